From an optimization exercise on the open Yosys and OpenROAD flow, aimed at small area and a short achievable clock period; shortcuts taken in it are not production practice. At most, simulation tests tie the RTL to the original design; equivalence was not proved. The runs stand in the order in which they began. Some may have run side by side, so a run need not build on the results above it, and the first need not be the original design. The series may have gaps, and a smaller design here may also do less where the tests do not look. For runs 5 to 16, 18, 20, 21, 23, 25 and 31, only the layout was checked, not whether the RTL still works.

==> design/flow/design.v <==
package lc3b_types;
    typedef enum logic [3:0] {
        op_br   = 4'b0000,
        op_add  = 4'b0001,
        op_ldb  = 4'b0010,
        op_stb  = 4'b0011,
        op_jsr  = 4'b0100,
        op_and  = 4'b0101,
        op_ldr  = 4'b0110,
        op_str  = 4'b0111,
        op_rti  = 4'b1000,
        op_not  = 4'b1001,
        op_ldi  = 4'b1010,
        op_sti  = 4'b1011,
        op_jmp  = 4'b1100,
        op_shf  = 4'b1101,
        op_lea  = 4'b1110,
        op_trap = 4'b1111
    } lc3b_opcode;
    typedef enum logic [1:0] {
        x_base = 2'b00,
        x_ext1 = 2'b01,
        x_ext2 = 2'b10,
        x_ext3 = 2'b11
    } lc3b_lc3x;
    typedef enum logic [2:0] {
        alu_add,
        alu_sub,
        alu_mul,
        alu_and,
        alu_or,
        alu_xor,
        alu_not,
        alu_shf  
    } lc3b_aluop;
endpackage
`timescale 1ns/1ps
module control_rom
(
    input  lc3b_types::lc3b_opcode opcode,
    input  lc3b_types::lc3b_lc3x   lc3x_check,
    input  logic                   imm_enable,
    input  logic                   d_enable,
    input  logic                   flush_enable,
    output logic                   load_regfile,
    output logic                   load_cc,
    output lc3b_types::lc3b_aluop  aluop,
    output logic                   alumux_imm,
    output logic                   shift_right,
    output logic                   shift_arith
);
    always_comb
    begin
        load_regfile = 1'b0;  
        load_cc      = 1'b0;
        aluop        = lc3b_types::alu_add;
        alumux_imm   = 1'b0;
        shift_right  = 1'b0;
        shift_arith  = 1'b0;
        if (!flush_enable)
        begin
            case (opcode)
                lc3b_types::op_add:
                begin
                    load_regfile = 1'b1;
                    load_cc      = 1'b1;
                    if (imm_enable)
                    begin
                        alumux_imm = 1'b1;  
                    end
                    else
                    begin
                        case (lc3x_check)
                            lc3b_types::x_base:  aluop = lc3b_types::alu_add;
                            lc3b_types::x_ext1:  aluop = lc3b_types::alu_mul;   
                            default: aluop = lc3b_types::alu_sub;   
                        endcase
                    end
                end
                lc3b_types::op_and:
                begin
                    aluop        = lc3b_types::alu_and;
                    load_regfile = 1'b1;
                    load_cc      = 1'b1;
                    if (imm_enable)
                    begin
                        alumux_imm = 1'b1;
                    end
                    else
                    begin
                        case (lc3x_check)
                            lc3b_types::x_base: aluop = lc3b_types::alu_and;
                            lc3b_types::x_ext1: aluop = lc3b_types::alu_or;
                            lc3b_types::x_ext2: aluop = lc3b_types::alu_xor;
                            default:
                            begin
                                aluop        = lc3b_types::alu_add;  
                                load_regfile = 1'b0;
                                load_cc      = 1'b0;
                            end
                        endcase
                    end
                end
                lc3b_types::op_not:
                begin
                    aluop        = lc3b_types::alu_not;
                    load_regfile = 1'b1;
                    load_cc      = 1'b1;
                end
                lc3b_types::op_shf:
                begin
                    aluop        = lc3b_types::alu_shf;
                    shift_right  = d_enable;               
                    shift_arith  = d_enable & imm_enable;  
                    load_regfile = 1'b1;
                    load_cc      = 1'b1;
                end
                default:
                begin
                    load_regfile = 1'b0;
                end
            endcase
        end
    end
endmodule
`timescale 1ns/1ps
module decode_stage
(
    input  logic                    clk,
    input  logic                    arst_n,
    input  logic                    instr_valid,
    input  logic [16-1:0]   instr,
    input  logic                    flush,
    output logic                    d_valid,
    output lc3b_types::lc3b_aluop   d_aluop,
    output logic                    d_use_imm,
    output logic [16-1:0]   d_imm,
    output logic                    d_shift_right,
    output logic                    d_shift_arith,
    output logic [3:0]              d_shamt,
    output logic [3-1:0]  d_dest,
    output logic [3-1:0]  d_sr1,
    output logic [3-1:0]  d_sr2
);
    lc3b_types::lc3b_opcode            opcode;
    lc3b_types::lc3b_lc3x              lc3x;
    logic [16-1:0] imm_sext;
    logic                  rom_load_regfile;
    logic                  rom_load_cc;
    lc3b_types::lc3b_aluop             rom_aluop;
    logic                  rom_alumux_imm;
    logic                  rom_shift_right;
    logic                  rom_shift_arith;
    assign opcode   = lc3b_types::lc3b_opcode'(instr[15:12]);
    assign lc3x     = lc3b_types::lc3b_lc3x'(instr[4:3]);
    assign imm_sext = {{(16-5){instr[4]}}, instr[4:0]};  
    control_rom u_rom
    (
        .opcode       (opcode),
        .lc3x_check   (lc3x),
        .imm_enable   (instr[5]),
        .d_enable     (instr[4]),
        .flush_enable (flush),
        .load_regfile (rom_load_regfile),
        .load_cc      (rom_load_cc),
        .aluop        (rom_aluop),
        .alumux_imm   (rom_alumux_imm),
        .shift_right  (rom_shift_right),
        .shift_arith  (rom_shift_arith)
    );
    always_ff @(posedge clk or negedge arst_n)
    begin
        if (!arst_n)
        begin
            d_valid <= 1'b0;
        end
        else
        begin
            d_valid <= instr_valid & rom_load_regfile & rom_load_cc;
        end
    end
    always_ff @(posedge clk)
    begin
        d_aluop       <= rom_aluop;
        d_use_imm     <= rom_alumux_imm;
        d_imm         <= imm_sext;
        d_shift_right <= rom_shift_right;
        d_shift_arith <= rom_shift_arith;
        d_shamt       <= instr[3:0];
        d_dest        <= instr[11:9];
        d_sr1         <= instr[8:6];
        d_sr2         <= instr[2:0];
    end
endmodule
`timescale 1ns/1ps
module execute_stage
(
    input  logic                    clk,
    input  logic                    arst_n,
    input  logic                    d_valid,
    input  lc3b_types::lc3b_aluop   d_aluop,
    input  logic                    d_use_imm,
    input  logic [16-1:0]   d_imm,
    input  logic                    d_shift_right,
    input  logic                    d_shift_arith,
    input  logic [3:0]              d_shamt,
    input  logic [3-1:0]  d_dest,
    input  logic [3-1:0]  d_sr1,
    input  logic [3-1:0]  d_sr2,
    input  logic [16-1:0]   rd_data1,
    input  logic [16-1:0]   rd_data2,
    output logic [3-1:0]  rd_addr1,
    output logic [3-1:0]  rd_addr2,
    output logic                    wb_valid,
    output logic [3-1:0]  wb_dest,
    output logic [16-1:0]   wb_data
);
    logic [16-1:0] op_a;
    logic [16-1:0] op_b;
    logic [16-1:0] alu_b;
    logic [16-1:0] product;
    logic [16-1:0] shf_out;
    logic [16-1:0] alu_out;
    assign rd_addr1 = d_sr1;
    assign rd_addr2 = d_sr2;
    assign op_a = (wb_valid && wb_dest == d_sr1) ? wb_data : rd_data1;
    assign op_b = (wb_valid && wb_dest == d_sr2) ? wb_data : rd_data2;
    assign alu_b   = d_use_imm ? d_imm : op_b;
    assign product = op_a * alu_b;  
    always_comb
    begin
        if (!d_shift_right)
            shf_out = op_a << d_shamt;
        else if (d_shift_arith)
            shf_out = $signed(op_a) >>> d_shamt;  
        else
            shf_out = op_a >> d_shamt;
    end
    always_comb
    begin
        case (d_aluop)
            lc3b_types::alu_add: alu_out = op_a + alu_b;
            lc3b_types::alu_sub: alu_out = op_a - alu_b;
            lc3b_types::alu_mul: alu_out = product;
            lc3b_types::alu_and: alu_out = op_a & alu_b;
            lc3b_types::alu_or:  alu_out = op_a | alu_b;
            lc3b_types::alu_xor: alu_out = op_a ^ alu_b;
            lc3b_types::alu_not: alu_out = ~op_a;
            default: alu_out = shf_out;
        endcase
    end
    always_ff @(posedge clk or negedge arst_n)
    begin
        if (!arst_n)
        begin
            wb_valid <= 1'b0;
        end
        else
        begin
            wb_valid <= d_valid;
        end
    end
    always_ff @(posedge clk)
    begin
        wb_dest <= d_dest;
        wb_data <= alu_out;
    end
endmodule
`timescale 1ns/1ps
module result_stage
(
    input  logic                    clk,
    input  logic                    arst_n,
    input  logic [3-1:0]  rd_addr1,
    input  logic [3-1:0]  rd_addr2,
    input  logic                    wb_valid,
    input  logic [3-1:0]  wb_dest,
    input  logic [16-1:0]   wb_data,
    output logic [16-1:0]   rd_data1,
    output logic [16-1:0]   rd_data2,
    output logic [2:0]              cc
);
    logic [16-1:0] regs [8];
    logic [2:0]            nzp;
    assign rd_data1 = regs[rd_addr1];  
    assign rd_data2 = regs[rd_addr2];
    assign nzp = wb_data[16-1] ? 3'b100 :
                 (wb_data == '0)       ? 3'b010 :
                                         3'b001;
    always_ff @(posedge clk or negedge arst_n)
    begin
        if (!arst_n)
        begin
            for (int i = 0; i < 8; i++)
            begin
                regs[i] <= '0;
            end
            cc <= 3'b010;  
        end
        else if (wb_valid)
        begin
            regs[wb_dest] <= wb_data;
            cc            <= nzp;
        end
    end
endmodule
`timescale 1ns/1ps
module lc3b_alu_pipe
(
    input  logic                    clk,
    input  logic                    arst_n,
    input  logic                    instr_valid,
    input  logic [16-1:0]   instr,
    input  logic                    flush,
    output logic                    wb_valid,
    output logic [3-1:0]  wb_dest,
    output logic [16-1:0]   wb_data,
    output logic [2:0]              cc
);
    logic                   d_valid;
    lc3b_types::lc3b_aluop              d_aluop;
    logic                   d_use_imm;
    logic [16-1:0]  d_imm;
    logic                   d_shift_right;
    logic                   d_shift_arith;
    logic [3:0]             d_shamt;
    logic [3-1:0] d_dest;
    logic [3-1:0] d_sr1;
    logic [3-1:0] d_sr2;
    logic [3-1:0] rd_addr1;
    logic [3-1:0] rd_addr2;
    logic [16-1:0]  rd_data1;
    logic [16-1:0]  rd_data2;
    decode_stage u_decode
    (
        .clk           (clk),
        .arst_n        (arst_n),
        .instr_valid   (instr_valid),
        .instr         (instr),
        .flush         (flush),
        .d_valid       (d_valid),
        .d_aluop       (d_aluop),
        .d_use_imm     (d_use_imm),
        .d_imm         (d_imm),
        .d_shift_right (d_shift_right),
        .d_shift_arith (d_shift_arith),
        .d_shamt       (d_shamt),
        .d_dest        (d_dest),
        .d_sr1         (d_sr1),
        .d_sr2         (d_sr2)
    );
    execute_stage u_execute
    (
        .clk           (clk),
        .arst_n        (arst_n),
        .d_valid       (d_valid),
        .d_aluop       (d_aluop),
        .d_use_imm     (d_use_imm),
        .d_imm         (d_imm),
        .d_shift_right (d_shift_right),
        .d_shift_arith (d_shift_arith),
        .d_shamt       (d_shamt),
        .d_dest        (d_dest),
        .d_sr1         (d_sr1),
        .d_sr2         (d_sr2),
        .rd_data1      (rd_data1),
        .rd_data2      (rd_data2),
        .rd_addr1      (rd_addr1),
        .rd_addr2      (rd_addr2),
        .wb_valid      (wb_valid),
        .wb_dest       (wb_dest),
        .wb_data       (wb_data)
    );
    result_stage u_result
    (
        .clk      (clk),
        .arst_n   (arst_n),
        .rd_addr1 (rd_addr1),
        .rd_addr2 (rd_addr2),
        .wb_valid (wb_valid),
        .wb_dest  (wb_dest),
        .wb_data  (wb_data),
        .rd_data1 (rd_data1),
        .rd_data2 (rd_data2),
        .cc       (cc)
    );
endmodule
==> design/flow/run.sh <==
#!/bin/bash
# synth_recipe.tcl (not shown) runs the flow's synth.tcl, then flattens the netlist and writes it again
# the make line also repeats each setting of config.mk as NAME=value (left out here)
make -C /OpenROAD-flow-scripts/flow DESIGN_CONFIG=/design/flow/config.mk WORK_HOME=/design/flow/orfs CLKGATE_MAP_FILE= SYNTH_SCRIPT=/design/flow/synth_recipe.tcl finish
==> design/flow/config.mk <==
export PLATFORM = sky130hd
export DESIGN_NAME = lc3b_alu_pipe
export DESIGN_NICKNAME = lc3b_alu_pipe
export VERILOG_FILES = /design/flow/design.v
export SDC_FILE = /design/flow/constraint.sdc
export NUM_CORES = 4
export LEC_CHECK = 0
export CAP_MARGIN = 20
export CORE_MARGIN = 2
export CORE_UTILIZATION = 40
export SLEW_MARGIN = 20
==> design/flow/constraint.sdc <==
create_clock -name core_clock -period 7.0 [get_ports {clk}]
set_input_delay 1.4000 -clock core_clock [delete_from_list [all_inputs] [get_ports {clk}]]
set_output_delay 1.4000 -clock core_clock [all_outputs]
set_load 0.01 [all_outputs]
==> results of run 1 <==
## path summary, 6_finish.rpt
| path | slack, ps | endpoint | cells after the start |
|---|---|---|---|
| max | 180 | u_execute.wb_data[15] | 27 |
| min | 330 | u_execute.wb_dest[2] | 0 |
| max reg2reg | 180 | u_execute.wb_data[15] | 27 |
| min reg2reg | 330 | u_execute.wb_dest[2] | 0 |
| max in group asynchronous | 4730 | u_result.regs[6][4] | 2 |
| min in group asynchronous | 900 | u_result.cc[0] | 1 |
## timing repair
action / in CTS / in global routing
gates cloned: 0 / 2
gates resized for setup: 28 / 80
endpoints found under the setup margin: 3 / 7
pin swaps: 11 / 40
setup buffers: 6 / 27
## routing by layer
| layer | track usage, % | up-vias |
|---|---|---|
| met5 | 0 | - |
| met4 | 11.8 | 2 |
| met3 | 3.56 | 140 |
| met2 | 47.1 | 619 |
| met1 | 34.5 | 7140 |
| li1 | - | 6361 |
## cells in the mapped netlist (6+ instances only)
| cell type | number |
|---|---|
| clkbuf_1 | 72 |
| nor2_1 | 180 |
| nand3b_1 | 8 |
| a21oi_1 | 82 |
| o211ai_1 | 11 |
| dfrtp_1 | 132 |
| nand3_1 | 12 |
| mux2i_1 | 56 |
| a211oi_1 | 24 |
| nand2b_1 | 12 |
| buf_6 | 11 |
| buf_2 | 26 |
| xnor2_1 | 49 |
| o31ai_1 | 10 |
| inv_1 | 171 |
| xor2_1 | 9 |
| mux2_2 | 126 |
| a221oi_1 | 19 |
| o21ai_0 | 100 |
| dfxtp_1 | 36 |
| o22ai_1 | 6 |
| nor2b_1 | 12 |
| nor3_1 | 24 |
| fa_1 | 81 |
| a31oi_1 | 17 |
| a22o_1 | 6 |
| ha_1 | 101 |
| buf_4 | 9 |
| mux4_2 | 33 |
| inv_2 | 7 |
| o221ai_1 | 10 |
| nand2_1 | 163 |
| clkinv_1 | 6 |
## area by class of cell
class                      count  area (um^2)
clock buffer                  19          433
clock inverter                13          191
fill                        3736        20100
inverter                     184          698
multi-input combinational   1270        11000
sequential                   169         4070
tap                          525          657
timing repair buffer         270         2360
## registers in the layout, indices dropped and copies added, names as in the netlist
name	count
u_decode.d_valid	1
u_execute.wb_valid	1
u_decode.d_sr1	3
u_decode.d_dest	3
u_execute.wb_data	16
u_result.cc	3
u_execute.wb_dest	3
u_decode.d_shift_right	1
u_result.regs	128
u_decode.d_aluop	3
u_decode.d_use_imm	1
u_decode.d_shift_arith	1
u_decode.d_imm	5
## logic make-up after synthesis
group	after synthesis	share of synthesized area (%)
buffers and inverters	306	8.12
multiplexers	216	17.1
adder cells (fa/ha/maj)	182	18.0
AND/OR/NAND/NOR	451	12.4
XOR/XNOR	64	3.99
flip-flops	169	25.3
AO/OA/AOI/OAI	357	15.0
## stage by stage
stage	TNS, ps	cell area (um^2)	hold slack, ps	std cells
5_1_grt	-27.6	19400	331	2450
3_3_place_gp	-97.6	18100	317	2386
3_5_place_dp	-342	18100	312	2386
6_report	0	19400	326	2450
4_1_cts	-2.25	18900	327	2424
2_1_floorplan	0	16000	310	1745
## cells in the final DEF, fill, tap and decap left out, drive strengths merged, types with 6 or more instances in the layout
master,instances
a21oi,83
xnor2,50
a221oi,19
clkdlybuf4s50,41
fa,81
mux2,126
inv,183
buf,228
mux4,33
o22ai,6
o21ai,104
clkbuf,20
a31oi,18
nand2b,12
nand3,12
a211oi,25
dfrtp,132
nor2b,12
mux2i,57
ha,101
nor3,24
o211ai,11
nand3b,8
nand2,163
o221ai,10
xor2,9
dfxtp,36
a22o,6
o31ai,16
nor2,180
==> metrics.md, run 1 <==
| Metric | Value |
|---|---|
| Antenna diode instance count | 0 |
| Layout Nets | approximately 2100 |
| Root Buffer | clkbuf_16 |
| Family with the most delay on the worst path | adder cells |
| CTS H-tree lvls | 4 |
| Synthesized area per cell | a little over 9 um^2 |
| Top Layer Used | met5 |
| Predominant post-synthesis flop cell | dfrtp_1 |
| Pins Over Slew Limit | 0 |
| CTS tree | built |
| Total of max-cap violations | 0 |
| Flops & latches, synth | 169 |
| Synth Instances | 1745 |
| HPWL after detailed placement | around 43000 um |
| Max FO, Critical Path | 8 |
| M1 wire length | about 23000 um |
| Clock Path Buffers | 2 |
| Place WS | -231 ps |
| Slew HR | 34.4% |
| Width of the chip | just over 200 um |
| Slowest CP cell | mux4_2 |
| CTS buffer count | 17 |
| Worst r2r src | u_decode.d_imm[1] |
| RSZ-0062 raised after global routing | yes |
| Post-synthesis sequential area ratio | between 20% and 30% |
| Yosys warnings | 5 |
| DIE HEIGHT | between 200 and 250 um |
| Critical Path Most Common Cell | fa_1 |
| DRT antenna net count | 0 |
| Top-area cell type share of the netlist area | 20.7% |
| Crit path from | u_decode.d_imm[1] |
| Post-route DRC | 0 |
| Setup WS post-layout | 180 ps |
| I/O pins | 43 |
| First-pass GRT wire length | ~87000 um |
| Initial antenna violation count | 1 |
| Initial Util | between 40% and 50% |
| Largest net degree at the start of global routing | 77 |
| Yosys cell types | 84 |
| Vias in the first global route | 14500 |
| DR WL met3 | between 3000 and 4000 um |
| Final GP Congestion | ~1 |
| Iter 0 DRT Violations | 1315 |
| Total gr overflow | 0 |
| Tmin final | 6820 ps |
| Setup crit end kind | flip-flop |
| Fin util | between 40% and 50% |
| Final setup fails | 0 |
| Hold Crit Start | u_decode.d_dest[2] |
| IO buf count | 42 |
| WS Path Type | flip-flop to flip-flop |
| Layout cell share with drive strength beyond 1 | between 20% and 30% |
| Final Hold Fails | 0 |
| Critical Path RT | 7390 ps |
| Number of hold buffers added after cts | 0 |
| HP Class | flip-flop to flip-flop |
| Routed wl met2 | roughly 28000 um |
| Status | finished clean |
| Die area | between 40000 and 50000 um^2 |
| Largest stage delay on the critical path | about 550 ps |
| Critical path arrival | between 7000 and 8000 ps |
| Max Fclk | between 0.1 and 0.15 GHz |
| Number of enable flip-flop cells after synthesis | 0 |
| Area growth syn-to-layout | 21.5% |
| WL per Instance | roughly 23 um |
| DR pass1 iterations | 5 |
| Buf/Inv on CP | 9 |
| Gr usage total | a little over a quarter |
| Fin crit share | between 90% and 100% |
| Crit start category | flip-flop |
| Placement Rows | between 70 and 80 |
| Async SR Flop Fraction | between 70% and 80% |
| Area leader, netlist | dfrtp_1 |
| Clock latency at the later pin of the worst-skew pair | roughly 450 ps |
| Cell Area, Synth | around 16000 um^2 |
| Clock sink count | 169 |
| WL final | ~56000 um |
| Main area contributors after synthesis | dfrtp_1, fa_1, mux2_2 |
| Vias per inst | just under 6 |
| Via count | ~14000 |
| Slew @ Worst Pin | between 900 and 1000 ps |
| Reg clk slew, reported paths | 70 ps |
| Setup Skew | ~14 ps |
| Core Footprint | roughly 40000 um^2 |
| Syn Nets | 1947 |
Power of run 1 is not shown: the default activity estimate is doubtful for this run.
==> run 2, diff against run 1 <==
==> design/flow/design.v (replaced) <==
package lc3b_types;
    typedef enum logic [3:0] {
        op_br   = 4'b0000,
        op_add  = 4'b0001,
        op_ldb  = 4'b0010,
        op_stb  = 4'b0011,
        op_jsr  = 4'b0100,
        op_and  = 4'b0101,
        op_ldr  = 4'b0110,
        op_str  = 4'b0111,
        op_rti  = 4'b1000,
        op_not  = 4'b1001,
        op_ldi  = 4'b1010,
        op_sti  = 4'b1011,
        op_jmp  = 4'b1100,
        op_shf  = 4'b1101,
        op_lea  = 4'b1110,
        op_trap = 4'b1111
    } lc3b_opcode;
    typedef enum logic [1:0] {
        x_base = 2'b00,
        x_ext1 = 2'b01,
        x_ext2 = 2'b10,
        x_ext3 = 2'b11
    } lc3b_lc3x;
    typedef enum logic [2:0] {
        alu_add,
        alu_sub,
        alu_mul,
        alu_and,
        alu_or,
        alu_xor,
        alu_not,
        alu_shf  
    } lc3b_aluop;
endpackage
`timescale 1ns/1ps
module control_rom
(
    input  logic [15:0] instr,
    output logic        writes,     
    output logic        k_mul,      
    output logic        k_as,       
    output logic        k_sub,      
    output logic        k_log,      
    output logic        k_shf,      
    output logic [1:0]  lsel,       
    output logic        use_imm,    
    output logic        use_sr2     
);
    logic [3:0] opcode;
    logic       i5;
    logic [1:0] x43;
    assign opcode = instr[15:12];
    assign i5     = instr[5];
    assign x43    = instr[4:3];
    always_comb
    begin
        writes  = 1'b0;
        k_mul   = 1'b0;
        k_as    = 1'b0;
        k_sub   = 1'b0;
        k_log   = 1'b0;
        k_shf   = 1'b0;
        lsel    = 2'b00;
        use_imm = 1'b0;
        use_sr2 = 1'b0;
        case (opcode)
            4'b0001:
            begin
                writes = 1'b1;
                if (i5)
                begin
                    k_as    = 1'b1;
                    use_imm = 1'b1;
                end
                else
                begin
                    use_sr2 = 1'b1;
                    if (x43 == 2'b01)
                        k_mul = 1'b1;
                    else
                    begin
                        k_as  = 1'b1;
                        k_sub = x43[1];
                    end
                end
            end
            4'b0101:
            begin
                k_log = 1'b1;
                if (i5)
                begin
                    writes  = 1'b1;
                    use_imm = 1'b1;
                    lsel    = 2'b00;
                end
                else
                begin
                    writes  = (x43 != 2'b11);
                    use_sr2 = 1'b1;
                    lsel    = x43;
                end
            end
            4'b1001:
            begin
                writes = 1'b1;
                k_log  = 1'b1;
                lsel   = 2'b11;
            end
            4'b1101:
            begin
                writes = 1'b1;
                k_shf  = 1'b1;
            end
            default: ;
        endcase
    end
endmodule
`timescale 1ns/1ps
module decode_stage
(
    input  logic                    clk,
    input  logic                    arst_n,
    input  logic                    instr_valid,
    input  logic [16-1:0]   instr,
    input  logic                    flush,
    input  logic [16-1:0]   rd_data1,
    input  logic [16-1:0]   rd_data2,
    input  logic                    wb_valid,
    input  logic [3-1:0]  wb_dest,
    input  logic [16-1:0]   wb_data,
    output logic                    d_valid,
    output logic [3-1:0]  d_dest,
    output logic [16-1:0]   d_opa,
    output logic [16-1:0]   d_opb,
    output logic                    d_fwd_a,
    output logic                    d_fwd_b,
    output logic                    d_mul,
    output logic                    d_as,
    output logic                    d_sub,
    output logic                    d_log,
    output logic                    d_shf,
    output logic [1:0]              d_lsel
);
    logic                   writes;
    logic                   k_mul, k_as, k_sub, k_log, k_shf, use_imm, use_sr2;
    logic [1:0]             lsel;
    logic [3-1:0] sr1, sr2;
    logic [16-1:0]  va, vb, opb;
    control_rom u_rom
    (
        .instr   (instr),
        .writes  (writes),
        .k_mul   (k_mul),
        .k_as    (k_as),
        .k_sub   (k_sub),
        .k_log   (k_log),
        .k_shf   (k_shf),
        .lsel    (lsel),
        .use_imm (use_imm),
        .use_sr2 (use_sr2)
    );
    assign sr1 = instr[8:6];
    assign sr2 = instr[2:0];
    assign va = (wb_valid && wb_dest == sr1) ? wb_data : rd_data1;
    assign vb = (wb_valid && wb_dest == sr2) ? wb_data : rd_data2;
    assign opb = use_imm ? {{(16-5){instr[4]}}, instr[4:0]} :
                 use_sr2 ? vb :
                           {{(16-6){1'b0}}, instr[5:0]};
    always_ff @(posedge clk or negedge arst_n)
    begin
        if (!arst_n)
            d_valid <= 1'b0;
        else
            d_valid <= instr_valid & ~flush & writes;
    end
    always_ff @(posedge clk)
    begin
        d_dest  <= instr[11:9];
        d_opa   <= va;
        d_opb   <= opb;
        d_fwd_a <= d_valid && d_dest == sr1;
        d_fwd_b <= use_sr2 && d_valid && d_dest == sr2;
        d_mul   <= k_mul;
        d_as    <= k_as;
        d_sub   <= k_sub;
        d_log   <= k_log;
        d_shf   <= k_shf;
        d_lsel  <= lsel;
    end
endmodule
`timescale 1ns/1ps
module mul_tree
(
    input  logic [15:0] x,
    input  logic [7:0]  one,
    input  logic [7:0]  two,
    input  logic [7:0]  neg,
    input  logic        cin0,
    input  logic [15:0] r,
    output logic [15:0] sa,
    output logic [15:0] sb
);
    wire pp0_0 = ((x[0] & one[0]) | (1'b0 & two[0])) ^ neg[0];
    wire pp0_1 = ((x[1] & one[0]) | (x[0] & two[0])) ^ neg[0];
    wire pp0_2 = ((x[2] & one[0]) | (x[1] & two[0])) ^ neg[0];
    wire pp0_3 = ((x[3] & one[0]) | (x[2] & two[0])) ^ neg[0];
    wire pp0_4 = ((x[4] & one[0]) | (x[3] & two[0])) ^ neg[0];
    wire pp0_5 = ((x[5] & one[0]) | (x[4] & two[0])) ^ neg[0];
    wire pp0_6 = ((x[6] & one[0]) | (x[5] & two[0])) ^ neg[0];
    wire pp0_7 = ((x[7] & one[0]) | (x[6] & two[0])) ^ neg[0];
    wire pp0_8 = ((x[8] & one[0]) | (x[7] & two[0])) ^ neg[0];
    wire pp0_9 = ((x[9] & one[0]) | (x[8] & two[0])) ^ neg[0];
    wire pp0_10 = ((x[10] & one[0]) | (x[9] & two[0])) ^ neg[0];
    wire pp0_11 = ((x[11] & one[0]) | (x[10] & two[0])) ^ neg[0];
    wire pp0_12 = ((x[12] & one[0]) | (x[11] & two[0])) ^ neg[0];
    wire pp0_13 = ((x[13] & one[0]) | (x[12] & two[0])) ^ neg[0];
    wire pp0_14 = ((x[14] & one[0]) | (x[13] & two[0])) ^ neg[0];
    wire pp0_15 = ((x[15] & one[0]) | (x[14] & two[0])) ^ neg[0];
    wire pp1_0 = ((x[0] & one[1]) | (1'b0 & two[1])) ^ neg[1];
    wire pp1_1 = ((x[1] & one[1]) | (x[0] & two[1])) ^ neg[1];
    wire pp1_2 = ((x[2] & one[1]) | (x[1] & two[1])) ^ neg[1];
    wire pp1_3 = ((x[3] & one[1]) | (x[2] & two[1])) ^ neg[1];
    wire pp1_4 = ((x[4] & one[1]) | (x[3] & two[1])) ^ neg[1];
    wire pp1_5 = ((x[5] & one[1]) | (x[4] & two[1])) ^ neg[1];
    wire pp1_6 = ((x[6] & one[1]) | (x[5] & two[1])) ^ neg[1];
    wire pp1_7 = ((x[7] & one[1]) | (x[6] & two[1])) ^ neg[1];
    wire pp1_8 = ((x[8] & one[1]) | (x[7] & two[1])) ^ neg[1];
    wire pp1_9 = ((x[9] & one[1]) | (x[8] & two[1])) ^ neg[1];
    wire pp1_10 = ((x[10] & one[1]) | (x[9] & two[1])) ^ neg[1];
    wire pp1_11 = ((x[11] & one[1]) | (x[10] & two[1])) ^ neg[1];
    wire pp1_12 = ((x[12] & one[1]) | (x[11] & two[1])) ^ neg[1];
    wire pp1_13 = ((x[13] & one[1]) | (x[12] & two[1])) ^ neg[1];
    wire pp2_0 = ((x[0] & one[2]) | (1'b0 & two[2])) ^ neg[2];
    wire pp2_1 = ((x[1] & one[2]) | (x[0] & two[2])) ^ neg[2];
    wire pp2_2 = ((x[2] & one[2]) | (x[1] & two[2])) ^ neg[2];
    wire pp2_3 = ((x[3] & one[2]) | (x[2] & two[2])) ^ neg[2];
    wire pp2_4 = ((x[4] & one[2]) | (x[3] & two[2])) ^ neg[2];
    wire pp2_5 = ((x[5] & one[2]) | (x[4] & two[2])) ^ neg[2];
    wire pp2_6 = ((x[6] & one[2]) | (x[5] & two[2])) ^ neg[2];
    wire pp2_7 = ((x[7] & one[2]) | (x[6] & two[2])) ^ neg[2];
    wire pp2_8 = ((x[8] & one[2]) | (x[7] & two[2])) ^ neg[2];
    wire pp2_9 = ((x[9] & one[2]) | (x[8] & two[2])) ^ neg[2];
    wire pp2_10 = ((x[10] & one[2]) | (x[9] & two[2])) ^ neg[2];
    wire pp2_11 = ((x[11] & one[2]) | (x[10] & two[2])) ^ neg[2];
    wire pp3_0 = ((x[0] & one[3]) | (1'b0 & two[3])) ^ neg[3];
    wire pp3_1 = ((x[1] & one[3]) | (x[0] & two[3])) ^ neg[3];
    wire pp3_2 = ((x[2] & one[3]) | (x[1] & two[3])) ^ neg[3];
    wire pp3_3 = ((x[3] & one[3]) | (x[2] & two[3])) ^ neg[3];
    wire pp3_4 = ((x[4] & one[3]) | (x[3] & two[3])) ^ neg[3];
    wire pp3_5 = ((x[5] & one[3]) | (x[4] & two[3])) ^ neg[3];
    wire pp3_6 = ((x[6] & one[3]) | (x[5] & two[3])) ^ neg[3];
    wire pp3_7 = ((x[7] & one[3]) | (x[6] & two[3])) ^ neg[3];
    wire pp3_8 = ((x[8] & one[3]) | (x[7] & two[3])) ^ neg[3];
    wire pp3_9 = ((x[9] & one[3]) | (x[8] & two[3])) ^ neg[3];
    wire pp4_0 = ((x[0] & one[4]) | (1'b0 & two[4])) ^ neg[4];
    wire pp4_1 = ((x[1] & one[4]) | (x[0] & two[4])) ^ neg[4];
    wire pp4_2 = ((x[2] & one[4]) | (x[1] & two[4])) ^ neg[4];
    wire pp4_3 = ((x[3] & one[4]) | (x[2] & two[4])) ^ neg[4];
    wire pp4_4 = ((x[4] & one[4]) | (x[3] & two[4])) ^ neg[4];
    wire pp4_5 = ((x[5] & one[4]) | (x[4] & two[4])) ^ neg[4];
    wire pp4_6 = ((x[6] & one[4]) | (x[5] & two[4])) ^ neg[4];
    wire pp4_7 = ((x[7] & one[4]) | (x[6] & two[4])) ^ neg[4];
    wire pp5_0 = ((x[0] & one[5]) | (1'b0 & two[5])) ^ neg[5];
    wire pp5_1 = ((x[1] & one[5]) | (x[0] & two[5])) ^ neg[5];
    wire pp5_2 = ((x[2] & one[5]) | (x[1] & two[5])) ^ neg[5];
    wire pp5_3 = ((x[3] & one[5]) | (x[2] & two[5])) ^ neg[5];
    wire pp5_4 = ((x[4] & one[5]) | (x[3] & two[5])) ^ neg[5];
    wire pp5_5 = ((x[5] & one[5]) | (x[4] & two[5])) ^ neg[5];
    wire pp6_0 = ((x[0] & one[6]) | (1'b0 & two[6])) ^ neg[6];
    wire pp6_1 = ((x[1] & one[6]) | (x[0] & two[6])) ^ neg[6];
    wire pp6_2 = ((x[2] & one[6]) | (x[1] & two[6])) ^ neg[6];
    wire pp6_3 = ((x[3] & one[6]) | (x[2] & two[6])) ^ neg[6];
    wire r7b0 = ((x[1] & one[7]) | (x[0] & two[7])) ^ neg[7];
    wire pp7_0 = x[0] & one[7];
    wire pp7_1 = r7b0 ^ (neg[7] & ~pp7_0);
    wire h0_8_0 = pp0_8 ^ pp1_6;
    wire k0_8_0 = pp0_8 & pp1_6;
    wire h0_9_1 = pp0_9 ^ pp1_7;
    wire k0_9_1 = pp0_9 & pp1_7;
    wire s0_10_0 = pp0_10 ^ pp1_8 ^ pp2_6;
    wire c0_10_0 = (pp0_10 & pp1_8) | (pp0_10 & pp2_6) | (pp1_8 & pp2_6);
    wire h0_10_2 = pp3_4 ^ pp4_2;
    wire k0_10_2 = pp3_4 & pp4_2;
    wire s0_11_1 = pp0_11 ^ pp1_9 ^ pp2_7;
    wire c0_11_1 = (pp0_11 & pp1_9) | (pp0_11 & pp2_7) | (pp1_9 & pp2_7);
    wire h0_11_3 = pp3_5 ^ pp4_3;
    wire k0_11_3 = pp3_5 & pp4_3;
    wire s0_12_2 = pp0_12 ^ pp1_10 ^ pp2_8;
    wire c0_12_2 = (pp0_12 & pp1_10) | (pp0_12 & pp2_8) | (pp1_10 & pp2_8);
    wire s0_12_3 = pp3_6 ^ pp4_4 ^ pp5_2;
    wire c0_12_3 = (pp3_6 & pp4_4) | (pp3_6 & pp5_2) | (pp4_4 & pp5_2);
    wire h0_12_4 = pp6_0 ^ neg[6];
    wire k0_12_4 = pp6_0 & neg[6];
    wire s0_13_4 = pp0_13 ^ pp1_11 ^ pp2_9;
    wire c0_13_4 = (pp0_13 & pp1_11) | (pp0_13 & pp2_9) | (pp1_11 & pp2_9);
    wire s0_13_5 = pp3_7 ^ pp4_5 ^ pp5_3;
    wire c0_13_5 = (pp3_7 & pp4_5) | (pp3_7 & pp5_3) | (pp4_5 & pp5_3);
    wire h0_13_5 = pp6_1 ^ r[13];
    wire k0_13_5 = pp6_1 & r[13];
    wire s0_14_6 = pp0_14 ^ pp1_12 ^ pp2_10;
    wire c0_14_6 = (pp0_14 & pp1_12) | (pp0_14 & pp2_10) | (pp1_12 & pp2_10);
    wire s0_14_7 = pp3_8 ^ pp4_6 ^ pp5_4;
    wire c0_14_7 = (pp3_8 & pp4_6) | (pp3_8 & pp5_4) | (pp4_6 & pp5_4);
    wire s0_14_8 = pp6_2 ^ pp7_0 ^ r[14];
    wire c0_14_8 = (pp6_2 & pp7_0) | (pp6_2 & r[14]) | (pp7_0 & r[14]);
    wire s0_15_9 = pp0_15 ^ pp1_13 ^ pp2_11;
    wire s0_15_10 = pp3_9 ^ pp4_7 ^ pp5_5;
    wire s0_15_11 = pp6_3 ^ pp7_1 ^ r[15];
    wire h1_4_6 = pp0_4 ^ pp1_2;
    wire k1_4_6 = pp0_4 & pp1_2;
    wire h1_5_7 = pp0_5 ^ pp1_3;
    wire k1_5_7 = pp0_5 & pp1_3;
    wire s1_6_12 = pp0_6 ^ pp1_4 ^ pp2_2;
    wire c1_6_12 = (pp0_6 & pp1_4) | (pp0_6 & pp2_2) | (pp1_4 & pp2_2);
    wire h1_6_8 = pp3_0 ^ neg[3];
    wire k1_6_8 = pp3_0 & neg[3];
    wire s1_7_13 = pp0_7 ^ pp1_5 ^ pp2_3;
    wire c1_7_13 = (pp0_7 & pp1_5) | (pp0_7 & pp2_3) | (pp1_5 & pp2_3);
    wire h1_7_9 = pp3_1 ^ r[7];
    wire k1_7_9 = pp3_1 & r[7];
    wire s1_8_14 = h0_8_0 ^ pp2_4 ^ pp3_2;
    wire c1_8_14 = (h0_8_0 & pp2_4) | (h0_8_0 & pp3_2) | (pp2_4 & pp3_2);
    wire s1_8_15 = pp4_0 ^ neg[4] ^ r[8];
    wire c1_8_15 = (pp4_0 & neg[4]) | (pp4_0 & r[8]) | (neg[4] & r[8]);
    wire s1_9_16 = k0_8_0 ^ h0_9_1 ^ pp2_5;
    wire c1_9_16 = (k0_8_0 & h0_9_1) | (k0_8_0 & pp2_5) | (h0_9_1 & pp2_5);
    wire s1_9_17 = pp3_3 ^ pp4_1 ^ r[9];
    wire c1_9_17 = (pp3_3 & pp4_1) | (pp3_3 & r[9]) | (pp4_1 & r[9]);
    wire s1_10_18 = k0_9_1 ^ s0_10_0 ^ h0_10_2;
    wire c1_10_18 = (k0_9_1 & s0_10_0) | (k0_9_1 & h0_10_2) | (s0_10_0 & h0_10_2);
    wire s1_10_19 = pp5_0 ^ neg[5] ^ r[10];
    wire c1_10_19 = (pp5_0 & neg[5]) | (pp5_0 & r[10]) | (neg[5] & r[10]);
    wire s1_11_20 = c0_10_0 ^ k0_10_2 ^ s0_11_1;
    wire c1_11_20 = (c0_10_0 & k0_10_2) | (c0_10_0 & s0_11_1) | (k0_10_2 & s0_11_1);
    wire s1_11_21 = h0_11_3 ^ pp5_1 ^ r[11];
    wire c1_11_21 = (h0_11_3 & pp5_1) | (h0_11_3 & r[11]) | (pp5_1 & r[11]);
    wire s1_12_22 = c0_11_1 ^ k0_11_3 ^ s0_12_2;
    wire c1_12_22 = (c0_11_1 & k0_11_3) | (c0_11_1 & s0_12_2) | (k0_11_3 & s0_12_2);
    wire s1_12_23 = s0_12_3 ^ h0_12_4 ^ r[12];
    wire c1_12_23 = (s0_12_3 & h0_12_4) | (s0_12_3 & r[12]) | (h0_12_4 & r[12]);
    wire s1_13_24 = c0_12_2 ^ c0_12_3 ^ k0_12_4;
    wire c1_13_24 = (c0_12_2 & c0_12_3) | (c0_12_2 & k0_12_4) | (c0_12_3 & k0_12_4);
    wire s1_13_25 = s0_13_4 ^ s0_13_5 ^ h0_13_5;
    wire c1_13_25 = (s0_13_4 & s0_13_5) | (s0_13_4 & h0_13_5) | (s0_13_5 & h0_13_5);
    wire s1_14_26 = c0_13_4 ^ c0_13_5 ^ k0_13_5;
    wire c1_14_26 = (c0_13_4 & c0_13_5) | (c0_13_4 & k0_13_5) | (c0_13_5 & k0_13_5);
    wire s1_14_27 = s0_14_6 ^ s0_14_7 ^ s0_14_8;
    wire c1_14_27 = (s0_14_6 & s0_14_7) | (s0_14_6 & s0_14_8) | (s0_14_7 & s0_14_8);
    wire s1_15_28 = c0_14_6 ^ c0_14_7 ^ c0_14_8;
    wire s1_15_29 = s0_15_9 ^ s0_15_10 ^ s0_15_11;
    wire h2_2_10 = pp0_2 ^ pp1_0;
    wire k2_2_10 = pp0_2 & pp1_0;
    wire h2_3_11 = pp0_3 ^ pp1_1;
    wire k2_3_11 = pp0_3 & pp1_1;
    wire s2_4_30 = h1_4_6 ^ pp2_0 ^ neg[2];
    wire c2_4_30 = (h1_4_6 & pp2_0) | (h1_4_6 & neg[2]) | (pp2_0 & neg[2]);
    wire s2_5_31 = k1_4_6 ^ h1_5_7 ^ pp2_1;
    wire c2_5_31 = (k1_4_6 & h1_5_7) | (k1_4_6 & pp2_1) | (h1_5_7 & pp2_1);
    wire s2_6_32 = k1_5_7 ^ s1_6_12 ^ h1_6_8;
    wire c2_6_32 = (k1_5_7 & s1_6_12) | (k1_5_7 & h1_6_8) | (s1_6_12 & h1_6_8);
    wire s2_7_33 = c1_6_12 ^ k1_6_8 ^ s1_7_13;
    wire c2_7_33 = (c1_6_12 & k1_6_8) | (c1_6_12 & s1_7_13) | (k1_6_8 & s1_7_13);
    wire s2_8_34 = c1_7_13 ^ k1_7_9 ^ s1_8_14;
    wire c2_8_34 = (c1_7_13 & k1_7_9) | (c1_7_13 & s1_8_14) | (k1_7_9 & s1_8_14);
    wire s2_9_35 = c1_8_14 ^ c1_8_15 ^ s1_9_16;
    wire c2_9_35 = (c1_8_14 & c1_8_15) | (c1_8_14 & s1_9_16) | (c1_8_15 & s1_9_16);
    wire s2_10_36 = c1_9_16 ^ c1_9_17 ^ s1_10_18;
    wire c2_10_36 = (c1_9_16 & c1_9_17) | (c1_9_16 & s1_10_18) | (c1_9_17 & s1_10_18);
    wire s2_11_37 = c1_10_18 ^ c1_10_19 ^ s1_11_20;
    wire c2_11_37 = (c1_10_18 & c1_10_19) | (c1_10_18 & s1_11_20) | (c1_10_19 & s1_11_20);
    wire s2_12_38 = c1_11_20 ^ c1_11_21 ^ s1_12_22;
    wire c2_12_38 = (c1_11_20 & c1_11_21) | (c1_11_20 & s1_12_22) | (c1_11_21 & s1_12_22);
    wire s2_13_39 = c1_12_22 ^ c1_12_23 ^ s1_13_24;
    wire c2_13_39 = (c1_12_22 & c1_12_23) | (c1_12_22 & s1_13_24) | (c1_12_23 & s1_13_24);
    wire s2_14_40 = c1_13_24 ^ c1_13_25 ^ s1_14_26;
    wire c2_14_40 = (c1_13_24 & c1_13_25) | (c1_13_24 & s1_14_26) | (c1_13_25 & s1_14_26);
    wire s2_15_41 = c1_14_26 ^ c1_14_27 ^ s1_15_28;
    wire h3_0_12 = pp0_0 ^ cin0;
    wire k3_0_12 = pp0_0 & cin0;
    wire h3_1_13 = pp0_1 ^ r[1];
    wire k3_1_13 = pp0_1 & r[1];
    wire s3_2_42 = h2_2_10 ^ neg[1] ^ r[2];
    wire c3_2_42 = (h2_2_10 & neg[1]) | (h2_2_10 & r[2]) | (neg[1] & r[2]);
    wire s3_3_43 = k2_2_10 ^ h2_3_11 ^ r[3];
    wire c3_3_43 = (k2_2_10 & h2_3_11) | (k2_2_10 & r[3]) | (h2_3_11 & r[3]);
    wire s3_4_44 = k2_3_11 ^ s2_4_30 ^ r[4];
    wire c3_4_44 = (k2_3_11 & s2_4_30) | (k2_3_11 & r[4]) | (s2_4_30 & r[4]);
    wire s3_5_45 = c2_4_30 ^ s2_5_31 ^ r[5];
    wire c3_5_45 = (c2_4_30 & s2_5_31) | (c2_4_30 & r[5]) | (s2_5_31 & r[5]);
    wire s3_6_46 = c2_5_31 ^ s2_6_32 ^ r[6];
    wire c3_6_46 = (c2_5_31 & s2_6_32) | (c2_5_31 & r[6]) | (s2_6_32 & r[6]);
    wire s3_7_47 = c2_6_32 ^ s2_7_33 ^ h1_7_9;
    wire c3_7_47 = (c2_6_32 & s2_7_33) | (c2_6_32 & h1_7_9) | (s2_7_33 & h1_7_9);
    wire s3_8_48 = c2_7_33 ^ s2_8_34 ^ s1_8_15;
    wire c3_8_48 = (c2_7_33 & s2_8_34) | (c2_7_33 & s1_8_15) | (s2_8_34 & s1_8_15);
    wire s3_9_49 = c2_8_34 ^ s2_9_35 ^ s1_9_17;
    wire c3_9_49 = (c2_8_34 & s2_9_35) | (c2_8_34 & s1_9_17) | (s2_9_35 & s1_9_17);
    wire s3_10_50 = c2_9_35 ^ s2_10_36 ^ s1_10_19;
    wire c3_10_50 = (c2_9_35 & s2_10_36) | (c2_9_35 & s1_10_19) | (s2_10_36 & s1_10_19);
    wire s3_11_51 = c2_10_36 ^ s2_11_37 ^ s1_11_21;
    wire c3_11_51 = (c2_10_36 & s2_11_37) | (c2_10_36 & s1_11_21) | (s2_11_37 & s1_11_21);
    wire s3_12_52 = c2_11_37 ^ s2_12_38 ^ s1_12_23;
    wire c3_12_52 = (c2_11_37 & s2_12_38) | (c2_11_37 & s1_12_23) | (s2_12_38 & s1_12_23);
    wire s3_13_53 = c2_12_38 ^ s2_13_39 ^ s1_13_25;
    wire c3_13_53 = (c2_12_38 & s2_13_39) | (c2_12_38 & s1_13_25) | (s2_13_39 & s1_13_25);
    wire s3_14_54 = c2_13_39 ^ s2_14_40 ^ s1_14_27;
    wire c3_14_54 = (c2_13_39 & s2_14_40) | (c2_13_39 & s1_14_27) | (s2_14_40 & s1_14_27);
    wire s3_15_55 = c2_14_40 ^ s2_15_41 ^ s1_15_29;
    assign sa[0] = h3_0_12;
    assign sb[0] = r[0];
    assign sa[1] = k3_0_12;
    assign sb[1] = h3_1_13;
    assign sa[2] = k3_1_13;
    assign sb[2] = s3_2_42;
    assign sa[3] = c3_2_42;
    assign sb[3] = s3_3_43;
    assign sa[4] = c3_3_43;
    assign sb[4] = s3_4_44;
    assign sa[5] = c3_4_44;
    assign sb[5] = s3_5_45;
    assign sa[6] = c3_5_45;
    assign sb[6] = s3_6_46;
    assign sa[7] = c3_6_46;
    assign sb[7] = s3_7_47;
    assign sa[8] = c3_7_47;
    assign sb[8] = s3_8_48;
    assign sa[9] = c3_8_48;
    assign sb[9] = s3_9_49;
    assign sa[10] = c3_9_49;
    assign sb[10] = s3_10_50;
    assign sa[11] = c3_10_50;
    assign sb[11] = s3_11_51;
    assign sa[12] = c3_11_51;
    assign sb[12] = s3_12_52;
    assign sa[13] = c3_12_52;
    assign sb[13] = s3_13_53;
    assign sa[14] = c3_13_53;
    assign sb[14] = s3_14_54;
    assign sa[15] = c3_14_54;
    assign sb[15] = s3_15_55;
endmodule
module execute_stage
(
    input  logic                    clk,
    input  logic                    arst_n,
    input  logic                    d_valid,
    input  logic [3-1:0]  d_dest,
    input  logic [16-1:0]   d_opa,
    input  logic [16-1:0]   d_opb,
    input  logic                    d_fwd_a,
    input  logic                    d_fwd_b,
    input  logic                    d_mul,
    input  logic                    d_as,
    input  logic                    d_sub,
    input  logic                    d_log,
    input  logic                    d_shf,
    input  logic [1:0]              d_lsel,
    output logic                    wb_valid,
    output logic [3-1:0]  wb_dest,
    output logic [16-1:0]   wb_data
);
    logic [15:0] a, b;
    logic [7:0]  one, two, neg;
    logic [16:0] yb;
    logic [15:0] r, sa, sb, arith, logic_out, shf_out, alu_out;
    logic        cin0;
    assign a = d_fwd_a ? wb_data : d_opa;
    assign b = d_fwd_b ? wb_data : d_opb;
    assign yb = {b, 1'b0};
    always_comb
    begin
        for (int j = 0; j < 8; j++)
        begin
            one[j] = d_mul & (yb[2*j+1] ^ yb[2*j]);
            two[j] = d_mul & ((yb[2*j+2] & ~yb[2*j+1] & ~yb[2*j]) |
                              (~yb[2*j+2] & yb[2*j+1] & yb[2*j]));
            neg[j] = d_mul & yb[2*j+2];
        end
        one[0] = (d_mul & b[0]) | d_as;
    end
    assign r    = {16{d_as}} & (b ^ {16{d_sub}});
    assign cin0 = neg[0] | d_sub;
    mul_tree u_tree
    (
        .x    (a),
        .one  (one),
        .two  (two),
        .neg  (neg),
        .cin0 (cin0),
        .r    (r),
        .sa   (sa),
        .sb   (sb)
    );
    assign arith = sa + sb;
    always_comb
    begin
        case (d_lsel)
            2'b00:   logic_out = a & b;
            2'b01:   logic_out = a | b;
            2'b10:   logic_out = a ^ b;
            default: logic_out = ~a;
        endcase
    end
    always_comb
    begin
        if (!b[4])
            shf_out = a << b[3:0];
        else if (b[5])
            shf_out = $signed(a) >>> b[3:0];
        else
            shf_out = a >> b[3:0];
    end
    assign alu_out = d_log ? logic_out : d_shf ? shf_out : arith;
    always_ff @(posedge clk or negedge arst_n)
    begin
        if (!arst_n)
            wb_valid <= 1'b0;
        else
            wb_valid <= d_valid;
    end
    always_ff @(posedge clk)
    begin
        wb_dest <= d_dest;
        wb_data <= alu_out;
    end
endmodule
`timescale 1ns/1ps
module result_stage
(
    input  logic                    clk,
    input  logic                    arst_n,
    input  logic [3-1:0]  rd_addr1,
    input  logic [3-1:0]  rd_addr2,
    input  logic                    wb_valid,
    input  logic [3-1:0]  wb_dest,
    input  logic [16-1:0]   wb_data,
    output logic [16-1:0]   rd_data1,
    output logic [16-1:0]   rd_data2,
    output logic [2:0]              cc
);
    logic [16-1:0] regs [8];
    logic [8-1:0] written;
    logic [2:0]            nzp;
    always_comb
    begin
        rd_data1 = '0;
        rd_data2 = '0;
        for (int i = 0; i < 8; i++)
        begin
            rd_data1 = rd_data1 | (regs[i] & {16{written[i] && rd_addr1 == i}});
            rd_data2 = rd_data2 | (regs[i] & {16{written[i] && rd_addr2 == i}});
        end
    end
    assign nzp = wb_data[16-1] ? 3'b100 :
                 (wb_data == '0)       ? 3'b010 :
                                         3'b001;
    always_ff @(posedge clk)
    begin
        for (int i = 0; i < 8; i++)
            if (wb_valid && wb_dest == i)
                regs[i] <= wb_data;
    end
    always_ff @(posedge clk or negedge arst_n)
    begin
        if (!arst_n)
        begin
            written <= '0;
            cc      <= 3'b010;  
        end
        else if (wb_valid)
        begin
            written[wb_dest] <= 1'b1;
            cc               <= nzp;
        end
    end
endmodule
`timescale 1ns/1ps
module lc3b_alu_pipe
(
    input  logic                    clk,
    input  logic                    arst_n,
    input  logic                    instr_valid,
    input  logic [16-1:0]   instr,
    input  logic                    flush,
    output logic                    wb_valid,
    output logic [3-1:0]  wb_dest,
    output logic [16-1:0]   wb_data,
    output logic [2:0]              cc
);
    logic                   d_valid;
    logic [3-1:0] d_dest;
    logic [16-1:0]  d_opa;
    logic [16-1:0]  d_opb;
    logic                   d_fwd_a;
    logic                   d_fwd_b;
    logic                   d_mul;
    logic                   d_as;
    logic                   d_sub;
    logic                   d_log;
    logic                   d_shf;
    logic [1:0]             d_lsel;
    logic [16-1:0]  rd_data1;
    logic [16-1:0]  rd_data2;
    decode_stage u_decode
    (
        .clk         (clk),
        .arst_n      (arst_n),
        .instr_valid (instr_valid),
        .instr       (instr),
        .flush       (flush),
        .rd_data1    (rd_data1),
        .rd_data2    (rd_data2),
        .wb_valid    (wb_valid),
        .wb_dest     (wb_dest),
        .wb_data     (wb_data),
        .d_valid     (d_valid),
        .d_dest      (d_dest),
        .d_opa       (d_opa),
        .d_opb       (d_opb),
        .d_fwd_a     (d_fwd_a),
        .d_fwd_b     (d_fwd_b),
        .d_mul       (d_mul),
        .d_as        (d_as),
        .d_sub       (d_sub),
        .d_log       (d_log),
        .d_shf       (d_shf),
        .d_lsel      (d_lsel)
    );
    execute_stage u_execute
    (
        .clk      (clk),
        .arst_n   (arst_n),
        .d_valid  (d_valid),
        .d_dest   (d_dest),
        .d_opa    (d_opa),
        .d_opb    (d_opb),
        .d_fwd_a  (d_fwd_a),
        .d_fwd_b  (d_fwd_b),
        .d_mul    (d_mul),
        .d_as     (d_as),
        .d_sub    (d_sub),
        .d_log    (d_log),
        .d_shf    (d_shf),
        .d_lsel   (d_lsel),
        .wb_valid (wb_valid),
        .wb_dest  (wb_dest),
        .wb_data  (wb_data)
    );
    result_stage u_result
    (
        .clk      (clk),
        .arst_n   (arst_n),
        .rd_addr1 (instr[8:6]),
        .rd_addr2 (instr[2:0]),
        .wb_valid (wb_valid),
        .wb_dest  (wb_dest),
        .wb_data  (wb_data),
        .rd_data1 (rd_data1),
        .rd_data2 (rd_data2),
        .cc       (cc)
    );
endmodule
==> metrics.md, run 2 <==
| Metric | Value |
|---|---|
| Status | finished clean |
| WS Path Type | flip-flop to flip-flop |
| RSZ-0062 raised after global routing | no |
| Area leader, netlist | edfxtp_1 |
| Critical Path Most Common Cell | a21oi_1 |
| Post-synthesis sequential area ratio | roughly a third |
| Number of enable flip-flop cells after synthesis | around 130 |
| Post-cts resize count | 0 |
| Max FO, Critical Path | 24 |
| Placement Rows | between 70 and 80 |
| CTS tree | built |
| Flops & latches, synth | 204 |
| Slew @ Worst Pin | approximately 1200 ps |
| Total of max-cap violations | 0 |
| DIE HEIGHT | 203 um |
| WHS | between 300 and 400 ps |
| Clock Path Buffers | 3 |
| Slew HR | about 23% |
| HP Class | flip-flop to flip-flop |
| Core Footprint | about 40000 um^2 |
| Setup crit end kind | flip-flop |
| Commonest cells after routing, fill and taps aside | o21ai_0, edfxtp_1, nand2_1, nor2_1, a21oi_1 |
| Vias in the first global route | ~14000 |
| Layout Nets | roughly 1800 |
| CTS H-tree lvls | 1 |
| Top-area cell type share of the netlist area | between 20% and 30% |
| Largest net degree at the start of global routing | a little over 50 |
| Antenna diode instance count | 0 |
| Yosys warnings | 5 |
| Placed cells | around 2200 |
| Reg2reg setup slack | roughly 550 ps |
| Largest stage delay on the critical path | approximately 650 ps |
| Clock latency at the later pin of the worst-skew pair | between 500 and 600 ps |
| Largest family of logic cells by synthesized area | compound AO/OA/AOI/OAI gates |
| Layout cell share with drive strength beyond 1 | a little over a tenth |
| DRT antenna net count | 0 |
| Most common cell in the netlist | o21ai_0 |
| Final Hold Fails | 0 |
| Initial antenna violation count | 0 |
| IO buf count | 42 |
| Final GP Congestion | about 0.94 |
| Fin crit share | a little over 90% |
| Vias per inst | between 6 and 7 |
| Die area | about 41000 um^2 |
| Final setup fails | 0 |
| Critical path arrival | ~6800 ps |
| Cell Area, Synth | ~16000 um^2 |
| Post-synthesis mux area share | ~7.5% |
| Yosys cell types | 82 |
| Width of the chip | 203 um |
| Setup TNS | 0 ps |
| Synth cell count leaders | o21ai_0, clkbuf_1, edfxtp_1 |
| WL final | 56100 um |
| Clock sink count | between 200 and 250 |
| Total gr overflow | 0 |
| Crit start category | flip-flop |
| Synthesized-area fraction occupied by adder cells | 11.3% |
| DR pass1 iterations | 6 |
| Number of hold buffers added after cts | 0 |
| Fin util | between 40% and 50% |
| Max Fclk | approximately 0.15 GHz |
| Critical Path RT | 7390 ps |
| First-pass GRT wire length | ~85000 um |
| Async SR Flop Fraction | under 10% |
| WL per Instance | 25.3 um |
| Xor/xnor cell area share of the yosys netlist | around 3.6% |
| Slowest CP cell | dfxtp_1 |
| Gr usage total | between 20% and 30% |
| Post-route DRC | 0 |
| Postcts setup bufs | 0 |
| Pins Over Slew Limit | 0 |
| Buf/Inv on CP | 3 |
| Root Buffer | clkbuf_16 |
| Post-synthesis compound-gate area fraction | around a quarter |
| Simple-Gate Fraction of Synth Area | between 10% and 20% |
| Reg with most FFs | u_result.regs |
| Area growth syn-to-layout | 10.9% |
| Iter 0 DRT Violations | around 2000 |
| Setup Skew | 22.5 ps |
| HPWL after detailed placement | between 30000 and 40000 um |
| I/O pins | 43 |
| Reg clk slew, reported paths | 60 ps |
| Synth Instances | roughly 1700 |
| CTS buffer count | 22 |
| Max reg flops | about 130 |
| Syn Nets | 1845 |
| Commonest non-fill, non-tap cell in the layout | o21ai_0 |
| Tmin final | 6450 ps |
| Synthesized area per cell | 9.28 um^2 |
| Post-route insts no fill | ~2200 |
| Via count | about 14000 |
| Family with the most delay on the worst path | compound AO/OA/AOI/OAI gates |
| Initial Util | between 40 and 50% |
| Cell-by-cell trace of the critical path | mux2i_2 -> buf_4 -> inv_1 -> a21oi_1 -> a21oi_1 -> o21ai_0 -> nand2_1 -> fa_1 -> fa_1 -> inv_1 -> fa_1 -> ha_1 -> a21o_1 -> a21oi_1 -> a2bb2oi_1 -> o311ai_0 -> a41o_1 -> or3_1 -> a21oi_1 -> o41ai_2 |
| Main area contributors after synthesis | edfxtp_1, dfxtp_1, fa_1 |
| Predominant post-synthesis flop cell | edfxtp_1 |
==> run 2: cell count changes after synthesis, sizes merged, moves of 48 or more <==
cell,previous run,this run
clkbuf,72,133
mux2,126,10
inv,178,109
nor2,180,112
nand2,163,115
edfxtp,0,128
dfrtp,132,12
==> run 2: worst paths after layout <==
| check | startpoint | to | cells after the start |
|---|---|---|---|
| min in group asynchronous | arst_n | u_result.cc[2] | 1 |
| max reg2reg | u_decode.d_fwd_a | u_execute.wb_data[15] | 20 |
| min | u_decode.d_dest[1] | u_execute.wb_dest[1] | 0 |
| max | u_decode.d_fwd_a | u_execute.wb_data[15] | 20 |
| min reg2reg | u_decode.d_dest[1] | u_execute.wb_dest[1] | 0 |
| max in group asynchronous | arst_n | u_result.written[1] | 1 |
==> run 2: final cells by class <==
cell class | instances | area, um^2
repair buffers | 106 | 901
clock inverters | 13 | 134
flip-flops and latches | 204 | 5430
fillers | 3792 | 21300
clock buffers | 27 | 569
well taps | 518 | 648
inverters | 109 | 414
multi-input cells | 1235 | 9500
==> run 2: worst register-to-register path: stages, from the launching register on <==
cell	delay (ps)
dfxtp_1	650
mux2i_2	270
buf_4	330
inv_1	410
a21oi_1	250
a21oi_1	50
o21ai_0	380
nand2_1	180
fa_1	460
fa_1	540
inv_1	50
fa_1	450
ha_1	350
a21o_1	180
a21oi_1	240
a2bb2oi_1	230
o311ai_0	300
a41o_1	340
or3_1	350
a21oi_1	190
o41ai_2	100
==> run 2: kinds of logic (layout without fill, tap and decap cells) <==
kind of cell             after synthesis  after routing
multiplexers                          87             87
XOR/XNOR                              63             63
AND/OR/NAND/NOR                      358            358
AO/OA/AOI/OAI                        612            612
buffers and inverters                271            255
adder cells (fa/ha/maj)              115            115
flip-flops                           204            204
==> run 2: metrics by stage <==
step / setup WS, ps / area (um^2)
3_3_place_gp: 701 / 16900
5_1_grt: 219 / 17600
6_report: 547 / 17600
2_1_floorplan: 1100 / 15900
3_5_place_dp: 680 / 16900
4_1_cts: 674 / 17600
==> run 2: routing by layer <==
layer  track usage [%]  routed length [um]  share of wire [%]  up-vias
li1                  -                   -                  -     6371
met4              8.81                1740                3.1        0
met5                 0                   0                  0        -
met3              6.17                6710                 12      136
met2              39.8               23900                 43      957
met1              39.0               23700                 42     6990
Power of run 2 is not shown: the default activity estimate is doubtful for this run.
==> run 3, diff against run 2 <==
--- a/design/flow/design.v
+++ b/design/flow/design.v
@@ -45,3 +45,4 @@
     output logic        k_log,      
-    output logic        k_shf,      
+    output logic        k_shl,      
+    output logic        k_shr,      
     output logic [1:0]  lsel,       
@@ -63,3 +64,4 @@
         k_log   = 1'b0;
-        k_shf   = 1'b0;
+        k_shl   = 1'b0;
+        k_shr   = 1'b0;
         lsel    = 2'b00;
@@ -113,3 +115,4 @@
                 writes = 1'b1;
-                k_shf  = 1'b1;
+                k_shl  = ~instr[4];
+                k_shr  = instr[4];
             end
@@ -138,3 +141,3 @@
     output logic                    d_fwd_b,
-    output logic                    d_mul,
+    output logic                    d_mb,
     output logic                    d_as,
@@ -142,3 +145,4 @@
     output logic                    d_log,
-    output logic                    d_shf,
+    output logic                    d_shr,
+    output logic                    d_sra,
     output logic [1:0]              d_lsel
@@ -146,6 +150,6 @@
     logic                   writes;
-    logic                   k_mul, k_as, k_sub, k_log, k_shf, use_imm, use_sr2;
+    logic                   k_mul, k_as, k_sub, k_log, k_shl, k_shr, use_imm, use_sr2;
     logic [1:0]             lsel;
     logic [3-1:0] sr1, sr2;
-    logic [16-1:0]  va, vb, opb;
+    logic [16-1:0]  va, vb, va_rev, opb;
     control_rom u_rom
@@ -158,3 +162,4 @@
         .k_log   (k_log),
-        .k_shf   (k_shf),
+        .k_shl   (k_shl),
+        .k_shr   (k_shr),
         .lsel    (lsel),
@@ -167,5 +172,8 @@
     assign vb = (wb_valid && wb_dest == sr2) ? wb_data : rd_data2;
+    always_comb
+        for (int i = 0; i < 16; i++)
+            va_rev[i] = va[16-1-i];
     assign opb = use_imm ? {{(16-5){instr[4]}}, instr[4:0]} :
                  use_sr2 ? vb :
-                           {{(16-6){1'b0}}, instr[5:0]};
+                           (16'(1) << instr[3:0]);
     always_ff @(posedge clk or negedge arst_n)
@@ -180,3 +188,3 @@
         d_dest  <= instr[11:9];
-        d_opa   <= va;
+        d_opa   <= k_shr ? va_rev : va;
         d_opb   <= opb;
@@ -184,3 +192,3 @@
         d_fwd_b <= use_sr2 && d_valid && d_dest == sr2;
-        d_mul   <= k_mul;
+        d_mb    <= k_mul | k_shl | k_shr;
         d_as    <= k_as;
@@ -188,3 +196,4 @@
         d_log   <= k_log;
-        d_shf   <= k_shf;
+        d_shr   <= k_shr;
+        d_sra   <= k_shr & instr[5];
         d_lsel  <= lsel;
@@ -453,3 +462,3 @@
     input  logic                    d_fwd_b,
-    input  logic                    d_mul,
+    input  logic                    d_mb,
     input  logic                    d_as,
@@ -457,3 +466,4 @@
     input  logic                    d_log,
-    input  logic                    d_shf,
+    input  logic                    d_shr,
+    input  logic                    d_sra,
     input  logic [1:0]              d_lsel,
@@ -466,5 +476,7 @@
     logic [16:0] yb;
-    logic [15:0] r, sa, sb, arith, logic_out, shf_out, alu_out;
+    logic [15:0] r, sa, sb, arith, arith_rev, fill, logic_out, alu_out;
     logic        cin0;
-    assign a = d_fwd_a ? wb_data : d_opa;
+    always_comb
+        for (int i = 0; i < 16; i++)
+            a[i] = d_fwd_a ? (d_shr ? wb_data[15-i] : wb_data[i]) : d_opa[i];
     assign b = d_fwd_b ? wb_data : d_opb;
@@ -475,8 +487,8 @@
         begin
-            one[j] = d_mul & (yb[2*j+1] ^ yb[2*j]);
-            two[j] = d_mul & ((yb[2*j+2] & ~yb[2*j+1] & ~yb[2*j]) |
+            one[j] = d_mb & (yb[2*j+1] ^ yb[2*j]);
+            two[j] = d_mb & ((yb[2*j+2] & ~yb[2*j+1] & ~yb[2*j]) |
                               (~yb[2*j+2] & yb[2*j+1] & yb[2*j]));
-            neg[j] = d_mul & yb[2*j+2];
+            neg[j] = d_mb & yb[2*j+2];
         end
-        one[0] = (d_mul & b[0]) | d_as;
+        one[0] = (d_mb & b[0]) | d_as;
     end
@@ -507,10 +519,11 @@
     begin
-        if (!b[4])
-            shf_out = a << b[3:0];
-        else if (b[5])
-            shf_out = $signed(a) >>> b[3:0];
-        else
-            shf_out = a >> b[3:0];
-    end
-    assign alu_out = d_log ? logic_out : d_shf ? shf_out : arith;
+        for (int i = 0; i < 16; i++)
+            arith_rev[i] = arith[15-i];
+        fill[0] = 1'b0;
+        for (int i = 1; i < 16; i++)
+            fill[i] = fill[i-1] | b[16-i];
+    end
+    assign alu_out = d_log ? logic_out :
+                     d_shr ? (arith_rev | (fill & {16{d_sra & a[0]}})) :
+                             arith;
     always_ff @(posedge clk or negedge arst_n)
@@ -597,3 +610,3 @@
     logic                   d_fwd_b;
-    logic                   d_mul;
+    logic                   d_mb;
     logic                   d_as;
@@ -601,3 +614,4 @@
     logic                   d_log;
-    logic                   d_shf;
+    logic                   d_shr;
+    logic                   d_sra;
     logic [1:0]             d_lsel;
@@ -623,3 +637,3 @@
         .d_fwd_b     (d_fwd_b),
-        .d_mul       (d_mul),
+        .d_mb        (d_mb),
         .d_as        (d_as),
@@ -627,3 +641,4 @@
         .d_log       (d_log),
-        .d_shf       (d_shf),
+        .d_shr       (d_shr),
+        .d_sra       (d_sra),
         .d_lsel      (d_lsel)
@@ -640,3 +655,3 @@
         .d_fwd_b  (d_fwd_b),
-        .d_mul    (d_mul),
+        .d_mb     (d_mb),
         .d_as     (d_as),
@@ -644,3 +659,4 @@
         .d_log    (d_log),
-        .d_shf    (d_shf),
+        .d_shr    (d_shr),
+        .d_sra    (d_sra),
         .d_lsel   (d_lsel),
==> metrics.md, run 3 <==
| Metric | Value |
|---|---|
| Area leader, netlist | edfxtp_1 |
| Critical Path RT | 7380 ps |
| Slew HR | a little over a fifth |
| Final setup fails | 0 |
| WS Path Type | flip-flop to flip-flop |
| Cell-by-cell trace of the critical path | mux2i_1 -> a21oi_1 -> clkinv_1 -> nor2_1 -> a21oi_1 -> o22ai_1 -> o21a_1 -> fa_1 -> fa_1 -> fa_1 -> ha_1 -> a21o_1 -> a221o_1 -> a31oi_1 -> o21ai_0 -> a2111oi_0 -> nor3_1 -> xnor3_1 -> nor2_1 -> o31ai_2 |
| Largest net degree at the start of global routing | 44 |
| Max FO, Critical Path | 18 |
| Post-route DRC | 0 |
| Final Hold Fails | 0 |
| Post-cts resize count | 0 |
| WL per Instance | between 20 and 30 um |
| HPWL after detailed placement | 35300 um |
| Status | finished clean |
| Initial Util | roughly two fifths |
| First-pass GRT wire length | between 70000 and 80000 um |
| Largest stage delay on the critical path | around 650 ps |
| Pins Over Slew Limit | 0 |
| Crit start category | flip-flop |
| Yosys warnings | 5 |
| Number of enable flip-flop cells after synthesis | 128 |
| Core Footprint | 36300 um^2 |
| Async SR Flop Fraction | 6.34% |
| Antenna diode instance count | 0 |
| Predominant post-synthesis flop cell | edfxtp_1 |
| Hold Crit Depth | 0 |
| Worst r2r src | u_decode.d_shr |
| Slew @ Worst Pin | roughly 1200 ps |
| CTS buffer count | 22 |
| Main area contributors after synthesis | edfxtp_1, dfxtp_1, fa_1 |
| Syn Nets | about 1600 |
| Root Buffer | clkbuf_16 |
| Hold Crit Start | u_decode.d_dest[0] |
| RSZ-0062 raised after global routing | no |
| Number of hold buffers added after cts | 0 |
| Most common cell in the netlist | edfxtp_1 |
| RR Endpoint | u_execute.wb_data[15] |
| Width of the chip | around 200 um |
| Initial antenna violation count | 0 |
| Final GP Congestion | between 0.9 and 1 |
| Commonest cells after routing, fill and taps aside | edfxtp_1, nand2_1, a21oi_1, inv_1, xnor2_1 |
| Clock sink count | 205 |
| Max reg flops | 128 |
| Tmin final | about 6500 ps |
| Post-synthesis compound-gate area fraction | 23.0% |
| DIE HEIGHT | 195 um |
| Slowest CP cell | dfxtp_2 |
| Via count | about 13000 |
| Total gr overflow | 0 |
| Cell Area, Synth | about 15000 um^2 |
| Synth Instances | roughly 1500 |
| Critical Path Most Common Cell | fa_1 |
| Xor/xnor cell area share of the yosys netlist | approximately 5.9% |
| Vias per inst | between 6 and 7 |
| Layout Nets | 1650 |
| Area growth syn-to-layout | 12.3% |
| Iter 0 DRT Violations | 1805 |
| Top-area cell type share of the netlist area | 26.2% |
| IO buf count | 42 |
| DRT antenna net count | 0 |
| Placed Area | 15800 um^2 |
| Reg clk slew, reported paths | approximately 60 ps |
| DR pass1 iterations | 5 |
| Postcts setup bufs | 0 |
| Total of max-cap violations | 0 |
| Vias in the first global route | between 10000 and 15000 |
| Setup TNS | 0 ps |
| Placed cells | roughly 2000 |
| Yosys cell types | between 70 and 80 |
| Post-synthesis sequential area ratio | 37.2% |
| Critical path arrival | about 6900 ps |
| Gr usage total | roughly a quarter |
| HP Class | flip-flop to flip-flop |
| Flops & latches, synth | approximately 210 |
| Final instance area | roughly 16000 um^2 |
| Fin crit share | between 90% and 100% |
| I/O pins | 43 |
| CTS tree | built |
| Die area | between 30000 and 40000 um^2 |
| Post-route insts no fill | 2000 |
| Commonest non-fill, non-tap cell in the layout | edfxtp_1 |
| Placement Rows | 70 |
| Reg2Reg Depth | 20 |
| Layout cell share with drive strength beyond 1 | between 10% and 20% |
| Largest family of logic cells by synthesized area | compound AO/OA/AOI/OAI gates |
| Clock Path Buffers | 3 |
| Simple-Gate Fraction of Synth Area | approximately a tenth |
| Clock latency at the later pin of the worst-skew pair | 520 ps |
| Synth cell count leaders | edfxtp_1, clkbuf_1, nand2_1 |
| Setup Skew | ~23 ps |
| Reg with most FFs | u_result.regs |
| WL final | between 50000 and 60000 um |
| Hold EP | u_execute.wb_dest[0] |
| Setup crit end kind | flip-flop |
| Synthesized area per cell | roughly 10 um^2 |
| Post-synthesis mux area share | approximately 5.6% |
| Synthesized-area fraction occupied by adder cells | around an eighth |
| CTS H-tree lvls | 1 |
| Reg2reg setup slack | about 450 ps |
| Max Fclk | 0.153 GHz |
==> run 3: how the worst max path moves through the flow <==
stage                                     from                    end
after global routing          u_decode.d_fwd_b  u_execute.wb_data[15]
after global placement        u_decode.d_fwd_b  u_execute.wb_data[15]
after detailed placement        u_decode.d_shr  u_execute.wb_data[15]
final                           u_decode.d_shr  u_execute.wb_data[15]
after floorplan           u_execute.wb_data[5]  u_execute.wb_data[15]
after CTS                       u_decode.d_shr  u_execute.wb_data[15]
==> run 3: layout make-up <==
cell class / count / area [um^2]
fillers: 3392 / 19900
multi-input cells: 1079 / 8390
flip-flops and latches: 205 / 5450
repair buffers: 115 / 983
clock buffers: 28 / 606
well taps: 468 / 586
inverters: 95 / 357
clock inverters: 10 / 81.3
==> run 3: through the flow <==
| step | util (%) | worst slack (ps) | hold slack [ps] |
|---|---|---|---|
| floorplan | - | 1060 | 373 |
| global placement | 43.3 | 650 | 385 |
| detailed placement | 43.3 | 524 | 387 |
| CTS | 45.2 | 482 | 395 |
| global route | 45.3 | 30.3 | 400 |
| finish | 45.3 | 453 | 391 |
==> run 3: kinds of logic (layout without fill, tap and decap cells) <==
family | after synthesis | after routing
buffers and inverters | 223 | 248
adders and majority gates | 112 | 112
muxes | 63 | 63
DFF | 205 | 205
xor gates and xnor gates | 97 | 97
and+or+nand+nor | 315 | 315
AOI/OAI and AO/OA | 492 | 492
==> run 3: metal layers <==
layer / wire, um / global-route usage (%)
met4: 1210 / 6.45
met5: 0 / 0
met1: 22200 / 38.7
met3: 5040 / 4.25
met2: 21700 / 39.4
==> run 3: critical path: cells and delay by family (launching register included) <==
kind,cells,cell delay (ps)
buffers and inverters,1,580
AO/OA/AOI/OAI,10,2260
multiplexers,1,140
adder cells (fa/ha/maj),4,1730
flip-flops,1,650
XOR/XNOR,1,380
AND/OR/NAND/NOR,3,660
Power of run 3 is not shown: the default activity estimate is doubtful for this run.
==> run 4, diff against run 3 <==
--- a/design/flow/config.mk
+++ b/design/flow/config.mk
@@ -7,2 +7,3 @@
 export LEC_CHECK = 0
+export ABC_CLOCK_PERIOD_IN_PS = 4500
 export CAP_MARGIN = 20
==> metrics.md, run 4 <==
| Metric | Value |
|---|---|
| Number of enable flip-flop cells after synthesis | approximately 130 |
| Largest net degree at the start of global routing | 44 |
| Max reg flops | 128 |
| Syn Nets | 1639 |
| DIE HEIGHT | between 150 and 200 um |
| Synthesized area per cell | a little under 10 um^2 |
| WS Path Type | flip-flop to flip-flop |
| RSZ-0062 raised after global routing | no |
| Initial antenna violation count | 0 |
| Reg clk slew, reported paths | about 60 ps |
| Root Buffer | clkbuf_16 |
| Flops & latches, synth | between 200 and 250 |
| Tmin final | between 6000 and 7000 ps |
| Clock latency at the later pin of the worst-skew pair | between 500 and 600 ps |
| Slew HR | 21.0% |
| Post-synthesis compound-gate area fraction | between 20% and 30% |
| Xor/xnor cell area share of the yosys netlist | 5.89% |
| WL per Instance | between 20 and 30 um |
| Synthesized-area fraction occupied by adder cells | 12.0% |
| Gr usage total | roughly a quarter |
| Yosys cell types | 71 |
| Final GP Congestion | roughly 0.95 |
| DRT antenna net count | 0 |
| Iter 0 DRT Violations | roughly 1800 |
| Post-route DRC | 0 |
| Initial Util | 40.3% |
| Clock sink count | roughly 210 |
| Commonest non-fill, non-tap cell in the layout | edfxtp_1 |
| Width of the chip | ~200 um |
| Clock Path Buffers | 3 |
| Yosys warnings | 5 |
| Total of max-cap violations | 0 |
| Pins Over Slew Limit | 0 |
| Layout cell share with drive strength beyond 1 | approximately 10% |
| Die area | between 30000 and 40000 um^2 |
| First-pass GRT wire length | around 76000 um |
| Fillers | 3392 |
| Predominant post-synthesis flop cell | edfxtp_1 |
| Status | finished clean |
| Post-cts resize count | 0 |
| Fin crit share | about 94% |
| Antenna diode instance count | 0 |
| Synth cell count leaders | edfxtp_1, clkbuf_1, nand2_1 |
| Total gr overflow | 0 |
| Max FO, Critical Path | 18 |
| CTS buffer count | 22 |
| Via count | approximately 13000 |
| CTS H-tree lvls | 1 |
| Reg with most FFs | u_result.regs |
| IO buf count | 42 |
| Main area contributors after synthesis | edfxtp_1, dfxtp_1, fa_1 |
| HP Class | flip-flop to flip-flop |
| Async SR Flop Fraction | between 6 and 7% |
| I/O pins | 43 |
| Final setup fails | 0 |
| Critical Path RT | ~7400 ps |
| CTS tree | built |
| Largest family of logic cells by synthesized area | compound AO/OA/AOI/OAI gates |
| Vias in the first global route | around 12000 |
| Post-synthesis mux area share | 5.56% |
| Area leader, netlist | edfxtp_1 |
| Post-synthesis sequential area ratio | between 30% and 40% |
| Most common cell in the netlist | edfxtp_1 |
| Final Hold Fails | 0 |
| Synth Instances | roughly 1500 |
| Slew @ Worst Pin | between 1000 and 1500 ps |
| Placement Rows | 70 |
| Top-area cell type share of the netlist area | a little over a quarter |
| Crit start category | flip-flop |
| Cell Area, Synth | ~15000 um^2 |
| Layout Nets | around 1700 |
| Critical path arrival | around 6900 ps |
| Simple-Gate Fraction of Synth Area | 10.4% |
| WL final | approximately 50000 um |
| Max Fclk | about 0.15 GHz |
| Postcts setup bufs | 0 |
| Setup Skew | about 23 ps |
| Core Footprint | between 30000 and 40000 um^2 |
| Vias per inst | 6.35 |
| Number of hold buffers added after cts | 0 |
| Area growth syn-to-layout | 12.3% |
| Setup crit end kind | flip-flop |
| HPWL after detailed placement | 35300 um |
| Commonest cells after routing, fill and taps aside | edfxtp_1, nand2_1, a21oi_1, inv_1, xnor2_1 |
| DR pass1 iterations | 5 |
| Setup TNS | 0 ps |
[run 4: final timing paths]
| path | from | to | slack [ps] | depth (start not counted) |
|---|---|---|---|---|
| min reg2reg | u_decode.d_dest[0] | u_execute.wb_dest[0] | 390 | 0 |
| max reg2reg | u_decode.d_shr | u_execute.wb_data[15] | 450 | 20 |
| min | u_decode.d_dest[0] | u_execute.wb_dest[0] | 390 | 0 |
| min in group asynchronous | arst_n | u_result.cc[2] | 1270 | 1 |
| max | u_decode.d_shr | u_execute.wb_data[15] | 450 | 20 |
| max in group asynchronous | arst_n | u_result.written[7] | 5360 | 1 |
[run 4: critical path, stage by stage, from the launching register on]
cell	delay [ps]
dfxtp_2	650
mux2i_1	140
a21oi_1	240
clkinv_1	580
nor2_1	420
a21oi_1	130
o22ai_1	160
o21a_1	190
fa_1	450
fa_1	520
fa_1	420
ha_1	340
a21o_1	200
a221o_1	340
a31oi_1	230
o21ai_0	240
a2111oi_0	460
nor3_1	110
xnor3_1	380
nor2_1	130
o31ai_2	70
[run 4: metrics by stage]
step | setup WS [ps] | area, um^2 | hold slack [ps] | cells | utilization, %
finish | 453 | 16500 | 391 | 2000 | 45.3
CTS | 482 | 16400 | 395 | 1999 | 45.2
detailed placement | 524 | 15800 | 387 | 1961 | 43.3
global route | 30.3 | 16500 | 400 | 2000 | 45.3
global placement | 650 | 15700 | 385 | 1960 | 43.3
floorplan | 1060 | 14700 | 373 | 1507 | -
[run 4: logic make-up after synthesis]
family / count (synthesis)
buffers and inverters: 223
muxes: 63
AOI/OAI and AO/OA: 492
DFF: 205
and+or+nand+nor: 315
adders and majority gates: 112
xor gates and xnor gates: 97
[run 4: final cells by class]
type | count | area [um^2] | share of cell area, %
Multi-Input combinational cell | 1079 | 8390 | 51.0
Tap cell | 468 | 586 | 3.56
Clock inverter | 10 | 81.3 | 0.494
Timing Repair Buffer | 115 | 983 | 5.98
Inverter | 95 | 357 | 2.17
Clock buffer | 28 | 606 | 3.68
Sequential cell | 205 | 5450 | 33.2
[run 4: routing by layer]
layer	share of wire (%)	routed length, um	track usage [%]
met1	44	22200	38.7
met2	43	21700	39.4
met3	10	5040	4.25
met4	2.4	1210	6.45
met5	0	0	0
Power of run 4 is not shown: the default activity estimate is doubtful for this run.
==> run 5, diff against run 4 <==
--- a/design/flow/design.v
+++ b/design/flow/design.v
@@ -132,5 +132,2 @@
     input  logic [16-1:0]   rd_data2,
-    input  logic                    wb_valid,
-    input  logic [3-1:0]  wb_dest,
-    input  logic [16-1:0]   wb_data,
     output logic                    d_valid,
@@ -170,4 +167,4 @@
     assign sr2 = instr[2:0];
-    assign va = (wb_valid && wb_dest == sr1) ? wb_data : rd_data1;
-    assign vb = (wb_valid && wb_dest == sr2) ? wb_data : rd_data2;
+    assign va = rd_data1;
+    assign vb = rd_data2;
     always_comb
@@ -469,2 +466,3 @@
     input  logic [1:0]              d_lsel,
+    output logic [16-1:0]   alu_out,
     output logic                    wb_valid,
@@ -476,3 +474,3 @@
     logic [16:0] yb;
-    logic [15:0] r, sa, sb, arith, arith_rev, fill, logic_out, alu_out;
+    logic [15:0] r, sa, sb, arith, arith_rev, fill, logic_out;
     logic        cin0;
@@ -548,4 +546,6 @@
     input  logic [3-1:0]  rd_addr2,
+    input  logic                    we,
+    input  logic [3-1:0]  waddr,
+    input  logic [16-1:0]   wdata,
     input  logic                    wb_valid,
-    input  logic [3-1:0]  wb_dest,
     input  logic [16-1:0]   wb_data,
@@ -574,4 +574,4 @@
         for (int i = 0; i < 8; i++)
-            if (wb_valid && wb_dest == i)
-                regs[i] <= wb_data;
+            if (we && waddr == i)
+                regs[i] <= wdata;
     end
@@ -584,6 +584,8 @@
         end
-        else if (wb_valid)
+        else
         begin
-            written[wb_dest] <= 1'b1;
-            cc               <= nzp;
+            if (we)
+                written[waddr] <= 1'b1;
+            if (wb_valid)
+                cc <= nzp;
         end
@@ -617,2 +619,3 @@
     logic [1:0]             d_lsel;
+    logic [16-1:0]  alu_out;
     logic [16-1:0]  rd_data1;
@@ -628,5 +631,2 @@
         .rd_data2    (rd_data2),
-        .wb_valid    (wb_valid),
-        .wb_dest     (wb_dest),
-        .wb_data     (wb_data),
         .d_valid     (d_valid),
@@ -662,2 +662,3 @@
         .d_lsel   (d_lsel),
+        .alu_out  (alu_out),
         .wb_valid (wb_valid),
@@ -672,4 +673,6 @@
         .rd_addr2 (instr[2:0]),
+        .we       (d_valid),
+        .waddr    (d_dest),
+        .wdata    (alu_out),
         .wb_valid (wb_valid),
-        .wb_dest  (wb_dest),
         .wb_data  (wb_data),
--- a/design/flow/config.mk
+++ b/design/flow/config.mk
@@ -7,3 +7,2 @@
 export LEC_CHECK = 0
-export ABC_CLOCK_PERIOD_IN_PS = 4500
 export CAP_MARGIN = 20
@@ -11,2 +10,3 @@
 export CORE_UTILIZATION = 40
+export SETUP_SLACK_MARGIN = 3.5
 export SLEW_MARGIN = 20
==> metrics.md, run 5 <==
| Metric | Value |
|---|---|
| Initial antenna violation count | 1 |
| Area leader, netlist | edfxtp_1 |
| Post-route DRC | 0 |
| Syn Nets | approximately 1600 |
| Worst r2r src | u_decode.d_fwd_b |
| Width of the chip | 193 um |
| Hold Crit Start | u_decode.d_dest[1] |
| Crit start category | flip-flop |
| Vias per inst | approximately 6.2 |
| Reg with most FFs | u_result.regs |
| Slew HR | 26.1% |
| Synthesized area per cell | 9.68 um^2 |
| DRT antenna net count | 0 |
| Critical path arrival | just over 6000 ps |
| Fin crit share | a little over four fifths |
| Slew @ Worst Pin | around 1100 ps |
| Clock sink count | between 200 and 250 |
| Total of max-cap violations | 0 |
| Largest stage delay on the critical path | ~540 ps |
| HPWL after detailed placement | ~34000 um |
| Final setup fails | 0 |
| Predominant post-synthesis flop cell | edfxtp_1 |
| Setup crit end kind | flip-flop |
| Post-synthesis sequential area ratio | around two fifths |
| WL final | 51700 um |
| Main area contributors after synthesis | edfxtp_1, dfxtp_1, fa_1 |
| Yosys warnings | 5 |
| Clock latency at the later pin of the worst-skew pair | around 500 ps |
| Hold EP | u_execute.wb_dest[1] |
| Commonest non-fill, non-tap cell in the layout | edfxtp_1 |
| Final Hold Fails | 0 |
| DIE HEIGHT | 193 um |
| Top-area cell type share of the netlist area | 27.0% |
| Max FO, Critical Path | 9 |
| Setup TNS | 0 ps |
| Crit path from | u_decode.d_fwd_b |
| Critical Path RT | 7230 ps |
| Async SR Flop Fraction | under 10% |
| Layout cell share with drive strength beyond 1 | approximately a quarter |
| Via count | 12900 |
| Synth Instances | roughly 1500 |
| Reg clk slew, reported paths | roughly 60 ps |
| WL per Instance | 25.0 um |
| I/O pins | 43 |
| Vias in the first global route | ~13000 |
| Family with the most delay on the worst path | adder cells |
| Tmin final | 5890 ps |
| Hold Crit Depth | 0 |
| Status | finished clean |
| Yosys cell types | 71 |
| Max Fclk | between 0.15 and 0.2 GHz |
| Gr usage total | 27.2% |
| Reg2reg setup slack | approximately 1100 ps |
| Synth cell count leaders | edfxtp_1, nand2_1, a22oi_1 |
| IO buf count | 42 |
| Cell Area, Synth | roughly 14000 um^2 |
| Layout Nets | roughly 1700 |
| DR pass1 iterations | 12 |
| Root Buffer | clkbuf_16 |
| Max reg flops | between 100 and 150 |
| Core Footprint | 35300 um^2 |
| RR Endpoint | u_result.regs[4][12] |
| Largest net degree at the start of global routing | between 40 and 50 |
| HP Class | flip-flop to flip-flop |
| Die area | 37100 um^2 |
| Flops & latches, synth | 205 |
| First-pass GRT wire length | around 76000 um |
| Area growth syn-to-layout | 27.6% |
| Clock Path Buffers | 3 |
| WS Path Type | flip-flop to flip-flop |
| Number of enable flip-flop cells after synthesis | about 130 |
| Critical Path Most Common Cell | fa_1 |
| Final GP Congestion | 0.955 |
| Reg2Reg Depth | 25 |
| Slowest CP cell | fa_1 |
| Buf/Inv on CP | 9 |
| Fin util | 51.4% |
| Commonest cells after routing, fill and taps aside | edfxtp_1, buf_4, nand2_1, a22oi_1, inv_1 |
| Total gr overflow | 0 |
| CTS buffer count | 21 |
| Initial Util | between 40% and 50% |
| Placement Rows | between 60 and 70 |
| Most common cell in the netlist | edfxtp_1 |
| CTS H-tree lvls | 1 |
| Iter 0 DRT Violations | around 1700 |
| CTS tree | built |
| Setup Skew | 14.0 ps |
| RSZ-0062 raised after global routing | yes |
| Pins Over Slew Limit | 0 |
[run 5: how the worst max path moves through the flow]
stage	to	slack, ps	cells past startpoint
after global routing	u_result.regs[7][15]	990	25
after global placement	u_result.regs[3][2]	620	19
after CTS	u_result.regs[2][4]	1290	22
after detailed placement	u_result.regs[1][2]	550	19
final	u_result.regs[4][12]	1110	25
after floorplan	u_result.regs[0][4]	1640	21
[run 5: cells by family after synthesis]
kind of cell,after synthesis,share of synthesized area [%]
simple gates,333,11.2
flops,205,38.3
buf+inv,216,5.90
compound gates,458,21.3
xor+xnor,86,5.68
mux,59,5.25
fa+ha+maj,112,12.3
[run 5: area by class of cell]
class	count	area [um^2]
antenna	1	2.50
inverter	102	402
tap	461	577
clock buffer	23	533
sequential	205	5480
timing repair buffer	204	1940
timing repair inverter	2	15.0
fill	3150	17200
clock inverter	14	131
multi-input combinational	1051	9070
[run 5: per-stage QoR]
| step | cell area, um^2 | cells | hold slack [ps] | worst slack (ps) |
|---|---|---|---|---|
| 3_5_place_dp | 15600 | 1922 | 472 | 548 |
| 5_1_grt | 18100 | 2062 | 497 | 986 |
| 2_1_floorplan | 14500 | 1469 | 352 | 1640 |
| 6_report | 18100 | 2063 | 494 | 1110 |
| 4_1_cts | 17600 | 2034 | 481 | 1290 |
| 3_3_place_gp | 15600 | 1922 | 477 | 622 |
[run 5: what timing repair did]
item | CTS | global route
endpoints found under the setup margin | 159 | 156
cloned | 7 | 3
gates resized for setup | 143 | 71
setup buffers | 68 | 25
hold buffers | 0 | 0
pin swaps | 37 | 33
[run 5: metal layers]
| layer | GRT usage (%) | wire length, um | share of wire (%) |
|---|---|---|---|
| met5 | 0 | 0 | 0 |
| met4 | 14.0 | 2960 | 5.7 |
| met3 | 4.38 | 4650 | 9.0 |
| met2 | 45.5 | 24300 | 47 |
| met1 | 33.9 | 19800 | 38 |
[run 5: worst reg2reg max path, delay by kind of cell, from the launching register on]
kind | cells | cell delay [ps]
AOI/OAI and AO/OA | 6 | 930
xor gates and xnor gates | 1 | 200
adders and majority gates | 5 | 2010
buffers and inverters | 9 | 1230
DFF | 1 | 370
muxes | 1 | 410
and+or+nand+nor | 3 | 470
Power of run 5 is not shown: the default activity estimate is doubtful for this run.
==> run 6, diff against run 5 <==
--- a/design/flow/config.mk
+++ b/design/flow/config.mk
@@ -10,3 +10,3 @@
 export CORE_UTILIZATION = 40
-export SETUP_SLACK_MARGIN = 3.5
+export SETUP_SLACK_MARGIN = 2.5
 export SLEW_MARGIN = 20
==> metrics.md, run 6 <==
| Metric | Value |
|---|---|
| Clock sink count | just over 200 |
| Fin crit share | between 80% and 90% |
| Synthesized area per cell | between 9 and 10 um^2 |
| Flops & latches, synth | 205 |
| Placed Area | 15600 um^2 |
| Number of enable flip-flop cells after synthesis | 128 |
| Die area | roughly 37000 um^2 |
| Post-route DRC | 0 |
| Simple-Gate Fraction of Synth Area | 11.2% |
| Critical path arrival | between 6000 and 7000 ps |
| Max Fclk | between 0.15 and 0.2 GHz |
| Final Hold Fails | 0 |
| Setup TNS | 0 ps |
| Max reg flops | roughly 130 |
| Layout Nets | 1712 |
| Syn Nets | roughly 1600 |
| Reg with most FFs | u_result.regs |
| Core Footprint | around 35000 um^2 |
| Initial Util | 40.3% |
| Post-synthesis compound-gate area fraction | a little over a fifth |
| Slowest CP cell | dfxtp_1 |
| HP Class | flip-flop to flip-flop |
| Status | finished clean |
| Place WS | 482 ps |
| Reg clk slew, reported paths | approximately 60 ps |
| Yosys cell types | 71 |
| WS Path Type | flip-flop to flip-flop |
| I/O pins | between 40 and 50 |
| CTS tree | built |
| Tmin final | 5810 ps |
| Xor/xnor cell area share of the yosys netlist | under 10% |
| Post-synthesis sequential area ratio | a little under two fifths |
| Slew @ Worst Pin | between 1000 and 1500 ps |
| Via count | about 13000 |
| First-pass GRT wire length | just under 80000 um |
| Final setup fails | 0 |
| Synth Instances | about 1500 |
| Initial antenna violation count | 1 |
| Vias in the first global route | between 10000 and 15000 |
| Synth cell count leaders | edfxtp_1, nand2_1, a22oi_1 |
| DRT antenna net count | 0 |
| HPWL after detailed placement | between 30000 and 40000 um |
| DR pass1 iterations | 7 |
| RSZ-0062 raised after global routing | yes |
| Pins Over Slew Limit | 0 |
| Post-route insts no fill | roughly 2100 |
| Total of max-cap violations | 0 |
| Async SR Flop Fraction | 6.34% |
| WL per Instance | between 20 and 25 um |
| Gr usage total | a little over a quarter |
| Max FO, Critical Path | 11 |
| Main area contributors after synthesis | edfxtp_1, dfxtp_1, fa_1 |
| Setup Skew | approximately 15 ps |
| Commonest cells after routing, fill and taps aside | edfxtp_1, buf_4, nand2_1, a22oi_1, inv_1 |
| Reg2Reg Depth | 26 |
| Top-area cell type share of the netlist area | 27.0% |
| Setup crit end kind | flip-flop |
| Crit start category | flip-flop |
| Final instance area | roughly 18000 um^2 |
| Iter 0 DRT Violations | 1600 |
| Final GP Congestion | around 0.93 |
| Area leader, netlist | edfxtp_1 |
| Cell Area, Synth | roughly 14000 um^2 |
| Slew HR | around 27% |
| Critical Path RT | between 7000 and 8000 ps |
| Hold Crit Depth | 2 |
| Total gr overflow | 0 |
| Area growth syn-to-layout | 26.7% |
| Predominant post-synthesis flop cell | edfxtp_1 |
| WL final | 51100 um |
| Placement Rows | between 60 and 70 |
| Antenna diode instance count | 0 |
| Vias per inst | between 6 and 7 |
| Width of the chip | 193 um |
| Yosys warnings | 5 |
| DIE HEIGHT | 193 um |
| IO buf count | 42 |
| Placed cells | just under 2000 |
| Most common cell in the netlist | edfxtp_1 |
| Commonest non-fill, non-tap cell in the layout | edfxtp_1 |
| Largest stage delay on the critical path | around 630 ps |
| CTS buffer count | 20 |
| Post-synthesis mux area share | under 10% |
| Root Buffer | clkbuf_16 |
| CTS H-tree lvls | 1 |
| Largest family of logic cells by synthesized area | compound AO/OA/AOI/OAI gates |
| Number of hold buffers added after cts | 0 |
| Largest net degree at the start of global routing | 48 |
| Synthesized-area fraction occupied by adder cells | 12.3% |
| Clock latency at the later pin of the worst-skew pair | 500 ps |
| Layout cell share with drive strength beyond 1 | 23.8% |
| Setup WS post-layout | between 1000 and 1500 ps |
| Clock Path Buffers | 3 |
## run 6: cell families after synthesis
| group | Yosys count |
|---|---|
| multiplexers | 59 |
| XOR/XNOR | 86 |
| AND/OR/NAND/NOR | 333 |
| adder cells (fa/ha/maj) | 112 |
| AO/OA/AOI/OAI | 458 |
| buffers and inverters | 216 |
| flip-flops | 205 |
## run 6: worst max-delay path, delay by kind of cell (launching register included)
family,cells,cell delay (ps)
adders and majority gates,5,2000
AOI/OAI and AO/OA,8,1110
buffers and inverters,7,970
DFF,1,630
and+or+nand+nor,4,520
muxes,1,170
xor gates and xnor gates,1,160
## run 6: layout make-up
type | instances | area (um^2)
clock buffer | 31 | 664
clock inverter | 5 | 52.6
inverter | 102 | 402
fill | 3113 | 17300
timing repair buffer | 200 | 1930
multi-input combinational | 1051 | 8930
sequential | 205 | 5470
tap | 461 | 577
## run 6: layer usage
layer	track usage, %	up-vias	share of wire, %
li1	-	5674	-
met1	35.0	6211	39
met2	45.6	735	47
met3	4.07	169	8.5
met4	13.5	2	5.5
met5	0	-	0.020
## run 6: stage by stage
step / util [%] / hold WS [ps]
2_1_floorplan: - / 352
3_3_place_gp: 44.1 / 473
3_5_place_dp: 44.1 / 480
4_1_cts: 50.3 / 492
5_1_grt: 51.0 / 510
6_report: 51.0 / 496
## run 6: worst paths after layout
check / startpoint / to / slack, ps
setup / recovery: u_execute.wb_data[4] / u_result.regs[6][12] / 1190
hold / removal: u_result.written[0] / u_result.written[0] / 500
setup reg to reg: u_execute.wb_data[4] / u_result.regs[6][12] / 1190
hold reg to reg: u_result.written[0] / u_result.written[0] / 500
max in group asynchronous: arst_n / u_result.written[7] / 5300
min in group asynchronous: arst_n / u_execute.wb_valid / 1290
## run 6: what timing repair did
item / CTS / global route
gates cloned: 8 / 2
pin swaps: 51 / 22
gates resized for setup: 146 / 36
endpoints found under the setup margin: 144 / 144
endpoints found under the hold margin: 0 / 0
setup buffers: 74 / 11
Power of run 6 is not shown: the default activity estimate is doubtful for this run.
==> run 7, diff against run 6 <==
--- a/design/flow/design.v
+++ b/design/flow/design.v
@@ -132,2 +132,3 @@
     input  logic [16-1:0]   rd_data2,
+    input  logic [16-1:0]   alu_out,
     output logic                    d_valid,
@@ -136,4 +137,2 @@
     output logic [16-1:0]   d_opb,
-    output logic                    d_fwd_a,
-    output logic                    d_fwd_b,
     output logic                    d_mb,
@@ -150,3 +149,4 @@
     logic [3-1:0] sr1, sr2;
-    logic [16-1:0]  va, vb, va_rev, opb;
+    logic [16-1:0]  va, vb, va_rev, opb, alu_rev;
+    logic                   fwd_a, fwd_b;
     control_rom u_rom
@@ -171,3 +171,8 @@
         for (int i = 0; i < 16; i++)
-            va_rev[i] = va[16-1-i];
+        begin
+            va_rev[i]  = va[16-1-i];
+            alu_rev[i] = alu_out[16-1-i];
+        end
+    assign fwd_a = d_valid && d_dest == sr1;
+    assign fwd_b = use_sr2 && d_valid && d_dest == sr2;
     assign opb = use_imm ? {{(16-5){instr[4]}}, instr[4:0]} :
@@ -185,6 +190,4 @@
         d_dest  <= instr[11:9];
-        d_opa   <= k_shr ? va_rev : va;
-        d_opb   <= opb;
-        d_fwd_a <= d_valid && d_dest == sr1;
-        d_fwd_b <= use_sr2 && d_valid && d_dest == sr2;
+        d_opa   <= fwd_a ? (k_shr ? alu_rev : alu_out) : (k_shr ? va_rev : va);
+        d_opb   <= fwd_b ? alu_out : opb;
         d_mb    <= k_mul | k_shl | k_shr;
@@ -449,2 +452,10 @@
 endmodule
+module cpa16
+(
+    input  logic [15:0] a,
+    input  logic [15:0] b,
+    output logic [15:0] s
+);
+    assign s = a + b;
+endmodule
 module execute_stage
@@ -457,4 +468,2 @@
     input  logic [16-1:0]   d_opb,
-    input  logic                    d_fwd_a,
-    input  logic                    d_fwd_b,
     input  logic                    d_mb,
@@ -476,6 +485,4 @@
     logic        cin0;
-    always_comb
-        for (int i = 0; i < 16; i++)
-            a[i] = d_fwd_a ? (d_shr ? wb_data[15-i] : wb_data[i]) : d_opa[i];
-    assign b = d_fwd_b ? wb_data : d_opb;
+    assign a = d_opa;
+    assign b = d_opb;
     assign yb = {b, 1'b0};
@@ -505,3 +512,8 @@
     );
-    assign arith = sa + sb;
+    cpa16 u_cpa
+    (
+        .a (sa),
+        .b (sb),
+        .s (arith)
+    );
     always_comb
@@ -610,4 +622,2 @@
     logic [16-1:0]  d_opb;
-    logic                   d_fwd_a;
-    logic                   d_fwd_b;
     logic                   d_mb;
@@ -631,2 +641,3 @@
         .rd_data2    (rd_data2),
+        .alu_out     (alu_out),
         .d_valid     (d_valid),
@@ -635,4 +646,2 @@
         .d_opb       (d_opb),
-        .d_fwd_a     (d_fwd_a),
-        .d_fwd_b     (d_fwd_b),
         .d_mb        (d_mb),
@@ -653,4 +662,2 @@
         .d_opb    (d_opb),
-        .d_fwd_a  (d_fwd_a),
-        .d_fwd_b  (d_fwd_b),
         .d_mb     (d_mb),
--- a/design/flow/config.mk
+++ b/design/flow/config.mk
@@ -10,3 +10,2 @@
 export CORE_UTILIZATION = 40
-export SETUP_SLACK_MARGIN = 2.5
 export SLEW_MARGIN = 20
==> metrics.md, run 7 <==
| Metric | Value |
|---|---|
| Status | finished clean |
| Layout cell share with drive strength beyond 1 | between 8 and 9% |
| Cell-by-cell trace of the critical path | buf_4 -> xor2_1 -> and2_1 -> nand2_1 -> o211ai_1 -> nand2_1 -> fa_1 -> fa_1 -> fa_1 -> inv_1 -> fa_1 -> xnor2_1 -> xnor2_1 -> xnor3_1 -> xnor2_1 -> xnor2_1 -> xnor2_1 -> xnor3_1 -> o21ai_0 -> nand2_1 |
| Main area contributors after synthesis | edfxtp_1, dfxtp_1, fa_1 |
| Worst r2r src | u_decode.d_opb[5] |
| WS Path Type | flip-flop to flip-flop |
| Pins Over Slew Limit | 0 |
| Via count | about 13000 |
| Slowest CP cell | dfxtp_1 |
| Yosys warnings | 5 |
| DRT antenna net count | 0 |
| Placement Rows | 70 |
| WL final | slightly above 50000 um |
| Clock latency at the later pin of the worst-skew pair | 510 ps |
| Crit path from | u_decode.d_opb[5] |
| Antenna diode instance count | 0 |
| Max reg flops | approximately 130 |
| Gr usage total | roughly a quarter |
| Commonest non-fill, non-tap cell in the layout | edfxtp_1 |
| Crit start category | flip-flop |
| Max FO, Critical Path | 20 |
| Initial antenna violation count | 0 |
| Critical Path RT | between 7000 and 8000 ps |
| Die area | between 30000 and 40000 um^2 |
| CTS tree | built |
| Core Footprint | around 36000 um^2 |
| CP endpoint | u_result.regs[3][15] |
| Post-synthesis sequential area ratio | a little under two fifths |
| Total of max-cap violations | 0 |
| Predominant post-synthesis flop cell | edfxtp_1 |
| CTS H-tree lvls | 1 |
| Flops & latches, synth | 203 |
| CTS buffer count | 21 |
| Vias per inst | 6.41 |
| WHS | 480 ps |
| Most common cell in the netlist | edfxtp_1 |
| Number of enable flip-flop cells after synthesis | around 130 |
| Critical path arrival | about 6500 ps |
| Post-route DRC | 0 |
| Cell Area, Synth | ~15000 um^2 |
| Yosys cell types | slightly below 80 |
| Area leader, netlist | edfxtp_1 |
| RR Endpoint | u_result.regs[3][15] |
| Tmin final | 6340 ps |
| HPWL after detailed placement | approximately 35000 um |
| Largest stage delay on the critical path | between 600 and 700 ps |
| Synth cell count leaders | edfxtp_1, nand2_1, inv_1 |
| Iter 0 DRT Violations | between 1000 and 1500 |
| Width of the chip | about 200 um |
| Root Buffer | clkbuf_16 |
| Final Hold Fails | 0 |
| Final GP Congestion | 0.928 |
| Final setup fails | 0 |
| Reg with most FFs | u_result.regs |
| Total gr overflow | 0 |
| Post-cts resize count | 0 |
| Syn Nets | around 1700 |
| Initial Util | a little over 40% |
| Reg clk slew, reported paths | 70 ps |
| DIE HEIGHT | 196 um |
| Fillers | 3485 |
| Setup Skew | 18.2 ps |
| Fin crit share | 90.6% |
| Reg2reg setup slack | between 600 and 700 ps |
| Setup TNS | 0 ps |
| Top-area cell type share of the netlist area | between 20% and 30% |
| Reg2Reg Depth | 20 |
| Area growth syn-to-layout | 10.4% |
| Vias in the first global route | approximately 12000 |
| Synthesized area per cell | about 9.6 um^2 |
| Clock sink count | roughly 200 |
| Layout Nets | between 1500 and 2000 |
| IO buf count | 42 |
| Critical Path Most Common Cell | xnor2_1 |
| I/O pins | between 40 and 50 |
| DR pass1 iterations | 8 |
| Slew @ Worst Pin | 1120 ps |
| First-pass GRT wire length | between 70000 and 80000 um |
| Number of hold buffers added after cts | 0 |
| Max Fclk | 0.158 GHz |
| RSZ-0062 raised after global routing | no |
| Setup crit end kind | flip-flop |
| HP Class | flip-flop to flip-flop |
| Synth Instances | roughly 1500 |
| Clock Path Buffers | 3 |
| Commonest cells after routing, fill and taps aside | edfxtp_1, nand2_1, inv_1, nor2_1, a21oi_1 |
| WL per Instance | about 25 um |
| Slew HR | around 26% |
| Async SR Flop Fraction | 6.40% |
| Postcts setup bufs | 0 |
| Largest net degree at the start of global routing | between 50 and 60 |
| Fin util | 44.6% |
run 7: changes by cell type in the layout (fill, tap and decap cells not counted), moves of 20 or more:
cell,previous run,this run
a221oi_1,13,74
o21ai_0,51,75
xnor2_1,55,35
nor2_1,73,93
o21a_1,3,23
inv_1,80,103
o22ai_1,65,13
buf_6,22,0
a22oi_1,94,73
buf_4,118,44
a22o_1,4,35
run 7: critical path: cells and delay by family, from the launching register on:
kind / cells / cell delay (ps)
flops: 1 / 680
fa+ha+maj: 4 / 1870
buf+inv: 2 / 390
simple gates: 4 / 680
compound gates: 2 / 450
xor+xnor: 8 / 1930
run 7: routing by layer:
layer / global-route usage [%] / up-vias / wire length [um]
li1: - / 5687 / -
met1: 35.6 / 6292 / 21100
met2: 42.2 / 680 / 23400
met3: 3.44 / 117 / 4180
met4: 9.54 / 0 / 1790
met5: 0 / - / 0
run 7: cells by family after synthesis:
group	share of synthesized area, %
simple gates	11.9
mux	3.25
flops	36.8
xor+xnor	4.02
fa+ha+maj	12.7
compound gates	24.8
buf+inv	6.48
run 7: worst min-delay path by stage:
stage                              startpoint              endpoint  slack (ps)  depth (start not counted)
after CTS                 u_result.written[6]   u_result.written[6]         470                          1
after floorplan            u_decode.d_dest[2]  u_execute.wb_dest[2]         350                          0
after global routing      u_result.written[5]   u_result.written[5]         510                          1
after global placement    u_result.written[6]   u_result.written[6]         460                          1
final                     u_result.written[6]   u_result.written[6]         480                          1
after detailed placement  u_result.written[6]   u_result.written[6]         460                          1
run 7: area by class of cell:
class	instances	area [um^2]	share of cell area, %
Clock inverter	8	48.8	0.301
Timing Repair Buffer	87	771	4.75
Inverter	110	413	2.54
Multi-Input combinational cell	1088	8430	51.9
Clock buffer	29	576	3.54
Sequential cell	203	5410	33.3
Tap cell	468	586	3.61
run 7: stage by stage:
stage | area, um^2 | instances | setup slack, ps
floorplan | 14700 | 1535 | 1550
global placement | 15600 | 1956 | 789
detailed placement | 15600 | 1956 | 758
CTS | 16200 | 1993 | 711
global route | 16200 | 1993 | 392
finish | 16200 | 1993 | 656
Power of run 7 is not shown: the default activity estimate is doubtful for this run.
==> run 8, diff against run 7 <==
--- a/design/flow/design.v
+++ b/design/flow/design.v
@@ -365,25 +365,37 @@
     wire k2_3_11 = pp0_3 & pp1_1;
-    wire s2_4_30 = h1_4_6 ^ pp2_0 ^ neg[2];
-    wire c2_4_30 = (h1_4_6 & pp2_0) | (h1_4_6 & neg[2]) | (pp2_0 & neg[2]);
-    wire s2_5_31 = k1_4_6 ^ h1_5_7 ^ pp2_1;
-    wire c2_5_31 = (k1_4_6 & h1_5_7) | (k1_4_6 & pp2_1) | (h1_5_7 & pp2_1);
-    wire s2_6_32 = k1_5_7 ^ s1_6_12 ^ h1_6_8;
-    wire c2_6_32 = (k1_5_7 & s1_6_12) | (k1_5_7 & h1_6_8) | (s1_6_12 & h1_6_8);
-    wire s2_7_33 = c1_6_12 ^ k1_6_8 ^ s1_7_13;
-    wire c2_7_33 = (c1_6_12 & k1_6_8) | (c1_6_12 & s1_7_13) | (k1_6_8 & s1_7_13);
-    wire s2_8_34 = c1_7_13 ^ k1_7_9 ^ s1_8_14;
-    wire c2_8_34 = (c1_7_13 & k1_7_9) | (c1_7_13 & s1_8_14) | (k1_7_9 & s1_8_14);
-    wire s2_9_35 = c1_8_14 ^ c1_8_15 ^ s1_9_16;
-    wire c2_9_35 = (c1_8_14 & c1_8_15) | (c1_8_14 & s1_9_16) | (c1_8_15 & s1_9_16);
-    wire s2_10_36 = c1_9_16 ^ c1_9_17 ^ s1_10_18;
-    wire c2_10_36 = (c1_9_16 & c1_9_17) | (c1_9_16 & s1_10_18) | (c1_9_17 & s1_10_18);
-    wire s2_11_37 = c1_10_18 ^ c1_10_19 ^ s1_11_20;
-    wire c2_11_37 = (c1_10_18 & c1_10_19) | (c1_10_18 & s1_11_20) | (c1_10_19 & s1_11_20);
-    wire s2_12_38 = c1_11_20 ^ c1_11_21 ^ s1_12_22;
-    wire c2_12_38 = (c1_11_20 & c1_11_21) | (c1_11_20 & s1_12_22) | (c1_11_21 & s1_12_22);
-    wire s2_13_39 = c1_12_22 ^ c1_12_23 ^ s1_13_24;
-    wire c2_13_39 = (c1_12_22 & c1_12_23) | (c1_12_22 & s1_13_24) | (c1_12_23 & s1_13_24);
-    wire s2_14_40 = c1_13_24 ^ c1_13_25 ^ s1_14_26;
-    wire c2_14_40 = (c1_13_24 & c1_13_25) | (c1_13_24 & s1_14_26) | (c1_13_25 & s1_14_26);
-    wire s2_15_41 = c1_14_26 ^ c1_14_27 ^ s1_15_28;
+    wire ts2_4_30 = h1_4_6 ^ pp2_0;
+    wire s2_4_30 = neg[2] ? ~ts2_4_30 : ts2_4_30;
+    wire c2_4_30 = ts2_4_30 ? neg[2] : h1_4_6;
+    wire ts2_5_31 = k1_4_6 ^ h1_5_7;
+    wire s2_5_31 = pp2_1 ? ~ts2_5_31 : ts2_5_31;
+    wire c2_5_31 = ts2_5_31 ? pp2_1 : k1_4_6;
+    wire ts2_6_32 = k1_5_7 ^ s1_6_12;
+    wire s2_6_32 = h1_6_8 ? ~ts2_6_32 : ts2_6_32;
+    wire c2_6_32 = ts2_6_32 ? h1_6_8 : k1_5_7;
+    wire ts2_7_33 = c1_6_12 ^ k1_6_8;
+    wire s2_7_33 = s1_7_13 ? ~ts2_7_33 : ts2_7_33;
+    wire c2_7_33 = ts2_7_33 ? s1_7_13 : c1_6_12;
+    wire ts2_8_34 = c1_7_13 ^ k1_7_9;
+    wire s2_8_34 = s1_8_14 ? ~ts2_8_34 : ts2_8_34;
+    wire c2_8_34 = ts2_8_34 ? s1_8_14 : c1_7_13;
+    wire ts2_9_35 = c1_8_14 ^ c1_8_15;
+    wire s2_9_35 = s1_9_16 ? ~ts2_9_35 : ts2_9_35;
+    wire c2_9_35 = ts2_9_35 ? s1_9_16 : c1_8_14;
+    wire ts2_10_36 = c1_9_16 ^ c1_9_17;
+    wire s2_10_36 = s1_10_18 ? ~ts2_10_36 : ts2_10_36;
+    wire c2_10_36 = ts2_10_36 ? s1_10_18 : c1_9_16;
+    wire ts2_11_37 = c1_10_18 ^ c1_10_19;
+    wire s2_11_37 = s1_11_20 ? ~ts2_11_37 : ts2_11_37;
+    wire c2_11_37 = ts2_11_37 ? s1_11_20 : c1_10_18;
+    wire ts2_12_38 = c1_11_20 ^ c1_11_21;
+    wire s2_12_38 = s1_12_22 ? ~ts2_12_38 : ts2_12_38;
+    wire c2_12_38 = ts2_12_38 ? s1_12_22 : c1_11_20;
+    wire ts2_13_39 = c1_12_22 ^ c1_12_23;
+    wire s2_13_39 = s1_13_24 ? ~ts2_13_39 : ts2_13_39;
+    wire c2_13_39 = ts2_13_39 ? s1_13_24 : c1_12_22;
+    wire ts2_14_40 = c1_13_24 ^ c1_13_25;
+    wire s2_14_40 = s1_14_26 ? ~ts2_14_40 : ts2_14_40;
+    wire c2_14_40 = ts2_14_40 ? s1_14_26 : c1_13_24;
+    wire ts2_15_41 = c1_14_26 ^ c1_14_27;
+    wire s2_15_41 = s1_15_28 ? ~ts2_15_41 : ts2_15_41;
     wire h3_0_12 = pp0_0 ^ cin0;
@@ -392,29 +404,43 @@
     wire k3_1_13 = pp0_1 & r[1];
-    wire s3_2_42 = h2_2_10 ^ neg[1] ^ r[2];
-    wire c3_2_42 = (h2_2_10 & neg[1]) | (h2_2_10 & r[2]) | (neg[1] & r[2]);
-    wire s3_3_43 = k2_2_10 ^ h2_3_11 ^ r[3];
-    wire c3_3_43 = (k2_2_10 & h2_3_11) | (k2_2_10 & r[3]) | (h2_3_11 & r[3]);
-    wire s3_4_44 = k2_3_11 ^ s2_4_30 ^ r[4];
-    wire c3_4_44 = (k2_3_11 & s2_4_30) | (k2_3_11 & r[4]) | (s2_4_30 & r[4]);
-    wire s3_5_45 = c2_4_30 ^ s2_5_31 ^ r[5];
-    wire c3_5_45 = (c2_4_30 & s2_5_31) | (c2_4_30 & r[5]) | (s2_5_31 & r[5]);
-    wire s3_6_46 = c2_5_31 ^ s2_6_32 ^ r[6];
-    wire c3_6_46 = (c2_5_31 & s2_6_32) | (c2_5_31 & r[6]) | (s2_6_32 & r[6]);
-    wire s3_7_47 = c2_6_32 ^ s2_7_33 ^ h1_7_9;
-    wire c3_7_47 = (c2_6_32 & s2_7_33) | (c2_6_32 & h1_7_9) | (s2_7_33 & h1_7_9);
-    wire s3_8_48 = c2_7_33 ^ s2_8_34 ^ s1_8_15;
-    wire c3_8_48 = (c2_7_33 & s2_8_34) | (c2_7_33 & s1_8_15) | (s2_8_34 & s1_8_15);
-    wire s3_9_49 = c2_8_34 ^ s2_9_35 ^ s1_9_17;
-    wire c3_9_49 = (c2_8_34 & s2_9_35) | (c2_8_34 & s1_9_17) | (s2_9_35 & s1_9_17);
-    wire s3_10_50 = c2_9_35 ^ s2_10_36 ^ s1_10_19;
-    wire c3_10_50 = (c2_9_35 & s2_10_36) | (c2_9_35 & s1_10_19) | (s2_10_36 & s1_10_19);
-    wire s3_11_51 = c2_10_36 ^ s2_11_37 ^ s1_11_21;
-    wire c3_11_51 = (c2_10_36 & s2_11_37) | (c2_10_36 & s1_11_21) | (s2_11_37 & s1_11_21);
-    wire s3_12_52 = c2_11_37 ^ s2_12_38 ^ s1_12_23;
-    wire c3_12_52 = (c2_11_37 & s2_12_38) | (c2_11_37 & s1_12_23) | (s2_12_38 & s1_12_23);
-    wire s3_13_53 = c2_12_38 ^ s2_13_39 ^ s1_13_25;
-    wire c3_13_53 = (c2_12_38 & s2_13_39) | (c2_12_38 & s1_13_25) | (s2_13_39 & s1_13_25);
-    wire s3_14_54 = c2_13_39 ^ s2_14_40 ^ s1_14_27;
-    wire c3_14_54 = (c2_13_39 & s2_14_40) | (c2_13_39 & s1_14_27) | (s2_14_40 & s1_14_27);
-    wire s3_15_55 = c2_14_40 ^ s2_15_41 ^ s1_15_29;
+    wire ts3_2_42 = h2_2_10 ^ neg[1];
+    wire s3_2_42 = r[2] ? ~ts3_2_42 : ts3_2_42;
+    wire c3_2_42 = ts3_2_42 ? r[2] : h2_2_10;
+    wire ts3_3_43 = k2_2_10 ^ h2_3_11;
+    wire s3_3_43 = r[3] ? ~ts3_3_43 : ts3_3_43;
+    wire c3_3_43 = ts3_3_43 ? r[3] : k2_2_10;
+    wire ts3_4_44 = k2_3_11 ^ s2_4_30;
+    wire s3_4_44 = r[4] ? ~ts3_4_44 : ts3_4_44;
+    wire c3_4_44 = ts3_4_44 ? r[4] : k2_3_11;
+    wire ts3_5_45 = c2_4_30 ^ s2_5_31;
+    wire s3_5_45 = r[5] ? ~ts3_5_45 : ts3_5_45;
+    wire c3_5_45 = ts3_5_45 ? r[5] : c2_4_30;
+    wire ts3_6_46 = c2_5_31 ^ s2_6_32;
+    wire s3_6_46 = r[6] ? ~ts3_6_46 : ts3_6_46;
+    wire c3_6_46 = ts3_6_46 ? r[6] : c2_5_31;
+    wire ts3_7_47 = c2_6_32 ^ s2_7_33;
+    wire s3_7_47 = h1_7_9 ? ~ts3_7_47 : ts3_7_47;
+    wire c3_7_47 = ts3_7_47 ? h1_7_9 : c2_6_32;
+    wire ts3_8_48 = c2_7_33 ^ s2_8_34;
+    wire s3_8_48 = s1_8_15 ? ~ts3_8_48 : ts3_8_48;
+    wire c3_8_48 = ts3_8_48 ? s1_8_15 : c2_7_33;
+    wire ts3_9_49 = c2_8_34 ^ s2_9_35;
+    wire s3_9_49 = s1_9_17 ? ~ts3_9_49 : ts3_9_49;
+    wire c3_9_49 = ts3_9_49 ? s1_9_17 : c2_8_34;
+    wire ts3_10_50 = c2_9_35 ^ s2_10_36;
+    wire s3_10_50 = s1_10_19 ? ~ts3_10_50 : ts3_10_50;
+    wire c3_10_50 = ts3_10_50 ? s1_10_19 : c2_9_35;
+    wire ts3_11_51 = c2_10_36 ^ s2_11_37;
+    wire s3_11_51 = s1_11_21 ? ~ts3_11_51 : ts3_11_51;
+    wire c3_11_51 = ts3_11_51 ? s1_11_21 : c2_10_36;
+    wire ts3_12_52 = c2_11_37 ^ s2_12_38;
+    wire s3_12_52 = s1_12_23 ? ~ts3_12_52 : ts3_12_52;
+    wire c3_12_52 = ts3_12_52 ? s1_12_23 : c2_11_37;
+    wire ts3_13_53 = c2_12_38 ^ s2_13_39;
+    wire s3_13_53 = s1_13_25 ? ~ts3_13_53 : ts3_13_53;
+    wire c3_13_53 = ts3_13_53 ? s1_13_25 : c2_12_38;
+    wire ts3_14_54 = c2_13_39 ^ s2_14_40;
+    wire s3_14_54 = s1_14_27 ? ~ts3_14_54 : ts3_14_54;
+    wire c3_14_54 = ts3_14_54 ? s1_14_27 : c2_13_39;
+    wire ts3_15_55 = c2_14_40 ^ s2_15_41;
+    wire s3_15_55 = s1_15_29 ? ~ts3_15_55 : ts3_15_55;
     assign sa[0] = h3_0_12;
@@ -458,3 +484,89 @@
 );
-    assign s = a + b;
+    logic [15:0] p, g;
+    always_comb
+        for (int i = 0; i < 16; i++)
+        begin
+            p[i] = b[i] ? ~a[i] : a[i];
+            g[i] = a[i] & b[i];
+        end
+    wire G0_1 = g[1] | (p[1] & g[0]);
+    wire P0_1 = p[1] & p[0];
+    wire G0_3 = g[3] | (p[3] & g[2]);
+    wire P0_3 = p[3] & p[2];
+    wire G0_5 = g[5] | (p[5] & g[4]);
+    wire P0_5 = p[5] & p[4];
+    wire G0_7 = g[7] | (p[7] & g[6]);
+    wire P0_7 = p[7] & p[6];
+    wire G0_9 = g[9] | (p[9] & g[8]);
+    wire P0_9 = p[9] & p[8];
+    wire G0_11 = g[11] | (p[11] & g[10]);
+    wire P0_11 = p[11] & p[10];
+    wire G0_13 = g[13] | (p[13] & g[12]);
+    wire P0_13 = p[13] & p[12];
+    wire G0_15 = g[15] | (p[15] & g[14]);
+    wire P0_15 = p[15] & p[14];
+    wire G1_2 = g[2] | (p[2] & G0_1);
+    wire P1_2 = p[2] & P0_1;
+    wire G1_3 = G0_3 | (P0_3 & G0_1);
+    wire P1_3 = P0_3 & P0_1;
+    wire G1_6 = g[6] | (p[6] & G0_5);
+    wire P1_6 = p[6] & P0_5;
+    wire G1_7 = G0_7 | (P0_7 & G0_5);
+    wire P1_7 = P0_7 & P0_5;
+    wire G1_10 = g[10] | (p[10] & G0_9);
+    wire P1_10 = p[10] & P0_9;
+    wire G1_11 = G0_11 | (P0_11 & G0_9);
+    wire P1_11 = P0_11 & P0_9;
+    wire G1_14 = g[14] | (p[14] & G0_13);
+    wire P1_14 = p[14] & P0_13;
+    wire G1_15 = G0_15 | (P0_15 & G0_13);
+    wire P1_15 = P0_15 & P0_13;
+    wire G2_4 = g[4] | (p[4] & G1_3);
+    wire P2_4 = p[4] & P1_3;
+    wire G2_5 = G0_5 | (P0_5 & G1_3);
+    wire P2_5 = P0_5 & P1_3;
+    wire G2_6 = G1_6 | (P1_6 & G1_3);
+    wire P2_6 = P1_6 & P1_3;
+    wire G2_7 = G1_7 | (P1_7 & G1_3);
+    wire P2_7 = P1_7 & P1_3;
+    wire G2_12 = g[12] | (p[12] & G1_11);
+    wire P2_12 = p[12] & P1_11;
+    wire G2_13 = G0_13 | (P0_13 & G1_11);
+    wire P2_13 = P0_13 & P1_11;
+    wire G2_14 = G1_14 | (P1_14 & G1_11);
+    wire P2_14 = P1_14 & P1_11;
+    wire G2_15 = G1_15 | (P1_15 & G1_11);
+    wire P2_15 = P1_15 & P1_11;
+    wire G3_8 = g[8] | (p[8] & G2_7);
+    wire P3_8 = p[8] & P2_7;
+    wire G3_9 = G0_9 | (P0_9 & G2_7);
+    wire P3_9 = P0_9 & P2_7;
+    wire G3_10 = G1_10 | (P1_10 & G2_7);
+    wire P3_10 = P1_10 & P2_7;
+    wire G3_11 = G1_11 | (P1_11 & G2_7);
+    wire P3_11 = P1_11 & P2_7;
+    wire G3_12 = G2_12 | (P2_12 & G2_7);
+    wire P3_12 = P2_12 & P2_7;
+    wire G3_13 = G2_13 | (P2_13 & G2_7);
+    wire P3_13 = P2_13 & P2_7;
+    wire G3_14 = G2_14 | (P2_14 & G2_7);
+    wire P3_14 = P2_14 & P2_7;
+    wire G3_15 = G2_15 | (P2_15 & G2_7);
+    wire P3_15 = P2_15 & P2_7;
+    assign s[0] = p[0];
+    assign s[1] = g[0] ? ~p[1] : p[1];
+    assign s[2] = G0_1 ? ~p[2] : p[2];
+    assign s[3] = G1_2 ? ~p[3] : p[3];
+    assign s[4] = G1_3 ? ~p[4] : p[4];
+    assign s[5] = G2_4 ? ~p[5] : p[5];
+    assign s[6] = G2_5 ? ~p[6] : p[6];
+    assign s[7] = G2_6 ? ~p[7] : p[7];
+    assign s[8] = G2_7 ? ~p[8] : p[8];
+    assign s[9] = G3_8 ? ~p[9] : p[9];
+    assign s[10] = G3_9 ? ~p[10] : p[10];
+    assign s[11] = G3_10 ? ~p[11] : p[11];
+    assign s[12] = G3_11 ? ~p[12] : p[12];
+    assign s[13] = G3_12 ? ~p[13] : p[13];
+    assign s[14] = G3_13 ? ~p[14] : p[14];
+    assign s[15] = G3_14 ? ~p[15] : p[15];
 endmodule
==> metrics.md, run 8 <==
| Metric | Value |
|---|---|
| WL final | approximately 51000 um |
| Max FO, Critical Path | 28 |
| HPWL after detailed placement | about 35000 um |
| Max reg flops | around 130 |
| RSZ-0062 raised after global routing | no |
| Number of enable flip-flop cells after synthesis | between 100 and 150 |
| Antenna diode instance count | 0 |
| Cell Area, Synth | between 10000 and 15000 um^2 |
| Largest net degree at the start of global routing | 56 |
| DR WL met3 | just under 5000 um |
| Post-cts resize count | 0 |
| Final Hold Fails | 0 |
| Area growth syn-to-layout | 10.1% |
| Total of max-cap violations | 0 |
| Routed wl met2 | 23300 um |
| Vias in the first global route | 12200 |
| WS Path Type | flip-flop to flip-flop |
| Post-route DRC | 0 |
| Via count | 12900 |
| Critical path arrival | between 6000 and 7000 ps |
| Iter 0 DRT Violations | around 1700 |
| Reg with most FFs | u_result.regs |
| Main area contributors after synthesis | edfxtp_1, dfxtp_1, ha_1 |
| Clock latency at the later pin of the worst-skew pair | around 530 ps |
| Fillers | between 3000 and 4000 |
| Reg clk slew, reported paths | approximately 60 ps |
| Most common cell in the netlist | nor2_1 |
| Final setup fails | 0 |
| Area leader, netlist | edfxtp_1 |
| I/O pins | 43 |
| Post-synthesis sequential area ratio | a little under two fifths |
| Top Layer Used | met4 |
| Setup crit end kind | flip-flop |
| Tmin final | between 5000 and 6000 ps |
| Initial antenna violation count | 1 |
| Cell-by-cell trace of the critical path | inv_1 -> buf_4 -> maj3_1 -> o22ai_1 -> nand2_1 -> fa_1 -> xnor2_1 -> xnor2_1 -> xor2_1 -> xnor2_1 -> ha_1 -> or3_1 -> o211ai_1 -> a21boi_0 -> o21ai_0 -> a211oi_1 -> o31ai_1 -> a22oi_1 -> mux2_2 |
| Top-area cell type share of the netlist area | between 20% and 30% |
| CTS H-tree lvls | 1 |
| Crit start category | flip-flop |
| Core Footprint | between 30000 and 40000 um^2 |
| Largest stage delay on the critical path | 760 ps |
| Predominant post-synthesis flop cell | edfxtp_1 |
| Slew @ Worst Pin | between 1000 and 1500 ps |
| Yosys warnings | 6 |
| M1 wire length | a little over 20000 um |
| HP Class | flip-flop to flip-flop |
| Width of the chip | roughly 200 um |
| DRT antenna net count | 0 |
| Initial Util | 40.4% |
| Clock sink count | 203 |
| Die area | ~38000 um^2 |
| WL per Instance | around 25 um |
| CTS buffer count | 22 |
| Setup TNS | 0 ps |
| Slew HR | about a quarter |
| Root Buffer | clkbuf_16 |
| Number of hold buffers added after cts | 0 |
| Fin crit share | 83.9% |
| Slowest CP cell | o31ai_1 |
| Status | finished clean |
| Commonest cells after routing, fill and taps aside | nor2_1, edfxtp_1, nand2_1, a21oi_1, a22oi_1 |
| Pins Over Slew Limit | 0 |
| Layout Nets | between 1500 and 2000 |
| Setup Skew | 21.6 ps |
| Synth cell count leaders | nor2_1, edfxtp_1, nand2_1 |
| Flops & latches, synth | between 200 and 250 |
| Synthesized area per cell | slightly above 9 um^2 |
| Postcts setup bufs | 0 |
| Total gr overflow | 0 |
| IO buf count | 42 |
| Syn Nets | 1700 |
| Placement Rows | 70 |
| CTS tree | built |
| Clock Path Buffers | 3 |
| DIE HEIGHT | 196 um |
| Layout cell share with drive strength beyond 1 | ~7.3% |
| Max Fclk | around 0.17 GHz |
| Async SR Flop Fraction | ~6.4% |
| First-pass GRT wire length | between 70000 and 80000 um |
| Yosys cell types | 75 |
| Critical Path RT | 7390 ps |
| Final GP Congestion | 0.956 |
| Vias per inst | roughly 6.3 |
| DR pass1 iterations | 6 |
| Commonest non-fill, non-tap cell in the layout | nor2_1 |
| Gr usage total | approximately 26% |
| Critical Path Most Common Cell | xnor2_1 |
| Synth Instances | ~1600 |
-- run 8: stage by stage --
stage	worst slack [ps]	cell area (um^2)	std cells	hold slack (ps)	util (%)
2_1_floorplan	1950	14700	1588	352	-
3_3_place_gp	1260	15400	1995	470	42.5
3_5_place_dp	1220	15400	1995	477	42.5
4_1_cts	1190	16200	2035	494	44.5
5_1_grt	699	16200	2035	511	44.5
6_report	1120	16200	2035	488	44.5
-- run 8: worst max-delay path: cells and delay by family (launching register included) --
| kind | cells | cell delay [ps] |
|---|---|---|
| simple gates | 2 | 430 |
| fa+ha+maj | 3 | 1080 |
| buf+inv | 2 | 470 |
| compound gates | 7 | 2020 |
| flops | 1 | 700 |
| mux | 1 | 380 |
| xor+xnor | 4 | 670 |
-- run 8: path summary, 6_finish.rpt --
check | from | endpoint | slack (ps) | cells after the start
worst max register to register | u_decode.d_opb[1] | u_decode.d_opa[5] | 1120 | 19
max in group asynchronous | arst_n | u_result.written[4] | 5230 | 1
min in group asynchronous | arst_n | u_result.written[7] | 1300 | 1
worst min-delay path | u_result.written[2] | u_result.written[2] | 490 | 1
worst min register to register | u_result.written[2] | u_result.written[2] | 490 | 1
worst max-delay path | u_decode.d_opb[1] | u_decode.d_opa[5] | 1120 | 19
-- run 8: kinds of logic after synthesis --
group,share of synthesized area (%)
xor gates and xnor gates,6.69
and+or+nand+nor,12.3
AOI/OAI and AO/OA,24.0
adders and majority gates,10.4
muxes,3.56
buffers and inverters,6.25
DFF,36.8
-- run 8: area by class of cell --
type                            instances  area (um^2)  share of cell area (%)
Multi-Input combinational cell       1152         8420                    52.0
Clock buffer                           29          597                    3.69
Sequential cell                       203         5410                    33.5
Clock inverter                         11          133                   0.820
Inverter                               96          360                    2.23
Tap cell                              468          586                    3.62
Timing Repair Buffer                   76          676                    4.18
-- run 8: metal layers --
metal,vias up,global-route usage [%]
met4,0,10.3
met2,713,41.8
met5,-,0
met3,129,4.16
met1,6256,35.1
li1,5770,-
Power of run 8 is not shown: the default activity estimate is doubtful for this run.
## Run 9: large edit since run 8, in outline
design/flow/design.v: 802 -> 772 lines; modules unchanged: 6
  mul_tree: edited, 276 -> 246 lines
==> module mul_tree as of run 9 <==
module mul_tree
(
    input  logic [15:0] x,
    input  logic [7:0]  one,
    input  logic [7:0]  two,
    input  logic [7:0]  neg,
    input  logic        cin0,
    input  logic [15:0] r,
    output logic [15:0] sa,
    output logic [15:0] sb
);
    wire pp0_0 = ((x[0] & one[0]) | (1'b0 & two[0])) ^ neg[0];
    wire pp0_1 = ((x[1] & one[0]) | (x[0] & two[0])) ^ neg[0];
    wire pp0_2 = ((x[2] & one[0]) | (x[1] & two[0])) ^ neg[0];
    wire pp0_3 = ((x[3] & one[0]) | (x[2] & two[0])) ^ neg[0];
    wire pp0_4 = ((x[4] & one[0]) | (x[3] & two[0])) ^ neg[0];
    wire pp0_5 = ((x[5] & one[0]) | (x[4] & two[0])) ^ neg[0];
    wire pp0_6 = ((x[6] & one[0]) | (x[5] & two[0])) ^ neg[0];
    wire pp0_7 = ((x[7] & one[0]) | (x[6] & two[0])) ^ neg[0];
    wire pp0_8 = ((x[8] & one[0]) | (x[7] & two[0])) ^ neg[0];
    wire pp0_9 = ((x[9] & one[0]) | (x[8] & two[0])) ^ neg[0];
    wire pp0_10 = ((x[10] & one[0]) | (x[9] & two[0])) ^ neg[0];
    wire pp0_11 = ((x[11] & one[0]) | (x[10] & two[0])) ^ neg[0];
    wire pp0_12 = ((x[12] & one[0]) | (x[11] & two[0])) ^ neg[0];
    wire pp0_13 = ((x[13] & one[0]) | (x[12] & two[0])) ^ neg[0];
    wire pp0_14 = ((x[14] & one[0]) | (x[13] & two[0])) ^ neg[0];
    wire pp0_15 = ((x[15] & one[0]) | (x[14] & two[0])) ^ neg[0];
    wire pp1_0 = ((x[0] & one[1]) | (1'b0 & two[1]) | r[2]) ^ neg[1];
    wire pp1_1 = ((x[1] & one[1]) | (x[0] & two[1]) | r[3]) ^ neg[1];
    wire pp1_2 = ((x[2] & one[1]) | (x[1] & two[1]) | r[4]) ^ neg[1];
    wire pp1_3 = ((x[3] & one[1]) | (x[2] & two[1]) | r[5]) ^ neg[1];
    wire pp1_4 = ((x[4] & one[1]) | (x[3] & two[1]) | r[6]) ^ neg[1];
    wire pp1_5 = ((x[5] & one[1]) | (x[4] & two[1]) | r[7]) ^ neg[1];
    wire pp1_6 = ((x[6] & one[1]) | (x[5] & two[1]) | r[8]) ^ neg[1];
    wire pp1_7 = ((x[7] & one[1]) | (x[6] & two[1]) | r[9]) ^ neg[1];
    wire pp1_8 = ((x[8] & one[1]) | (x[7] & two[1]) | r[10]) ^ neg[1];
    wire pp1_9 = ((x[9] & one[1]) | (x[8] & two[1]) | r[11]) ^ neg[1];
    wire pp1_10 = ((x[10] & one[1]) | (x[9] & two[1]) | r[12]) ^ neg[1];
    wire pp1_11 = ((x[11] & one[1]) | (x[10] & two[1]) | r[13]) ^ neg[1];
    wire pp1_12 = ((x[12] & one[1]) | (x[11] & two[1]) | r[14]) ^ neg[1];
    wire pp1_13 = ((x[13] & one[1]) | (x[12] & two[1]) | r[15]) ^ neg[1];
    wire pp2_0 = ((x[0] & one[2]) | (1'b0 & two[2])) ^ neg[2];
    wire pp2_1 = ((x[1] & one[2]) | (x[0] & two[2])) ^ neg[2];
    wire pp2_2 = ((x[2] & one[2]) | (x[1] & two[2])) ^ neg[2];
    wire pp2_3 = ((x[3] & one[2]) | (x[2] & two[2])) ^ neg[2];
    wire pp2_4 = ((x[4] & one[2]) | (x[3] & two[2])) ^ neg[2];
    wire pp2_5 = ((x[5] & one[2]) | (x[4] & two[2])) ^ neg[2];
    wire pp2_6 = ((x[6] & one[2]) | (x[5] & two[2])) ^ neg[2];
    wire pp2_7 = ((x[7] & one[2]) | (x[6] & two[2])) ^ neg[2];
    wire pp2_8 = ((x[8] & one[2]) | (x[7] & two[2])) ^ neg[2];
    wire pp2_9 = ((x[9] & one[2]) | (x[8] & two[2])) ^ neg[2];
    wire pp2_10 = ((x[10] & one[2]) | (x[9] & two[2])) ^ neg[2];
    wire pp2_11 = ((x[11] & one[2]) | (x[10] & two[2])) ^ neg[2];
    wire pp3_0 = ((x[0] & one[3]) | (1'b0 & two[3])) ^ neg[3];
    wire pp3_1 = ((x[1] & one[3]) | (x[0] & two[3])) ^ neg[3];
    wire pp3_2 = ((x[2] & one[3]) | (x[1] & two[3])) ^ neg[3];
    wire pp3_3 = ((x[3] & one[3]) | (x[2] & two[3])) ^ neg[3];
    wire pp3_4 = ((x[4] & one[3]) | (x[3] & two[3])) ^ neg[3];
    wire pp3_5 = ((x[5] & one[3]) | (x[4] & two[3])) ^ neg[3];
    wire pp3_6 = ((x[6] & one[3]) | (x[5] & two[3])) ^ neg[3];
    wire pp3_7 = ((x[7] & one[3]) | (x[6] & two[3])) ^ neg[3];
    wire pp3_8 = ((x[8] & one[3]) | (x[7] & two[3])) ^ neg[3];
    wire pp3_9 = ((x[9] & one[3]) | (x[8] & two[3])) ^ neg[3];
    wire pp4_0 = ((x[0] & one[4]) | (1'b0 & two[4])) ^ neg[4];
    wire pp4_1 = ((x[1] & one[4]) | (x[0] & two[4])) ^ neg[4];
    wire pp4_2 = ((x[2] & one[4]) | (x[1] & two[4])) ^ neg[4];
    wire pp4_3 = ((x[3] & one[4]) | (x[2] & two[4])) ^ neg[4];
    wire pp4_4 = ((x[4] & one[4]) | (x[3] & two[4])) ^ neg[4];
    wire pp4_5 = ((x[5] & one[4]) | (x[4] & two[4])) ^ neg[4];
    wire pp4_6 = ((x[6] & one[4]) | (x[5] & two[4])) ^ neg[4];
    wire pp4_7 = ((x[7] & one[4]) | (x[6] & two[4])) ^ neg[4];
    wire pp5_0 = ((x[0] & one[5]) | (1'b0 & two[5])) ^ neg[5];
    wire pp5_1 = ((x[1] & one[5]) | (x[0] & two[5])) ^ neg[5];
    wire pp5_2 = ((x[2] & one[5]) | (x[1] & two[5])) ^ neg[5];
    wire pp5_3 = ((x[3] & one[5]) | (x[2] & two[5])) ^ neg[5];
    wire pp5_4 = ((x[4] & one[5]) | (x[3] & two[5])) ^ neg[5];
    wire pp5_5 = ((x[5] & one[5]) | (x[4] & two[5])) ^ neg[5];
    wire pp6_0 = ((x[0] & one[6]) | (1'b0 & two[6])) ^ neg[6];
    wire pp6_1 = ((x[1] & one[6]) | (x[0] & two[6])) ^ neg[6];
    wire pp6_2 = ((x[2] & one[6]) | (x[1] & two[6])) ^ neg[6];
    wire pp6_3 = ((x[3] & one[6]) | (x[2] & two[6])) ^ neg[6];
    wire r7b0 = ((x[1] & one[7]) | (x[0] & two[7])) ^ neg[7];
    wire pp7_0 = x[0] & one[7];
    wire pp7_1 = r7b0 ^ (neg[7] & ~pp7_0);
    wire h0_10_0 = pp0_10 ^ pp1_8;
    wire k0_10_0 = pp0_10 & pp1_8;
    wire h0_11_1 = pp0_11 ^ pp1_9;
    wire k0_11_1 = pp0_11 & pp1_9;
    wire s0_12_0 = pp0_12 ^ pp1_10 ^ pp2_8;
    wire c0_12_0 = (pp0_12 & pp1_10) | (pp0_12 & pp2_8) | (pp1_10 & pp2_8);
    wire h0_12_2 = pp3_6 ^ pp4_4;
    wire k0_12_2 = pp3_6 & pp4_4;
    wire s0_13_1 = pp0_13 ^ pp1_11 ^ pp2_9;
    wire c0_13_1 = (pp0_13 & pp1_11) | (pp0_13 & pp2_9) | (pp1_11 & pp2_9);
    wire h0_13_3 = pp3_7 ^ pp4_5;
    wire k0_13_3 = pp3_7 & pp4_5;
    wire s0_14_2 = pp0_14 ^ pp1_12 ^ pp2_10;
    wire c0_14_2 = (pp0_14 & pp1_12) | (pp0_14 & pp2_10) | (pp1_12 & pp2_10);
    wire s0_14_3 = pp3_8 ^ pp4_6 ^ pp5_4;
    wire c0_14_3 = (pp3_8 & pp4_6) | (pp3_8 & pp5_4) | (pp4_6 & pp5_4);
    wire s0_15_4 = pp0_15 ^ pp1_13 ^ pp2_11;
    wire s0_15_5 = pp3_9 ^ pp4_7 ^ pp5_5;
    wire h1_6_4 = pp0_6 ^ pp1_4;
    wire k1_6_4 = pp0_6 & pp1_4;
    wire h1_7_5 = pp0_7 ^ pp1_5;
    wire k1_7_5 = pp0_7 & pp1_5;
    wire s1_8_6 = pp0_8 ^ pp1_6 ^ pp2_4;
    wire c1_8_6 = (pp0_8 & pp1_6) | (pp0_8 & pp2_4) | (pp1_6 & pp2_4);
    wire h1_8_6 = pp3_2 ^ pp4_0;
    wire k1_8_6 = pp3_2 & pp4_0;
    wire s1_9_7 = pp0_9 ^ pp1_7 ^ pp2_5;
    wire c1_9_7 = (pp0_9 & pp1_7) | (pp0_9 & pp2_5) | (pp1_7 & pp2_5);
    wire h1_9_7 = pp3_3 ^ pp4_1;
    wire k1_9_7 = pp3_3 & pp4_1;
    wire s1_10_8 = h0_10_0 ^ pp2_6 ^ pp3_4;
    wire c1_10_8 = (h0_10_0 & pp2_6) | (h0_10_0 & pp3_4) | (pp2_6 & pp3_4);
    wire s1_10_9 = pp4_2 ^ pp5_0 ^ neg[5];
    wire c1_10_9 = (pp4_2 & pp5_0) | (pp4_2 & neg[5]) | (pp5_0 & neg[5]);
    wire s1_11_10 = k0_10_0 ^ h0_11_1 ^ pp2_7;
    wire c1_11_10 = (k0_10_0 & h0_11_1) | (k0_10_0 & pp2_7) | (h0_11_1 & pp2_7);
    wire s1_11_11 = pp3_5 ^ pp4_3 ^ pp5_1;
    wire c1_11_11 = (pp3_5 & pp4_3) | (pp3_5 & pp5_1) | (pp4_3 & pp5_1);
    wire s1_12_12 = k0_11_1 ^ s0_12_0 ^ h0_12_2;
    wire c1_12_12 = (k0_11_1 & s0_12_0) | (k0_11_1 & h0_12_2) | (s0_12_0 & h0_12_2);
    wire s1_12_13 = pp5_2 ^ pp6_0 ^ neg[6];
    wire c1_12_13 = (pp5_2 & pp6_0) | (pp5_2 & neg[6]) | (pp6_0 & neg[6]);
    wire s1_13_14 = c0_12_0 ^ k0_12_2 ^ s0_13_1;
    wire c1_13_14 = (c0_12_0 & k0_12_2) | (c0_12_0 & s0_13_1) | (k0_12_2 & s0_13_1);
    wire s1_13_15 = h0_13_3 ^ pp5_3 ^ pp6_1;
    wire c1_13_15 = (h0_13_3 & pp5_3) | (h0_13_3 & pp6_1) | (pp5_3 & pp6_1);
    wire s1_14_16 = c0_13_1 ^ k0_13_3 ^ s0_14_2;
    wire c1_14_16 = (c0_13_1 & k0_13_3) | (c0_13_1 & s0_14_2) | (k0_13_3 & s0_14_2);
    wire s1_14_17 = s0_14_3 ^ pp6_2 ^ pp7_0;
    wire c1_14_17 = (s0_14_3 & pp6_2) | (s0_14_3 & pp7_0) | (pp6_2 & pp7_0);
    wire s1_15_18 = c0_14_2 ^ c0_14_3 ^ s0_15_4;
    wire s1_15_19 = s0_15_5 ^ pp6_3 ^ pp7_1;
    wire h2_4_8 = pp0_4 ^ pp1_2;
    wire k2_4_8 = pp0_4 & pp1_2;
    wire h2_5_9 = pp0_5 ^ pp1_3;
    wire k2_5_9 = pp0_5 & pp1_3;
    wire ts2_6_20 = h1_6_4 ^ pp2_2;
    wire s2_6_20 = pp3_0 ? ~ts2_6_20 : ts2_6_20;
    wire c2_6_20 = ts2_6_20 ? pp3_0 : h1_6_4;
    wire ts2_7_21 = k1_6_4 ^ h1_7_5;
    wire s2_7_21 = pp2_3 ? ~ts2_7_21 : ts2_7_21;
    wire c2_7_21 = ts2_7_21 ? pp2_3 : k1_6_4;
    wire ts2_8_22 = k1_7_5 ^ s1_8_6;
    wire s2_8_22 = h1_8_6 ? ~ts2_8_22 : ts2_8_22;
    wire c2_8_22 = ts2_8_22 ? h1_8_6 : k1_7_5;
    wire ts2_9_23 = c1_8_6 ^ k1_8_6;
    wire s2_9_23 = s1_9_7 ? ~ts2_9_23 : ts2_9_23;
    wire c2_9_23 = ts2_9_23 ? s1_9_7 : c1_8_6;
    wire ts2_10_24 = c1_9_7 ^ k1_9_7;
    wire s2_10_24 = s1_10_8 ? ~ts2_10_24 : ts2_10_24;
    wire c2_10_24 = ts2_10_24 ? s1_10_8 : c1_9_7;
    wire ts2_11_25 = c1_10_8 ^ c1_10_9;
    wire s2_11_25 = s1_11_10 ? ~ts2_11_25 : ts2_11_25;
    wire c2_11_25 = ts2_11_25 ? s1_11_10 : c1_10_8;
    wire ts2_12_26 = c1_11_10 ^ c1_11_11;
    wire s2_12_26 = s1_12_12 ? ~ts2_12_26 : ts2_12_26;
    wire c2_12_26 = ts2_12_26 ? s1_12_12 : c1_11_10;
    wire ts2_13_27 = c1_12_12 ^ c1_12_13;
    wire s2_13_27 = s1_13_14 ? ~ts2_13_27 : ts2_13_27;
    wire c2_13_27 = ts2_13_27 ? s1_13_14 : c1_12_12;
    wire ts2_14_28 = c1_13_14 ^ c1_13_15;
    wire s2_14_28 = s1_14_16 ? ~ts2_14_28 : ts2_14_28;
    wire c2_14_28 = ts2_14_28 ? s1_14_16 : c1_13_14;
    wire ts2_15_29 = c1_14_16 ^ c1_14_17;
    wire s2_15_29 = s1_15_18 ? ~ts2_15_29 : ts2_15_29;
    wire h3_0_10 = pp0_0 ^ cin0;
    wire k3_0_10 = pp0_0 & cin0;
    wire h3_1_11 = pp0_1 ^ r[1];
    wire k3_1_11 = pp0_1 & r[1];
    wire ts3_2_30 = pp0_2 ^ pp1_0;
    wire s3_2_30 = neg[1] ? ~ts3_2_30 : ts3_2_30;
    wire c3_2_30 = ts3_2_30 ? neg[1] : pp0_2;
    wire h3_3_12 = pp0_3 ^ pp1_1;
    wire k3_3_12 = pp0_3 & pp1_1;
    wire ts3_4_31 = h2_4_8 ^ pp2_0;
    wire s3_4_31 = neg[2] ? ~ts3_4_31 : ts3_4_31;
    wire c3_4_31 = ts3_4_31 ? neg[2] : h2_4_8;
    wire ts3_5_32 = k2_4_8 ^ h2_5_9;
    wire s3_5_32 = pp2_1 ? ~ts3_5_32 : ts3_5_32;
    wire c3_5_32 = ts3_5_32 ? pp2_1 : k2_4_8;
    wire ts3_6_33 = k2_5_9 ^ s2_6_20;
    wire s3_6_33 = neg[3] ? ~ts3_6_33 : ts3_6_33;
    wire c3_6_33 = ts3_6_33 ? neg[3] : k2_5_9;
    wire ts3_7_34 = c2_6_20 ^ s2_7_21;
    wire s3_7_34 = pp3_1 ? ~ts3_7_34 : ts3_7_34;
    wire c3_7_34 = ts3_7_34 ? pp3_1 : c2_6_20;
    wire ts3_8_35 = c2_7_21 ^ s2_8_22;
    wire s3_8_35 = neg[4] ? ~ts3_8_35 : ts3_8_35;
    wire c3_8_35 = ts3_8_35 ? neg[4] : c2_7_21;
    wire ts3_9_36 = c2_8_22 ^ s2_9_23;
    wire s3_9_36 = h1_9_7 ? ~ts3_9_36 : ts3_9_36;
    wire c3_9_36 = ts3_9_36 ? h1_9_7 : c2_8_22;
    wire ts3_10_37 = c2_9_23 ^ s2_10_24;
    wire s3_10_37 = s1_10_9 ? ~ts3_10_37 : ts3_10_37;
    wire c3_10_37 = ts3_10_37 ? s1_10_9 : c2_9_23;
    wire ts3_11_38 = c2_10_24 ^ s2_11_25;
    wire s3_11_38 = s1_11_11 ? ~ts3_11_38 : ts3_11_38;
    wire c3_11_38 = ts3_11_38 ? s1_11_11 : c2_10_24;
    wire ts3_12_39 = c2_11_25 ^ s2_12_26;
    wire s3_12_39 = s1_12_13 ? ~ts3_12_39 : ts3_12_39;
    wire c3_12_39 = ts3_12_39 ? s1_12_13 : c2_11_25;
    wire ts3_13_40 = c2_12_26 ^ s2_13_27;
    wire s3_13_40 = s1_13_15 ? ~ts3_13_40 : ts3_13_40;
    wire c3_13_40 = ts3_13_40 ? s1_13_15 : c2_12_26;
    wire ts3_14_41 = c2_13_27 ^ s2_14_28;
    wire s3_14_41 = s1_14_17 ? ~ts3_14_41 : ts3_14_41;
    wire c3_14_41 = ts3_14_41 ? s1_14_17 : c2_13_27;
    wire ts3_15_42 = c2_14_28 ^ s2_15_29;
    wire s3_15_42 = s1_15_19 ? ~ts3_15_42 : ts3_15_42;
    assign sa[0] = h3_0_10;
    assign sb[0] = r[0];
    assign sa[1] = k3_0_10;
    assign sb[1] = h3_1_11;
    assign sa[2] = k3_1_11;
    assign sb[2] = s3_2_30;
    assign sa[3] = c3_2_30;
    assign sb[3] = h3_3_12;
    assign sa[4] = k3_3_12;
    assign sb[4] = s3_4_31;
    assign sa[5] = c3_4_31;
    assign sb[5] = s3_5_32;
    assign sa[6] = c3_5_32;
    assign sb[6] = s3_6_33;
    assign sa[7] = c3_6_33;
    assign sb[7] = s3_7_34;
    assign sa[8] = c3_7_34;
    assign sb[8] = s3_8_35;
    assign sa[9] = c3_8_35;
    assign sb[9] = s3_9_36;
    assign sa[10] = c3_9_36;
    assign sb[10] = s3_10_37;
    assign sa[11] = c3_10_37;
    assign sb[11] = s3_11_38;
    assign sa[12] = c3_11_38;
    assign sb[12] = s3_12_39;
    assign sa[13] = c3_12_39;
    assign sb[13] = s3_13_40;
    assign sa[14] = c3_13_40;
    assign sb[14] = s3_14_41;
    assign sa[15] = c3_14_41;
    assign sb[15] = s3_15_42;
endmodule
==> metrics.md, run 9 <==
| Metric | Value |
|---|---|
| Antenna diode instance count | 0 |
| Reg clk slew, reported paths | approximately 60 ps |
| Syn Nets | between 1500 and 2000 |
| Slew @ Worst Pin | between 1000 and 1500 ps |
| Area growth syn-to-layout | 11.5% |
| RR Endpoint | u_decode.d_opa[14] |
| Critical path arrival | roughly 6700 ps |
| HP Class | flip-flop to flip-flop |
| Fin util | 45.1% |
| Status | finished clean |
| Family with the most delay on the worst path | simple AND/OR/NAND/NOR gates |
| Core Footprint | about 34000 um^2 |
| Total of max-cap violations | 0 |
| DR pass1 iterations | 10 |
| Synth cell count leaders | edfxtp_1, clkbuf_1, a21oi_1, o21ai_0, inv_1 |
| Crit path from | u_decode.d_opb[4] |
| DRT antenna net count | 0 |
| Cell-by-cell trace of the critical path | clkinv_1 -> nor2_1 -> a222oi_1 -> nor2_1 -> fa_1 -> fa_1 -> xor2_1 -> xnor2_1 -> a21oi_1 -> nand2b_1 -> xor2_1 -> ha_1 -> or3_1 -> o211ai_1 -> and3_1 -> o21ai_0 -> a22oi_1 -> mux2i_1 -> mux2_2 |
| Hold Crit Depth | 1 |
| Width of the chip | about 190 um |
| Fin crit share | around nine tenths |
| IO buf count | 42 |
| Cell Area, Synth | around 14000 um^2 |
| Gr usage total | 25.0% |
| Die area | 36100 um^2 |
| I/O pins | 43 |
| WL final | 46000 um |
| Final Hold Fails | 0 |
| Commonest cells after routing, fill and taps aside | edfxtp_1, o21ai_0, a21oi_1, inv_1, nand2_1 |
| Number of hold buffers added after cts | 0 |
| CTS H-tree lvls | 1 |
| Tmin final | around 6300 ps |
| Max reg flops | 128 |
| Vias in the first global route | 11200 |
| Root Buffer | clkbuf_16 |
| Predominant post-synthesis flop cell | edfxtp_1 |
| Main area contributors after synthesis | edfxtp_1, dfxtp_1, ha_1 |
| Clock Path Buffers | 3 |
| Setup crit end kind | flip-flop |
| Number of enable flip-flop cells after synthesis | 128 |
| Yosys warnings | 6 |
| Layout Nets | around 1500 |
| CTS tree | built |
| Synthesized area per cell | just under 10 um^2 |
| Reg2reg setup slack | 720 ps |
| Area leader, netlist | edfxtp_1 |
| DIE HEIGHT | roughly 190 um |
| WL per Instance | between 20 and 25 um |
| Final setup fails | 0 |
| Placed Area | 14700 um^2 |
| Total gr overflow | 0 |
| Synth Instances | 1404 |
| Reg2Reg Depth | 19 |
| Setup Skew | around 16 ps |
| Layout cell share with drive strength beyond 1 | between 9 and 10% |
| Async SR Flop Fraction | approximately 6.4% |
| Worst r2r src | u_decode.d_opb[4] |
| Largest stage delay on the critical path | approximately 870 ps |
| Via count | about 12000 |
| Hold EP | u_result.written[2] |
| Clock latency at the later pin of the worst-skew pair | roughly 510 ps |
| Yosys cell types | between 70 and 80 |
| Initial antenna violation count | 2 |
| CTS buffer count | 22 |
| Top-area cell type share of the netlist area | 27.7% |
| Final instance area | between 15000 and 20000 um^2 |
| Reg with most FFs | u_result.regs |
| Slowest CP cell | dfxtp_1 |
| Slew HR | 21.1% |
| Max Fclk | between 0.15 and 0.2 GHz |
| Crit start category | flip-flop |
| Largest net degree at the start of global routing | 39 |
| Post-synthesis sequential area ratio | between 30% and 40% |
| Critical Path RT | approximately 7400 ps |
| Hold Crit Start | u_result.written[2] |
| HPWL after detailed placement | 31200 um |
| Final GP Congestion | about 0.95 |
| Most common cell in the netlist | edfxtp_1 |
| Post-cts resize count | 0 |
| Post-route DRC | 0 |
| Initial Util | between 40% and 50% |
| WS Path Type | flip-flop to flip-flop |
| Commonest non-fill, non-tap cell in the layout | edfxtp_1 |
| Buf/Inv on CP | 1 |
| First-pass GRT wire length | slightly below 70000 um |
| RSZ-0062 raised after global routing | no |
| Placement Rows | 68 |
| Flops & latches, synth | between 200 and 250 |
| Setup TNS | 0 ps |
| Clock sink count | around 200 |
| Iter 0 DRT Violations | approximately 1600 |
| Postcts setup bufs | 0 |
| Pins Over Slew Limit | 0 |
| Max FO, Critical Path | 21 |
| Vias per inst | 6.34 |
run 9: changes by cell type after synthesis, sizes merged, moves of 12 or more:
cell / previous run / this run
a221oi: 65 / 53
nor2: 132 / 79
a22o: 21 / 37
a21boi: 16 / 1
a21oi: 110 / 82
a222oi: 1 / 43
nand2: 112 / 80
a22oi: 102 / 33
nand3: 29 / 13
run 9: worst max path at each step:
| stage | cells after the start | to |
|---|---|---|
| floorplan | 22 | u_decode.d_opa[1] |
| finish | 19 | u_decode.d_opa[14] |
| CTS | 19 | u_decode.d_opa[14] |
| detailed placement | 19 | u_decode.d_opa[14] |
| global route | 20 | u_result.regs[4][14] |
| global placement | 19 | u_decode.d_opa[14] |
run 9: kinds of logic after synthesis:
logic type | share of synthesized area, %
AO/OA/AOI/OAI | 23.4
AND/OR/NAND/NOR | 11.2
buffers and inverters | 5.69
flip-flops | 39.1
XOR/XNOR | 7.06
adder cells (fa/ha/maj) | 9.05
multiplexers | 4.58
run 9: final cells by class:
type | instances | area (um^2)
Clock buffer | 30 | 652
Clock inverter | 9 | 97.6
Fill cell | 3281 | 18800
Inverter | 84 | 315
Multi-Input combinational cell | 996 | 7720
Sequential cell | 203 | 5410
Tap cell | 455 | 569
Timing Repair Buffer | 77 | 683
run 9: layer usage:
| layer | track usage, % | up-vias | wire (um) |
|---|---|---|---|
| met4 | 9.63 | 2 | 1780 |
| met3 | 3.43 | 115 | 3870 |
| met5 | 0 | - | 13 |
| met1 | 33.1 | 5740 | 18700 |
| li1 | - | 5279 | - |
| met2 | 41.6 | 626 | 21600 |
run 9: metrics by stage:
stage | instances | worst slack [ps] | hold slack (ps)
2_1_floorplan | 1404 | 1720 | 354
3_3_place_gp | 1815 | 926 | 480
3_5_place_dp | 1815 | 839 | 475
4_1_cts | 1854 | 784 | 489
5_1_grt | 1854 | 304 | 517
6_report | 1854 | 723 | 485
Power of run 9 is not shown: the default activity estimate is doubtful for this run.
==> run 10, diff against run 9 <==
--- a/design/flow/config.mk
+++ b/design/flow/config.mk
@@ -10,2 +10,3 @@
 export CORE_UTILIZATION = 40
+export SETUP_SLACK_MARGIN = 1.5
 export SLEW_MARGIN = 20
==> metrics.md, run 10 <==
| Metric | Value |
|---|---|
| Largest net degree at the start of global routing | 39 |
| Crit path from | u_decode.d_opb[3] |
| Setup crit end kind | flip-flop |
| Yosys cell types | roughly 80 |
| RSZ-0062 raised after global routing | no |
| Synthesized area per cell | ~10 um^2 |
| Placement Rows | between 60 and 70 |
| Post-route DRC | 0 |
| Slowest CP cell | a21oi_1 |
| Width of the chip | roughly 190 um |
| Max reg flops | between 100 and 150 |
| First-pass GRT wire length | approximately 69000 um |
| Final setup fails | 0 |
| CTS buffer count | 22 |
| Layout Nets | about 1500 |
| Initial antenna violation count | 2 |
| Max FO, Critical Path | 19 |
| Iter 0 DRT Violations | between 1500 and 2000 |
| Commonest non-fill, non-tap cell in the layout | edfxtp_1 |
| Routed wl met2 | around 22000 um |
| M1 wire length | 18900 um |
| Via count | between 10000 and 15000 |
| Area leader, netlist | edfxtp_1 |
| Area growth syn-to-layout | 13.5% |
| Yosys warnings | 6 |
| Antenna diode instance count | 0 |
| Max Fclk | between 0.15 and 0.2 GHz |
| Final instance area | about 16000 um^2 |
| I/O pins | 43 |
| Vias in the first global route | roughly 11000 |
| IO buf count | 42 |
| Flops & latches, synth | around 200 |
| Fin crit share | ~76% |
| Setup Skew | 14.2 ps |
| Post-synthesis compound-gate area fraction | 23.4% |
| Post-synthesis sequential area ratio | 39.1% |
| Reg with most FFs | u_result.regs |
| Reg clk slew, reported paths | 60 ps |
| Synthesized-area fraction occupied by adder cells | 9.05% |
| Most common cell in the netlist | edfxtp_1 |
| Gr usage total | 25.1% |
| Slew @ Worst Pin | approximately 1200 ps |
| Commonest cells after routing, fill and taps aside | edfxtp_1, a21oi_1, inv_1, o21ai_0, nand2_1 |
| Clock latency at the later pin of the worst-skew pair | a little over 500 ps |
| Crit start category | flip-flop |
| Status | finished clean |
| Number of enable flip-flop cells after synthesis | approximately 130 |
| CTS H-tree lvls | 1 |
| Number of hold buffers added after cts | 0 |
| Synth cell count leaders | edfxtp_1, clkbuf_1, a21oi_1, o21ai_0, inv_1 |
| Simple-Gate Fraction of Synth Area | about 11% |
| Family with the most delay on the worst path | compound AO/OA/AOI/OAI gates |
| Layout cell share with drive strength beyond 1 | 12.1% |
| Total of max-cap violations | 0 |
| DR WL met3 | around 3700 um |
| Cell-by-cell trace of the critical path | buf_8 -> nand4b_1 -> o31ai_4 -> buf_4 -> a222oi_1 -> xor2_1 -> ha_1 -> xnor2_1 -> xnor2_1 -> xnor2_1 -> ha_1 -> o21a_1 -> a21oi_1 -> inv_1 -> a21oi_1 -> fa_1 -> xnor2_2 -> o22ai_1 -> nor2_1 -> a21oi_1 -> mux2i_1 -> mux2_2 |
| WL final | 46400 um |
| Critical Path RT | roughly 7400 ps |
| Root Buffer | clkbuf_16 |
| Vias per inst | around 6.4 |
| Largest family of logic cells by synthesized area | compound AO/OA/AOI/OAI gates |
| Clock sink count | 203 |
| Clock Path Buffers | 3 |
| Top-area cell type share of the netlist area | around 28% |
| CTS tree | built |
| Buf/Inv on CP | 3 |
| Xor/xnor cell area share of the yosys netlist | under 10% |
| Tmin final | approximately 5300 ps |
| Top Layer Used | met5 |
| DIE HEIGHT | approximately 190 um |
| Largest stage delay on the critical path | ~500 ps |
| Cell Area, Synth | between 10000 and 15000 um^2 |
| Main area contributors after synthesis | edfxtp_1, dfxtp_1, ha_1 |
| Slew HR | between 20% and 30% |
| HP Class | flip-flop to flip-flop |
| Worst r2r src | u_decode.d_opb[3] |
| Post-synthesis mux area share | ~4.6% |
| Final GP Congestion | around 0.95 |
| Final Hold Fails | 0 |
| Hold Crit Start | u_result.written[2] |
| DRT antenna net count | 0 |
| Syn Nets | approximately 1500 |
| WS Path Type | flip-flop to flip-flop |
| Pins Over Slew Limit | 0 |
| Synth Instances | 1404 |
| Async SR Flop Fraction | about 6.4% |
| Predominant post-synthesis flop cell | edfxtp_1 |
| Core Footprint | ~34000 um^2 |
| Setup TNS | 0 ps |
| Die area | between 30000 and 40000 um^2 |
| HPWL after detailed placement | between 30000 and 40000 um |
| DR pass1 iterations | 8 |
| Initial Util | approximately 40% |
| Critical path arrival | 5730 ps |
| Total gr overflow | 0 |
| WL per Instance | 24.9 um |
| Placed Area | roughly 15000 um^2 |
[run 10: cells by family after synthesis]
| kind of cell | Yosys count |
|---|---|
| buffers and inverters | 205 |
| XOR/XNOR | 107 |
| AO/OA/AOI/OAI | 451 |
| adder cells (fa/ha/maj) | 91 |
| multiplexers | 45 |
| AND/OR/NAND/NOR | 302 |
| flip-flops | 203 |
[run 10: timing repair]
action	in CTS	in global routing
setup endpoints to repair	144	109
setup buffers	3	7
cloned	0	1
pin swaps	1	12
resized for setup	9	43
endpoints found under the hold margin	0	0
[run 10: path summary, 6_finish.rpt]
kind | to | slack [ps] | cells after the start
setup / recovery | u_decode.d_opa[6] | 1660 | 22
hold / removal | u_result.written[2] | 480 | 1
setup reg to reg | u_decode.d_opa[6] | 1660 | 22
hold reg to reg | u_result.written[2] | 480 | 1
max in group asynchronous | u_result.cc[0] | 5330 | 1
min in group asynchronous | u_execute.wb_valid | 1270 | 1
[run 10: area by class of cell]
cell class                 count  area [um^2]
clock inverter                 9         97.6
inverter                      84          328
fill                        3261        18600
sequential                   203         5430
multi-input combinational    996         7830
tap                          455          569
timing repair buffer          88          811
clock buffer                  30          652
[run 10: routing by layer]
metal  vias to the layer above  track usage, %
met2                       655            41.8
met4                         2            9.63
met3                       128            3.36
li1                       5315               -
met1                      5771            33.1
met5                         -               0
[run 10: metrics by stage]
stage               hold slack [ps]  utilization [%]  worst slack [ps]  instances
finish                          484             45.8              1660       1865
global route                    517             45.8              1480       1865
CTS                             489             45.2              1540       1857
detailed placement              475             42.9               839       1815
global placement                480             42.9               926       1815
floorplan                       354                -              1720       1404
Power of run 10 is not shown: the default activity estimate is doubtful for this run.
==> run 11, diff against run 10 <==
--- a/design/flow/config.mk
+++ b/design/flow/config.mk
@@ -10,3 +10,3 @@
 export CORE_UTILIZATION = 40
-export SETUP_SLACK_MARGIN = 1.5
+export SETUP_SLACK_MARGIN = 2.5
 export SLEW_MARGIN = 20
==> metrics.md, run 11 <==
| Metric | Value |
|---|---|
| Clock latency at the later pin of the worst-skew pair | ~500 ps |
| Clock sink count | roughly 200 |
| Crit start category | flip-flop |
| Reg clk slew, reported paths | ~60 ps |
| Final GP Congestion | 0.933 |
| Layout cell share with drive strength beyond 1 | 19.8% |
| IO buf count | 42 |
| Syn Nets | about 1500 |
| Most common cell in the netlist | edfxtp_1 |
| Pins Over Slew Limit | 0 |
| Antenna diode instance count | 0 |
| Setup crit end kind | flip-flop |
| Setup TNS | 0 ps |
| Initial antenna violation count | 0 |
| Synthesized area per cell | slightly below 10 um^2 |
| Vias per inst | 6.35 |
| Reg2reg setup slack | just under 2000 ps |
| Final setup fails | 0 |
| Critical Path RT | 7390 ps |
| Status | finished clean |
| Width of the chip | ~190 um |
| Tmin final | 5070 ps |
| DRT antenna net count | 0 |
| Initial Util | between 40% and 50% |
| Top-area cell type share of the netlist area | 27.7% |
| Number of enable flip-flop cells after synthesis | 128 |
| Total gr overflow | 0 |
| Max FO, Critical Path | 12 |
| Slew HR | roughly a quarter |
| Layout Nets | 1555 |
| Placement Rows | ~70 |
| Slowest CP cell | fa_1 |
| Via count | roughly 12000 |
| Xor/xnor cell area share of the yosys netlist | between 7 and 8% |
| Clock Path Buffers | 3 |
| Post-synthesis mux area share | between 4 and 5% |
| Critical Path Most Common Cell | xor2_1 |
| HPWL after detailed placement | about 31000 um |
| Buf/Inv on CP | 2 |
| Cell-by-cell trace of the critical path | buf_12 -> buf_4 -> o21ai_0 -> o221ai_1 -> a222oi_1 -> nor2_1 -> fa_1 -> fa_1 -> xor2_1 -> xnor2_1 -> a21oi_1 -> nand2b_1 -> xor2_1 -> ha_2 -> or3_4 -> o211ai_1 -> o21ai_1 -> xor2_1 -> o21ai_2 -> a21oi_2 -> mux2_2 |
| Main area contributors after synthesis | edfxtp_1, dfxtp_1, ha_1 |
| Post-synthesis sequential area ratio | between 30% and 40% |
| Post-route DRC | 0 |
| Crit path from | u_decode.d_opb[3] |
| Max reg flops | 128 |
| Post-synthesis compound-gate area fraction | between 20% and 30% |
| Die area | 36100 um^2 |
| DIE HEIGHT | 190 um |
| Critical path arrival | roughly 5500 ps |
| Synth cell count leaders | edfxtp_1, clkbuf_1, a21oi_1, o21ai_0, inv_1 |
| Total of max-cap violations | 0 |
| WL final | 47700 um |
| Root Buffer | clkbuf_16 |
| Area leader, netlist | edfxtp_1 |
| Cell Area, Synth | 13900 um^2 |
| Commonest non-fill, non-tap cell in the layout | edfxtp_1 |
| Synthesized-area fraction occupied by adder cells | between 9 and 10% |
| Simple-Gate Fraction of Synth Area | between 10% and 20% |
| Slew @ Worst Pin | 1100 ps |
| Core Footprint | approximately 34000 um^2 |
| Reg with most FFs | u_result.regs |
| Fin crit share | around 72% |
| Yosys cell types | approximately 80 |
| Final Hold Fails | 0 |
| I/O pins | 43 |
| Largest family of logic cells by synthesized area | compound AO/OA/AOI/OAI gates |
| CTS buffer count | 21 |
| Area growth syn-to-layout | 20.2% |
| Synth Instances | ~1400 |
| CTS tree | built |
| Largest stage delay on the critical path | roughly 510 ps |
| Max Fclk | just under 0.2 GHz |
| RSZ-0062 raised after global routing | yes |
| First-pass GRT wire length | roughly 71000 um |
| WL per Instance | roughly 25 um |
| Yosys warnings | 6 |
| Vias in the first global route | roughly 12000 |
| CTS H-tree lvls | 1 |
| Largest net degree at the start of global routing | 39 |
| Hold Crit Start | u_result.written[6] |
| HP Class | flip-flop to flip-flop |
| DR pass1 iterations | 8 |
| Async SR Flop Fraction | approximately 6.4% |
| Family with the most delay on the worst path | compound AO/OA/AOI/OAI gates |
| Commonest cells after routing, fill and taps aside | edfxtp_1, nand2_1, buf_4, inv_1, a21oi_1 |
| Worst r2r src | u_decode.d_opb[3] |
| Gr usage total | between 20% and 30% |
| WS Path Type | flip-flop to flip-flop |
| Iter 0 DRT Violations | approximately 1600 |
| Flops & latches, synth | slightly above 200 |
| Predominant post-synthesis flop cell | edfxtp_1 |
| Setup Skew | around 8.3 ps |
[run 11: repair_timing]
item,in CTS,in global routing
setup buffers,59,11
pin swaps,58,30
hold buffers,0,0
hold endpoints to repair,0,0
setup endpoints to repair,176,176
cloned,6,1
resized for setup,143,24
[run 11: final timing paths]
kind	endpoint	cells past startpoint
setup / recovery	u_decode.d_opa[0]	21
hold / removal	u_result.written[6]	1
setup reg to reg	u_decode.d_opa[0]	21
hold reg to reg	u_result.written[6]	1
max in group asynchronous	u_result.cc[0]	1
min in group asynchronous	u_result.written[4]	1
[run 11: cell type report]
| class | count | area [um^2] |
|---|---|---|
| Timing Repair inverter | 2 | 15.0 |
| Fill cell | 3139 | 17600 |
| Multi-Input combinational cell | 997 | 8280 |
| Inverter | 84 | 333 |
| Timing Repair Buffer | 143 | 1320 |
| Tap cell | 455 | 569 |
| Clock inverter | 6 | 57.6 |
| Clock buffer | 32 | 619 |
| Sequential cell | 203 | 5460 |
[run 11: kinds of logic after synthesis]
kind of cell / Yosys count
buf+inv: 205
simple gates: 302
fa+ha+maj: 91
xor+xnor: 107
flops: 203
compound gates: 451
mux: 45
[run 11: per-layer routing]
metal,share of wire [%],global-route usage (%),vias up,wire length (um)
met3,9.4,4.54,147,4500
li1,-,-,5413,-
met4,4.8,12.3,0,2280
met1,40,33.8,5950,18900
met5,0,0,-,0
met2,46,41.8,700,22000
[run 11: per-stage QoR]
stage / utilization (%) / hold slack (ps) / cell area (um^2) / setup slack [ps] / std cells
after detailed placement: 42.8 / 476 / 14700 / 1070 / 1807
after global routing: 48.6 / 512 / 16600 / 1780 / 1922
after global placement: 42.8 / 468 / 14700 / 1060 / 1807
after floorplan: - / 354 / 13900 / 2230 / 1404
after CTS: 47.9 / 487 / 16400 / 2050 / 1910
final: 48.6 / 495 / 16600 / 1930 / 1922
Power of run 11 is not shown: the default activity estimate is doubtful for this run.
==> run 12, diff against run 11 <==
--- a/design/flow/config.mk
+++ b/design/flow/config.mk
@@ -10,3 +10,3 @@
 export CORE_UTILIZATION = 40
-export SETUP_SLACK_MARGIN = 2.5
+export SETUP_SLACK_MARGIN = 3.5
 export SLEW_MARGIN = 20
==> metrics.md, run 12 <==
| Metric | Value |
|---|---|
| Status | finished clean |
| Flops & latches, synth | about 200 |
| Synth cell count leaders | edfxtp_1, clkbuf_1, a21oi_1, o21ai_0, inv_1 |
| Most common cell in the netlist | edfxtp_1 |
| Vias in the first global route | 11900 |
| Area growth syn-to-layout | 24.9% |
| Clock latency at the later pin of the worst-skew pair | slightly below 500 ps |
| Clock Path Buffers | 3 |
| Setup TNS | 0 ps |
| Reg with most FFs | u_result.regs |
| IO buf count | 42 |
| Final Hold Fails | 0 |
| Commonest non-fill, non-tap cell in the layout | edfxtp_1 |
| CTS tree | built |
| Gr usage total | a little over a quarter |
| First-pass GRT wire length | 73700 um |
| Fin crit share | 73.8% |
| DIE HEIGHT | around 190 um |
| Antenna diode instance count | 0 |
| RSZ-0062 raised after global routing | yes |
| Max Fclk | about 0.19 GHz |
| Layout Nets | approximately 1600 |
| CTS buffer count | 21 |
| Width of the chip | between 150 and 200 um |
| CTS H-tree lvls | 1 |
| Synthesized area per cell | slightly below 10 um^2 |
| Root Buffer | clkbuf_16 |
| Vias per inst | between 6 and 7 |
| Via count | 12600 |
| Hold Crit Start | u_result.written[6] |
| Reg2reg setup slack | 1840 ps |
| HP Class | flip-flop to flip-flop |
| Main area contributors after synthesis | edfxtp_1, dfxtp_1, ha_1 |
| Iter 0 DRT Violations | roughly 1600 |
| DRT antenna net count | 0 |
| Slew HR | a little over a fifth |
| Number of enable flip-flop cells after synthesis | between 100 and 150 |
| Placement Rows | approximately 70 |
| Pins Over Slew Limit | 0 |
| Top Layer Used | met4 |
| I/O pins | 43 |
| Number of hold buffers added after cts | 0 |
| Total gr overflow | 0 |
| Critical Path RT | approximately 7400 ps |
| Slew @ Worst Pin | around 1200 ps |
| Layout cell share with drive strength beyond 1 | about a quarter |
| Initial antenna violation count | 0 |
| Async SR Flop Fraction | about 6.4% |
| Yosys cell types | 79 |
| Worst r2r src | u_decode.d_mb |
| Setup crit end kind | flip-flop |
| HPWL after detailed placement | ~31000 um |
| Total of max-cap violations | 0 |
| M1 wire length | 19800 um |
| Initial Util | 40.4% |
| Core Footprint | around 34000 um^2 |
| WL per Instance | 25.6 um |
| WL final | 49900 um |
| Post-route DRC | 0 |
| Cell Area, Synth | around 14000 um^2 |
| Synth Instances | approximately 1400 |
| DR pass1 iterations | 9 |
| Area leader, netlist | edfxtp_1 |
| RR Endpoint | u_decode.d_opa[1] |
| DR WL met3 | 4830 um |
| WS Path Type | flip-flop to flip-flop |
| Crit start category | flip-flop |
| Post-synthesis sequential area ratio | between 30% and 40% |
| Clock sink count | 203 |
| Max FO, Critical Path | 4 |
| Tmin final | 5160 ps |
| Final GP Congestion | a little under 1 |
| Die area | 36100 um^2 |
| Routed wl met2 | about 23000 um |
| Setup Skew | about 13 ps |
| Syn Nets | about 1500 |
| Critical path arrival | 5550 ps |
| Top-area cell type share of the netlist area | 27.7% |
| Predominant post-synthesis flop cell | edfxtp_1 |
| Max reg flops | 128 |
| Final setup fails | 0 |
| Reg clk slew, reported paths | approximately 70 ps |
| Hold EP | u_result.written[6] |
| Largest net degree at the start of global routing | 39 |
| Hold Crit Depth | 1 |
| Commonest cells after routing, fill and taps aside | edfxtp_1, buf_4, nand2_1, a21oi_1 |
| Yosys warnings | 6 |
| Reg2Reg Depth | 24 |
run 12: cell type report:
cell class / count / area (um^2)
tap: 455 / 569
timing repair buffer: 168 / 1650
multi-input combinational: 997 / 8570
clock buffer: 28 / 602
sequential: 203 / 5460
timing repair inverter: 2 / 15.0
inverter: 84 / 345
clock inverter: 9 / 93.8
fill: 3053 / 17000
run 12: worst max-delay path: stages (launching register included):
cell	delay, ps
dfxtp_4	380
buf_12	130
nand4b_1	120
o31ai_4	100
buf_6	130
a222oi_1	360
xor2_1	160
fa_1	580
fa_1	460
xor2_1	190
xnor2_1	220
a21oi_1	90
nand2b_4	170
xor2_2	140
ha_2	350
o21ai_1	70
nand2b_1	110
o211ai_1	100
buf_4	160
buf_6	120
a21oi_4	180
o21ai_2	100
a22oi_2	210
mux2i_1	130
mux2_2	290
run 12: metal layers:
metal	up-vias	track usage, %
li1	5471	-
met1	6154	36.0
met2	772	42.3
met3	170	4.33
met4	0	12.9
met5	-	0
run 12: logic make-up (layout without fill, tap and decap cells):
group                    count (synthesis)  in the layout  share of synthesized area, %
multiplexers                            45             45                          4.58
XOR/XNOR                               107            107                          7.06
AO/OA/AOI/OAI                          451            451                          23.4
buffers and inverters                  205            291                          5.69
adder cells (fa/ha/maj)                 91             91                          9.05
AND/OR/NAND/NOR                        302            303                          11.2
flip-flops                             203            203                          39.1
run 12: metrics by stage:
stage          utilization, %  area (um^2)  setup slack [ps]  hold slack (ps)  instances
2_1_floorplan               -        14000              2230              354       1404
3_3_place_gp             42.8        14700              1210              456       1802
3_5_place_dp             42.8        14700              1110              460       1802
4_1_cts                  48.9        16800              1990              474       1915
5_1_grt                  50.5        17300              1590              486       1946
6_report                 50.5        17300              1840              473       1946
run 12: timing repair:
action                                 4_1_cts  5_1_grt
setup endpoints to repair                  176      176
endpoints found under the hold margin        0        0
setup buffers                               71       26
pin swaps                                   55       19
gates resized for setup                    173       57
gates cloned                                 5        4
run 12: worst max-delay path by stage:
stage / startpoint / endpoint
final: u_decode.d_mb / u_decode.d_opa[1]
after floorplan: u_decode.d_opb[3] / u_decode.d_opa[14]
after detailed placement: u_decode.d_opb[4] / u_decode.d_opa[2]
after CTS: u_decode.d_mb / u_decode.d_opb[15]
after global routing: u_decode.d_mb / u_decode.d_opa[1]
after global placement: u_decode.d_opb[4] / u_decode.d_opa[1]
Power of run 12 is not shown: the default activity estimate is doubtful for this run.
==> run 13, diff against run 12 <==
--- a/design/flow/design.v
+++ b/design/flow/design.v
@@ -142,3 +142,2 @@
     output logic                    d_shr,
-    output logic                    d_sra,
     output logic [1:0]              d_lsel
@@ -149,3 +148,3 @@
     logic [3-1:0] sr1, sr2;
-    logic [16-1:0]  va, vb, va_rev, opb, alu_rev;
+    logic [16-1:0]  va, vb, opb;
     logic                   fwd_a, fwd_b;
@@ -169,8 +168,2 @@
     assign vb = rd_data2;
-    always_comb
-        for (int i = 0; i < 16; i++)
-        begin
-            va_rev[i]  = va[16-1-i];
-            alu_rev[i] = alu_out[16-1-i];
-        end
     assign fwd_a = d_valid && d_dest == sr1;
@@ -179,3 +172,4 @@
                  use_sr2 ? vb :
-                           (16'(1) << instr[3:0]);
+                 k_shl   ? (16'(1) << instr[3:0]) :
+                           {{(16-6){1'b0}}, instr[5:0]};
     always_ff @(posedge clk or negedge arst_n)
@@ -190,5 +184,5 @@
         d_dest  <= instr[11:9];
-        d_opa   <= fwd_a ? (k_shr ? alu_rev : alu_out) : (k_shr ? va_rev : va);
+        d_opa   <= fwd_a ? alu_out : va;
         d_opb   <= fwd_b ? alu_out : opb;
-        d_mb    <= k_mul | k_shl | k_shr;
+        d_mb    <= k_mul | k_shl;
         d_as    <= k_as;
@@ -197,3 +191,2 @@
         d_shr   <= k_shr;
-        d_sra   <= k_shr & instr[5];
         d_lsel  <= lsel;
@@ -286,82 +279,82 @@
     wire pp7_1 = r7b0 ^ (neg[7] & ~pp7_0);
-    wire h0_10_0 = pp0_10 ^ pp1_8;
-    wire k0_10_0 = pp0_10 & pp1_8;
-    wire h0_11_1 = pp0_11 ^ pp1_9;
-    wire k0_11_1 = pp0_11 & pp1_9;
-    wire s0_12_0 = pp0_12 ^ pp1_10 ^ pp2_8;
-    wire c0_12_0 = (pp0_12 & pp1_10) | (pp0_12 & pp2_8) | (pp1_10 & pp2_8);
+    wire h0_10_0 = neg[5] ^ pp0_10;
+    wire k0_10_0 = neg[5] & pp0_10;
+    wire h0_11_1 = pp0_11 ^ pp2_7;
+    wire k0_11_1 = pp0_11 & pp2_7;
+    wire s0_12_0 = neg[6] ^ pp0_12 ^ pp2_8;
+    wire c0_12_0 = (neg[6] & pp0_12) | (neg[6] & pp2_8) | (pp0_12 & pp2_8);
     wire h0_12_2 = pp3_6 ^ pp4_4;
     wire k0_12_2 = pp3_6 & pp4_4;
-    wire s0_13_1 = pp0_13 ^ pp1_11 ^ pp2_9;
-    wire c0_13_1 = (pp0_13 & pp1_11) | (pp0_13 & pp2_9) | (pp1_11 & pp2_9);
-    wire h0_13_3 = pp3_7 ^ pp4_5;
-    wire k0_13_3 = pp3_7 & pp4_5;
-    wire s0_14_2 = pp0_14 ^ pp1_12 ^ pp2_10;
-    wire c0_14_2 = (pp0_14 & pp1_12) | (pp0_14 & pp2_10) | (pp1_12 & pp2_10);
-    wire s0_14_3 = pp3_8 ^ pp4_6 ^ pp5_4;
-    wire c0_14_3 = (pp3_8 & pp4_6) | (pp3_8 & pp5_4) | (pp4_6 & pp5_4);
-    wire s0_15_4 = pp0_15 ^ pp1_13 ^ pp2_11;
-    wire s0_15_5 = pp3_9 ^ pp4_7 ^ pp5_5;
-    wire h1_6_4 = pp0_6 ^ pp1_4;
-    wire k1_6_4 = pp0_6 & pp1_4;
-    wire h1_7_5 = pp0_7 ^ pp1_5;
-    wire k1_7_5 = pp0_7 & pp1_5;
-    wire s1_8_6 = pp0_8 ^ pp1_6 ^ pp2_4;
-    wire c1_8_6 = (pp0_8 & pp1_6) | (pp0_8 & pp2_4) | (pp1_6 & pp2_4);
+    wire s0_13_1 = pp0_13 ^ pp2_9 ^ pp3_7;
+    wire c0_13_1 = (pp0_13 & pp2_9) | (pp0_13 & pp3_7) | (pp2_9 & pp3_7);
+    wire h0_13_3 = pp4_5 ^ pp5_3;
+    wire k0_13_3 = pp4_5 & pp5_3;
+    wire s0_14_2 = pp0_14 ^ pp2_10 ^ pp3_8;
+    wire c0_14_2 = (pp0_14 & pp2_10) | (pp0_14 & pp3_8) | (pp2_10 & pp3_8);
+    wire s0_14_3 = pp4_6 ^ pp5_4 ^ pp6_2;
+    wire c0_14_3 = (pp4_6 & pp5_4) | (pp4_6 & pp6_2) | (pp5_4 & pp6_2);
+    wire s0_15_4 = pp0_15 ^ pp2_11 ^ pp3_9;
+    wire s0_15_5 = pp4_7 ^ pp5_5 ^ pp6_3;
+    wire h1_6_4 = neg[3] ^ pp0_6;
+    wire k1_6_4 = neg[3] & pp0_6;
+    wire h1_7_5 = pp0_7 ^ pp2_3;
+    wire k1_7_5 = pp0_7 & pp2_3;
+    wire s1_8_6 = neg[4] ^ pp0_8 ^ pp2_4;
+    wire c1_8_6 = (neg[4] & pp0_8) | (neg[4] & pp2_4) | (pp0_8 & pp2_4);
     wire h1_8_6 = pp3_2 ^ pp4_0;
     wire k1_8_6 = pp3_2 & pp4_0;
-    wire s1_9_7 = pp0_9 ^ pp1_7 ^ pp2_5;
-    wire c1_9_7 = (pp0_9 & pp1_7) | (pp0_9 & pp2_5) | (pp1_7 & pp2_5);
-    wire h1_9_7 = pp3_3 ^ pp4_1;
-    wire k1_9_7 = pp3_3 & pp4_1;
-    wire s1_10_8 = h0_10_0 ^ pp2_6 ^ pp3_4;
-    wire c1_10_8 = (h0_10_0 & pp2_6) | (h0_10_0 & pp3_4) | (pp2_6 & pp3_4);
-    wire s1_10_9 = pp4_2 ^ pp5_0 ^ neg[5];
-    wire c1_10_9 = (pp4_2 & pp5_0) | (pp4_2 & neg[5]) | (pp5_0 & neg[5]);
-    wire s1_11_10 = k0_10_0 ^ h0_11_1 ^ pp2_7;
-    wire c1_11_10 = (k0_10_0 & h0_11_1) | (k0_10_0 & pp2_7) | (h0_11_1 & pp2_7);
-    wire s1_11_11 = pp3_5 ^ pp4_3 ^ pp5_1;
-    wire c1_11_11 = (pp3_5 & pp4_3) | (pp3_5 & pp5_1) | (pp4_3 & pp5_1);
-    wire s1_12_12 = k0_11_1 ^ s0_12_0 ^ h0_12_2;
-    wire c1_12_12 = (k0_11_1 & s0_12_0) | (k0_11_1 & h0_12_2) | (s0_12_0 & h0_12_2);
-    wire s1_12_13 = pp5_2 ^ pp6_0 ^ neg[6];
-    wire c1_12_13 = (pp5_2 & pp6_0) | (pp5_2 & neg[6]) | (pp6_0 & neg[6]);
-    wire s1_13_14 = c0_12_0 ^ k0_12_2 ^ s0_13_1;
-    wire c1_13_14 = (c0_12_0 & k0_12_2) | (c0_12_0 & s0_13_1) | (k0_12_2 & s0_13_1);
-    wire s1_13_15 = h0_13_3 ^ pp5_3 ^ pp6_1;
-    wire c1_13_15 = (h0_13_3 & pp5_3) | (h0_13_3 & pp6_1) | (pp5_3 & pp6_1);
-    wire s1_14_16 = c0_13_1 ^ k0_13_3 ^ s0_14_2;
-    wire c1_14_16 = (c0_13_1 & k0_13_3) | (c0_13_1 & s0_14_2) | (k0_13_3 & s0_14_2);
-    wire s1_14_17 = s0_14_3 ^ pp6_2 ^ pp7_0;
-    wire c1_14_17 = (s0_14_3 & pp6_2) | (s0_14_3 & pp7_0) | (pp6_2 & pp7_0);
-    wire s1_15_18 = c0_14_2 ^ c0_14_3 ^ s0_15_4;
-    wire s1_15_19 = s0_15_5 ^ pp6_3 ^ pp7_1;
-    wire h2_4_8 = pp0_4 ^ pp1_2;
-    wire k2_4_8 = pp0_4 & pp1_2;
-    wire h2_5_9 = pp0_5 ^ pp1_3;
-    wire k2_5_9 = pp0_5 & pp1_3;
-    wire ts2_6_20 = h1_6_4 ^ pp2_2;
-    wire s2_6_20 = pp3_0 ? ~ts2_6_20 : ts2_6_20;
-    wire c2_6_20 = ts2_6_20 ? pp3_0 : h1_6_4;
-    wire ts2_7_21 = k1_6_4 ^ h1_7_5;
-    wire s2_7_21 = pp2_3 ? ~ts2_7_21 : ts2_7_21;
-    wire c2_7_21 = ts2_7_21 ? pp2_3 : k1_6_4;
-    wire ts2_8_22 = k1_7_5 ^ s1_8_6;
-    wire s2_8_22 = h1_8_6 ? ~ts2_8_22 : ts2_8_22;
-    wire c2_8_22 = ts2_8_22 ? h1_8_6 : k1_7_5;
-    wire ts2_9_23 = c1_8_6 ^ k1_8_6;
+    wire s1_9_7 = pp0_9 ^ pp2_5 ^ pp3_3;
+    wire c1_9_7 = (pp0_9 & pp2_5) | (pp0_9 & pp3_3) | (pp2_5 & pp3_3);
+    wire h1_9_7 = pp4_1 ^ pp1_7;
+    wire k1_9_7 = pp4_1 & pp1_7;
+    wire s1_10_8 = pp2_6 ^ pp3_4 ^ pp4_2;
+    wire c1_10_8 = (pp2_6 & pp3_4) | (pp2_6 & pp4_2) | (pp3_4 & pp4_2);
+    wire s1_10_9 = pp5_0 ^ h0_10_0 ^ pp1_8;
+    wire c1_10_9 = (pp5_0 & h0_10_0) | (pp5_0 & pp1_8) | (h0_10_0 & pp1_8);
+    wire s1_11_10 = pp3_5 ^ pp4_3 ^ pp5_1;
+    wire c1_11_10 = (pp3_5 & pp4_3) | (pp3_5 & pp5_1) | (pp4_3 & pp5_1);
+    wire s1_11_11 = k0_10_0 ^ h0_11_1 ^ pp1_9;
+    wire c1_11_11 = (k0_10_0 & h0_11_1) | (k0_10_0 & pp1_9) | (h0_11_1 & pp1_9);
+    wire s1_12_12 = pp5_2 ^ pp6_0 ^ k0_11_1;
+    wire c1_12_12 = (pp5_2 & pp6_0) | (pp5_2 & k0_11_1) | (pp6_0 & k0_11_1);
+    wire s1_12_13 = h0_12_2 ^ s0_12_0 ^ pp1_10;
+    wire c1_12_13 = (h0_12_2 & s0_12_0) | (h0_12_2 & pp1_10) | (s0_12_0 & pp1_10);
+    wire s1_13_14 = pp6_1 ^ k0_12_2 ^ h0_13_3;
+    wire c1_13_14 = (pp6_1 & k0_12_2) | (pp6_1 & h0_13_3) | (k0_12_2 & h0_13_3);
+    wire s1_13_15 = c0_12_0 ^ s0_13_1 ^ pp1_11;
+    wire c1_13_15 = (c0_12_0 & s0_13_1) | (c0_12_0 & pp1_11) | (s0_13_1 & pp1_11);
+    wire s1_14_16 = pp7_0 ^ k0_13_3 ^ c0_13_1;
+    wire c1_14_16 = (pp7_0 & k0_13_3) | (pp7_0 & c0_13_1) | (k0_13_3 & c0_13_1);
+    wire s1_14_17 = s0_14_2 ^ s0_14_3 ^ pp1_12;
+    wire c1_14_17 = (s0_14_2 & s0_14_3) | (s0_14_2 & pp1_12) | (s0_14_3 & pp1_12);
+    wire s1_15_18 = pp7_1 ^ c0_14_2 ^ c0_14_3;
+    wire s1_15_19 = s0_15_4 ^ s0_15_5 ^ pp1_13;
+    wire h2_4_8 = neg[2] ^ pp0_4;
+    wire k2_4_8 = neg[2] & pp0_4;
+    wire h2_5_9 = pp0_5 ^ pp2_1;
+    wire k2_5_9 = pp0_5 & pp2_1;
+    wire ts2_6_20 = pp2_2 ^ pp3_0;
+    wire s2_6_20 = h1_6_4 ? ~ts2_6_20 : ts2_6_20;
+    wire c2_6_20 = ts2_6_20 ? h1_6_4 : pp2_2;
+    wire ts2_7_21 = pp3_1 ^ k1_6_4;
+    wire s2_7_21 = h1_7_5 ? ~ts2_7_21 : ts2_7_21;
+    wire c2_7_21 = ts2_7_21 ? h1_7_5 : pp3_1;
+    wire ts2_8_22 = k1_7_5 ^ h1_8_6;
+    wire s2_8_22 = s1_8_6 ? ~ts2_8_22 : ts2_8_22;
+    wire c2_8_22 = ts2_8_22 ? s1_8_6 : k1_7_5;
+    wire ts2_9_23 = k1_8_6 ^ c1_8_6;
     wire s2_9_23 = s1_9_7 ? ~ts2_9_23 : ts2_9_23;
-    wire c2_9_23 = ts2_9_23 ? s1_9_7 : c1_8_6;
-    wire ts2_10_24 = c1_9_7 ^ k1_9_7;
-    wire s2_10_24 = s1_10_8 ? ~ts2_10_24 : ts2_10_24;
-    wire c2_10_24 = ts2_10_24 ? s1_10_8 : c1_9_7;
-    wire ts2_11_25 = c1_10_8 ^ c1_10_9;
-    wire s2_11_25 = s1_11_10 ? ~ts2_11_25 : ts2_11_25;
-    wire c2_11_25 = ts2_11_25 ? s1_11_10 : c1_10_8;
-    wire ts2_12_26 = c1_11_10 ^ c1_11_11;
-    wire s2_12_26 = s1_12_12 ? ~ts2_12_26 : ts2_12_26;
-    wire c2_12_26 = ts2_12_26 ? s1_12_12 : c1_11_10;
-    wire ts2_13_27 = c1_12_12 ^ c1_12_13;
-    wire s2_13_27 = s1_13_14 ? ~ts2_13_27 : ts2_13_27;
-    wire c2_13_27 = ts2_13_27 ? s1_13_14 : c1_12_12;
+    wire c2_9_23 = ts2_9_23 ? s1_9_7 : k1_8_6;
+    wire ts2_10_24 = c1_9_7 ^ s1_10_8;
+    wire s2_10_24 = k1_9_7 ? ~ts2_10_24 : ts2_10_24;
+    wire c2_10_24 = ts2_10_24 ? k1_9_7 : c1_9_7;
+    wire ts2_11_25 = c1_10_8 ^ s1_11_10;
+    wire s2_11_25 = c1_10_9 ? ~ts2_11_25 : ts2_11_25;
+    wire c2_11_25 = ts2_11_25 ? c1_10_9 : c1_10_8;
+    wire ts2_12_26 = c1_11_10 ^ s1_12_12;
+    wire s2_12_26 = c1_11_11 ? ~ts2_12_26 : ts2_12_26;
+    wire c2_12_26 = ts2_12_26 ? c1_11_11 : c1_11_10;
+    wire ts2_13_27 = c1_12_12 ^ s1_13_14;
+    wire s2_13_27 = c1_12_13 ? ~ts2_13_27 : ts2_13_27;
+    wire c2_13_27 = ts2_13_27 ? c1_12_13 : c1_12_12;
     wire ts2_14_28 = c1_13_14 ^ c1_13_15;
@@ -371,46 +364,46 @@
     wire s2_15_29 = s1_15_18 ? ~ts2_15_29 : ts2_15_29;
-    wire h3_0_10 = pp0_0 ^ cin0;
-    wire k3_0_10 = pp0_0 & cin0;
+    wire h3_0_10 = cin0 ^ pp0_0;
+    wire k3_0_10 = cin0 & pp0_0;
     wire h3_1_11 = pp0_1 ^ r[1];
     wire k3_1_11 = pp0_1 & r[1];
-    wire ts3_2_30 = pp0_2 ^ pp1_0;
-    wire s3_2_30 = neg[1] ? ~ts3_2_30 : ts3_2_30;
-    wire c3_2_30 = ts3_2_30 ? neg[1] : pp0_2;
+    wire ts3_2_30 = neg[1] ^ pp0_2;
+    wire s3_2_30 = pp1_0 ? ~ts3_2_30 : ts3_2_30;
+    wire c3_2_30 = ts3_2_30 ? pp1_0 : neg[1];
     wire h3_3_12 = pp0_3 ^ pp1_1;
     wire k3_3_12 = pp0_3 & pp1_1;
-    wire ts3_4_31 = h2_4_8 ^ pp2_0;
-    wire s3_4_31 = neg[2] ? ~ts3_4_31 : ts3_4_31;
-    wire c3_4_31 = ts3_4_31 ? neg[2] : h2_4_8;
+    wire ts3_4_31 = pp2_0 ^ h2_4_8;
+    wire s3_4_31 = pp1_2 ? ~ts3_4_31 : ts3_4_31;
+    wire c3_4_31 = ts3_4_31 ? pp1_2 : pp2_0;
     wire ts3_5_32 = k2_4_8 ^ h2_5_9;
-    wire s3_5_32 = pp2_1 ? ~ts3_5_32 : ts3_5_32;
-    wire c3_5_32 = ts3_5_32 ? pp2_1 : k2_4_8;
-    wire ts3_6_33 = k2_5_9 ^ s2_6_20;
-    wire s3_6_33 = neg[3] ? ~ts3_6_33 : ts3_6_33;
-    wire c3_6_33 = ts3_6_33 ? neg[3] : k2_5_9;
-    wire ts3_7_34 = c2_6_20 ^ s2_7_21;
-    wire s3_7_34 = pp3_1 ? ~ts3_7_34 : ts3_7_34;
-    wire c3_7_34 = ts3_7_34 ? pp3_1 : c2_6_20;
-    wire ts3_8_35 = c2_7_21 ^ s2_8_22;
-    wire s3_8_35 = neg[4] ? ~ts3_8_35 : ts3_8_35;
-    wire c3_8_35 = ts3_8_35 ? neg[4] : c2_7_21;
-    wire ts3_9_36 = c2_8_22 ^ s2_9_23;
-    wire s3_9_36 = h1_9_7 ? ~ts3_9_36 : ts3_9_36;
-    wire c3_9_36 = ts3_9_36 ? h1_9_7 : c2_8_22;
-    wire ts3_10_37 = c2_9_23 ^ s2_10_24;
-    wire s3_10_37 = s1_10_9 ? ~ts3_10_37 : ts3_10_37;
-    wire c3_10_37 = ts3_10_37 ? s1_10_9 : c2_9_23;
-    wire ts3_11_38 = c2_10_24 ^ s2_11_25;
-    wire s3_11_38 = s1_11_11 ? ~ts3_11_38 : ts3_11_38;
-    wire c3_11_38 = ts3_11_38 ? s1_11_11 : c2_10_24;
-    wire ts3_12_39 = c2_11_25 ^ s2_12_26;
-    wire s3_12_39 = s1_12_13 ? ~ts3_12_39 : ts3_12_39;
-    wire c3_12_39 = ts3_12_39 ? s1_12_13 : c2_11_25;
-    wire ts3_13_40 = c2_12_26 ^ s2_13_27;
-    wire s3_13_40 = s1_13_15 ? ~ts3_13_40 : ts3_13_40;
-    wire c3_13_40 = ts3_13_40 ? s1_13_15 : c2_12_26;
-    wire ts3_14_41 = c2_13_27 ^ s2_14_28;
-    wire s3_14_41 = s1_14_17 ? ~ts3_14_41 : ts3_14_41;
-    wire c3_14_41 = ts3_14_41 ? s1_14_17 : c2_13_27;
-    wire ts3_15_42 = c2_14_28 ^ s2_15_29;
-    wire s3_15_42 = s1_15_19 ? ~ts3_15_42 : ts3_15_42;
+    wire s3_5_32 = pp1_3 ? ~ts3_5_32 : ts3_5_32;
+    wire c3_5_32 = ts3_5_32 ? pp1_3 : k2_4_8;
+    wire ts3_6_33 = k2_5_9 ^ pp1_4;
+    wire s3_6_33 = s2_6_20 ? ~ts3_6_33 : ts3_6_33;
+    wire c3_6_33 = ts3_6_33 ? s2_6_20 : k2_5_9;
+    wire ts3_7_34 = pp1_5 ^ c2_6_20;
+    wire s3_7_34 = s2_7_21 ? ~ts3_7_34 : ts3_7_34;
+    wire c3_7_34 = ts3_7_34 ? s2_7_21 : pp1_5;
+    wire ts3_8_35 = pp1_6 ^ c2_7_21;
+    wire s3_8_35 = s2_8_22 ? ~ts3_8_35 : ts3_8_35;
+    wire c3_8_35 = ts3_8_35 ? s2_8_22 : pp1_6;
+    wire ts3_9_36 = h1_9_7 ^ c2_8_22;
+    wire s3_9_36 = s2_9_23 ? ~ts3_9_36 : ts3_9_36;
+    wire c3_9_36 = ts3_9_36 ? s2_9_23 : h1_9_7;
+    wire ts3_10_37 = c2_9_23 ^ s1_10_9;
+    wire s3_10_37 = s2_10_24 ? ~ts3_10_37 : ts3_10_37;
+    wire c3_10_37 = ts3_10_37 ? s2_10_24 : c2_9_23;
+    wire ts3_11_38 = s1_11_11 ^ c2_10_24;
+    wire s3_11_38 = s2_11_25 ? ~ts3_11_38 : ts3_11_38;
+    wire c3_11_38 = ts3_11_38 ? s2_11_25 : s1_11_11;
+    wire ts3_12_39 = s1_12_13 ^ c2_11_25;
+    wire s3_12_39 = s2_12_26 ? ~ts3_12_39 : ts3_12_39;
+    wire c3_12_39 = ts3_12_39 ? s2_12_26 : s1_12_13;
+    wire ts3_13_40 = s1_13_15 ^ c2_12_26;
+    wire s3_13_40 = s2_13_27 ? ~ts3_13_40 : ts3_13_40;
+    wire c3_13_40 = ts3_13_40 ? s2_13_27 : s1_13_15;
+    wire ts3_14_41 = s1_14_17 ^ c2_13_27;
+    wire s3_14_41 = s2_14_28 ? ~ts3_14_41 : ts3_14_41;
+    wire c3_14_41 = ts3_14_41 ? s2_14_28 : s1_14_17;
+    wire ts3_15_42 = s1_15_19 ^ c2_14_28;
+    wire s3_15_42 = s2_15_29 ? ~ts3_15_42 : ts3_15_42;
     assign sa[0] = h3_0_10;
@@ -555,3 +548,2 @@
     input  logic                    d_shr,
-    input  logic                    d_sra,
     input  logic [1:0]              d_lsel,
@@ -565,3 +557,4 @@
     logic [16:0] yb;
-    logic [15:0] r, sa, sb, arith, arith_rev, fill, logic_out;
+    logic [15:0] r, sa, sb, logic_out, shr_out;
+    logic [31:0] shr_ext;
     logic        cin0;
@@ -581,3 +574,16 @@
     end
-    assign r    = {16{d_as}} & (b ^ {16{d_sub}});
+    always_comb
+    begin
+        case (d_lsel)
+            2'b00:   logic_out = a & b;
+            2'b01:   logic_out = a | b;
+            2'b10:   logic_out = a ^ b;
+            default: logic_out = ~a;
+        endcase
+    end
+    assign shr_ext = {{16{b[5] & a[15]}}, a} >> b[3:0];
+    assign shr_out = shr_ext[15:0];
+    assign r    = ({16{d_as}} & (b ^ {16{d_sub}})) |
+                  ({16{d_log}} & logic_out) |
+                  ({16{d_shr}} & shr_out);
     assign cin0 = neg[0] | d_sub;
@@ -598,24 +604,4 @@
         .b (sb),
-        .s (arith)
+        .s (alu_out)
     );
-    always_comb
-    begin
-        case (d_lsel)
-            2'b00:   logic_out = a & b;
-            2'b01:   logic_out = a | b;
-            2'b10:   logic_out = a ^ b;
-            default: logic_out = ~a;
-        endcase
-    end
-    always_comb
-    begin
-        for (int i = 0; i < 16; i++)
-            arith_rev[i] = arith[15-i];
-        fill[0] = 1'b0;
-        for (int i = 1; i < 16; i++)
-            fill[i] = fill[i-1] | b[16-i];
-    end
-    assign alu_out = d_log ? logic_out :
-                     d_shr ? (arith_rev | (fill & {16{d_sra & a[0]}})) :
-                             arith;
     always_ff @(posedge clk or negedge arst_n)
@@ -709,3 +695,2 @@
     logic                   d_shr;
-    logic                   d_sra;
     logic [1:0]             d_lsel;
@@ -733,3 +718,2 @@
         .d_shr       (d_shr),
-        .d_sra       (d_sra),
         .d_lsel      (d_lsel)
@@ -749,3 +733,2 @@
         .d_shr    (d_shr),
-        .d_sra    (d_sra),
         .d_lsel   (d_lsel),
--- a/design/flow/config.mk
+++ b/design/flow/config.mk
@@ -10,3 +10,3 @@
 export CORE_UTILIZATION = 40
-export SETUP_SLACK_MARGIN = 3.5
+export SETUP_SLACK_MARGIN = 1.5
 export SLEW_MARGIN = 20
==> metrics.md, run 13 <==
| Metric | Value |
|---|---|
| Status | finished clean |
| First-pass GRT wire length | around 73000 um |
| Predominant post-synthesis flop cell | edfxtp_1 |
| Area leader, netlist | edfxtp_1 |
| Slew HR | a little over a quarter |
| Synthesized-area fraction occupied by adder cells | just under 10% |
| Yosys cell types | 82 |
| Synth Instances | around 1500 |
| Fin crit share | between 70% and 80% |
| Hold Crit Start | u_result.written[5] |
| Max Fclk | 0.190 GHz |
| Total gr overflow | 0 |
| Async SR Flop Fraction | approximately 6.4% |
| Layout Nets | ~1600 |
| Gr usage total | 25.8% |
| Setup Skew | 21.0 ps |
| Critical Path RT | a little over 7000 ps |
| Largest stage delay on the critical path | 600 ps |
| Area growth syn-to-layout | 11.6% |
| Reg2reg setup slack | around 1700 ps |
| Pins Over Slew Limit | 0 |
| Xor/xnor cell area share of the yosys netlist | ~6.6% |
| WS Path Type | flip-flop to flip-flop |
| Largest family of logic cells by synthesized area | compound AO/OA/AOI/OAI gates |
| Cell Area, Synth | between 10000 and 15000 um^2 |
| Antenna diode instance count | 0 |
| CTS H-tree lvls | 1 |
| WL per Instance | between 20 and 25 um |
| Clock latency at the later pin of the worst-skew pair | roughly 520 ps |
| Initial Util | ~40% |
| Total of max-cap violations | 0 |
| Synthesized area per cell | 9.56 um^2 |
| Simple-Gate Fraction of Synth Area | 12.1% |
| Main area contributors after synthesis | edfxtp_1, dfxtp_1, ha_1 |
| CTS buffer count | 22 |
| Final setup fails | 0 |
| Final GP Congestion | 0.950 |
| Iter 0 DRT Violations | approximately 1700 |
| Commonest non-fill, non-tap cell in the layout | edfxtp_1 |
| Reg2Reg Depth | 18 |
| Width of the chip | roughly 190 um |
| Stages on worst setup path | 18 |
| Clock Path Buffers | 3 |
| Tmin final | between 5000 and 6000 ps |
| DR pass1 iterations | 6 |
| Post-synthesis compound-gate area fraction | about 22% |
| Via count | roughly 12000 |
| Post-synthesis sequential area ratio | a little under two fifths |
| Crit path from | u_decode.d_opb[9] |
| HPWL after detailed placement | 32800 um |
| Cell-by-cell trace of the critical path | clkinvlp_4 -> ha_1 -> mux4_2 -> nand2_1 -> nand2_1 -> o21ai_0 -> o21ai_0 -> ha_1 -> maj3_1 -> xnor2_1 -> xnor2_1 -> ha_1 -> and4_1 -> nand2_1 -> a21oi_1 -> nor3_2 -> a311oi_2 -> inv_1 |
| Hold Crit Depth | 1 |
| Vias per inst | around 6.4 |
| Reg clk slew, reported paths | around 70 ps |
| Vias in the first global route | roughly 12000 |
| Die area | approximately 37000 um^2 |
| Layout cell share with drive strength beyond 1 | 10.2% |
| Max reg flops | around 130 |
| Buf/Inv on CP | 2 |
| RSZ-0062 raised after global routing | yes |
| Final Hold Fails | 0 |
| Yosys warnings | 6 |
| Critical path arrival | ~5500 ps |
| Core Footprint | around 35000 um^2 |
| Most common cell in the netlist | edfxtp_1 |
| Post-route DRC | 0 |
| Top-area cell type share of the netlist area | between 20% and 30% |
| Placement Rows | 69 |
| Synth cell count leaders | edfxtp_1, nand2_1, nor2_1 |
| Flops & latches, synth | around 200 |
| CTS tree | built |
| Fillers | 3376 |
| Clock sink count | a little over 200 |
| Post-synthesis mux area share | 5.79% |
| I/O pins | 43 |
| Commonest cells after routing, fill and taps aside | edfxtp_1, nand2_1, nor2_1, a22oi_1, o21ai_0 |
| Slew @ Worst Pin | between 1000 and 1500 ps |
| Setup TNS | 0 ps |
| DIE HEIGHT | 193 um |
| Syn Nets | about 1600 |
| Max FO, Critical Path | 17 |
| Number of enable flip-flop cells after synthesis | around 130 |
| HP Class | flip-flop to flip-flop |
| Setup crit end kind | flip-flop |
| DRT antenna net count | 0 |
| Largest net degree at the start of global routing | 32 |
| Slowest CP cell | dfxtp_2 |
| Worst r2r src | u_decode.d_opb[9] |
| Crit start category | flip-flop |
| WL final | 48300 um |
| Reg with most FFs | u_result.regs |
| Family with the most delay on the worst path | adder cells |
| Initial antenna violation count | 0 |
| IO buf count | between 40 and 50 |
| Root Buffer | clkbuf_16 |
-- run 13: cell count changes in the layout (fill, tap and decap cells not counted), sizes merged, moves of 10 or more --
cell | before | now
buf | 123 | 35
a22oi | 33 | 89
nand2 | 81 | 117
nor2 | 79 | 112
a22o | 37 | 15
nand3 | 13 | 27
a221oi | 53 | 40
a31oi | 22 | 9
a222oi | 43 | 31
nand2b | 21 | 9
maj3 | 8 | 18
-- run 13: worst register-to-register path: cells and delay by family, from the launching register on --
kind / cells / cell delay (ps)
compound gates: 4 / 1070
xor+xnor: 2 / 290
fa+ha+maj: 4 / 1350
buf+inv: 2 / 640
flops: 1 / 600
mux: 1 / 460
simple gates: 5 / 580
-- run 13: final timing paths --
kind	endpoint
setup / recovery	u_result.regs[6][14]
hold / removal	u_result.written[5]
setup reg to reg	u_result.regs[6][14]
hold reg to reg	u_result.written[5]
max in group asynchronous	u_result.cc[1]
min in group asynchronous	u_result.written[2]
-- run 13: cell families (layout without fill, tap and decap cells) --
logic type               Yosys count  in the layout
adder cells (fa/ha/maj)          103            103
multiplexers                      58             58
buffers and inverters            214            199
flip-flops                       202            202
AO/OA/AOI/OAI                    448            448
XOR/XNOR                         104            104
AND/OR/NAND/NOR                  365            365
-- run 13: through the flow --
| stage | instances | util, % | hold slack, ps | instance area, um^2 | setup WS [ps] |
|---|---|---|---|---|---|
| CTS | 1938 | 44.8 | 492 | 15900 | 1600 |
| floorplan | 1494 | - | 354 | 14300 | 2170 |
| global route | 1940 | 45.0 | 512 | 15900 | 1450 |
| finish | 1940 | 45.0 | 489 | 15900 | 1720 |
| global placement | 1898 | 42.5 | 465 | 15000 | 1160 |
| detailed placement | 1898 | 42.5 | 477 | 15000 | 1060 |
-- run 13: area by class of cell --
cell class / count / area, um^2 / area share [%]
Sequential cell: 202 / 5410 / 33.9
Inverter: 81 / 312 / 1.95
Clock buffer: 26 / 587 / 3.68
Tap cell: 461 / 577 / 3.62
Timing Repair Buffer: 77 / 691 / 4.33
Multi-Input combinational cell: 1078 / 8150 / 51.1
Timing Repair inverter: 1 / 5.00 / 0.0314
Clock inverter: 14 / 208 / 1.30
-- run 13: what timing repair did --
action,4_1_cts,5_1_grt
setup buffers,0,0
endpoints found under the setup margin,33,44
gates cloned,0,1
resized for setup,6,20
hold buffers,0,0
-- run 13: routing by layer --
metal / track usage [%] / vias to the layer above / part of all wire, %
met1: 35.7 / 6104 / 42
met3: 3.48 / 130 / 8.9
met4: 9.12 / 0 / 3.9
met2: 41.4 / 737 / 45
li1: - / 5524 / -
met5: 0 / - / 0
Power of run 13 is not shown: the default activity estimate is doubtful for this run.
==> run 14, diff against run 13 <==
--- a/design/flow/design.v
+++ b/design/flow/design.v
@@ -626,6 +626,4 @@
     input  logic [3-1:0]  rd_addr2,
-    input  logic                    we,
-    input  logic [3-1:0]  waddr,
-    input  logic [16-1:0]   wdata,
     input  logic                    wb_valid,
+    input  logic [3-1:0]  wb_dest,
     input  logic [16-1:0]   wb_data,
@@ -638,10 +636,13 @@
     logic [2:0]            nzp;
+    logic byp1, byp2;
+    assign byp1 = wb_valid && wb_dest == rd_addr1;
+    assign byp2 = wb_valid && wb_dest == rd_addr2;
     always_comb
     begin
-        rd_data1 = '0;
-        rd_data2 = '0;
+        rd_data1 = wb_data & {16{byp1}};
+        rd_data2 = wb_data & {16{byp2}};
         for (int i = 0; i < 8; i++)
         begin
-            rd_data1 = rd_data1 | (regs[i] & {16{written[i] && rd_addr1 == i}});
-            rd_data2 = rd_data2 | (regs[i] & {16{written[i] && rd_addr2 == i}});
+            rd_data1 = rd_data1 | (regs[i] & {16{!byp1 && written[i] && rd_addr1 == i}});
+            rd_data2 = rd_data2 | (regs[i] & {16{!byp2 && written[i] && rd_addr2 == i}});
         end
@@ -654,4 +655,4 @@
         for (int i = 0; i < 8; i++)
-            if (we && waddr == i)
-                regs[i] <= wdata;
+            if (wb_valid && wb_dest == i)
+                regs[i] <= wb_data;
     end
@@ -666,6 +667,7 @@
         begin
-            if (we)
-                written[waddr] <= 1'b1;
             if (wb_valid)
-                cc <= nzp;
+            begin
+                written[wb_dest] <= 1'b1;
+                cc               <= nzp;
+            end
         end
@@ -745,6 +747,4 @@
         .rd_addr2 (instr[2:0]),
-        .we       (d_valid),
-        .waddr    (d_dest),
-        .wdata    (alu_out),
         .wb_valid (wb_valid),
+        .wb_dest  (wb_dest),
         .wb_data  (wb_data),
==> metrics.md, run 14 <==
| Metric | Value |
|---|---|
| Vias in the first global route | 12600 |
| Final instance area | between 15000 and 20000 um^2 |
| DIE HEIGHT | between 150 and 200 um |
| Layout cell share with drive strength beyond 1 | around a tenth |
| Die area | approximately 38000 um^2 |
| Placed Area | approximately 16000 um^2 |
| CTS H-tree lvls | 1 |
| DR pass1 iterations | 6 |
| Initial Util | between 40% and 50% |
| Placement Rows | 70 |
| HPWL after detailed placement | 35100 um |
| Flops & latches, synth | slightly above 200 |
| Reg clk slew, reported paths | around 60 ps |
| Crit start category | flip-flop |
| Via count | 13000 |
| Largest net degree at the start of global routing | 64 |
| WL final | around 52000 um |
| CTS buffer count | 21 |
| Family with the most delay on the worst path | compound AO/OA/AOI/OAI gates |
| Antenna diode instance count | 0 |
| Cell-by-cell trace of the critical path | inv_1 -> ha_1 -> mux4_2 -> nand2_1 -> nand2_1 -> o21ai_0 -> ha_1 -> nor2b_1 -> nand2b_1 -> xnor2_1 -> xnor2_1 -> ha_1 -> and4_1 -> nand3_1 -> a21oi_1 -> o31a_1 -> a311oi_1 -> xnor2_1 -> a22oi_1 |
| Area leader, netlist | edfxtp_1 |
| Setup crit end kind | flip-flop |
| Commonest cells after routing, fill and taps aside | edfxtp_1, nand2_1, o21ai_0, inv_1, nor2_1 |
| Fillers | around 3500 |
| Final GP Congestion | 0.932 |
| Syn Nets | approximately 1600 |
| Final Hold Fails | 0 |
| Critical path arrival | roughly 5600 ps |
| Cell Area, Synth | 14700 um^2 |
| Width of the chip | 196 um |
| Gr usage total | a little over a quarter |
| Slew @ Worst Pin | 1150 ps |
| Vias per inst | around 6.5 |
| Max reg flops | roughly 130 |
| Core Footprint | 36400 um^2 |
| Predominant post-synthesis flop cell | edfxtp_1 |
| Pins Over Slew Limit | 0 |
| Root Buffer | clkbuf_16 |
| Commonest non-fill, non-tap cell in the layout | edfxtp_1 |
| Slew HR | between 20 and 25% |
| Reg with most FFs | u_result.regs |
| Largest stage delay on the critical path | 850 ps |
| Initial antenna violation count | 1 |
| Fin util | between 40 and 50% |
| Area growth syn-to-layout | 10.3% |
| Most common cell in the netlist | edfxtp_1 |
| Top-area cell type share of the netlist area | approximately a quarter |
| Async SR Flop Fraction | under 10% |
| Max FO, Critical Path | 14 |
| Critical Path RT | about 7400 ps |
| Clock sink count | 202 |
| Synthesized area per cell | 9.55 um^2 |
| Yosys cell types | 84 |
| RSZ-0062 raised after global routing | yes |
| Buf/Inv on CP | 1 |
| Postcts setup bufs | 0 |
| Synth cell count leaders | edfxtp_1, nand2_1, clkbuf_1, o21ai_0, inv_1 |
| Total gr overflow | 0 |
| HP Class | flip-flop to flip-flop |
| Synth Instances | roughly 1500 |
| Tmin final | 5190 ps |
| DRT antenna net count | 0 |
| Max Fclk | just under 0.2 GHz |
| Status | finished clean |
| Total of max-cap violations | 0 |
| Yosys warnings | 6 |
| Post-route insts no fill | 1993 |
| CTS tree | built |
| Clock latency at the later pin of the worst-skew pair | between 500 and 600 ps |
| Number of enable flip-flop cells after synthesis | about 130 |
| Post-synthesis sequential area ratio | 36.7% |
| First-pass GRT wire length | approximately 78000 um |
| IO buf count | between 40 and 50 |
| Post-route DRC | 0 |
| Fin crit share | between 70 and 80% |
| I/O pins | 43 |
| WS Path Type | flip-flop to flip-flop |
| Placed cells | around 2000 |
| Main area contributors after synthesis | edfxtp_1, dfxtp_1, ha_1 |
| Slowest CP cell | dfxtp_1 |
| WL per Instance | between 20 and 30 um |
| Final setup fails | 0 |
| Iter 0 DRT Violations | ~1700 |
| Layout Nets | around 1600 |
| Setup TNS | 0 ps |
| Setup Skew | 21.5 ps |
| Clock Path Buffers | 3 |
-- run 14: final timing paths --
check | slack [ps] | startpoint | depth (start not counted) | to
worst min register to register | 400 | u_decode.d_valid | 0 | u_execute.wb_valid
min in group asynchronous | 1290 | arst_n | 1 | u_result.written[4]
worst min-delay path | 400 | u_decode.d_valid | 0 | u_execute.wb_valid
max in group asynchronous | 5310 | arst_n | 1 | u_result.written[7]
worst max register to register | 1810 | u_decode.d_opa[9] | 19 | u_decode.d_opb[15]
worst max-delay path | 1810 | u_decode.d_opa[9] | 19 | u_decode.d_opb[15]
-- run 14: cells by family (layout without fill, tap and decap cells) --
kind of cell	Yosys count	in the layout	share of synthesized area (%)
AO/OA/AOI/OAI	487	487	23.8
XOR/XNOR	107	107	6.56
adder cells (fa/ha/maj)	107	107	9.77
buffers and inverters	218	203	5.95
flip-flops	202	202	36.7
multiplexers	44	44	4.43
AND/OR/NAND/NOR	375	375	12.8
-- run 14: layout make-up --
cell class	instances	area, um^2	area share, %
Clock buffer	29	596	3.67
Clock inverter	8	43.8	0.270
Inverter	81	304	1.88
Multi-Input combinational cell	1120	8520	52.6
Sequential cell	202	5400	33.3
Tap cell	468	586	3.61
Timing Repair Buffer	85	754	4.65
-- run 14: timing repair --
| item | in CTS | in global routing |
|---|---|---|
| resized for setup | 1 | 9 |
| hold buffers | 0 | 0 |
| setup endpoints to repair | 3 | 24 |
-- run 14: metrics by stage --
step | hold WS [ps] | setup slack (ps)
after CTS | 407 | 1520
final | 405 | 1810
after global routing | 418 | 1480
after detailed placement | 387 | 1480
after floorplan | 373 | 2100
after global placement | 394 | 1530
-- run 14: routing by layer --
metal	GRT usage (%)	part of all wire (%)
met1	34.8	39
met2	44.1	46
met3	4.66	9.7
met4	11.3	4.4
met5	0	0
-- run 14: worst register-to-register path, cell delays in order, from the launching register on --
cell,delay [ps]
dfxtp_1,850
inv_1,180
ha_1,340
mux4_2,490
nand2_1,90
nand2_1,110
o21ai_0,390
ha_1,250
nor2b_1,60
nand2b_1,150
xnor2_1,290
xnor2_1,140
ha_1,350
and4_1,210
nand3_1,70
a21oi_1,50
o31a_1,320
a311oi_1,310
xnor2_1,240
a22oi_1,150
Power of run 14 is not shown: the default activity estimate is doubtful for this run.
==> run 15, diff against run 14 <==
--- a/design/flow/design.v
+++ b/design/flow/design.v
@@ -279,57 +279,77 @@
     wire pp7_1 = r7b0 ^ (neg[7] & ~pp7_0);
-    wire h0_10_0 = neg[5] ^ pp0_10;
+    wire h0_10_0 = pp0_10 ? ~neg[5] : neg[5];
     wire k0_10_0 = neg[5] & pp0_10;
-    wire h0_11_1 = pp0_11 ^ pp2_7;
+    wire h0_11_1 = pp2_7 ? ~pp0_11 : pp0_11;
     wire k0_11_1 = pp0_11 & pp2_7;
-    wire s0_12_0 = neg[6] ^ pp0_12 ^ pp2_8;
-    wire c0_12_0 = (neg[6] & pp0_12) | (neg[6] & pp2_8) | (pp0_12 & pp2_8);
-    wire h0_12_2 = pp3_6 ^ pp4_4;
+    wire ts0_12_0 = neg[6] ^ pp0_12;
+    wire s0_12_0 = pp2_8 ? ~ts0_12_0 : ts0_12_0;
+    wire c0_12_0 = ts0_12_0 ? pp2_8 : neg[6];
+    wire h0_12_2 = pp4_4 ? ~pp3_6 : pp3_6;
     wire k0_12_2 = pp3_6 & pp4_4;
-    wire s0_13_1 = pp0_13 ^ pp2_9 ^ pp3_7;
-    wire c0_13_1 = (pp0_13 & pp2_9) | (pp0_13 & pp3_7) | (pp2_9 & pp3_7);
-    wire h0_13_3 = pp4_5 ^ pp5_3;
+    wire ts0_13_1 = pp0_13 ^ pp2_9;
+    wire s0_13_1 = pp3_7 ? ~ts0_13_1 : ts0_13_1;
+    wire c0_13_1 = ts0_13_1 ? pp3_7 : pp0_13;
+    wire h0_13_3 = pp5_3 ? ~pp4_5 : pp4_5;
     wire k0_13_3 = pp4_5 & pp5_3;
-    wire s0_14_2 = pp0_14 ^ pp2_10 ^ pp3_8;
-    wire c0_14_2 = (pp0_14 & pp2_10) | (pp0_14 & pp3_8) | (pp2_10 & pp3_8);
-    wire s0_14_3 = pp4_6 ^ pp5_4 ^ pp6_2;
-    wire c0_14_3 = (pp4_6 & pp5_4) | (pp4_6 & pp6_2) | (pp5_4 & pp6_2);
-    wire s0_15_4 = pp0_15 ^ pp2_11 ^ pp3_9;
-    wire s0_15_5 = pp4_7 ^ pp5_5 ^ pp6_3;
-    wire h1_6_4 = neg[3] ^ pp0_6;
+    wire ts0_14_2 = pp0_14 ^ pp2_10;
+    wire s0_14_2 = pp3_8 ? ~ts0_14_2 : ts0_14_2;
+    wire c0_14_2 = ts0_14_2 ? pp3_8 : pp0_14;
+    wire ts0_14_3 = pp4_6 ^ pp5_4;
+    wire s0_14_3 = pp6_2 ? ~ts0_14_3 : ts0_14_3;
+    wire c0_14_3 = ts0_14_3 ? pp6_2 : pp4_6;
+    wire ts0_15_4 = pp0_15 ^ pp2_11;
+    wire s0_15_4 = pp3_9 ? ~ts0_15_4 : ts0_15_4;
+    wire ts0_15_5 = pp4_7 ^ pp5_5;
+    wire s0_15_5 = pp6_3 ? ~ts0_15_5 : ts0_15_5;
+    wire h1_6_4 = pp0_6 ? ~neg[3] : neg[3];
     wire k1_6_4 = neg[3] & pp0_6;
-    wire h1_7_5 = pp0_7 ^ pp2_3;
+    wire h1_7_5 = pp2_3 ? ~pp0_7 : pp0_7;
     wire k1_7_5 = pp0_7 & pp2_3;
-    wire s1_8_6 = neg[4] ^ pp0_8 ^ pp2_4;
-    wire c1_8_6 = (neg[4] & pp0_8) | (neg[4] & pp2_4) | (pp0_8 & pp2_4);
-    wire h1_8_6 = pp3_2 ^ pp4_0;
+    wire ts1_8_6 = neg[4] ^ pp0_8;
+    wire s1_8_6 = pp2_4 ? ~ts1_8_6 : ts1_8_6;
+    wire c1_8_6 = ts1_8_6 ? pp2_4 : neg[4];
+    wire h1_8_6 = pp4_0 ? ~pp3_2 : pp3_2;
     wire k1_8_6 = pp3_2 & pp4_0;
-    wire s1_9_7 = pp0_9 ^ pp2_5 ^ pp3_3;
-    wire c1_9_7 = (pp0_9 & pp2_5) | (pp0_9 & pp3_3) | (pp2_5 & pp3_3);
-    wire h1_9_7 = pp4_1 ^ pp1_7;
+    wire ts1_9_7 = pp0_9 ^ pp2_5;
+    wire s1_9_7 = pp3_3 ? ~ts1_9_7 : ts1_9_7;
+    wire c1_9_7 = ts1_9_7 ? pp3_3 : pp0_9;
+    wire h1_9_7 = pp1_7 ? ~pp4_1 : pp4_1;
     wire k1_9_7 = pp4_1 & pp1_7;
-    wire s1_10_8 = pp2_6 ^ pp3_4 ^ pp4_2;
-    wire c1_10_8 = (pp2_6 & pp3_4) | (pp2_6 & pp4_2) | (pp3_4 & pp4_2);
-    wire s1_10_9 = pp5_0 ^ h0_10_0 ^ pp1_8;
-    wire c1_10_9 = (pp5_0 & h0_10_0) | (pp5_0 & pp1_8) | (h0_10_0 & pp1_8);
-    wire s1_11_10 = pp3_5 ^ pp4_3 ^ pp5_1;
-    wire c1_11_10 = (pp3_5 & pp4_3) | (pp3_5 & pp5_1) | (pp4_3 & pp5_1);
-    wire s1_11_11 = k0_10_0 ^ h0_11_1 ^ pp1_9;
-    wire c1_11_11 = (k0_10_0 & h0_11_1) | (k0_10_0 & pp1_9) | (h0_11_1 & pp1_9);
-    wire s1_12_12 = pp5_2 ^ pp6_0 ^ k0_11_1;
-    wire c1_12_12 = (pp5_2 & pp6_0) | (pp5_2 & k0_11_1) | (pp6_0 & k0_11_1);
-    wire s1_12_13 = h0_12_2 ^ s0_12_0 ^ pp1_10;
-    wire c1_12_13 = (h0_12_2 & s0_12_0) | (h0_12_2 & pp1_10) | (s0_12_0 & pp1_10);
-    wire s1_13_14 = pp6_1 ^ k0_12_2 ^ h0_13_3;
-    wire c1_13_14 = (pp6_1 & k0_12_2) | (pp6_1 & h0_13_3) | (k0_12_2 & h0_13_3);
-    wire s1_13_15 = c0_12_0 ^ s0_13_1 ^ pp1_11;
-    wire c1_13_15 = (c0_12_0 & s0_13_1) | (c0_12_0 & pp1_11) | (s0_13_1 & pp1_11);
-    wire s1_14_16 = pp7_0 ^ k0_13_3 ^ c0_13_1;
-    wire c1_14_16 = (pp7_0 & k0_13_3) | (pp7_0 & c0_13_1) | (k0_13_3 & c0_13_1);
-    wire s1_14_17 = s0_14_2 ^ s0_14_3 ^ pp1_12;
-    wire c1_14_17 = (s0_14_2 & s0_14_3) | (s0_14_2 & pp1_12) | (s0_14_3 & pp1_12);
-    wire s1_15_18 = pp7_1 ^ c0_14_2 ^ c0_14_3;
-    wire s1_15_19 = s0_15_4 ^ s0_15_5 ^ pp1_13;
-    wire h2_4_8 = neg[2] ^ pp0_4;
+    wire ts1_10_8 = pp2_6 ^ pp3_4;
+    wire s1_10_8 = pp4_2 ? ~ts1_10_8 : ts1_10_8;
+    wire c1_10_8 = ts1_10_8 ? pp4_2 : pp2_6;
+    wire ts1_10_9 = pp5_0 ^ h0_10_0;
+    wire s1_10_9 = pp1_8 ? ~ts1_10_9 : ts1_10_9;
+    wire c1_10_9 = ts1_10_9 ? pp1_8 : pp5_0;
+    wire ts1_11_10 = pp3_5 ^ pp4_3;
+    wire s1_11_10 = pp5_1 ? ~ts1_11_10 : ts1_11_10;
+    wire c1_11_10 = ts1_11_10 ? pp5_1 : pp3_5;
+    wire ts1_11_11 = k0_10_0 ^ h0_11_1;
+    wire s1_11_11 = pp1_9 ? ~ts1_11_11 : ts1_11_11;
+    wire c1_11_11 = ts1_11_11 ? pp1_9 : k0_10_0;
+    wire ts1_12_12 = pp5_2 ^ pp6_0;
+    wire s1_12_12 = k0_11_1 ? ~ts1_12_12 : ts1_12_12;
+    wire c1_12_12 = ts1_12_12 ? k0_11_1 : pp5_2;
+    wire ts1_12_13 = h0_12_2 ^ s0_12_0;
+    wire s1_12_13 = pp1_10 ? ~ts1_12_13 : ts1_12_13;
+    wire c1_12_13 = ts1_12_13 ? pp1_10 : h0_12_2;
+    wire ts1_13_14 = pp6_1 ^ k0_12_2;
+    wire s1_13_14 = h0_13_3 ? ~ts1_13_14 : ts1_13_14;
+    wire c1_13_14 = ts1_13_14 ? h0_13_3 : pp6_1;
+    wire ts1_13_15 = c0_12_0 ^ s0_13_1;
+    wire s1_13_15 = pp1_11 ? ~ts1_13_15 : ts1_13_15;
+    wire c1_13_15 = ts1_13_15 ? pp1_11 : c0_12_0;
+    wire ts1_14_16 = pp7_0 ^ k0_13_3;
+    wire s1_14_16 = c0_13_1 ? ~ts1_14_16 : ts1_14_16;
+    wire c1_14_16 = ts1_14_16 ? c0_13_1 : pp7_0;
+    wire ts1_14_17 = s0_14_2 ^ s0_14_3;
+    wire s1_14_17 = pp1_12 ? ~ts1_14_17 : ts1_14_17;
+    wire c1_14_17 = ts1_14_17 ? pp1_12 : s0_14_2;
+    wire ts1_15_18 = pp7_1 ^ c0_14_2;
+    wire s1_15_18 = c0_14_3 ? ~ts1_15_18 : ts1_15_18;
+    wire ts1_15_19 = s0_15_4 ^ s0_15_5;
+    wire s1_15_19 = pp1_13 ? ~ts1_15_19 : ts1_15_19;
+    wire h2_4_8 = pp0_4 ? ~neg[2] : neg[2];
     wire k2_4_8 = neg[2] & pp0_4;
-    wire h2_5_9 = pp0_5 ^ pp2_1;
+    wire h2_5_9 = pp2_1 ? ~pp0_5 : pp0_5;
     wire k2_5_9 = pp0_5 & pp2_1;
@@ -364,5 +384,5 @@
     wire s2_15_29 = s1_15_18 ? ~ts2_15_29 : ts2_15_29;
-    wire h3_0_10 = cin0 ^ pp0_0;
+    wire h3_0_10 = pp0_0 ? ~cin0 : cin0;
     wire k3_0_10 = cin0 & pp0_0;
-    wire h3_1_11 = pp0_1 ^ r[1];
+    wire h3_1_11 = r[1] ? ~pp0_1 : pp0_1;
     wire k3_1_11 = pp0_1 & r[1];
@@ -371,3 +391,3 @@
     wire c3_2_30 = ts3_2_30 ? pp1_0 : neg[1];
-    wire h3_3_12 = pp0_3 ^ pp1_1;
+    wire h3_3_12 = pp1_1 ? ~pp0_3 : pp0_3;
     wire k3_3_12 = pp0_3 & pp1_1;
@@ -575,10 +595,9 @@
     always_comb
-    begin
-        case (d_lsel)
-            2'b00:   logic_out = a & b;
-            2'b01:   logic_out = a | b;
-            2'b10:   logic_out = a ^ b;
-            default: logic_out = ~a;
-        endcase
-    end
+        for (int i = 0; i < 16; i++)
+            case (d_lsel)
+                2'b00:   logic_out[i] = a[i] & b[i];
+                2'b01:   logic_out[i] = a[i] | b[i];
+                2'b10:   logic_out[i] = b[i] ? ~a[i] : a[i];
+                default: logic_out[i] = ~a[i];
+            endcase
     assign shr_ext = {{16{b[5] & a[15]}}, a} >> b[3:0];
@@ -626,4 +645,6 @@
     input  logic [3-1:0]  rd_addr2,
+    input  logic                    we,
+    input  logic [3-1:0]  waddr,
+    input  logic [16-1:0]   wdata,
     input  logic                    wb_valid,
-    input  logic [3-1:0]  wb_dest,
     input  logic [16-1:0]   wb_data,
@@ -636,13 +657,10 @@
     logic [2:0]            nzp;
-    logic byp1, byp2;
-    assign byp1 = wb_valid && wb_dest == rd_addr1;
-    assign byp2 = wb_valid && wb_dest == rd_addr2;
     always_comb
     begin
-        rd_data1 = wb_data & {16{byp1}};
-        rd_data2 = wb_data & {16{byp2}};
+        rd_data1 = '0;
+        rd_data2 = '0;
         for (int i = 0; i < 8; i++)
         begin
-            rd_data1 = rd_data1 | (regs[i] & {16{!byp1 && written[i] && rd_addr1 == i}});
-            rd_data2 = rd_data2 | (regs[i] & {16{!byp2 && written[i] && rd_addr2 == i}});
+            rd_data1 = rd_data1 | (regs[i] & {16{written[i] && rd_addr1 == i}});
+            rd_data2 = rd_data2 | (regs[i] & {16{written[i] && rd_addr2 == i}});
         end
@@ -655,4 +673,4 @@
         for (int i = 0; i < 8; i++)
-            if (wb_valid && wb_dest == i)
-                regs[i] <= wb_data;
+            if (we && waddr == i)
+                regs[i] <= wdata;
     end
@@ -667,7 +685,6 @@
         begin
+            if (we)
+                written[waddr] <= 1'b1;
             if (wb_valid)
-            begin
-                written[wb_dest] <= 1'b1;
-                cc               <= nzp;
-            end
+                cc <= nzp;
         end
@@ -747,4 +764,6 @@
         .rd_addr2 (instr[2:0]),
+        .we       (d_valid),
+        .waddr    (d_dest),
+        .wdata    (alu_out),
         .wb_valid (wb_valid),
-        .wb_dest  (wb_dest),
         .wb_data  (wb_data),
==> metrics.md, run 15 <==
| Metric | Value |
|---|---|
| Post-synthesis sequential area ratio | 36.8% |
| Slowest CP cell | a21oi_2 |
| Area growth syn-to-layout | 9.90% |
| Pins Over Slew Limit | 0 |
| Setup crit end kind | flip-flop |
| Max FO, Critical Path | 34 |
| Register area | roughly 5400 um^2 |
| Main area contributors after synthesis | edfxtp_1, dfxtp_1, ha_1 |
| Critical Path RT | between 7000 and 8000 ps |
| Place WS | roughly 1500 ps |
| Top-area cell type share of the netlist area | 26.2% |
| Footprint of the multi-input gates | between 8000 and 9000 um^2 |
| Final GP Congestion | roughly 0.94 |
| I/O pins | 43 |
| Number of enable flip-flop cells after synthesis | ~130 |
| CTS buffer count | 20 |
| Layout cell share with drive strength beyond 1 | between 8 and 9% |
| Hold Crit Depth | 0 |
| Fin util | between 40% and 50% |
| Critical Path Most Common Cell | a21oi_1 |
| Largest net degree at the start of global routing | 37 |
| DIE HEIGHT | ~200 um |
| Status | finished clean |
| Postcts setup bufs | 0 |
| Slew @ Worst Pin | about 1100 ps |
| Clock latency at the later pin of the worst-skew pair | 500 ps |
| Buf/Inv on CP | 2 |
| Yosys cell types | 89 |
| Initial antenna violation count | 0 |
| Die area | about 38000 um^2 |
| Tmin final | between 5000 and 6000 ps |
| Stages on worst setup path | 17 |
| Slew HR | about a quarter |
| WL per Instance | roughly 25 um |
| Antenna diode instance count | 0 |
| Clock sink count | 202 |
| Reg2reg setup slack | between 1500 and 2000 ps |
| Setup Skew | approximately 14 ps |
| Family with the most delay on the worst path | compound AO/OA/AOI/OAI gates |
| Syn Nets | around 1600 |
| RSZ-0062 raised after global routing | yes |
| Flops & latches, synth | just over 200 |
| CTS tree | built |
| Root Buffer | clkbuf_16 |
| DR pass1 iterations | 9 |
| Total of max-cap violations | 0 |
| Synth Instances | ~1600 |
| First-pass GRT wire length | approximately 76000 um |
| Synthesized area per cell | ~9.4 um^2 |
| Worst r2r src | u_decode.d_opb[1] |
| Iter 0 DRT Violations | approximately 1600 |
| CTS H-tree lvls | 1 |
| Core Footprint | 36300 um^2 |
| Largest stage delay on the critical path | 610 ps |
| Placement Rows | 70 |
| IO buf count | 42 |
| Post-route DRC | 0 |
| Area leader, netlist | edfxtp_1 |
| DRT antenna net count | 0 |
| Final setup fails | 0 |
| Hold Crit Start | u_decode.d_dest[0] |
| RR Endpoint | u_result.regs[6][13] |
| Yosys warnings | 6 |
| Vias in the first global route | approximately 12000 |
| Layout Nets | around 1600 |
| Max reg flops | roughly 130 |
| Initial Util | 40.3% |
| Most common cell in the netlist | edfxtp_1 |
| Gr usage total | 25.5% |
| Reg with most FFs | u_result.regs |
| Total gr overflow | 0 |
| Max Fclk | around 0.19 GHz |
| Final Hold Fails | 0 |
| Critical path arrival | approximately 5400 ps |
| Clock Path Buffers | 3 |
| Setup TNS | 0 ps |
| Hold EP | u_execute.wb_dest[0] |
| Crit start category | flip-flop |
| HP Class | flip-flop to flip-flop |
| Synth cell count leaders | edfxtp_1, nand2_1, nor2_1 |
| Commonest cells after routing, fill and taps aside | edfxtp_1, nand2_1, nor2_1, a21oi_1, a22oi_1 |
| Commonest non-fill, non-tap cell in the layout | edfxtp_1 |
| Predominant post-synthesis flop cell | edfxtp_1 |
| Fin crit share | about three quarters |
| Reg clk slew, reported paths | ~60 ps |
| Via count | 12900 |
| Cell Area, Synth | ~15000 um^2 |
| Fillers | ~3500 |
| Vias per inst | 6.46 |
| Number of hold buffers added after cts | 0 |
| Cell-by-cell trace of the critical path | buf_6 -> or3b_1 -> a21oi_2 -> a222oi_1 -> a21boi_0 -> nand3_1 -> o21ai_0 -> nand2_1 -> o221ai_1 -> maj3_1 -> ha_1 -> a21o_1 -> a31o_2 -> a21oi_1 -> a21oi_1 -> xnor2_1 -> inv_1 |
| HPWL after detailed placement | ~34000 um |
| Post-route insts no fill | 2003 |
| Setup WS post-layout | about 1800 ps |
| Async SR Flop Fraction | around 6.4% |
| WL final | between 40000 and 50000 um |
| Reg2Reg Depth | 17 |
| Placed cells | approximately 2000 |
| WS Path Type | flip-flop to flip-flop |
| Width of the chip | 195 um |
run 15: cell types whose count changed after synthesis, sizes merged, moves of 16 or more:
cell   previous run  this run
o21ai            98        71
fa               20         4
a21oi            69        87
xnor2            61        79
nor2             77        97
a22oi            58        83
nand3            26        42
run 15: metal layers:
metal / up-vias / global-route usage (%) / routed length, um
met2: 727 / 41.6 / 22700
li1: 5793 / - / -
met4: 0 / 8.09 / 1600
met1: 6304 / 35.4 / 21100
met3: 120 / 3.11 / 4330
met5: - / 0 / 0
run 15: worst max-delay path by stage:
stage	endpoint	startpoint	slack, ps
4_1_cts	u_decode.d_opa[15]	u_decode.d_opb[9]	1660
5_1_grt	u_decode.d_opa[15]	u_decode.d_opb[1]	1490
2_1_floorplan	u_result.regs[0][14]	u_decode.d_opb[1]	1990
3_5_place_dp	u_decode.d_opa[15]	u_decode.d_opb[0]	1500
3_3_place_gp	u_result.regs[3][13]	u_decode.d_opb[0]	1630
6_report	u_result.regs[6][13]	u_decode.d_opb[1]	1770
run 15: worst register-to-register path: stages (launching register included):
cell and delay, ps:
dfxtp_1 380, buf_6 230, or3b_1 440, a21oi_2 610
a222oi_1 180, a21boi_0 230, nand3_1 170, o21ai_0 80
nand2_1 80, o221ai_1 240, maj3_1 440, ha_1 340
a21o_1 190, a31o_2 240, a21oi_1 210, a21oi_1 160
xnor2_1 440, inv_1 250
run 15: metrics by stage:
stage	area, um^2	hold WS, ps
floorplan	14700	354
global placement	15400	482
detailed placement	15400	470
CTS	16100	479
global route	16100	502
finish	16100	478
run 15: cell type report:
| cell class | instances | share of cell area (%) |
|---|---|---|
| well taps | 468 | 3.63 |
| clock buffers | 25 | 3.48 |
| repair buffers | 78 | 4.31 |
| flip-flops and latches | 202 | 33.5 |
| inverters | 88 | 2.05 |
| multi-input cells | 1131 | 52.3 |
| clock inverters | 11 | 0.683 |
run 15: kinds of logic (layout without fill, tap and decap cells):
logic type,count (synthesis),after routing,share of synthesized area (%)
flip-flops,202,202,36.8
AO/OA/AOI/OAI,486,486,24.2
adder cells (fa/ha/maj),97,97,8.02
XOR/XNOR,125,125,7.81
AND/OR/NAND/NOR,375,375,12.3
multiplexers,48,48,4.78
buffers and inverters,226,202,6.14
run 15: timing repair:
item / in CTS / in global routing
resized for setup: 1 / 8
pin swaps: 0 / 0
setup endpoints to repair: 17 / 69
Power of run 15 is not shown: the default activity estimate is doubtful for this run.
==> run 16, diff against run 15 <==
--- a/design/flow/design.v
+++ b/design/flow/design.v
@@ -279,26 +279,20 @@
     wire pp7_1 = r7b0 ^ (neg[7] & ~pp7_0);
-    wire h0_10_0 = pp0_10 ? ~neg[5] : neg[5];
+    wire h0_10_0 = neg[5] ^ pp0_10;
     wire k0_10_0 = neg[5] & pp0_10;
-    wire h0_11_1 = pp2_7 ? ~pp0_11 : pp0_11;
+    wire h0_11_1 = pp0_11 ^ pp2_7;
     wire k0_11_1 = pp0_11 & pp2_7;
-    wire ts0_12_0 = neg[6] ^ pp0_12;
-    wire s0_12_0 = pp2_8 ? ~ts0_12_0 : ts0_12_0;
-    wire c0_12_0 = ts0_12_0 ? pp2_8 : neg[6];
-    wire h0_12_2 = pp4_4 ? ~pp3_6 : pp3_6;
+    wire s0_12_0 = neg[6] ^ pp0_12 ^ pp2_8;
+    wire c0_12_0 = (neg[6] & pp0_12) | (neg[6] & pp2_8) | (pp0_12 & pp2_8);
+    wire h0_12_2 = pp3_6 ^ pp4_4;
     wire k0_12_2 = pp3_6 & pp4_4;
-    wire ts0_13_1 = pp0_13 ^ pp2_9;
-    wire s0_13_1 = pp3_7 ? ~ts0_13_1 : ts0_13_1;
-    wire c0_13_1 = ts0_13_1 ? pp3_7 : pp0_13;
-    wire h0_13_3 = pp5_3 ? ~pp4_5 : pp4_5;
+    wire s0_13_1 = pp0_13 ^ pp2_9 ^ pp3_7;
+    wire c0_13_1 = (pp0_13 & pp2_9) | (pp0_13 & pp3_7) | (pp2_9 & pp3_7);
+    wire h0_13_3 = pp4_5 ^ pp5_3;
     wire k0_13_3 = pp4_5 & pp5_3;
-    wire ts0_14_2 = pp0_14 ^ pp2_10;
-    wire s0_14_2 = pp3_8 ? ~ts0_14_2 : ts0_14_2;
-    wire c0_14_2 = ts0_14_2 ? pp3_8 : pp0_14;
-    wire ts0_14_3 = pp4_6 ^ pp5_4;
-    wire s0_14_3 = pp6_2 ? ~ts0_14_3 : ts0_14_3;
-    wire c0_14_3 = ts0_14_3 ? pp6_2 : pp4_6;
-    wire ts0_15_4 = pp0_15 ^ pp2_11;
-    wire s0_15_4 = pp3_9 ? ~ts0_15_4 : ts0_15_4;
-    wire ts0_15_5 = pp4_7 ^ pp5_5;
-    wire s0_15_5 = pp6_3 ? ~ts0_15_5 : ts0_15_5;
+    wire s0_14_2 = pp0_14 ^ pp2_10 ^ pp3_8;
+    wire c0_14_2 = (pp0_14 & pp2_10) | (pp0_14 & pp3_8) | (pp2_10 & pp3_8);
+    wire s0_14_3 = pp4_6 ^ pp5_4 ^ pp6_2;
+    wire c0_14_3 = (pp4_6 & pp5_4) | (pp4_6 & pp6_2) | (pp5_4 & pp6_2);
+    wire s0_15_4 = pp0_15 ^ pp2_11 ^ pp3_9;
+    wire s0_15_5 = pp4_7 ^ pp5_5 ^ pp6_3;
     wire h1_6_4 = pp0_6 ? ~neg[3] : neg[3];
@@ -595,9 +589,10 @@
     always_comb
-        for (int i = 0; i < 16; i++)
-            case (d_lsel)
-                2'b00:   logic_out[i] = a[i] & b[i];
-                2'b01:   logic_out[i] = a[i] | b[i];
-                2'b10:   logic_out[i] = b[i] ? ~a[i] : a[i];
-                default: logic_out[i] = ~a[i];
-            endcase
+    begin
+        case (d_lsel)
+            2'b00:   logic_out = a & b;
+            2'b01:   logic_out = a | b;
+            2'b10:   logic_out = a ^ b;
+            default: logic_out = ~a;
+        endcase
+    end
     assign shr_ext = {{16{b[5] & a[15]}}, a} >> b[3:0];
--- a/design/flow/config.mk
+++ b/design/flow/config.mk
@@ -9,3 +9,4 @@
 export CORE_MARGIN = 2
-export CORE_UTILIZATION = 40
+export CORE_UTILIZATION = 60
+export PLACE_DENSITY = 0.72
 export SETUP_SLACK_MARGIN = 1.5
==> metrics.md, run 16 <==
| Metric | Value |
|---|---|
| Status | finished clean |
| Initial Util | roughly 60% |
| Max reg flops | 128 |
| GR peak layer | met2 |
| Final instance area | roughly 16000 um^2 |
| Predominant post-synthesis flop cell | edfxtp_1 |
| Placed Area | around 15000 um^2 |
| Yosys cell types | 80 |
| Clock latency at the later pin of the worst-skew pair | around 500 ps |
| Die area | ~25000 um^2 |
| Setup TNS | 0 ps |
| Synth Instances | between 1000 and 1500 |
| Total of max-cap violations | 0 |
| Root Buffer | clkbuf_16 |
| Post-route DRC | 0 |
| Commonest cells after routing, fill and taps aside | edfxtp_1, nand2_1, a22oi_1, nor2_1, a21oi_1 |
| Number of enable flip-flop cells after synthesis | between 100 and 150 |
| Final setup fails | 0 |
| Cell-by-cell trace of the critical path | buf_4 -> or3b_1 -> a21oi_4 -> a222oi_1 -> nand2_1 -> nor3_1 -> o32ai_1 -> xnor2_1 -> xor2_1 -> xnor2_1 -> ha_1 -> inv_1 -> o22ai_1 -> a21o_1 -> or4_1 -> a31oi_2 -> o21bai_1 -> xor2_1 -> inv_1 |
| Flops & latches, synth | 202 |
| Pins Over Slew Limit | 0 |
| Cell Area, Synth | about 14000 um^2 |
| Fillers | just under 2000 |
| Synth cell count leaders | edfxtp_1, nand2_1, nor2_1 |
| Vias per inst | around 6.9 |
| WS Path Type | flip-flop to flip-flop |
| Syn Nets | ~1600 |
| Post-synthesis sequential area ratio | between 30% and 40% |
| Placement Rows | 56 |
| Area growth syn-to-layout | 10.4% |
| Critical Path RT | between 7000 and 8000 ps |
| Critical path arrival | 5440 ps |
| Vias in the first global route | approximately 12000 |
| Setup Skew | roughly 14 ps |
| Async SR Flop Fraction | roughly 6.4% |
| Most common cell in the netlist | edfxtp_1 |
| WL per Instance | 25.1 um |
| Top-area cell type share of the netlist area | a little over a quarter |
| Largest net degree at the start of global routing | 36 |
| DRT antenna net count | 0 |
| I/O pins | between 40 and 50 |
| Crit start category | flip-flop |
| Met3 GRT Util | 7.04% |
| Iter 0 DRT Violations | 1895 |
| Met2 Usage GRT | 60.3% |
| Yosys warnings | 6 |
| Width of the chip | approximately 160 um |
| Layout Nets | roughly 1600 |
| First-pass GRT wire length | a little under 70000 um |
| Register area | about 5400 um^2 |
| Setup crit end kind | flip-flop |
| Final Hold Fails | 0 |
| Area leader, netlist | edfxtp_1 |
| Core Footprint | 23400 um^2 |
| Main area contributors after synthesis | edfxtp_1, dfxtp_1, ha_1 |
| Slowest CP cell | o32ai_1 |
| HPWL after detailed placement | a little over 30000 um |
| Final GP Congestion | 0.950 |
| Layout cell share with drive strength beyond 1 | between 10 and 15% |
| Clock sink count | about 200 |
| Gr usage total | between 30% and 40% |
| Met1 Use GR | between 40% and 50% |
| Max FO, Critical Path | 35 |
| IO buf count | 42 |
| RSZ-0062 raised after global routing | no |
| Via count | between 10000 and 15000 |
| Reg with most FFs | u_result.regs |
| Slew HR | 24.1% |
| CTS tree | built |
| Synthesized area per cell | 9.53 um^2 |
| CTS H-tree lvls | 1 |
| Fin crit share | 74.8% |
| Reg clk slew, reported paths | approximately 70 ps |
| Slew @ Worst Pin | 1130 ps |
| WL final | between 40000 and 50000 um |
| Clock Path Buffers | 3 |
| Antenna diode instance count | 0 |
| Total gr overflow | 0 |
| Footprint of the multi-input gates | 8160 um^2 |
| Largest stage delay on the critical path | between 600 and 700 ps |
| Commonest non-fill, non-tap cell in the layout | edfxtp_1 |
| DR pass1 iterations | 7 |
| Initial antenna violation count | 0 |
| CTS buffer count | 19 |
| Tmin final | about 5200 ps |
| Max Fclk | 0.191 GHz |
| HP Class | flip-flop to flip-flop |
| DIE HEIGHT | ~160 um |
==> run 16: cell types whose count changed in the layout (fill, tap and decap cells not counted), sizes merged, moves of 8 or more <==
cell / before / now
nand3: 42 / 31
buf: 36 / 56
a22oi: 83 / 99
o22a: 0 / 8
inv: 88 / 69
a22o: 30 / 12
a21oi: 87 / 97
a32oi: 14 / 0
mux2i: 25 / 16
a221oi: 51 / 36
==> run 16: worst paths after layout <==
| path | startpoint | end | slack (ps) | cells after the start |
|---|---|---|---|---|
| hold / removal | u_decode.d_dest[1] | u_execute.wb_dest[1] | 500 | 0 |
| min in group asynchronous | arst_n | u_decode.d_valid | 1270 | 1 |
| hold reg to reg | u_decode.d_dest[1] | u_execute.wb_dest[1] | 500 | 0 |
| setup reg to reg | u_decode.d_opb[3] | u_result.regs[2][15] | 1770 | 19 |
| setup / recovery | u_decode.d_opb[3] | u_result.regs[2][15] | 1770 | 19 |
| max in group asynchronous | arst_n | u_result.written[4] | 5340 | 1 |
==> run 16: cells by family after synthesis <==
logic type / synth area share (%)
compound gates: 22.9
flops: 37.8
buf+inv: 5.53
simple gates: 11.8
fa+ha+maj: 8.73
xor+xnor: 8.28
mux: 4.99
==> run 16: timing repair <==
| item | CTS | global route |
|---|---|---|
| setup buffers | 1 | 12 |
| setup endpoints to repair | 40 | 55 |
| cloned | 1 | 0 |
| resized for setup | 10 | 17 |
| hold endpoints to repair | 0 | 0 |
| hold buffers | 0 | 0 |
| pin swaps | 0 | 1 |
==> run 16: final cells by class <==
type,instances,share of cell area [%]
multi-input combinational,1092,51.8
sequential,202,34.3
timing repair buffer,98,5.44
clock buffer,25,3.35
tap,319,2.54
inverter,75,1.87
clock inverter,8,0.596
timing repair inverter,1,0.0318
==> run 16: critical path, delay by kind of cell, from the launching register on <==
kind	cells	cell delay, ps
AOI/OAI and AO/OA	7	1710
and+or+nand+nor	4	1100
xor gates and xnor gates	4	820
buffers and inverters	3	640
DFF	1	360
adders and majority gates	1	330
==> run 16: metal layers <==
metal | part of all wire (%) | wire [um]
met1 | 37 | 17100
met5 | 0 | 0
met4 | 5.7 | 2630
met2 | 46 | 21100
met3 | 11 | 4890
==> run 16: per-stage QoR <==
stage          util (%)  instances  hold WS, ps  setup slack, ps
2_1_floorplan         -       1496          354             1650
3_3_place_gp       63.9       1773          473             1180
3_5_place_dp       63.9       1773          486             1190
4_1_cts            66.7       1808          500             1520
5_1_grt            67.3       1820          517             1500
6_report           67.3       1820          502             1770
Power of run 16 is not shown: the default activity estimate is doubtful for this run.
==> run 17, diff against run 16 <==
--- a/design/flow/design.v
+++ b/design/flow/design.v
@@ -297,5 +297,5 @@
     wire s0_15_5 = pp4_7 ^ pp5_5 ^ pp6_3;
-    wire h1_6_4 = pp0_6 ? ~neg[3] : neg[3];
+    wire h1_6_4 = neg[3] ^ pp0_6;
     wire k1_6_4 = neg[3] & pp0_6;
-    wire h1_7_5 = pp2_3 ? ~pp0_7 : pp0_7;
+    wire h1_7_5 = pp0_7 ^ pp2_3;
     wire k1_7_5 = pp0_7 & pp2_3;
@@ -304,3 +304,3 @@
     wire c1_8_6 = ts1_8_6 ? pp2_4 : neg[4];
-    wire h1_8_6 = pp4_0 ? ~pp3_2 : pp3_2;
+    wire h1_8_6 = pp3_2 ^ pp4_0;
     wire k1_8_6 = pp3_2 & pp4_0;
@@ -309,3 +309,3 @@
     wire c1_9_7 = ts1_9_7 ? pp3_3 : pp0_9;
-    wire h1_9_7 = pp1_7 ? ~pp4_1 : pp4_1;
+    wire h1_9_7 = pp4_1 ^ pp1_7;
     wire k1_9_7 = pp4_1 & pp1_7;
@@ -345,5 +345,5 @@
     wire s1_15_19 = pp1_13 ? ~ts1_15_19 : ts1_15_19;
-    wire h2_4_8 = pp0_4 ? ~neg[2] : neg[2];
+    wire h2_4_8 = neg[2] ^ pp0_4;
     wire k2_4_8 = neg[2] & pp0_4;
-    wire h2_5_9 = pp2_1 ? ~pp0_5 : pp0_5;
+    wire h2_5_9 = pp0_5 ^ pp2_1;
     wire k2_5_9 = pp0_5 & pp2_1;
@@ -378,5 +378,5 @@
     wire s2_15_29 = s1_15_18 ? ~ts2_15_29 : ts2_15_29;
-    wire h3_0_10 = pp0_0 ? ~cin0 : cin0;
+    wire h3_0_10 = cin0 ^ pp0_0;
     wire k3_0_10 = cin0 & pp0_0;
-    wire h3_1_11 = r[1] ? ~pp0_1 : pp0_1;
+    wire h3_1_11 = pp0_1 ^ r[1];
     wire k3_1_11 = pp0_1 & r[1];
@@ -385,3 +385,3 @@
     wire c3_2_30 = ts3_2_30 ? pp1_0 : neg[1];
-    wire h3_3_12 = pp1_1 ? ~pp0_3 : pp0_3;
+    wire h3_3_12 = pp0_3 ^ pp1_1;
     wire k3_3_12 = pp0_3 & pp1_1;
--- a/design/flow/config.mk
+++ b/design/flow/config.mk
@@ -9,4 +9,3 @@
 export CORE_MARGIN = 2
-export CORE_UTILIZATION = 60
-export PLACE_DENSITY = 0.72
+export CORE_UTILIZATION = 40
 export SETUP_SLACK_MARGIN = 1.5
==> metrics.md, run 17 <==
| Metric | Value |
|---|---|
| Layout cell share with drive strength beyond 1 | 10.1% |
| Status | finished clean |
| Clock sink count | 202 |
| Placed cells | roughly 1900 |
| Setup Skew | 27.3 ps |
| Yosys warnings | 6 |
| Hold Crit Depth | 1 |
| Largest net degree at the start of global routing | 37 |
| Gr usage total | around 26% |
| Fin crit share | between 70% and 80% |
| Critical path arrival | 5420 ps |
| Synth Instances | 1511 |
| Syn Nets | about 1600 |
| Max Fclk | 0.191 GHz |
| Commonest non-fill, non-tap cell in the layout | edfxtp_1 |
| Pins Over Slew Limit | 0 |
| DIE HEIGHT | between 150 and 200 um |
| Reg with most FFs | u_result.regs |
| Setup crit end kind | flip-flop |
| Post-route DRC | 0 |
| RSZ-0062 raised after global routing | no |
| WL final | 48200 um |
| Yosys cell types | 74 |
| Clock Path Buffers | 3 |
| Total gr overflow | 0 |
| WS Path Type | flip-flop to flip-flop |
| Max FO, Critical Path | 36 |
| HPWL after detailed placement | 32600 um |
| Width of the chip | just under 200 um |
| Flops & latches, synth | 202 |
| HP Class | flip-flop to flip-flop |
| Number of hold buffers added after cts | 0 |
| RR Endpoint | u_result.regs[5][9] |
| Synth cell count leaders | edfxtp_1, nand2_1, a21oi_1 |
| Hold EP | u_result.written[6] |
| Async SR Flop Fraction | under 10% |
| Via count | ~12000 |
| Total of max-cap violations | 0 |
| Initial Util | between 40% and 50% |
| Clock latency at the later pin of the worst-skew pair | between 500 and 600 ps |
| Predominant post-synthesis flop cell | edfxtp_1 |
| Placement Rows | 69 |
| Tmin final | ~5200 ps |
| Iter 0 DRT Violations | 1785 |
| Post-route insts no fill | roughly 2000 |
| DRT antenna net count | 0 |
| Critical Path RT | 7200 ps |
| Final setup fails | 0 |
| CTS H-tree lvls | 1 |
| Final GP Congestion | roughly 0.9 |
| Top-area cell type share of the netlist area | between 20% and 30% |
| Area leader, netlist | edfxtp_1 |
| Root Buffer | clkbuf_16 |
| Vias per inst | approximately 6.3 |
| Initial antenna violation count | 0 |
| Post-synthesis sequential area ratio | 37.9% |
| Final Hold Fails | 0 |
| I/O pins | 43 |
| Reg2Reg Depth | 22 |
| Die area | 37100 um^2 |
| Area growth syn-to-layout | 11.6% |
| Slew @ Worst Pin | between 1000 and 1500 ps |
| Setup TNS | 0 ps |
| CTS tree | built |
| Main area contributors after synthesis | edfxtp_1, dfxtp_1, ha_1 |
| Commonest cells after routing, fill and taps aside | edfxtp_1, nand2_1, a21oi_1, nor2_1, a22oi_1 |
| Worst r2r src | u_decode.d_opb[3] |
| Synthesized area per cell | around 9.4 um^2 |
| DR pass1 iterations | 8 |
| Layout Nets | roughly 1600 |
| IO buf count | 42 |
| WL per Instance | between 20 and 25 um |
| Vias in the first global route | around 12000 |
| Reg clk slew, reported paths | approximately 60 ps |
| First-pass GRT wire length | around 73000 um |
| Cell Area, Synth | between 10000 and 15000 um^2 |
| Most common cell in the netlist | edfxtp_1 |
| Hold Crit Start | u_result.written[6] |
| Max reg flops | roughly 130 |
| CTS buffer count | 23 |
| Antenna diode instance count | 0 |
| Crit start category | flip-flop |
| Number of enable flip-flop cells after synthesis | about 130 |
| Core Footprint | around 35000 um^2 |
| Reg2reg setup slack | about 1800 ps |
| Slew HR | a little over a quarter |
## run 17: changes by cell type after synthesis, moves of 7 or more
cell,before,now
a221oi_1,36,44
clkbuf_1,98,90
a22o_1,11,20
o22ai_1,14,5
a22oi_1,99,80
o22a_1,8,0
o21ai_0,75,82
inv_1,72,79
buf_2,12,24
## run 17: how the worst max path moves through the flow
stage	start	to	slack, ps
6_report	u_decode.d_opb[3]	u_result.regs[5][9]	1770
5_1_grt	u_decode.d_opb[1]	u_result.regs[1][15]	1480
4_1_cts	u_decode.d_opb[4]	u_result.regs[1][15]	1530
3_5_place_dp	u_decode.d_mb	u_result.regs[1][15]	1270
3_3_place_gp	u_decode.d_mb	u_result.regs[4][15]	1360
2_1_floorplan	u_decode.d_opb[1]	u_result.regs[0][15]	1990
## run 17: layer usage
metal  up-vias  wire length (um)  global-route usage (%)
li1       5587                 -                       -
met1      5908             20000                    35.2
met2       772             21700                    40.8
met3       149              4520                    3.89
met4         0              2030                    10.3
met5         -                 0                   0.412
## run 17: cell families after synthesis
logic type / after synthesis / share of synthesized area [%]
adder cells (fa/ha/maj): 98 / 8.64
AND/OR/NAND/NOR: 354 / 11.7
flip-flops: 202 / 37.9
buffers and inverters: 220 / 6.15
XOR/XNOR: 125 / 8.09
multiplexers: 44 / 4.57
AO/OA/AOI/OAI: 468 / 22.9
## run 17: critical path, stage by stage, from the launching register on
cell and delay, ps:
dfxtp_1 400, buf_6 320, clkinvlp_4 130, buf_4 180, buf_4 170, ha_1 270
mux4_2 450, nand2_1 100, nand2_1 70, a21oi_1 130, nor2_1 50, a221o_1 310
ha_1 290, ha_1 300, a21o_1 160, a21oi_1 80, nor2b_1 140, nand2_1 70
nand2_1 100, a21oi_1 100, fa_1 380, xor2_1 420, inv_1 260
## run 17: per-stage QoR
| step | instance area, um^2 | worst slack (ps) | utilization, % | hold WS [ps] |
|---|---|---|---|---|
| 6_report | 15900 | 1770 | 44.9 | 489 |
| 4_1_cts | 15800 | 1530 | 44.6 | 486 |
| 2_1_floorplan | 14200 | 1990 | - | 354 |
| 3_3_place_gp | 15000 | 1360 | 42.4 | 470 |
| 5_1_grt | 15900 | 1480 | 44.9 | 515 |
| 3_5_place_dp | 15000 | 1270 | 42.4 | 473 |
## run 17: what timing repair did
action,in CTS,in global routing
hold endpoints to repair,0,0
pin swaps,0,0
cloned,0,1
gates resized for setup,3,27
setup buffers,0,3
endpoints found under the setup margin,19,57
## run 17: final cells by class
cell class | instances | area (um^2)
sequential | 202 | 5410
timing repair inverter | 1 | 5.00
clock inverter | 15 | 115
multi-input combinational | 1089 | 8050
timing repair buffer | 79 | 712
fill | 3326 | 19500
clock buffer | 27 | 653
inverter | 87 | 340
tap | 461 | 577
Power of run 17 is not shown: the default activity estimate is doubtful for this run.
==> run 18, diff against run 17 <==
--- a/design/flow/design.v
+++ b/design/flow/design.v
@@ -297,5 +297,5 @@
     wire s0_15_5 = pp4_7 ^ pp5_5 ^ pp6_3;
-    wire h1_6_4 = neg[3] ^ pp0_6;
+    wire h1_6_4 = pp0_6 ? ~neg[3] : neg[3];
     wire k1_6_4 = neg[3] & pp0_6;
-    wire h1_7_5 = pp0_7 ^ pp2_3;
+    wire h1_7_5 = pp2_3 ? ~pp0_7 : pp0_7;
     wire k1_7_5 = pp0_7 & pp2_3;
@@ -304,3 +304,3 @@
     wire c1_8_6 = ts1_8_6 ? pp2_4 : neg[4];
-    wire h1_8_6 = pp3_2 ^ pp4_0;
+    wire h1_8_6 = pp4_0 ? ~pp3_2 : pp3_2;
     wire k1_8_6 = pp3_2 & pp4_0;
@@ -309,3 +309,3 @@
     wire c1_9_7 = ts1_9_7 ? pp3_3 : pp0_9;
-    wire h1_9_7 = pp4_1 ^ pp1_7;
+    wire h1_9_7 = pp1_7 ? ~pp4_1 : pp4_1;
     wire k1_9_7 = pp4_1 & pp1_7;
@@ -345,5 +345,5 @@
     wire s1_15_19 = pp1_13 ? ~ts1_15_19 : ts1_15_19;
-    wire h2_4_8 = neg[2] ^ pp0_4;
+    wire h2_4_8 = pp0_4 ? ~neg[2] : neg[2];
     wire k2_4_8 = neg[2] & pp0_4;
-    wire h2_5_9 = pp0_5 ^ pp2_1;
+    wire h2_5_9 = pp2_1 ? ~pp0_5 : pp0_5;
     wire k2_5_9 = pp0_5 & pp2_1;
@@ -378,5 +378,5 @@
     wire s2_15_29 = s1_15_18 ? ~ts2_15_29 : ts2_15_29;
-    wire h3_0_10 = cin0 ^ pp0_0;
+    wire h3_0_10 = pp0_0 ? ~cin0 : cin0;
     wire k3_0_10 = cin0 & pp0_0;
-    wire h3_1_11 = pp0_1 ^ r[1];
+    wire h3_1_11 = r[1] ? ~pp0_1 : pp0_1;
     wire k3_1_11 = pp0_1 & r[1];
@@ -385,3 +385,3 @@
     wire c3_2_30 = ts3_2_30 ? pp1_0 : neg[1];
-    wire h3_3_12 = pp0_3 ^ pp1_1;
+    wire h3_3_12 = pp1_1 ? ~pp0_3 : pp0_3;
     wire k3_3_12 = pp0_3 & pp1_1;
--- a/design/flow/config.mk
+++ b/design/flow/config.mk
@@ -10,3 +10,3 @@
 export CORE_UTILIZATION = 40
-export SETUP_SLACK_MARGIN = 1.5
+export SETUP_SLACK_MARGIN = 2.5
 export SLEW_MARGIN = 20
==> metrics.md, run 18 <==
| Metric | Value |
|---|---|
| Number of enable flip-flop cells after synthesis | between 100 and 150 |
| Commonest cells after routing, fill and taps aside | edfxtp_1, nand2_1, a22oi_1, nor2_1, buf_4 |
| Max Fclk | ~0.21 GHz |
| Area growth syn-to-layout | 22.6% |
| Total gr overflow | 0 |
| Max reg flops | around 130 |
| RSZ-0062 raised after global routing | yes |
| CTS tree | built |
| Crit path from | u_decode.d_opa[3] |
| Fin crit share | 67.4% |
| DRT antenna net count | 0 |
| Core Footprint | 35300 um^2 |
| CTS H-tree lvls | 1 |
| Pins Over Slew Limit | 0 |
| WS Path Type | flip-flop to flip-flop |
| Post-route DRC | 0 |
| Top-area cell type share of the netlist area | 27.0% |
| HPWL after detailed placement | roughly 33000 um |
| IO buf count | 42 |
| Layout Nets | 1654 |
| Fillers | roughly 3200 |
| WL per Instance | about 25 um |
| Clock latency at the later pin of the worst-skew pair | around 500 ps |
| Final GP Congestion | between 0.9 and 1 |
| Total of max-cap violations | 0 |
| Yosys cell types | 80 |
| Worst r2r src | u_decode.d_opa[3] |
| Register area | around 5500 um^2 |
| Crit start category | flip-flop |
| Clock sink count | a little over 200 |
| Synth Instances | roughly 1500 |
| Commonest non-fill, non-tap cell in the layout | edfxtp_1 |
| Fin util | 49.5% |
| Placement Rows | between 60 and 70 |
| Gr usage total | around 27% |
| Family with the most delay on the worst path | compound AO/OA/AOI/OAI gates |
| Clock Path Buffers | 3 |
| Async SR Flop Fraction | 6.44% |
| WL final | 51900 um |
| DR pass1 iterations | 6 |
| WHS | 499 ps |
| Setup crit end kind | flip-flop |
| Critical Path RT | between 7000 and 8000 ps |
| Most common cell in the netlist | edfxtp_1 |
| Largest stage delay on the critical path | roughly 450 ps |
| Slew HR | around 22% |
| Max FO, Critical Path | 4 |
| Largest net degree at the start of global routing | 34 |
| Via count | around 13000 |
| Status | finished clean |
| I/O pins | 43 |
| Root Buffer | clkbuf_16 |
| Slowest CP cell | mux4_2 |
| Iter 0 DRT Violations | about 2000 |
| Post-synthesis sequential area ratio | 37.8% |
| Cell Area, Synth | 14300 um^2 |
| DIE HEIGHT | ~190 um |
| CTS buffer count | 22 |
| Initial Util | between 40% and 50% |
| Flops & latches, synth | 202 |
| Cell-by-cell trace of the critical path | buf_12 -> clkinvlp_4 -> ha_4 -> mux4_2 -> a221o_1 -> inv_2 -> nand3_1 -> o21ai_1 -> nand2_1 -> o221ai_2 -> ha_1 -> ha_4 -> a21o_1 -> a21oi_2 -> o21ai_2 -> a21o_1 -> or4_4 -> a31oi_4 -> o21bai_4 -> xor2_2 -> buf_6 -> clkinvlp_4 |
| Final Hold Fails | 0 |
| Yosys warnings | 6 |
| HP Class | flip-flop to flip-flop |
| Footprint of the multi-input gates | slightly below 9000 um^2 |
| Vias per inst | around 6.4 |
| Vias in the first global route | 12500 |
| Final setup fails | 0 |
| Slew @ Worst Pin | about 1200 ps |
| Buf/Inv on CP | 5 |
| Synth cell count leaders | edfxtp_1, nand2_1, nor2_1 |
| Area leader, netlist | edfxtp_1 |
| Setup TNS | 0 ps |
| Critical path arrival | slightly below 5000 ps |
| Synthesized area per cell | 9.53 um^2 |
| Main area contributors after synthesis | edfxtp_1, dfxtp_1, ha_1 |
| Setup Skew | ~12 ps |
| Layout cell share with drive strength beyond 1 | between 20% and 30% |
| First-pass GRT wire length | 76500 um |
| Die area | ~37000 um^2 |
| Tmin final | around 4700 ps |
| Predominant post-synthesis flop cell | edfxtp_1 |
| Width of the chip | between 150 and 200 um |
| Hold Crit Start | u_result.written[6] |
| Reg clk slew, reported paths | 60 ps |
| Initial antenna violation count | 2 |
| Syn Nets | approximately 1600 |
| Reg with most FFs | u_result.regs |
## run 18: cell types whose count changed after synthesis, sizes merged, moves of 8 or more
cell    previous run  this run
a22o              20        12
inv               85        72
clkbuf            90        98
o22ai              5        14
a22oi             80        99
o22a               0         8
buf               43        29
a221oi            44        36
o21ai             84        75
## run 18: per-layer routing
layer | vias up | GRT usage, % | share of wire [%]
met5 | - | 0 | 0
met1 | 6273 | 36.2 | 40
met3 | 182 | 5.24 | 11
met4 | 0 | 11.8 | 4.6
met2 | 861 | 43.0 | 45
li1 | 5738 | - | -
## run 18: through the flow
stage | setup WS [ps] | area (um^2) | cells
after global placement | 1560 | 15200 | 1909
after global routing | 2130 | 17500 | 2038
after detailed placement | 1490 | 15200 | 1910
after floorplan | 2420 | 14400 | 1496
final | 2280 | 17500 | 2039
after CTS | 2350 | 16800 | 2001
## run 18: cell type report
type                            count  share of cell area, %
Clock inverter                     11                  0.336
Sequential cell                   202                   31.3
Antenna cell                        1                 0.0143
Timing Repair inverter              2                 0.0859
Tap cell                          461                   3.30
Timing Repair Buffer              166                   9.67
Inverter                           75                   1.98
Multi-Input combinational cell   1092                   49.8
Clock buffer                       29                   3.59
## run 18: final timing paths
path / slack (ps) / end / cells after the start
max in group asynchronous: 5350 / u_result.cc[2] / 1
worst max register to register: 2280 / u_result.regs[7][15] / 22
min in group asynchronous: 1270 / u_result.written[7] / 1
worst min register to register: 500 / u_result.written[6] / 1
worst max-delay path: 2280 / u_result.regs[7][15] / 22
worst min-delay path: 500 / u_result.written[6] / 1
## run 18: cells by family after synthesis
kind of cell / Yosys count / share of synthesized area (%)
AOI/OAI and AO/OA: 462 / 22.9
and+or+nand+nor: 353 / 11.8
buffers and inverters: 202 / 5.53
DFF: 202 / 37.8
xor gates and xnor gates: 130 / 8.28
adders and majority gates: 100 / 8.73
muxes: 47 / 4.99
## run 18: what timing repair did
action,4_1_cts,5_1_grt
resized for setup,133,68
hold buffers,0,0
setup endpoints to repair,122,96
pin swaps,22,27
setup buffers,47,36
cloned,4,0
Power of run 18 is not shown: the default activity estimate is doubtful for this run.
==> run 19, diff against run 18 <==
--- a/design/flow/design.v
+++ b/design/flow/design.v
@@ -44,6 +44,5 @@
     output logic        k_sub,      
-    output logic        k_log,      
     output logic        k_shl,      
     output logic        k_shr,      
-    output logic [1:0]  lsel,       
+    output logic [3:0]  lsel,       
     output logic        use_imm,    
@@ -63,6 +62,5 @@
         k_sub   = 1'b0;
-        k_log   = 1'b0;
         k_shl   = 1'b0;
         k_shr   = 1'b0;
-        lsel    = 2'b00;
+        lsel    = 4'b0000;
         use_imm = 1'b0;
@@ -92,3 +90,2 @@
             begin
-                k_log = 1'b1;
                 if (i5)
@@ -97,3 +94,3 @@
                     use_imm = 1'b1;
-                    lsel    = 2'b00;
+                    lsel    = 4'b0001;
                 end
@@ -103,3 +100,8 @@
                     use_sr2 = 1'b1;
-                    lsel    = x43;
+                    case (x43)
+                        2'b00:   lsel = 4'b0001;
+                        2'b01:   lsel = 4'b0010;
+                        2'b10:   lsel = 4'b0100;
+                        default: lsel = 4'b0000;
+                    endcase
                 end
@@ -109,4 +111,3 @@
                 writes = 1'b1;
-                k_log  = 1'b1;
-                lsel   = 2'b11;
+                lsel   = 4'b1000;
             end
@@ -140,9 +141,8 @@
     output logic                    d_sub,
-    output logic                    d_log,
     output logic                    d_shr,
-    output logic [1:0]              d_lsel
+    output logic [3:0]              d_lsel
 );
     logic                   writes;
-    logic                   k_mul, k_as, k_sub, k_log, k_shl, k_shr, use_imm, use_sr2;
-    logic [1:0]             lsel;
+    logic                   k_mul, k_as, k_sub, k_shl, k_shr, use_imm, use_sr2;
+    logic [3:0]             lsel;
     logic [3-1:0] sr1, sr2;
@@ -157,3 +157,2 @@
         .k_sub   (k_sub),
-        .k_log   (k_log),
         .k_shl   (k_shl),
@@ -189,3 +188,2 @@
         d_sub   <= k_sub;
-        d_log   <= k_log;
         d_shr   <= k_shr;
@@ -560,5 +558,4 @@
     input  logic                    d_sub,
-    input  logic                    d_log,
     input  logic                    d_shr,
-    input  logic [1:0]              d_lsel,
+    input  logic [3:0]              d_lsel,
     output logic [16-1:0]   alu_out,
@@ -571,3 +568,3 @@
     logic [16:0] yb;
-    logic [15:0] r, sa, sb, logic_out, shr_out;
+    logic [15:0] r, sa, sb, sum, logic_out, shr_out;
     logic [31:0] shr_ext;
@@ -588,16 +585,9 @@
     end
-    always_comb
-    begin
-        case (d_lsel)
-            2'b00:   logic_out = a & b;
-            2'b01:   logic_out = a | b;
-            2'b10:   logic_out = a ^ b;
-            default: logic_out = ~a;
-        endcase
-    end
+    assign logic_out = ({16{d_lsel[0]}} & a & b) |
+                       ({16{d_lsel[1]}} & (a | b)) |
+                       ({16{d_lsel[2]}} & (a ^ b)) |
+                       ({16{d_lsel[3]}} & ~a);
     assign shr_ext = {{16{b[5] & a[15]}}, a} >> b[3:0];
     assign shr_out = shr_ext[15:0];
-    assign r    = ({16{d_as}} & (b ^ {16{d_sub}})) |
-                  ({16{d_log}} & logic_out) |
-                  ({16{d_shr}} & shr_out);
+    assign r    = {16{d_as}} & (b ^ {16{d_sub}});
     assign cin0 = neg[0] | d_sub;
@@ -618,4 +608,5 @@
         .b (sb),
-        .s (alu_out)
+        .s (sum)
     );
+    assign alu_out = sum | logic_out | ({16{d_shr}} & shr_out);
     always_ff @(posedge clk or negedge arst_n)
@@ -707,5 +698,4 @@
     logic                   d_sub;
-    logic                   d_log;
     logic                   d_shr;
-    logic [1:0]             d_lsel;
+    logic [3:0]             d_lsel;
     logic [16-1:0]  alu_out;
@@ -730,3 +720,2 @@
         .d_sub       (d_sub),
-        .d_log       (d_log),
         .d_shr       (d_shr),
@@ -745,3 +734,2 @@
         .d_sub    (d_sub),
-        .d_log    (d_log),
         .d_shr    (d_shr),
--- a/design/flow/config.mk
+++ b/design/flow/config.mk
@@ -10,3 +10,3 @@
 export CORE_UTILIZATION = 40
-export SETUP_SLACK_MARGIN = 2.5
+export SETUP_SLACK_MARGIN = 1.5
 export SLEW_MARGIN = 20
==> metrics.md, run 19 <==
| Metric | Value |
|---|---|
| Status | finished clean |
| Yosys cell types | 80 |
| HPWL after detailed placement | slightly above 30000 um |
| Critical path arrival | around 5400 ps |
| Synthesized area per cell | 9.26 um^2 |
| Top-area cell type share of the netlist area | 27.7% |
| Antenna diode instance count | 0 |
| Via count | roughly 12000 |
| Placed cells | between 1500 and 2000 |
| Max reg flops | between 100 and 150 |
| CTS buffer count | 21 |
| Total of max-cap violations | 0 |
| Commonest non-fill, non-tap cell in the layout | nand2_1 |
| M1 wire length | 19000 um |
| Cell Area, Synth | 13900 um^2 |
| Cell-by-cell trace of the critical path | inv_1 -> nor2_2 -> a22oi_1 -> a21boi_0 -> ha_1 -> xor2_1 -> xnor2_1 -> xor3_1 -> ha_1 -> nand3_1 -> a211oi_1 -> or2_2 -> a31o_2 -> a21oi_1 -> o21bai_1 -> xnor2_1 -> nand2_1 |
| Synth Instances | 1499 |
| I/O pins | 43 |
| CTS tree | built |
| Clock latency at the later pin of the worst-skew pair | 500 ps |
| Fillers | roughly 3300 |
| DRT antenna net count | 0 |
| Largest net degree at the start of global routing | 45 |
| Initial antenna violation count | 0 |
| Routed wl met2 | approximately 21000 um |
| Number of hold buffers added after cts | 0 |
| DIE HEIGHT | 190 um |
| Top Layer Used | met4 |
| Area leader, netlist | edfxtp_1 |
| WHS | between 400 and 500 ps |
| Total gr overflow | 0 |
| Placement Rows | roughly 70 |
| Area growth syn-to-layout | 11.1% |
| Final Hold Fails | 0 |
| Max Fclk | between 0.15 and 0.2 GHz |
| WL final | 45700 um |
| DR pass1 iterations | 8 |
| Critical Path RT | 7160 ps |
| Largest stage delay on the critical path | approximately 600 ps |
| Iter 0 DRT Violations | about 1900 |
| Setup crit end kind | flip-flop |
| Final setup fails | 0 |
| Flops & latches, synth | about 200 |
| Slew HR | between 20 and 30% |
| Root Buffer | clkbuf_16 |
| Reg with most FFs | u_result.regs |
| Setup Skew | between 10 and 15 ps |
| Number of enable flip-flop cells after synthesis | 128 |
| Vias in the first global route | 11300 |
| Width of the chip | around 190 um |
| Slew @ Worst Pin | 1080 ps |
| Main area contributors after synthesis | edfxtp_1, dfxtp_1, xnor2_1 |
| Final GP Congestion | 0.910 |
| Post-route DRC | 0 |
| Layout Nets | between 1500 and 2000 |
| Vias per inst | between 6 and 7 |
| Predominant post-synthesis flop cell | edfxtp_1 |
| Max FO, Critical Path | 22 |
| Clock sink count | 203 |
| DR WL met3 | 3450 um |
| WS Path Type | flip-flop to flip-flop |
| IO buf count | 42 |
| WL per Instance | approximately 24 um |
| Synth cell count leaders | nand2_1, edfxtp_1, clkbuf_1 |
| Syn Nets | around 1600 |
| Tmin final | 5200 ps |
| Most common cell in the netlist | nand2_1 |
| Gr usage total | 24.7% |
| Commonest cells after routing, fill and taps aside | nand2_1, edfxtp_1, o21ai_0, a21oi_1, xnor2_1 |
| Pins Over Slew Limit | 0 |
| Clock Path Buffers | 3 |
| CTS H-tree lvls | 1 |
| Die area | 36200 um^2 |
| Post-route insts no fill | roughly 1900 |
| HP Class | flip-flop to flip-flop |
| Core Footprint | approximately 34000 um^2 |
| Layout cell share with drive strength beyond 1 | 8.11% |
| RSZ-0062 raised after global routing | no |
| Initial Util | about two fifths |
| Yosys warnings | 6 |
| Slowest CP cell | dfxtp_2 |
| Async SR Flop Fraction | 6.40% |
| Post-synthesis sequential area ratio | between 30% and 40% |
| Crit start category | flip-flop |
| Fin crit share | between 70% and 80% |
| Setup TNS | 0 ps |
| First-pass GRT wire length | between 60000 and 70000 um |
| Reg clk slew, reported paths | roughly 70 ps |
[run 19: changes by cell type in the layout (fill, tap and decap cells not counted), moves of 18 or more]
| cell | delta |
|---|---|
| o21ai_0 | +35 |
| buf_12 | -20 |
| buf_4 | -57 |
| a31oi_1 | +18 |
| a22oi_1 | -36 |
| dfxtp_1 | +24 |
| nand2_1 | +23 |
[run 19: cell families after synthesis]
kind of cell / Yosys count / synth area share (%)
xor gates and xnor gates: 136 / 9.05
buffers and inverters: 209 / 5.81
adders and majority gates: 84 / 7.56
muxes: 23 / 1.97
DFF: 203 / 39.0
and+or+nand+nor: 370 / 12.9
AOI/OAI and AO/OA: 474 / 23.7
[run 19: worst paths after layout]
path / startpoint / end / slack [ps] / cells past startpoint
max reg2reg: u_decode.d_opb[7] / u_result.regs[7][15] / 1800 / 17
min: u_decode.d_dest[1] / u_execute.wb_dest[1] / 490 / 0
min reg2reg: u_decode.d_dest[1] / u_execute.wb_dest[1] / 490 / 0
min in group asynchronous: arst_n / u_result.written[4] / 1290 / 1
max in group asynchronous: arst_n / u_decode.d_valid / 5320 / 1
max: u_decode.d_opb[7] / u_result.regs[7][15] / 1800 / 17
[run 19: final cells by class]
type | count | area [um^2] | share of cell area (%)
Clock inverter | 16 | 246 | 1.60
Clock buffer | 21 | 526 | 3.41
Timing Repair inverter | 1 | 5.00 | 0.0325
Inverter | 67 | 259 | 1.68
Tap cell | 455 | 569 | 3.69
Multi-Input combinational cell | 1087 | 7730 | 50.2
Sequential cell | 203 | 5420 | 35.2
Timing Repair Buffer | 73 | 653 | 4.24
[run 19: worst max-delay path, delay by kind of cell (launching register included)]
| kind | cells | cell delay (ps) |
|---|---|---|
| AO/OA/AOI/OAI | 6 | 1120 |
| XOR/XNOR | 4 | 1080 |
| adder cells (fa/ha/maj) | 2 | 580 |
| buffers and inverters | 1 | 350 |
| flip-flops | 1 | 600 |
| AND/OR/NAND/NOR | 4 | 1110 |
[run 19: timing repair]
item | CTS | global route
resized for setup | 3 | 20
setup buffers | 0 | 4
cloned | 0 | 1
hold endpoints to repair | 0 | 0
pin swaps | 0 | 1
setup endpoints to repair | 16 | 75
[run 19: through the flow]
stage,util (%),setup slack (ps),instance area (um^2)
4_1_cts,44.6,1520,15300
5_1_grt,44.9,1500,15400
2_1_floorplan,-,2060,13900
6_report,44.9,1800,15400
3_3_place_gp,42.3,1520,14600
3_5_place_dp,42.3,1410,14600
[run 19: routing by layer]
layer	vias to the layer above	global-route usage, %
li1	5474	-
met4	0	10.2
met2	650	41.1
met5	-	0
met1	5756	32.9
met3	134	2.59
Power of run 19 is not shown: the default activity estimate is doubtful for this run.
==> run 20, diff against run 19 <==
--- a/design/flow/design.v
+++ b/design/flow/design.v
@@ -142,2 +142,3 @@
     output logic                    d_shr,
+    output logic [4:0]              d_sh,
     output logic [3:0]              d_lsel
@@ -171,4 +172,3 @@
                  use_sr2 ? vb :
-                 k_shl   ? (16'(1) << instr[3:0]) :
-                           {{(16-6){1'b0}}, instr[5:0]};
+                           (16'(1) << instr[3:0]);
     always_ff @(posedge clk or negedge arst_n)
@@ -189,2 +189,3 @@
         d_shr   <= k_shr;
+        d_sh    <= {instr[5], instr[3:0]} & {5{k_shr}};
         d_lsel  <= lsel;
@@ -559,2 +560,3 @@
     input  logic                    d_shr,
+    input  logic [4:0]              d_sh,
     input  logic [3:0]              d_lsel,
@@ -589,3 +591,3 @@
                        ({16{d_lsel[3]}} & ~a);
-    assign shr_ext = {{16{b[5] & a[15]}}, a} >> b[3:0];
+    assign shr_ext = {{16{d_sh[4] & a[15]}}, a} >> d_sh[3:0];
     assign shr_out = shr_ext[15:0];
@@ -699,2 +701,3 @@
     logic                   d_shr;
+    logic [4:0]             d_sh;
     logic [3:0]             d_lsel;
@@ -721,2 +724,3 @@
         .d_shr       (d_shr),
+        .d_sh        (d_sh),
         .d_lsel      (d_lsel)
@@ -735,2 +739,3 @@
         .d_shr    (d_shr),
+        .d_sh     (d_sh),
         .d_lsel   (d_lsel),
--- a/design/flow/config.mk
+++ b/design/flow/config.mk
@@ -10,3 +10,3 @@
 export CORE_UTILIZATION = 40
-export SETUP_SLACK_MARGIN = 1.5
+export SETUP_SLACK_MARGIN = 3.5
 export SLEW_MARGIN = 20
==> metrics.md, run 20 <==
| Metric | Value |
|---|---|
| Main area contributors after synthesis | edfxtp_1, dfxtp_1, xnor2_1 |
| DIE HEIGHT | between 150 and 200 um |
| Antenna diode instance count | 0 |
| WS Path Type | flip-flop to flip-flop |
| Iter 0 DRT Violations | between 1500 and 2000 |
| Async SR Flop Fraction | 6.25% |
| Crit start category | flip-flop |
| Final GP Congestion | 0.938 |
| First-pass GRT wire length | around 77000 um |
| Layout cell share with drive strength beyond 1 | 27.5% |
| Core Footprint | between 30000 and 40000 um^2 |
| Largest net degree at the start of global routing | 30 |
| Placement Rows | 68 |
| Slew @ Worst Pin | between 1000 and 1500 ps |
| Post-route insts no fill | ~2100 |
| Status | finished clean |
| Predominant post-synthesis flop cell | edfxtp_1 |
| Placed cells | ~1900 |
| Max FO, Critical Path | 17 |
| Max Fclk | ~0.23 GHz |
| Slowest CP cell | dfxtp_2 |
| Gr usage total | between 20% and 30% |
| Clock sink count | between 200 and 250 |
| HPWL after detailed placement | ~32000 um |
| Final setup fails | 0 |
| Final Hold Fails | 0 |
| CTS H-tree lvls | 1 |
| Number of enable flip-flop cells after synthesis | 128 |
| Setup TNS | 0 ps |
| Die area | about 36000 um^2 |
| Clock Path Buffers | 3 |
| Most common cell in the netlist | edfxtp_1 |
| Yosys cell types | 79 |
| Fin util | 52.4% |
| RSZ-0062 raised after global routing | yes |
| Flops & latches, synth | approximately 210 |
| Critical path arrival | between 4000 and 5000 ps |
| WHS | approximately 500 ps |
| Max reg flops | approximately 130 |
| CTS tree | built |
| Initial Util | about 40% |
| Top-area cell type share of the netlist area | ~28% |
| HP Class | flip-flop to flip-flop |
| Largest stage delay on the critical path | roughly 650 ps |
| Syn Nets | 1557 |
| Reg with most FFs | u_result.regs |
| Commonest non-fill, non-tap cell in the layout | edfxtp_1 |
| Via count | 13100 |
| Initial antenna violation count | 0 |
| Synthesized area per cell | 9.42 um^2 |
| Setup Skew | ~25 ps |
| Total of max-cap violations | 0 |
| Cell-by-cell trace of the critical path | inv_1 -> a221o_1 -> a222oi_1 -> nand2b_1 -> fa_1 -> maj3_2 -> xnor3_1 -> xnor3_1 -> xnor2_1 -> xnor2_2 -> buf_6 -> nand2_4 |
| Post-synthesis sequential area ratio | 39.5% |
| Vias in the first global route | 12600 |
| DR pass1 iterations | 12 |
| Vias per inst | between 6 and 7 |
| Root Buffer | clkbuf_16 |
| Clock latency at the later pin of the worst-skew pair | between 500 and 600 ps |
| Synth cell count leaders | edfxtp_1, nand2_1, clkbuf_1 |
| Critical Path RT | a little over 7000 ps |
| Fillers | about 3000 |
| Area growth syn-to-layout | 29.4% |
| Area leader, netlist | edfxtp_1 |
| Total gr overflow | 0 |
| Tmin final | 4440 ps |
| CTS buffer count | 21 |
| Fin crit share | 63.5% |
| I/O pins | 43 |
| IO buf count | between 40 and 50 |
| Post-route DRC | 0 |
| Synth Instances | roughly 1500 |
| DRT antenna net count | 0 |
| Pins Over Slew Limit | 0 |
| Layout Nets | approximately 1700 |
| Yosys warnings | 6 |
| WL per Instance | 25.4 um |
| Commonest cells after routing, fill and taps aside | edfxtp_1, buf_4, nand2_1, o21ai_0, a22oi_1 |
| Cell Area, Synth | ~14000 um^2 |
| Reg clk slew, reported paths | ~60 ps |
| Slew HR | 26.6% |
| Width of the chip | 191 um |
| Critical Path Most Common Cell | xnor3_1 |
| Setup crit end kind | flip-flop |
| WL final | 52300 um |
## run 20: cells by family (layout without fill, tap and decap cells)
logic type      Yosys count  count (layout)  synth area share (%)
compound gates          486             486                  24.2
simple gates            338             340                  11.8
xor+xnor                137             137                  9.01
mux                      27              27                  2.37
buf+inv                 199             319                  5.53
flops                   208             208                  39.5
fa+ha+maj                85              85                  7.59
## run 20: layout make-up
type | instances | area [um^2] | area share (%)
tap | 455 | 569 | 3.15
timing repair inverter | 7 | 52.6 | 0.291
clock buffer | 28 | 572 | 3.17
inverter | 66 | 310 | 1.72
timing repair buffer | 209 | 2140 | 11.8
sequential | 208 | 5570 | 30.9
multi-input combinational | 1075 | 8750 | 48.5
clock inverter | 9 | 83.8 | 0.464
## run 20: path summary, 6_finish.rpt
check                               startpoint                    to  slack [ps]  depth (start not counted)
setup / recovery             u_decode.d_opa[8]  u_result.regs[5][15]        2560                         12
hold / removal             u_result.written[6]   u_result.written[6]         490                          1
setup reg to reg             u_decode.d_opa[8]  u_result.regs[5][15]        2560                         12
hold reg to reg            u_result.written[6]   u_result.written[6]         490                          1
max in group asynchronous               arst_n        u_result.cc[0]        5340                          1
min in group asynchronous               arst_n      u_decode.d_valid        1260                          1
## run 20: routing by layer
layer | global-route usage (%) | share of wire (%)
met5 | 0 | 0
met4 | 12.7 | 5.1
met3 | 5.19 | 10
met2 | 45.0 | 46
met1 | 35.9 | 39
## run 20: timing repair
action,CTS,global route
setup buffers,93,44
cloned,13,4
gates resized for setup,197,100
pin swaps,67,68
setup endpoints to repair,166,162
hold buffers,0,0
## run 20: stage by stage
step | setup slack [ps] | cell area, um^2
3_3_place_gp | 1780 | 14800
5_1_grt | 2510 | 18100
6_report | 2560 | 18100
2_1_floorplan | 2960 | 14300
3_5_place_dp | 1700 | 14800
4_1_cts | 2660 | 17300
## run 20: worst max-delay path, delay by kind of cell (launching register included)
family          cells  cell delay [ps]
simple gates        2              270
buf+inv             2              470
compound gates      2              790
xor+xnor            4             1210
flops               1              650
fa+ha+maj           2              770
Power of run 20 is not shown: the default activity estimate is doubtful for this run.
==> run 21, diff against run 20 <==
--- a/design/flow/config.mk
+++ b/design/flow/config.mk
@@ -10,3 +10,3 @@
 export CORE_UTILIZATION = 40
-export SETUP_SLACK_MARGIN = 3.5
+export SETUP_SLACK_MARGIN = 2.5
 export SLEW_MARGIN = 20
==> metrics.md, run 21 <==
| Metric | Value |
|---|---|
| Routed wl met2 | ~23000 um |
| Number of enable flip-flop cells after synthesis | 128 |
| Post-route DRC | 0 |
| Clock latency at the later pin of the worst-skew pair | 500 ps |
| Root Buffer | clkbuf_16 |
| RSZ-0062 raised after global routing | yes |
| Tmin final | around 4500 ps |
| CTS buffer count | 21 |
| Setup WS post-layout | ~2500 ps |
| Cell-by-cell trace of the critical path | buf_4 -> nor2_4 -> nor2_1 -> o21ai_0 -> a21boi_0 -> ha_1 -> maj3_1 -> xnor2_1 -> xnor2_1 -> ha_1 -> and4_1 -> a211oi_2 -> nand2_2 -> a31oi_4 -> o21bai_1 -> buf_4 -> a21o_1 -> xnor2_2 -> buf_6 -> nand2_2 |
| Hold Crit Depth | 1 |
| CP endpoint | u_result.regs[1][15] |
| Commonest non-fill, non-tap cell in the layout | edfxtp_1 |
| Fin crit share | 64.5% |
| DR pass1 iterations | 7 |
| Top Layer Used | met4 |
| Final Hold Fails | 0 |
| IO buf count | 42 |
| Initial Util | 40.5% |
| Commonest cells after routing, fill and taps aside | edfxtp_1, nand2_1, o21ai_0, a22oi_1, buf_4 |
| Most common cell in the netlist | edfxtp_1 |
| WS Path Type | flip-flop to flip-flop |
| Synth Instances | around 1500 |
| Final GP Congestion | 0.922 |
| Number of hold buffers added after cts | 0 |
| Syn Nets | roughly 1600 |
| DIE HEIGHT | 191 um |
| Reg2reg setup slack | approximately 2500 ps |
| Clock Path Buffers | 3 |
| Synth cell count leaders | edfxtp_1, nand2_1, clkbuf_1 |
| Iter 0 DRT Violations | ~1700 |
| Synthesized area per cell | between 9 and 10 um^2 |
| Reg clk slew, reported paths | around 70 ps |
| Critical path arrival | between 4000 and 5000 ps |
| Gr usage total | about a quarter |
| DRT antenna net count | 0 |
| Setup TNS | 0 ps |
| CTS H-tree lvls | 1 |
| Vias per inst | about 6.4 |
| Slowest CP cell | dfxtp_4 |
| Post-synthesis sequential area ratio | between 30% and 40% |
| Largest net degree at the start of global routing | 46 |
| Area leader, netlist | edfxtp_1 |
| Reg with most FFs | u_result.regs |
| Area growth syn-to-layout | 19.8% |
| Via count | 12700 |
| Crit path from | u_decode.d_opb[4] |
| Die area | approximately 36000 um^2 |
| Setup Skew | around 15 ps |
| Flops & latches, synth | 208 |
| Setup crit end kind | flip-flop |
| CTS tree | built |
| M1 wire length | between 15000 and 20000 um |
| Layout Nets | roughly 1600 |
| Antenna diode instance count | 0 |
| Clock sink count | 208 |
| Family with the most delay on the worst path | adder cells |
| Final setup fails | 0 |
| Placement Rows | 68 |
| Total gr overflow | 0 |
| Hold Crit Start | u_result.written[5] |
| Slew HR | roughly 16% |
| Cell Area, Synth | roughly 14000 um^2 |
| HP Class | flip-flop to flip-flop |
| Layout cell share with drive strength beyond 1 | 18.4% |
| Worst r2r src | u_decode.d_opb[4] |
| RR Endpoint | u_result.regs[1][15] |
| Width of the chip | about 190 um |
| Largest stage delay on the critical path | approximately 400 ps |
| Async SR Flop Fraction | under 10% |
| WL final | 50000 um |
| Vias in the first global route | around 12000 |
| Top-area cell type share of the netlist area | 27.6% |
| Max Fclk | around 0.22 GHz |
| Main area contributors after synthesis | edfxtp_1, dfxtp_1, xnor2_1 |
| Status | finished clean |
| Slew @ Worst Pin | between 1000 and 1500 ps |
| Place WS | roughly 1500 ps |
| Yosys warnings | 6 |
| First-pass GRT wire length | approximately 73000 um |
| HPWL after detailed placement | about 32000 um |
| DR WL met3 | around 5000 um |
| Max reg flops | 128 |
| Core Footprint | 34500 um^2 |
| Max FO, Critical Path | 10 |
| Critical Path RT | between 7000 and 8000 ps |
| Reg2Reg Depth | 20 |
| Crit start category | flip-flop |
| Initial antenna violation count | 0 |
| Yosys cell types | 79 |
| I/O pins | 43 |
| WHS | about 500 ps |
| Buf/Inv on CP | 3 |
| Pins Over Slew Limit | 0 |
| WL per Instance | 25.1 um |
| Total of max-cap violations | 0 |
| Stages on worst setup path | 20 |
| Predominant post-synthesis flop cell | edfxtp_1 |
-- run 21: layer usage --
layer / track usage (%) / vias up
li1: - / 5597
met1: 35.3 / 6146
met2: 42.0 / 785
met3: 4.86 / 163
met4: 11.2 / 0
met5: 0 / -
-- run 21: stage by stage --
step / utilization [%] / instances / instance area (um^2)
2_1_floorplan: - / 1480 / 14000
3_3_place_gp: 42.5 / 1866 / 14700
3_5_place_dp: 42.5 / 1866 / 14700
4_1_cts: 46.3 / 1943 / 16000
5_1_grt: 48.5 / 1987 / 16700
6_report: 48.5 / 1987 / 16700
-- run 21: cells by family after synthesis --
| family | after synthesis | synth area share, % |
|---|---|---|
| muxes | 27 | 2.37 |
| AOI/OAI and AO/OA | 486 | 24.2 |
| and+or+nand+nor | 338 | 11.8 |
| DFF | 208 | 39.5 |
| xor gates and xnor gates | 137 | 9.01 |
| adders and majority gates | 85 | 7.59 |
| buffers and inverters | 199 | 5.53 |
-- run 21: final cells by class --
| class | count | area (um^2) |
|---|---|---|
| fillers | 3224 | 17800 |
| multi-input cells | 1074 | 8260 |
| flip-flops and latches | 208 | 5570 |
| repair buffers | 145 | 1340 |
| clock buffers | 29 | 586 |
| well taps | 455 | 569 |
| inverters | 66 | 284 |
| clock inverters | 8 | 87.6 |
| repair inverters | 2 | 15.0 |
-- run 21: how the worst min path moves through the flow --
stage	end	slack [ps]
after floorplan	u_execute.wb_dest[2]	350
after global placement	u_result.written[6]	460
after detailed placement	u_result.written[6]	470
after CTS	u_result.written[5]	480
after global routing	u_execute.wb_dest[1]	510
final	u_result.written[5]	490
-- run 21: repair_timing --
item                                    4_1_cts  5_1_grt
setup buffers                                37       39
endpoints found under the setup margin      120       92
resized for setup                            84       90
gates cloned                                  3        5
pin swaps                                    21       59
Power of run 21 is not shown: the default activity estimate is doubtful for this run.
==> run 22, diff against run 21 <==
--- a/design/flow/design.v
+++ b/design/flow/design.v
@@ -142,3 +142,2 @@
     output logic                    d_shr,
-    output logic [4:0]              d_sh,
     output logic [3:0]              d_lsel
@@ -172,3 +171,4 @@
                  use_sr2 ? vb :
-                           (16'(1) << instr[3:0]);
+                 k_shl   ? (16'(1) << instr[3:0]) :
+                           {{(16-6){1'b0}}, instr[5:0]};
     always_ff @(posedge clk or negedge arst_n)
@@ -189,3 +189,2 @@
         d_shr   <= k_shr;
-        d_sh    <= {instr[5], instr[3:0]} & {5{k_shr}};
         d_lsel  <= lsel;
@@ -560,3 +559,2 @@
     input  logic                    d_shr,
-    input  logic [4:0]              d_sh,
     input  logic [3:0]              d_lsel,
@@ -591,3 +589,3 @@
                        ({16{d_lsel[3]}} & ~a);
-    assign shr_ext = {{16{d_sh[4] & a[15]}}, a} >> d_sh[3:0];
+    assign shr_ext = {{16{b[5] & a[15]}}, a} >> b[3:0];
     assign shr_out = shr_ext[15:0];
@@ -701,3 +699,2 @@
     logic                   d_shr;
-    logic [4:0]             d_sh;
     logic [3:0]             d_lsel;
@@ -724,3 +721,2 @@
         .d_shr       (d_shr),
-        .d_sh        (d_sh),
         .d_lsel      (d_lsel)
@@ -739,3 +735,2 @@
         .d_shr    (d_shr),
-        .d_sh     (d_sh),
         .d_lsel   (d_lsel),
==> metrics.md, run 22 <==
| Metric | Value |
|---|---|
| Status | finished clean |
| Most common cell in the netlist | nand2_1 |
| Hold Crit Start | u_result.written[5] |
| DRT antenna net count | 0 |
| Iter 0 DRT Violations | between 1500 and 2000 |
| Vias in the first global route | roughly 12000 |
| Fin crit share | 65.1% |
| Cell-by-cell trace of the critical path | buf_4 -> xor2_4 -> and2_4 -> nand2_1 -> o21ai_0 -> o21ai_2 -> maj3_2 -> xor2_2 -> xnor2_2 -> maj3_1 -> ha_4 -> a21oi_2 -> nand2_1 -> or2_4 -> a31o_4 -> a21oi_4 -> buf_6 -> xnor2_4 -> nor2_4 -> clkinvlp_4 |
| Synthesized area per cell | approximately 9 um^2 |
| Die area | between 30000 and 40000 um^2 |
| Clock sink count | about 200 |
| Initial Util | a little over 40% |
| WHS | 496 ps |
| Yosys cell types | 80 |
| Max reg flops | between 100 and 150 |
| Reg2Reg Depth | 20 |
| Slowest CP cell | dfxtp_4 |
| RR Endpoint | u_result.regs[7][14] |
| Met3 GRT Util | 2.93% |
| Max Fclk | around 0.22 GHz |
| Max FO, Critical Path | 11 |
| Setup Skew | roughly 15 ps |
| WL final | 48900 um |
| IO buf count | 42 |
| Flops & latches, synth | just over 200 |
| Main area contributors after synthesis | edfxtp_1, dfxtp_1, xnor2_1 |
| Fillers | between 3000 and 4000 |
| Antenna diode instance count | 0 |
| First-pass GRT wire length | 72000 um |
| Slew HR | 25.0% |
| Reg with most FFs | u_result.regs |
| Post-synthesis sequential area ratio | around two fifths |
| Fin util | 48.5% |
| Core Footprint | 34400 um^2 |
| Final Hold Fails | 0 |
| Clock latency at the later pin of the worst-skew pair | about 500 ps |
| HP Class | flip-flop to flip-flop |
| Slew @ Worst Pin | between 1000 and 1500 ps |
| DIE HEIGHT | about 190 um |
| Synth Instances | 1499 |
| RSZ-0062 raised after global routing | yes |
| Final setup fails | 0 |
| Largest stage delay on the critical path | between 400 and 500 ps |
| Area leader, netlist | edfxtp_1 |
| Via count | ~13000 |
| Critical path arrival | 4790 ps |
| CTS H-tree lvls | 1 |
| I/O pins | 43 |
| DR pass1 iterations | 7 |
| Synth cell count leaders | nand2_1, edfxtp_1, clkbuf_1 |
| Reg2reg setup slack | between 2000 and 2500 ps |
| Reg clk slew, reported paths | about 60 ps |
| Post-route insts no fill | just under 2000 |
| Width of the chip | 190 um |
| Async SR Flop Fraction | ~6.4% |
| Placed cells | 1875 |
| Root Buffer | clkbuf_16 |
| Syn Nets | between 1500 and 2000 |
| Number of enable flip-flop cells after synthesis | 128 |
| CTS tree | built |
| Hold Crit Depth | 1 |
| Cell Area, Synth | about 14000 um^2 |
| Layout cell share with drive strength beyond 1 | 18.7% |
| Critical Path Most Common Cell | nand2_1 |
| Yosys warnings | 6 |
| Setup TNS | 0 ps |
| WS Path Type | flip-flop to flip-flop |
| Total gr overflow | 0 |
| Initial antenna violation count | 0 |
| Top-area cell type share of the netlist area | between 20% and 30% |
| Crit start category | flip-flop |
| WL per Instance | about 25 um |
| Placement Rows | between 60 and 70 |
| Predominant post-synthesis flop cell | edfxtp_1 |
| Met2 Usage GRT | a little over two fifths |
| Critical Path RT | just over 7000 ps |
| Final GP Congestion | about 0.91 |
| Met1 Use GR | around a third |
| Tmin final | ~4600 ps |
| Commonest cells after routing, fill and taps aside | nand2_1, edfxtp_1, o21ai_0, a21oi_1, buf_4 |
| Setup crit end kind | flip-flop |
| Worst r2r src | u_decode.d_opb[4] |
| Number of hold buffers added after cts | 0 |
| Layout Nets | approximately 1600 |
| Clock Path Buffers | 3 |
| HPWL after detailed placement | about 31000 um |
| Area growth syn-to-layout | 20.2% |
| Hold EP | u_result.written[5] |
| CTS buffer count | 20 |
| Vias per inst | about 6.4 |
| Gr usage total | 25.8% |
| Pins Over Slew Limit | 0 |
| GR peak layer | met2 |
| Largest net degree at the start of global routing | 31 |
| Post-route DRC | 0 |
| Total of max-cap violations | 0 |
run 22: cell count changes in the layout (fill, tap and decap cells not counted), sizes merged, moves of 10 or more:
cell / change
nand3: +11
a22oi: -25
buf: -10
xnor2: -12
xor2: +11
nand2: +16
a222oi: +16
run 22: layer usage:
metal	vias up	part of all wire, %
met4	0	4.9
met5	-	0
met2	831	46
li1	5612	-
met1	6092	40
met3	171	8.9
run 22: cell families after synthesis:
| logic type | synth area share, % |
|---|---|
| compound gates | 23.7 |
| xor+xnor | 9.05 |
| fa+ha+maj | 7.56 |
| buf+inv | 5.81 |
| flops | 39.0 |
| mux | 1.97 |
| simple gates | 12.9 |
run 22: what timing repair did:
action	CTS	global route
gates resized for setup	108	104
pin swaps	18	59
endpoints found under the setup margin	132	95
gates cloned	4	5
setup buffers	33	35
run 22: per-stage QoR:
stage	cell area [um^2]	setup slack [ps]
final	16700	2440
after global routing	16700	2320
after CTS	15900	2500
after detailed placement	14500	1220
after global placement	14500	1300
after floorplan	13900	2510
run 22: how the worst max path moves through the flow:
| stage | cells past startpoint | slack [ps] | start | end |
|---|---|---|---|---|
| floorplan | 23 | 2510 | u_decode.d_mb | u_result.regs[0][15] |
| global placement | 15 | 1300 | u_decode.d_opb[7] | u_result.regs[5][11] |
| detailed placement | 15 | 1220 | u_decode.d_opb[7] | u_result.regs[5][11] |
| CTS | 15 | 2500 | u_decode.d_opa[9] | u_result.regs[5][15] |
| global route | 24 | 2320 | u_decode.d_opb[3] | u_result.regs[7][14] |
| finish | 20 | 2440 | u_decode.d_opb[4] | u_result.regs[7][14] |
run 22: final cells by class:
type | instances | area [um^2] | share of cell area (%)
repair buffers | 135 | 1310 | 7.86
flip-flops and latches | 203 | 5470 | 32.8
clock inverters | 6 | 58.8 | 0.353
repair inverters | 4 | 27.5 | 0.165
inverters | 67 | 297 | 1.78
well taps | 455 | 569 | 3.41
clock buffers | 29 | 586 | 3.51
multi-input cells | 1088 | 8360 | 50.1
run 22: worst max-delay path: cells and delay by family (launching register included):
family,cells,cell delay [ps]
XOR/XNOR,4,590
flip-flops,1,420
adder cells (fa/ha/maj),3,1050
buffers and inverters,3,470
AND/OR/NAND/NOR,5,820
AO/OA/AOI/OAI,5,930
Power of run 22 is not shown: the default activity estimate is doubtful for this run.
==> run 23, diff against run 22 <==
--- a/design/flow/design.v
+++ b/design/flow/design.v
@@ -142,2 +142,3 @@
     output logic                    d_shr,
+    output logic [4:0]              d_sh,
     output logic [3:0]              d_lsel
@@ -171,4 +172,3 @@
                  use_sr2 ? vb :
-                 k_shl   ? (16'(1) << instr[3:0]) :
-                           {{(16-6){1'b0}}, instr[5:0]};
+                           (16'(1) << instr[3:0]);
     always_ff @(posedge clk or negedge arst_n)
@@ -189,2 +189,3 @@
         d_shr   <= k_shr;
+        d_sh    <= {instr[5], instr[3:0]} & {5{k_shr}};
         d_lsel  <= lsel;
@@ -559,2 +560,3 @@
     input  logic                    d_shr,
+    input  logic [4:0]              d_sh,
     input  logic [3:0]              d_lsel,
@@ -589,3 +591,3 @@
                        ({16{d_lsel[3]}} & ~a);
-    assign shr_ext = {{16{b[5] & a[15]}}, a} >> b[3:0];
+    assign shr_ext = {{16{d_sh[4] & a[15]}}, a} >> d_sh[3:0];
     assign shr_out = shr_ext[15:0];
@@ -699,2 +701,3 @@
     logic                   d_shr;
+    logic [4:0]             d_sh;
     logic [3:0]             d_lsel;
@@ -721,2 +724,3 @@
         .d_shr       (d_shr),
+        .d_sh        (d_sh),
         .d_lsel      (d_lsel)
@@ -735,2 +739,3 @@
         .d_shr    (d_shr),
+        .d_sh     (d_sh),
         .d_lsel   (d_lsel),
--- a/design/flow/config.mk
+++ b/design/flow/config.mk
@@ -12 +12,2 @@
 export SLEW_MARGIN = 20
+export TNS_END_PERCENT = 10
==> metrics.md, run 23 <==
| Metric | Value |
|---|---|
| Status | finished clean |
| Total gr overflow | 0 |
| Post-synthesis mux area share | around 2.4% |
| Max Fclk | roughly 0.22 GHz |
| Placement Rows | slightly below 70 |
| Synth Instances | approximately 1500 |
| Die area | roughly 36000 um^2 |
| Yosys warnings | 6 |
| CTS buffer count | 21 |
| DRT antenna net count | 0 |
| Critical path arrival | about 4700 ps |
| Gr usage total | a little over a quarter |
| HPWL after detailed placement | between 30000 and 40000 um |
| Iter 0 DRT Violations | between 1500 and 2000 |
| Top Layer Used | met4 |
| Cell-by-cell trace of the critical path | buf_4 -> maj3_1 -> a22oi_1 -> a21boi_2 -> xnor2_1 -> xnor2_1 -> maj3_2 -> xor3_1 -> ha_4 -> and4_1 -> a211oi_2 -> nand2_2 -> a31oi_4 -> o21bai_1 -> buf_4 -> a21o_1 -> xnor2_2 -> buf_4 -> nand2_2 |
| Layout cell share with drive strength beyond 1 | ~16% |
| Clock latency at the later pin of the worst-skew pair | about 500 ps |
| Post-synthesis compound-gate area fraction | roughly a quarter |
| Top-area cell type share of the netlist area | approximately 28% |
| DR pass1 iterations | 7 |
| Largest family of logic cells by synthesized area | compound AO/OA/AOI/OAI gates |
| WL per Instance | 25.1 um |
| Setup TNS | 0 ps |
| Stages on worst setup path | 19 |
| Cell Area, Synth | around 14000 um^2 |
| Most common cell in the netlist | edfxtp_1 |
| Async SR Flop Fraction | around 6.3% |
| Critical Path RT | 7180 ps |
| Crit start category | flip-flop |
| Total of max-cap violations | 0 |
| Slew HR | about 16% |
| Synthesized area per cell | approximately 9.4 um^2 |
| Clock sink count | roughly 210 |
| Layout Nets | around 1600 |
| Main area contributors after synthesis | edfxtp_1, dfxtp_1, xnor2_1 |
| Final setup fails | 0 |
| HP Class | flip-flop to flip-flop |
| Setup crit end kind | flip-flop |
| Vias in the first global route | about 12000 |
| Slowest CP cell | xor3_1 |
| Final Hold Fails | 0 |
| Largest stage delay on the critical path | 450 ps |
| Predominant post-synthesis flop cell | edfxtp_1 |
| Final GP Congestion | around 0.9 |
| Fin crit share | around two thirds |
| Commonest non-fill, non-tap cell in the layout | edfxtp_1 |
| Number of enable flip-flop cells after synthesis | about 130 |
| Initial Util | between 40% and 50% |
| Syn Nets | 1557 |
| Area leader, netlist | edfxtp_1 |
| Max reg flops | 128 |
| Reg2Reg Depth | 19 |
| Reg with most FFs | u_result.regs |
| Clock Path Buffers | 3 |
| Max FO, Critical Path | 11 |
| RSZ-0062 raised after global routing | yes |
| Yosys cell types | approximately 80 |
| Width of the chip | 191 um |
| DR WL met3 | between 4000 and 5000 um |
| Buf/Inv on CP | 3 |
| CTS tree | built |
| First-pass GRT wire length | 73500 um |
| DIE HEIGHT | 191 um |
| Vias per inst | ~6.4 |
| Via count | about 13000 |
| Tmin final | approximately 4500 ps |
| CTS H-tree lvls | 1 |
| Synthesized-area fraction occupied by adder cells | between 7 and 8% |
| Flops & latches, synth | between 200 and 250 |
| Family with the most delay on the worst path | XOR/XNOR gates |
| Commonest cells after routing, fill and taps aside | edfxtp_1, nand2_1, o21ai_0, a22oi_1, buf_4 |
| I/O pins | 43 |
| Fillers | between 3000 and 4000 |
| Simple-Gate Fraction of Synth Area | 11.8% |
| Area growth syn-to-layout | 17.8% |
| Synth cell count leaders | edfxtp_1, nand2_1, clkbuf_1 |
| M1 wire length | 20000 um |
| Largest net degree at the start of global routing | 46 |
| Core Footprint | 34500 um^2 |
| WS Path Type | flip-flop to flip-flop |
| Critical Path Most Common Cell | buf_4 |
| Antenna diode instance count | 0 |
| Pins Over Slew Limit | 0 |
| Root Buffer | clkbuf_16 |
| Setup Skew | 13.1 ps |
| Slew @ Worst Pin | ~1200 ps |
| Post-synthesis sequential area ratio | between 30% and 40% |
| Routed wl met2 | 22200 um |
| Reg clk slew, reported paths | 60 ps |
| WL final | around 50000 um |
| Hold Crit Depth | 1 |
| Xor/xnor cell area share of the yosys netlist | a little under a tenth |
| IO buf count | 42 |
| Post-route DRC | 0 |
| Initial antenna violation count | 0 |
-- run 23: cell types whose count changed after synthesis, moves of 7 or more --
cell and delta:
nand3_1 -11, xnor2_1 +13, a31oi_1 +9, xor2_1 -11, a21oi_1 -7, a22oi_1 +25
nand2_1 -16, clkbuf_1 -7, a222oi_1 -16, nor2_1 -7, o21ai_0 -7, a22o_1 +9
-- run 23: area by class of cell --
| class | count | area (um^2) | area share [%] |
|---|---|---|---|
| multi-input cells | 1074 | 8120 | 49.4 |
| flip-flops and latches | 208 | 5570 | 33.9 |
| repair buffers | 136 | 1230 | 7.51 |
| clock buffers | 29 | 586 | 3.56 |
| well taps | 455 | 569 | 3.46 |
| inverters | 66 | 273 | 1.66 |
| clock inverters | 8 | 87.6 | 0.533 |
-- run 23: final timing paths --
| kind | from | to | slack [ps] |
|---|---|---|---|
| max in group asynchronous | arst_n | u_decode.d_valid | 5330 |
| worst max register to register | u_decode.d_opb[3] | u_result.regs[5][15] | 2460 |
| worst min register to register | u_result.written[5] | u_result.written[5] | 490 |
| min in group asynchronous | arst_n | u_result.cc[0] | 1280 |
| worst max-delay path | u_decode.d_opb[3] | u_result.regs[5][15] | 2460 |
| worst min-delay path | u_result.written[5] | u_result.written[5] | 490 |
-- run 23: layer usage --
layer	global-route usage (%)	vias up
li1	-	5564
met1	35.3	6025
met2	42.0	793
met3	4.86	188
met4	11.2	0
met5	0	-
-- run 23: through the flow --
step | hold WS [ps] | utilization (%) | cells | worst slack [ps] | cell area (um^2)
3_5_place_dp | 467 | 42.5 | 1866 | 1480 | 14700
4_1_cts | 484 | 46.3 | 1943 | 2510 | 16000
5_1_grt | 512 | 47.7 | 1976 | 2270 | 16400
6_report | 488 | 47.7 | 1976 | 2460 | 16400
2_1_floorplan | 354 | - | 1480 | 2500 | 14000
3_3_place_gp | 457 | 42.5 | 1866 | 1590 | 14700
-- run 23: cells by family after synthesis --
group / Yosys count
adder cells (fa/ha/maj): 85
AO/OA/AOI/OAI: 486
multiplexers: 27
AND/OR/NAND/NOR: 338
XOR/XNOR: 137
buffers and inverters: 199
flip-flops: 208
-- run 23: what timing repair did --
action                     in CTS  in global routing
gates cloned                    3                  2
setup endpoints to repair     120                 92
setup buffers                  37                 31
hold buffers                    0                  0
gates resized for setup        84                 53
pin swaps                      21                 44
Power of run 23 is not shown: the default activity estimate is doubtful for this run.
==> run 24, diff against run 23 <==
--- a/design/flow/design.v
+++ b/design/flow/design.v
@@ -133,3 +133,4 @@
     input  logic [16-1:0]   rd_data2,
-    input  logic [16-1:0]   alu_out,
+    input  logic [16-1:0]   res_p,
+    input  logic [16-1:0]   res_c,
     output logic                    d_valid,
@@ -149,3 +150,3 @@
     logic [3-1:0] sr1, sr2;
-    logic [16-1:0]  va, vb, opb;
+    logic [16-1:0]  va, vb, opb, na, nb;
     logic                   fwd_a, fwd_b;
@@ -173,2 +174,8 @@
                            (16'(1) << instr[3:0]);
+    always_comb
+        for (int i = 0; i < 16; i++)
+        begin
+            na[i] = res_c[i] ? (fwd_a ? ~res_p[i] : va[i])  : (fwd_a ? res_p[i] : va[i]);
+            nb[i] = res_c[i] ? (fwd_b ? ~res_p[i] : opb[i]) : (fwd_b ? res_p[i] : opb[i]);
+        end
     always_ff @(posedge clk or negedge arst_n)
@@ -183,4 +190,4 @@
         d_dest  <= instr[11:9];
-        d_opa   <= fwd_a ? alu_out : va;
-        d_opb   <= fwd_b ? alu_out : opb;
+        d_opa   <= na;
+        d_opb   <= nb;
         d_mb    <= k_mul | k_shl;
@@ -458,5 +465,6 @@
     input  logic [15:0] b,
-    output logic [15:0] s
+    output logic [15:0] p,
+    output logic [15:0] c
 );
-    logic [15:0] p, g;
+    logic [15:0] g;
     always_comb
@@ -531,18 +539,18 @@
     wire P3_15 = P2_15 & P2_7;
-    assign s[0] = p[0];
-    assign s[1] = g[0] ? ~p[1] : p[1];
-    assign s[2] = G0_1 ? ~p[2] : p[2];
-    assign s[3] = G1_2 ? ~p[3] : p[3];
-    assign s[4] = G1_3 ? ~p[4] : p[4];
-    assign s[5] = G2_4 ? ~p[5] : p[5];
-    assign s[6] = G2_5 ? ~p[6] : p[6];
-    assign s[7] = G2_6 ? ~p[7] : p[7];
-    assign s[8] = G2_7 ? ~p[8] : p[8];
-    assign s[9] = G3_8 ? ~p[9] : p[9];
-    assign s[10] = G3_9 ? ~p[10] : p[10];
-    assign s[11] = G3_10 ? ~p[11] : p[11];
-    assign s[12] = G3_11 ? ~p[12] : p[12];
-    assign s[13] = G3_12 ? ~p[13] : p[13];
-    assign s[14] = G3_13 ? ~p[14] : p[14];
-    assign s[15] = G3_14 ? ~p[15] : p[15];
+    assign c[0] = 1'b0;
+    assign c[1] = g[0];
+    assign c[2] = G0_1;
+    assign c[3] = G1_2;
+    assign c[4] = G1_3;
+    assign c[5] = G2_4;
+    assign c[6] = G2_5;
+    assign c[7] = G2_6;
+    assign c[8] = G2_7;
+    assign c[9] = G3_8;
+    assign c[10] = G3_9;
+    assign c[11] = G3_10;
+    assign c[12] = G3_11;
+    assign c[13] = G3_12;
+    assign c[14] = G3_13;
+    assign c[15] = G3_14;
 endmodule
@@ -562,2 +570,4 @@
     input  logic [3:0]              d_lsel,
+    output logic [16-1:0]   res_p,
+    output logic [16-1:0]   res_c,
     output logic [16-1:0]   alu_out,
@@ -570,3 +580,3 @@
     logic [16:0] yb;
-    logic [15:0] r, sa, sb, sum, logic_out, shr_out;
+    logic [15:0] r, sa, sb, p, logic_out, shr_out;
     logic [31:0] shr_ext;
@@ -610,5 +620,7 @@
         .b (sb),
-        .s (sum)
+        .p (p),
+        .c (res_c)
     );
-    assign alu_out = sum | logic_out | ({16{d_shr}} & shr_out);
+    assign res_p   = p | logic_out | ({16{d_shr}} & shr_out);
+    assign alu_out = res_p ^ res_c;
     always_ff @(posedge clk or negedge arst_n)
@@ -704,2 +716,4 @@
     logic [16-1:0]  alu_out;
+    logic [16-1:0]  res_p;
+    logic [16-1:0]  res_c;
     logic [16-1:0]  rd_data1;
@@ -715,3 +729,4 @@
         .rd_data2    (rd_data2),
-        .alu_out     (alu_out),
+        .res_p       (res_p),
+        .res_c       (res_c),
         .d_valid     (d_valid),
@@ -741,2 +756,4 @@
         .d_lsel   (d_lsel),
+        .res_p    (res_p),
+        .res_c    (res_c),
         .alu_out  (alu_out),
--- a/design/flow/config.mk
+++ b/design/flow/config.mk
@@ -12,2 +12,2 @@
 export SLEW_MARGIN = 20
-export TNS_END_PERCENT = 10
+export TNS_END_PERCENT = 5
==> metrics.md, run 24 <==
| Metric | Value |
|---|---|
| Status | finished clean |
| Pins Over Slew Limit | 0 |
| Area growth syn-to-layout | 13.0% |
| Max reg flops | roughly 130 |
| Antenna diode instance count | 0 |
| Setup crit end kind | flip-flop |
| Iter 0 DRT Violations | 1359 |
| Family with the most delay on the worst path | compound AO/OA/AOI/OAI gates |
| Commonest non-fill, non-tap cell in the layout | edfxtp_1 |
| Setup TNS | 0 ps |
| Most common cell in the netlist | edfxtp_1 |
| Total gr overflow | 0 |
| WL final | 46200 um |
| Main area contributors after synthesis | edfxtp_1, dfxtp_1, a22oi_1 |
| Setup Skew | between 15 and 20 ps |
| Hold Crit Depth | 1 |
| Reg2Reg Depth | 15 |
| Number of enable flip-flop cells after synthesis | between 100 and 150 |
| Cell Area, Synth | 13800 um^2 |
| DR WL met3 | around 4000 um |
| Max FO, Critical Path | 20 |
| HPWL after detailed placement | 31300 um |
| Clock sink count | ~210 |
| Cell-by-cell trace of the critical path | buf_4 -> a21o_4 -> and2_4 -> a21o_1 -> ha_1 -> maj3_1 -> xor3_1 -> ha_1 -> a21oi_1 -> o21ai_2 -> a21o_1 -> a21oi_1 -> inv_1 -> xnor2_1 -> inv_1 |
| Max Fclk | 0.227 GHz |
| Clock latency at the later pin of the worst-skew pair | ~500 ps |
| Slew @ Worst Pin | 1150 ps |
| RSZ-0062 raised after global routing | yes |
| Layout cell share with drive strength beyond 1 | 10.7% |
| Register area | approximately 5500 um^2 |
| Final GP Congestion | about 0.94 |
| Vias per inst | around 6.3 |
| Vias in the first global route | roughly 11000 |
| Largest net degree at the start of global routing | 33 |
| DIE HEIGHT | 189 um |
| Reg clk slew, reported paths | about 60 ps |
| Syn Nets | around 1500 |
| Core Footprint | approximately 34000 um^2 |
| Tmin final | 4400 ps |
| WL per Instance | ~24 um |
| Largest stage delay on the critical path | about 480 ps |
| Post-synthesis sequential area ratio | between 40% and 50% |
| First-pass GRT wire length | between 60000 and 70000 um |
| CTS tree | built |
| Synth cell count leaders | edfxtp_1, a22oi_1, clkbuf_1 |
| Top-area cell type share of the netlist area | 28.0% |
| Flops & latches, synth | around 210 |
| Fillers | between 3000 and 4000 |
| HP Class | flip-flop to flip-flop |
| WS Path Type | flip-flop to flip-flop |
| Reg with most FFs | u_result.regs |
| Buf/Inv on CP | 3 |
| DR pass1 iterations | 8 |
| Area leader, netlist | edfxtp_1 |
| Die area | around 36000 um^2 |
| Final setup fails | 0 |
| Stages on worst setup path | 15 |
| M1 wire length | about 19000 um |
| Top Layer Used | met4 |
| Slew HR | 23.6% |
| Predominant post-synthesis flop cell | edfxtp_1 |
| Final Hold Fails | 0 |
| Commonest cells after routing, fill and taps aside | edfxtp_1, a22oi_1, a21oi_1, nand2_1, o21ai_0 |
| Synth Instances | 1470 |
| Footprint of the multi-input gates | roughly 7700 um^2 |
| Total of max-cap violations | 0 |
| Yosys warnings | 6 |
| Initial Util | ~41% |
| Post-route DRC | 0 |
| Crit start category | flip-flop |
| Placement Rows | 67 |
| Critical path arrival | ~4600 ps |
| Root Buffer | clkbuf_16 |
| Slowest CP cell | xnor2_1 |
| Yosys cell types | 74 |
| Critical Path RT | a little over 7000 ps |
| DRT antenna net count | 0 |
| CTS H-tree lvls | 1 |
| I/O pins | 43 |
| Via count | between 10000 and 15000 |
| Routed wl met2 | approximately 21000 um |
| Initial antenna violation count | 0 |
| Async SR Flop Fraction | about 6.3% |
| CTS buffer count | 21 |
| Gr usage total | 25.0% |
| Fin crit share | 62.8% |
| Clock Path Buffers | 3 |
| IO buf count | 42 |
| Synthesized area per cell | slightly above 9 um^2 |
| Layout Nets | around 1500 |
| Width of the chip | 189 um |
run 24: cell types whose count changed after synthesis, sizes merged, moves of 7 or more:
cell,change
nand2,-23
mux2i,+7
nand4,+9
a31oi,-27
nor2b,-12
a22oi,+20
xnor2,-8
nor2,+22
o21ai,-10
inv,+9
xor2,+8
a21oi,+27
a22o,-13
run 24: cell families after synthesis:
kind of cell    Yosys count  synth area share (%)
flops                   208                  40.1
compound gates          477                  23.9
fa+ha+maj                77                  6.85
buf+inv                 204                  5.80
mux                      30                  2.58
simple gates            340                  12.1
xor+xnor                134                  8.70
run 24: final cells by class:
cell class                 count  share of cell area (%)
multi-input combinational   1058                    49.5
clock inverter                11                   0.845
tap                          448                    3.61
inverter                      73                    1.93
timing repair buffer          85                    4.91
sequential                   208                    35.6
clock buffer                  26                    3.63
run 24: worst register-to-register path: cells and delay by family, from the launching register on:
family,cells,cell delay (ps)
AO/OA/AOI/OAI,6,1130
AND/OR/NAND/NOR,1,240
XOR/XNOR,2,860
adder cells (fa/ha/maj),3,1000
flip-flops,1,300
buffers and inverters,3,570
run 24: metal layers:
layer	up-vias	GRT usage, %
li1	5426	-
met2	612	40.9
met4	0	10.3
met1	5861	32.8
met5	-	0
met3	129	4.39
run 24: worst paths after layout:
check / endpoint / slack (ps) / start
max in group asynchronous: u_result.written[5] / 5330 / arst_n
setup reg to reg: u_result.regs[3][10] / 2600 / u_decode.d_as
setup / recovery: u_result.regs[3][10] / 2600 / u_decode.d_as
min in group asynchronous: u_result.cc[2] / 1280 / arst_n
hold reg to reg: u_result.written[7] / 480 / u_result.written[7]
hold / removal: u_result.written[7] / 480 / u_result.written[7]
run 24: repair_timing:
item	in CTS	in global routing
pin swaps	2	14
hold buffers	0	0
setup endpoints to repair	93	60
setup buffers	7	19
gates resized for setup	38	39
run 24: per-stage QoR:
stage / setup slack, ps / cell area (um^2) / util, % / hold WS [ps] / cells
global placement: 1760 / 14400 / 42.7 / 464 / 1846
floorplan: 2560 / 13800 / - / 354 / 1470
global route: 2430 / 15500 / 46.1 / 497 / 1909
detailed placement: 1710 / 14400 / 42.7 / 470 / 1846
finish: 2600 / 15500 / 46.1 / 483 / 1909
CTS: 2500 / 15300 / 45.3 / 482 / 1890
Power of run 24 is not shown: the default activity estimate is doubtful for this run.
==> run 25, diff against run 24 <==
--- a/design/flow/design.v
+++ b/design/flow/design.v
@@ -645,6 +645,4 @@
     input  logic [3-1:0]  rd_addr2,
-    input  logic                    we,
-    input  logic [3-1:0]  waddr,
-    input  logic [16-1:0]   wdata,
     input  logic                    wb_valid,
+    input  logic [3-1:0]  wb_dest,
     input  logic [16-1:0]   wb_data,
@@ -657,10 +655,13 @@
     logic [2:0]            nzp;
+    logic byp1, byp2;
+    assign byp1 = wb_valid && wb_dest == rd_addr1;
+    assign byp2 = wb_valid && wb_dest == rd_addr2;
     always_comb
     begin
-        rd_data1 = '0;
-        rd_data2 = '0;
+        rd_data1 = wb_data & {16{byp1}};
+        rd_data2 = wb_data & {16{byp2}};
         for (int i = 0; i < 8; i++)
         begin
-            rd_data1 = rd_data1 | (regs[i] & {16{written[i] && rd_addr1 == i}});
-            rd_data2 = rd_data2 | (regs[i] & {16{written[i] && rd_addr2 == i}});
+            rd_data1 = rd_data1 | (regs[i] & {16{!byp1 && written[i] && rd_addr1 == i}});
+            rd_data2 = rd_data2 | (regs[i] & {16{!byp2 && written[i] && rd_addr2 == i}});
         end
@@ -673,4 +674,4 @@
         for (int i = 0; i < 8; i++)
-            if (we && waddr == i)
-                regs[i] <= wdata;
+            if (wb_valid && wb_dest == i)
+                regs[i] <= wb_data;
     end
@@ -685,6 +686,7 @@
         begin
-            if (we)
-                written[waddr] <= 1'b1;
             if (wb_valid)
-                cc <= nzp;
+            begin
+                written[wb_dest] <= 1'b1;
+                cc               <= nzp;
+            end
         end
@@ -769,6 +771,4 @@
         .rd_addr2 (instr[2:0]),
-        .we       (d_valid),
-        .waddr    (d_dest),
-        .wdata    (alu_out),
         .wb_valid (wb_valid),
+        .wb_dest  (wb_dest),
         .wb_data  (wb_data),
--- a/design/flow/config.mk
+++ b/design/flow/config.mk
@@ -12,2 +12 @@
 export SLEW_MARGIN = 20
-export TNS_END_PERCENT = 5
==> metrics.md, run 25 <==
| Metric | Value |
|---|---|
| Cell-by-cell trace of the critical path | nand2b_4 -> buf_4 -> a221oi_1 -> a21o_1 -> ha_1 -> maj3_1 -> xor3_1 -> ha_1 -> a21oi_1 -> nor2b_1 -> a41o_1 -> a41o_1 -> a21o_1 -> a21o_1 -> a21oi_2 -> xnor2_2 -> a21oi_1 |
| Critical Path Most Common Cell | a21o_1 |
| Vias in the first global route | roughly 12000 |
| Fillers | between 3000 and 4000 |
| RR Endpoint | u_decode.d_opa[15] |
| Place WS | between 1500 and 2000 ps |
| CTS H-tree lvls | 1 |
| Iter 0 DRT Violations | 1758 |
| Reg2reg setup slack | roughly 2600 ps |
| Slew @ Worst Pin | between 1000 and 1500 ps |
| Post-route DRC | 0 |
| HPWL after detailed placement | about 33000 um |
| Gr usage total | between 20% and 30% |
| Reg2Reg Depth | 17 |
| Post-synthesis sequential area ratio | 39.1% |
| Synth cell count leaders | clkbuf_1, edfxtp_1, a21oi_1 |
| IO buf count | 42 |
| Worst r2r src | u_decode.d_as |
| Syn Nets | ~1600 |
| Top-area cell type share of the netlist area | between 20% and 30% |
| Die area | ~37000 um^2 |
| Via count | 12600 |
| Cell Area, Synth | 14100 um^2 |
| Clock sink count | around 210 |
| Reg clk slew, reported paths | roughly 70 ps |
| Width of the chip | ~190 um |
| Async SR Flop Fraction | around 6.3% |
| Tmin final | between 4000 and 5000 ps |
| Total gr overflow | 0 |
| Core Footprint | between 30000 and 40000 um^2 |
| Layout Nets | 1546 |
| Synth Instances | 1485 |
| Fin crit share | 63.0% |
| Flops & latches, synth | 208 |
| Largest net degree at the start of global routing | 33 |
| Hold EP | u_execute.wb_dest[2] |
| DIE HEIGHT | 192 um |
| WL final | approximately 50000 um |
| Initial antenna violation count | 0 |
| Number of enable flip-flop cells after synthesis | 128 |
| Reg with most FFs | u_result.regs |
| Yosys cell types | 77 |
| Yosys warnings | 6 |
| Final setup fails | 0 |
| Root Buffer | clkbuf_16 |
| CTS tree | built |
| Clock Path Buffers | 3 |
| Vias per inst | 6.50 |
| Hold Crit Start | u_decode.d_dest[2] |
| Max Fclk | around 0.23 GHz |
| Status | finished clean |
| Area growth syn-to-layout | 13.5% |
| Area leader, netlist | edfxtp_1 |
| Commonest non-fill, non-tap cell in the layout | edfxtp_1 |
| DRT antenna net count | 0 |
| Commonest cells after routing, fill and taps aside | edfxtp_1, a21oi_1, nand2_1, nor2_1, xnor2_1 |
| DR pass1 iterations | 8 |
| Slew HR | a little under a quarter |
| WS Path Type | flip-flop to flip-flop |
| Total of max-cap violations | 0 |
| Placement Rows | 68 |
| Initial Util | about two fifths |
| Max FO, Critical Path | 19 |
| Clock latency at the later pin of the worst-skew pair | ~520 ps |
| Predominant post-synthesis flop cell | edfxtp_1 |
| Final Hold Fails | 0 |
| HP Class | flip-flop to flip-flop |
| Synthesized area per cell | 9.50 um^2 |
| Final GP Congestion | around 0.94 |
| CTS buffer count | 23 |
| Max reg flops | roughly 130 |
| Setup Skew | 19.6 ps |
| Layout cell share with drive strength beyond 1 | between 10% and 20% |
| RSZ-0062 raised after global routing | yes |
| Footprint of the multi-input gates | 8040 um^2 |
| Crit start category | flip-flop |
| Buf/Inv on CP | 1 |
| Setup crit end kind | flip-flop |
| Antenna diode instance count | 0 |
| Most common cell in the netlist | clkbuf_1 |
| I/O pins | between 40 and 50 |
| Family with the most delay on the worst path | compound AO/OA/AOI/OAI gates |
| Setup WS post-layout | ~2600 ps |
| Critical Path RT | 7380 ps |
| Critical path arrival | 4790 ps |
| First-pass GRT wire length | between 70000 and 80000 um |
| Register area | about 5600 um^2 |
| Main area contributors after synthesis | edfxtp_1, dfxtp_1, xnor2_1 |
| WL per Instance | roughly 25 um |
| Pins Over Slew Limit | 0 |
| Fin util | 46.3% |
| Setup TNS | 0 ps |
| Slowest CP cell | dfxtp_4 |
| Largest stage delay on the critical path | about 480 ps |
| Hold Crit Depth | 0 |
run 25: cell types whose count changed after synthesis, moves of 7 or more:
cell,delta
and3_1,+17
a22oi_1,-70
and2_1,-11
inv_1,-7
buf_2,-11
clkbuf_1,+23
a22o_1,+8
a221oi_1,+30
a32oi_1,+7
a31oi_1,+7
nand4_1,-10
a222oi_1,+25
mux2i_1,+7
run 25: area by class of cell:
cell class	count	share of cell area, %
multi-input combinational	1070	50.2
sequential	208	34.7
timing repair buffer	101	5.53
clock buffer	32	3.99
tap	455	3.55
inverter	67	1.64
clock inverter	9	0.445
run 25: cell families (layout without fill, tap and decap cells):
| logic type | after synthesis | after routing | synth area share (%) |
|---|---|---|---|
| XOR/XNOR | 141 | 141 | 9.17 |
| multiplexers | 41 | 41 | 3.41 |
| AO/OA/AOI/OAI | 482 | 482 | 24.6 |
| AND/OR/NAND/NOR | 331 | 331 | 11.5 |
| adder cells (fa/ha/maj) | 75 | 75 | 6.52 |
| buffers and inverters | 207 | 209 | 5.70 |
| flip-flops | 208 | 208 | 39.1 |
run 25: stage by stage:
stage,instances,area [um^2],hold WS [ps]
2_1_floorplan,1485,14100,373
3_3_place_gp,1864,14800,391
3_5_place_dp,1864,14800,389
4_1_cts,1913,15600,406
5_1_grt,1942,16000,420
6_report,1942,16000,401
run 25: per-layer routing:
metal  vias up  GRT usage, %  part of all wire [%]
li1       5602             -                     -
met1      6133          34.5                    40
met2       755          43.1                    46
met3       141          3.80                   9.7
met4         0          11.3                   4.7
met5         -             0                     0
run 25: repair_timing:
item | 4_1_cts | 5_1_grt
setup endpoints to repair | 24 | 12
gates resized for setup | 40 | 41
pin swaps | 9 | 22
endpoints found under the hold margin | 0 | 0
hold buffers | 0 | 0
setup buffers | 8 | 29
run 25: worst reg2reg max path, cell delays in order, from the launching register on:
cell      delay [ps]
dfxtp_4          480
nand2b_4         230
buf_4            180
a221oi_1          80
a21o_1           220
ha_1             310
maj3_1           390
xor3_1           400
ha_1             350
a21oi_1          180
nor2b_1           70
a41o_1           240
a41o_1           280
a21o_1           200
a21o_1           210
a21oi_2          180
xnor2_2          170
a21oi_1          110
run 25: worst max-delay path by stage:
stage / from / endpoint / slack [ps] / depth (start not counted)
2_1_floorplan: u_decode.d_opb[3] / u_decode.d_opa[15] / 2590 / 22
3_3_place_gp: u_decode.d_opb[5] / u_decode.d_opa[15] / 1930 / 20
3_5_place_dp: u_decode.d_opb[5] / u_decode.d_opa[15] / 1730 / 20
4_1_cts: u_decode.d_opb[4] / u_decode.d_opb[13] / 2490 / 15
5_1_grt: u_decode.d_mb / u_decode.d_opa[14] / 2410 / 19
6_report: u_decode.d_as / u_decode.d_opa[15] / 2590 / 17
Power of run 25 is not shown: the default activity estimate is doubtful for this run.
==> run 26, diff against run 25 <==
--- a/design/flow/design.v
+++ b/design/flow/design.v
@@ -645,4 +645,6 @@
     input  logic [3-1:0]  rd_addr2,
+    input  logic                    we,
+    input  logic [3-1:0]  waddr,
+    input  logic [16-1:0]   wdata,
     input  logic                    wb_valid,
-    input  logic [3-1:0]  wb_dest,
     input  logic [16-1:0]   wb_data,
@@ -655,13 +657,10 @@
     logic [2:0]            nzp;
-    logic byp1, byp2;
-    assign byp1 = wb_valid && wb_dest == rd_addr1;
-    assign byp2 = wb_valid && wb_dest == rd_addr2;
     always_comb
     begin
-        rd_data1 = wb_data & {16{byp1}};
-        rd_data2 = wb_data & {16{byp2}};
+        rd_data1 = '0;
+        rd_data2 = '0;
         for (int i = 0; i < 8; i++)
         begin
-            rd_data1 = rd_data1 | (regs[i] & {16{!byp1 && written[i] && rd_addr1 == i}});
-            rd_data2 = rd_data2 | (regs[i] & {16{!byp2 && written[i] && rd_addr2 == i}});
+            rd_data1 = rd_data1 | (regs[i] & {16{written[i] && rd_addr1 == i}});
+            rd_data2 = rd_data2 | (regs[i] & {16{written[i] && rd_addr2 == i}});
         end
@@ -674,4 +673,4 @@
         for (int i = 0; i < 8; i++)
-            if (wb_valid && wb_dest == i)
-                regs[i] <= wb_data;
+            if (we && waddr == i)
+                regs[i] <= wdata;
     end
@@ -686,7 +685,6 @@
         begin
+            if (we)
+                written[waddr] <= 1'b1;
             if (wb_valid)
-            begin
-                written[wb_dest] <= 1'b1;
-                cc               <= nzp;
-            end
+                cc <= nzp;
         end
@@ -771,4 +769,6 @@
         .rd_addr2 (instr[2:0]),
+        .we       (d_valid),
+        .waddr    (d_dest),
+        .wdata    (alu_out),
         .wb_valid (wb_valid),
-        .wb_dest  (wb_dest),
         .wb_data  (wb_data),
==> metrics.md, run 26 <==
| Metric | Value |
|---|---|
| Max reg flops | 128 |
| Post-synthesis sequential area ratio | about 40% |
| First-pass GRT wire length | a little under 70000 um |
| Critical Path RT | 7180 ps |
| Reg2reg setup slack | roughly 2600 ps |
| Area growth syn-to-layout | 13.2% |
| Area leader, netlist | edfxtp_1 |
| Setup Skew | 14.6 ps |
| Initial Util | 40.8% |
| Total of max-cap violations | 0 |
| WS Path Type | flip-flop to flip-flop |
| Critical path arrival | roughly 4600 ps |
| Clock latency at the later pin of the worst-skew pair | roughly 500 ps |
| GR peak layer | met2 |
| Post-route DRC | 0 |
| Yosys warnings | 6 |
| Final instance area | around 16000 um^2 |
| Clock sink count | about 210 |
| Async SR Flop Fraction | about 6.3% |
| Slowest CP cell | xnor2_1 |
| Cell Area, Synth | around 14000 um^2 |
| Family with the most delay on the worst path | compound AO/OA/AOI/OAI gates |
| Hold Crit Start | u_decode.d_dest[1] |
| Layout Nets | around 1500 |
| Cell-by-cell trace of the critical path | buf_4 -> a21o_4 -> and2_4 -> a21o_1 -> ha_1 -> maj3_1 -> xor3_1 -> ha_1 -> a21oi_1 -> o21ai_2 -> a21o_1 -> a21oi_1 -> inv_1 -> xnor2_1 -> inv_1 |
| Antenna diode instance count | 0 |
| Setup TNS | 0 ps |
| Largest net degree at the start of global routing | 33 |
| HPWL after detailed placement | between 30000 and 40000 um |
| Reg with most FFs | u_result.regs |
| Root Buffer | clkbuf_16 |
| Total gr overflow | 0 |
| HP Class | flip-flop to flip-flop |
| Slew HR | between 20% and 30% |
| Synthesized area per cell | roughly 9.4 um^2 |
| Initial antenna violation count | 0 |
| Reg2Reg Depth | 15 |
| Core Footprint | ~34000 um^2 |
| Worst r2r src | u_decode.d_as |
| Fin util | 46.2% |
| Max FO, Critical Path | 20 |
| IO buf count | 42 |
| Synth cell count leaders | edfxtp_1, a22oi_1, clkbuf_1 |
| WL per Instance | between 20 and 25 um |
| Final GP Congestion | ~0.94 |
| Vias per inst | around 6.3 |
| Gr usage total | 25.0% |
| Predominant post-synthesis flop cell | edfxtp_1 |
| Slew @ Worst Pin | between 1000 and 1500 ps |
| Clock Path Buffers | 3 |
| I/O pins | 43 |
| Stages on worst setup path | 15 |
| CTS H-tree lvls | 1 |
| Setup crit end kind | flip-flop |
| CP endpoint | u_result.regs[3][10] |
| Width of the chip | 189 um |
| Largest stage delay on the critical path | roughly 460 ps |
| Pins Over Slew Limit | 0 |
| RR Endpoint | u_result.regs[3][10] |
| Final setup fails | 0 |
| Crit path from | u_decode.d_as |
| Buf/Inv on CP | 3 |
| RSZ-0062 raised after global routing | no |
| Fin crit share | approximately 63% |
| Commonest cells after routing, fill and taps aside | edfxtp_1, a22oi_1, a21oi_1, nand2_1, o21ai_0 |
| Syn Nets | between 1500 and 2000 |
| Met2 Usage GRT | about two fifths |
| Via count | roughly 12000 |
| CTS buffer count | 21 |
| Max Fclk | approximately 0.23 GHz |
| Top-area cell type share of the netlist area | roughly 28% |
| Flops & latches, synth | between 200 and 250 |
| DIE HEIGHT | between 150 and 200 um |
| Iter 0 DRT Violations | about 1400 |
| DRT antenna net count | 0 |
| Synth Instances | 1470 |
| Reg clk slew, reported paths | roughly 60 ps |
| Most common cell in the netlist | edfxtp_1 |
| Yosys cell types | 74 |
| Placed Area | 14400 um^2 |
| Die area | ~36000 um^2 |
| DR pass1 iterations | 8 |
| CTS tree | built |
| Tmin final | 4380 ps |
| Commonest non-fill, non-tap cell in the layout | edfxtp_1 |
| Met3 GRT Util | about 4.4% |
| Final Hold Fails | 0 |
| Status | finished clean |
| Vias in the first global route | 11400 |
| Main area contributors after synthesis | edfxtp_1, dfxtp_1, a22oi_1 |
| Met1 Use GR | between 30% and 40% |
| Fillers | roughly 3200 |
| Crit start category | flip-flop |
| Placement Rows | 67 |
| Number of enable flip-flop cells after synthesis | 128 |
| Layout cell share with drive strength beyond 1 | approximately 11% |
| WL final | approximately 46000 um |
-- run 26: worst register-to-register path, delay by kind of cell, from the launching register on --
| family | cells | cell delay [ps] |
|---|---|---|
| XOR/XNOR | 2 | 840 |
| flip-flops | 1 | 300 |
| adder cells (fa/ha/maj) | 3 | 1000 |
| AND/OR/NAND/NOR | 1 | 240 |
| AO/OA/AOI/OAI | 6 | 1130 |
| buffers and inverters | 3 | 560 |
-- run 26: kinds of logic after synthesis --
family,synth area share (%)
AND/OR/NAND/NOR,12.1
flip-flops,40.1
buffers and inverters,5.80
adder cells (fa/ha/maj),6.85
multiplexers,2.58
AO/OA/AOI/OAI,23.9
XOR/XNOR,8.70
-- run 26: through the flow --
step	instances	hold slack [ps]	setup slack (ps)
2_1_floorplan	1470	354	2560
3_3_place_gp	1846	464	1760
3_5_place_dp	1846	470	1710
4_1_cts	1890	482	2500
5_1_grt	1912	497	2460
6_report	1912	490	2620
-- run 26: repair_timing --
| item | 4_1_cts | 5_1_grt |
|---|---|---|
| gates resized for setup | 38 | 41 |
| pin swaps | 2 | 14 |
| endpoints found under the setup margin | 93 | 60 |
| setup buffers | 7 | 22 |
| hold buffers | 0 | 0 |
-- run 26: worst min-delay path by stage --
stage,cells past startpoint,to,slack [ps]
after floorplan,0,u_execute.wb_dest[2],350
after global placement,0,u_execute.wb_dest[1],460
after detailed placement,1,u_result.written[7],470
after CTS,0,u_execute.wb_dest[1],480
after global routing,1,u_result.written[7],500
final,0,u_execute.wb_dest[1],490
-- run 26: area by class of cell --
type | count | area [um^2] | share of cell area, %
Tap cell | 448 | 561 | 3.60
Clock inverter | 11 | 131 | 0.844
Inverter | 73 | 300 | 1.93
Sequential cell | 208 | 5530 | 35.5
Timing Repair Buffer | 88 | 790 | 5.07
Clock buffer | 26 | 564 | 3.62
Multi-Input combinational cell | 1058 | 7700 | 49.4
-- run 26: metal layers --
layer	up-vias	share of wire [%]
li1	5435	-
met1	5876	41
met2	632	47
met3	114	8.7
met4	0	4.1
met5	-	0
Power of run 26 is not shown: the default activity estimate is doubtful for this run.
==> run 27, diff against run 26 <==
--- a/design/flow/config.mk
+++ b/design/flow/config.mk
@@ -10,3 +10,3 @@
 export CORE_UTILIZATION = 40
-export SETUP_SLACK_MARGIN = 2.5
+export SETUP_SLACK_MARGIN = 3.0
 export SLEW_MARGIN = 20
==> metrics.md, run 27 <==
| Metric | Value |
|---|---|
| Status | finished clean |
| DR pass1 iterations | 8 |
| HP Class | flip-flop to flip-flop |
| Largest net degree at the start of global routing | 33 |
| Cell Area, Synth | approximately 14000 um^2 |
| Async SR Flop Fraction | approximately 6.3% |
| CTS tree | built |
| Synthesized area per cell | approximately 9.4 um^2 |
| Fin crit share | approximately three fifths |
| Iter 0 DRT Violations | roughly 1700 |
| Final setup fails | 0 |
| Setup TNS | 0 ps |
| Critical path arrival | between 4000 and 5000 ps |
| HPWL after detailed placement | ~31000 um |
| Gr usage total | a little over a quarter |
| Final GP Congestion | between 0.9 and 1 |
| Cell-by-cell trace of the critical path | clkinvlp_4 -> buf_4 -> a221oi_2 -> a21o_1 -> ha_4 -> maj3_2 -> xor3_1 -> ha_4 -> o211ai_1 -> o21ai_2 -> nand4_1 -> a21oi_4 -> a21oi_4 -> o21ai_2 -> xor2_2 -> buf_6 -> clkinvlp_4 |
| Number of enable flip-flop cells after synthesis | approximately 130 |
| I/O pins | 43 |
| Critical Path RT | 7260 ps |
| Reg2Reg Depth | 17 |
| Commonest cells after routing, fill and taps aside | edfxtp_1, a22oi_1, buf_4, nand2_1, a21oi_1 |
| Final Hold Fails | 0 |
| Top-area cell type share of the netlist area | 28.0% |
| Buf/Inv on CP | 4 |
| Vias per inst | 6.26 |
| Tmin final | about 4200 ps |
| Post-route DRC | 0 |
| Initial Util | a little over 40% |
| Commonest non-fill, non-tap cell in the layout | edfxtp_1 |
| Hold Crit Depth | 0 |
| Root Buffer | clkbuf_16 |
| Number of hold buffers added after cts | 0 |
| Syn Nets | 1544 |
| Vias in the first global route | 11800 |
| Crit start category | flip-flop |
| CTS H-tree lvls | 1 |
| Slew @ Worst Pin | roughly 1200 ps |
| Reg with most FFs | u_result.regs |
| Antenna diode instance count | 0 |
| WS Path Type | flip-flop to flip-flop |
| Reg clk slew, reported paths | roughly 60 ps |
| RSZ-0062 raised after global routing | yes |
| Family with the most delay on the worst path | compound AO/OA/AOI/OAI gates |
| Placement Rows | 67 |
| Max FO, Critical Path | 7 |
| Setup Skew | roughly 21 ps |
| Total gr overflow | 0 |
| Clock latency at the later pin of the worst-skew pair | 520 ps |
| Pins Over Slew Limit | 0 |
| Width of the chip | ~190 um |
| WL per Instance | approximately 25 um |
| Slowest CP cell | dfxtp_4 |
| WL final | about 49000 um |
| Clock sink count | approximately 210 |
| Largest stage delay on the critical path | around 420 ps |
| Post-synthesis sequential area ratio | 40.1% |
| Predominant post-synthesis flop cell | edfxtp_1 |
| Area leader, netlist | edfxtp_1 |
| Main area contributors after synthesis | edfxtp_1, dfxtp_1, a22oi_1 |
| Stages on worst setup path | 17 |
| CTS buffer count | 22 |
| DIE HEIGHT | 189 um |
| Layout cell share with drive strength beyond 1 | a little over a fifth |
| Initial antenna violation count | 0 |
| Slew HR | a little under a quarter |
| Clock Path Buffers | 3 |
| Die area | roughly 36000 um^2 |
| Setup crit end kind | flip-flop |
| Core Footprint | around 34000 um^2 |
| Most common cell in the netlist | edfxtp_1 |
| Synth cell count leaders | edfxtp_1, a22oi_1, clkbuf_1 |
| Max reg flops | between 100 and 150 |
| Yosys warnings | 6 |
| Total of max-cap violations | 0 |
| Max Fclk | ~0.24 GHz |
| IO buf count | 42 |
| Via count | between 10000 and 15000 |
| Area growth syn-to-layout | 23.4% |
| Yosys cell types | 74 |
| Flops & latches, synth | 208 |
| Synth Instances | 1470 |
| DRT antenna net count | 0 |
| Layout Nets | 1606 |
| First-pass GRT wire length | about 73000 um |
run 27: cells by family (layout without fill, tap and decap cells):
logic type / Yosys count / count (layout) / share of synthesized area, %
AOI/OAI and AO/OA: 477 / 478 / 23.9
and+or+nand+nor: 340 / 342 / 12.1
DFF: 208 / 208 / 40.1
buffers and inverters: 204 / 279 / 5.80
xor gates and xnor gates: 134 / 134 / 8.70
adders and majority gates: 77 / 77 / 6.85
muxes: 30 / 30 / 2.58
run 27: area by class of cell:
class	instances	area, um^2
clock buffers	36	646
clock inverters	4	43.8
fillers	3068	16700
inverters	73	309
multi-input cells	1061	8320
flip-flops and latches	208	5570
well taps	448	561
repair buffers	163	1500
repair inverters	3	22.5
run 27: final timing paths:
| kind | startpoint | end | slack, ps |
|---|---|---|---|
| setup / recovery | u_decode.d_opb[0] | u_result.regs[6][15] | 2830 |
| hold / removal | u_decode.d_dest[0] | u_execute.wb_dest[0] | 480 |
| setup reg to reg | u_decode.d_opb[0] | u_result.regs[6][15] | 2830 |
| hold reg to reg | u_decode.d_dest[0] | u_execute.wb_dest[0] | 480 |
| max in group asynchronous | arst_n | u_result.written[0] | 5350 |
| min in group asynchronous | arst_n | u_decode.d_valid | 1260 |
run 27: per-layer routing:
metal	up-vias	share of wire (%)	global-route usage, %
li1	5597	-	-
met1	5966	39	34.6
met2	758	46	43.3
met3	174	9.5	4.50
met4	0	5.5	12.1
met5	-	0	0
run 27: stage by stage:
| stage | hold WS, ps | setup WS (ps) | instances | instance area, um^2 | util [%] |
|---|---|---|---|---|---|
| CTS | 480 | 2930 | 1955 | 16300 | 48.2 |
| detailed placement | 471 | 1590 | 1844 | 14400 | 42.7 |
| global route | 498 | 2690 | 1996 | 17000 | 50.4 |
| floorplan | 354 | 3020 | 1470 | 13800 | - |
| finish | 478 | 2830 | 1996 | 17000 | 50.4 |
| global placement | 471 | 1680 | 1844 | 14400 | 42.7 |
run 27: repair_timing:
action	CTS	global route
setup endpoints to repair	129	84
cloned	7	1
pin swaps	27	61
gates resized for setup	150	87
setup buffers	64	40
Power of run 27 is not shown: the default activity estimate is doubtful for this run.
==> run 28, diff against run 27 <==
--- a/design/flow/config.mk
+++ b/design/flow/config.mk
@@ -9,4 +9,5 @@
 export CORE_MARGIN = 2
-export CORE_UTILIZATION = 40
-export SETUP_SLACK_MARGIN = 3.0
+export CORE_UTILIZATION = 55
+export PLACE_DENSITY = 0.68
+export SETUP_SLACK_MARGIN = 2.2
 export SLEW_MARGIN = 20
==> metrics.md, run 28 <==
| Metric | Value |
|---|---|
| Area leader, netlist | edfxtp_1 |
| Slew HR | between 20% and 30% |
| Pins Over Slew Limit | 0 |
| Fillers | 2040 |
| Synthesized area per cell | approximately 9.4 um^2 |
| WL per Instance | between 20 and 30 um |
| Vias in the first global route | 11200 |
| Max Fclk | approximately 0.21 GHz |
| Layout cell share with drive strength beyond 1 | between 8 and 9% |
| Largest family of logic cells by synthesized area | compound AO/OA/AOI/OAI gates |
| Via count | roughly 12000 |
| Setup TNS | 0 ps |
| Predominant post-synthesis flop cell | edfxtp_1 |
| GR peak layer | met2 |
| Root Buffer | clkbuf_16 |
| CTS H-tree lvls | 1 |
| Main area contributors after synthesis | edfxtp_1, dfxtp_1, a22oi_1 |
| Critical path arrival | just under 5000 ps |
| Core Footprint | approximately 24000 um^2 |
| Clock latency at the later pin of the worst-skew pair | ~500 ps |
| Reg with most FFs | u_result.regs |
| Synthesized-area fraction occupied by adder cells | just under 7% |
| Total of max-cap violations | 0 |
| Vias per inst | 6.73 |
| Placed Area | approximately 14000 um^2 |
| Met1 Use GR | 45.2% |
| Met2 Usage GRT | 52.3% |
| I/O pins | 43 |
| CTS buffer count | 21 |
| Yosys warnings | 6 |
| Placed cells | approximately 1700 |
| Post-route insts no fill | ~1800 |
| Setup crit end kind | flip-flop |
| Met3 GRT Util | between 5 and 6% |
| Width of the chip | roughly 160 um |
| DR pass1 iterations | 8 |
| Die area | between 20000 and 30000 um^2 |
| Largest net degree at the start of global routing | 33 |
| Critical Path RT | a little over 7000 ps |
| Cell Area, Synth | 13800 um^2 |
| Reg clk slew, reported paths | 70 ps |
| Total gr overflow | 0 |
| Post-synthesis compound-gate area fraction | a little under a quarter |
| CTS tree | built |
| Gr usage total | roughly a third |
| HP Class | flip-flop to flip-flop |
| Placement Rows | between 50 and 60 |
| WL final | 44400 um |
| Reg2reg setup slack | ~2300 ps |
| Post-route DRC | 0 |
| Initial antenna violation count | 0 |
| Tmin final | 4650 ps |
| DRT antenna net count | 0 |
| Max FO, Critical Path | 20 |
| Number of enable flip-flop cells after synthesis | about 130 |
| WS Path Type | flip-flop to flip-flop |
| Max reg flops | approximately 130 |
| Flops & latches, synth | about 210 |
| Post-synthesis mux area share | under 10% |
| Synth cell count leaders | edfxtp_1, a22oi_1, clkbuf_1 |
| Slew @ Worst Pin | 1120 ps |
| Commonest non-fill, non-tap cell in the layout | edfxtp_1 |
| Final instance area | between 15000 and 20000 um^2 |
| Yosys cell types | 74 |
| Iter 0 DRT Violations | about 1600 |
| Crit start category | flip-flop |
| RSZ-0062 raised after global routing | yes |
| IO buf count | between 40 and 50 |
| Commonest cells after routing, fill and taps aside | edfxtp_1, a22oi_1, a21oi_1, nand2_1 |
| Clock Path Buffers | 3 |
| Fin crit share | 66.5% |
| Final setup fails | 0 |
| Final GP Congestion | 1.00 |
| Setup Skew | 19.3 ps |
| Xor/xnor cell area share of the yosys netlist | approximately 8.7% |
| Layout Nets | between 1500 and 2000 |
| Post-synthesis sequential area ratio | about two fifths |
| Syn Nets | roughly 1500 |
| Simple-Gate Fraction of Synth Area | between 10 and 15% |
| Most common cell in the netlist | edfxtp_1 |
| Status | finished clean |
| Area growth syn-to-layout | 9.55% |
| Top-area cell type share of the netlist area | 28.0% |
| Synth Instances | approximately 1500 |
| Async SR Flop Fraction | 6.25% |
| Initial Util | between 50% and 60% |
| Antenna diode instance count | 0 |
| HPWL after detailed placement | approximately 30000 um |
| DIE HEIGHT | around 160 um |
| Final Hold Fails | 0 |
| First-pass GRT wire length | between 60000 and 70000 um |
| Number of hold buffers added after cts | 0 |
| Clock sink count | 208 |
run 28: metal layers:
layer	share of wire, %	vias up
li1	-	5397
met1	40	5647
met2	46	750
met3	9.6	118
met4	4.5	0
met5	0	-
run 28: critical path, cell delays in order (launching register included):
cell and delay (ps):
dfxtp_1 300, buf_4 200, a21o_4 270, and2_0 220
buf_4 200, a21o_1 190, ha_1 300, maj3_1 380
xor3_1 370, ha_1 330, o211ai_1 120, o21ai_2 210
nand4_1 130, a21oi_2 300, a21oi_2 150, o21ai_0 270
xor2_1 300, inv_2 140
run 28: cells by family (layout without fill, tap and decap cells):
kind of cell / Yosys count / count (layout)
compound gates: 477 / 477
xor+xnor: 134 / 134
fa+ha+maj: 77 / 77
buf+inv: 204 / 179
flops: 208 / 208
mux: 30 / 30
simple gates: 340 / 340
run 28: final cells by class:
| cell class | count | area, um^2 | area share (%) |
|---|---|---|---|
| multi-input combinational | 1058 | 7580 | 50.4 |
| sequential | 208 | 5530 | 36.7 |
| timing repair buffer | 69 | 627 | 4.16 |
| clock buffer | 28 | 583 | 3.87 |
| tap | 324 | 405 | 2.69 |
| inverter | 73 | 282 | 1.87 |
| clock inverter | 9 | 56.3 | 0.374 |
run 28: final timing paths:
kind	startpoint	end	cells past startpoint
worst max-delay path	u_decode.d_as	u_result.regs[6][15]	17
worst min-delay path	u_result.cc[0]	u_result.cc[0]	1
worst max register to register	u_decode.d_as	u_result.regs[6][15]	17
worst min register to register	u_result.cc[0]	u_result.cc[0]	1
max in group asynchronous	arst_n	u_result.cc[2]	1
min in group asynchronous	arst_n	u_result.written[6]	1
run 28: through the flow:
| step | util (%) | worst slack (ps) | hold WS [ps] |
|---|---|---|---|
| final | 61.6 | 2350 | 507 |
| after global routing | 61.6 | 2160 | 525 |
| after CTS | 61.1 | 2210 | 497 |
| after detailed placement | 58.1 | 1660 | 489 |
| after global placement | 58.1 | 1880 | 487 |
| after floorplan | - | 2560 | 354 |
run 28: timing repair:
item,4_1_cts,5_1_grt
resized for setup,21,19
endpoints found under the setup margin,61,54
setup buffers,4,6
pin swaps,1,3
Power of run 28 is not shown: the default activity estimate is doubtful for this run.
==> run 29, diff against run 28 <==
--- a/design/flow/config.mk
+++ b/design/flow/config.mk
@@ -7,3 +7,3 @@
 export LEC_CHECK = 0
-export CAP_MARGIN = 20
+export CAP_MARGIN = 5
 export CORE_MARGIN = 2
@@ -11,3 +11,3 @@
 export PLACE_DENSITY = 0.68
-export SETUP_SLACK_MARGIN = 2.2
-export SLEW_MARGIN = 20
+export SETUP_SLACK_MARGIN = 2.5
+export SLEW_MARGIN = 5
==> metrics.md, run 29 <==
| Metric | Value |
|---|---|
| Final GP Congestion | roughly 1 |
| First-pass GRT wire length | approximately 67000 um |
| Final Hold Fails | 0 |
| Tmin final | 4450 ps |
| Hold EP | u_result.written[0] |
| Top-area cell type share of the netlist area | 28.0% |
| WS Path Type | flip-flop to flip-flop |
| Final setup fails | 0 |
| Max reg flops | ~130 |
| Vias in the first global route | roughly 11000 |
| Number of enable flip-flop cells after synthesis | between 100 and 150 |
| DRT antenna net count | 0 |
| Width of the chip | about 160 um |
| Layout cell share with drive strength beyond 1 | a little over a tenth |
| Critical Path RT | about 7400 ps |
| Main area contributors after synthesis | edfxtp_1, dfxtp_1, a22oi_1 |
| Root Buffer | clkbuf_16 |
| Synthesized area per cell | around 9.4 um^2 |
| Post-route DRC | 0 |
| Fin crit share | between 60% and 70% |
| Status | finished clean |
| Hold Crit Start | u_result.written[0] |
| Worst r2r src | u_decode.d_mb |
| WL per Instance | ~25 um |
| HP Class | flip-flop to flip-flop |
| Die area | about 26000 um^2 |
| Clock latency at the later pin of the worst-skew pair | approximately 490 ps |
| Reg clk slew, reported paths | 60 ps |
| Vias per inst | roughly 6.8 |
| Clock sink count | 208 |
| Area growth syn-to-layout | 11.9% |
| Yosys warnings | 6 |
| RSZ-0062 raised after global routing | yes |
| Total gr overflow | 0 |
| Total of max-cap violations | 0 |
| Placement Rows | 57 |
| Hold Crit Depth | 1 |
| Reg2Reg Depth | 21 |
| Placed cells | roughly 1700 |
| Most common cell in the netlist | edfxtp_1 |
| CTS buffer count | 20 |
| Slew HR | between 20% and 30% |
| Initial Util | 56.2% |
| WL final | between 40000 and 50000 um |
| Syn Nets | about 1500 |
| Reg with most FFs | u_result.regs |
| Iter 0 DRT Violations | roughly 1600 |
| Post-synthesis sequential area ratio | about 40% |
| Commonest non-fill, non-tap cell in the layout | edfxtp_1 |
| DIE HEIGHT | approximately 160 um |
| Largest net degree at the start of global routing | 33 |
| Max FO, Critical Path | 28 |
| Initial antenna violation count | 1 |
| Cell Area, Synth | ~14000 um^2 |
| CTS tree | built |
| Setup crit end kind | flip-flop |
| IO buf count | between 40 and 50 |
| Gr usage total | ~33% |
| Footprint of the multi-input gates | 7690 um^2 |
| Fillers | around 2000 |
| Setup TNS | 0 ps |
| Synth Instances | around 1500 |
| Flops & latches, synth | roughly 210 |
| Crit start category | flip-flop |
| Via count | about 12000 |
| Async SR Flop Fraction | 6.25% |
| I/O pins | 43 |
| Slew @ Worst Pin | around 1200 ps |
| Core Footprint | ~24000 um^2 |
| Pins Over Slew Limit | 0 |
| Yosys cell types | 74 |
| RR Endpoint | u_decode.d_opa[12] |
| Predominant post-synthesis flop cell | edfxtp_1 |
| Clock Path Buffers | 3 |
| Number of hold buffers added after cts | 0 |
| Max Fclk | 0.225 GHz |
| Area leader, netlist | edfxtp_1 |
| Setup Skew | about 13 ps |
| CTS H-tree lvls | 1 |
| Synth cell count leaders | edfxtp_1, a22oi_1, clkbuf_1 |
| Critical path arrival | 4810 ps |
| Reg2reg setup slack | ~2600 ps |
| DR pass1 iterations | 9 |
| Register area | 5550 um^2 |
| Commonest cells after routing, fill and taps aside | edfxtp_1, a22oi_1, a21oi_1, nand2_1 |
| Post-route insts no fill | around 1800 |
| Layout Nets | between 1500 and 2000 |
| HPWL after detailed placement | about 30000 um |
[run 29: cells by family (layout without fill, tap and decap cells)]
| group | count (synthesis) | after routing | share of synthesized area (%) |
|---|---|---|---|
| AND/OR/NAND/NOR | 340 | 340 | 12.1 |
| buffers and inverters | 204 | 193 | 5.80 |
| other | 0 | 1 | 0 |
| XOR/XNOR | 134 | 134 | 8.70 |
| flip-flops | 208 | 208 | 40.1 |
| adder cells (fa/ha/maj) | 77 | 77 | 6.85 |
| AO/OA/AOI/OAI | 477 | 477 | 23.9 |
| multiplexers | 30 | 30 | 2.58 |
[run 29: worst max-delay path by stage]
| stage | endpoint | start | slack, ps | cells past startpoint |
|---|---|---|---|---|
| finish | u_decode.d_opa[12] | u_decode.d_mb | 2550 | 21 |
| global route | u_decode.d_opa[12] | u_decode.d_mb | 2420 | 21 |
| CTS | u_result.regs[2][15] | u_decode.d_as | 2470 | 17 |
| detailed placement | u_result.regs[2][15] | u_decode.d_opb[5] | 1670 | 18 |
| global placement | u_result.regs[2][15] | u_decode.d_mb | 1880 | 18 |
| floorplan | u_result.regs[0][15] | u_decode.d_mb | 2560 | 17 |
[run 29: repair_timing]
action / in CTS / in global routing
resized for setup: 39 / 45
setup buffers: 7 / 18
hold endpoints to repair: 0 / 0
setup endpoints to repair: 83 / 62
pin swaps: 6 / 13
[run 29: metal layers]
layer | routed length [um] | track usage, %
met1 | 18000 | 44.6
met2 | 20500 | 53.1
met3 | 4060 | 5.59
met4 | 2050 | 13.8
met5 | 0 | 0
[run 29: final cells by class]
cell class                      count  area share [%]
Antenna cell                        1          0.0163
Inverter                           73            1.89
Timing Repair Buffer               84            5.07
Clock buffer                       30            4.17
Clock inverter                      6           0.228
Multi-Input combinational cell   1058            49.9
Tap cell                          324            2.63
Sequential cell                   208            36.0
[run 29: metrics by stage]
step | instance area, um^2 | hold slack, ps | worst slack, ps | util (%)
final | 15400 | 500 | 2550 | 62.9
after global routing | 15400 | 512 | 2420 | 62.9
after CTS | 15100 | 496 | 2470 | 61.6
after detailed placement | 14200 | 488 | 1670 | 58.1
after global placement | 14200 | 487 | 1880 | 58.1
after floorplan | 13800 | 354 | 2560 | -
[run 29: critical path, stage by stage, from the launching register on]
cell,delay [ps]
dfxtp_2,440
buf_12,220
clkinv_8,160
nor2_4,200
buf_4,190
buf_4,140
a222oi_1,110
xnor2_1,350
nand2_1,120
a21oi_2,190
xor2_1,200
xnor2_1,160
nand2_1,80
nor2b_1,150
xnor2_1,210
ha_1,350
nor2_1,130
nand3_1,210
xnor2_2,360
buf_4,180
buf_4,100
a21oi_1,50
Power of run 29 is not shown: the default activity estimate is doubtful for this run.
==> run 30, diff against run 29 <==
--- a/design/flow/config.mk
+++ b/design/flow/config.mk
@@ -7,3 +7,3 @@
 export LEC_CHECK = 0
-export CAP_MARGIN = 5
+export CAP_MARGIN = 20
 export CORE_MARGIN = 2
@@ -11,3 +11,3 @@
 export PLACE_DENSITY = 0.68
-export SETUP_SLACK_MARGIN = 2.5
-export SLEW_MARGIN = 5
+export SETUP_SLACK_MARGIN = 2.8
+export SLEW_MARGIN = 20
==> metrics.md, run 30 <==
| Metric | Value |
|---|---|
| Synthesized area per cell | just over 9 um^2 |
| Yosys cell types | 74 |
| Stages on worst setup path | 19 |
| Layout cell share with drive strength beyond 1 | between 10% and 20% |
| Tmin final | 4360 ps |
| Post-route DRC | 0 |
| Total of max-cap violations | 0 |
| Async SR Flop Fraction | approximately 6.3% |
| Reg clk slew, reported paths | around 70 ps |
| Buf/Inv on CP | 4 |
| Setup Skew | 21.6 ps |
| Fin crit share | 62.3% |
| Slew @ Worst Pin | about 1100 ps |
| Gr usage total | about a third |
| Initial Util | a little under three fifths |
| HP Class | flip-flop to flip-flop |
| I/O pins | 43 |
| Placed cells | approximately 1700 |
| Max Fclk | 0.229 GHz |
| Placed Area | approximately 14000 um^2 |
| Total gr overflow | 0 |
| Pins Over Slew Limit | 0 |
| Setup TNS | 0 ps |
| Main area contributors after synthesis | edfxtp_1, dfxtp_1, a22oi_1 |
| CTS buffer count | 21 |
| Core Footprint | between 20000 and 25000 um^2 |
| IO buf count | 42 |
| Max FO, Critical Path | 12 |
| RSZ-0062 raised after global routing | yes |
| DR pass1 iterations | 7 |
| Critical path arrival | about 4600 ps |
| Cell Area, Synth | between 10000 and 15000 um^2 |
| Vias per inst | 6.88 |
| Largest stage delay on the critical path | approximately 400 ps |
| Critical Path Most Common Cell | xor2_1 |
| Initial antenna violation count | 0 |
| Top-area cell type share of the netlist area | approximately 28% |
| Critical Path RT | around 7300 ps |
| Largest net degree at the start of global routing | 33 |
| Reg2Reg Depth | 19 |
| Status | finished clean |
| Root Buffer | clkbuf_16 |
| Iter 0 DRT Violations | between 2000 and 2500 |
| Cell-by-cell trace of the critical path | buf_12 -> xor2_2 -> and2_4 -> a222oi_1 -> nor2_1 -> ha_1 -> xor2_1 -> xnor2_1 -> xor2_1 -> xnor2_2 -> xor2_1 -> xnor2_1 -> ha_1 -> buf_6 -> nor2_2 -> nand3_2 -> xor2_4 -> buf_6 -> inv_2 |
| Setup crit end kind | flip-flop |
| Clock sink count | between 200 and 250 |
| Post-route insts no fill | roughly 1800 |
| CTS tree | built |
| Yosys warnings | 6 |
| Vias in the first global route | around 12000 |
| Final Hold Fails | 0 |
| Commonest non-fill, non-tap cell in the layout | edfxtp_1 |
| Via count | 12700 |
| Flops & latches, synth | roughly 210 |
| DRT antenna net count | 0 |
| Post-synthesis sequential area ratio | between 40% and 50% |
| HPWL after detailed placement | ~31000 um |
| WS Path Type | flip-flop to flip-flop |
| Slowest CP cell | ha_1 |
| Synth Instances | 1470 |
| Synth cell count leaders | edfxtp_1, a22oi_1, clkbuf_1 |
| Final GP Congestion | 0.975 |
| DIE HEIGHT | approximately 160 um |
| Crit start category | flip-flop |
| Final instance area | 16300 um^2 |
| Predominant post-synthesis flop cell | edfxtp_1 |
| Placement Rows | between 50 and 60 |
| Area growth syn-to-layout | 18.4% |
| First-pass GRT wire length | 69200 um |
| Commonest cells after routing, fill and taps aside | edfxtp_1, a22oi_1, a21oi_1, nand2_1, nor2_1 |
| Hold Crit Depth | 0 |
| Number of enable flip-flop cells after synthesis | 128 |
| Syn Nets | 1544 |
| Slew HR | between 20% and 30% |
| Layout Nets | 1576 |
| Area leader, netlist | edfxtp_1 |
| Final setup fails | 0 |
| Die area | between 20000 and 30000 um^2 |
| WL per Instance | around 26 um |
| WL final | 48100 um |
| Clock Path Buffers | 3 |
| Family with the most delay on the worst path | XOR/XNOR gates |
| Number of hold buffers added after cts | 0 |
| Clock latency at the later pin of the worst-skew pair | just over 500 ps |
| CTS H-tree lvls | 1 |
| Most common cell in the netlist | edfxtp_1 |
| Reg with most FFs | u_result.regs |
| Max reg flops | 128 |
| Width of the chip | between 150 and 200 um |
[run 30: kinds of logic (layout without fill, tap and decap cells)]
logic type	Yosys count	after routing	synth area share, %
multiplexers	30	30	2.58
XOR/XNOR	134	134	8.70
buffers and inverters	204	250	5.80
flip-flops	208	208	40.1
AND/OR/NAND/NOR	340	341	12.1
other	0	1	0
adder cells (fa/ha/maj)	77	77	6.85
AO/OA/AOI/OAI	477	477	23.9
[run 30: repair_timing]
action                     CTS  global route
setup buffers               21            54
gates resized for setup     79            97
pin swaps                   11            42
gates cloned                 0             8
setup endpoints to repair  121            79
[run 30: worst reg2reg max path: cells and delay by family, from the launching register on]
family                     cells  cell delay (ps)
xor gates and xnor gates       8             1680
AOI/OAI and AO/OA              1              280
DFF                            1              350
and+or+nand+nor                4              560
buffers and inverters          4              500
adders and majority gates      2              750
[run 30: layer usage]
layer / vias to the layer above / GRT usage [%] / share of wire, %
met1: 6055 / 46.2 / 38
met4: 0 / 19.3 / 7.0
met2: 858 / 54.1 / 44
met5: - / 0 / 0
li1: 5557 / - / -
met3: 208 / 4.37 / 10
[run 30: through the flow]
stage	worst slack, ps	hold WS (ps)	utilization, %
2_1_floorplan	2810	354	-
3_3_place_gp	1800	484	58.1
3_5_place_dp	1650	480	58.1
4_1_cts	2750	489	62.7
5_1_grt	2470	500	66.5
6_report	2640	490	66.5
[run 30: final cells by class]
| type | count | area (um^2) |
|---|---|---|
| fillers | 1922 | 8190 |
| clock buffers | 23 | 543 |
| flip-flops and latches | 208 | 5580 |
| clock inverters | 15 | 154 |
| inverters | 73 | 327 |
| repair inverters | 2 | 15.0 |
| multi-input cells | 1059 | 7950 |
| repair buffers | 137 | 1300 |
| diodes | 1 | 2.50 |
| well taps | 324 | 405 |
[run 30: final timing paths]
check | slack, ps | end | start
max | 2640 | u_result.regs[3][13] | u_decode.d_opb[9]
min | 490 | u_execute.wb_dest[1] | u_decode.d_dest[1]
max reg2reg | 2640 | u_result.regs[3][13] | u_decode.d_opb[9]
min reg2reg | 490 | u_execute.wb_dest[1] | u_decode.d_dest[1]
max in group asynchronous | 5350 | u_result.cc[2] | arst_n
min in group asynchronous | 1260 | u_execute.wb_valid | arst_n
Power of run 30 is not shown: the default activity estimate is doubtful for this run.
==> run 31, diff against run 30 <==
--- a/design/flow/design.v
+++ b/design/flow/design.v
@@ -645,6 +645,4 @@
     input  logic [3-1:0]  rd_addr2,
-    input  logic                    we,
-    input  logic [3-1:0]  waddr,
-    input  logic [16-1:0]   wdata,
     input  logic                    wb_valid,
+    input  logic [3-1:0]  wb_dest,
     input  logic [16-1:0]   wb_data,
@@ -657,10 +655,13 @@
     logic [2:0]            nzp;
+    logic byp1, byp2;
+    assign byp1 = wb_valid && wb_dest == rd_addr1;
+    assign byp2 = wb_valid && wb_dest == rd_addr2;
     always_comb
     begin
-        rd_data1 = '0;
-        rd_data2 = '0;
+        rd_data1 = wb_data & {16{byp1}};
+        rd_data2 = wb_data & {16{byp2}};
         for (int i = 0; i < 8; i++)
         begin
-            rd_data1 = rd_data1 | (regs[i] & {16{written[i] && rd_addr1 == i}});
-            rd_data2 = rd_data2 | (regs[i] & {16{written[i] && rd_addr2 == i}});
+            rd_data1 = rd_data1 | (regs[i] & {16{!byp1 && written[i] && rd_addr1 == i}});
+            rd_data2 = rd_data2 | (regs[i] & {16{!byp2 && written[i] && rd_addr2 == i}});
         end
@@ -673,4 +674,4 @@
         for (int i = 0; i < 8; i++)
-            if (we && waddr == i)
-                regs[i] <= wdata;
+            if (wb_valid && wb_dest == i)
+                regs[i] <= wb_data;
     end
@@ -685,6 +686,7 @@
         begin
-            if (we)
-                written[waddr] <= 1'b1;
             if (wb_valid)
-                cc <= nzp;
+            begin
+                written[wb_dest] <= 1'b1;
+                cc               <= nzp;
+            end
         end
@@ -769,6 +771,4 @@
         .rd_addr2 (instr[2:0]),
-        .we       (d_valid),
-        .waddr    (d_dest),
-        .wdata    (alu_out),
         .wb_valid (wb_valid),
+        .wb_dest  (wb_dest),
         .wb_data  (wb_data),
==> metrics.md, run 31 <==
| Metric | Value |
|---|---|
| Yosys warnings | 6 |
| Number of enable flip-flop cells after synthesis | ~130 |
| Core Footprint | ~25000 um^2 |
| Width of the chip | 164 um |
| Root Buffer | clkbuf_16 |
| Syn Nets | 1560 |
| Critical path arrival | approximately 4800 ps |
| Setup Skew | 9.07 ps |
| Slowest CP cell | dfxtp_4 |
| Synth Instances | 1485 |
| Via count | between 10000 and 15000 |
| Area growth syn-to-layout | 14.6% |
| Commonest non-fill, non-tap cell in the layout | edfxtp_1 |
| Predominant post-synthesis flop cell | edfxtp_1 |
| Max Fclk | 0.230 GHz |
| Post-synthesis sequential area ratio | 39.1% |
| Crit path from | u_decode.d_opb[3] |
| First-pass GRT wire length | 71000 um |
| WL final | 47700 um |
| Reg2reg setup slack | between 2000 and 3000 ps |
| Setup TNS | 0 ps |
| Slew @ Worst Pin | between 1000 and 1500 ps |
| Commonest cells after routing, fill and taps aside | edfxtp_1, a21oi_1, nand2_1, nor2_1, o21ai_0 |
| WS Path Type | flip-flop to flip-flop |
| Vias in the first global route | between 10000 and 15000 |
| Synthesized area per cell | ~9.5 um^2 |
| Largest net degree at the start of global routing | 33 |
| Crit start category | flip-flop |
| Clock sink count | 208 |
| HPWL after detailed placement | 31300 um |
| Placement Rows | 58 |
| Total gr overflow | 0 |
| Async SR Flop Fraction | under 10% |
| Max FO, Critical Path | 7 |
| Iter 0 DRT Violations | 2114 |
| RR Endpoint | u_decode.d_opa[14] |
| Largest stage delay on the critical path | ~420 ps |
| WL per Instance | ~26 um |
| RSZ-0062 raised after global routing | yes |
| Final Hold Fails | 0 |
| Worst r2r src | u_decode.d_opb[3] |
| Initial antenna violation count | 0 |
| DRT antenna net count | 0 |
| Yosys cell types | 77 |
| Slew HR | ~24% |
| Status | finished clean |
| Initial Util | between 50% and 60% |
| Most common cell in the netlist | clkbuf_1 |
| Post-route DRC | 0 |
| CP endpoint | u_decode.d_opa[14] |
| Synth cell count leaders | clkbuf_1, edfxtp_1, a21oi_1 |
| CTS H-tree lvls | 1 |
| Reg2Reg Depth | 21 |
| Final GP Congestion | roughly 0.97 |
| Number of hold buffers added after cts | 0 |
| Area leader, netlist | edfxtp_1 |
| Cell Area, Synth | between 10000 and 15000 um^2 |
| Layout Nets | about 1600 |
| CTS buffer count | 20 |
| Clock Path Buffers | 3 |
| Pins Over Slew Limit | 0 |
| DR pass1 iterations | 7 |
| CTS tree | built |
| Tmin final | between 4000 and 5000 ps |
| Final setup fails | 0 |
| Max reg flops | approximately 130 |
| Antenna diode instance count | 0 |
| Reg with most FFs | u_result.regs |
| IO buf count | 42 |
| Reg clk slew, reported paths | 60 ps |
| Setup crit end kind | flip-flop |
| HP Class | flip-flop to flip-flop |
| Fin crit share | between 60 and 70% |
| Gr usage total | a little over a third |
| Critical Path RT | about 7400 ps |
| I/O pins | 43 |
| Top-area cell type share of the netlist area | between 20 and 30% |
| Layout cell share with drive strength beyond 1 | between 10% and 20% |
| Vias per inst | between 6 and 7 |
| Clock latency at the later pin of the worst-skew pair | approximately 500 ps |
| Main area contributors after synthesis | edfxtp_1, dfxtp_1, xnor2_1 |
| Flops & latches, synth | 208 |
| DIE HEIGHT | roughly 160 um |
| Die area | between 20000 and 30000 um^2 |
| Cell-by-cell trace of the critical path | buf_4 -> xor2_4 -> and2_4 -> a22oi_1 -> nand2_1 -> nand2_1 -> fa_2 -> xor2_1 -> xnor2_1 -> buf_4 -> a21o_1 -> and3_1 -> or2_2 -> xnor2_2 -> xnor2_1 -> ha_1 -> nor2_1 -> o2111ai_1 -> xor2_1 -> inv_1 -> a32oi_1 |
| Total of max-cap violations | 0 |
==> run 31: stage by stage <==
stage	util, %	hold WS (ps)	instance area (um^2)	std cells	worst slack (ps)
3_3_place_gp	58.0	395	14600	1738	1990
2_1_floorplan	-	373	14100	1485	2810
3_5_place_dp	58.0	392	14600	1738	1840
6_report	64.2	402	16200	1829	2650
5_1_grt	64.2	415	16200	1829	2420
4_1_cts	62.6	405	15800	1805	2780
==> run 31: cells by family after synthesis <==
kind of cell,share of synthesized area (%)
xor gates and xnor gates,9.17
adders and majority gates,6.52
muxes,3.41
buffers and inverters,5.70
and+or+nand+nor,11.5
DFF,39.1
AOI/OAI and AO/OA,24.6
==> run 31: how the worst min path moves through the flow <==
stage                                   from                   end  slack, ps  cells after the start
after global routing      u_decode.d_dest[2]  u_execute.wb_dest[2]        420                      0
after CTS                 u_decode.d_dest[2]  u_execute.wb_dest[2]        400                      0
after detailed placement  u_decode.d_dest[2]  u_execute.wb_dest[2]        390                      0
final                     u_decode.d_dest[2]  u_execute.wb_dest[2]        400                      0
after floorplan             u_decode.d_valid    u_execute.wb_valid        370                      0
after global placement    u_decode.d_dest[2]  u_execute.wb_dest[2]        390                      0
==> run 31: per-layer routing <==
| metal | vias up | global-route usage (%) | wire, um |
|---|---|---|---|
| li1 | 5643 | - | - |
| met2 | 811 | 56.9 | 22000 |
| met1 | 6113 | 44.3 | 18000 |
| met5 | - | 0 | 0 |
| met4 | 0 | 19.9 | 3400 |
| met3 | 223 | 4.95 | 4330 |
==> run 31: critical path: cells and delay by family, from the launching register on <==
family,cells,cell delay [ps]
buf+inv,3,400
xor+xnor,6,1130
simple gates,6,1090
fa+ha+maj,2,700
compound gates,4,540
flops,1,420
==> run 31: area by class of cell <==
| cell class | count | area, um^2 |
|---|---|---|
| tap | 330 | 413 |
| timing repair buffer | 117 | 1120 |
| clock buffer | 22 | 529 |
| multi-input combinational | 1072 | 8130 |
| sequential | 208 | 5560 |
| fill | 2049 | 9020 |
| inverter | 67 | 274 |
| clock inverter | 13 | 145 |
==> run 31: repair_timing <==
item,4_1_cts,5_1_grt
setup buffers,31,20
cloned,1,4
resized for setup,74,46
setup endpoints to repair,35,21
pin swaps,23,26
Power of run 31 is not shown: the default activity estimate is doubtful for this run.
==> run 32, diff against run 31 <==
--- a/design/flow/design.v
+++ b/design/flow/design.v
@@ -645,4 +645,6 @@
     input  logic [3-1:0]  rd_addr2,
+    input  logic                    we,
+    input  logic [3-1:0]  waddr,
+    input  logic [16-1:0]   wdata,
     input  logic                    wb_valid,
-    input  logic [3-1:0]  wb_dest,
     input  logic [16-1:0]   wb_data,
@@ -655,13 +657,10 @@
     logic [2:0]            nzp;
-    logic byp1, byp2;
-    assign byp1 = wb_valid && wb_dest == rd_addr1;
-    assign byp2 = wb_valid && wb_dest == rd_addr2;
     always_comb
     begin
-        rd_data1 = wb_data & {16{byp1}};
-        rd_data2 = wb_data & {16{byp2}};
+        rd_data1 = '0;
+        rd_data2 = '0;
         for (int i = 0; i < 8; i++)
         begin
-            rd_data1 = rd_data1 | (regs[i] & {16{!byp1 && written[i] && rd_addr1 == i}});
-            rd_data2 = rd_data2 | (regs[i] & {16{!byp2 && written[i] && rd_addr2 == i}});
+            rd_data1 = rd_data1 | (regs[i] & {16{written[i] && rd_addr1 == i}});
+            rd_data2 = rd_data2 | (regs[i] & {16{written[i] && rd_addr2 == i}});
         end
@@ -674,4 +673,4 @@
         for (int i = 0; i < 8; i++)
-            if (wb_valid && wb_dest == i)
-                regs[i] <= wb_data;
+            if (we && waddr == i)
+                regs[i] <= wdata;
     end
@@ -686,7 +685,6 @@
         begin
+            if (we)
+                written[waddr] <= 1'b1;
             if (wb_valid)
-            begin
-                written[wb_dest] <= 1'b1;
-                cc               <= nzp;
-            end
+                cc <= nzp;
         end
@@ -771,4 +769,6 @@
         .rd_addr2 (instr[2:0]),
+        .we       (d_valid),
+        .waddr    (d_dest),
+        .wdata    (alu_out),
         .wb_valid (wb_valid),
-        .wb_dest  (wb_dest),
         .wb_data  (wb_data),
--- a/design/flow/config.mk
+++ b/design/flow/config.mk
@@ -10,4 +10,5 @@
 export CORE_UTILIZATION = 55
+export CTS_BUF_LIST = sky130_fd_sc_hd__clkbuf_4 sky130_fd_sc_hd__clkbuf_8
 export PLACE_DENSITY = 0.68
-export SETUP_SLACK_MARGIN = 2.8
+export SETUP_SLACK_MARGIN = 2.5
 export SLEW_MARGIN = 20
==> metrics.md, run 32 <==
| Metric | Value |
|---|---|
| DIE HEIGHT | around 160 um |
| Largest net degree at the start of global routing | 33 |
| Flops & latches, synth | roughly 210 |
| Max reg flops | about 130 |
| Iter 0 DRT Violations | ~1600 |
| Synthesized area per cell | 9.35 um^2 |
| Reg with most FFs | u_result.regs |
| Synth cell count leaders | edfxtp_1, a22oi_1, clkbuf_1 |
| WL per Instance | 24.6 um |
| Fin crit share | a little over three fifths |
| DR pass1 iterations | 6 |
| Width of the chip | 162 um |
| Root Buffer | clkbuf_8 |
| RSZ-0062 raised after global routing | no |
| CTS tree | built |
| Placement Rows | 57 |
| Pins Over Slew Limit | 0 |
| Area leader, netlist | edfxtp_1 |
| Clock sink count | around 210 |
| Setup Skew | 19.4 ps |
| WS Path Type | flip-flop to flip-flop |
| Total of max-cap violations | 0 |
| Slew HR | between 20% and 30% |
| Antenna diode instance count | 0 |
| Layout cell share with drive strength beyond 1 | between 10 and 15% |
| Post-synthesis sequential area ratio | about two fifths |
| Commonest cells after routing, fill and taps aside | edfxtp_1, a22oi_1, a21oi_1, nand2_1 |
| Reg clk slew, reported paths | 60 ps |
| Clock Path Buffers | 3 |
| Cell Area, Synth | around 14000 um^2 |
| DRT antenna net count | 0 |
| Core Footprint | roughly 24000 um^2 |
| Final setup fails | 0 |
| Top-area cell type share of the netlist area | between 20% and 30% |
| Critical path arrival | 4670 ps |
| Async SR Flop Fraction | roughly 6.3% |
| Vias in the first global route | 11300 |
| Number of enable flip-flop cells after synthesis | ~130 |
| Die area | 26300 um^2 |
| Area growth syn-to-layout | 11.7% |
| Number of hold buffers added after cts | 0 |
| Post-route DRC | 0 |
| First-pass GRT wire length | ~67000 um |
| Max FO, Critical Path | 9 |
| CTS H-tree lvls | 1 |
| Initial antenna violation count | 0 |
| Predominant post-synthesis flop cell | edfxtp_1 |
| Most common cell in the netlist | edfxtp_1 |
| Via count | ~12000 |
| Max Fclk | 0.229 GHz |
| Main area contributors after synthesis | edfxtp_1, dfxtp_1, a22oi_1 |
| Crit start category | flip-flop |
| Clock latency at the later pin of the worst-skew pair | roughly 560 ps |
| Final GP Congestion | approximately 1.0 |
| Yosys warnings | 6 |
| Setup crit end kind | flip-flop |
| Commonest non-fill, non-tap cell in the layout | edfxtp_1 |
| Vias per inst | roughly 6.7 |
| HPWL after detailed placement | slightly above 30000 um |
| I/O pins | 43 |
| Yosys cell types | between 70 and 80 |
| Final Hold Fails | 0 |
| Gr usage total | approximately a third |
| Syn Nets | 1544 |
| Setup TNS | 0 ps |
| WL final | 44500 um |
| CTS buffer count | 31 |
| Initial Util | 56.2% |
| Critical Path RT | 7300 ps |
| IO buf count | 42 |
| Hold Crit Depth | 1 |
| Synth Instances | 1470 |
| Reg2Reg Depth | 17 |
| Tmin final | around 4400 ps |
| Status | finished clean |
| HP Class | flip-flop to flip-flop |
| Layout Nets | between 1500 and 2000 |
| Total gr overflow | 0 |
| Slew @ Worst Pin | between 1000 and 1500 ps |
-- run 32: cell types whose count changed after synthesis, sizes merged, moves of 8 or more --
cell    before  now
a22oi       38  108
a222oi      46   21
clkbuf     130  108
and3        35   17
nand4        2   12
a221oi      78   48
and2        20   28
inv         63   71
a22o        29   21
buf         10   23
-- run 32: path summary, 6_finish.rpt --
| kind | startpoint | endpoint | slack (ps) |
|---|---|---|---|
| max | u_decode.d_opb[0] | u_result.regs[2][15] | 2630 |
| min | u_result.cc[0] | u_result.cc[0] | 510 |
| max reg2reg | u_decode.d_opb[0] | u_result.regs[2][15] | 2630 |
| min reg2reg | u_result.cc[0] | u_result.cc[0] | 510 |
| max in group asynchronous | arst_n | u_result.cc[2] | 5360 |
| min in group asynchronous | arst_n | u_result.written[4] | 1230 |
-- run 32: cell families (layout without fill, tap and decap cells) --
kind of cell | count (synthesis) | in the layout | share of synthesized area [%]
AOI/OAI and AO/OA | 477 | 477 | 23.9
adders and majority gates | 77 | 77 | 6.85
muxes | 30 | 30 | 2.58
DFF | 208 | 208 | 40.1
and+or+nand+nor | 340 | 340 | 12.1
xor gates and xnor gates | 134 | 134 | 8.70
buffers and inverters | 204 | 214 | 5.80
-- run 32: worst max-delay path, cell delays in order, from the launching register on --
cell and delay (ps):
dfxtp_1 490, clkinvlp_4 260, a221oi_1 400, a21o_1 180, ha_4 220, xor2_1 140
xnor2_1 270, xor3_1 510, ha_4 300, o211ai_1 100, o21ai_2 170, nand4_1 170
a21oi_4 250, a21oi_4 100, o21ai_2 160, xor2_1 170, buf_4 150, inv_2 70
-- run 32: per-layer routing --
metal  wire length, um  global-route usage, %  vias up
li1                  -                      -     5456
met1             17900                   44.8     5658
met2             20000                   52.4      770
met3              4240                   5.16      150
met4              2310                   16.2        0
met5                 0                      0        -
-- run 32: metrics by stage --
| step | std cells | cell area (um^2) | setup slack (ps) | util [%] | hold slack, ps |
|---|---|---|---|---|---|
| after floorplan | 1470 | 13800 | 2560 | - | 354 |
| after detailed placement | 1722 | 14200 | 1660 | 58.1 | 489 |
| final | 1804 | 15400 | 2630 | 62.8 | 509 |
| after global routing | 1804 | 15400 | 2440 | 62.8 | 528 |
| after CTS | 1785 | 15000 | 2430 | 61.4 | 501 |
| after global placement | 1722 | 14200 | 1880 | 58.1 | 487 |
-- run 32: cell type report --
class	instances	area, um^2
Clock buffer	48	573
Clock inverter	9	95.1
Fill cell	2030	9100
Inverter	73	288
Multi-Input combinational cell	1058	7690
Sequential cell	208	5550
Tap cell	324	405
Timing Repair Buffer	84	764
-- run 32: timing repair --
action	CTS	global route
pin swaps	3	13
endpoints found under the setup margin	84	73
setup buffers	6	19
endpoints found under the hold margin	0	0
resized for setup	30	55
Power of run 32 is not shown: the default activity estimate is doubtful for this run.
==> run 33, diff against run 32 <==
--- a/design/flow/config.mk
+++ b/design/flow/config.mk
@@ -10,3 +10,2 @@
 export CORE_UTILIZATION = 55
-export CTS_BUF_LIST = sky130_fd_sc_hd__clkbuf_4 sky130_fd_sc_hd__clkbuf_8
 export PLACE_DENSITY = 0.68
==> metrics.md, run 33 <==
| Metric | Value |
|---|---|
| Status | finished clean |
| Flops & latches, synth | 208 |
| Number of hold buffers added after cts | 0 |
| HPWL after detailed placement | 30200 um |
| Max Fclk | 0.230 GHz |
| Area growth syn-to-layout | 11.5% |
| Max FO, Critical Path | 15 |
| Yosys cell types | 74 |
| IO buf count | 42 |
| Reg with most FFs | u_result.regs |
| Synth cell count leaders | edfxtp_1, a22oi_1, clkbuf_1 |
| CTS tree | built |
| Placed Area | ~14000 um^2 |
| Number of enable flip-flop cells after synthesis | 128 |
| Total gr overflow | 0 |
| Clock Path Buffers | 3 |
| DRT antenna net count | 0 |
| Layout Nets | between 1500 and 2000 |
| Tmin final | roughly 4400 ps |
| Area leader, netlist | edfxtp_1 |
| Final Hold Fails | 0 |
| Pins Over Slew Limit | 0 |
| Final setup fails | 0 |
| Hold Crit Start | u_decode.d_dest[0] |
| Die area | between 20000 and 30000 um^2 |
| Setup Skew | about 22 ps |
| Critical path arrival | 4610 ps |
| Max reg flops | 128 |
| Synth Instances | between 1000 and 1500 |
| Root Buffer | clkbuf_16 |
| Post-synthesis sequential area ratio | approximately two fifths |
| Crit start category | flip-flop |
| WHS | ~510 ps |
| Top-area cell type share of the netlist area | around 28% |
| Cell Area, Synth | 13800 um^2 |
| Hold EP | u_execute.wb_dest[0] |
| Fin crit share | 62.2% |
| DR pass1 iterations | 6 |
| Vias per inst | 6.76 |
| Largest net degree at the start of global routing | 33 |
| Post-route insts no fill | ~1800 |
| CTS H-tree lvls | 1 |
| Total of max-cap violations | 0 |
| Async SR Flop Fraction | under 10% |
| DIE HEIGHT | 162 um |
| Setup crit end kind | flip-flop |
| Post-route DRC | 0 |
| Width of the chip | 162 um |
| Antenna diode instance count | 0 |
| First-pass GRT wire length | 67100 um |
| Gr usage total | about a third |
| Iter 0 DRT Violations | approximately 1700 |
| Reg2Reg Depth | 17 |
| Reg clk slew, reported paths | ~60 ps |
| HP Class | flip-flop to flip-flop |
| Hold Crit Depth | 0 |
| Initial Util | between 50% and 60% |
| Layout cell share with drive strength beyond 1 | a little over a tenth |
| Via count | between 10000 and 15000 |
| RR Endpoint | u_result.regs[6][15] |
| WL final | around 45000 um |
| Initial antenna violation count | 0 |
| Commonest cells after routing, fill and taps aside | edfxtp_1, a22oi_1, a21oi_1, nand2_1 |
| Most common cell in the netlist | edfxtp_1 |
| Slew HR | approximately a quarter |
| RSZ-0062 raised after global routing | no |
| I/O pins | 43 |
| Predominant post-synthesis flop cell | edfxtp_1 |
| Final instance area | 15300 um^2 |
| Main area contributors after synthesis | edfxtp_1, dfxtp_1, a22oi_1 |
| WL per Instance | about 25 um |
| Clock sink count | 208 |
| Vias in the first global route | 11200 |
| Core Footprint | between 20000 and 25000 um^2 |
| Slew @ Worst Pin | roughly 1100 ps |
| Worst r2r src | u_decode.d_opb[0] |
| WS Path Type | flip-flop to flip-flop |
| Setup TNS | 0 ps |
| Placed cells | 1722 |
| Commonest non-fill, non-tap cell in the layout | edfxtp_1 |
| Final GP Congestion | between 1 and 1.5 |
| Reg2reg setup slack | 2640 ps |
| Clock latency at the later pin of the worst-skew pair | approximately 510 ps |
| CTS buffer count | 21 |
| Synthesized area per cell | ~9.4 um^2 |
| Yosys warnings | 6 |
| Placement Rows | 57 |
| Syn Nets | ~1500 |
| Critical Path RT | roughly 7300 ps |
==> run 33: worst max path at each step <==
stage | startpoint | to | depth (start not counted)
after floorplan | u_decode.d_mb | u_result.regs[0][15] | 17
after global placement | u_decode.d_mb | u_result.regs[2][15] | 18
after detailed placement | u_decode.d_opb[5] | u_result.regs[2][15] | 18
after CTS | u_decode.d_mb | u_result.regs[4][12] | 18
after global routing | u_decode.d_opb[3] | u_result.regs[7][15] | 18
final | u_decode.d_opb[0] | u_result.regs[6][15] | 17
==> run 33: logic make-up after synthesis <==
family | count (synthesis) | synth area share [%]
flip-flops | 208 | 40.1
multiplexers | 30 | 2.58
AO/OA/AOI/OAI | 477 | 23.9
XOR/XNOR | 134 | 8.70
buffers and inverters | 204 | 5.80
AND/OR/NAND/NOR | 340 | 12.1
adder cells (fa/ha/maj) | 77 | 6.85
==> run 33: metal layers <==
metal,track usage (%),share of wire [%],vias to the layer above
met2,52.3,46,783
met5,0,0,-
met1,45.2,40,5702
li1,-,-,5427
met4,16.0,4.8,0
met3,5.11,9.4,137
==> run 33: layout make-up <==
class / instances / area [um^2]
Timing Repair Buffer: 82 / 747
Clock buffer: 28 / 583
Sequential cell: 208 / 5550
Clock inverter: 9 / 56.3
Inverter: 73 / 284
Tap cell: 324 / 405
Fill cell: 2008 / 9120
Multi-Input combinational cell: 1058 / 7710
==> run 33: timing repair <==
action / CTS / global route
resized for setup: 30 / 57
setup buffers: 6 / 17
setup endpoints to repair: 84 / 82
pin swaps: 3 / 13
==> run 33: worst max-delay path: stages, from the launching register on <==
cell and delay [ps]:
dfxtp_1 460, inv_1 310, a221oi_2 380, a21o_1 170, ha_4 220, xor2_1 140
xnor2_1 250, xor3_1 500, ha_4 300, o211ai_1 100, o21ai_2 190, nand4_1 170
a21oi_4 250, a21oi_4 110, o21ai_2 150, xor2_1 170, buf_4 150, inv_2 70
==> run 33: metrics by stage <==
stage,util [%],setup slack [ps]
2_1_floorplan,-,2560
3_3_place_gp,58.1,1880
3_5_place_dp,58.1,1660
4_1_cts,61.3,2430
5_1_grt,62.7,2470
6_report,62.7,2640
Power of run 33 is not shown: the default activity estimate is doubtful for this run.
==> run 34, diff against run 33 <==
--- a/design/flow/config.mk
+++ b/design/flow/config.mk
@@ -9,4 +9,4 @@
 export CORE_MARGIN = 2
-export CORE_UTILIZATION = 55
-export PLACE_DENSITY = 0.68
+export CORE_UTILIZATION = 70
+export PLACE_DENSITY = 0.8
 export SETUP_SLACK_MARGIN = 2.5
==> metrics.md, run 34 <==
| Metric | Value |
|---|---|
| Yosys warnings | 6 |
| Fin crit share | between 60% and 70% |
| Status | finished clean |
| Buf/Inv on CP | 5 |
| WL per Instance | 26.2 um |
| Syn Nets | about 1500 |
| Largest stage delay on the critical path | 360 ps |
| Iter 0 DRT Violations | between 2000 and 2500 |
| Critical Path RT | between 7000 and 8000 ps |
| Width of the chip | approximately 140 um |
| Synthesized area per cell | 9.35 um^2 |
| Pins Over Slew Limit | 0 |
| Post-route insts no fill | 1732 |
| WS Path Type | flip-flop to flip-flop |
| Xor/xnor cell area share of the yosys netlist | between 8 and 9% |
| Commonest cells after routing, fill and taps aside | edfxtp_1, a22oi_1, a21oi_1, nand2_1, nor2_1 |
| Area growth syn-to-layout | 12.0% |
| Setup Skew | about 15 ps |
| Post-synthesis mux area share | around 2.6% |
| Die area | approximately 21000 um^2 |
| Most common cell in the netlist | edfxtp_1 |
| Cell Area, Synth | 13800 um^2 |
| Flops & latches, synth | about 210 |
| Synth Instances | around 1500 |
| CTS H-tree lvls | 1 |
| Simple-Gate Fraction of Synth Area | around an eighth |
| Setup TNS | 0 ps |
| Root Buffer | clkbuf_16 |
| Number of hold buffers added after cts | 0 |
| Fin util | about four fifths |
| HP Class | flip-flop to flip-flop |
| Max FO, Critical Path | 27 |
| Antenna diode instance count | 0 |
| Tmin final | between 4000 and 5000 ps |
| Final GP Congestion | a little over 1 |
| Vias per inst | approximately 7.2 |
| DRT antenna net count | 0 |
| HPWL after detailed placement | 29400 um |
| Max reg flops | between 100 and 150 |
| Final setup fails | 0 |
| First-pass GRT wire length | ~66000 um |
| Synth cell count leaders | edfxtp_1, a22oi_1, clkbuf_1 |
| Total of max-cap violations | 0 |
| Max Fclk | ~0.23 GHz |
| Largest net degree at the start of global routing | 33 |
| Layout Nets | between 1500 and 2000 |
| Clock sink count | ~210 |
| Cell-by-cell trace of the critical path | buf_12 -> clkinvlp_4 -> a21oi_1 -> o21ai_0 -> a222oi_1 -> nor2_1 -> ha_1 -> xor2_1 -> xnor2_1 -> maj3_1 -> ha_1 -> a21o_1 -> a211oi_2 -> a21oi_4 -> a21oi_4 -> o21ai_1 -> xor2_1 -> buf_4 -> buf_4 -> inv_2 |
| Core Footprint | approximately 19000 um^2 |
| Predominant post-synthesis flop cell | edfxtp_1 |
| Commonest non-fill, non-tap cell in the layout | edfxtp_1 |
| Setup crit end kind | flip-flop |
| Slew @ Worst Pin | about 1200 ps |
| Placement Rows | 51 |
| CTS tree | built |
| IO buf count | 42 |
| Synthesized-area fraction occupied by adder cells | just under 7% |
| DIE HEIGHT | around 140 um |
| Area leader, netlist | edfxtp_1 |
| RSZ-0062 raised after global routing | yes |
| Gr usage total | 42.4% |
| Via count | around 12000 |
| Critical path arrival | around 4700 ps |
| Initial antenna violation count | 0 |
| Crit start category | flip-flop |
| Vias in the first global route | ~12000 |
| CTS buffer count | 20 |
| Reg with most FFs | u_result.regs |
| Initial Util | 70.9% |
| Async SR Flop Fraction | under 10% |
| Number of enable flip-flop cells after synthesis | between 100 and 150 |
| Family with the most delay on the worst path | compound AO/OA/AOI/OAI gates |
| I/O pins | 43 |
| Final Hold Fails | 0 |
| Largest family of logic cells by synthesized area | compound AO/OA/AOI/OAI gates |
| Top-area cell type share of the netlist area | between 20% and 30% |
| Total gr overflow | 0 |
| Slew HR | a little under a quarter |
| Post-route DRC | 0 |
| Main area contributors after synthesis | edfxtp_1, dfxtp_1, a22oi_1 |
| WHS | just under 500 ps |
| Placed cells | around 1700 |
| Reg clk slew, reported paths | about 70 ps |
| Clock Path Buffers | 3 |
| DR pass1 iterations | 7 |
| WL final | around 45000 um |
| Post-synthesis sequential area ratio | 40.1% |
| Layout cell share with drive strength beyond 1 | 11.3% |
| Yosys cell types | 74 |
| Slowest CP cell | dfxtp_1 |
| Post-synthesis compound-gate area fraction | 23.9% |
| Clock latency at the later pin of the worst-skew pair | around 500 ps |
## run 34: cell counts after synthesis
Identical to the previous run, type by type.
## run 34: kinds of logic (layout without fill, tap and decap cells)
logic type	Yosys count	count (layout)
multiplexers	30	30
flip-flops	208	208
AO/OA/AOI/OAI	477	477
adder cells (fa/ha/maj)	77	77
buffers and inverters	204	201
XOR/XNOR	134	134
AND/OR/NAND/NOR	340	340
## run 34: final cells by class
cell class                      count  area, um^2
Fill cell                        1273        4000
Inverter                           73         308
Timing Repair inverter              1        7.51
Multi-Input combinational cell   1058        7660
Clock buffer                       23         543
Clock inverter                     13         154
Tap cell                          265         332
Timing Repair Buffer               91         847
Sequential cell                   208        5550
## run 34: worst paths after layout
check                                    from              endpoint  slack [ps]  cells after the start
max                         u_decode.d_opa[1]  u_result.regs[3][15]        2610                     20
max in group asynchronous              arst_n   u_result.written[2]        5340                      1
min in group asynchronous              arst_n        u_result.cc[0]        1270                      1
min reg2reg                u_decode.d_dest[1]  u_execute.wb_dest[1]         490                      0
min                        u_decode.d_dest[1]  u_execute.wb_dest[1]         490                      0
max reg2reg                 u_decode.d_opa[1]  u_result.regs[3][15]        2610                     20
## run 34: metrics by stage
step | setup WS, ps | cell area, um^2
after floorplan | 2560 | 13800
after global placement | 1870 | 14100
after detailed placement | 1680 | 14100
after CTS | 2510 | 15000
after global routing | 2410 | 15400
final | 2610 | 15400
## run 34: what timing repair did
| action | CTS | global route |
|---|---|---|
| endpoints found under the setup margin | 83 | 59 |
| resized for setup | 40 | 49 |
| setup buffers | 4 | 29 |
| endpoints found under the hold margin | 0 | 0 |
| cloned | 0 | 2 |
| pin swaps | 1 | 9 |
## run 34: layer usage
| metal | share of wire (%) | up-vias | wire [um] | track usage [%] |
|---|---|---|---|---|
| li1 | - | 5433 | - | - |
| met1 | 35 | 5768 | 16100 | 52.5 |
| met2 | 46 | 1003 | 20800 | 68.3 |
| met3 | 11 | 252 | 5060 | 8.08 |
| met4 | 7.5 | 0 | 3380 | 27.5 |
| met5 | 0 | - | 0 | 0 |
## run 34: worst register-to-register path, cell delays in order, from the launching register on
cell,delay (ps)
dfxtp_1,360
buf_12,200
clkinvlp_4,180
a21oi_1,150
o21ai_0,100
a222oi_1,270
nor2_1,100
ha_1,340
xor2_1,170
xnor2_1,160
maj3_1,360
ha_1,350
a21o_1,200
a211oi_2,270
a21oi_4,120
a21oi_4,230
o21ai_1,120
xor2_1,170
buf_4,170
buf_4,110
inv_2,40
Power of run 34 is not shown: the default activity estimate is doubtful for this run.
==> run 35, diff against run 34 <==
--- a/design/flow/config.mk
+++ b/design/flow/config.mk
@@ -9,4 +9,6 @@
 export CORE_MARGIN = 2
-export CORE_UTILIZATION = 70
-export PLACE_DENSITY = 0.8
+export CORE_UTILIZATION = 55
+export CTS_CLUSTER_DIAMETER = 80
+export CTS_CLUSTER_SIZE = 24
+export PLACE_DENSITY = 0.68
 export SETUP_SLACK_MARGIN = 2.5
==> metrics.md, run 35 <==
| Metric | Value |
|---|---|
| Status | finished clean |
| Reg2Reg Depth | 18 |
| Initial antenna violation count | 0 |
| Slowest CP cell | dfxtp_1 |
| WS Path Type | flip-flop to flip-flop |
| Total of max-cap violations | 0 |
| Hold Crit Depth | 0 |
| Slew @ Worst Pin | about 1100 ps |
| Gr usage total | 32.9% |
| WL per Instance | roughly 25 um |
| Iter 0 DRT Violations | around 1700 |
| Buf/Inv on CP | 5 |
| Initial Util | 56.2% |
| Largest stage delay on the critical path | 500 ps |
| Layout Nets | 1513 |
| DIE HEIGHT | roughly 160 um |
| Max reg flops | 128 |
| Clock Path Buffers | 3 |
| Area growth syn-to-layout | 9.70% |
| Setup TNS | 0 ps |
| Final Hold Fails | 0 |
| Synth cell count leaders | edfxtp_1, a22oi_1, clkbuf_1 |
| Final setup fails | 0 |
| Placement Rows | 57 |
| CTS tree | built |
| Vias per inst | ~6.8 |
| Tmin final | ~4400 ps |
| RSZ-0062 raised after global routing | no |
| Die area | roughly 26000 um^2 |
| Via count | about 12000 |
| Worst r2r src | u_decode.d_opb[0] |
| CTS H-tree lvls | 1 |
| Register area | about 5500 um^2 |
| Synthesized area per cell | around 9.4 um^2 |
| Max Fclk | approximately 0.23 GHz |
| Width of the chip | between 150 and 200 um |
| Total gr overflow | 0 |
| Commonest non-fill, non-tap cell in the layout | edfxtp_1 |
| Reg2reg setup slack | between 2000 and 3000 ps |
| Root Buffer | clkbuf_16 |
| Top-area cell type share of the netlist area | ~28% |
| Hold Crit Start | u_decode.d_dest[1] |
| Yosys warnings | 6 |
| Family with the most delay on the worst path | compound AO/OA/AOI/OAI gates |
| HPWL after detailed placement | slightly above 30000 um |
| Most common cell in the netlist | edfxtp_1 |
| Cell-by-cell trace of the critical path | clkinvlp_4 -> buf_2 -> a221oi_1 -> a21o_1 -> ha_1 -> xnor2_1 -> xnor2_1 -> mux2i_1 -> ha_4 -> a21oi_1 -> o21ai_2 -> a21o_1 -> a21oi_1 -> inv_1 -> a21oi_2 -> xor2_1 -> buf_4 -> inv_2 |
| Yosys cell types | 74 |
| Footprint of the multi-input gates | ~7700 um^2 |
| Post-synthesis sequential area ratio | around 40% |
| Critical Path RT | 7230 ps |
| Number of enable flip-flop cells after synthesis | around 130 |
| Max FO, Critical Path | 9 |
| Syn Nets | 1544 |
| Predominant post-synthesis flop cell | edfxtp_1 |
| HP Class | flip-flop to flip-flop |
| Async SR Flop Fraction | under 10% |
| Slew HR | around 25% |
| Setup crit end kind | flip-flop |
| Layout cell share with drive strength beyond 1 | 10.0% |
| Crit start category | flip-flop |
| Area leader, netlist | edfxtp_1 |
| Clock sink count | around 210 |
| DRT antenna net count | 0 |
| Post-route DRC | 0 |
| First-pass GRT wire length | 66500 um |
| Fin crit share | around 62% |
| Reg with most FFs | u_result.regs |
| CTS buffer count | 12 |
| Clock latency at the later pin of the worst-skew pair | around 480 ps |
| IO buf count | 42 |
| Setup Skew | approximately 15 ps |
| Commonest cells after routing, fill and taps aside | edfxtp_1, a22oi_1, a21oi_1, nand2_1 |
| Main area contributors after synthesis | edfxtp_1, dfxtp_1, a22oi_1 |
| Synth Instances | ~1500 |
| RR Endpoint | u_result.regs[3][11] |
| WL final | between 40000 and 50000 um |
| Final GP Congestion | 1.00 |
| Hold EP | u_execute.wb_dest[1] |
| Cell Area, Synth | 13800 um^2 |
| Largest net degree at the start of global routing | 33 |
| Pins Over Slew Limit | 0 |
| Vias in the first global route | between 10000 and 15000 |
| Critical path arrival | 4590 ps |
| Reg clk slew, reported paths | 100 ps |
| Fillers | between 2000 and 2500 |
| Core Footprint | 24500 um^2 |
| Antenna diode instance count | 0 |
| DR pass1 iterations | 9 |
| I/O pins | 43 |
| Flops & latches, synth | 208 |
## run 35: cell counts after synthesis
Identical to the previous run, type by type.
## run 35: cell type report
class                      count  share of cell area, %
clock buffer                  19                   2.51
clock inverter                 1                 0.0249
tap                          324                   2.69
sequential                   208                   36.8
inverter                      73                   1.91
timing repair buffer          86                   5.14
multi-input combinational   1058                   50.9
## run 35: worst max-delay path by stage
stage | slack, ps | startpoint | depth (start not counted) | to
floorplan | 2560 | u_decode.d_mb | 17 | u_result.regs[0][15]
global placement | 1880 | u_decode.d_mb | 18 | u_result.regs[2][15]
detailed placement | 1660 | u_decode.d_opb[5] | 18 | u_result.regs[2][15]
CTS | 2470 | u_decode.d_as | 18 | u_result.regs[7][15]
global route | 2430 | u_decode.d_as | 19 | u_result.regs[1][15]
finish | 2640 | u_decode.d_opb[0] | 18 | u_result.regs[3][11]
## run 35: logic make-up after synthesis
group           after synthesis  synth area share [%]
compound gates              477                  23.9
xor+xnor                    134                  8.70
fa+ha+maj                    77                  6.85
buf+inv                     204                  5.80
flops                       208                  40.1
mux                          30                  2.58
simple gates                340                  12.1
## run 35: layer usage
metal  global-route usage (%)  up-vias  routed length [um]
met2                     52.3      776               20200
li1                         -     5397                   -
met5                        0        -                   0
met3                     4.47      129                4130
met1                     44.8     5696               17900
met4                     15.7        0                2110
## run 35: what timing repair did
item	in CTS	in global routing
pin swaps	3	12
setup buffers	6	21
endpoints found under the setup margin	84	80
gates resized for setup	34	50
hold buffers	0	0
## run 35: through the flow
step | worst slack [ps] | util (%) | instances | hold slack, ps | area (um^2)
2_1_floorplan | 2560 | - | 1470 | 354 | 13800
3_3_place_gp | 1880 | 58.1 | 1722 | 487 | 14200
3_5_place_dp | 1660 | 58.1 | 1722 | 489 | 14200
4_1_cts | 2470 | 60.3 | 1748 | 502 | 14700
5_1_grt | 2430 | 61.7 | 1769 | 531 | 15100
6_report | 2640 | 61.7 | 1769 | 511 | 15100
Power of run 35 is not shown: the default activity estimate is doubtful for this run.
==> run 36, diff against run 35 <==
--- a/design/flow/config.mk
+++ b/design/flow/config.mk
@@ -13,3 +13,3 @@
 export PLACE_DENSITY = 0.68
-export SETUP_SLACK_MARGIN = 2.5
+export SETUP_SLACK_MARGIN = 2.65
 export SLEW_MARGIN = 20
==> metrics.md, run 36 <==
| Metric | Value |
|---|---|
| Area growth syn-to-layout | 12.7% |
| WL per Instance | between 20 and 30 um |
| Met1 Use GR | between 40 and 50% |
| Initial antenna violation count | 0 |
| CTS buffer count | 13 |
| Largest net degree at the start of global routing | 33 |
| Layout Nets | about 1500 |
| Final setup fails | 0 |
| Final GP Congestion | 0.956 |
| Most common cell in the netlist | edfxtp_1 |
| Vias in the first global route | between 10000 and 15000 |
| Flops & latches, synth | around 210 |
| Commonest non-fill, non-tap cell in the layout | edfxtp_1 |
| Placement Rows | 57 |
| Total gr overflow | 0 |
| Footprint of the multi-input gates | ~8000 um^2 |
| Critical Path RT | between 7000 and 8000 ps |
| Number of enable flip-flop cells after synthesis | 128 |
| RR Endpoint | u_result.regs[3][15] |
| Commonest cells after routing, fill and taps aside | edfxtp_1, a22oi_1, a21oi_1, nand2_1, o21ai_0 |
| First-pass GRT wire length | about 67000 um |
| Width of the chip | 162 um |
| Post-route DRC | 0 |
| Synth Instances | between 1000 and 1500 |
| Via count | 12200 |
| Final Hold Fails | 0 |
| Register area | about 5600 um^2 |
| HPWL after detailed placement | between 30000 and 40000 um |
| Initial Util | a little under three fifths |
| DR pass1 iterations | 7 |
| Main area contributors after synthesis | edfxtp_1, dfxtp_1, a22oi_1 |
| Max FO, Critical Path | 9 |
| Status | finished clean |
| Met2 Usage GRT | ~54% |
| Post-synthesis sequential area ratio | 40.1% |
| Fillers | between 2000 and 2500 |
| CTS tree | built |
| Core Footprint | about 24000 um^2 |
| Critical path arrival | ~4500 ps |
| Buf/Inv on CP | 3 |
| Worst r2r src | u_decode.d_opb[8] |
| Die area | between 20000 and 30000 um^2 |
| DRT antenna net count | 0 |
| Total of max-cap violations | 0 |
| RSZ-0062 raised after global routing | no |
| IO buf count | 42 |
| Async SR Flop Fraction | 6.25% |
| Yosys cell types | 74 |
| DIE HEIGHT | about 160 um |
| Clock latency at the later pin of the worst-skew pair | 480 ps |
| Clock sink count | 208 |
| Top-area cell type share of the netlist area | between 20% and 30% |
| Stages on worst setup path | 17 |
| Area leader, netlist | edfxtp_1 |
| Synthesized area per cell | roughly 9.4 um^2 |
| Reg with most FFs | u_result.regs |
| Antenna diode instance count | 0 |
| Slew HR | a little over a quarter |
| Pins Over Slew Limit | 0 |
| Yosys warnings | 6 |
| Hold EP | u_execute.wb_dest[1] |
| Reg2Reg Depth | 17 |
| Predominant post-synthesis flop cell | edfxtp_1 |
| Syn Nets | between 1500 and 2000 |
| Gr usage total | ~34% |
| Layout cell share with drive strength beyond 1 | between 10% and 20% |
| Vias per inst | slightly below 7 |
| Reg clk slew, reported paths | roughly 100 ps |
| Tmin final | between 4000 and 5000 ps |
| HP Class | flip-flop to flip-flop |
| GR peak layer | met2 |
| WL final | around 47000 um |
| Fin crit share | roughly three fifths |
| CTS H-tree lvls | 1 |
| Largest stage delay on the critical path | ~450 ps |
| Setup Skew | approximately 22 ps |
| Cell Area, Synth | 13800 um^2 |
| Root Buffer | clkbuf_16 |
| Synth cell count leaders | edfxtp_1, a22oi_1, clkbuf_1 |
| Slowest CP cell | maj3_1 |
| Family with the most delay on the worst path | adder cells |
| Hold Crit Start | u_decode.d_dest[1] |
| Slew @ Worst Pin | about 1100 ps |
| Setup crit end kind | flip-flop |
| I/O pins | 43 |
| Crit start category | flip-flop |
| Max Fclk | approximately 0.23 GHz |
| Max reg flops | about 130 |
| Hold Crit Depth | 0 |
| Iter 0 DRT Violations | ~1600 |
| Clock Path Buffers | 3 |
| Setup TNS | 0 ps |
| Cell-by-cell trace of the critical path | or2_2 -> o21ai_0 -> o21ai_0 -> a21oi_2 -> ha_1 -> maj3_1 -> xnor2_2 -> xor2_1 -> xnor2_1 -> xnor2_1 -> ha_1 -> a21oi_1 -> o21ai_1 -> xor2_1 -> buf_4 -> buf_4 -> inv_2 |
| Met3 GRT Util | between 4 and 5% |
| WS Path Type | flip-flop to flip-flop |
| Reg2reg setup slack | between 2000 and 3000 ps |
## run 36: cell counts after synthesis
No cell type changed its count.
## run 36: logic make-up (layout without fill, tap and decap cells)
family	Yosys count	count (layout)	synth area share (%)
AO/OA/AOI/OAI	477	477	23.9
AND/OR/NAND/NOR	340	341	12.1
flip-flops	208	208	40.1
buffers and inverters	204	199	5.80
XOR/XNOR	134	134	8.70
adder cells (fa/ha/maj)	77	77	6.85
multiplexers	30	30	2.58
## run 36: final cells by class
class,instances,share of cell area [%]
Inverter,73,2.07
Clock inverter,4,0.258
Timing Repair Buffer,104,6.44
Clock buffer,16,2.17
Sequential cell,208,36.0
Timing Repair inverter,2,0.121
Tap cell,324,2.62
Multi-Input combinational cell,1059,50.3
## run 36: per-stage QoR
stage | cell area (um^2) | hold WS (ps) | setup slack (ps) | std cells | utilization, %
after detailed placement | 14200 | 484 | 1520 | 1719 | 58.1
after global placement | 14200 | 486 | 1680 | 1719 | 58.1
final | 15500 | 506 | 2730 | 1790 | 63.4
after floorplan | 13800 | 354 | 2680 | 1470 | -
after global routing | 15500 | 525 | 2550 | 1790 | 63.4
after CTS | 14800 | 506 | 2620 | 1749 | 60.5
## run 36: worst max path at each step
stage | end | slack (ps) | from
after floorplan | u_result.regs[0][15] | 2680 | u_decode.d_opa[2]
after global placement | u_result.regs[6][15] | 1680 | u_decode.d_as
after detailed placement | u_result.regs[3][15] | 1520 | u_decode.d_as
after CTS | u_result.regs[3][15] | 2620 | u_decode.d_opb[1]
after global routing | u_result.regs[3][15] | 2550 | u_decode.d_opb[8]
final | u_result.regs[3][15] | 2730 | u_decode.d_opb[8]
## run 36: routing by layer
metal  part of all wire, %  wire length [um]
met3                   9.1              4240
met4                   6.9              3220
met2                    45             21100
met1                    39             18000
met5                     0                 0
## run 36: what timing repair did
item	in CTS	in global routing
pin swaps	3	21
gates resized for setup	55	79
setup buffers	10	35
endpoints found under the setup margin	115	62
cloned	0	6
hold buffers	0	0
Power of run 36 is not shown: the default activity estimate is doubtful for this run.
==> run 37, diff against run 36 <==
==> design/flow/flow/run.sh (new file) <==
#!/bin/bash
# The standard layout, with the ports buffered by a plain buf_2 instead
# of the cell buffer_ports picks on its own (every port still gets a buffer).
set -euo pipefail
bash standard.sh "BUFFER_PORTS_ARGS=-buffer_cell sky130_fd_sc_hd__buf_2" finish > standard.log 2>&1
==> design/flow/standard.sh (new file) <==
#!/bin/bash
# synth_recipe.tcl (not shown) runs the flow's synth.tcl, then flattens the netlist and writes it again
# the make line also repeats each setting of config.mk as NAME=value (left out here)
make -C /OpenROAD-flow-scripts/flow DESIGN_CONFIG=/design/flow/config.mk WORK_HOME=/design/flow/orfs CLKGATE_MAP_FILE= SYNTH_SCRIPT=/design/flow/synth_recipe.tcl "${@:-finish}"
--- a/design/flow/config.mk
+++ b/design/flow/config.mk
@@ -13,3 +13,3 @@
 export PLACE_DENSITY = 0.68
-export SETUP_SLACK_MARGIN = 2.65
+export SETUP_SLACK_MARGIN = 2.5
 export SLEW_MARGIN = 20
removed: design/flow/run.sh
==> metrics.md, run 37 <==
| Metric | Value |
|---|---|
| Slew HR | around a quarter |
| Post-synthesis compound-gate area fraction | about a quarter |
| Flops & latches, synth | around 210 |
| HP Class | flip-flop to flip-flop |
| Critical Path Most Common Cell | xor2_1 |
| Area leader, netlist | edfxtp_1 |
| IO buf count | 42 |
| Post-synthesis sequential area ratio | between 40 and 50% |
| HPWL after detailed placement | 30200 um |
| WL final | about 44000 um |
| Width of the chip | between 150 and 200 um |
| Synth Instances | roughly 1500 |
| Final GP Congestion | around 0.96 |
| Commonest cells after routing, fill and taps aside | edfxtp_1, a22oi_1, a21oi_1, nand2_1, nor2_1 |
| Fin crit share | 62.3% |
| Xor/xnor cell area share of the yosys netlist | 8.70% |
| Layout Nets | 1510 |
| Most common cell in the netlist | edfxtp_1 |
| CTS H-tree lvls | 1 |
| CTS tree | built |
| Buf/Inv on CP | 1 |
| Syn Nets | 1544 |
| Iter 0 DRT Violations | around 1600 |
| Crit path from | u_decode.d_opb[10] |
| Placement Rows | 57 |
| Top-area cell type share of the netlist area | between 20% and 30% |
| Stages on worst setup path | 16 |
| Initial antenna violation count | 0 |
| Tmin final | 4360 ps |
| Root Buffer | clkbuf_16 |
| Cell-by-cell trace of the critical path | xor2_1 -> and2_1 -> a222oi_1 -> nor2_1 -> ha_1 -> xor2_1 -> xnor2_1 -> xor2_1 -> xnor2_1 -> xor2_1 -> xnor2_1 -> ha_2 -> nor2_1 -> nand3_2 -> xor2_2 -> inv_2 |
| RR Endpoint | u_result.regs[7][13] |
| Fillers | about 2100 |
| Synthesized area per cell | slightly above 9 um^2 |
| Vias in the first global route | around 11000 |
| Slew @ Worst Pin | ~1100 ps |
| CP endpoint | u_result.regs[7][13] |
| Largest family of logic cells by synthesized area | compound AO/OA/AOI/OAI gates |
| Status | finished clean |
| DIE HEIGHT | between 150 and 200 um |
| Cell Area, Synth | between 10000 and 15000 um^2 |
| RSZ-0062 raised after global routing | yes |
| Gr usage total | between 30 and 40% |
| Worst r2r src | u_decode.d_opb[10] |
| Async SR Flop Fraction | approximately 6.3% |
| WL per Instance | about 25 um |
| Post-synthesis mux area share | 2.58% |
| Pins Over Slew Limit | 0 |
| Clock latency at the later pin of the worst-skew pair | around 470 ps |
| Core Footprint | 24500 um^2 |
| Yosys warnings | 6 |
| Number of enable flip-flop cells after synthesis | between 100 and 150 |
| Reg2reg setup slack | around 2600 ps |
| I/O pins | between 40 and 50 |
| Simple-Gate Fraction of Synth Area | roughly 12% |
| WS Path Type | flip-flop to flip-flop |
| Total of max-cap violations | 0 |
| Critical path arrival | roughly 4600 ps |
| Setup TNS | 0 ps |
| Reg clk slew, reported paths | 100 ps |
| Die area | ~26000 um^2 |
| CTS buffer count | 12 |
| Predominant post-synthesis flop cell | edfxtp_1 |
| Max reg flops | roughly 130 |
| Total gr overflow | 0 |
| Area growth syn-to-layout | 8.02% |
| Clock Path Buffers | 3 |
| Synth cell count leaders | edfxtp_1, a22oi_1, clkbuf_1 |
| Via count | about 12000 |
| Reg with most FFs | u_result.regs |
| DR pass1 iterations | 6 |
| Clock sink count | roughly 210 |
| Final setup fails | 0 |
| Vias per inst | 6.78 |
| Initial Util | a little under three fifths |
| Setup crit end kind | flip-flop |
| Crit start category | flip-flop |
| Register area | 5550 um^2 |
| Final Hold Fails | 0 |
| Largest net degree at the start of global routing | 33 |
| Max Fclk | between 0.2 and 0.25 GHz |
| Hold Crit Start | u_decode.d_dest[1] |
| Slowest CP cell | dfxtp_1 |
| First-pass GRT wire length | 66000 um |
| Family with the most delay on the worst path | XOR/XNOR gates |
| Reg2Reg Depth | 16 |
| Antenna diode instance count | 0 |
| Commonest non-fill, non-tap cell in the layout | edfxtp_1 |
| Footprint of the multi-input gates | about 7700 um^2 |
| DRT antenna net count | 0 |
| Critical Path RT | a little over 7000 ps |
| Max FO, Critical Path | 12 |
| Main area contributors after synthesis | edfxtp_1, dfxtp_1, a22oi_1 |
| Yosys cell types | 74 |
| Largest stage delay on the critical path | roughly 610 ps |
| Post-route DRC | 0 |
| Layout cell share with drive strength beyond 1 | about an eighth |
| Setup Skew | ~16 ps |
| Synthesized-area fraction occupied by adder cells | slightly below 7% |
run 37: per-layer routing:
metal	GRT usage [%]	part of all wire [%]	vias up
li1	-	-	5418
met1	43.3	39	5754
met2	55.3	47	677
met3	3.75	9.3	125
met4	13.2	4.7	0
met5	0	0	-
run 37: kinds of logic (layout without fill, tap and decap cells):
group	after synthesis	count (layout)
buf+inv	204	176
flops	208	208
compound gates	477	477
mux	30	30
xor+xnor	134	134
fa+ha+maj	77	77
simple gates	340	340
run 37: repair_timing:
| item | CTS | global route |
|---|---|---|
| hold buffers | 0 | 0 |
| pin swaps | 4 | 14 |
| setup buffers | 6 | 19 |
| setup endpoints to repair | 103 | 59 |
| resized for setup | 45 | 37 |
| cloned | 0 | 2 |
run 37: layout make-up:
class                   count  share of cell area [%]
clock buffers              18                    2.32
clock inverters             2                   0.177
inverters                  73                    1.97
multi-input cells        1058                    51.6
flip-flops and latches    208                    37.3
well taps                 324                    2.73
repair buffers             82                    3.86
repair inverters            1                  0.0337
run 37: through the flow:
step | hold slack, ps | area (um^2) | setup slack, ps | utilization (%) | instances
detailed placement | 480 | 14000 | 1540 | 57.2 | 1719
global placement | 474 | 14000 | 1640 | 57.2 | 1719
floorplan | 354 | 13800 | 2560 | - | 1470
global route | 514 | 14900 | 2460 | 60.7 | 1766
CTS | 498 | 14500 | 2490 | 59.4 | 1745
finish | 506 | 14900 | 2640 | 60.7 | 1766
run 37: worst min-delay path by stage:
stage,end,cells past startpoint
2_1_floorplan,u_execute.wb_dest[2],0
3_3_place_gp,u_execute.wb_dest[1],0
3_5_place_dp,u_result.written[1],1
4_1_cts,u_execute.wb_dest[1],0
5_1_grt,u_execute.wb_dest[1],0
6_report,u_execute.wb_dest[1],0
Power of run 37 is not shown: the default activity estimate is doubtful for this run.
==> run 38, diff against run 37 <==
==> design/flow/flow/run.sh (replaced) <==
#!/bin/bash
# The standard layout, with the ports buffered by a plain buf_1 instead
# of the cell buffer_ports picks on its own (every port still gets a buffer).
set -euo pipefail
bash standard.sh "BUFFER_PORTS_ARGS=-buffer_cell sky130_fd_sc_hd__buf_1" finish > standard.log 2>&1
==> metrics.md, run 38 <==
| Metric | Value |
|---|---|
| Tmin final | about 4400 ps |
| Final GP Congestion | roughly 0.97 |
| HP Class | flip-flop to flip-flop |
| Slew HR | roughly a quarter |
| Status | finished clean |
| Die area | approximately 26000 um^2 |
| Setup TNS | 0 ps |
| Synth Instances | 1470 |
| Pins Over Slew Limit | 0 |
| Worst r2r src | u_decode.d_opb[3] |
| Cell Area, Synth | about 14000 um^2 |
| Syn Nets | 1544 |
| Synthesized area per cell | between 9 and 10 um^2 |
| Area growth syn-to-layout | 8.99% |
| Initial Util | a little under three fifths |
| Gr usage total | 32.7% |
| Synth cell count leaders | edfxtp_1, a22oi_1, clkbuf_1 |
| Reg2Reg Depth | 19 |
| Post-synthesis sequential area ratio | ~40% |
| Clock sink count | 208 |
| Via count | about 12000 |
| Number of enable flip-flop cells after synthesis | ~130 |
| Slowest CP cell | dfxtp_4 |
| Crit start category | flip-flop |
| Vias per inst | between 6 and 7 |
| Commonest cells after routing, fill and taps aside | edfxtp_1, a22oi_1, a21oi_1, nand2_1, o21ai_0 |
| Predominant post-synthesis flop cell | edfxtp_1 |
| Most common cell in the netlist | edfxtp_1 |
| Iter 0 DRT Violations | about 1700 |
| Final Hold Fails | 0 |
| DRT antenna net count | 0 |
| Slew @ Worst Pin | approximately 1100 ps |
| Top-area cell type share of the netlist area | roughly 28% |
| Total gr overflow | 0 |
| CTS H-tree lvls | 1 |
| Width of the chip | roughly 160 um |
| Layout cell share with drive strength beyond 1 | 11.2% |
| RSZ-0062 raised after global routing | yes |
| Largest stage delay on the critical path | roughly 450 ps |
| First-pass GRT wire length | around 66000 um |
| Reg clk slew, reported paths | 100 ps |
| Critical Path RT | a little over 7000 ps |
| Total of max-cap violations | 0 |
| Post-route DRC | 0 |
| Yosys cell types | 74 |
| Core Footprint | 24500 um^2 |
| Main area contributors after synthesis | edfxtp_1, dfxtp_1, a22oi_1 |
| CP endpoint | u_result.regs[4][15] |
| Clock latency at the later pin of the worst-skew pair | between 400 and 500 ps |
| WL final | roughly 45000 um |
| Commonest non-fill, non-tap cell in the layout | edfxtp_1 |
| Layout Nets | 1521 |
| Async SR Flop Fraction | roughly 6.3% |
| I/O pins | 43 |
| Area leader, netlist | edfxtp_1 |
| Largest net degree at the start of global routing | 34 |
| WL per Instance | between 20 and 30 um |
| Cell-by-cell trace of the critical path | or3b_1 -> a21oi_4 -> buf_4 -> a222oi_1 -> xnor2_1 -> nand2_1 -> a21oi_1 -> xor2_1 -> xnor2_1 -> nand2_1 -> nor2b_1 -> xnor2_1 -> ha_1 -> a21oi_4 -> o21ai_1 -> xor2_1 -> buf_4 -> buf_4 -> inv_2 |
| Antenna diode instance count | 0 |
| CTS buffer count | 12 |
| WS Path Type | flip-flop to flip-flop |
| HPWL after detailed placement | approximately 30000 um |
| CTS tree | built |
| RR Endpoint | u_result.regs[4][15] |
| Max FO, Critical Path | 8 |
| Setup Skew | around 16 ps |
| DR pass1 iterations | 6 |
| IO buf count | 42 |
| Placement Rows | 57 |
| Reg with most FFs | u_result.regs |
| Fin crit share | between 60% and 70% |
| Reg2reg setup slack | between 2000 and 3000 ps |
| Setup crit end kind | flip-flop |
| Flops & latches, synth | 208 |
| Critical path arrival | ~4700 ps |
| Crit path from | u_decode.d_opb[3] |
| Max Fclk | around 0.23 GHz |
| Yosys warnings | 6 |
| Root Buffer | clkbuf_16 |
| DIE HEIGHT | roughly 160 um |
| Max reg flops | roughly 130 |
| Clock Path Buffers | 3 |
| Vias in the first global route | about 11000 |
| Initial antenna violation count | 0 |
| Final setup fails | 0 |
-- run 38: cell families (layout without fill, tap and decap cells) --
logic type | count (synthesis) | after routing | share of synthesized area [%]
mux | 30 | 30 | 2.58
simple gates | 340 | 340 | 12.1
buf+inv | 204 | 187 | 5.80
fa+ha+maj | 77 | 77 | 6.85
flops | 208 | 208 | 40.1
compound gates | 477 | 477 | 23.9
xor+xnor | 134 | 134 | 8.70
-- run 38: final cells by class --
class                      instances  area, um^2
timing repair buffer              93         591
fill                            2104        9480
tap                              324         405
timing repair inverter             1        7.51
clock inverter                     2        12.5
inverter                          73         299
multi-input combinational       1058        7780
clock buffer                      18         344
sequential                       208        5550
-- run 38: how the worst min path moves through the flow --
stage / depth (start not counted) / endpoint / slack, ps / startpoint
2_1_floorplan: 0 / u_execute.wb_dest[2] / 350 / u_decode.d_dest[2]
3_3_place_gp: 0 / u_execute.wb_dest[1] / 480 / u_decode.d_dest[1]
3_5_place_dp: 0 / u_execute.wb_dest[1] / 470 / u_decode.d_dest[1]
4_1_cts: 0 / u_execute.wb_dest[1] / 480 / u_decode.d_dest[1]
5_1_grt: 0 / u_execute.wb_dest[1] / 520 / u_decode.d_dest[1]
6_report: 0 / u_execute.wb_dest[1] / 490 / u_decode.d_dest[1]
-- run 38: layer usage --
layer	share of wire [%]	GRT usage, %	up-vias
li1	-	-	5414
met1	40	43.7	5830
met2	47	53.7	679
met3	8.2	3.45	143
met4	5.6	15.6	0
met5	0	0	-
-- run 38: stage by stage --
step | instance area, um^2 | hold WS (ps) | utilization (%) | instances | worst slack (ps)
2_1_floorplan | 13800 | 354 | - | 1470 | 2560
3_3_place_gp | 14000 | 480 | 57.1 | 1722 | 1660
3_5_place_dp | 14000 | 472 | 57.1 | 1722 | 1610
4_1_cts | 14500 | 484 | 59.3 | 1751 | 2500
5_1_grt | 15000 | 517 | 61.3 | 1777 | 2410
6_report | 15000 | 485 | 61.3 | 1777 | 2580
-- run 38: worst max-delay path, delay by kind of cell, from the launching register on --
kind	cells	cell delay [ps]
buf+inv	4	520
flops	1	450
simple gates	4	740
fa+ha+maj	1	370
compound gates	5	1010
xor+xnor	5	1080
-- run 38: timing repair --
item	CTS	global route
gates resized for setup	43	63
pin swaps	2	15
setup endpoints to repair	95	59
setup buffers	9	24
hold buffers	0	0
cloned	0	2
Power of run 38 is not shown: the default activity estimate is doubtful for this run.
==> run 39, diff against run 38 <==
==> design/flow/flow/run.sh (replaced) <==
#!/bin/bash
# The standard layout, with the ports buffered by a plain buf_2 instead
# of the cell buffer_ports picks on its own (every port still gets a buffer),
# and gate sizing free to pick cells of another footprint.
set -euo pipefail
bash standard.sh "BUFFER_PORTS_ARGS=-buffer_cell sky130_fd_sc_hd__buf_2" MATCH_CELL_FOOTPRINT=0 finish > standard.log 2>&1
==> metrics.md, run 39 <==
| Metric | Value |
|---|---|
| Post-route DRC | 0 |
| Pins Over Slew Limit | 0 |
| Largest net degree at the start of global routing | 33 |
| Antenna diode instance count | 0 |
| Main area contributors after synthesis | edfxtp_1, dfxtp_1, a22oi_1 |
| Syn Nets | 1544 |
| CTS tree | built |
| Synthesized area per cell | slightly above 9 um^2 |
| Tmin final | between 4000 and 5000 ps |
| Fin crit share | between 60% and 70% |
| Final Hold Fails | 0 |
| Clock Path Buffers | 3 |
| Die area | 26300 um^2 |
| RSZ-0062 raised after global routing | yes |
| Crit start category | flip-flop |
| Placed Area | approximately 14000 um^2 |
| Layout cell share with drive strength beyond 1 | 12.3% |
| Most common cell in the netlist | edfxtp_1 |
| Clock sink count | around 210 |
| Synth cell count leaders | edfxtp_1, a22oi_1, clkbuf_1 |
| Async SR Flop Fraction | around 6.3% |
| IO buf count | 42 |
| Gr usage total | around 33% |
| Via count | 12000 |
| Critical Path RT | between 7000 and 8000 ps |
| Predominant post-synthesis flop cell | edfxtp_1 |
| HP Class | flip-flop to flip-flop |
| Final setup fails | 0 |
| Core Footprint | 24500 um^2 |
| Number of enable flip-flop cells after synthesis | around 130 |
| DIE HEIGHT | between 150 and 200 um |
| Post-synthesis sequential area ratio | about 40% |
| Post-route insts no fill | around 1800 |
| Commonest non-fill, non-tap cell in the layout | edfxtp_1 |
| Vias in the first global route | 11100 |
| Yosys warnings | 6 |
| Top-area cell type share of the netlist area | between 20% and 30% |
| Flops & latches, synth | 208 |
| Reg with most FFs | u_result.regs |
| Final instance area | approximately 15000 um^2 |
| Yosys cell types | 74 |
| Fin util | 60.7% |
| Layout Nets | ~1500 |
| HPWL after detailed placement | 30200 um |
| Setup Skew | between 15 and 20 ps |
| WL final | 44700 um |
| Placed cells | 1719 |
| Area leader, netlist | edfxtp_1 |
| Placement Rows | 57 |
| Vias per inst | approximately 6.8 |
| Initial Util | a little under three fifths |
| Total of max-cap violations | 0 |
| Width of the chip | 162 um |
| Root Buffer | clkbuf_16 |
| Setup TNS | 0 ps |
| Critical path arrival | roughly 4600 ps |
| Total gr overflow | 0 |
| WS Path Type | flip-flop to flip-flop |
| Max reg flops | approximately 130 |
| Cell Area, Synth | about 14000 um^2 |
| CTS H-tree lvls | 1 |
| Synth Instances | between 1000 and 1500 |
| WL per Instance | ~25 um |
| Slew HR | a little over a quarter |
| Iter 0 DRT Violations | 1748 |
| I/O pins | 43 |
| Setup crit end kind | flip-flop |
| Commonest cells after routing, fill and taps aside | edfxtp_1, a22oi_1, a21oi_1, nand2_1, nor2_1 |
| Number of hold buffers added after cts | 0 |
| DRT antenna net count | 0 |
| Max FO, Critical Path | 13 |
| Slew @ Worst Pin | around 1100 ps |
| Status | finished clean |
| Area growth syn-to-layout | 7.93% |
| First-pass GRT wire length | 66000 um |
| Reg clk slew, reported paths | around 100 ps |
| Max Fclk | roughly 0.23 GHz |
| CTS buffer count | 12 |
| Initial antenna violation count | 0 |
| Final GP Congestion | 0.961 |
| Clock latency at the later pin of the worst-skew pair | 480 ps |
| DR pass1 iterations | 7 |
==> run 39: cell counts after synthesis <==
Identical to the previous run, type by type.
==> run 39: per-layer routing <==
layer,GRT usage (%),vias up,part of all wire (%)
met5,0,-,0
met4,12.3,0,3.9
met3,3.50,105,9.1
met2,55.7,698,48
met1,43.7,5821,40
li1,-,5413,-
==> run 39: cells by family (layout without fill, tap and decap cells) <==
logic type      count (synthesis)  in the layout  share of synthesized area, %
xor+xnor                      134            134                          8.70
mux                            30             30                          2.58
compound gates                477            477                          23.9
fa+ha+maj                      77             77                          6.85
simple gates                  340            340                          12.1
flops                         208            208                          40.1
buf+inv                       204            178                          5.80
==> run 39: cell type report <==
cell class / count / area (um^2)
clock buffers: 18 / 344
clock inverters: 2 / 26.3
fillers: 2098 / 9620
inverters: 73 / 294
multi-input cells: 1058 / 7640
flip-flops and latches: 208 / 5550
well taps: 324 / 405
repair buffers: 85 / 581
==> run 39: what timing repair did <==
action,in CTS,in global routing
endpoints found under the setup margin,103,58
pin swaps,4,13
setup buffers,11,17
gates cloned,0,1
resized for setup,46,33
==> run 39: final timing paths <==
| path | from | to | slack (ps) | cells after the start |
|---|---|---|---|---|
| setup / recovery | u_decode.d_opa[3] | u_result.regs[7][13] | 2660 | 18 |
| hold / removal | u_decode.d_dest[1] | u_execute.wb_dest[1] | 500 | 0 |
| setup reg to reg | u_decode.d_opa[3] | u_result.regs[7][13] | 2660 | 18 |
| hold reg to reg | u_decode.d_dest[1] | u_execute.wb_dest[1] | 500 | 0 |
| max in group asynchronous | arst_n | u_result.cc[1] | 5910 | 1 |
| min in group asynchronous | arst_n | u_decode.d_valid | 800 | 1 |
==> run 39: through the flow <==
step	hold slack [ps]	setup WS, ps
after floorplan	354	2560
after global placement	474	1640
after detailed placement	480	1540
after CTS	498	2490
after global routing	514	2460
final	502	2660
==> run 39: critical path, stage by stage (launching register included) <==
cell	delay (ps)
dfxtp_4	400
buf_12	170
clkinvlp_4	150
o21ai_0	170
o221ai_1	120
a222oi_1	360
nor2_1	80
ha_1	320
xor2_1	180
xnor2_1	260
xor2_1	220
xnor2_1	200
xor2_1	210
xnor2_1	140
ha_2	340
nor2_1	170
nand3_2	140
xor2_2	290
inv_2	120
Power of run 39 is not shown: the default activity estimate is doubtful for this run.
==> run 40, diff against run 39 <==
--- a/design/flow/config.mk
+++ b/design/flow/config.mk
@@ -13,3 +13,3 @@
 export PLACE_DENSITY = 0.68
-export SETUP_SLACK_MARGIN = 2.5
+export SETUP_SLACK_MARGIN = 2.65
 export SLEW_MARGIN = 20
==> metrics.md, run 40 <==
| Metric | Value |
|---|---|
| Status | finished clean |
| Vias per inst | roughly 6.8 |
| Commonest non-fill, non-tap cell in the layout | edfxtp_1 |
| HP Class | flip-flop to flip-flop |
| Layout Nets | approximately 1500 |
| Footprint of the multi-input gates | slightly below 8000 um^2 |
| Critical Path RT | between 7000 and 8000 ps |
| Final Hold Fails | 0 |
| Number of enable flip-flop cells after synthesis | about 130 |
| HPWL after detailed placement | 29900 um |
| Final setup fails | 0 |
| Initial antenna violation count | 0 |
| Tmin final | 4270 ps |
| Area growth syn-to-layout | 9.05% |
| CTS buffer count | 12 |
| Slew HR | 24.4% |
| Met3 GRT Util | 5.29% |
| Core Footprint | around 24000 um^2 |
| First-pass GRT wire length | 65900 um |
| Flops & latches, synth | 208 |
| Slew @ Worst Pin | 1130 ps |
| Reg clk slew, reported paths | roughly 100 ps |
| Placement Rows | 57 |
| Total gr overflow | 0 |
| Clock Path Buffers | 3 |
| Root Buffer | clkbuf_16 |
| Commonest cells after routing, fill and taps aside | edfxtp_1, a22oi_1, a21oi_1, nand2_1 |
| Yosys cell types | between 70 and 80 |
| Max FO, Critical Path | 20 |
| Async SR Flop Fraction | roughly 6.3% |
| Post-route DRC | 0 |
| Width of the chip | between 150 and 200 um |
| Synthesized area per cell | roughly 9.4 um^2 |
| Cell Area, Synth | 13800 um^2 |
| Register area | around 5500 um^2 |
| Critical path arrival | about 4500 ps |
| Antenna diode instance count | 0 |
| Post-synthesis sequential area ratio | 40.1% |
| Synth cell count leaders | edfxtp_1, a22oi_1, clkbuf_1 |
| CTS H-tree lvls | 1 |
| Main area contributors after synthesis | edfxtp_1, dfxtp_1, a22oi_1 |
| Fillers | ~2100 |
| Layout cell share with drive strength beyond 1 | ~14% |
| Max Fclk | ~0.23 GHz |
| Syn Nets | 1544 |
| Largest net degree at the start of global routing | 33 |
| Met2 Usage GRT | between 50% and 60% |
| Total of max-cap violations | 0 |
| Reg with most FFs | u_result.regs |
| CTS tree | built |
| WL per Instance | between 20 and 30 um |
| Setup Skew | 17.8 ps |
| Most common cell in the netlist | edfxtp_1 |
| WHS | 494 ps |
| DRT antenna net count | 0 |
| Setup crit end kind | flip-flop |
| Iter 0 DRT Violations | approximately 1800 |
| Predominant post-synthesis flop cell | edfxtp_1 |
| Fin crit share | about 61% |
| GR peak layer | met2 |
| Synth Instances | 1470 |
| Clock sink count | 208 |
| DR pass1 iterations | 8 |
| IO buf count | between 40 and 50 |
| Fin util | 61.3% |
| WL final | roughly 45000 um |
| Top-area cell type share of the netlist area | around 28% |
| Vias in the first global route | between 10000 and 15000 |
| Yosys warnings | 6 |
| Met1 Use GR | between 40 and 50% |
| Die area | between 20000 and 30000 um^2 |
| Initial Util | a little under three fifths |
| Area leader, netlist | edfxtp_1 |
| Via count | between 10000 and 15000 |
| RSZ-0062 raised after global routing | no |
| DIE HEIGHT | between 150 and 200 um |
| Setup TNS | 0 ps |
| Final GP Congestion | roughly 0.94 |
| Crit start category | flip-flop |
| Pins Over Slew Limit | 0 |
| Gr usage total | 32.9% |
| Max reg flops | around 130 |
| I/O pins | 43 |
| WS Path Type | flip-flop to flip-flop |
| Clock latency at the later pin of the worst-skew pair | around 480 ps |
==> run 40: cell type report <==
type / instances / area share [%]
inverter: 73 / 2.04
sequential: 208 / 37.0
timing repair buffer: 94 / 4.35
clock buffer: 18 / 2.29
multi-input combinational: 1059 / 51.6
clock inverter: 2 / 0.0834
tap: 324 / 2.70
==> run 40: path summary, 6_finish.rpt <==
path	start	end	slack, ps	cells after the start
min	u_decode.d_dest[1]	u_execute.wb_dest[1]	490	0
max in group asynchronous	arst_n	u_result.cc[1]	5900	1
max reg2reg	u_decode.d_as	u_result.regs[7][13]	2730	17
min reg2reg	u_decode.d_dest[1]	u_execute.wb_dest[1]	490	0
max	u_decode.d_as	u_result.regs[7][13]	2730	17
min in group asynchronous	arst_n	u_decode.d_valid	800	1
==> run 40: timing repair <==
| action | 4_1_cts | 5_1_grt |
|---|---|---|
| gates resized for setup | 60 | 34 |
| hold buffers | 0 | 0 |
| setup endpoints to repair | 110 | 58 |
| endpoints found under the hold margin | 0 | 0 |
| gates cloned | 0 | 2 |
| setup buffers | 13 | 22 |
| pin swaps | 5 | 13 |
==> run 40: worst max-delay path, stage by stage (launching register included) <==
cell and delay [ps]:
dfxtp_1 310, buf_4 200, a21o_4 270, a221oi_2 330, a21oi_1 120, maj3_1 460
xor2_2 190, xnor2_2 230, xnor2_1 170, xnor2_1 160, ha_1 310, a21o_1 200
a211oi_2 230, a21oi_2 100, a21oi_2 190, buf_4 170, xor2_4 230, inv_2 120
==> run 40: cell families after synthesis <==
kind of cell / after synthesis / share of synthesized area [%]
AO/OA/AOI/OAI: 477 / 23.9
AND/OR/NAND/NOR: 340 / 12.1
flip-flops: 208 / 40.1
buffers and inverters: 204 / 5.80
XOR/XNOR: 134 / 8.70
adder cells (fa/ha/maj): 77 / 6.85
multiplexers: 30 / 2.58
==> run 40: through the flow <==
step                worst slack (ps)  instances  instance area (um^2)
floorplan                       2680       1470                 13800
global placement                1870       1721                 14000
detailed placement              1710       1721                 14000
CTS                             2680       1754                 14600
global route                    2600       1778                 15000
finish                          2730       1778                 15000
==> run 40: metal layers <==
layer | wire (um) | up-vias
li1 | - | 5436
met1 | 17500 | 5741
met2 | 20700 | 710
met3 | 4230 | 145
met4 | 2260 | 0
met5 | 0 | -
Power of run 40 is not shown: the default activity estimate is doubtful for this run.

==> separate check: timing with driven ports <==
The results above use ideal ports. As a check the final layouts listed here were re-extracted and re-timed, cells and wires unchanged.
Step 1 sets driving cells, clkbuf_16 on the clock port and buf_2 on the other inputs (assumed; they add their load-dependent delay and slew).
Step 2 times the ports against the registers' clock, not the clock port: input delays grow and output delays shrink by t, the midpoint of the rising clock arrivals with the driver on.
a / b / c = ideal / step 1 / step 2; a / b = the first two.
run | t, ns | setup slack, ns | cell pins on the clock port's net
run 1 | 0.487 | 0.180 / 0.180 / 0.180 | 1
run 2 | 0.560 | 0.547 / 0.547 / 0.547 | 1
run 3 | 0.550 | 0.453 / 0.453 / 0.453 | 1
run 4 | 0.550 | 0.453 / 0.453 / 0.453 | 1
run 5 | 0.536 | 1.108 / 1.108 / 1.108 | 1
run 6 | 0.534 | 1.188 / 1.188 / 1.188 | 1
run 7 | 0.544 | 0.656 / 0.656 / 0.656 | 1
run 8 | 0.568 | 1.125 / 1.125 / 1.125 | 1
run 9 | 0.546 | 0.723 / 0.723 / 0.723 | 1
run 10 | 0.546 | 1.660 / 1.660 / 1.660 | 1
run 11 | 0.549 | 1.926 / 1.926 / 1.926 | 1
run 12 | 0.534 | 1.835 / 1.835 / 1.835 | 1
run 13 | 0.557 | 1.723 / 1.723 / 1.723 | 1
run 14 | 0.554 | 1.814 / 1.814 / 1.814 | 1
run 15 | 0.536 | 1.775 / 1.775 / 1.775 | 1
run 16 | 0.535 | 1.765 / 1.765 / 1.765 | 1
run 17 | 0.554 | 1.774 / 1.774 / 1.774 | 1
run 18 | 0.544 | 2.282 / 2.282 / 2.228 | 1
run 19 | 0.538 | 1.797 / 1.797 / 1.797 | 1
run 20 | 0.553 | 2.557 / 2.557 / 2.557 | 1
run 21 | 0.542 | 2.483 / 2.483 / 2.131 | 1
run 22 | 0.544 | 2.443 / 2.443 / 2.123 | 1
run 23 | 0.542 | 2.456 / 2.456 / 2.112 | 1
run 24 | 0.538 | 2.604 / 2.604 / 2.254 | 1
run 25 | 0.554 | 2.592 / 2.592 / 2.291 | 1
run 26 | 0.539 | 2.621 / 2.621 / 2.230 | 1
run 27 | 0.550 | 2.829 / 2.829 / 2.582 | 1
run 28 | 0.542 | 2.348 / 2.348 / 2.191 | 1
run 29 | 0.534 | 2.555 / 2.555 / 2.248 | 1
run 30 | 0.550 | 2.641 / 2.641 / 2.314 | 1
run 31 | 0.532 | 2.651 / 2.651 / 2.400 | 1
run 32 | 0.596 | 2.628 / 2.628 / 2.189 | 1
run 33 | 0.544 | 2.644 / 2.644 / 2.158 | 1
run 34 | 0.540 | 2.611 / 2.611 / 2.195 | 1
run 35 | 0.512 | 2.636 / 2.636 / 2.211 | 1
run 36 | 0.508 | 2.729 / 2.729 / 2.286 | 1
run 37 | 0.509 | 2.642 / 2.642 / 2.642 | 1
run 38 | 0.514 | 2.578 / 2.578 / 2.578 | 1
run 39 | 0.511 | 2.664 / 2.664 / 2.664 | 1
run 40 | 0.514 | 2.726 / 2.726 / 2.726 | 1
After both steps every run listed still meets setup and hold. For run 33, which loses most, drivers alone change the setup slack by 0.000 ns; drivers and shift together by -0.486 ns.
